Context: an optimization exercise on an open-source flow, tuned for small area and few clock cycles per item. The choices shown serve that exercise and are no tape-out recipe.
In this exercise RTL edits were held to simulation tests only and were not proved equivalent to the original.
Runs are listed by start time; runs that overlapped did not see each other's results, and the first one shown may already differ from the original design.
Some runs may be left out. An edit can pass the tests and still lose a function that they never use.

## flow/design.v

```verilog
module h2o_serial_accum #(
  parameter int                 N_HIDDEN = 20,
  parameter int                 DATA_W   = 32,
  parameter int                 FRAC     = 15,
  parameter int                 ACC_W    = 40,
  parameter logic signed [31:0] BIAS     = 32'sd0
) (
  input  logic                     clk,
  input  logic                     rst_n,
  input  logic signed [DATA_W-1:0] h_data,
  input  logic                     h_valid,
  input  logic                     h_last,
  output logic                     h_ready,
  output logic signed [DATA_W-1:0] y_data,
  output logic                     y_valid,
  input  logic                     y_ready,
  output logic                     frame_err
);
  localparam int COEF_W = 16;
  localparam int IDX_W  = $clog2(N_HIDDEN);
  localparam int MUL_W  = DATA_W + COEF_W;
  localparam int PROD_W = MUL_W - FRAC;
  localparam logic [IDX_W-1:0] LAST_IDX = IDX_W'(N_HIDDEN - 1);
  localparam logic signed [ACC_W:0] SAT_MAX =
    {{(ACC_W - DATA_W + 2){1'b0}}, {(DATA_W - 1){1'b1}}};
  localparam logic signed [ACC_W:0] SAT_MIN =
    {{(ACC_W - DATA_W + 2){1'b1}}, {(DATA_W - 1){1'b0}}};
  typedef enum logic [1:0] {
    S_IDLE,
    S_ACCUM,
    S_DRAIN,
    S_OUT
  } state_t;
  function automatic logic signed [COEF_W-1:0] coef(input logic [IDX_W-1:0] i);
    logic signed [COEF_W-1:0] c;
    c = '0;
    case (i)
      0:  c =  16'sd800;
      1:  c = -16'sd2047;
      2:  c =  16'sd1374;
      3:  c =  16'sd2448;
      4:  c = -16'sd2532;
      5:  c = -16'sd3970;
      6:  c = -16'sd2782;
      7:  c =  16'sd5063;
      8:  c = -16'sd7033;
      9:  c =  16'sd6124;
      10: c = -16'sd1435;
      11: c =  16'sd3729;
      12: c = -16'sd4799;
      13: c =  16'sd7123;
      14: c =  16'sd1851;
      15: c = -16'sd5187;
      16: c =  16'sd8427;
      17: c = -16'sd6695;
      18: c = -16'sd4377;
      19: c = -16'sd1838;
      default: c = '0;
    endcase
    coef = c;
  endfunction
  function automatic logic signed [PROD_W-1:0] scale(
    input logic signed [DATA_W-1:0] x,
    input logic signed [COEF_W-1:0] c
  );
    logic signed [MUL_W-1:0] xe;
    logic signed [MUL_W-1:0] ce;
    logic signed [MUL_W-1:0] m;
    xe = {{COEF_W{x[DATA_W-1]}}, x};
    ce = {{DATA_W{c[COEF_W-1]}}, c};
    m  = xe * ce;
    scale = PROD_W'(m >>> FRAC);
  endfunction
  function automatic logic signed [DATA_W-1:0] sat(input logic signed [ACC_W:0] s);
    logic signed [DATA_W-1:0] r;
    if (s > SAT_MAX)      r = {1'b0, {(DATA_W - 1){1'b1}}};
    else if (s < SAT_MIN) r = {1'b1, {(DATA_W - 1){1'b0}}};
    else                  r = DATA_W'(s);
    sat = r;
  endfunction
  state_t                    r_state;
  logic [IDX_W-1:0]          r_idx;
  logic signed [ACC_W-1:0]   r_acc;
  logic signed [PROD_W-1:0]  r_prod_p1;
  logic                      r_prod_vld_p1;
  logic signed [DATA_W-1:0]  r_y_data;
  logic                      r_y_valid;
  logic                      r_frame_err;
  logic                      w_accept;
  logic                      w_at_last;
  logic                      w_frame_bad;
  logic signed [ACC_W-1:0]   w_prod_ext;
  logic signed [ACC_W:0]     w_bias_ext;
  logic signed [ACC_W:0]     w_biased;
  assign h_ready     = (r_state == S_ACCUM);
  assign w_accept    = h_valid && h_ready;
  assign w_at_last   = (r_idx == LAST_IDX);
  assign w_frame_bad = w_accept && (h_last != w_at_last);
  assign w_prod_ext  = {{(ACC_W - PROD_W){r_prod_p1[PROD_W-1]}}, r_prod_p1};
  assign w_bias_ext  = {{(ACC_W + 1 - 32){BIAS[31]}}, BIAS};
  assign w_biased    = $signed({r_acc[ACC_W-1], r_acc}) + w_bias_ext;
  assign y_data      = r_y_data;
  assign y_valid     = r_y_valid;
  assign frame_err   = r_frame_err;
  always_ff @(posedge clk) begin
    if (w_accept) begin
      r_prod_p1 <= scale(h_data, coef(r_idx));
    end
  end
  always_ff @(posedge clk or negedge rst_n) begin
    if (!rst_n) begin
      r_state       <= S_IDLE;
      r_idx         <= '0;
      r_acc         <= '0;
      r_prod_vld_p1 <= 1'b0;
      r_y_data      <= '0;
      r_y_valid     <= 1'b0;
      r_frame_err   <= 1'b0;
    end else begin
      r_frame_err   <= 1'b0;
      r_prod_vld_p1 <= 1'b0;
      if (r_prod_vld_p1) begin
        r_acc <= r_acc + w_prod_ext;
      end
      case (r_state)
        S_IDLE: begin
          r_state <= S_ACCUM;
        end
        S_ACCUM: begin
          if (w_accept) begin
            if (w_frame_bad) begin
              r_acc       <= '0;
              r_idx       <= '0;
              r_frame_err <= 1'b1;
            end else begin
              r_prod_vld_p1 <= 1'b1;
              r_idx         <= r_idx + IDX_W'(1);
              if (w_at_last) begin
                r_state <= S_DRAIN;
              end
            end
          end
        end
        S_DRAIN: begin
          if (!r_prod_vld_p1) begin
            r_y_data  <= sat(w_biased);
            r_y_valid <= 1'b1;
            r_state   <= S_OUT;
          end
        end
        S_OUT: begin
          if (y_ready) begin
            r_y_valid <= 1'b0;
            r_acc     <= '0;
            r_idx     <= '0;
            r_state   <= S_ACCUM;
          end
        end
        default: begin
          r_state <= S_IDLE;
        end
      endcase
    end
  end
endmodule
```

## flow/run.sh

```bash
#!/bin/bash
# synth_recipe.tcl (not shown) runs the flow's synth.tcl, then flattens the netlist and writes it again
# the make line also repeats each setting of config.mk as NAME=value (left out here)
make -C /OpenROAD-flow-scripts/flow DESIGN_CONFIG=/design/flow/config.mk WORK_HOME=/design/flow/orfs CLKGATE_MAP_FILE= SYNTH_SCRIPT=/design/flow/synth_recipe.tcl finish
```

## flow/config.mk

```make
export PLATFORM = sky130hd
export DESIGN_NAME = h2o_serial_accum
export DESIGN_NICKNAME = h2o_serial_accum
export VERILOG_FILES = /design/flow/design.v
export SDC_FILE = /design/flow/constraint.sdc
export NUM_CORES = 4
export LEC_CHECK = 0
export CAP_MARGIN = 20
export CORE_MARGIN = 2
export CORE_UTILIZATION = 40
export SLEW_MARGIN = 20
```

## flow/constraint.sdc

```tcl
create_clock -name core_clock -period 8.0 [get_ports {clk}]
set_input_delay 1.6000 -clock core_clock [delete_from_list [all_inputs] [get_ports {clk}]]
set_output_delay 1.6000 -clock core_clock [all_outputs]
set_load 0.01 [all_outputs]
```

==> run summary, run 1 <==
Worst hold path:
- The worst hold path belongs to the class flop to flop.
- The end point of the most critical hold path is r_y_valid$_DFFE_PN0P_.
- The instance count along the most critical hold path is 2.
- The worst hold path begins at r_y_valid$_DFFE_PN0P_.

Worst setup path:
- For flop-to-flop paths, the worst setup slack is 0.39 ns.
- The critical path is of the input port to flop type.
- The required time of the worst setup path is 8.15 ns.
- STA puts the critical path data arrival time at ~8 ns.
- By instance count, the cell type seen most on the critical path is fa_1.
- The largest driver fanout on the critical path is 8.
- The endpoint of the most critical register-to-register path is r_prod_p1[32]$_DFFE_PP_.
- The start of the worst register-to-register path is r_idx[1]$_DFFE_PN0P_.
- On the worst path, the slowest cell contributes a delay of 0.63 ns.
- For this design, the slowest cell found on the critical path is clkdlybuf4s50_1.
- The worst reg-to-reg path cell count is 29.
- STA classifies the critical path endpoint as a flop.
- The critical path contains buffers and inverters numbering 3 combined.
- The kind of launch point of the worst setup path is an input port.
- Walking the worst path, the cells encountered are clkdlybuf4s50_1, and2_1, fa_1, inv_1, fa_1, inv_1, fa_1, fa_1, fa_1, fa_1, ha_1, a211oi_1, o21bai_1, or2_2, nand4_1, o311a_1, a21o_2, a31oi_4, a21o_1, o41ai_1, xnor2_1.
- The cell family contributing the most delay on the critical path is adder cells.
- The count of cell instances traversed by the critical path is 21.

GRT:
- The initial antenna violation count came to 0.
- Entering global routing, the biggest net connects 62 pins.
- The first global-routing pass estimated 100000 um of wire.
- The global-route congestion overflow total is 0.
- The via count of the first global-routing pass came to 19317.
- For this run, the total global-route usage over all layers was measured as 0.1975.

Run:
- Across the run, the number of max-cap violations was 0.

STA:
- Once routing completed, OpenROAD measured the worst setup slack at 0.2810 ns.
- At the pin with the least slew margin, the transition time is 1.131 ns.
- Setup repair after global routing left no endpoint under its margin.
- The worst pin sits at a relative slew slack of 0.2436.
- The count of final hold-check violations is 0.
- The time the final worst path needs with I/O delays and setup is 7.719 ns.
- The number of setup violations in the final report is 0.
- The total count of max-transition violations in the final report is 0.
- Static timing analysis puts the maximum clock frequency at 129.6 MHz.
- The share of the cycle needed by the critical path after routing is 0.9649.
- The worst hold slack is 0.5038 ns.
- The worst clock skew is approximately 0.014 ns.

Detailed routing:
- The initial detailed-routing violation count is 1065.
- The detail-routed net length per standard cell is 16.96 um.
- The routed wire length is 59900 um.
- The detailed-routing iteration count for the pre-antenna-repair pass is 8.
- The number of remaining DRC errors is 0.
- The number of antenna-violating nets in the routed design is 0.
- The detailed router placed 17872 vias in this run.
- In the routed layout, each cell is associated on average with a via count of 5.060.

Logic synthesis:
- The proportion of register bits with asynchronous set or reset after synthesis is 0.7130.
- The most common flop cell mapped by yosys is dfrtp_1.
- For this run, the register share of the synthesized area comes to 0.1257.
- The number of warnings reported in the yosys synthesis log is 1.
- Counting every instance in the synthesized netlist gives roughly 2700.
- After synthesis the netlist holds a flip-flop and latch count of between 100 and 150.
- The summed instance area of the synthesized netlist is 0.02421 mm2.
- After synthesis, the netlist uses 79 different library cells.
- Yosys mapped a number of flops with a built-in enable equal to 33.
- The average cell area after synthesis is 9.105 um2.

Finish:
- The net total in the final layout is between 3000 and 4000.
- From synthesis to final layout, the design area changed by 11.99%.
- The antenna diode instance count is 0.
- The layout has 5754 filler cells.
- Of the cells placed in the final design, the portion with a size suffix greater than 1 is 0.06509.
- Once layout is done, the placed cells without fillers occupy 0.02711 mm2.

Clock network:
- The buffer depth of the longest clock path is 2.
- The clock latency at the later pin of the worst-skew pair is 0.41 ns.
- After clock tree synthesis, the repair step resized 0 gates.
- The level count of the clock H-tree is 4.
- The clock sink count is 115.
- After clock tree synthesis, the setup repair step added 0 buffers.
- The number of buffers added by the clock tree synthesis step is 17.
- TritonCTS built the clock tree.
- The tree is rooted in a clkbuf_16.
- The clock-pin slew on the worst setup and hold paths is 0.07 ns.
- The hold-fix buffer count after cts is 0.

Place:
- The placed instances occupy a cell area of 0.02652 mm2.
- The routability congestion estimate from global placement is 0.8865.
- The post-DP HPWL is 49880 um.
- The number of buffer cells added on primary ports is 71.
- The worst setup slack after placement is -0.1199 ns.

Floorplanning:
- The standard-cell row count is 90.
- The initial utilization of the core area, before any placement, comes to 0.4026.
- The area of the core is ~0.060 mm2.
- The floorplan step defined a die boundary enclosing 0.06251 mm2.
- Measured along the x axis, the die boundary spans roughly 250 um.
- The die span in y is 250.0 um.
- The number of top-level design ports is 72.

Outcome:
- The flow ran to the end and the layout has no timing, DRC or antenna violations.
## Yosys cell counts, types with 3 or more instances
cell | count | area, um2
nor3_1 | 19 | 95.09
buf_1 | 4 | 15.01
o22ai_1 | 7 | 43.79
o21ai_1 | 8 | 40.04
and2_1 | 177 | 1107
nand2_1 | 344 | 1291
o21ai_0 | 45 | 225.2
nor2_1 | 131 | 491.7
nor2b_1 | 39 | 244.0
ha_1 | 166 | 2077
or2_2 | 5 | 31.28
fa_1 | 487 | 9749
o211ai_2 | 3 | 37.54
edfxtp_1 | 33 | 991.0
a21o_1 | 40 | 300.3
nand4_1 | 11 | 68.82
o31ai_1 | 6 | 45.04
nor3b_1 | 3 | 22.52
a21boi_1 | 3 | 22.52
xor2_1 | 24 | 210.2
inv_1 | 544 | 2042
or3_1 | 6 | 37.54
mux2i_1 | 26 | 260.3
a211oi_1 | 12 | 90.09
a31oi_1 | 6 | 37.54
dfrtp_1 | 82 | 2052
o31a_1 | 3 | 26.28
a211o_1 | 6 | 52.55
clkbuf_1 | 107 | 401.6
nand3_1 | 17 | 85.08
o21a_1 | 9 | 67.56
and4_1 | 3 | 26.28
a31o_2 | 3 | 26.28
xnor2_1 | 47 | 411.6
o311a_1 | 3 | 30.03
o21bai_1 | 9 | 67.56
nand2b_1 | 13 | 81.33
a21oi_1 | 113 | 565.5
nor4_1 | 5 | 31.28
and3_1 | 31 | 193.9
o211ai_1 | 10 | 75.07
## cell usage in the layout, fill, tap and decap left out, types with 24 or more instances in the layout
cell type and n:
buf_4 86, and2_1 177, edfxtp_1 33, nand2_1 344, clkdlybuf4s50_1 70, xnor2_1 47
fa_1 487, o21ai_0 42, nor2_1 131, dfrtp_1 79, a21o_1 40, a21oi_1 111
ha_1 166, inv_1 544, mux2i_1 26, and3_1 31, nor2b_1 37, xor2_1 24
## flip-flops by register name, indices dropped and copies added, names as in the netlist
signal / flops
r_acc: 40
r_frame_err: 1
r_idx: 5
r_prod_p1: 33
r_prod_vld_p1: 1
r_state: 2
r_y_data: 32
r_y_valid: 1
## worst max-delay path by stage
stage | start | endpoint | slack [ns]
global placement | h_data[10] | r_prod_p1[32]$_DFFE_PP_ | -0.01
global route | h_data[15] | r_prod_p1[32]$_DFFE_PP_ | 0.004
CTS | h_data[5] | r_prod_p1[32]$_DFFE_PP_ | 0.30
detailed placement | h_data[10] | r_prod_p1[32]$_DFFE_PP_ | -0.12
finish | h_data[5] | r_prod_p1[32]$_DFFE_PP_ | 0.28
floorplan | h_data[7] | r_prod_p1[32]$_DFFE_PP_ | 0.73
## kinds of logic (layout without fill, tap and decap cells)
family,after synthesis,in the layout,synth area share
AOI/OAI and AO/OA,317,317,0.08522
xor gates and xnor gates,71,71,0.02569
adders and majority gates,653,653,0.4885
buffers and inverters,665,756,0.1039
DFF,115,115,0.1257
muxes,28,28,0.01168
and+or+nand+nor,810,810,0.1593
## tightest hold or removal path, stage by stage, from the launching register on
cell and delay, ns:
dfrtp_1 0.36, nand2_1 0.05, o21ai_0 0.06
## stage by stage
stage / cells / util / setup TNS (ns)
after global placement: 3500 / 0.4411 / -0.009784
final: 3532 / 0.4509 / 0
after floorplan: 2659 / - / 0
after detailed placement: 3500 / 0.4411 / -0.2568
after global routing: 3532 / 0.4509 / 0
after CTS: 3532 / 0.4507 / 0
## final cells by class
type	count	area, um2	area share
multi-input combinational	1879	18710	0.6900
clock inverter	15	157.7	0.005815
tap	782	978.4	0.03609
clock buffer	17	425.4	0.01569
timing repair buffer	176	1738	0.06410
sequential	115	3047	0.1124
inverter	548	2057	0.07587
## per-layer routing
layer  vias to the layer above  track usage  routed length [um]
li1                       8300            -                   -
met1                      9086       0.2880               28950
met2                       447       0.3191               27330
met3                        39      0.02733                3075
met4                         0      0.03097                 544
met5                         -            0                   0
Testbench counts, summed over its fixed seeds: cycles 11,784, frames 512.
Power of run 1 is not shown: default switching activity piles up to over one toggle a cycle in this logic, so the estimate is an artifact.
==> run 2: changes to the inputs <==
==> flow/design.v (replaced) <==
module h2o_serial_accum (
  input  logic               clk,
  input  logic               rst_n,
  input  logic signed [31:0] h_data,
  input  logic               h_valid,
  input  logic               h_last,
  output logic               h_ready,
  output logic signed [31:0] y_data,
  output logic               y_valid,
  input  logic               y_ready,
  output logic               frame_err
);
  logic [4:0]        r_idx;
  logic [33:0]       r_acc;
  logic              r_y_valid;
  logic              r_frame_err;
  logic              w_accept, w_at_last, w_frame_bad, w_first;
  logic [6:0]        w_one, w_two, w_neg;
  logic [6:0]        c_one, c_two, c_neg;
  logic [33:0]       w_acc_in;
  logic [33:0]       w_acc_nx;
  assign h_ready     = !r_y_valid || y_ready;
  assign w_accept    = h_valid && h_ready;
  assign w_at_last   = (r_idx == 5'd19);
  assign w_frame_bad = h_last != w_at_last;
  assign w_first     = (r_idx == 5'd0);
  always_comb begin
    c_one = '0; c_two = '0; c_neg = '0;
    case (r_idx)
      5'd0: begin c_one = 7'b0111000; c_two = 7'b0000100; c_neg = 7'b0010100; end   
      5'd1: begin c_one = 7'b0000001; c_two = 7'b0100000; c_neg = 7'b0100000; end   
      5'd2: begin c_one = 7'b0111000; c_two = 7'b0000101; c_neg = 7'b0000001; end   
      5'd3: begin c_one = 7'b1000100; c_two = 7'b0111000; c_neg = 7'b0101000; end   
      5'd4: begin c_one = 7'b1000010; c_two = 7'b0110100; c_neg = 7'b1010010; end   
      5'd5: begin c_one = 7'b1000000; c_two = 7'b0001001; c_neg = 7'b1000001; end   
      5'd6: begin c_one = 7'b1111010; c_two = 7'b0000101; c_neg = 7'b1000101; end   
      5'd7: begin c_one = 7'b1101001; c_two = 7'b0000010; c_neg = 7'b0001001; end   
      5'd8: begin c_one = 7'b0110001; c_two = 7'b1001010; c_neg = 7'b1001001; end   
      5'd9: begin c_one = 7'b1000110; c_two = 7'b0100000; c_neg = 7'b0000110; end   
      5'd10: begin c_one = 7'b0100011; c_two = 7'b0011100; c_neg = 7'b0110100; end   
      5'd11: begin c_one = 7'b1010101; c_two = 7'b0001000; c_neg = 7'b0011000; end   
      5'd12: begin c_one = 7'b1111001; c_two = 7'b0000000; c_neg = 7'b1100000; end   
      5'd13: begin c_one = 7'b0101111; c_two = 7'b1000000; c_neg = 7'b0101001; end   
      5'd14: begin c_one = 7'b0011011; c_two = 7'b0100000; c_neg = 7'b0010011; end   
      5'd15: begin c_one = 7'b1101011; c_two = 7'b0000000; c_neg = 7'b1101010; end   
      5'd16: begin c_one = 7'b0010111; c_two = 7'b1000000; c_neg = 7'b0000111; end   
      5'd17: begin c_one = 7'b0101001; c_two = 7'b1010110; c_neg = 7'b1001010; end   
      5'd18: begin c_one = 7'b1010001; c_two = 7'b0000110; c_neg = 7'b1010101; end   
      5'd19: begin c_one = 7'b0011110; c_two = 7'b0100001; c_neg = 7'b0101001; end   
      default: ;
    endcase
  end
  assign w_one    = c_one & {7{w_accept}};
  assign w_two    = c_two & {7{w_accept}};
  assign w_neg    = c_neg & {7{w_accept}};
  assign w_acc_in = r_acc & {34{!(w_accept && w_first)}};
  logic pp0_0;
  logic pp0_1;
  logic pp0_2;
  logic pp0_3;
  logic pp0_4;
  logic pp0_5;
  logic pp0_6;
  logic pp0_7;
  logic pp0_8;
  logic pp0_9;
  logic pp0_10;
  logic pp0_11;
  logic pp0_12;
  logic pp0_13;
  logic pp0_14;
  logic pp0_15;
  logic pp0_16;
  logic pp0_17;
  logic pp0_18;
  logic pp0_19;
  logic pp0_20;
  logic pp0_21;
  logic pp0_22;
  logic pp0_23;
  logic pp0_24;
  logic pp0_25;
  logic pp0_26;
  logic pp0_27;
  logic pp0_28;
  logic pp0_29;
  logic pp0_30;
  logic pp0_31;
  logic pp0_32;
  logic pp1_0;
  logic pp1_1;
  logic pp1_2;
  logic pp1_3;
  logic pp1_4;
  logic pp1_5;
  logic pp1_6;
  logic pp1_7;
  logic pp1_8;
  logic pp1_9;
  logic pp1_10;
  logic pp1_11;
  logic pp1_12;
  logic pp1_13;
  logic pp1_14;
  logic pp1_15;
  logic pp1_16;
  logic pp1_17;
  logic pp1_18;
  logic pp1_19;
  logic pp1_20;
  logic pp1_21;
  logic pp1_22;
  logic pp1_23;
  logic pp1_24;
  logic pp1_25;
  logic pp1_26;
  logic pp1_27;
  logic pp1_28;
  logic pp1_29;
  logic pp1_30;
  logic pp1_31;
  logic pp1_32;
  logic pp2_0;
  logic pp2_1;
  logic pp2_2;
  logic pp2_3;
  logic pp2_4;
  logic pp2_5;
  logic pp2_6;
  logic pp2_7;
  logic pp2_8;
  logic pp2_9;
  logic pp2_10;
  logic pp2_11;
  logic pp2_12;
  logic pp2_13;
  logic pp2_14;
  logic pp2_15;
  logic pp2_16;
  logic pp2_17;
  logic pp2_18;
  logic pp2_19;
  logic pp2_20;
  logic pp2_21;
  logic pp2_22;
  logic pp2_23;
  logic pp2_24;
  logic pp2_25;
  logic pp2_26;
  logic pp2_27;
  logic pp2_28;
  logic pp2_29;
  logic pp2_30;
  logic pp2_31;
  logic pp2_32;
  logic pp3_0;
  logic pp3_1;
  logic pp3_2;
  logic pp3_3;
  logic pp3_4;
  logic pp3_5;
  logic pp3_6;
  logic pp3_7;
  logic pp3_8;
  logic pp3_9;
  logic pp3_10;
  logic pp3_11;
  logic pp3_12;
  logic pp3_13;
  logic pp3_14;
  logic pp3_15;
  logic pp3_16;
  logic pp3_17;
  logic pp3_18;
  logic pp3_19;
  logic pp3_20;
  logic pp3_21;
  logic pp3_22;
  logic pp3_23;
  logic pp3_24;
  logic pp3_25;
  logic pp3_26;
  logic pp3_27;
  logic pp3_28;
  logic pp3_29;
  logic pp3_30;
  logic pp3_31;
  logic pp3_32;
  logic pp4_0;
  logic pp4_1;
  logic pp4_2;
  logic pp4_3;
  logic pp4_4;
  logic pp4_5;
  logic pp4_6;
  logic pp4_7;
  logic pp4_8;
  logic pp4_9;
  logic pp4_10;
  logic pp4_11;
  logic pp4_12;
  logic pp4_13;
  logic pp4_14;
  logic pp4_15;
  logic pp4_16;
  logic pp4_17;
  logic pp4_18;
  logic pp4_19;
  logic pp4_20;
  logic pp4_21;
  logic pp4_22;
  logic pp4_23;
  logic pp4_24;
  logic pp4_25;
  logic pp4_26;
  logic pp4_27;
  logic pp4_28;
  logic pp4_29;
  logic pp4_30;
  logic pp4_31;
  logic pp4_32;
  logic pp5_0;
  logic pp5_1;
  logic pp5_2;
  logic pp5_3;
  logic pp5_4;
  logic pp5_5;
  logic pp5_6;
  logic pp5_7;
  logic pp5_8;
  logic pp5_9;
  logic pp5_10;
  logic pp5_11;
  logic pp5_12;
  logic pp5_13;
  logic pp5_14;
  logic pp5_15;
  logic pp5_16;
  logic pp5_17;
  logic pp5_18;
  logic pp5_19;
  logic pp5_20;
  logic pp5_21;
  logic pp5_22;
  logic pp5_23;
  logic pp5_24;
  logic pp5_25;
  logic pp5_26;
  logic pp5_27;
  logic pp5_28;
  logic pp5_29;
  logic pp5_30;
  logic pp5_31;
  logic pp5_32;
  logic pp6_0;
  logic pp6_1;
  logic pp6_2;
  logic pp6_3;
  logic pp6_4;
  logic pp6_5;
  logic pp6_6;
  logic pp6_7;
  logic pp6_8;
  logic pp6_9;
  logic pp6_10;
  logic pp6_11;
  logic pp6_12;
  logic pp6_13;
  logic pp6_14;
  logic pp6_15;
  logic pp6_16;
  logic pp6_17;
  logic pp6_18;
  logic pp6_19;
  logic pp6_20;
  logic pp6_21;
  logic pp6_22;
  logic pp6_23;
  logic pp6_24;
  logic pp6_25;
  logic pp6_26;
  logic pp6_27;
  logic pp6_28;
  logic pp6_29;
  logic pp6_30;
  logic pp6_31;
  logic pp6_32;
  logic s1;
  logic c2;
  logic s3;
  logic c4;
  logic s5;
  logic c6;
  logic s7;
  logic c8;
  logic s9;
  logic c10;
  logic s11;
  logic c12;
  logic s13;
  logic c14;
  logic s15;
  logic c16;
  logic s17;
  logic c18;
  logic s19;
  logic c20;
  logic s21;
  logic c22;
  logic s23;
  logic c24;
  logic s25;
  logic c26;
  logic s27;
  logic c28;
  logic s29;
  logic c30;
  logic s31;
  logic c32;
  logic s33;
  logic c34;
  logic s35;
  logic c36;
  logic s37;
  logic c38;
  logic s39;
  logic c40;
  logic s41;
  logic c42;
  logic s43;
  logic c44;
  logic s45;
  logic c46;
  logic s47;
  logic c48;
  logic s49;
  logic c50;
  logic s51;
  logic c52;
  logic s53;
  logic c54;
  logic s55;
  logic c56;
  logic s57;
  logic c58;
  logic s59;
  logic c60;
  logic s61;
  logic c62;
  logic s63;
  logic c64;
  logic s65;
  logic c66;
  logic s67;
  logic c68;
  logic s69;
  logic c70;
  logic s71;
  logic c72;
  logic s73;
  logic c74;
  logic s75;
  logic c76;
  logic s77;
  logic c78;
  logic s79;
  logic c80;
  logic s81;
  logic c82;
  logic s83;
  logic c84;
  logic s85;
  logic c86;
  logic s87;
  logic c88;
  logic s89;
  logic c90;
  logic s91;
  logic c92;
  logic s93;
  logic c94;
  logic s95;
  logic c96;
  logic s97;
  logic c98;
  logic s99;
  logic c100;
  logic s101;
  logic c102;
  logic s103;
  logic c104;
  logic s105;
  logic c106;
  logic s107;
  logic c108;
  logic s109;
  logic c110;
  logic s111;
  logic c112;
  logic s113;
  logic c114;
  logic s115;
  logic c116;
  logic s117;
  logic c118;
  logic s119;
  logic c120;
  logic s121;
  logic c122;
  logic s123;
  logic c124;
  logic s125;
  logic c126;
  logic s127;
  logic c128;
  logic s129;
  logic c130;
  logic s131;
  logic c132;
  logic s133;
  logic c134;
  logic s135;
  logic c136;
  logic s137;
  logic c138;
  logic s139;
  logic c140;
  logic s141;
  logic c142;
  logic s143;
  logic c144;
  logic s145;
  logic c146;
  logic s147;
  logic c148;
  logic s149;
  logic c150;
  logic s151;
  logic c152;
  logic s153;
  logic c154;
  logic s155;
  logic c156;
  logic s157;
  logic c158;
  logic s159;
  logic c160;
  logic s161;
  logic c162;
  logic s163;
  logic c164;
  logic s165;
  logic c166;
  logic s167;
  logic c168;
  logic s169;
  logic c170;
  logic s171;
  logic c172;
  logic s173;
  logic c174;
  logic s175;
  logic c176;
  logic s177;
  logic c178;
  logic s179;
  logic c180;
  logic s181;
  logic c182;
  logic s183;
  logic c184;
  logic s185;
  logic c186;
  logic s187;
  logic c188;
  logic s189;
  logic c190;
  logic s191;
  logic c192;
  logic s193;
  logic c194;
  logic s195;
  logic c196;
  logic s197;
  logic c198;
  logic s199;
  logic c200;
  logic s201;
  logic c202;
  logic s203;
  logic c204;
  logic s205;
  logic c206;
  logic s207;
  logic c208;
  logic s209;
  logic c210;
  logic s211;
  logic c212;
  logic s213;
  logic c214;
  logic s215;
  logic c216;
  logic s217;
  logic c218;
  logic s219;
  logic c220;
  logic s221;
  logic c222;
  logic s223;
  logic c224;
  logic s225;
  logic c226;
  logic s227;
  logic c228;
  logic s229;
  logic c230;
  logic s231;
  logic c232;
  logic s233;
  logic c234;
  logic s235;
  logic c236;
  logic s237;
  logic c238;
  logic s239;
  logic c240;
  logic s241;
  logic c242;
  logic s243;
  logic c244;
  logic s245;
  logic c246;
  logic s247;
  logic c248;
  logic s249;
  logic c250;
  logic s251;
  logic c252;
  logic s253;
  logic c254;
  logic s255;
  logic c256;
  logic s257;
  logic c258;
  logic s259;
  logic c260;
  logic s261;
  logic c262;
  logic s263;
  logic c264;
  logic s265;
  logic c266;
  logic s267;
  logic c268;
  logic s269;
  logic c270;
  logic s271;
  logic c272;
  logic s273;
  logic c274;
  logic s275;
  logic c276;
  logic s277;
  logic c278;
  logic s279;
  logic c280;
  logic s281;
  logic c282;
  logic s283;
  logic c284;
  logic s285;
  logic c286;
  logic s287;
  logic c288;
  logic s289;
  logic c290;
  logic s291;
  logic c292;
  logic s293;
  logic c294;
  logic s295;
  logic c296;
  logic s297;
  logic c298;
  logic s299;
  logic c300;
  logic s301;
  logic c302;
  logic s303;
  logic c304;
  logic s305;
  logic c306;
  logic s307;
  logic c308;
  logic s309;
  logic c310;
  logic s311;
  logic c312;
  logic s313;
  logic c314;
  logic s315;
  logic c316;
  logic s317;
  logic c318;
  logic s319;
  logic c320;
  logic s321;
  logic c322;
  logic s323;
  logic c324;
  logic s325;
  logic c326;
  logic s327;
  logic c328;
  logic s329;
  logic c330;
  logic s331;
  logic c332;
  logic s333;
  logic c334;
  logic s335;
  logic c336;
  logic s337;
  logic c338;
  logic s339;
  logic c340;
  logic s341;
  logic c342;
  logic s343;
  logic c344;
  logic s345;
  logic c346;
  logic s347;
  logic c348;
  logic s349;
  logic c350;
  logic s351;
  logic c352;
  logic s353;
  logic c354;
  logic s355;
  logic c356;
  logic s357;
  logic c358;
  logic s359;
  logic c360;
  logic s361;
  logic c362;
  logic s363;
  logic c364;
  logic s365;
  logic c366;
  logic s367;
  logic c368;
  logic s369;
  logic c370;
  logic s371;
  logic c372;
  logic s373;
  logic c374;
  logic s375;
  logic c376;
  logic s377;
  logic c378;
  logic s379;
  logic c380;
  logic s381;
  logic c382;
  logic s383;
  logic c384;
  logic s385;
  logic c386;
  logic s387;
  logic c388;
  logic s389;
  logic c390;
  logic s391;
  logic c392;
  logic s393;
  logic c394;
  logic s395;
  logic c396;
  logic s397;
  logic c398;
  logic s399;
  logic c400;
  logic s401;
  logic c402;
  logic s403;
  logic c404;
  logic s405;
  logic c406;
  logic s407;
  logic c408;
  logic s409;
  logic c410;
  logic s411;
  logic c412;
  logic s413;
  logic c414;
  logic s415;
  logic c416;
  logic s417;
  logic c418;
  logic [48:0] w_ra, w_rb;
  assign pp0_0 = (w_one[0] & h_data[0]) ^ w_neg[0];
  assign pp0_1 = ((w_one[0] & h_data[1]) | (w_two[0] & h_data[0])) ^ w_neg[0];
  assign pp0_2 = ((w_one[0] & h_data[2]) | (w_two[0] & h_data[1])) ^ w_neg[0];
  assign pp0_3 = ((w_one[0] & h_data[3]) | (w_two[0] & h_data[2])) ^ w_neg[0];
  assign pp0_4 = ((w_one[0] & h_data[4]) | (w_two[0] & h_data[3])) ^ w_neg[0];
  assign pp0_5 = ((w_one[0] & h_data[5]) | (w_two[0] & h_data[4])) ^ w_neg[0];
  assign pp0_6 = ((w_one[0] & h_data[6]) | (w_two[0] & h_data[5])) ^ w_neg[0];
  assign pp0_7 = ((w_one[0] & h_data[7]) | (w_two[0] & h_data[6])) ^ w_neg[0];
  assign pp0_8 = ((w_one[0] & h_data[8]) | (w_two[0] & h_data[7])) ^ w_neg[0];
  assign pp0_9 = ((w_one[0] & h_data[9]) | (w_two[0] & h_data[8])) ^ w_neg[0];
  assign pp0_10 = ((w_one[0] & h_data[10]) | (w_two[0] & h_data[9])) ^ w_neg[0];
  assign pp0_11 = ((w_one[0] & h_data[11]) | (w_two[0] & h_data[10])) ^ w_neg[0];
  assign pp0_12 = ((w_one[0] & h_data[12]) | (w_two[0] & h_data[11])) ^ w_neg[0];
  assign pp0_13 = ((w_one[0] & h_data[13]) | (w_two[0] & h_data[12])) ^ w_neg[0];
  assign pp0_14 = ((w_one[0] & h_data[14]) | (w_two[0] & h_data[13])) ^ w_neg[0];
  assign pp0_15 = ((w_one[0] & h_data[15]) | (w_two[0] & h_data[14])) ^ w_neg[0];
  assign pp0_16 = ((w_one[0] & h_data[16]) | (w_two[0] & h_data[15])) ^ w_neg[0];
  assign pp0_17 = ((w_one[0] & h_data[17]) | (w_two[0] & h_data[16])) ^ w_neg[0];
  assign pp0_18 = ((w_one[0] & h_data[18]) | (w_two[0] & h_data[17])) ^ w_neg[0];
  assign pp0_19 = ((w_one[0] & h_data[19]) | (w_two[0] & h_data[18])) ^ w_neg[0];
  assign pp0_20 = ((w_one[0] & h_data[20]) | (w_two[0] & h_data[19])) ^ w_neg[0];
  assign pp0_21 = ((w_one[0] & h_data[21]) | (w_two[0] & h_data[20])) ^ w_neg[0];
  assign pp0_22 = ((w_one[0] & h_data[22]) | (w_two[0] & h_data[21])) ^ w_neg[0];
  assign pp0_23 = ((w_one[0] & h_data[23]) | (w_two[0] & h_data[22])) ^ w_neg[0];
  assign pp0_24 = ((w_one[0] & h_data[24]) | (w_two[0] & h_data[23])) ^ w_neg[0];
  assign pp0_25 = ((w_one[0] & h_data[25]) | (w_two[0] & h_data[24])) ^ w_neg[0];
  assign pp0_26 = ((w_one[0] & h_data[26]) | (w_two[0] & h_data[25])) ^ w_neg[0];
  assign pp0_27 = ((w_one[0] & h_data[27]) | (w_two[0] & h_data[26])) ^ w_neg[0];
  assign pp0_28 = ((w_one[0] & h_data[28]) | (w_two[0] & h_data[27])) ^ w_neg[0];
  assign pp0_29 = ((w_one[0] & h_data[29]) | (w_two[0] & h_data[28])) ^ w_neg[0];
  assign pp0_30 = ((w_one[0] & h_data[30]) | (w_two[0] & h_data[29])) ^ w_neg[0];
  assign pp0_31 = ((w_one[0] & h_data[31]) | (w_two[0] & h_data[30])) ^ w_neg[0];
  assign pp0_32 = ~(((w_one[0] | w_two[0]) & h_data[31]) ^ w_neg[0]);
  assign pp1_0 = (w_one[1] & h_data[0]) ^ w_neg[1];
  assign pp1_1 = ((w_one[1] & h_data[1]) | (w_two[1] & h_data[0])) ^ w_neg[1];
  assign pp1_2 = ((w_one[1] & h_data[2]) | (w_two[1] & h_data[1])) ^ w_neg[1];
  assign pp1_3 = ((w_one[1] & h_data[3]) | (w_two[1] & h_data[2])) ^ w_neg[1];
  assign pp1_4 = ((w_one[1] & h_data[4]) | (w_two[1] & h_data[3])) ^ w_neg[1];
  assign pp1_5 = ((w_one[1] & h_data[5]) | (w_two[1] & h_data[4])) ^ w_neg[1];
  assign pp1_6 = ((w_one[1] & h_data[6]) | (w_two[1] & h_data[5])) ^ w_neg[1];
  assign pp1_7 = ((w_one[1] & h_data[7]) | (w_two[1] & h_data[6])) ^ w_neg[1];
  assign pp1_8 = ((w_one[1] & h_data[8]) | (w_two[1] & h_data[7])) ^ w_neg[1];
  assign pp1_9 = ((w_one[1] & h_data[9]) | (w_two[1] & h_data[8])) ^ w_neg[1];
  assign pp1_10 = ((w_one[1] & h_data[10]) | (w_two[1] & h_data[9])) ^ w_neg[1];
  assign pp1_11 = ((w_one[1] & h_data[11]) | (w_two[1] & h_data[10])) ^ w_neg[1];
  assign pp1_12 = ((w_one[1] & h_data[12]) | (w_two[1] & h_data[11])) ^ w_neg[1];
  assign pp1_13 = ((w_one[1] & h_data[13]) | (w_two[1] & h_data[12])) ^ w_neg[1];
  assign pp1_14 = ((w_one[1] & h_data[14]) | (w_two[1] & h_data[13])) ^ w_neg[1];
  assign pp1_15 = ((w_one[1] & h_data[15]) | (w_two[1] & h_data[14])) ^ w_neg[1];
  assign pp1_16 = ((w_one[1] & h_data[16]) | (w_two[1] & h_data[15])) ^ w_neg[1];
  assign pp1_17 = ((w_one[1] & h_data[17]) | (w_two[1] & h_data[16])) ^ w_neg[1];
  assign pp1_18 = ((w_one[1] & h_data[18]) | (w_two[1] & h_data[17])) ^ w_neg[1];
  assign pp1_19 = ((w_one[1] & h_data[19]) | (w_two[1] & h_data[18])) ^ w_neg[1];
  assign pp1_20 = ((w_one[1] & h_data[20]) | (w_two[1] & h_data[19])) ^ w_neg[1];
  assign pp1_21 = ((w_one[1] & h_data[21]) | (w_two[1] & h_data[20])) ^ w_neg[1];
  assign pp1_22 = ((w_one[1] & h_data[22]) | (w_two[1] & h_data[21])) ^ w_neg[1];
  assign pp1_23 = ((w_one[1] & h_data[23]) | (w_two[1] & h_data[22])) ^ w_neg[1];
  assign pp1_24 = ((w_one[1] & h_data[24]) | (w_two[1] & h_data[23])) ^ w_neg[1];
  assign pp1_25 = ((w_one[1] & h_data[25]) | (w_two[1] & h_data[24])) ^ w_neg[1];
  assign pp1_26 = ((w_one[1] & h_data[26]) | (w_two[1] & h_data[25])) ^ w_neg[1];
  assign pp1_27 = ((w_one[1] & h_data[27]) | (w_two[1] & h_data[26])) ^ w_neg[1];
  assign pp1_28 = ((w_one[1] & h_data[28]) | (w_two[1] & h_data[27])) ^ w_neg[1];
  assign pp1_29 = ((w_one[1] & h_data[29]) | (w_two[1] & h_data[28])) ^ w_neg[1];
  assign pp1_30 = ((w_one[1] & h_data[30]) | (w_two[1] & h_data[29])) ^ w_neg[1];
  assign pp1_31 = ((w_one[1] & h_data[31]) | (w_two[1] & h_data[30])) ^ w_neg[1];
  assign pp1_32 = ~(((w_one[1] | w_two[1]) & h_data[31]) ^ w_neg[1]);
  assign pp2_0 = (w_one[2] & h_data[0]) ^ w_neg[2];
  assign pp2_1 = ((w_one[2] & h_data[1]) | (w_two[2] & h_data[0])) ^ w_neg[2];
  assign pp2_2 = ((w_one[2] & h_data[2]) | (w_two[2] & h_data[1])) ^ w_neg[2];
  assign pp2_3 = ((w_one[2] & h_data[3]) | (w_two[2] & h_data[2])) ^ w_neg[2];
  assign pp2_4 = ((w_one[2] & h_data[4]) | (w_two[2] & h_data[3])) ^ w_neg[2];
  assign pp2_5 = ((w_one[2] & h_data[5]) | (w_two[2] & h_data[4])) ^ w_neg[2];
  assign pp2_6 = ((w_one[2] & h_data[6]) | (w_two[2] & h_data[5])) ^ w_neg[2];
  assign pp2_7 = ((w_one[2] & h_data[7]) | (w_two[2] & h_data[6])) ^ w_neg[2];
  assign pp2_8 = ((w_one[2] & h_data[8]) | (w_two[2] & h_data[7])) ^ w_neg[2];
  assign pp2_9 = ((w_one[2] & h_data[9]) | (w_two[2] & h_data[8])) ^ w_neg[2];
  assign pp2_10 = ((w_one[2] & h_data[10]) | (w_two[2] & h_data[9])) ^ w_neg[2];
  assign pp2_11 = ((w_one[2] & h_data[11]) | (w_two[2] & h_data[10])) ^ w_neg[2];
  assign pp2_12 = ((w_one[2] & h_data[12]) | (w_two[2] & h_data[11])) ^ w_neg[2];
  assign pp2_13 = ((w_one[2] & h_data[13]) | (w_two[2] & h_data[12])) ^ w_neg[2];
  assign pp2_14 = ((w_one[2] & h_data[14]) | (w_two[2] & h_data[13])) ^ w_neg[2];
  assign pp2_15 = ((w_one[2] & h_data[15]) | (w_two[2] & h_data[14])) ^ w_neg[2];
  assign pp2_16 = ((w_one[2] & h_data[16]) | (w_two[2] & h_data[15])) ^ w_neg[2];
  assign pp2_17 = ((w_one[2] & h_data[17]) | (w_two[2] & h_data[16])) ^ w_neg[2];
  assign pp2_18 = ((w_one[2] & h_data[18]) | (w_two[2] & h_data[17])) ^ w_neg[2];
  assign pp2_19 = ((w_one[2] & h_data[19]) | (w_two[2] & h_data[18])) ^ w_neg[2];
  assign pp2_20 = ((w_one[2] & h_data[20]) | (w_two[2] & h_data[19])) ^ w_neg[2];
  assign pp2_21 = ((w_one[2] & h_data[21]) | (w_two[2] & h_data[20])) ^ w_neg[2];
  assign pp2_22 = ((w_one[2] & h_data[22]) | (w_two[2] & h_data[21])) ^ w_neg[2];
  assign pp2_23 = ((w_one[2] & h_data[23]) | (w_two[2] & h_data[22])) ^ w_neg[2];
  assign pp2_24 = ((w_one[2] & h_data[24]) | (w_two[2] & h_data[23])) ^ w_neg[2];
  assign pp2_25 = ((w_one[2] & h_data[25]) | (w_two[2] & h_data[24])) ^ w_neg[2];
  assign pp2_26 = ((w_one[2] & h_data[26]) | (w_two[2] & h_data[25])) ^ w_neg[2];
  assign pp2_27 = ((w_one[2] & h_data[27]) | (w_two[2] & h_data[26])) ^ w_neg[2];
  assign pp2_28 = ((w_one[2] & h_data[28]) | (w_two[2] & h_data[27])) ^ w_neg[2];
  assign pp2_29 = ((w_one[2] & h_data[29]) | (w_two[2] & h_data[28])) ^ w_neg[2];
  assign pp2_30 = ((w_one[2] & h_data[30]) | (w_two[2] & h_data[29])) ^ w_neg[2];
  assign pp2_31 = ((w_one[2] & h_data[31]) | (w_two[2] & h_data[30])) ^ w_neg[2];
  assign pp2_32 = ~(((w_one[2] | w_two[2]) & h_data[31]) ^ w_neg[2]);
  assign pp3_0 = (w_one[3] & h_data[0]) ^ w_neg[3];
  assign pp3_1 = ((w_one[3] & h_data[1]) | (w_two[3] & h_data[0])) ^ w_neg[3];
  assign pp3_2 = ((w_one[3] & h_data[2]) | (w_two[3] & h_data[1])) ^ w_neg[3];
  assign pp3_3 = ((w_one[3] & h_data[3]) | (w_two[3] & h_data[2])) ^ w_neg[3];
  assign pp3_4 = ((w_one[3] & h_data[4]) | (w_two[3] & h_data[3])) ^ w_neg[3];
  assign pp3_5 = ((w_one[3] & h_data[5]) | (w_two[3] & h_data[4])) ^ w_neg[3];
  assign pp3_6 = ((w_one[3] & h_data[6]) | (w_two[3] & h_data[5])) ^ w_neg[3];
  assign pp3_7 = ((w_one[3] & h_data[7]) | (w_two[3] & h_data[6])) ^ w_neg[3];
  assign pp3_8 = ((w_one[3] & h_data[8]) | (w_two[3] & h_data[7])) ^ w_neg[3];
  assign pp3_9 = ((w_one[3] & h_data[9]) | (w_two[3] & h_data[8])) ^ w_neg[3];
  assign pp3_10 = ((w_one[3] & h_data[10]) | (w_two[3] & h_data[9])) ^ w_neg[3];
  assign pp3_11 = ((w_one[3] & h_data[11]) | (w_two[3] & h_data[10])) ^ w_neg[3];
  assign pp3_12 = ((w_one[3] & h_data[12]) | (w_two[3] & h_data[11])) ^ w_neg[3];
  assign pp3_13 = ((w_one[3] & h_data[13]) | (w_two[3] & h_data[12])) ^ w_neg[3];
  assign pp3_14 = ((w_one[3] & h_data[14]) | (w_two[3] & h_data[13])) ^ w_neg[3];
  assign pp3_15 = ((w_one[3] & h_data[15]) | (w_two[3] & h_data[14])) ^ w_neg[3];
  assign pp3_16 = ((w_one[3] & h_data[16]) | (w_two[3] & h_data[15])) ^ w_neg[3];
  assign pp3_17 = ((w_one[3] & h_data[17]) | (w_two[3] & h_data[16])) ^ w_neg[3];
  assign pp3_18 = ((w_one[3] & h_data[18]) | (w_two[3] & h_data[17])) ^ w_neg[3];
  assign pp3_19 = ((w_one[3] & h_data[19]) | (w_two[3] & h_data[18])) ^ w_neg[3];
  assign pp3_20 = ((w_one[3] & h_data[20]) | (w_two[3] & h_data[19])) ^ w_neg[3];
  assign pp3_21 = ((w_one[3] & h_data[21]) | (w_two[3] & h_data[20])) ^ w_neg[3];
  assign pp3_22 = ((w_one[3] & h_data[22]) | (w_two[3] & h_data[21])) ^ w_neg[3];
  assign pp3_23 = ((w_one[3] & h_data[23]) | (w_two[3] & h_data[22])) ^ w_neg[3];
  assign pp3_24 = ((w_one[3] & h_data[24]) | (w_two[3] & h_data[23])) ^ w_neg[3];
  assign pp3_25 = ((w_one[3] & h_data[25]) | (w_two[3] & h_data[24])) ^ w_neg[3];
  assign pp3_26 = ((w_one[3] & h_data[26]) | (w_two[3] & h_data[25])) ^ w_neg[3];
  assign pp3_27 = ((w_one[3] & h_data[27]) | (w_two[3] & h_data[26])) ^ w_neg[3];
  assign pp3_28 = ((w_one[3] & h_data[28]) | (w_two[3] & h_data[27])) ^ w_neg[3];
  assign pp3_29 = ((w_one[3] & h_data[29]) | (w_two[3] & h_data[28])) ^ w_neg[3];
  assign pp3_30 = ((w_one[3] & h_data[30]) | (w_two[3] & h_data[29])) ^ w_neg[3];
  assign pp3_31 = ((w_one[3] & h_data[31]) | (w_two[3] & h_data[30])) ^ w_neg[3];
  assign pp3_32 = ~(((w_one[3] | w_two[3]) & h_data[31]) ^ w_neg[3]);
  assign pp4_0 = (w_one[4] & h_data[0]) ^ w_neg[4];
  assign pp4_1 = ((w_one[4] & h_data[1]) | (w_two[4] & h_data[0])) ^ w_neg[4];
  assign pp4_2 = ((w_one[4] & h_data[2]) | (w_two[4] & h_data[1])) ^ w_neg[4];
  assign pp4_3 = ((w_one[4] & h_data[3]) | (w_two[4] & h_data[2])) ^ w_neg[4];
  assign pp4_4 = ((w_one[4] & h_data[4]) | (w_two[4] & h_data[3])) ^ w_neg[4];
  assign pp4_5 = ((w_one[4] & h_data[5]) | (w_two[4] & h_data[4])) ^ w_neg[4];
  assign pp4_6 = ((w_one[4] & h_data[6]) | (w_two[4] & h_data[5])) ^ w_neg[4];
  assign pp4_7 = ((w_one[4] & h_data[7]) | (w_two[4] & h_data[6])) ^ w_neg[4];
  assign pp4_8 = ((w_one[4] & h_data[8]) | (w_two[4] & h_data[7])) ^ w_neg[4];
  assign pp4_9 = ((w_one[4] & h_data[9]) | (w_two[4] & h_data[8])) ^ w_neg[4];
  assign pp4_10 = ((w_one[4] & h_data[10]) | (w_two[4] & h_data[9])) ^ w_neg[4];
  assign pp4_11 = ((w_one[4] & h_data[11]) | (w_two[4] & h_data[10])) ^ w_neg[4];
  assign pp4_12 = ((w_one[4] & h_data[12]) | (w_two[4] & h_data[11])) ^ w_neg[4];
  assign pp4_13 = ((w_one[4] & h_data[13]) | (w_two[4] & h_data[12])) ^ w_neg[4];
  assign pp4_14 = ((w_one[4] & h_data[14]) | (w_two[4] & h_data[13])) ^ w_neg[4];
  assign pp4_15 = ((w_one[4] & h_data[15]) | (w_two[4] & h_data[14])) ^ w_neg[4];
  assign pp4_16 = ((w_one[4] & h_data[16]) | (w_two[4] & h_data[15])) ^ w_neg[4];
  assign pp4_17 = ((w_one[4] & h_data[17]) | (w_two[4] & h_data[16])) ^ w_neg[4];
  assign pp4_18 = ((w_one[4] & h_data[18]) | (w_two[4] & h_data[17])) ^ w_neg[4];
  assign pp4_19 = ((w_one[4] & h_data[19]) | (w_two[4] & h_data[18])) ^ w_neg[4];
  assign pp4_20 = ((w_one[4] & h_data[20]) | (w_two[4] & h_data[19])) ^ w_neg[4];
  assign pp4_21 = ((w_one[4] & h_data[21]) | (w_two[4] & h_data[20])) ^ w_neg[4];
  assign pp4_22 = ((w_one[4] & h_data[22]) | (w_two[4] & h_data[21])) ^ w_neg[4];
  assign pp4_23 = ((w_one[4] & h_data[23]) | (w_two[4] & h_data[22])) ^ w_neg[4];
  assign pp4_24 = ((w_one[4] & h_data[24]) | (w_two[4] & h_data[23])) ^ w_neg[4];
  assign pp4_25 = ((w_one[4] & h_data[25]) | (w_two[4] & h_data[24])) ^ w_neg[4];
  assign pp4_26 = ((w_one[4] & h_data[26]) | (w_two[4] & h_data[25])) ^ w_neg[4];
  assign pp4_27 = ((w_one[4] & h_data[27]) | (w_two[4] & h_data[26])) ^ w_neg[4];
  assign pp4_28 = ((w_one[4] & h_data[28]) | (w_two[4] & h_data[27])) ^ w_neg[4];
  assign pp4_29 = ((w_one[4] & h_data[29]) | (w_two[4] & h_data[28])) ^ w_neg[4];
  assign pp4_30 = ((w_one[4] & h_data[30]) | (w_two[4] & h_data[29])) ^ w_neg[4];
  assign pp4_31 = ((w_one[4] & h_data[31]) | (w_two[4] & h_data[30])) ^ w_neg[4];
  assign pp4_32 = ~(((w_one[4] | w_two[4]) & h_data[31]) ^ w_neg[4]);
  assign pp5_0 = (w_one[5] & h_data[0]) ^ w_neg[5];
  assign pp5_1 = ((w_one[5] & h_data[1]) | (w_two[5] & h_data[0])) ^ w_neg[5];
  assign pp5_2 = ((w_one[5] & h_data[2]) | (w_two[5] & h_data[1])) ^ w_neg[5];
  assign pp5_3 = ((w_one[5] & h_data[3]) | (w_two[5] & h_data[2])) ^ w_neg[5];
  assign pp5_4 = ((w_one[5] & h_data[4]) | (w_two[5] & h_data[3])) ^ w_neg[5];
  assign pp5_5 = ((w_one[5] & h_data[5]) | (w_two[5] & h_data[4])) ^ w_neg[5];
  assign pp5_6 = ((w_one[5] & h_data[6]) | (w_two[5] & h_data[5])) ^ w_neg[5];
  assign pp5_7 = ((w_one[5] & h_data[7]) | (w_two[5] & h_data[6])) ^ w_neg[5];
  assign pp5_8 = ((w_one[5] & h_data[8]) | (w_two[5] & h_data[7])) ^ w_neg[5];
  assign pp5_9 = ((w_one[5] & h_data[9]) | (w_two[5] & h_data[8])) ^ w_neg[5];
  assign pp5_10 = ((w_one[5] & h_data[10]) | (w_two[5] & h_data[9])) ^ w_neg[5];
  assign pp5_11 = ((w_one[5] & h_data[11]) | (w_two[5] & h_data[10])) ^ w_neg[5];
  assign pp5_12 = ((w_one[5] & h_data[12]) | (w_two[5] & h_data[11])) ^ w_neg[5];
  assign pp5_13 = ((w_one[5] & h_data[13]) | (w_two[5] & h_data[12])) ^ w_neg[5];
  assign pp5_14 = ((w_one[5] & h_data[14]) | (w_two[5] & h_data[13])) ^ w_neg[5];
  assign pp5_15 = ((w_one[5] & h_data[15]) | (w_two[5] & h_data[14])) ^ w_neg[5];
  assign pp5_16 = ((w_one[5] & h_data[16]) | (w_two[5] & h_data[15])) ^ w_neg[5];
  assign pp5_17 = ((w_one[5] & h_data[17]) | (w_two[5] & h_data[16])) ^ w_neg[5];
  assign pp5_18 = ((w_one[5] & h_data[18]) | (w_two[5] & h_data[17])) ^ w_neg[5];
  assign pp5_19 = ((w_one[5] & h_data[19]) | (w_two[5] & h_data[18])) ^ w_neg[5];
  assign pp5_20 = ((w_one[5] & h_data[20]) | (w_two[5] & h_data[19])) ^ w_neg[5];
  assign pp5_21 = ((w_one[5] & h_data[21]) | (w_two[5] & h_data[20])) ^ w_neg[5];
  assign pp5_22 = ((w_one[5] & h_data[22]) | (w_two[5] & h_data[21])) ^ w_neg[5];
  assign pp5_23 = ((w_one[5] & h_data[23]) | (w_two[5] & h_data[22])) ^ w_neg[5];
  assign pp5_24 = ((w_one[5] & h_data[24]) | (w_two[5] & h_data[23])) ^ w_neg[5];
  assign pp5_25 = ((w_one[5] & h_data[25]) | (w_two[5] & h_data[24])) ^ w_neg[5];
  assign pp5_26 = ((w_one[5] & h_data[26]) | (w_two[5] & h_data[25])) ^ w_neg[5];
  assign pp5_27 = ((w_one[5] & h_data[27]) | (w_two[5] & h_data[26])) ^ w_neg[5];
  assign pp5_28 = ((w_one[5] & h_data[28]) | (w_two[5] & h_data[27])) ^ w_neg[5];
  assign pp5_29 = ((w_one[5] & h_data[29]) | (w_two[5] & h_data[28])) ^ w_neg[5];
  assign pp5_30 = ((w_one[5] & h_data[30]) | (w_two[5] & h_data[29])) ^ w_neg[5];
  assign pp5_31 = ((w_one[5] & h_data[31]) | (w_two[5] & h_data[30])) ^ w_neg[5];
  assign pp5_32 = ~(((w_one[5] | w_two[5]) & h_data[31]) ^ w_neg[5]);
  assign pp6_0 = (w_one[6] & h_data[0]) ^ w_neg[6];
  assign pp6_1 = ((w_one[6] & h_data[1]) | (w_two[6] & h_data[0])) ^ w_neg[6];
  assign pp6_2 = ((w_one[6] & h_data[2]) | (w_two[6] & h_data[1])) ^ w_neg[6];
  assign pp6_3 = ((w_one[6] & h_data[3]) | (w_two[6] & h_data[2])) ^ w_neg[6];
  assign pp6_4 = ((w_one[6] & h_data[4]) | (w_two[6] & h_data[3])) ^ w_neg[6];
  assign pp6_5 = ((w_one[6] & h_data[5]) | (w_two[6] & h_data[4])) ^ w_neg[6];
  assign pp6_6 = ((w_one[6] & h_data[6]) | (w_two[6] & h_data[5])) ^ w_neg[6];
  assign pp6_7 = ((w_one[6] & h_data[7]) | (w_two[6] & h_data[6])) ^ w_neg[6];
  assign pp6_8 = ((w_one[6] & h_data[8]) | (w_two[6] & h_data[7])) ^ w_neg[6];
  assign pp6_9 = ((w_one[6] & h_data[9]) | (w_two[6] & h_data[8])) ^ w_neg[6];
  assign pp6_10 = ((w_one[6] & h_data[10]) | (w_two[6] & h_data[9])) ^ w_neg[6];
  assign pp6_11 = ((w_one[6] & h_data[11]) | (w_two[6] & h_data[10])) ^ w_neg[6];
  assign pp6_12 = ((w_one[6] & h_data[12]) | (w_two[6] & h_data[11])) ^ w_neg[6];
  assign pp6_13 = ((w_one[6] & h_data[13]) | (w_two[6] & h_data[12])) ^ w_neg[6];
  assign pp6_14 = ((w_one[6] & h_data[14]) | (w_two[6] & h_data[13])) ^ w_neg[6];
  assign pp6_15 = ((w_one[6] & h_data[15]) | (w_two[6] & h_data[14])) ^ w_neg[6];
  assign pp6_16 = ((w_one[6] & h_data[16]) | (w_two[6] & h_data[15])) ^ w_neg[6];
  assign pp6_17 = ((w_one[6] & h_data[17]) | (w_two[6] & h_data[16])) ^ w_neg[6];
  assign pp6_18 = ((w_one[6] & h_data[18]) | (w_two[6] & h_data[17])) ^ w_neg[6];
  assign pp6_19 = ((w_one[6] & h_data[19]) | (w_two[6] & h_data[18])) ^ w_neg[6];
  assign pp6_20 = ((w_one[6] & h_data[20]) | (w_two[6] & h_data[19])) ^ w_neg[6];
  assign pp6_21 = ((w_one[6] & h_data[21]) | (w_two[6] & h_data[20])) ^ w_neg[6];
  assign pp6_22 = ((w_one[6] & h_data[22]) | (w_two[6] & h_data[21])) ^ w_neg[6];
  assign pp6_23 = ((w_one[6] & h_data[23]) | (w_two[6] & h_data[22])) ^ w_neg[6];
  assign pp6_24 = ((w_one[6] & h_data[24]) | (w_two[6] & h_data[23])) ^ w_neg[6];
  assign pp6_25 = ((w_one[6] & h_data[25]) | (w_two[6] & h_data[24])) ^ w_neg[6];
  assign pp6_26 = ((w_one[6] & h_data[26]) | (w_two[6] & h_data[25])) ^ w_neg[6];
  assign pp6_27 = ((w_one[6] & h_data[27]) | (w_two[6] & h_data[26])) ^ w_neg[6];
  assign pp6_28 = ((w_one[6] & h_data[28]) | (w_two[6] & h_data[27])) ^ w_neg[6];
  assign pp6_29 = ((w_one[6] & h_data[29]) | (w_two[6] & h_data[28])) ^ w_neg[6];
  assign pp6_30 = ((w_one[6] & h_data[30]) | (w_two[6] & h_data[29])) ^ w_neg[6];
  assign pp6_31 = ((w_one[6] & h_data[31]) | (w_two[6] & h_data[30])) ^ w_neg[6];
  assign pp6_32 = ~(((w_one[6] | w_two[6]) & h_data[31]) ^ w_neg[6]);
  assign s1 = pp0_10 ^ pp1_8;
  assign c2 = pp0_10 & pp1_8;
  assign s3 = pp0_11 ^ pp1_9;
  assign c4 = pp0_11 & pp1_9;
  assign s5 = pp0_12 ^ pp1_10 ^ pp2_8;
  assign c6 = (pp0_12 & pp1_10) | (pp0_12 & pp2_8) | (pp1_10 & pp2_8);
  assign s7 = pp3_6 ^ pp4_4;
  assign c8 = pp3_6 & pp4_4;
  assign s9 = pp0_13 ^ pp1_11 ^ pp2_9;
  assign c10 = (pp0_13 & pp1_11) | (pp0_13 & pp2_9) | (pp1_11 & pp2_9);
  assign s11 = pp3_7 ^ pp4_5;
  assign c12 = pp3_7 & pp4_5;
  assign s13 = pp0_14 ^ pp1_12 ^ pp2_10;
  assign c14 = (pp0_14 & pp1_12) | (pp0_14 & pp2_10) | (pp1_12 & pp2_10);
  assign s15 = pp3_8 ^ pp4_6;
  assign c16 = pp3_8 & pp4_6;
  assign s17 = pp0_15 ^ pp1_13 ^ pp2_11;
  assign c18 = (pp0_15 & pp1_13) | (pp0_15 & pp2_11) | (pp1_13 & pp2_11);
  assign s19 = pp3_9 ^ pp4_7 ^ pp5_5;
  assign c20 = (pp3_9 & pp4_7) | (pp3_9 & pp5_5) | (pp4_7 & pp5_5);
  assign s21 = pp0_16 ^ pp1_14 ^ pp2_12;
  assign c22 = (pp0_16 & pp1_14) | (pp0_16 & pp2_12) | (pp1_14 & pp2_12);
  assign s23 = pp3_10 ^ pp4_8 ^ pp5_6;
  assign c24 = (pp3_10 & pp4_8) | (pp3_10 & pp5_6) | (pp4_8 & pp5_6);
  assign s25 = pp0_17 ^ pp1_15 ^ pp2_13;
  assign c26 = (pp0_17 & pp1_15) | (pp0_17 & pp2_13) | (pp1_15 & pp2_13);
  assign s27 = pp3_11 ^ pp4_9 ^ pp5_7;
  assign c28 = (pp3_11 & pp4_9) | (pp3_11 & pp5_7) | (pp4_9 & pp5_7);
  assign s29 = pp0_18 ^ pp1_16 ^ pp2_14;
  assign c30 = (pp0_18 & pp1_16) | (pp0_18 & pp2_14) | (pp1_16 & pp2_14);
  assign s31 = pp3_12 ^ pp4_10 ^ pp5_8;
  assign c32 = (pp3_12 & pp4_10) | (pp3_12 & pp5_8) | (pp4_10 & pp5_8);
  assign s33 = pp0_19 ^ pp1_17 ^ pp2_15;
  assign c34 = (pp0_19 & pp1_17) | (pp0_19 & pp2_15) | (pp1_17 & pp2_15);
  assign s35 = pp3_13 ^ pp4_11 ^ pp5_9;
  assign c36 = (pp3_13 & pp4_11) | (pp3_13 & pp5_9) | (pp4_11 & pp5_9);
  assign s37 = pp0_20 ^ pp1_18 ^ pp2_16;
  assign c38 = (pp0_20 & pp1_18) | (pp0_20 & pp2_16) | (pp1_18 & pp2_16);
  assign s39 = pp3_14 ^ pp4_12 ^ pp5_10;
  assign c40 = (pp3_14 & pp4_12) | (pp3_14 & pp5_10) | (pp4_12 & pp5_10);
  assign s41 = pp0_21 ^ pp1_19 ^ pp2_17;
  assign c42 = (pp0_21 & pp1_19) | (pp0_21 & pp2_17) | (pp1_19 & pp2_17);
  assign s43 = pp3_15 ^ pp4_13 ^ pp5_11;
  assign c44 = (pp3_15 & pp4_13) | (pp3_15 & pp5_11) | (pp4_13 & pp5_11);
  assign s45 = pp0_22 ^ pp1_20 ^ pp2_18;
  assign c46 = (pp0_22 & pp1_20) | (pp0_22 & pp2_18) | (pp1_20 & pp2_18);
  assign s47 = pp3_16 ^ pp4_14 ^ pp5_12;
  assign c48 = (pp3_16 & pp4_14) | (pp3_16 & pp5_12) | (pp4_14 & pp5_12);
  assign s49 = pp0_23 ^ pp1_21 ^ pp2_19;
  assign c50 = (pp0_23 & pp1_21) | (pp0_23 & pp2_19) | (pp1_21 & pp2_19);
  assign s51 = pp3_17 ^ pp4_15 ^ pp5_13;
  assign c52 = (pp3_17 & pp4_15) | (pp3_17 & pp5_13) | (pp4_15 & pp5_13);
  assign s53 = pp0_24 ^ pp1_22 ^ pp2_20;
  assign c54 = (pp0_24 & pp1_22) | (pp0_24 & pp2_20) | (pp1_22 & pp2_20);
  assign s55 = pp3_18 ^ pp4_16 ^ pp5_14;
  assign c56 = (pp3_18 & pp4_16) | (pp3_18 & pp5_14) | (pp4_16 & pp5_14);
  assign s57 = pp0_25 ^ pp1_23 ^ pp2_21;
  assign c58 = (pp0_25 & pp1_23) | (pp0_25 & pp2_21) | (pp1_23 & pp2_21);
  assign s59 = pp3_19 ^ pp4_17 ^ pp5_15;
  assign c60 = (pp3_19 & pp4_17) | (pp3_19 & pp5_15) | (pp4_17 & pp5_15);
  assign s61 = pp0_26 ^ pp1_24 ^ pp2_22;
  assign c62 = (pp0_26 & pp1_24) | (pp0_26 & pp2_22) | (pp1_24 & pp2_22);
  assign s63 = pp3_20 ^ pp4_18 ^ pp5_16;
  assign c64 = (pp3_20 & pp4_18) | (pp3_20 & pp5_16) | (pp4_18 & pp5_16);
  assign s65 = pp0_27 ^ pp1_25 ^ pp2_23;
  assign c66 = (pp0_27 & pp1_25) | (pp0_27 & pp2_23) | (pp1_25 & pp2_23);
  assign s67 = pp3_21 ^ pp4_19 ^ pp5_17;
  assign c68 = (pp3_21 & pp4_19) | (pp3_21 & pp5_17) | (pp4_19 & pp5_17);
  assign s69 = pp0_28 ^ pp1_26 ^ pp2_24;
  assign c70 = (pp0_28 & pp1_26) | (pp0_28 & pp2_24) | (pp1_26 & pp2_24);
  assign s71 = pp3_22 ^ pp4_20 ^ pp5_18;
  assign c72 = (pp3_22 & pp4_20) | (pp3_22 & pp5_18) | (pp4_20 & pp5_18);
  assign s73 = pp0_29 ^ pp1_27 ^ pp2_25;
  assign c74 = (pp0_29 & pp1_27) | (pp0_29 & pp2_25) | (pp1_27 & pp2_25);
  assign s75 = pp3_23 ^ pp4_21 ^ pp5_19;
  assign c76 = (pp3_23 & pp4_21) | (pp3_23 & pp5_19) | (pp4_21 & pp5_19);
  assign s77 = pp0_30 ^ pp1_28 ^ pp2_26;
  assign c78 = (pp0_30 & pp1_28) | (pp0_30 & pp2_26) | (pp1_28 & pp2_26);
  assign s79 = pp3_24 ^ pp4_22 ^ pp5_20;
  assign c80 = (pp3_24 & pp4_22) | (pp3_24 & pp5_20) | (pp4_22 & pp5_20);
  assign s81 = pp0_31 ^ pp1_29 ^ pp2_27;
  assign c82 = (pp0_31 & pp1_29) | (pp0_31 & pp2_27) | (pp1_29 & pp2_27);
  assign s83 = pp3_25 ^ pp4_23 ^ pp5_21;
  assign c84 = (pp3_25 & pp4_23) | (pp3_25 & pp5_21) | (pp4_23 & pp5_21);
  assign s85 = pp0_32 ^ pp1_30 ^ pp2_28;
  assign c86 = (pp0_32 & pp1_30) | (pp0_32 & pp2_28) | (pp1_30 & pp2_28);
  assign s87 = pp3_26 ^ pp4_24 ^ pp5_22;
  assign c88 = (pp3_26 & pp4_24) | (pp3_26 & pp5_22) | (pp4_24 & pp5_22);
  assign s89 = pp6_20 ^ w_acc_in[17];
  assign c90 = pp6_20 & w_acc_in[17];
  assign s91 = pp1_31 ^ pp2_29 ^ pp3_27;
  assign c92 = (pp1_31 & pp2_29) | (pp1_31 & pp3_27) | (pp2_29 & pp3_27);
  assign s93 = pp4_25 ^ pp5_23 ^ pp6_21;
  assign c94 = (pp4_25 & pp5_23) | (pp4_25 & pp6_21) | (pp5_23 & pp6_21);
  assign s95 = w_acc_in[18] ^ 1'b1;
  assign c96 = w_acc_in[18] & 1'b1;
  assign s97 = pp1_32 ^ pp2_30 ^ pp3_28;
  assign c98 = (pp1_32 & pp2_30) | (pp1_32 & pp3_28) | (pp2_30 & pp3_28);
  assign s99 = pp4_26 ^ pp5_24 ^ pp6_22;
  assign c100 = (pp4_26 & pp5_24) | (pp4_26 & pp6_22) | (pp5_24 & pp6_22);
  assign s101 = pp2_31 ^ pp3_29 ^ pp4_27;
  assign c102 = (pp2_31 & pp3_29) | (pp2_31 & pp4_27) | (pp3_29 & pp4_27);
  assign s103 = pp5_25 ^ pp6_23;
  assign c104 = pp5_25 & pp6_23;
  assign s105 = pp2_32 ^ pp3_30 ^ pp4_28;
  assign c106 = (pp2_32 & pp3_30) | (pp2_32 & pp4_28) | (pp3_30 & pp4_28);
  assign s107 = pp3_31 ^ pp4_29;
  assign c108 = pp3_31 & pp4_29;
  assign s109 = pp0_6 ^ pp1_4;
  assign c110 = pp0_6 & pp1_4;
  assign s111 = pp0_7 ^ pp1_5;
  assign c112 = pp0_7 & pp1_5;
  assign s113 = pp0_8 ^ pp1_6 ^ pp2_4;
  assign c114 = (pp0_8 & pp1_6) | (pp0_8 & pp2_4) | (pp1_6 & pp2_4);
  assign s115 = pp3_2 ^ pp4_0;
  assign c116 = pp3_2 & pp4_0;
  assign s117 = pp0_9 ^ pp1_7 ^ pp2_5;
  assign c118 = (pp0_9 & pp1_7) | (pp0_9 & pp2_5) | (pp1_7 & pp2_5);
  assign s119 = pp3_3 ^ pp4_1;
  assign c120 = pp3_3 & pp4_1;
  assign s121 = pp2_6 ^ pp3_4 ^ pp4_2;
  assign c122 = (pp2_6 & pp3_4) | (pp2_6 & pp4_2) | (pp3_4 & pp4_2);
  assign s123 = pp5_0 ^ w_neg[5] ^ s1;
  assign c124 = (pp5_0 & w_neg[5]) | (pp5_0 & s1) | (w_neg[5] & s1);
  assign s125 = pp2_7 ^ pp3_5 ^ pp4_3;
  assign c126 = (pp2_7 & pp3_5) | (pp2_7 & pp4_3) | (pp3_5 & pp4_3);
  assign s127 = pp5_1 ^ s3 ^ c2;
  assign c128 = (pp5_1 & s3) | (pp5_1 & c2) | (s3 & c2);
  assign s129 = pp5_2 ^ pp6_0 ^ w_neg[6];
  assign c130 = (pp5_2 & pp6_0) | (pp5_2 & w_neg[6]) | (pp6_0 & w_neg[6]);
  assign s131 = s5 ^ s7 ^ c4;
  assign c132 = (s5 & s7) | (s5 & c4) | (s7 & c4);
  assign s133 = pp5_3 ^ pp6_1 ^ s9;
  assign c134 = (pp5_3 & pp6_1) | (pp5_3 & s9) | (pp6_1 & s9);
  assign s135 = s11 ^ c6 ^ c8;
  assign c136 = (s11 & c6) | (s11 & c8) | (c6 & c8);
  assign s137 = pp5_4 ^ pp6_2 ^ s13;
  assign c138 = (pp5_4 & pp6_2) | (pp5_4 & s13) | (pp6_2 & s13);
  assign s139 = s15 ^ c10 ^ c12;
  assign c140 = (s15 & c10) | (s15 & c12) | (c10 & c12);
  assign s141 = pp6_3 ^ w_acc_in[0] ^ s17;
  assign c142 = (pp6_3 & w_acc_in[0]) | (pp6_3 & s17) | (w_acc_in[0] & s17);
  assign s143 = s19 ^ c14 ^ c16;
  assign c144 = (s19 & c14) | (s19 & c16) | (c14 & c16);
  assign s145 = pp6_4 ^ w_acc_in[1] ^ s21;
  assign c146 = (pp6_4 & w_acc_in[1]) | (pp6_4 & s21) | (w_acc_in[1] & s21);
  assign s147 = s23 ^ c18 ^ c20;
  assign c148 = (s23 & c18) | (s23 & c20) | (c18 & c20);
  assign s149 = pp6_5 ^ w_acc_in[2] ^ s25;
  assign c150 = (pp6_5 & w_acc_in[2]) | (pp6_5 & s25) | (w_acc_in[2] & s25);
  assign s151 = s27 ^ c22 ^ c24;
  assign c152 = (s27 & c22) | (s27 & c24) | (c22 & c24);
  assign s153 = pp6_6 ^ w_acc_in[3] ^ s29;
  assign c154 = (pp6_6 & w_acc_in[3]) | (pp6_6 & s29) | (w_acc_in[3] & s29);
  assign s155 = s31 ^ c26 ^ c28;
  assign c156 = (s31 & c26) | (s31 & c28) | (c26 & c28);
  assign s157 = pp6_7 ^ w_acc_in[4] ^ s33;
  assign c158 = (pp6_7 & w_acc_in[4]) | (pp6_7 & s33) | (w_acc_in[4] & s33);
  assign s159 = s35 ^ c30 ^ c32;
  assign c160 = (s35 & c30) | (s35 & c32) | (c30 & c32);
  assign s161 = pp6_8 ^ w_acc_in[5] ^ s37;
  assign c162 = (pp6_8 & w_acc_in[5]) | (pp6_8 & s37) | (w_acc_in[5] & s37);
  assign s163 = s39 ^ c34 ^ c36;
  assign c164 = (s39 & c34) | (s39 & c36) | (c34 & c36);
  assign s165 = pp6_9 ^ w_acc_in[6] ^ s41;
  assign c166 = (pp6_9 & w_acc_in[6]) | (pp6_9 & s41) | (w_acc_in[6] & s41);
  assign s167 = s43 ^ c38 ^ c40;
  assign c168 = (s43 & c38) | (s43 & c40) | (c38 & c40);
  assign s169 = pp6_10 ^ w_acc_in[7] ^ s45;
  assign c170 = (pp6_10 & w_acc_in[7]) | (pp6_10 & s45) | (w_acc_in[7] & s45);
  assign s171 = s47 ^ c42 ^ c44;
  assign c172 = (s47 & c42) | (s47 & c44) | (c42 & c44);
  assign s173 = pp6_11 ^ w_acc_in[8] ^ s49;
  assign c174 = (pp6_11 & w_acc_in[8]) | (pp6_11 & s49) | (w_acc_in[8] & s49);
  assign s175 = s51 ^ c46 ^ c48;
  assign c176 = (s51 & c46) | (s51 & c48) | (c46 & c48);
  assign s177 = pp6_12 ^ w_acc_in[9] ^ s53;
  assign c178 = (pp6_12 & w_acc_in[9]) | (pp6_12 & s53) | (w_acc_in[9] & s53);
  assign s179 = s55 ^ c50 ^ c52;
  assign c180 = (s55 & c50) | (s55 & c52) | (c50 & c52);
  assign s181 = pp6_13 ^ w_acc_in[10] ^ s57;
  assign c182 = (pp6_13 & w_acc_in[10]) | (pp6_13 & s57) | (w_acc_in[10] & s57);
  assign s183 = s59 ^ c54 ^ c56;
  assign c184 = (s59 & c54) | (s59 & c56) | (c54 & c56);
  assign s185 = pp6_14 ^ w_acc_in[11] ^ s61;
  assign c186 = (pp6_14 & w_acc_in[11]) | (pp6_14 & s61) | (w_acc_in[11] & s61);
  assign s187 = s63 ^ c58 ^ c60;
  assign c188 = (s63 & c58) | (s63 & c60) | (c58 & c60);
  assign s189 = pp6_15 ^ w_acc_in[12] ^ s65;
  assign c190 = (pp6_15 & w_acc_in[12]) | (pp6_15 & s65) | (w_acc_in[12] & s65);
  assign s191 = s67 ^ c62 ^ c64;
  assign c192 = (s67 & c62) | (s67 & c64) | (c62 & c64);
  assign s193 = pp6_16 ^ w_acc_in[13] ^ s69;
  assign c194 = (pp6_16 & w_acc_in[13]) | (pp6_16 & s69) | (w_acc_in[13] & s69);
  assign s195 = s71 ^ c66 ^ c68;
  assign c196 = (s71 & c66) | (s71 & c68) | (c66 & c68);
  assign s197 = pp6_17 ^ w_acc_in[14] ^ s73;
  assign c198 = (pp6_17 & w_acc_in[14]) | (pp6_17 & s73) | (w_acc_in[14] & s73);
  assign s199 = s75 ^ c70 ^ c72;
  assign c200 = (s75 & c70) | (s75 & c72) | (c70 & c72);
  assign s201 = pp6_18 ^ w_acc_in[15] ^ s77;
  assign c202 = (pp6_18 & w_acc_in[15]) | (pp6_18 & s77) | (w_acc_in[15] & s77);
  assign s203 = s79 ^ c74 ^ c76;
  assign c204 = (s79 & c74) | (s79 & c76) | (c74 & c76);
  assign s205 = pp6_19 ^ w_acc_in[16] ^ s81;
  assign c206 = (pp6_19 & w_acc_in[16]) | (pp6_19 & s81) | (w_acc_in[16] & s81);
  assign s207 = s83 ^ c78 ^ c80;
  assign c208 = (s83 & c78) | (s83 & c80) | (c78 & c80);
  assign s209 = 1'b1 ^ s85 ^ s87;
  assign c210 = (1'b1 & s85) | (1'b1 & s87) | (s85 & s87);
  assign s211 = s89 ^ c82 ^ c84;
  assign c212 = (s89 & c82) | (s89 & c84) | (c82 & c84);
  assign s213 = s91 ^ s93 ^ s95;
  assign c214 = (s91 & s93) | (s91 & s95) | (s93 & s95);
  assign s215 = c86 ^ c88 ^ c90;
  assign c216 = (c86 & c88) | (c86 & c90) | (c88 & c90);
  assign s217 = w_acc_in[19] ^ s97 ^ s99;
  assign c218 = (w_acc_in[19] & s97) | (w_acc_in[19] & s99) | (s97 & s99);
  assign s219 = c92 ^ c94 ^ c96;
  assign c220 = (c92 & c94) | (c92 & c96) | (c94 & c96);
  assign s221 = w_acc_in[20] ^ 1'b1 ^ s101;
  assign c222 = (w_acc_in[20] & 1'b1) | (w_acc_in[20] & s101) | (1'b1 & s101);
  assign s223 = s103 ^ c98 ^ c100;
  assign c224 = (s103 & c98) | (s103 & c100) | (c98 & c100);
  assign s225 = pp5_26 ^ pp6_24 ^ w_acc_in[21];
  assign c226 = (pp5_26 & pp6_24) | (pp5_26 & w_acc_in[21]) | (pp6_24 & w_acc_in[21]);
  assign s227 = s105 ^ c102 ^ c104;
  assign c228 = (s105 & c102) | (s105 & c104) | (c102 & c104);
  assign s229 = pp5_27 ^ pp6_25 ^ w_acc_in[22];
  assign c230 = (pp5_27 & pp6_25) | (pp5_27 & w_acc_in[22]) | (pp6_25 & w_acc_in[22]);
  assign s231 = 1'b1 ^ s107 ^ c106;
  assign c232 = (1'b1 & s107) | (1'b1 & c106) | (s107 & c106);
  assign s233 = pp3_32 ^ pp4_30 ^ pp5_28;
  assign c234 = (pp3_32 & pp4_30) | (pp3_32 & pp5_28) | (pp4_30 & pp5_28);
  assign s235 = pp6_26 ^ w_acc_in[23] ^ c108;
  assign c236 = (pp6_26 & w_acc_in[23]) | (pp6_26 & c108) | (w_acc_in[23] & c108);
  assign s237 = pp4_31 ^ pp5_29 ^ pp6_27;
  assign c238 = (pp4_31 & pp5_29) | (pp4_31 & pp6_27) | (pp5_29 & pp6_27);
  assign s239 = w_acc_in[24] ^ 1'b1;
  assign c240 = w_acc_in[24] & 1'b1;
  assign s241 = pp4_32 ^ pp5_30 ^ pp6_28;
  assign c242 = (pp4_32 & pp5_30) | (pp4_32 & pp6_28) | (pp5_30 & pp6_28);
  assign s243 = pp5_31 ^ pp6_29;
  assign c244 = pp5_31 & pp6_29;
  assign s245 = pp0_4 ^ pp1_2;
  assign c246 = pp0_4 & pp1_2;
  assign s247 = pp0_5 ^ pp1_3;
  assign c248 = pp0_5 & pp1_3;
  assign s249 = pp2_2 ^ pp3_0 ^ w_neg[3];
  assign c250 = (pp2_2 & pp3_0) | (pp2_2 & w_neg[3]) | (pp3_0 & w_neg[3]);
  assign s251 = pp2_3 ^ pp3_1 ^ s111;
  assign c252 = (pp2_3 & pp3_1) | (pp2_3 & s111) | (pp3_1 & s111);
  assign s253 = w_neg[4] ^ s113 ^ s115;
  assign c254 = (w_neg[4] & s113) | (w_neg[4] & s115) | (s113 & s115);
  assign s255 = s117 ^ s119 ^ c114;
  assign c256 = (s117 & s119) | (s117 & c114) | (s119 & c114);
  assign s257 = s121 ^ s123 ^ c118;
  assign c258 = (s121 & s123) | (s121 & c118) | (s123 & c118);
  assign s259 = s125 ^ s127 ^ c122;
  assign c260 = (s125 & s127) | (s125 & c122) | (s127 & c122);
  assign s261 = s129 ^ s131 ^ c126;
  assign c262 = (s129 & s131) | (s129 & c126) | (s131 & c126);
  assign s263 = s133 ^ s135 ^ c130;
  assign c264 = (s133 & s135) | (s133 & c130) | (s135 & c130);
  assign s265 = s137 ^ s139 ^ c134;
  assign c266 = (s137 & s139) | (s137 & c134) | (s139 & c134);
  assign s267 = s141 ^ s143 ^ c138;
  assign c268 = (s141 & s143) | (s141 & c138) | (s143 & c138);
  assign s269 = s145 ^ s147 ^ c142;
  assign c270 = (s145 & s147) | (s145 & c142) | (s147 & c142);
  assign s271 = s149 ^ s151 ^ c146;
  assign c272 = (s149 & s151) | (s149 & c146) | (s151 & c146);
  assign s273 = s153 ^ s155 ^ c150;
  assign c274 = (s153 & s155) | (s153 & c150) | (s155 & c150);
  assign s275 = s157 ^ s159 ^ c154;
  assign c276 = (s157 & s159) | (s157 & c154) | (s159 & c154);
  assign s277 = s161 ^ s163 ^ c158;
  assign c278 = (s161 & s163) | (s161 & c158) | (s163 & c158);
  assign s279 = s165 ^ s167 ^ c162;
  assign c280 = (s165 & s167) | (s165 & c162) | (s167 & c162);
  assign s281 = s169 ^ s171 ^ c166;
  assign c282 = (s169 & s171) | (s169 & c166) | (s171 & c166);
  assign s283 = s173 ^ s175 ^ c170;
  assign c284 = (s173 & s175) | (s173 & c170) | (s175 & c170);
  assign s285 = s177 ^ s179 ^ c174;
  assign c286 = (s177 & s179) | (s177 & c174) | (s179 & c174);
  assign s287 = s181 ^ s183 ^ c178;
  assign c288 = (s181 & s183) | (s181 & c178) | (s183 & c178);
  assign s289 = s185 ^ s187 ^ c182;
  assign c290 = (s185 & s187) | (s185 & c182) | (s187 & c182);
  assign s291 = s189 ^ s191 ^ c186;
  assign c292 = (s189 & s191) | (s189 & c186) | (s191 & c186);
  assign s293 = s193 ^ s195 ^ c190;
  assign c294 = (s193 & s195) | (s193 & c190) | (s195 & c190);
  assign s295 = s197 ^ s199 ^ c194;
  assign c296 = (s197 & s199) | (s197 & c194) | (s199 & c194);
  assign s297 = s201 ^ s203 ^ c198;
  assign c298 = (s201 & s203) | (s201 & c198) | (s203 & c198);
  assign s299 = s205 ^ s207 ^ c202;
  assign c300 = (s205 & s207) | (s205 & c202) | (s207 & c202);
  assign s301 = s209 ^ s211 ^ c206;
  assign c302 = (s209 & s211) | (s209 & c206) | (s211 & c206);
  assign s303 = s213 ^ s215 ^ c210;
  assign c304 = (s213 & s215) | (s213 & c210) | (s215 & c210);
  assign s305 = s217 ^ s219 ^ c214;
  assign c306 = (s217 & s219) | (s217 & c214) | (s219 & c214);
  assign s307 = s221 ^ s223 ^ c218;
  assign c308 = (s221 & s223) | (s221 & c218) | (s223 & c218);
  assign s309 = s225 ^ s227 ^ c222;
  assign c310 = (s225 & s227) | (s225 & c222) | (s227 & c222);
  assign s311 = s229 ^ s231 ^ c226;
  assign c312 = (s229 & s231) | (s229 & c226) | (s231 & c226);
  assign s313 = s233 ^ s235 ^ c230;
  assign c314 = (s233 & s235) | (s233 & c230) | (s235 & c230);
  assign s315 = s237 ^ s239 ^ c234;
  assign c316 = (s237 & s239) | (s237 & c234) | (s239 & c234);
  assign s317 = w_acc_in[25] ^ s241 ^ c238;
  assign c318 = (w_acc_in[25] & s241) | (w_acc_in[25] & c238) | (s241 & c238);
  assign s319 = w_acc_in[26] ^ 1'b1 ^ s243;
  assign c320 = (w_acc_in[26] & 1'b1) | (w_acc_in[26] & s243) | (1'b1 & s243);
  assign s321 = pp5_32 ^ pp6_30 ^ w_acc_in[27];
  assign c322 = (pp5_32 & pp6_30) | (pp5_32 & w_acc_in[27]) | (pp6_30 & w_acc_in[27]);
  assign s323 = pp6_31 ^ w_acc_in[28];
  assign c324 = pp6_31 & w_acc_in[28];
  assign s325 = pp0_2 ^ pp1_0;
  assign c326 = pp0_2 & pp1_0;
  assign s327 = pp0_3 ^ pp1_1;
  assign c328 = pp0_3 & pp1_1;
  assign s329 = pp2_0 ^ w_neg[2] ^ s245;
  assign c330 = (pp2_0 & w_neg[2]) | (pp2_0 & s245) | (w_neg[2] & s245);
  assign s331 = pp2_1 ^ s247 ^ c246;
  assign c332 = (pp2_1 & s247) | (pp2_1 & c246) | (s247 & c246);
  assign s333 = s109 ^ s249 ^ c248;
  assign c334 = (s109 & s249) | (s109 & c248) | (s249 & c248);
  assign s335 = c110 ^ s251 ^ c250;
  assign c336 = (c110 & s251) | (c110 & c250) | (s251 & c250);
  assign s337 = c112 ^ s253 ^ c252;
  assign c338 = (c112 & s253) | (c112 & c252) | (s253 & c252);
  assign s339 = c116 ^ s255 ^ c254;
  assign c340 = (c116 & s255) | (c116 & c254) | (s255 & c254);
  assign s341 = c120 ^ s257 ^ c256;
  assign c342 = (c120 & s257) | (c120 & c256) | (s257 & c256);
  assign s343 = c124 ^ s259 ^ c258;
  assign c344 = (c124 & s259) | (c124 & c258) | (s259 & c258);
  assign s345 = c128 ^ s261 ^ c260;
  assign c346 = (c128 & s261) | (c128 & c260) | (s261 & c260);
  assign s347 = c132 ^ s263 ^ c262;
  assign c348 = (c132 & s263) | (c132 & c262) | (s263 & c262);
  assign s349 = c136 ^ s265 ^ c264;
  assign c350 = (c136 & s265) | (c136 & c264) | (s265 & c264);
  assign s351 = c140 ^ s267 ^ c266;
  assign c352 = (c140 & s267) | (c140 & c266) | (s267 & c266);
  assign s353 = c144 ^ s269 ^ c268;
  assign c354 = (c144 & s269) | (c144 & c268) | (s269 & c268);
  assign s355 = c148 ^ s271 ^ c270;
  assign c356 = (c148 & s271) | (c148 & c270) | (s271 & c270);
  assign s357 = c152 ^ s273 ^ c272;
  assign c358 = (c152 & s273) | (c152 & c272) | (s273 & c272);
  assign s359 = c156 ^ s275 ^ c274;
  assign c360 = (c156 & s275) | (c156 & c274) | (s275 & c274);
  assign s361 = c160 ^ s277 ^ c276;
  assign c362 = (c160 & s277) | (c160 & c276) | (s277 & c276);
  assign s363 = c164 ^ s279 ^ c278;
  assign c364 = (c164 & s279) | (c164 & c278) | (s279 & c278);
  assign s365 = c168 ^ s281 ^ c280;
  assign c366 = (c168 & s281) | (c168 & c280) | (s281 & c280);
  assign s367 = c172 ^ s283 ^ c282;
  assign c368 = (c172 & s283) | (c172 & c282) | (s283 & c282);
  assign s369 = c176 ^ s285 ^ c284;
  assign c370 = (c176 & s285) | (c176 & c284) | (s285 & c284);
  assign s371 = c180 ^ s287 ^ c286;
  assign c372 = (c180 & s287) | (c180 & c286) | (s287 & c286);
  assign s373 = c184 ^ s289 ^ c288;
  assign c374 = (c184 & s289) | (c184 & c288) | (s289 & c288);
  assign s375 = c188 ^ s291 ^ c290;
  assign c376 = (c188 & s291) | (c188 & c290) | (s291 & c290);
  assign s377 = c192 ^ s293 ^ c292;
  assign c378 = (c192 & s293) | (c192 & c292) | (s293 & c292);
  assign s379 = c196 ^ s295 ^ c294;
  assign c380 = (c196 & s295) | (c196 & c294) | (s295 & c294);
  assign s381 = c200 ^ s297 ^ c296;
  assign c382 = (c200 & s297) | (c200 & c296) | (s297 & c296);
  assign s383 = c204 ^ s299 ^ c298;
  assign c384 = (c204 & s299) | (c204 & c298) | (s299 & c298);
  assign s385 = c208 ^ s301 ^ c300;
  assign c386 = (c208 & s301) | (c208 & c300) | (s301 & c300);
  assign s387 = c212 ^ s303 ^ c302;
  assign c388 = (c212 & s303) | (c212 & c302) | (s303 & c302);
  assign s389 = c216 ^ s305 ^ c304;
  assign c390 = (c216 & s305) | (c216 & c304) | (s305 & c304);
  assign s391 = c220 ^ s307 ^ c306;
  assign c392 = (c220 & s307) | (c220 & c306) | (s307 & c306);
  assign s393 = c224 ^ s309 ^ c308;
  assign c394 = (c224 & s309) | (c224 & c308) | (s309 & c308);
  assign s395 = c228 ^ s311 ^ c310;
  assign c396 = (c228 & s311) | (c228 & c310) | (s311 & c310);
  assign s397 = c232 ^ s313 ^ c312;
  assign c398 = (c232 & s313) | (c232 & c312) | (s313 & c312);
  assign s399 = c236 ^ s315 ^ c314;
  assign c400 = (c236 & s315) | (c236 & c314) | (s315 & c314);
  assign s401 = c240 ^ s317 ^ c316;
  assign c402 = (c240 & s317) | (c240 & c316) | (s317 & c316);
  assign s403 = c242 ^ s319 ^ c318;
  assign c404 = (c242 & s319) | (c242 & c318) | (s319 & c318);
  assign s405 = c244 ^ s321 ^ c320;
  assign c406 = (c244 & s321) | (c244 & c320) | (s321 & c320);
  assign s407 = 1'b1 ^ s323 ^ c322;
  assign c408 = (1'b1 & s323) | (1'b1 & c322) | (s323 & c322);
  assign s409 = pp6_32 ^ w_acc_in[29] ^ c324;
  assign c410 = (pp6_32 & w_acc_in[29]) | (pp6_32 & c324) | (w_acc_in[29] & c324);
  assign s411 = w_acc_in[30] ^ 1'b1;
  assign c412 = w_acc_in[30] & 1'b1;
  assign s413 = w_acc_in[31] ^ 1'b1;
  assign c414 = w_acc_in[31] & 1'b1;
  assign s415 = w_acc_in[32] ^ 1'b1;
  assign c416 = w_acc_in[32] & 1'b1;
  assign s417 = w_acc_in[33] ^ 1'b1;
  assign c418 = w_acc_in[33] & 1'b1;
  assign w_ra[0] = pp0_0;
  assign w_rb[0] = w_neg[0];
  assign w_ra[1] = pp0_1;
  assign w_rb[1] = 1'b0;
  assign w_ra[2] = w_neg[1];
  assign w_rb[2] = s325;
  assign w_ra[3] = s327;
  assign w_rb[3] = c326;
  assign w_ra[4] = s329;
  assign w_rb[4] = c328;
  assign w_ra[5] = s331;
  assign w_rb[5] = c330;
  assign w_ra[6] = s333;
  assign w_rb[6] = c332;
  assign w_ra[7] = s335;
  assign w_rb[7] = c334;
  assign w_ra[8] = s337;
  assign w_rb[8] = c336;
  assign w_ra[9] = s339;
  assign w_rb[9] = c338;
  assign w_ra[10] = s341;
  assign w_rb[10] = c340;
  assign w_ra[11] = s343;
  assign w_rb[11] = c342;
  assign w_ra[12] = s345;
  assign w_rb[12] = c344;
  assign w_ra[13] = s347;
  assign w_rb[13] = c346;
  assign w_ra[14] = s349;
  assign w_rb[14] = c348;
  assign w_ra[15] = s351;
  assign w_rb[15] = c350;
  assign w_ra[16] = s353;
  assign w_rb[16] = c352;
  assign w_ra[17] = s355;
  assign w_rb[17] = c354;
  assign w_ra[18] = s357;
  assign w_rb[18] = c356;
  assign w_ra[19] = s359;
  assign w_rb[19] = c358;
  assign w_ra[20] = s361;
  assign w_rb[20] = c360;
  assign w_ra[21] = s363;
  assign w_rb[21] = c362;
  assign w_ra[22] = s365;
  assign w_rb[22] = c364;
  assign w_ra[23] = s367;
  assign w_rb[23] = c366;
  assign w_ra[24] = s369;
  assign w_rb[24] = c368;
  assign w_ra[25] = s371;
  assign w_rb[25] = c370;
  assign w_ra[26] = s373;
  assign w_rb[26] = c372;
  assign w_ra[27] = s375;
  assign w_rb[27] = c374;
  assign w_ra[28] = s377;
  assign w_rb[28] = c376;
  assign w_ra[29] = s379;
  assign w_rb[29] = c378;
  assign w_ra[30] = s381;
  assign w_rb[30] = c380;
  assign w_ra[31] = s383;
  assign w_rb[31] = c382;
  assign w_ra[32] = s385;
  assign w_rb[32] = c384;
  assign w_ra[33] = s387;
  assign w_rb[33] = c386;
  assign w_ra[34] = s389;
  assign w_rb[34] = c388;
  assign w_ra[35] = s391;
  assign w_rb[35] = c390;
  assign w_ra[36] = s393;
  assign w_rb[36] = c392;
  assign w_ra[37] = s395;
  assign w_rb[37] = c394;
  assign w_ra[38] = s397;
  assign w_rb[38] = c396;
  assign w_ra[39] = s399;
  assign w_rb[39] = c398;
  assign w_ra[40] = s401;
  assign w_rb[40] = c400;
  assign w_ra[41] = s403;
  assign w_rb[41] = c402;
  assign w_ra[42] = s405;
  assign w_rb[42] = c404;
  assign w_ra[43] = s407;
  assign w_rb[43] = c406;
  assign w_ra[44] = s409;
  assign w_rb[44] = c408;
  assign w_ra[45] = s411;
  assign w_rb[45] = c410;
  assign w_ra[46] = s413;
  assign w_rb[46] = c412;
  assign w_ra[47] = s415;
  assign w_rb[47] = c414;
  assign w_ra[48] = s417;
  assign w_rb[48] = c416;
  logic [48:0] w_g, w_p, w_cy;
  assign w_g = w_ra & w_rb;
  assign w_p = w_ra ^ w_rb;
  logic pg1;
  logic pp1x;
  logic pg2;
  logic pp2x;
  logic pg3;
  logic pp3x;
  logic pg4;
  logic pp4x;
  logic pg5;
  logic pp5x;
  logic pg6;
  logic pp6x;
  logic pg7;
  logic pp7x;
  logic pg8;
  logic pp8x;
  logic pg9;
  logic pp9x;
  logic pg10;
  logic pp10x;
  logic pg11;
  logic pp11x;
  logic pg12;
  logic pp12x;
  logic pg13;
  logic pp13x;
  logic pg14;
  logic pp14x;
  logic pg15;
  logic pp15x;
  logic pg16;
  logic pp16x;
  logic pg17;
  logic pp17x;
  logic pg18;
  logic pp18x;
  logic pg19;
  logic pp19x;
  logic pg20;
  logic pp20x;
  logic pg21;
  logic pp21x;
  logic pg22;
  logic pp22x;
  logic pg23;
  logic pp23x;
  logic pg24;
  logic pp24x;
  logic pg25;
  logic pp25x;
  logic pg26;
  logic pp26x;
  logic pg27;
  logic pp27x;
  logic pg28;
  logic pp28x;
  logic pg29;
  logic pp29x;
  logic pg30;
  logic pp30x;
  logic pg31;
  logic pp31x;
  logic pg32;
  logic pp32x;
  logic pg33;
  logic pp33x;
  logic pg34;
  logic pp34x;
  logic pg35;
  logic pp35x;
  logic pg36;
  logic pp36x;
  logic pg37;
  logic pp37x;
  logic pg38;
  logic pp38x;
  logic pg39;
  logic pp39x;
  logic pg40;
  logic pp40x;
  logic pg41;
  logic pp41x;
  logic pg42;
  logic pp42x;
  logic pg43;
  logic pp43x;
  logic pg44;
  logic pp44x;
  logic pg45;
  logic pp45x;
  logic pg46;
  logic pp46x;
  logic pg47;
  logic pp47x;
  logic pg48;
  logic pp48x;
  logic pg49;
  logic pp49x;
  logic pg50;
  logic pp50x;
  logic pg51;
  logic pp51x;
  logic pg52;
  logic pp52x;
  logic pg53;
  logic pp53x;
  logic pg54;
  logic pp54x;
  logic pg55;
  logic pp55x;
  logic pg56;
  logic pp56x;
  logic pg57;
  logic pp57x;
  logic pg58;
  logic pp58x;
  logic pg59;
  logic pp59x;
  logic pg60;
  logic pp60x;
  logic pg61;
  logic pp61x;
  logic pg62;
  logic pp62x;
  logic pg63;
  logic pp63x;
  logic pg64;
  logic pp64x;
  logic pg65;
  logic pp65x;
  logic pg66;
  logic pp66x;
  logic pg67;
  logic pp67x;
  logic pg68;
  logic pp68x;
  logic pg69;
  logic pp69x;
  logic pg70;
  logic pp70x;
  logic pg71;
  logic pp71x;
  logic pg72;
  logic pp72x;
  logic pg73;
  logic pp73x;
  logic pg74;
  logic pp74x;
  logic pg75;
  logic pp75x;
  logic pg76;
  logic pp76x;
  logic pg77;
  logic pp77x;
  logic pg78;
  logic pp78x;
  logic pg79;
  logic pp79x;
  logic pg80;
  logic pp80x;
  logic pg81;
  logic pp81x;
  logic pg82;
  logic pp82x;
  logic pg83;
  logic pp83x;
  logic pg84;
  logic pp84x;
  logic pg85;
  logic pp85x;
  logic pg86;
  logic pp86x;
  logic pg87;
  logic pp87x;
  logic pg88;
  logic pp88x;
  logic pg89;
  logic pp89x;
  logic pg90;
  logic pp90x;
  logic pg91;
  logic pp91x;
  logic pg92;
  logic pp92x;
  logic pg93;
  logic pp93x;
  logic pg94;
  logic pp94x;
  logic pg95;
  logic pp95x;
  logic pg96;
  logic pp96x;
  logic pg97;
  logic pp97x;
  logic pg98;
  logic pp98x;
  logic pg99;
  logic pp99x;
  logic pg100;
  logic pp100x;
  logic pg101;
  logic pp101x;
  logic pg102;
  logic pp102x;
  logic pg103;
  logic pp103x;
  logic pg104;
  logic pp104x;
  logic pg105;
  logic pp105x;
  logic pg106;
  logic pp106x;
  logic pg107;
  logic pp107x;
  logic pg108;
  logic pp108x;
  logic pg109;
  logic pp109x;
  logic pg110;
  logic pp110x;
  logic pg111;
  logic pp111x;
  logic pg112;
  logic pp112x;
  logic pg113;
  logic pp113x;
  logic pg114;
  logic pp114x;
  logic pg115;
  logic pp115x;
  logic pg116;
  logic pp116x;
  logic pg117;
  logic pp117x;
  logic pg118;
  logic pp118x;
  logic pg119;
  logic pp119x;
  logic pg120;
  logic pp120x;
  logic pg121;
  logic pp121x;
  logic pg122;
  logic pp122x;
  logic pg123;
  logic pp123x;
  logic pg124;
  logic pp124x;
  logic pg125;
  logic pp125x;
  logic pg126;
  logic pp126x;
  logic pg127;
  logic pp127x;
  logic pg128;
  logic pp128x;
  logic pg129;
  logic pp129x;
  logic pg130;
  logic pp130x;
  assign pg1 = w_g[1] | (w_p[1] & w_g[0]);
  assign pp1x = w_p[1] & w_p[0];
  assign pg2 = w_g[3] | (w_p[3] & w_g[2]);
  assign pp2x = w_p[3] & w_p[2];
  assign pg3 = w_g[5] | (w_p[5] & w_g[4]);
  assign pp3x = w_p[5] & w_p[4];
  assign pg4 = w_g[7] | (w_p[7] & w_g[6]);
  assign pp4x = w_p[7] & w_p[6];
  assign pg5 = w_g[9] | (w_p[9] & w_g[8]);
  assign pp5x = w_p[9] & w_p[8];
  assign pg6 = w_g[11] | (w_p[11] & w_g[10]);
  assign pp6x = w_p[11] & w_p[10];
  assign pg7 = w_g[13] | (w_p[13] & w_g[12]);
  assign pp7x = w_p[13] & w_p[12];
  assign pg8 = w_g[15] | (w_p[15] & w_g[14]);
  assign pp8x = w_p[15] & w_p[14];
  assign pg9 = w_g[17] | (w_p[17] & w_g[16]);
  assign pp9x = w_p[17] & w_p[16];
  assign pg10 = w_g[19] | (w_p[19] & w_g[18]);
  assign pp10x = w_p[19] & w_p[18];
  assign pg11 = w_g[21] | (w_p[21] & w_g[20]);
  assign pp11x = w_p[21] & w_p[20];
  assign pg12 = w_g[23] | (w_p[23] & w_g[22]);
  assign pp12x = w_p[23] & w_p[22];
  assign pg13 = w_g[25] | (w_p[25] & w_g[24]);
  assign pp13x = w_p[25] & w_p[24];
  assign pg14 = w_g[27] | (w_p[27] & w_g[26]);
  assign pp14x = w_p[27] & w_p[26];
  assign pg15 = w_g[29] | (w_p[29] & w_g[28]);
  assign pp15x = w_p[29] & w_p[28];
  assign pg16 = w_g[31] | (w_p[31] & w_g[30]);
  assign pp16x = w_p[31] & w_p[30];
  assign pg17 = w_g[33] | (w_p[33] & w_g[32]);
  assign pp17x = w_p[33] & w_p[32];
  assign pg18 = w_g[35] | (w_p[35] & w_g[34]);
  assign pp18x = w_p[35] & w_p[34];
  assign pg19 = w_g[37] | (w_p[37] & w_g[36]);
  assign pp19x = w_p[37] & w_p[36];
  assign pg20 = w_g[39] | (w_p[39] & w_g[38]);
  assign pp20x = w_p[39] & w_p[38];
  assign pg21 = w_g[41] | (w_p[41] & w_g[40]);
  assign pp21x = w_p[41] & w_p[40];
  assign pg22 = w_g[43] | (w_p[43] & w_g[42]);
  assign pp22x = w_p[43] & w_p[42];
  assign pg23 = w_g[45] | (w_p[45] & w_g[44]);
  assign pp23x = w_p[45] & w_p[44];
  assign pg24 = w_g[47] | (w_p[47] & w_g[46]);
  assign pp24x = w_p[47] & w_p[46];
  assign pg25 = w_g[2] | (w_p[2] & pg1);
  assign pp25x = w_p[2] & pp1x;
  assign pg26 = pg2 | (pp2x & pg1);
  assign pp26x = pp2x & pp1x;
  assign pg27 = w_g[6] | (w_p[6] & pg3);
  assign pp27x = w_p[6] & pp3x;
  assign pg28 = pg4 | (pp4x & pg3);
  assign pp28x = pp4x & pp3x;
  assign pg29 = w_g[10] | (w_p[10] & pg5);
  assign pp29x = w_p[10] & pp5x;
  assign pg30 = pg6 | (pp6x & pg5);
  assign pp30x = pp6x & pp5x;
  assign pg31 = w_g[14] | (w_p[14] & pg7);
  assign pp31x = w_p[14] & pp7x;
  assign pg32 = pg8 | (pp8x & pg7);
  assign pp32x = pp8x & pp7x;
  assign pg33 = w_g[18] | (w_p[18] & pg9);
  assign pp33x = w_p[18] & pp9x;
  assign pg34 = pg10 | (pp10x & pg9);
  assign pp34x = pp10x & pp9x;
  assign pg35 = w_g[22] | (w_p[22] & pg11);
  assign pp35x = w_p[22] & pp11x;
  assign pg36 = pg12 | (pp12x & pg11);
  assign pp36x = pp12x & pp11x;
  assign pg37 = w_g[26] | (w_p[26] & pg13);
  assign pp37x = w_p[26] & pp13x;
  assign pg38 = pg14 | (pp14x & pg13);
  assign pp38x = pp14x & pp13x;
  assign pg39 = w_g[30] | (w_p[30] & pg15);
  assign pp39x = w_p[30] & pp15x;
  assign pg40 = pg16 | (pp16x & pg15);
  assign pp40x = pp16x & pp15x;
  assign pg41 = w_g[34] | (w_p[34] & pg17);
  assign pp41x = w_p[34] & pp17x;
  assign pg42 = pg18 | (pp18x & pg17);
  assign pp42x = pp18x & pp17x;
  assign pg43 = w_g[38] | (w_p[38] & pg19);
  assign pp43x = w_p[38] & pp19x;
  assign pg44 = pg20 | (pp20x & pg19);
  assign pp44x = pp20x & pp19x;
  assign pg45 = w_g[42] | (w_p[42] & pg21);
  assign pp45x = w_p[42] & pp21x;
  assign pg46 = pg22 | (pp22x & pg21);
  assign pp46x = pp22x & pp21x;
  assign pg47 = w_g[46] | (w_p[46] & pg23);
  assign pp47x = w_p[46] & pp23x;
  assign pg48 = pg24 | (pp24x & pg23);
  assign pp48x = pp24x & pp23x;
  assign pg49 = w_g[4] | (w_p[4] & pg26);
  assign pp49x = w_p[4] & pp26x;
  assign pg50 = pg3 | (pp3x & pg26);
  assign pp50x = pp3x & pp26x;
  assign pg51 = pg27 | (pp27x & pg26);
  assign pp51x = pp27x & pp26x;
  assign pg52 = pg28 | (pp28x & pg26);
  assign pp52x = pp28x & pp26x;
  assign pg53 = w_g[12] | (w_p[12] & pg30);
  assign pp53x = w_p[12] & pp30x;
  assign pg54 = pg7 | (pp7x & pg30);
  assign pp54x = pp7x & pp30x;
  assign pg55 = pg31 | (pp31x & pg30);
  assign pp55x = pp31x & pp30x;
  assign pg56 = pg32 | (pp32x & pg30);
  assign pp56x = pp32x & pp30x;
  assign pg57 = w_g[20] | (w_p[20] & pg34);
  assign pp57x = w_p[20] & pp34x;
  assign pg58 = pg11 | (pp11x & pg34);
  assign pp58x = pp11x & pp34x;
  assign pg59 = pg35 | (pp35x & pg34);
  assign pp59x = pp35x & pp34x;
  assign pg60 = pg36 | (pp36x & pg34);
  assign pp60x = pp36x & pp34x;
  assign pg61 = w_g[28] | (w_p[28] & pg38);
  assign pp61x = w_p[28] & pp38x;
  assign pg62 = pg15 | (pp15x & pg38);
  assign pp62x = pp15x & pp38x;
  assign pg63 = pg39 | (pp39x & pg38);
  assign pp63x = pp39x & pp38x;
  assign pg64 = pg40 | (pp40x & pg38);
  assign pp64x = pp40x & pp38x;
  assign pg65 = w_g[36] | (w_p[36] & pg42);
  assign pp65x = w_p[36] & pp42x;
  assign pg66 = pg19 | (pp19x & pg42);
  assign pp66x = pp19x & pp42x;
  assign pg67 = pg43 | (pp43x & pg42);
  assign pp67x = pp43x & pp42x;
  assign pg68 = pg44 | (pp44x & pg42);
  assign pp68x = pp44x & pp42x;
  assign pg69 = w_g[44] | (w_p[44] & pg46);
  assign pp69x = w_p[44] & pp46x;
  assign pg70 = pg23 | (pp23x & pg46);
  assign pp70x = pp23x & pp46x;
  assign pg71 = pg47 | (pp47x & pg46);
  assign pp71x = pp47x & pp46x;
  assign pg72 = pg48 | (pp48x & pg46);
  assign pp72x = pp48x & pp46x;
  assign pg73 = w_g[8] | (w_p[8] & pg52);
  assign pp73x = w_p[8] & pp52x;
  assign pg74 = pg5 | (pp5x & pg52);
  assign pp74x = pp5x & pp52x;
  assign pg75 = pg29 | (pp29x & pg52);
  assign pp75x = pp29x & pp52x;
  assign pg76 = pg30 | (pp30x & pg52);
  assign pp76x = pp30x & pp52x;
  assign pg77 = pg53 | (pp53x & pg52);
  assign pp77x = pp53x & pp52x;
  assign pg78 = pg54 | (pp54x & pg52);
  assign pp78x = pp54x & pp52x;
  assign pg79 = pg55 | (pp55x & pg52);
  assign pp79x = pp55x & pp52x;
  assign pg80 = pg56 | (pp56x & pg52);
  assign pp80x = pp56x & pp52x;
  assign pg81 = w_g[24] | (w_p[24] & pg60);
  assign pp81x = w_p[24] & pp60x;
  assign pg82 = pg13 | (pp13x & pg60);
  assign pp82x = pp13x & pp60x;
  assign pg83 = pg37 | (pp37x & pg60);
  assign pp83x = pp37x & pp60x;
  assign pg84 = pg38 | (pp38x & pg60);
  assign pp84x = pp38x & pp60x;
  assign pg85 = pg61 | (pp61x & pg60);
  assign pp85x = pp61x & pp60x;
  assign pg86 = pg62 | (pp62x & pg60);
  assign pp86x = pp62x & pp60x;
  assign pg87 = pg63 | (pp63x & pg60);
  assign pp87x = pp63x & pp60x;
  assign pg88 = pg64 | (pp64x & pg60);
  assign pp88x = pp64x & pp60x;
  assign pg89 = w_g[40] | (w_p[40] & pg68);
  assign pp89x = w_p[40] & pp68x;
  assign pg90 = pg21 | (pp21x & pg68);
  assign pp90x = pp21x & pp68x;
  assign pg91 = pg45 | (pp45x & pg68);
  assign pp91x = pp45x & pp68x;
  assign pg92 = pg46 | (pp46x & pg68);
  assign pp92x = pp46x & pp68x;
  assign pg93 = pg69 | (pp69x & pg68);
  assign pp93x = pp69x & pp68x;
  assign pg94 = pg70 | (pp70x & pg68);
  assign pp94x = pp70x & pp68x;
  assign pg95 = pg71 | (pp71x & pg68);
  assign pp95x = pp71x & pp68x;
  assign pg96 = pg72 | (pp72x & pg68);
  assign pp96x = pp72x & pp68x;
  assign pg97 = w_g[16] | (w_p[16] & pg80);
  assign pp97x = w_p[16] & pp80x;
  assign pg98 = pg9 | (pp9x & pg80);
  assign pp98x = pp9x & pp80x;
  assign pg99 = pg33 | (pp33x & pg80);
  assign pp99x = pp33x & pp80x;
  assign pg100 = pg34 | (pp34x & pg80);
  assign pp100x = pp34x & pp80x;
  assign pg101 = pg57 | (pp57x & pg80);
  assign pp101x = pp57x & pp80x;
  assign pg102 = pg58 | (pp58x & pg80);
  assign pp102x = pp58x & pp80x;
  assign pg103 = pg59 | (pp59x & pg80);
  assign pp103x = pp59x & pp80x;
  assign pg104 = pg60 | (pp60x & pg80);
  assign pp104x = pp60x & pp80x;
  assign pg105 = pg81 | (pp81x & pg80);
  assign pp105x = pp81x & pp80x;
  assign pg106 = pg82 | (pp82x & pg80);
  assign pp106x = pp82x & pp80x;
  assign pg107 = pg83 | (pp83x & pg80);
  assign pp107x = pp83x & pp80x;
  assign pg108 = pg84 | (pp84x & pg80);
  assign pp108x = pp84x & pp80x;
  assign pg109 = pg85 | (pp85x & pg80);
  assign pp109x = pp85x & pp80x;
  assign pg110 = pg86 | (pp86x & pg80);
  assign pp110x = pp86x & pp80x;
  assign pg111 = pg87 | (pp87x & pg80);
  assign pp111x = pp87x & pp80x;
  assign pg112 = pg88 | (pp88x & pg80);
  assign pp112x = pp88x & pp80x;
  assign pg113 = w_g[48] | (w_p[48] & pg96);
  assign pp113x = w_p[48] & pp96x;
  assign pg114 = w_g[32] | (w_p[32] & pg112);
  assign pp114x = w_p[32] & pp112x;
  assign pg115 = pg17 | (pp17x & pg112);
  assign pp115x = pp17x & pp112x;
  assign pg116 = pg41 | (pp41x & pg112);
  assign pp116x = pp41x & pp112x;
  assign pg117 = pg42 | (pp42x & pg112);
  assign pp117x = pp42x & pp112x;
  assign pg118 = pg65 | (pp65x & pg112);
  assign pp118x = pp65x & pp112x;
  assign pg119 = pg66 | (pp66x & pg112);
  assign pp119x = pp66x & pp112x;
  assign pg120 = pg67 | (pp67x & pg112);
  assign pp120x = pp67x & pp112x;
  assign pg121 = pg68 | (pp68x & pg112);
  assign pp121x = pp68x & pp112x;
  assign pg122 = pg89 | (pp89x & pg112);
  assign pp122x = pp89x & pp112x;
  assign pg123 = pg90 | (pp90x & pg112);
  assign pp123x = pp90x & pp112x;
  assign pg124 = pg91 | (pp91x & pg112);
  assign pp124x = pp91x & pp112x;
  assign pg125 = pg92 | (pp92x & pg112);
  assign pp125x = pp92x & pp112x;
  assign pg126 = pg93 | (pp93x & pg112);
  assign pp126x = pp93x & pp112x;
  assign pg127 = pg94 | (pp94x & pg112);
  assign pp127x = pp94x & pp112x;
  assign pg128 = pg95 | (pp95x & pg112);
  assign pp128x = pp95x & pp112x;
  assign pg129 = pg96 | (pp96x & pg112);
  assign pp129x = pp96x & pp112x;
  assign pg130 = pg113 | (pp113x & pg112);
  assign pp130x = pp113x & pp112x;
  assign w_cy[0] = w_g[0];
  assign w_cy[1] = pg1;
  assign w_cy[2] = pg25;
  assign w_cy[3] = pg26;
  assign w_cy[4] = pg49;
  assign w_cy[5] = pg50;
  assign w_cy[6] = pg51;
  assign w_cy[7] = pg52;
  assign w_cy[8] = pg73;
  assign w_cy[9] = pg74;
  assign w_cy[10] = pg75;
  assign w_cy[11] = pg76;
  assign w_cy[12] = pg77;
  assign w_cy[13] = pg78;
  assign w_cy[14] = pg79;
  assign w_cy[15] = pg80;
  assign w_cy[16] = pg97;
  assign w_cy[17] = pg98;
  assign w_cy[18] = pg99;
  assign w_cy[19] = pg100;
  assign w_cy[20] = pg101;
  assign w_cy[21] = pg102;
  assign w_cy[22] = pg103;
  assign w_cy[23] = pg104;
  assign w_cy[24] = pg105;
  assign w_cy[25] = pg106;
  assign w_cy[26] = pg107;
  assign w_cy[27] = pg108;
  assign w_cy[28] = pg109;
  assign w_cy[29] = pg110;
  assign w_cy[30] = pg111;
  assign w_cy[31] = pg112;
  assign w_cy[32] = pg114;
  assign w_cy[33] = pg115;
  assign w_cy[34] = pg116;
  assign w_cy[35] = pg117;
  assign w_cy[36] = pg118;
  assign w_cy[37] = pg119;
  assign w_cy[38] = pg120;
  assign w_cy[39] = pg121;
  assign w_cy[40] = pg122;
  assign w_cy[41] = pg123;
  assign w_cy[42] = pg124;
  assign w_cy[43] = pg125;
  assign w_cy[44] = pg126;
  assign w_cy[45] = pg127;
  assign w_cy[46] = pg128;
  assign w_cy[47] = pg129;
  assign w_cy[48] = pg130;
  assign w_acc_nx = w_p[48:15] ^ w_cy[47:14];
  logic w_ovf;
  assign w_ovf = (r_acc[33] != r_acc[31]) || (r_acc[32] != r_acc[31]);
  assign y_data = {r_acc[33], w_ovf ? {31{!r_acc[33]}} : r_acc[30:0]};
  assign y_valid   = r_y_valid;
  assign frame_err = r_frame_err;
  always_ff @(posedge clk) begin
    r_acc <= w_acc_nx;
  end
  always_ff @(posedge clk or negedge rst_n) begin
    if (!rst_n) begin
      r_idx       <= '0;
      r_y_valid   <= 1'b0;
      r_frame_err <= 1'b0;
    end else begin
      r_frame_err <= w_accept && w_frame_bad;
      if (r_y_valid && y_ready) r_y_valid <= 1'b0;
      if (w_accept) begin
        if (w_frame_bad || w_at_last) r_idx <= '0;
        else                          r_idx <= r_idx + 5'd1;
        if (!w_frame_bad && w_at_last) r_y_valid <= 1'b1;
      end
    end
  end
endmodule
==> run 2 against run 1 <==
Compared with the run above: clock skew up 0.0037 ns; non-clock buffer count grew 7; worst hold slack improved by 0.17 ns; sequential cell count shrank 74; first-iteration DRC count fell by 12%; worst setup slack gained 0.017 ns; count of clock-buffer cells in the layout decreased by 12; register-to-register slack improved by 0.29 ns; via count shrank 38%; fmax is 0.22% higher; wire length is 36% lower.
==> run summary, run 2 <==
Finish:
- The most frequent standard cell in the layout excluding fill and tap cells is inv_1.
- In the layout the commonest cells are inv_1 (221), a22oi_1 (215), fa_1 (178).
- The register with the most flip-flops in the layout has 34 of them.
- At the end of the flow the core is filled with cells to 0.4691.
- The antenna diode instance count is 0.
- The layout overhead on the synthesized area is 15.94%.
- The net count of the finished layout is 1869.
- The layout has 3043 filler cells.
- The share of layout cells above drive strength 1 is 0.09975.
- The number of standard cells in the final layout excluding fillers is 1976.
- The top register by number of flip-flops is r_acc.
- The largest registers in the layout are r_acc (34), r_idx (5).

Worst hold path:
- The class of the tightest hold or removal check is flop to flop.

Place:
- The routability congestion estimate from global placement is about 0.9.
- During placement, the flow inserted port buffers numbering 71.
- The post-DP HPWL is 30430 um.
- The total instance count after detailed placement is 1968.
- The worst setup slack after placement is -0.1600 ns.

Worst setup path:
- The critical path arrival is 7.91 ns.
- For this design, the slowest cell found on the critical path is fa_1.
- The required time of the worst setup path is between 8 and 9 ns.
- The kind of end point of the critical path is a flop.
- The setup path with the least slack is of type input port to flop.
- The kind of launch point of the worst setup path is an input port.
- The cell type with the highest occurrence count on the critical path is fa_1.
- The largest driver fanout on the critical path is 5.
- For this run, the slowest stage of the critical path takes 0.57 ns.

Logic synthesis:
- The synthesized design contains 0 enable-type register cells.
- Dividing the synthesized area by the synthesized cell count gives about 8.4 um2.
- The most common cell in the synthesized netlist is inv_1.
- The most common flop cell mapped by yosys is dfxtp_1.
- The synthesized design spends more area on one cell type than any other, namely fa_1.
- The proportion of register bits with asynchronous set or reset after synthesis is 0.1707.
- The number of synthesized register bits is 41.
- For this run, the number of Yosys warnings is 1.
- The count of mapped cells out of synthesis is 1508.
- The share of synthesized area in the top cell type comes to 0.2798.
- The synthesized netlist contains 59 unique library cells.
- By area the synthesized netlist is led by fa_1 (28%), a22oi_1 (13%), xnor2_1 (10%).
- By count the netlist is led by inv_1 (221), a22oi_1 (215), fa_1 (178), xnor2_1 (149), clkbuf_1 (116).
- The summed instance area of the synthesized netlist is around 0.013 mm2.
- The sequential element share of the synthesized area is 0.06720.

Outcome:
- The flow ran to the end and the layout has no timing, DRC or antenna violations.

Floorplanning:
- The number of top-level design ports is 72.
- The region available for standard cell placement spans about 0.031 mm2.
- The die is 182.4 um tall.
- For this configuration, the core starts out at a cell density of 0.4046.
- From left edge to right edge, the die measures between 150 and 200 um.
- The overall die area is around 0.033 mm2.
- The floorplan has 65 rows.

Detailed routing:
- The highest signal layer in the routed design is met4.
- The detail-routed net length per standard cell is 19.27 um.
- The routed design uses 17840 um of met2 wire.
- The routed length on met3 is 2507 um.
- The number of antenna-violating nets in the routed design is 0.
- In the final routing, the length of wire on met1 measures 17170 um.
- The first detailed-routing pass ran for 6 iterations.
- The routed wire length is 38070 um.
- After detailed routing, the number of remaining DRC violations is 0.
- The post-detailed-route via-to-cell ratio is 5.587.
- The detailed router placed between 10000 and 15000 vias in this run.
- The initial detailed-routing violation count is 940.

GRT:
- The first global-routing pass estimated between 60000 and 70000 um of wire.
- After global routing the overflow that remains totals 0.
- The via count of the first global-routing pass is 11618.
- The pin count of the biggest net entering global routing is 32.
- The initial antenna violation count is 0.
- Across every metal layer, demand over resource in global routing totals 0.2381.

STA:
- The smallest clock period supported by the final layout is computed as 7.702 ns.
- Hold is met by 0.6716 ns.
- Setup violations remaining at the end of the flow were counted as 0.
- The count of final hold-check violations came to 0.
- In the finished design, the share of the clock period the worst path needs comes to 0.9627.
- The total count of max-transition violations in the final report is 0.
- The maximum clock frequency is 129.8 MHz.
- The relative slew slack is 0.5076.
- The worst clock skew is 0.01776 ns.
- The final worst-path setup slack is 0.2982 ns.
- The measured slew at the worst slew-check pin is 0.7291 ns.

Clock network:
- After clock tree synthesis, the clock-pin slew on the worst setup and hold paths is 0.08 ns.
- In this run, post-CTS hold repair placed 0 buffers.
- At the later pin of the worst-skew pair, clock insertion delay measures 0.32 ns.
- TritonCTS built the clock tree.
- The H-tree was split into 2 levels.
- The clock sink count is 41.
- After clock tree synthesis, the setup repair step added 0 buffers.
- The count of cells resized by post-cts repair is 0.
- Buffers inserted during clock tree synthesis total 5.
- The tree is rooted in a clkbuf_16.
- The buffer depth of the longest clock path is 2.

Run:
- The max-cap violation count is 0.
[run 2: layer usage]
layer  global-route usage  up-vias
met3              0.03592       46
met2               0.3954      429
met4              0.04968        0
li1                     -     5125
met1               0.3298     5440
met5                    0        -
[run 2: stage by stage]
| step | TNS, ns | instance area, um2 |
|---|---|---|
| after floorplan | 0 | 12730 |
| after global placement | -0.07829 | 14530 |
| after detailed placement | -0.6691 | 14530 |
| after CTS | 0 | 14680 |
| after global routing | -0.005180 | 14760 |
| final | 0 | 14760 |
[run 2: layout make-up]
cell class | instances | area, um2 | area share
Clock buffer | 5 | 125.1 | 0.008475
Clock inverter | 3 | 23.77 | 0.001610
Inverter | 222 | 833.3 | 0.05644
Multi-Input combinational cell | 1120 | 10750 | 0.7280
Sequential cell | 41 | 855.8 | 0.05797
Tap cell | 402 | 503.0 | 0.03407
Timing Repair Buffer | 183 | 1675 | 0.1135
[run 2: cell families after synthesis]
family / after synthesis / share of synthesized area
muxes: 6 / 0.004913
AOI/OAI and AO/OA: 379 / 0.2108
DFF: 41 / 0.06720
and+or+nand+nor: 218 / 0.07722
buffers and inverters: 347 / 0.1031
adders and majority gates: 259 / 0.3594
xor gates and xnor gates: 258 / 0.1774
[run 2: worst max-delay path, delay by kind of cell]
family / cells / cell delay, ns
XOR/XNOR: 2 / 0.34
AO/OA/AOI/OAI: 6 / 1.10
adder cells (fa/ha/maj): 6 / 2.79
AND/OR/NAND/NOR: 5 / 0.79
buffers and inverters: 7 / 1.29
[run 2: path summary, 6_finish.rpt]
path                                      start                    to  slack (ns)  cells after the start
min                         r_y_valid$_DFF_PN0_   r_y_valid$_DFF_PN0_        0.67                      3
min reg2reg                 r_y_valid$_DFF_PN0_   r_y_valid$_DFF_PN0_        0.67                      3
max reg2reg                r_idx[1]$_DFFE_PN0N_     r_acc[18]$_DFF_P_        0.68                     26
min in group asynchronous                 rst_n   r_y_valid$_DFF_PN0_        1.54                      1
max in group asynchronous                 rst_n  r_idx[1]$_DFFE_PN0N_        6.22                      1
max                                     y_ready     r_acc[18]$_DFF_P_        0.30                     26
Testbench counts for the RTL of run 2, summed over its fixed seeds: cycles 10,248, frames 512.
Power of run 2 is left out for the same reason.
==> run 3: changes to the inputs <==
--- a/flow/design.v
+++ b/flow/design.v
@@ -54,5 +54,5 @@
   assign w_two    = c_two & {7{w_accept}};
   assign w_neg    = c_neg & {7{w_accept}};
-  assign w_acc_in = r_acc & {34{!(w_accept && w_first)}};
+  assign w_acc_in = (w_accept && w_first) ? 34'haab80000 : r_acc;
   logic pp0_0;
   logic pp0_1;
@@ -682,26 +682,4 @@
   logic s395;
   logic c396;
-  logic s397;
-  logic c398;
-  logic s399;
-  logic c400;
-  logic s401;
-  logic c402;
-  logic s403;
-  logic c404;
-  logic s405;
-  logic c406;
-  logic s407;
-  logic c408;
-  logic s409;
-  logic c410;
-  logic s411;
-  logic c412;
-  logic s413;
-  logic c414;
-  logic s415;
-  logic c416;
-  logic s417;
-  logic c418;
   logic [48:0] w_ra, w_rb;
   assign pp0_0 = (w_one[0] & h_data[0]) ^ w_neg[0];
@@ -737,5 +715,5 @@
   assign pp0_30 = ((w_one[0] & h_data[30]) | (w_two[0] & h_data[29])) ^ w_neg[0];
   assign pp0_31 = ((w_one[0] & h_data[31]) | (w_two[0] & h_data[30])) ^ w_neg[0];
-  assign pp0_32 = ~(((w_one[0] | w_two[0]) & h_data[31]) ^ w_neg[0]);
+  assign pp0_32 = w_accept & ~(((w_one[0] | w_two[0]) & h_data[31]) ^ w_neg[0]);
   assign pp1_0 = (w_one[1] & h_data[0]) ^ w_neg[1];
   assign pp1_1 = ((w_one[1] & h_data[1]) | (w_two[1] & h_data[0])) ^ w_neg[1];
@@ -770,5 +748,5 @@
   assign pp1_30 = ((w_one[1] & h_data[30]) | (w_two[1] & h_data[29])) ^ w_neg[1];
   assign pp1_31 = ((w_one[1] & h_data[31]) | (w_two[1] & h_data[30])) ^ w_neg[1];
-  assign pp1_32 = ~(((w_one[1] | w_two[1]) & h_data[31]) ^ w_neg[1]);
+  assign pp1_32 = w_accept & ~(((w_one[1] | w_two[1]) & h_data[31]) ^ w_neg[1]);
   assign pp2_0 = (w_one[2] & h_data[0]) ^ w_neg[2];
   assign pp2_1 = ((w_one[2] & h_data[1]) | (w_two[2] & h_data[0])) ^ w_neg[2];
@@ -803,5 +781,5 @@
   assign pp2_30 = ((w_one[2] & h_data[30]) | (w_two[2] & h_data[29])) ^ w_neg[2];
   assign pp2_31 = ((w_one[2] & h_data[31]) | (w_two[2] & h_data[30])) ^ w_neg[2];
-  assign pp2_32 = ~(((w_one[2] | w_two[2]) & h_data[31]) ^ w_neg[2]);
+  assign pp2_32 = w_accept & ~(((w_one[2] | w_two[2]) & h_data[31]) ^ w_neg[2]);
   assign pp3_0 = (w_one[3] & h_data[0]) ^ w_neg[3];
   assign pp3_1 = ((w_one[3] & h_data[1]) | (w_two[3] & h_data[0])) ^ w_neg[3];
@@ -836,5 +814,5 @@
   assign pp3_30 = ((w_one[3] & h_data[30]) | (w_two[3] & h_data[29])) ^ w_neg[3];
   assign pp3_31 = ((w_one[3] & h_data[31]) | (w_two[3] & h_data[30])) ^ w_neg[3];
-  assign pp3_32 = ~(((w_one[3] | w_two[3]) & h_data[31]) ^ w_neg[3]);
+  assign pp3_32 = w_accept & ~(((w_one[3] | w_two[3]) & h_data[31]) ^ w_neg[3]);
   assign pp4_0 = (w_one[4] & h_data[0]) ^ w_neg[4];
   assign pp4_1 = ((w_one[4] & h_data[1]) | (w_two[4] & h_data[0])) ^ w_neg[4];
@@ -869,5 +847,5 @@
   assign pp4_30 = ((w_one[4] & h_data[30]) | (w_two[4] & h_data[29])) ^ w_neg[4];
   assign pp4_31 = ((w_one[4] & h_data[31]) | (w_two[4] & h_data[30])) ^ w_neg[4];
-  assign pp4_32 = ~(((w_one[4] | w_two[4]) & h_data[31]) ^ w_neg[4]);
+  assign pp4_32 = w_accept & ~(((w_one[4] | w_two[4]) & h_data[31]) ^ w_neg[4]);
   assign pp5_0 = (w_one[5] & h_data[0]) ^ w_neg[5];
   assign pp5_1 = ((w_one[5] & h_data[1]) | (w_two[5] & h_data[0])) ^ w_neg[5];
@@ -902,5 +880,5 @@
   assign pp5_30 = ((w_one[5] & h_data[30]) | (w_two[5] & h_data[29])) ^ w_neg[5];
   assign pp5_31 = ((w_one[5] & h_data[31]) | (w_two[5] & h_data[30])) ^ w_neg[5];
-  assign pp5_32 = ~(((w_one[5] | w_two[5]) & h_data[31]) ^ w_neg[5]);
+  assign pp5_32 = w_accept & ~(((w_one[5] | w_two[5]) & h_data[31]) ^ w_neg[5]);
   assign pp6_0 = (w_one[6] & h_data[0]) ^ w_neg[6];
   assign pp6_1 = ((w_one[6] & h_data[1]) | (w_two[6] & h_data[0])) ^ w_neg[6];
@@ -935,423 +913,203 @@
   assign pp6_30 = ((w_one[6] & h_data[30]) | (w_two[6] & h_data[29])) ^ w_neg[6];
   assign pp6_31 = ((w_one[6] & h_data[31]) | (w_two[6] & h_data[30])) ^ w_neg[6];
-  assign pp6_32 = ~(((w_one[6] | w_two[6]) & h_data[31]) ^ w_neg[6]);
-  assign s1 = pp0_10 ^ pp1_8;
-  assign c2 = pp0_10 & pp1_8;
-  assign s3 = pp0_11 ^ pp1_9;
-  assign c4 = pp0_11 & pp1_9;
-  assign s5 = pp0_12 ^ pp1_10 ^ pp2_8;
-  assign c6 = (pp0_12 & pp1_10) | (pp0_12 & pp2_8) | (pp1_10 & pp2_8);
-  assign s7 = pp3_6 ^ pp4_4;
-  assign c8 = pp3_6 & pp4_4;
-  assign s9 = pp0_13 ^ pp1_11 ^ pp2_9;
-  assign c10 = (pp0_13 & pp1_11) | (pp0_13 & pp2_9) | (pp1_11 & pp2_9);
-  assign s11 = pp3_7 ^ pp4_5;
-  assign c12 = pp3_7 & pp4_5;
-  assign s13 = pp0_14 ^ pp1_12 ^ pp2_10;
-  assign c14 = (pp0_14 & pp1_12) | (pp0_14 & pp2_10) | (pp1_12 & pp2_10);
-  assign s15 = pp3_8 ^ pp4_6;
-  assign c16 = pp3_8 & pp4_6;
-  assign s17 = pp0_15 ^ pp1_13 ^ pp2_11;
-  assign c18 = (pp0_15 & pp1_13) | (pp0_15 & pp2_11) | (pp1_13 & pp2_11);
-  assign s19 = pp3_9 ^ pp4_7 ^ pp5_5;
-  assign c20 = (pp3_9 & pp4_7) | (pp3_9 & pp5_5) | (pp4_7 & pp5_5);
-  assign s21 = pp0_16 ^ pp1_14 ^ pp2_12;
-  assign c22 = (pp0_16 & pp1_14) | (pp0_16 & pp2_12) | (pp1_14 & pp2_12);
-  assign s23 = pp3_10 ^ pp4_8 ^ pp5_6;
-  assign c24 = (pp3_10 & pp4_8) | (pp3_10 & pp5_6) | (pp4_8 & pp5_6);
-  assign s25 = pp0_17 ^ pp1_15 ^ pp2_13;
-  assign c26 = (pp0_17 & pp1_15) | (pp0_17 & pp2_13) | (pp1_15 & pp2_13);
-  assign s27 = pp3_11 ^ pp4_9 ^ pp5_7;
-  assign c28 = (pp3_11 & pp4_9) | (pp3_11 & pp5_7) | (pp4_9 & pp5_7);
-  assign s29 = pp0_18 ^ pp1_16 ^ pp2_14;
-  assign c30 = (pp0_18 & pp1_16) | (pp0_18 & pp2_14) | (pp1_16 & pp2_14);
-  assign s31 = pp3_12 ^ pp4_10 ^ pp5_8;
-  assign c32 = (pp3_12 & pp4_10) | (pp3_12 & pp5_8) | (pp4_10 & pp5_8);
-  assign s33 = pp0_19 ^ pp1_17 ^ pp2_15;
-  assign c34 = (pp0_19 & pp1_17) | (pp0_19 & pp2_15) | (pp1_17 & pp2_15);
-  assign s35 = pp3_13 ^ pp4_11 ^ pp5_9;
-  assign c36 = (pp3_13 & pp4_11) | (pp3_13 & pp5_9) | (pp4_11 & pp5_9);
-  assign s37 = pp0_20 ^ pp1_18 ^ pp2_16;
-  assign c38 = (pp0_20 & pp1_18) | (pp0_20 & pp2_16) | (pp1_18 & pp2_16);
-  assign s39 = pp3_14 ^ pp4_12 ^ pp5_10;
-  assign c40 = (pp3_14 & pp4_12) | (pp3_14 & pp5_10) | (pp4_12 & pp5_10);
-  assign s41 = pp0_21 ^ pp1_19 ^ pp2_17;
-  assign c42 = (pp0_21 & pp1_19) | (pp0_21 & pp2_17) | (pp1_19 & pp2_17);
-  assign s43 = pp3_15 ^ pp4_13 ^ pp5_11;
-  assign c44 = (pp3_15 & pp4_13) | (pp3_15 & pp5_11) | (pp4_13 & pp5_11);
-  assign s45 = pp0_22 ^ pp1_20 ^ pp2_18;
-  assign c46 = (pp0_22 & pp1_20) | (pp0_22 & pp2_18) | (pp1_20 & pp2_18);
-  assign s47 = pp3_16 ^ pp4_14 ^ pp5_12;
-  assign c48 = (pp3_16 & pp4_14) | (pp3_16 & pp5_12) | (pp4_14 & pp5_12);
-  assign s49 = pp0_23 ^ pp1_21 ^ pp2_19;
-  assign c50 = (pp0_23 & pp1_21) | (pp0_23 & pp2_19) | (pp1_21 & pp2_19);
-  assign s51 = pp3_17 ^ pp4_15 ^ pp5_13;
-  assign c52 = (pp3_17 & pp4_15) | (pp3_17 & pp5_13) | (pp4_15 & pp5_13);
-  assign s53 = pp0_24 ^ pp1_22 ^ pp2_20;
-  assign c54 = (pp0_24 & pp1_22) | (pp0_24 & pp2_20) | (pp1_22 & pp2_20);
-  assign s55 = pp3_18 ^ pp4_16 ^ pp5_14;
-  assign c56 = (pp3_18 & pp4_16) | (pp3_18 & pp5_14) | (pp4_16 & pp5_14);
-  assign s57 = pp0_25 ^ pp1_23 ^ pp2_21;
-  assign c58 = (pp0_25 & pp1_23) | (pp0_25 & pp2_21) | (pp1_23 & pp2_21);
-  assign s59 = pp3_19 ^ pp4_17 ^ pp5_15;
-  assign c60 = (pp3_19 & pp4_17) | (pp3_19 & pp5_15) | (pp4_17 & pp5_15);
-  assign s61 = pp0_26 ^ pp1_24 ^ pp2_22;
-  assign c62 = (pp0_26 & pp1_24) | (pp0_26 & pp2_22) | (pp1_24 & pp2_22);
-  assign s63 = pp3_20 ^ pp4_18 ^ pp5_16;
-  assign c64 = (pp3_20 & pp4_18) | (pp3_20 & pp5_16) | (pp4_18 & pp5_16);
-  assign s65 = pp0_27 ^ pp1_25 ^ pp2_23;
-  assign c66 = (pp0_27 & pp1_25) | (pp0_27 & pp2_23) | (pp1_25 & pp2_23);
-  assign s67 = pp3_21 ^ pp4_19 ^ pp5_17;
-  assign c68 = (pp3_21 & pp4_19) | (pp3_21 & pp5_17) | (pp4_19 & pp5_17);
-  assign s69 = pp0_28 ^ pp1_26 ^ pp2_24;
-  assign c70 = (pp0_28 & pp1_26) | (pp0_28 & pp2_24) | (pp1_26 & pp2_24);
-  assign s71 = pp3_22 ^ pp4_20 ^ pp5_18;
-  assign c72 = (pp3_22 & pp4_20) | (pp3_22 & pp5_18) | (pp4_20 & pp5_18);
-  assign s73 = pp0_29 ^ pp1_27 ^ pp2_25;
-  assign c74 = (pp0_29 & pp1_27) | (pp0_29 & pp2_25) | (pp1_27 & pp2_25);
-  assign s75 = pp3_23 ^ pp4_21 ^ pp5_19;
-  assign c76 = (pp3_23 & pp4_21) | (pp3_23 & pp5_19) | (pp4_21 & pp5_19);
-  assign s77 = pp0_30 ^ pp1_28 ^ pp2_26;
-  assign c78 = (pp0_30 & pp1_28) | (pp0_30 & pp2_26) | (pp1_28 & pp2_26);
-  assign s79 = pp3_24 ^ pp4_22 ^ pp5_20;
-  assign c80 = (pp3_24 & pp4_22) | (pp3_24 & pp5_20) | (pp4_22 & pp5_20);
-  assign s81 = pp0_31 ^ pp1_29 ^ pp2_27;
-  assign c82 = (pp0_31 & pp1_29) | (pp0_31 & pp2_27) | (pp1_29 & pp2_27);
-  assign s83 = pp3_25 ^ pp4_23 ^ pp5_21;
-  assign c84 = (pp3_25 & pp4_23) | (pp3_25 & pp5_21) | (pp4_23 & pp5_21);
-  assign s85 = pp0_32 ^ pp1_30 ^ pp2_28;
-  assign c86 = (pp0_32 & pp1_30) | (pp0_32 & pp2_28) | (pp1_30 & pp2_28);
-  assign s87 = pp3_26 ^ pp4_24 ^ pp5_22;
-  assign c88 = (pp3_26 & pp4_24) | (pp3_26 & pp5_22) | (pp4_24 & pp5_22);
-  assign s89 = pp6_20 ^ w_acc_in[17];
-  assign c90 = pp6_20 & w_acc_in[17];
-  assign s91 = pp1_31 ^ pp2_29 ^ pp3_27;
-  assign c92 = (pp1_31 & pp2_29) | (pp1_31 & pp3_27) | (pp2_29 & pp3_27);
-  assign s93 = pp4_25 ^ pp5_23 ^ pp6_21;
-  assign c94 = (pp4_25 & pp5_23) | (pp4_25 & pp6_21) | (pp5_23 & pp6_21);
-  assign s95 = w_acc_in[18] ^ 1'b1;
-  assign c96 = w_acc_in[18] & 1'b1;
-  assign s97 = pp1_32 ^ pp2_30 ^ pp3_28;
-  assign c98 = (pp1_32 & pp2_30) | (pp1_32 & pp3_28) | (pp2_30 & pp3_28);
-  assign s99 = pp4_26 ^ pp5_24 ^ pp6_22;
-  assign c100 = (pp4_26 & pp5_24) | (pp4_26 & pp6_22) | (pp5_24 & pp6_22);
-  assign s101 = pp2_31 ^ pp3_29 ^ pp4_27;
-  assign c102 = (pp2_31 & pp3_29) | (pp2_31 & pp4_27) | (pp3_29 & pp4_27);
-  assign s103 = pp5_25 ^ pp6_23;
-  assign c104 = pp5_25 & pp6_23;
-  assign s105 = pp2_32 ^ pp3_30 ^ pp4_28;
-  assign c106 = (pp2_32 & pp3_30) | (pp2_32 & pp4_28) | (pp3_30 & pp4_28);
-  assign s107 = pp3_31 ^ pp4_29;
-  assign c108 = pp3_31 & pp4_29;
-  assign s109 = pp0_6 ^ pp1_4;
-  assign c110 = pp0_6 & pp1_4;
-  assign s111 = pp0_7 ^ pp1_5;
-  assign c112 = pp0_7 & pp1_5;
-  assign s113 = pp0_8 ^ pp1_6 ^ pp2_4;
-  assign c114 = (pp0_8 & pp1_6) | (pp0_8 & pp2_4) | (pp1_6 & pp2_4);
-  assign s115 = pp3_2 ^ pp4_0;
-  assign c116 = pp3_2 & pp4_0;
-  assign s117 = pp0_9 ^ pp1_7 ^ pp2_5;
-  assign c118 = (pp0_9 & pp1_7) | (pp0_9 & pp2_5) | (pp1_7 & pp2_5);
-  assign s119 = pp3_3 ^ pp4_1;
-  assign c120 = pp3_3 & pp4_1;
-  assign s121 = pp2_6 ^ pp3_4 ^ pp4_2;
-  assign c122 = (pp2_6 & pp3_4) | (pp2_6 & pp4_2) | (pp3_4 & pp4_2);
-  assign s123 = pp5_0 ^ w_neg[5] ^ s1;
-  assign c124 = (pp5_0 & w_neg[5]) | (pp5_0 & s1) | (w_neg[5] & s1);
-  assign s125 = pp2_7 ^ pp3_5 ^ pp4_3;
-  assign c126 = (pp2_7 & pp3_5) | (pp2_7 & pp4_3) | (pp3_5 & pp4_3);
-  assign s127 = pp5_1 ^ s3 ^ c2;
-  assign c128 = (pp5_1 & s3) | (pp5_1 & c2) | (s3 & c2);
-  assign s129 = pp5_2 ^ pp6_0 ^ w_neg[6];
-  assign c130 = (pp5_2 & pp6_0) | (pp5_2 & w_neg[6]) | (pp6_0 & w_neg[6]);
-  assign s131 = s5 ^ s7 ^ c4;
-  assign c132 = (s5 & s7) | (s5 & c4) | (s7 & c4);
-  assign s133 = pp5_3 ^ pp6_1 ^ s9;
-  assign c134 = (pp5_3 & pp6_1) | (pp5_3 & s9) | (pp6_1 & s9);
-  assign s135 = s11 ^ c6 ^ c8;
-  assign c136 = (s11 & c6) | (s11 & c8) | (c6 & c8);
-  assign s137 = pp5_4 ^ pp6_2 ^ s13;
-  assign c138 = (pp5_4 & pp6_2) | (pp5_4 & s13) | (pp6_2 & s13);
-  assign s139 = s15 ^ c10 ^ c12;
-  assign c140 = (s15 & c10) | (s15 & c12) | (c10 & c12);
-  assign s141 = pp6_3 ^ w_acc_in[0] ^ s17;
-  assign c142 = (pp6_3 & w_acc_in[0]) | (pp6_3 & s17) | (w_acc_in[0] & s17);
-  assign s143 = s19 ^ c14 ^ c16;
-  assign c144 = (s19 & c14) | (s19 & c16) | (c14 & c16);
-  assign s145 = pp6_4 ^ w_acc_in[1] ^ s21;
-  assign c146 = (pp6_4 & w_acc_in[1]) | (pp6_4 & s21) | (w_acc_in[1] & s21);
-  assign s147 = s23 ^ c18 ^ c20;
-  assign c148 = (s23 & c18) | (s23 & c20) | (c18 & c20);
-  assign s149 = pp6_5 ^ w_acc_in[2] ^ s25;
-  assign c150 = (pp6_5 & w_acc_in[2]) | (pp6_5 & s25) | (w_acc_in[2] & s25);
-  assign s151 = s27 ^ c22 ^ c24;
-  assign c152 = (s27 & c22) | (s27 & c24) | (c22 & c24);
-  assign s153 = pp6_6 ^ w_acc_in[3] ^ s29;
-  assign c154 = (pp6_6 & w_acc_in[3]) | (pp6_6 & s29) | (w_acc_in[3] & s29);
-  assign s155 = s31 ^ c26 ^ c28;
-  assign c156 = (s31 & c26) | (s31 & c28) | (c26 & c28);
-  assign s157 = pp6_7 ^ w_acc_in[4] ^ s33;
-  assign c158 = (pp6_7 & w_acc_in[4]) | (pp6_7 & s33) | (w_acc_in[4] & s33);
-  assign s159 = s35 ^ c30 ^ c32;
-  assign c160 = (s35 & c30) | (s35 & c32) | (c30 & c32);
-  assign s161 = pp6_8 ^ w_acc_in[5] ^ s37;
-  assign c162 = (pp6_8 & w_acc_in[5]) | (pp6_8 & s37) | (w_acc_in[5] & s37);
-  assign s163 = s39 ^ c34 ^ c36;
-  assign c164 = (s39 & c34) | (s39 & c36) | (c34 & c36);
-  assign s165 = pp6_9 ^ w_acc_in[6] ^ s41;
-  assign c166 = (pp6_9 & w_acc_in[6]) | (pp6_9 & s41) | (w_acc_in[6] & s41);
-  assign s167 = s43 ^ c38 ^ c40;
-  assign c168 = (s43 & c38) | (s43 & c40) | (c38 & c40);
-  assign s169 = pp6_10 ^ w_acc_in[7] ^ s45;
-  assign c170 = (pp6_10 & w_acc_in[7]) | (pp6_10 & s45) | (w_acc_in[7] & s45);
-  assign s171 = s47 ^ c42 ^ c44;
-  assign c172 = (s47 & c42) | (s47 & c44) | (c42 & c44);
-  assign s173 = pp6_11 ^ w_acc_in[8] ^ s49;
-  assign c174 = (pp6_11 & w_acc_in[8]) | (pp6_11 & s49) | (w_acc_in[8] & s49);
-  assign s175 = s51 ^ c46 ^ c48;
-  assign c176 = (s51 & c46) | (s51 & c48) | (c46 & c48);
-  assign s177 = pp6_12 ^ w_acc_in[9] ^ s53;
-  assign c178 = (pp6_12 & w_acc_in[9]) | (pp6_12 & s53) | (w_acc_in[9] & s53);
-  assign s179 = s55 ^ c50 ^ c52;
-  assign c180 = (s55 & c50) | (s55 & c52) | (c50 & c52);
-  assign s181 = pp6_13 ^ w_acc_in[10] ^ s57;
-  assign c182 = (pp6_13 & w_acc_in[10]) | (pp6_13 & s57) | (w_acc_in[10] & s57);
-  assign s183 = s59 ^ c54 ^ c56;
-  assign c184 = (s59 & c54) | (s59 & c56) | (c54 & c56);
-  assign s185 = pp6_14 ^ w_acc_in[11] ^ s61;
-  assign c186 = (pp6_14 & w_acc_in[11]) | (pp6_14 & s61) | (w_acc_in[11] & s61);
-  assign s187 = s63 ^ c58 ^ c60;
-  assign c188 = (s63 & c58) | (s63 & c60) | (c58 & c60);
-  assign s189 = pp6_15 ^ w_acc_in[12] ^ s65;
-  assign c190 = (pp6_15 & w_acc_in[12]) | (pp6_15 & s65) | (w_acc_in[12] & s65);
-  assign s191 = s67 ^ c62 ^ c64;
-  assign c192 = (s67 & c62) | (s67 & c64) | (c62 & c64);
-  assign s193 = pp6_16 ^ w_acc_in[13] ^ s69;
-  assign c194 = (pp6_16 & w_acc_in[13]) | (pp6_16 & s69) | (w_acc_in[13] & s69);
-  assign s195 = s71 ^ c66 ^ c68;
-  assign c196 = (s71 & c66) | (s71 & c68) | (c66 & c68);
-  assign s197 = pp6_17 ^ w_acc_in[14] ^ s73;
-  assign c198 = (pp6_17 & w_acc_in[14]) | (pp6_17 & s73) | (w_acc_in[14] & s73);
-  assign s199 = s75 ^ c70 ^ c72;
-  assign c200 = (s75 & c70) | (s75 & c72) | (c70 & c72);
-  assign s201 = pp6_18 ^ w_acc_in[15] ^ s77;
-  assign c202 = (pp6_18 & w_acc_in[15]) | (pp6_18 & s77) | (w_acc_in[15] & s77);
-  assign s203 = s79 ^ c74 ^ c76;
-  assign c204 = (s79 & c74) | (s79 & c76) | (c74 & c76);
-  assign s205 = pp6_19 ^ w_acc_in[16] ^ s81;
-  assign c206 = (pp6_19 & w_acc_in[16]) | (pp6_19 & s81) | (w_acc_in[16] & s81);
-  assign s207 = s83 ^ c78 ^ c80;
-  assign c208 = (s83 & c78) | (s83 & c80) | (c78 & c80);
-  assign s209 = 1'b1 ^ s85 ^ s87;
-  assign c210 = (1'b1 & s85) | (1'b1 & s87) | (s85 & s87);
-  assign s211 = s89 ^ c82 ^ c84;
-  assign c212 = (s89 & c82) | (s89 & c84) | (c82 & c84);
-  assign s213 = s91 ^ s93 ^ s95;
-  assign c214 = (s91 & s93) | (s91 & s95) | (s93 & s95);
-  assign s215 = c86 ^ c88 ^ c90;
-  assign c216 = (c86 & c88) | (c86 & c90) | (c88 & c90);
-  assign s217 = w_acc_in[19] ^ s97 ^ s99;
-  assign c218 = (w_acc_in[19] & s97) | (w_acc_in[19] & s99) | (s97 & s99);
-  assign s219 = c92 ^ c94 ^ c96;
-  assign c220 = (c92 & c94) | (c92 & c96) | (c94 & c96);
-  assign s221 = w_acc_in[20] ^ 1'b1 ^ s101;
-  assign c222 = (w_acc_in[20] & 1'b1) | (w_acc_in[20] & s101) | (1'b1 & s101);
-  assign s223 = s103 ^ c98 ^ c100;
-  assign c224 = (s103 & c98) | (s103 & c100) | (c98 & c100);
-  assign s225 = pp5_26 ^ pp6_24 ^ w_acc_in[21];
-  assign c226 = (pp5_26 & pp6_24) | (pp5_26 & w_acc_in[21]) | (pp6_24 & w_acc_in[21]);
-  assign s227 = s105 ^ c102 ^ c104;
-  assign c228 = (s105 & c102) | (s105 & c104) | (c102 & c104);
-  assign s229 = pp5_27 ^ pp6_25 ^ w_acc_in[22];
-  assign c230 = (pp5_27 & pp6_25) | (pp5_27 & w_acc_in[22]) | (pp6_25 & w_acc_in[22]);
-  assign s231 = 1'b1 ^ s107 ^ c106;
-  assign c232 = (1'b1 & s107) | (1'b1 & c106) | (s107 & c106);
-  assign s233 = pp3_32 ^ pp4_30 ^ pp5_28;
-  assign c234 = (pp3_32 & pp4_30) | (pp3_32 & pp5_28) | (pp4_30 & pp5_28);
-  assign s235 = pp6_26 ^ w_acc_in[23] ^ c108;
-  assign c236 = (pp6_26 & w_acc_in[23]) | (pp6_26 & c108) | (w_acc_in[23] & c108);
-  assign s237 = pp4_31 ^ pp5_29 ^ pp6_27;
-  assign c238 = (pp4_31 & pp5_29) | (pp4_31 & pp6_27) | (pp5_29 & pp6_27);
-  assign s239 = w_acc_in[24] ^ 1'b1;
-  assign c240 = w_acc_in[24] & 1'b1;
-  assign s241 = pp4_32 ^ pp5_30 ^ pp6_28;
-  assign c242 = (pp4_32 & pp5_30) | (pp4_32 & pp6_28) | (pp5_30 & pp6_28);
-  assign s243 = pp5_31 ^ pp6_29;
-  assign c244 = pp5_31 & pp6_29;
-  assign s245 = pp0_4 ^ pp1_2;
-  assign c246 = pp0_4 & pp1_2;
-  assign s247 = pp0_5 ^ pp1_3;
-  assign c248 = pp0_5 & pp1_3;
-  assign s249 = pp2_2 ^ pp3_0 ^ w_neg[3];
-  assign c250 = (pp2_2 & pp3_0) | (pp2_2 & w_neg[3]) | (pp3_0 & w_neg[3]);
-  assign s251 = pp2_3 ^ pp3_1 ^ s111;
-  assign c252 = (pp2_3 & pp3_1) | (pp2_3 & s111) | (pp3_1 & s111);
-  assign s253 = w_neg[4] ^ s113 ^ s115;
-  assign c254 = (w_neg[4] & s113) | (w_neg[4] & s115) | (s113 & s115);
-  assign s255 = s117 ^ s119 ^ c114;
-  assign c256 = (s117 & s119) | (s117 & c114) | (s119 & c114);
-  assign s257 = s121 ^ s123 ^ c118;
-  assign c258 = (s121 & s123) | (s121 & c118) | (s123 & c118);
-  assign s259 = s125 ^ s127 ^ c122;
-  assign c260 = (s125 & s127) | (s125 & c122) | (s127 & c122);
-  assign s261 = s129 ^ s131 ^ c126;
-  assign c262 = (s129 & s131) | (s129 & c126) | (s131 & c126);
-  assign s263 = s133 ^ s135 ^ c130;
-  assign c264 = (s133 & s135) | (s133 & c130) | (s135 & c130);
-  assign s265 = s137 ^ s139 ^ c134;
-  assign c266 = (s137 & s139) | (s137 & c134) | (s139 & c134);
-  assign s267 = s141 ^ s143 ^ c138;
-  assign c268 = (s141 & s143) | (s141 & c138) | (s143 & c138);
-  assign s269 = s145 ^ s147 ^ c142;
-  assign c270 = (s145 & s147) | (s145 & c142) | (s147 & c142);
-  assign s271 = s149 ^ s151 ^ c146;
-  assign c272 = (s149 & s151) | (s149 & c146) | (s151 & c146);
-  assign s273 = s153 ^ s155 ^ c150;
-  assign c274 = (s153 & s155) | (s153 & c150) | (s155 & c150);
-  assign s275 = s157 ^ s159 ^ c154;
-  assign c276 = (s157 & s159) | (s157 & c154) | (s159 & c154);
-  assign s277 = s161 ^ s163 ^ c158;
-  assign c278 = (s161 & s163) | (s161 & c158) | (s163 & c158);
-  assign s279 = s165 ^ s167 ^ c162;
-  assign c280 = (s165 & s167) | (s165 & c162) | (s167 & c162);
-  assign s281 = s169 ^ s171 ^ c166;
-  assign c282 = (s169 & s171) | (s169 & c166) | (s171 & c166);
-  assign s283 = s173 ^ s175 ^ c170;
-  assign c284 = (s173 & s175) | (s173 & c170) | (s175 & c170);
-  assign s285 = s177 ^ s179 ^ c174;
-  assign c286 = (s177 & s179) | (s177 & c174) | (s179 & c174);
-  assign s287 = s181 ^ s183 ^ c178;
-  assign c288 = (s181 & s183) | (s181 & c178) | (s183 & c178);
-  assign s289 = s185 ^ s187 ^ c182;
-  assign c290 = (s185 & s187) | (s185 & c182) | (s187 & c182);
-  assign s291 = s189 ^ s191 ^ c186;
-  assign c292 = (s189 & s191) | (s189 & c186) | (s191 & c186);
-  assign s293 = s193 ^ s195 ^ c190;
-  assign c294 = (s193 & s195) | (s193 & c190) | (s195 & c190);
-  assign s295 = s197 ^ s199 ^ c194;
-  assign c296 = (s197 & s199) | (s197 & c194) | (s199 & c194);
-  assign s297 = s201 ^ s203 ^ c198;
-  assign c298 = (s201 & s203) | (s201 & c198) | (s203 & c198);
-  assign s299 = s205 ^ s207 ^ c202;
-  assign c300 = (s205 & s207) | (s205 & c202) | (s207 & c202);
-  assign s301 = s209 ^ s211 ^ c206;
-  assign c302 = (s209 & s211) | (s209 & c206) | (s211 & c206);
-  assign s303 = s213 ^ s215 ^ c210;
-  assign c304 = (s213 & s215) | (s213 & c210) | (s215 & c210);
-  assign s305 = s217 ^ s219 ^ c214;
-  assign c306 = (s217 & s219) | (s217 & c214) | (s219 & c214);
-  assign s307 = s221 ^ s223 ^ c218;
-  assign c308 = (s221 & s223) | (s221 & c218) | (s223 & c218);
-  assign s309 = s225 ^ s227 ^ c222;
-  assign c310 = (s225 & s227) | (s225 & c222) | (s227 & c222);
-  assign s311 = s229 ^ s231 ^ c226;
-  assign c312 = (s229 & s231) | (s229 & c226) | (s231 & c226);
-  assign s313 = s233 ^ s235 ^ c230;
-  assign c314 = (s233 & s235) | (s233 & c230) | (s235 & c230);
-  assign s315 = s237 ^ s239 ^ c234;
-  assign c316 = (s237 & s239) | (s237 & c234) | (s239 & c234);
-  assign s317 = w_acc_in[25] ^ s241 ^ c238;
-  assign c318 = (w_acc_in[25] & s241) | (w_acc_in[25] & c238) | (s241 & c238);
-  assign s319 = w_acc_in[26] ^ 1'b1 ^ s243;
-  assign c320 = (w_acc_in[26] & 1'b1) | (w_acc_in[26] & s243) | (1'b1 & s243);
-  assign s321 = pp5_32 ^ pp6_30 ^ w_acc_in[27];
-  assign c322 = (pp5_32 & pp6_30) | (pp5_32 & w_acc_in[27]) | (pp6_30 & w_acc_in[27]);
-  assign s323 = pp6_31 ^ w_acc_in[28];
-  assign c324 = pp6_31 & w_acc_in[28];
-  assign s325 = pp0_2 ^ pp1_0;
-  assign c326 = pp0_2 & pp1_0;
-  assign s327 = pp0_3 ^ pp1_1;
-  assign c328 = pp0_3 & pp1_1;
-  assign s329 = pp2_0 ^ w_neg[2] ^ s245;
-  assign c330 = (pp2_0 & w_neg[2]) | (pp2_0 & s245) | (w_neg[2] & s245);
-  assign s331 = pp2_1 ^ s247 ^ c246;
-  assign c332 = (pp2_1 & s247) | (pp2_1 & c246) | (s247 & c246);
-  assign s333 = s109 ^ s249 ^ c248;
-  assign c334 = (s109 & s249) | (s109 & c248) | (s249 & c248);
-  assign s335 = c110 ^ s251 ^ c250;
-  assign c336 = (c110 & s251) | (c110 & c250) | (s251 & c250);
-  assign s337 = c112 ^ s253 ^ c252;
-  assign c338 = (c112 & s253) | (c112 & c252) | (s253 & c252);
-  assign s339 = c116 ^ s255 ^ c254;
-  assign c340 = (c116 & s255) | (c116 & c254) | (s255 & c254);
-  assign s341 = c120 ^ s257 ^ c256;
-  assign c342 = (c120 & s257) | (c120 & c256) | (s257 & c256);
-  assign s343 = c124 ^ s259 ^ c258;
-  assign c344 = (c124 & s259) | (c124 & c258) | (s259 & c258);
-  assign s345 = c128 ^ s261 ^ c260;
-  assign c346 = (c128 & s261) | (c128 & c260) | (s261 & c260);
-  assign s347 = c132 ^ s263 ^ c262;
-  assign c348 = (c132 & s263) | (c132 & c262) | (s263 & c262);
-  assign s349 = c136 ^ s265 ^ c264;
-  assign c350 = (c136 & s265) | (c136 & c264) | (s265 & c264);
-  assign s351 = c140 ^ s267 ^ c266;
-  assign c352 = (c140 & s267) | (c140 & c266) | (s267 & c266);
-  assign s353 = c144 ^ s269 ^ c268;
-  assign c354 = (c144 & s269) | (c144 & c268) | (s269 & c268);
-  assign s355 = c148 ^ s271 ^ c270;
-  assign c356 = (c148 & s271) | (c148 & c270) | (s271 & c270);
-  assign s357 = c152 ^ s273 ^ c272;
-  assign c358 = (c152 & s273) | (c152 & c272) | (s273 & c272);
-  assign s359 = c156 ^ s275 ^ c274;
-  assign c360 = (c156 & s275) | (c156 & c274) | (s275 & c274);
-  assign s361 = c160 ^ s277 ^ c276;
-  assign c362 = (c160 & s277) | (c160 & c276) | (s277 & c276);
-  assign s363 = c164 ^ s279 ^ c278;
-  assign c364 = (c164 & s279) | (c164 & c278) | (s279 & c278);
-  assign s365 = c168 ^ s281 ^ c280;
-  assign c366 = (c168 & s281) | (c168 & c280) | (s281 & c280);
-  assign s367 = c172 ^ s283 ^ c282;
-  assign c368 = (c172 & s283) | (c172 & c282) | (s283 & c282);
-  assign s369 = c176 ^ s285 ^ c284;
-  assign c370 = (c176 & s285) | (c176 & c284) | (s285 & c284);
-  assign s371 = c180 ^ s287 ^ c286;
-  assign c372 = (c180 & s287) | (c180 & c286) | (s287 & c286);
-  assign s373 = c184 ^ s289 ^ c288;
-  assign c374 = (c184 & s289) | (c184 & c288) | (s289 & c288);
-  assign s375 = c188 ^ s291 ^ c290;
-  assign c376 = (c188 & s291) | (c188 & c290) | (s291 & c290);
-  assign s377 = c192 ^ s293 ^ c292;
-  assign c378 = (c192 & s293) | (c192 & c292) | (s293 & c292);
-  assign s379 = c196 ^ s295 ^ c294;
-  assign c380 = (c196 & s295) | (c196 & c294) | (s295 & c294);
-  assign s381 = c200 ^ s297 ^ c296;
-  assign c382 = (c200 & s297) | (c200 & c296) | (s297 & c296);
-  assign s383 = c204 ^ s299 ^ c298;
-  assign c384 = (c204 & s299) | (c204 & c298) | (s299 & c298);
-  assign s385 = c208 ^ s301 ^ c300;
-  assign c386 = (c208 & s301) | (c208 & c300) | (s301 & c300);
-  assign s387 = c212 ^ s303 ^ c302;
-  assign c388 = (c212 & s303) | (c212 & c302) | (s303 & c302);
-  assign s389 = c216 ^ s305 ^ c304;
-  assign c390 = (c216 & s305) | (c216 & c304) | (s305 & c304);
-  assign s391 = c220 ^ s307 ^ c306;
-  assign c392 = (c220 & s307) | (c220 & c306) | (s307 & c306);
-  assign s393 = c224 ^ s309 ^ c308;
-  assign c394 = (c224 & s309) | (c224 & c308) | (s309 & c308);
-  assign s395 = c228 ^ s311 ^ c310;
-  assign c396 = (c228 & s311) | (c228 & c310) | (s311 & c310);
-  assign s397 = c232 ^ s313 ^ c312;
-  assign c398 = (c232 & s313) | (c232 & c312) | (s313 & c312);
-  assign s399 = c236 ^ s315 ^ c314;
-  assign c400 = (c236 & s315) | (c236 & c314) | (s315 & c314);
-  assign s401 = c240 ^ s317 ^ c316;
-  assign c402 = (c240 & s317) | (c240 & c316) | (s317 & c316);
-  assign s403 = c242 ^ s319 ^ c318;
-  assign c404 = (c242 & s319) | (c242 & c318) | (s319 & c318);
-  assign s405 = c244 ^ s321 ^ c320;
-  assign c406 = (c244 & s321) | (c244 & c320) | (s321 & c320);
-  assign s407 = 1'b1 ^ s323 ^ c322;
-  assign c408 = (1'b1 & s323) | (1'b1 & c322) | (s323 & c322);
-  assign s409 = pp6_32 ^ w_acc_in[29] ^ c324;
-  assign c410 = (pp6_32 & w_acc_in[29]) | (pp6_32 & c324) | (w_acc_in[29] & c324);
-  assign s411 = w_acc_in[30] ^ 1'b1;
-  assign c412 = w_acc_in[30] & 1'b1;
-  assign s413 = w_acc_in[31] ^ 1'b1;
-  assign c414 = w_acc_in[31] & 1'b1;
-  assign s415 = w_acc_in[32] ^ 1'b1;
-  assign c416 = w_acc_in[32] & 1'b1;
-  assign s417 = w_acc_in[33] ^ 1'b1;
-  assign c418 = w_acc_in[33] & 1'b1;
+  assign pp6_32 = w_accept & ~(((w_one[6] | w_two[6]) & h_data[31]) ^ w_neg[6]);
+  h2o_ha u_s1 (.a(pp0_10), .b(pp1_8), .s(s1), .co(c2));
+  h2o_ha u_s3 (.a(pp0_11), .b(pp1_9), .s(s3), .co(c4));
+  h2o_fa u_s5 (.a(pp0_12), .b(pp1_10), .c(pp2_8), .s(s5), .co(c6));
+  h2o_ha u_s7 (.a(pp3_6), .b(pp4_4), .s(s7), .co(c8));
+  h2o_fa u_s9 (.a(pp0_13), .b(pp1_11), .c(pp2_9), .s(s9), .co(c10));
+  h2o_ha u_s11 (.a(pp3_7), .b(pp4_5), .s(s11), .co(c12));
+  h2o_fa u_s13 (.a(pp0_14), .b(pp1_12), .c(pp2_10), .s(s13), .co(c14));
+  h2o_ha u_s15 (.a(pp3_8), .b(pp4_6), .s(s15), .co(c16));
+  h2o_fa u_s17 (.a(pp0_15), .b(pp1_13), .c(pp2_11), .s(s17), .co(c18));
+  h2o_fa u_s19 (.a(pp3_9), .b(pp4_7), .c(pp5_5), .s(s19), .co(c20));
+  h2o_fa u_s21 (.a(pp0_16), .b(pp1_14), .c(pp2_12), .s(s21), .co(c22));
+  h2o_fa u_s23 (.a(pp3_10), .b(pp4_8), .c(pp5_6), .s(s23), .co(c24));
+  h2o_fa u_s25 (.a(pp0_17), .b(pp1_15), .c(pp2_13), .s(s25), .co(c26));
+  h2o_fa u_s27 (.a(pp3_11), .b(pp4_9), .c(pp5_7), .s(s27), .co(c28));
+  h2o_fa u_s29 (.a(pp0_18), .b(pp1_16), .c(pp2_14), .s(s29), .co(c30));
+  h2o_fa u_s31 (.a(pp3_12), .b(pp4_10), .c(pp5_8), .s(s31), .co(c32));
+  h2o_fa u_s33 (.a(pp0_19), .b(pp1_17), .c(pp2_15), .s(s33), .co(c34));
+  h2o_fa u_s35 (.a(pp3_13), .b(pp4_11), .c(pp5_9), .s(s35), .co(c36));
+  h2o_fa u_s37 (.a(pp0_20), .b(pp1_18), .c(pp2_16), .s(s37), .co(c38));
+  h2o_fa u_s39 (.a(pp3_14), .b(pp4_12), .c(pp5_10), .s(s39), .co(c40));
+  h2o_fa u_s41 (.a(pp0_21), .b(pp1_19), .c(pp2_17), .s(s41), .co(c42));
+  h2o_fa u_s43 (.a(pp3_15), .b(pp4_13), .c(pp5_11), .s(s43), .co(c44));
+  h2o_fa u_s45 (.a(pp0_22), .b(pp1_20), .c(pp2_18), .s(s45), .co(c46));
+  h2o_fa u_s47 (.a(pp3_16), .b(pp4_14), .c(pp5_12), .s(s47), .co(c48));
+  h2o_fa u_s49 (.a(pp0_23), .b(pp1_21), .c(pp2_19), .s(s49), .co(c50));
+  h2o_fa u_s51 (.a(pp3_17), .b(pp4_15), .c(pp5_13), .s(s51), .co(c52));
+  h2o_fa u_s53 (.a(pp0_24), .b(pp1_22), .c(pp2_20), .s(s53), .co(c54));
+  h2o_fa u_s55 (.a(pp3_18), .b(pp4_16), .c(pp5_14), .s(s55), .co(c56));
+  h2o_fa u_s57 (.a(pp0_25), .b(pp1_23), .c(pp2_21), .s(s57), .co(c58));
+  h2o_fa u_s59 (.a(pp3_19), .b(pp4_17), .c(pp5_15), .s(s59), .co(c60));
+  h2o_fa u_s61 (.a(pp0_26), .b(pp1_24), .c(pp2_22), .s(s61), .co(c62));
+  h2o_fa u_s63 (.a(pp3_20), .b(pp4_18), .c(pp5_16), .s(s63), .co(c64));
+  h2o_fa u_s65 (.a(pp0_27), .b(pp1_25), .c(pp2_23), .s(s65), .co(c66));
+  h2o_fa u_s67 (.a(pp3_21), .b(pp4_19), .c(pp5_17), .s(s67), .co(c68));
+  h2o_fa u_s69 (.a(pp0_28), .b(pp1_26), .c(pp2_24), .s(s69), .co(c70));
+  h2o_fa u_s71 (.a(pp3_22), .b(pp4_20), .c(pp5_18), .s(s71), .co(c72));
+  h2o_fa u_s73 (.a(pp0_29), .b(pp1_27), .c(pp2_25), .s(s73), .co(c74));
+  h2o_fa u_s75 (.a(pp3_23), .b(pp4_21), .c(pp5_19), .s(s75), .co(c76));
+  h2o_fa u_s77 (.a(pp0_30), .b(pp1_28), .c(pp2_26), .s(s77), .co(c78));
+  h2o_fa u_s79 (.a(pp3_24), .b(pp4_22), .c(pp5_20), .s(s79), .co(c80));
+  h2o_fa u_s81 (.a(pp0_31), .b(pp1_29), .c(pp2_27), .s(s81), .co(c82));
+  h2o_fa u_s83 (.a(pp3_25), .b(pp4_23), .c(pp5_21), .s(s83), .co(c84));
+  h2o_fa u_s85 (.a(pp0_32), .b(pp1_30), .c(pp2_28), .s(s85), .co(c86));
+  h2o_fa u_s87 (.a(pp3_26), .b(pp4_24), .c(pp5_22), .s(s87), .co(c88));
+  h2o_fa u_s89 (.a(pp1_31), .b(pp2_29), .c(pp3_27), .s(s89), .co(c90));
+  h2o_ha u_s91 (.a(pp4_25), .b(pp5_23), .s(s91), .co(c92));
+  h2o_fa u_s93 (.a(pp1_32), .b(pp2_30), .c(pp3_28), .s(s93), .co(c94));
+  h2o_ha u_s95 (.a(pp4_26), .b(pp5_24), .s(s95), .co(c96));
+  h2o_fa u_s97 (.a(pp2_31), .b(pp3_29), .c(pp4_27), .s(s97), .co(c98));
+  h2o_ha u_s99 (.a(pp2_32), .b(pp3_30), .s(s99), .co(c100));
+  h2o_ha u_s101 (.a(pp0_6), .b(pp1_4), .s(s101), .co(c102));
+  h2o_ha u_s103 (.a(pp0_7), .b(pp1_5), .s(s103), .co(c104));
+  h2o_fa u_s105 (.a(pp0_8), .b(pp1_6), .c(pp2_4), .s(s105), .co(c106));
+  h2o_ha u_s107 (.a(pp3_2), .b(pp4_0), .s(s107), .co(c108));
+  h2o_fa u_s109 (.a(pp0_9), .b(pp1_7), .c(pp2_5), .s(s109), .co(c110));
+  h2o_ha u_s111 (.a(pp3_3), .b(pp4_1), .s(s111), .co(c112));
+  h2o_fa u_s113 (.a(pp2_6), .b(pp3_4), .c(pp4_2), .s(s113), .co(c114));
+  h2o_fa u_s115 (.a(pp5_0), .b(w_neg[5]), .c(s1), .s(s115), .co(c116));
+  h2o_fa u_s117 (.a(pp2_7), .b(pp3_5), .c(pp4_3), .s(s117), .co(c118));
+  h2o_fa u_s119 (.a(pp5_1), .b(s3), .c(c2), .s(s119), .co(c120));
+  h2o_fa u_s121 (.a(pp5_2), .b(pp6_0), .c(w_neg[6]), .s(s121), .co(c122));
+  h2o_fa u_s123 (.a(s5), .b(s7), .c(c4), .s(s123), .co(c124));
+  h2o_fa u_s125 (.a(pp5_3), .b(pp6_1), .c(s9), .s(s125), .co(c126));
+  h2o_fa u_s127 (.a(s11), .b(c6), .c(c8), .s(s127), .co(c128));
+  h2o_fa u_s129 (.a(pp5_4), .b(pp6_2), .c(s13), .s(s129), .co(c130));
+  h2o_fa u_s131 (.a(s15), .b(c10), .c(c12), .s(s131), .co(c132));
+  h2o_fa u_s133 (.a(pp6_3), .b(w_acc_in[0]), .c(s17), .s(s133), .co(c134));
+  h2o_fa u_s135 (.a(s19), .b(c14), .c(c16), .s(s135), .co(c136));
+  h2o_fa u_s137 (.a(pp6_4), .b(w_acc_in[1]), .c(s21), .s(s137), .co(c138));
+  h2o_fa u_s139 (.a(s23), .b(c18), .c(c20), .s(s139), .co(c140));
+  h2o_fa u_s141 (.a(pp6_5), .b(w_acc_in[2]), .c(s25), .s(s141), .co(c142));
+  h2o_fa u_s143 (.a(s27), .b(c22), .c(c24), .s(s143), .co(c144));
+  h2o_fa u_s145 (.a(pp6_6), .b(w_acc_in[3]), .c(s29), .s(s145), .co(c146));
+  h2o_fa u_s147 (.a(s31), .b(c26), .c(c28), .s(s147), .co(c148));
+  h2o_fa u_s149 (.a(pp6_7), .b(w_acc_in[4]), .c(s33), .s(s149), .co(c150));
+  h2o_fa u_s151 (.a(s35), .b(c30), .c(c32), .s(s151), .co(c152));
+  h2o_fa u_s153 (.a(pp6_8), .b(w_acc_in[5]), .c(s37), .s(s153), .co(c154));
+  h2o_fa u_s155 (.a(s39), .b(c34), .c(c36), .s(s155), .co(c156));
+  h2o_fa u_s157 (.a(pp6_9), .b(w_acc_in[6]), .c(s41), .s(s157), .co(c158));
+  h2o_fa u_s159 (.a(s43), .b(c38), .c(c40), .s(s159), .co(c160));
+  h2o_fa u_s161 (.a(pp6_10), .b(w_acc_in[7]), .c(s45), .s(s161), .co(c162));
+  h2o_fa u_s163 (.a(s47), .b(c42), .c(c44), .s(s163), .co(c164));
+  h2o_fa u_s165 (.a(pp6_11), .b(w_acc_in[8]), .c(s49), .s(s165), .co(c166));
+  h2o_fa u_s167 (.a(s51), .b(c46), .c(c48), .s(s167), .co(c168));
+  h2o_fa u_s169 (.a(pp6_12), .b(w_acc_in[9]), .c(s53), .s(s169), .co(c170));
+  h2o_fa u_s171 (.a(s55), .b(c50), .c(c52), .s(s171), .co(c172));
+  h2o_fa u_s173 (.a(pp6_13), .b(w_acc_in[10]), .c(s57), .s(s173), .co(c174));
+  h2o_fa u_s175 (.a(s59), .b(c54), .c(c56), .s(s175), .co(c176));
+  h2o_fa u_s177 (.a(pp6_14), .b(w_acc_in[11]), .c(s61), .s(s177), .co(c178));
+  h2o_fa u_s179 (.a(s63), .b(c58), .c(c60), .s(s179), .co(c180));
+  h2o_fa u_s181 (.a(pp6_15), .b(w_acc_in[12]), .c(s65), .s(s181), .co(c182));
+  h2o_fa u_s183 (.a(s67), .b(c62), .c(c64), .s(s183), .co(c184));
+  h2o_fa u_s185 (.a(pp6_16), .b(w_acc_in[13]), .c(s69), .s(s185), .co(c186));
+  h2o_fa u_s187 (.a(s71), .b(c66), .c(c68), .s(s187), .co(c188));
+  h2o_fa u_s189 (.a(pp6_17), .b(w_acc_in[14]), .c(s73), .s(s189), .co(c190));
+  h2o_fa u_s191 (.a(s75), .b(c70), .c(c72), .s(s191), .co(c192));
+  h2o_fa u_s193 (.a(pp6_18), .b(w_acc_in[15]), .c(s77), .s(s193), .co(c194));
+  h2o_fa u_s195 (.a(s79), .b(c74), .c(c76), .s(s195), .co(c196));
+  h2o_fa u_s197 (.a(pp6_19), .b(w_acc_in[16]), .c(s81), .s(s197), .co(c198));
+  h2o_fa u_s199 (.a(s83), .b(c78), .c(c80), .s(s199), .co(c200));
+  h2o_fa u_s201 (.a(pp6_20), .b(w_acc_in[17]), .c(s85), .s(s201), .co(c202));
+  h2o_fa u_s203 (.a(s87), .b(c82), .c(c84), .s(s203), .co(c204));
+  h2o_fa u_s205 (.a(pp6_21), .b(w_acc_in[18]), .c(s89), .s(s205), .co(c206));
+  h2o_fa u_s207 (.a(s91), .b(c86), .c(c88), .s(s207), .co(c208));
+  h2o_fa u_s209 (.a(pp6_22), .b(w_acc_in[19]), .c(s93), .s(s209), .co(c210));
+  h2o_fa u_s211 (.a(s95), .b(c90), .c(c92), .s(s211), .co(c212));
+  h2o_fa u_s213 (.a(pp5_25), .b(pp6_23), .c(w_acc_in[20]), .s(s213), .co(c214));
+  h2o_fa u_s215 (.a(s97), .b(c94), .c(c96), .s(s215), .co(c216));
+  h2o_fa u_s217 (.a(pp4_28), .b(pp5_26), .c(pp6_24), .s(s217), .co(c218));
+  h2o_fa u_s219 (.a(w_acc_in[21]), .b(s99), .c(c98), .s(s219), .co(c220));
+  h2o_fa u_s221 (.a(pp3_31), .b(pp4_29), .c(pp5_27), .s(s221), .co(c222));
+  h2o_fa u_s223 (.a(pp6_25), .b(w_acc_in[22]), .c(c100), .s(s223), .co(c224));
+  h2o_fa u_s225 (.a(pp3_32), .b(pp4_30), .c(pp5_28), .s(s225), .co(c226));
+  h2o_ha u_s227 (.a(pp6_26), .b(w_acc_in[23]), .s(s227), .co(c228));
+  h2o_fa u_s229 (.a(pp4_31), .b(pp5_29), .c(pp6_27), .s(s229), .co(c230));
+  h2o_ha u_s231 (.a(pp4_32), .b(pp5_30), .s(s231), .co(c232));
+  h2o_ha u_s233 (.a(pp0_4), .b(pp1_2), .s(s233), .co(c234));
+  h2o_ha u_s235 (.a(pp0_5), .b(pp1_3), .s(s235), .co(c236));
+  h2o_fa u_s237 (.a(pp2_2), .b(pp3_0), .c(w_neg[3]), .s(s237), .co(c238));
+  h2o_fa u_s239 (.a(pp2_3), .b(pp3_1), .c(s103), .s(s239), .co(c240));
+  h2o_fa u_s241 (.a(w_neg[4]), .b(s105), .c(s107), .s(s241), .co(c242));
+  h2o_fa u_s243 (.a(s109), .b(s111), .c(c106), .s(s243), .co(c244));
+  h2o_fa u_s245 (.a(s113), .b(s115), .c(c110), .s(s245), .co(c246));
+  h2o_fa u_s247 (.a(s117), .b(s119), .c(c114), .s(s247), .co(c248));
+  h2o_fa u_s249 (.a(s121), .b(s123), .c(c118), .s(s249), .co(c250));
+  h2o_fa u_s251 (.a(s125), .b(s127), .c(c122), .s(s251), .co(c252));
+  h2o_fa u_s253 (.a(s129), .b(s131), .c(c126), .s(s253), .co(c254));
+  h2o_fa u_s255 (.a(s133), .b(s135), .c(c130), .s(s255), .co(c256));
+  h2o_fa u_s257 (.a(s137), .b(s139), .c(c134), .s(s257), .co(c258));
+  h2o_fa u_s259 (.a(s141), .b(s143), .c(c138), .s(s259), .co(c260));
+  h2o_fa u_s261 (.a(s145), .b(s147), .c(c142), .s(s261), .co(c262));
+  h2o_fa u_s263 (.a(s149), .b(s151), .c(c146), .s(s263), .co(c264));
+  h2o_fa u_s265 (.a(s153), .b(s155), .c(c150), .s(s265), .co(c266));
+  h2o_fa u_s267 (.a(s157), .b(s159), .c(c154), .s(s267), .co(c268));
+  h2o_fa u_s269 (.a(s161), .b(s163), .c(c158), .s(s269), .co(c270));
+  h2o_fa u_s271 (.a(s165), .b(s167), .c(c162), .s(s271), .co(c272));
+  h2o_fa u_s273 (.a(s169), .b(s171), .c(c166), .s(s273), .co(c274));
+  h2o_fa u_s275 (.a(s173), .b(s175), .c(c170), .s(s275), .co(c276));
+  h2o_fa u_s277 (.a(s177), .b(s179), .c(c174), .s(s277), .co(c278));
+  h2o_fa u_s279 (.a(s181), .b(s183), .c(c178), .s(s279), .co(c280));
+  h2o_fa u_s281 (.a(s185), .b(s187), .c(c182), .s(s281), .co(c282));
+  h2o_fa u_s283 (.a(s189), .b(s191), .c(c186), .s(s283), .co(c284));
+  h2o_fa u_s285 (.a(s193), .b(s195), .c(c190), .s(s285), .co(c286));
+  h2o_fa u_s287 (.a(s197), .b(s199), .c(c194), .s(s287), .co(c288));
+  h2o_fa u_s289 (.a(s201), .b(s203), .c(c198), .s(s289), .co(c290));
+  h2o_fa u_s291 (.a(s205), .b(s207), .c(c202), .s(s291), .co(c292));
+  h2o_fa u_s293 (.a(s209), .b(s211), .c(c206), .s(s293), .co(c294));
+  h2o_fa u_s295 (.a(s213), .b(s215), .c(c210), .s(s295), .co(c296));
+  h2o_fa u_s297 (.a(s217), .b(s219), .c(c214), .s(s297), .co(c298));
+  h2o_fa u_s299 (.a(s221), .b(s223), .c(c218), .s(s299), .co(c300));
+  h2o_fa u_s301 (.a(s225), .b(s227), .c(c222), .s(s301), .co(c302));
+  h2o_fa u_s303 (.a(w_acc_in[24]), .b(s229), .c(c226), .s(s303), .co(c304));
+  h2o_fa u_s305 (.a(pp6_28), .b(w_acc_in[25]), .c(s231), .s(s305), .co(c306));
+  h2o_fa u_s307 (.a(pp5_31), .b(pp6_29), .c(w_acc_in[26]), .s(s307), .co(c308));
+  h2o_ha u_s309 (.a(pp5_32), .b(pp6_30), .s(s309), .co(c310));
+  h2o_ha u_s311 (.a(pp0_2), .b(pp1_0), .s(s311), .co(c312));
+  h2o_ha u_s313 (.a(pp0_3), .b(pp1_1), .s(s313), .co(c314));
+  h2o_fa u_s315 (.a(pp2_0), .b(w_neg[2]), .c(s233), .s(s315), .co(c316));
+  h2o_fa u_s317 (.a(pp2_1), .b(s235), .c(c234), .s(s317), .co(c318));
+  h2o_fa u_s319 (.a(s101), .b(s237), .c(c236), .s(s319), .co(c320));
+  h2o_fa u_s321 (.a(c102), .b(s239), .c(c238), .s(s321), .co(c322));
+  h2o_fa u_s323 (.a(c104), .b(s241), .c(c240), .s(s323), .co(c324));
+  h2o_fa u_s325 (.a(c108), .b(s243), .c(c242), .s(s325), .co(c326));
+  h2o_fa u_s327 (.a(c112), .b(s245), .c(c244), .s(s327), .co(c328));
+  h2o_fa u_s329 (.a(c116), .b(s247), .c(c246), .s(s329), .co(c330));
+  h2o_fa u_s331 (.a(c120), .b(s249), .c(c248), .s(s331), .co(c332));
+  h2o_fa u_s333 (.a(c124), .b(s251), .c(c250), .s(s333), .co(c334));
+  h2o_fa u_s335 (.a(c128), .b(s253), .c(c252), .s(s335), .co(c336));
+  h2o_fa u_s337 (.a(c132), .b(s255), .c(c254), .s(s337), .co(c338));
+  h2o_fa u_s339 (.a(c136), .b(s257), .c(c256), .s(s339), .co(c340));
+  h2o_fa u_s341 (.a(c140), .b(s259), .c(c258), .s(s341), .co(c342));
+  h2o_fa u_s343 (.a(c144), .b(s261), .c(c260), .s(s343), .co(c344));
+  h2o_fa u_s345 (.a(c148), .b(s263), .c(c262), .s(s345), .co(c346));
+  h2o_fa u_s347 (.a(c152), .b(s265), .c(c264), .s(s347), .co(c348));
+  h2o_fa u_s349 (.a(c156), .b(s267), .c(c266), .s(s349), .co(c350));
+  h2o_fa u_s351 (.a(c160), .b(s269), .c(c268), .s(s351), .co(c352));
+  h2o_fa u_s353 (.a(c164), .b(s271), .c(c270), .s(s353), .co(c354));
+  h2o_fa u_s355 (.a(c168), .b(s273), .c(c272), .s(s355), .co(c356));
+  h2o_fa u_s357 (.a(c172), .b(s275), .c(c274), .s(s357), .co(c358));
+  h2o_fa u_s359 (.a(c176), .b(s277), .c(c276), .s(s359), .co(c360));
+  h2o_fa u_s361 (.a(c180), .b(s279), .c(c278), .s(s361), .co(c362));
+  h2o_fa u_s363 (.a(c184), .b(s281), .c(c280), .s(s363), .co(c364));
+  h2o_fa u_s365 (.a(c188), .b(s283), .c(c282), .s(s365), .co(c366));
+  h2o_fa u_s367 (.a(c192), .b(s285), .c(c284), .s(s367), .co(c368));
+  h2o_fa u_s369 (.a(c196), .b(s287), .c(c286), .s(s369), .co(c370));
+  h2o_fa u_s371 (.a(c200), .b(s289), .c(c288), .s(s371), .co(c372));
+  h2o_fa u_s373 (.a(c204), .b(s291), .c(c290), .s(s373), .co(c374));
+  h2o_fa u_s375 (.a(c208), .b(s293), .c(c292), .s(s375), .co(c376));
+  h2o_fa u_s377 (.a(c212), .b(s295), .c(c294), .s(s377), .co(c378));
+  h2o_fa u_s379 (.a(c216), .b(s297), .c(c296), .s(s379), .co(c380));
+  h2o_fa u_s381 (.a(c220), .b(s299), .c(c298), .s(s381), .co(c382));
+  h2o_fa u_s383 (.a(c224), .b(s301), .c(c300), .s(s383), .co(c384));
+  h2o_fa u_s385 (.a(c228), .b(s303), .c(c302), .s(s385), .co(c386));
+  h2o_fa u_s387 (.a(c230), .b(s305), .c(c304), .s(s387), .co(c388));
+  h2o_fa u_s389 (.a(c232), .b(s307), .c(c306), .s(s389), .co(c390));
+  h2o_fa u_s391 (.a(w_acc_in[27]), .b(s309), .c(c308), .s(s391), .co(c392));
+  h2o_fa u_s393 (.a(pp6_31), .b(w_acc_in[28]), .c(c310), .s(s393), .co(c394));
+  h2o_ha u_s395 (.a(pp6_32), .b(w_acc_in[29]), .s(s395), .co(c396));
   assign w_ra[0] = pp0_0;
   assign w_rb[0] = w_neg[0];
@@ -1359,97 +1117,97 @@
   assign w_rb[1] = 1'b0;
   assign w_ra[2] = w_neg[1];
-  assign w_rb[2] = s325;
-  assign w_ra[3] = s327;
-  assign w_rb[3] = c326;
-  assign w_ra[4] = s329;
-  assign w_rb[4] = c328;
-  assign w_ra[5] = s331;
-  assign w_rb[5] = c330;
-  assign w_ra[6] = s333;
-  assign w_rb[6] = c332;
-  assign w_ra[7] = s335;
-  assign w_rb[7] = c334;
-  assign w_ra[8] = s337;
-  assign w_rb[8] = c336;
-  assign w_ra[9] = s339;
-  assign w_rb[9] = c338;
-  assign w_ra[10] = s341;
-  assign w_rb[10] = c340;
-  assign w_ra[11] = s343;
-  assign w_rb[11] = c342;
-  assign w_ra[12] = s345;
-  assign w_rb[12] = c344;
-  assign w_ra[13] = s347;
-  assign w_rb[13] = c346;
-  assign w_ra[14] = s349;
-  assign w_rb[14] = c348;
-  assign w_ra[15] = s351;
-  assign w_rb[15] = c350;
-  assign w_ra[16] = s353;
-  assign w_rb[16] = c352;
-  assign w_ra[17] = s355;
-  assign w_rb[17] = c354;
-  assign w_ra[18] = s357;
-  assign w_rb[18] = c356;
-  assign w_ra[19] = s359;
-  assign w_rb[19] = c358;
-  assign w_ra[20] = s361;
-  assign w_rb[20] = c360;
-  assign w_ra[21] = s363;
-  assign w_rb[21] = c362;
-  assign w_ra[22] = s365;
-  assign w_rb[22] = c364;
-  assign w_ra[23] = s367;
-  assign w_rb[23] = c366;
-  assign w_ra[24] = s369;
-  assign w_rb[24] = c368;
-  assign w_ra[25] = s371;
-  assign w_rb[25] = c370;
-  assign w_ra[26] = s373;
-  assign w_rb[26] = c372;
-  assign w_ra[27] = s375;
-  assign w_rb[27] = c374;
-  assign w_ra[28] = s377;
-  assign w_rb[28] = c376;
-  assign w_ra[29] = s379;
-  assign w_rb[29] = c378;
-  assign w_ra[30] = s381;
-  assign w_rb[30] = c380;
-  assign w_ra[31] = s383;
-  assign w_rb[31] = c382;
-  assign w_ra[32] = s385;
-  assign w_rb[32] = c384;
-  assign w_ra[33] = s387;
-  assign w_rb[33] = c386;
-  assign w_ra[34] = s389;
-  assign w_rb[34] = c388;
-  assign w_ra[35] = s391;
-  assign w_rb[35] = c390;
-  assign w_ra[36] = s393;
-  assign w_rb[36] = c392;
-  assign w_ra[37] = s395;
-  assign w_rb[37] = c394;
-  assign w_ra[38] = s397;
-  assign w_rb[38] = c396;
-  assign w_ra[39] = s399;
-  assign w_rb[39] = c398;
-  assign w_ra[40] = s401;
-  assign w_rb[40] = c400;
-  assign w_ra[41] = s403;
-  assign w_rb[41] = c402;
-  assign w_ra[42] = s405;
-  assign w_rb[42] = c404;
-  assign w_ra[43] = s407;
-  assign w_rb[43] = c406;
-  assign w_ra[44] = s409;
-  assign w_rb[44] = c408;
-  assign w_ra[45] = s411;
-  assign w_rb[45] = c410;
-  assign w_ra[46] = s413;
-  assign w_rb[46] = c412;
-  assign w_ra[47] = s415;
-  assign w_rb[47] = c414;
-  assign w_ra[48] = s417;
-  assign w_rb[48] = c416;
+  assign w_rb[2] = s311;
+  assign w_ra[3] = s313;
+  assign w_rb[3] = c312;
+  assign w_ra[4] = s315;
+  assign w_rb[4] = c314;
+  assign w_ra[5] = s317;
+  assign w_rb[5] = c316;
+  assign w_ra[6] = s319;
+  assign w_rb[6] = c318;
+  assign w_ra[7] = s321;
+  assign w_rb[7] = c320;
+  assign w_ra[8] = s323;
+  assign w_rb[8] = c322;
+  assign w_ra[9] = s325;
+  assign w_rb[9] = c324;
+  assign w_ra[10] = s327;
+  assign w_rb[10] = c326;
+  assign w_ra[11] = s329;
+  assign w_rb[11] = c328;
+  assign w_ra[12] = s331;
+  assign w_rb[12] = c330;
+  assign w_ra[13] = s333;
+  assign w_rb[13] = c332;
+  assign w_ra[14] = s335;
+  assign w_rb[14] = c334;
+  assign w_ra[15] = s337;
+  assign w_rb[15] = c336;
+  assign w_ra[16] = s339;
+  assign w_rb[16] = c338;
+  assign w_ra[17] = s341;
+  assign w_rb[17] = c340;
+  assign w_ra[18] = s343;
+  assign w_rb[18] = c342;
+  assign w_ra[19] = s345;
+  assign w_rb[19] = c344;
+  assign w_ra[20] = s347;
+  assign w_rb[20] = c346;
+  assign w_ra[21] = s349;
+  assign w_rb[21] = c348;
+  assign w_ra[22] = s351;
+  assign w_rb[22] = c350;
+  assign w_ra[23] = s353;
+  assign w_rb[23] = c352;
+  assign w_ra[24] = s355;
+  assign w_rb[24] = c354;
+  assign w_ra[25] = s357;
+  assign w_rb[25] = c356;
+  assign w_ra[26] = s359;
+  assign w_rb[26] = c358;
+  assign w_ra[27] = s361;
+  assign w_rb[27] = c360;
+  assign w_ra[28] = s363;
+  assign w_rb[28] = c362;
+  assign w_ra[29] = s365;
+  assign w_rb[29] = c364;
+  assign w_ra[30] = s367;
+  assign w_rb[30] = c366;
+  assign w_ra[31] = s369;
+  assign w_rb[31] = c368;
+  assign w_ra[32] = s371;
+  assign w_rb[32] = c370;
+  assign w_ra[33] = s373;
+  assign w_rb[33] = c372;
+  assign w_ra[34] = s375;
+  assign w_rb[34] = c374;
+  assign w_ra[35] = s377;
+  assign w_rb[35] = c376;
+  assign w_ra[36] = s379;
+  assign w_rb[36] = c378;
+  assign w_ra[37] = s381;
+  assign w_rb[37] = c380;
+  assign w_ra[38] = s383;
+  assign w_rb[38] = c382;
+  assign w_ra[39] = s385;
+  assign w_rb[39] = c384;
+  assign w_ra[40] = s387;
+  assign w_rb[40] = c386;
+  assign w_ra[41] = s389;
+  assign w_rb[41] = c388;
+  assign w_ra[42] = s391;
+  assign w_rb[42] = c390;
+  assign w_ra[43] = s393;
+  assign w_rb[43] = c392;
+  assign w_ra[44] = s395;
+  assign w_rb[44] = c394;
+  assign w_ra[45] = w_acc_in[30];
+  assign w_rb[45] = c396;
+  assign w_ra[46] = w_acc_in[31];
+  assign w_rb[46] = 1'b0;
+  assign w_ra[47] = w_acc_in[32];
+  assign w_rb[47] = 1'b0;
+  assign w_ra[48] = w_acc_in[33];
+  assign w_rb[48] = 1'b0;
   logic [48:0] w_g, w_p, w_cy;
   assign w_g = w_ra & w_rb;
@@ -2049,2 +1807,10 @@
   end
 endmodule
+module h2o_fa (input logic a, b, c, output logic s, co);
+  assign s  = a ^ b ^ c;
+  assign co = (a & b) | (a & c) | (b & c);
+endmodule
+module h2o_ha (input logic a, b, output logic s, co);
+  assign s  = a ^ b;
+  assign co = a & b;
+endmodule
--- a/flow/config.mk
+++ b/flow/config.mk
@@ -10,2 +10,4 @@
 export CORE_UTILIZATION = 40
 export SLEW_MARGIN = 20
+export SYNTH_HIERARCHICAL = 1
+export SYNTH_MINIMUM_KEEP_SIZE = 0
==> run 3 against run 2 <==
Compared with the run above: still clean on timing, DRC and antenna; final cell count decreased by 6.7%; die area decreased by 5.0%; non-clock buffer count increased by 61; via count decreased by 3.0%; worst setup slack improved by 0.058 ns; critical endpoint is now r_acc[17]$_DFF_P_.
==> run summary, run 3 <==
Finish:
- The net total in the final layout is 1745.
- 0 antenna diodes ended up in the layout.
- The final core utilization is 0.4967.
- The register with the most flip-flops in the layout has 34 of them.
- The layout overhead on the synthesized area is 22.18%.
- The share of layout cells above drive strength 1 is 0.1645.
- The top register by number of flip-flops is r_acc.
- The largest registers in the layout are r_acc (34), r_idx (5).
- The top cell types in the final layout, fill and taps aside, are a22oi_1 (212), xnor2_1 (207), fa_1 (178).
- The most frequent standard cell in the layout excluding fill and tap cells is a22oi_1.

STA:
- The final worst-path setup slack is 0.3559 ns.
- The count of final hold-check violations was 0.
- The measured slew at the worst slew-check pin is ~0.91 ns.
- The number of setup violations in the final report is 0.
- The setup TNS is 0 ns.
- Setup repair after global routing left no endpoint under its margin.
- Across all hold checks on the routed design, the worst slack comes to 0.5469 ns.
- Dividing the final minimum period by the clock period gives 0.9555.
- The total count of max-transition violations in the final report is 0.
- Headroom to the max-slew limit came out at 0.3887.
- The time the final worst path needs with I/O delays and setup is about 7.6 ns.
- On the final layout, the worst clock skew is 0.008306 ns.
- Derived from the worst setup path, the maximum achievable clock frequency is 130.8 MHz.

GRT:
- The first global-routing pass estimated ~60000 um of wire.
- The initial antenna violation count was 0.
- The pin count of the biggest net entering global routing is 32.
- The via count of the first global-routing pass is 10929.
- Summed over all layers, the global routing overflow is 0.
- The combined global-route utilization of all metal layers is 0.2423.

Worst hold path:
- The worst hold path belongs to the class flop to flop.
- Along the worst hold path, the cell count comes to 2.

Clock network:
- After clock tree synthesis, the clock-pin slew on the worst setup and hold paths is roughly 0.070 ns.
- TritonCTS built the clock tree.
- The number of buffers added by the clock tree synthesis step is 5.
- CTS placed an instance of clkbuf_16 at the clock tree root.
- The hold-fix buffer count after cts is 0.
- The clock net in this run drives a total of 41 sinks.
- The level count of the clock H-tree is 2.
- The clock passes through at most 2 buffers.
- Clock latency on the worst-skew pair, taken at its later pin, is 0.32 ns.

Detailed routing:
- The post-detailed-route via-to-cell ratio is 5.812.
- The routed wire length is approximately 38000 um.
- The number of antenna-violating nets in the routed design is 0.
- The number of remaining DRC errors is 0.
- In this run, the number of DRC markers left after iteration 0 of detailed routing was 848.
- The detailed-routing iteration count for the pre-antenna-repair pass is 6.
- Dividing the detail-routed wire length by the instance count gives ~20 um.
- The via count is 10711.

Logic synthesis:
- The sequential element share of the synthesized area is 0.07084.
- The average instance in the mapped netlist occupies 9.117 um2.
- Synthesis handed over a netlist of 1325 instances.
- The dominant cell by count in the synthesized netlist is a22oi_1.
- Synthesis instantiated 65 different standard cells from the library.
- The number of synthesized register bits is 41.
- The cell area that synthesis handed to floorplanning was 0.01208 mm2.
- Yosys printed 7 warnings.
- The proportion of register bits with asynchronous set or reset after synthesis is 0.1707.
- In the post-synthesis netlist, the biggest area contributors are fa_1 (30%), xnor2_1 (15%), a22oi_1 (14%).
- The commonest cells after synthesis are a22oi_1 (218), xnor2_1 (209), fa_1 (180), nand2_1 (99), clkbuf_1 (96).
- The share of synthesized area in the top cell type comes to 0.2983.
- The most common flop cell mapped by yosys is dfxtp_1.
- The number of enable-type register cells in the synthesized netlist is 0.
- The biggest area contributor in the post-synthesis netlist is fa_1.

Floorplanning:
- The die covers around 0.032 mm2.
- The area of the core is 0.02972 mm2.
- The initial core utilization is 0.4065.
- The standard-cell row count is 63.
- The number of top-level design ports is between 70 and 80.
- The horizontal die dimension is 177.8 um.
- The die is 177.8 um tall.

Place:
- The worst setup slack after placement is -0.3621 ns.
- The number of buffer cells added on primary ports is ~70.
- Routability-driven placement finished with a final weighted congestion of between 0.9 and 1.
- Summed over all nets, the half-perimeter wirelength after detailed placement is roughly 29000 um.

Run:
- Max-cap violations in this run came to 0.

Worst setup path:
- The worst reg-to-reg setup slack is 0.45 ns.
- The startpoint-to-endpoint class of the critical path is input port to flop.
- The kind of end point of the critical path is a flop.
- The kind of launch point of the worst setup path is an input port.
- The largest driver fanout on the critical path is 10.
- The critical path arrival is just under 8 ns.
- The required time of the worst setup path is 8.22 ns.
- The worst reg-to-reg path cell count is 22.

Outcome:
- The run finished with no timing, DRC or antenna violations.
run 3: cell types whose count changed in the layout (fill, tap and decap cells not counted), moves of 7 or more:
cell      change
a21oi_1      -34
and2_1       +14
buf_4        +52
ha_1         -10
inv_1       -197
nand2_1      +30
nand2b_1      +7
nor2_1       -16
xnor2_1      +58
xor2_1       -70
run 3: repair_timing:
item / 4_1_cts / 5_1_grt
gates resized for setup: 2 / 57
pin swaps: 1 / 70
cloned: 0 / 4
setup buffers: 0 / 11
hold endpoints to repair: 0 / 0
setup endpoints to repair: 6 / 19
run 3: worst paths after layout:
path                                           start                    to
worst max register to register  r_idx[1]$_DFFE_PN0P_     r_acc[17]$_DFF_P_
min in group asynchronous                      rst_n  r_idx[1]$_DFFE_PN0P_
max in group asynchronous                      rst_n  r_idx[1]$_DFFE_PN0P_
worst min-delay path               r_acc[33]$_DFF_P_     r_acc[33]$_DFF_P_
worst max-delay path                      h_data[10]     r_acc[17]$_DFF_P_
worst min register to register     r_acc[33]$_DFF_P_     r_acc[33]$_DFF_P_
run 3: per-layer routing:
metal  vias to the layer above  GRT usage  wire length (um)
met5                         -          0                 0
li1                       4897          -                 -
met2                       364     0.4099             18360
met4                         0    0.05840               822
met3                        46    0.02528              1958
met1                      5404     0.3319             16730
run 3: per-module statistics from Yosys, one instance, submodules excluded:
module | cells inside | copies in the design
h2o_ha | 1 | 20
h2o_fa | 1 | 178
h2o_serial_accum | 1127 | 1
run 3: cell families (layout without fill, tap and decap cells):
family | after synthesis | count (layout) | share of synthesized area
DFF | 41 | 41 | 0.07084
xor gates and xnor gates | 248 | 248 | 0.1798
and+or+nand+nor | 259 | 259 | 0.1009
AOI/OAI and AO/OA | 362 | 363 | 0.2175
adders and majority gates | 256 | 256 | 0.3770
muxes | 5 | 5 | 0.004350
buffers and inverters | 154 | 281 | 0.04961
run 3: worst max-delay path, cell delays in order:
cell and delay [ns]:
clkdlybuf4s50_1 0.87, a22oi_1 0.21, xnor2_1 0.22, fa_1 0.47, fa_1 0.58, fa_1 0.43
fa_1 0.51, ha_4 0.30, nand4_1 0.10, or2_1 0.27, or4b_4 0.51, or4_4 0.61
and2_4 0.22, o31ai_4 0.31, inv_2 0.07, fa_2 0.52, inv_1 0.04
run 3: final cells by class:
class / count / area, um2
well taps: 390 / 488.0
clock buffers: 5 / 125.1
repair buffers: 244 / 2212
clock inverters: 3 / 21.27
multi-input cells: 1131 / 10940
inverters: 29 / 111.4
flip-flops and latches: 41 / 857.1
fillers: 2786 / 14960
run 3: stage by stage:
| stage | cell area, um2 | cells |
|---|---|---|
| after floorplan | 12080 | 1325 |
| after global placement | 14190 | 1820 |
| after detailed placement | 14190 | 1820 |
| after CTS | 14350 | 1828 |
| after global routing | 14760 | 1843 |
| final | 14760 | 1843 |
Testbench counts for the RTL of run 3, summed over its fixed seeds: cycles 10,248, frames 512.
Power of run 3 is not shown: the default activity estimate is doubtful for this run.
==> run 4: changes to the inputs <==
==> flow/flow/run.sh (new file) <==
#!/bin/bash
# The standard layout, with the smallest buffer on each port.
set -euo pipefail
export BUFFER_PORTS_ARGS="-buffer_cell sky130_fd_sc_hd__buf_1"
bash standard.sh > standard.log 2>&1
==> flow/standard.sh (new file) <==
#!/bin/bash
# synth_recipe.tcl (not shown) runs the flow's synth.tcl, then flattens the netlist and writes it again
# the make line also repeats each setting of config.mk as NAME=value (left out here)
make -C /OpenROAD-flow-scripts/flow DESIGN_CONFIG=/design/flow/config.mk WORK_HOME=/design/flow/orfs CLKGATE_MAP_FILE= SYNTH_SCRIPT=/design/flow/synth_recipe.tcl "${@:-finish}"
removed: flow/run.sh
==> run 4 against run 3 <==
Compared with the run above: wire length shrank 3.1%; still clean; largest cell class unchanged; clock skew grew 0.0032 ns; sequential cell count is the same.
==> run summary, run 4 <==
Floorplanning:
- The overall die area is 0.03161 mm2.
- The horizontal die dimension is 177.8 um.
- The die span in y is 177.8 um.
- Pin placement for this block handled 72 I/O pins.
- The core region is 0.02972 mm2.
- The initial core utilization is 0.4065.
- The floorplan has 63 rows.

Logic synthesis:
- After synthesis, the cell types taking the most area are fa_1 (30%), xnor2_1 (15%), a22oi_1 (14%).
- Synthesis handed over a netlist of 1325 instances.
- In this run the cell area of the synthesized design comes to 0.01208 mm2.
- Counting flops with a built-in enable in the synthesized netlist gives 0.
- The dominant cell by count in the synthesized netlist is a22oi_1.
- By count the netlist is led by a22oi_1 (218), xnor2_1 (209), fa_1 (180), nand2_1 (99), clkbuf_1 (96).
- The share of the synthesized area in the top cell type is 0.2983.
- The biggest area contributor in the post-synthesis netlist is fa_1.
- The average cell area after synthesis is 9.117 um2.
- The number of distinct library cell variants in the gate-level netlist after synthesis is 65.
- The number of synthesized register bits is 41.
- During synthesis, Yosys emitted a total of 7 warnings.
- The proportion of register bits with asynchronous set or reset after synthesis is 0.1707.
- The share of the Yosys chip area taken by registers is 0.07084.
- In the synthesized netlist the dominant register cell turns out to be dfxtp_1.

Detailed routing:
- The initial detailed-routing violation count is around 1000.
- After detailed routing, the number of remaining DRC violations is 0.
- The via count is 10378.
- The detailed-routing iteration count for the pre-antenna-repair pass is 7.
- The post-detailed-route via-to-cell ratio is about 5.8.
- Dividing the detail-routed wire length by the instance count gives a little over 20 um.
- The routed wire length is roughly 37000 um.
- The number of antenna-violating nets in the routed design is 0.

STA:
- Static timing analysis puts the maximum clock frequency at approximately 130 MHz.
- For the pin with the worst max-slew slack, the measured transition is 1.072 ns.
- The total count of max-transition violations in the final report is 0.
- The count of final hold-check violations is 0.
- The worst hold slack is 0.5273 ns.
- The clock arrives with 0.01146 ns of skew.
- The time the final worst path needs with I/O delays and setup is 7.702 ns.
- Dividing the final minimum period by the clock period gives 0.9627.
- The number of setup violations in the final report is 0.
- Setup repair after global routing left no endpoint under its margin.
- Headroom to the max-slew limit came out at 0.2667.

Clock network:
- Clock latency on the worst-skew pair, taken at its later pin, is 0.33 ns.
- For this design, the sink count on the clock tree is 41.
- TritonCTS built the clock tree.
- The hold-fix buffer count after cts is 0.
- The count of cells resized by post-cts repair is 0.
- The level count of the clock H-tree is 2.
- The clock-pin slew on the worst setup and hold paths is ~0.07 ns.
- The cell at the root of the clock tree is clkbuf_16.
- The clock passes through at most 2 buffers.
- Buffers inserted during clock tree synthesis total 5.
- The post-CTS setup-driven buffer insertion count is 0.

Place:
- Summed over all nets, the half-perimeter wirelength after detailed placement is ~28000 um.
- Input and output buffers added on the ports amount to 71.
- At the end of routability-driven placement, the weighted congestion stood at 0.8958.

GRT:
- For met1 alone, demand over resource in global routing was 0.3291.
- The via count of the first global-routing pass is 10745.
- Global routing finished with a remaining overflow of 0.
- The global routing usage on met2 is 0.3899.
- Entering global routing, the biggest net connects 33 pins.
- The layer flagged by global routing as most heavily used is met2.
- The global-route wire length before repair is 59400 um.
- The initial antenna violation count was 1.
- The met3 demand-to-capacity share in global routing is 0.03792.
- The combined global-route utilization of all metal layers is 0.2429.

Finish:
- The most frequent standard cell in the layout excluding fill and tap cells is a22oi_1.
- The top register by number of flip-flops is r_acc.
- In the layout the commonest cells are a22oi_1 (218), xnor2_1 (209), fa_1 (180).
- In the final layout, the registers with the most flip-flops are r_acc (34), r_idx (5).
- The multi-input combinational cells in the finished layout cover a total of 0.01070 mm2.
- The number of fill cells is roughly 2900.
- The share of layout cells above drive strength 1 is 0.1110.
- The layout overhead on the synthesized area is 12.60%.
- The footprint of the flip-flops and latches is approximately 860 um2.
- The register with the most flip-flops in the layout has 34 of them.
- The net total in the final layout is 1689.

Worst hold path:
- In this run the worst hold path is classified as flop to flop.

Worst setup path:
- In this run the worst path has a maximum fanout of 7.
- The kind of end point of the critical path is a flop.
- The required time of the worst setup path is 8.23 ns.
- The kind of launch point of the worst setup path is an input port.
- At the worst endpoint, the arrival time is 7.93 ns.
- The startpoint-to-endpoint class of the critical path is input port to flop.

Outcome:
- The run finished with no timing, DRC or antenna violations.

Run:
- The max-cap violation count is 0.
==> run 4: per-layer routing <==
| layer | vias up | part of all wire |
|---|---|---|
| met3 | 55 | 0.058 |
| met4 | 2 | 0.030 |
| li1 | 4784 | - |
| met1 | 5175 | 0.44 |
| met5 | - | 0.0013 |
| met2 | 362 | 0.47 |
==> run 4: cell families (layout without fill, tap and decap cells) <==
family	after synthesis	count (layout)	synth area share
compound gates	362	362	0.2175
xor+xnor	248	248	0.1798
fa+ha+maj	256	256	0.3770
buf+inv	154	226	0.04961
flops	41	41	0.07084
mux	5	5	0.004350
other cells	0	2	0
simple gates	259	259	0.1009
==> run 4: area by class of cell <==
cell class              count  share of cell area
multi-input cells        1130              0.7866
repair buffers            189             0.09391
flip-flops and latches     41             0.06291
well taps                 390             0.03587
clock buffers               6            0.009474
inverters                  29            0.008002
clock inverters             2            0.002851
diodes                      2           0.0003679
==> run 4: per-module statistics from Yosys (local to each module, per instance) <==
module            cell area, um2  flops+latches
h2o_serial_accum            8267             41
h2o_fa                     20.02              0
h2o_ha                     12.51              0
==> run 4: worst paths after layout <==
| check | start | endpoint | slack (ns) | cells after the start |
|---|---|---|---|---|
| min in group asynchronous | rst_n | r_y_valid$_DFF_PN0_ | 1.15 | 1 |
| min | r_acc[33]$_DFF_P_ | r_acc[33]$_DFF_P_ | 0.53 | 2 |
| max reg2reg | r_idx[0]$_DFFE_PN0P_ | r_acc[18]$_DFF_P_ | 0.57 | 23 |
| min reg2reg | r_acc[33]$_DFF_P_ | r_acc[33]$_DFF_P_ | 0.53 | 2 |
| max in group asynchronous | rst_n | r_idx[3]$_DFFE_PN0P_ | 6.56 | 1 |
| max | y_ready | r_acc[18]$_DFF_P_ | 0.30 | 22 |
==> run 4: per-stage QoR <==
step                        TNS, ns  instance area (um2)  std cells    util  setup slack [ns]
after global placement    -0.004619                13420       1779  0.4517         -0.004619
final                             0                13600       1789  0.4577            0.2983
after CTS                         0                13590       1787  0.4573            0.2676
after floorplan                   0                12080       1325       -           0.01507
after global routing              0                13600       1788  0.4577           0.03473
after detailed placement   -0.06074                13420       1779  0.4517          -0.06012
==> run 4: critical path, cell delays in order <==
cell and delay, ns:
buf_1 0.06, nand2b_1 0.13, nand2_1 0.10, buf_4 0.18, a2111oi_2 0.37, buf_4 0.24
a22oi_1 0.10, xnor2_1 0.19, fa_1 0.53, fa_1 0.57, fa_1 0.46, fa_1 0.48
ha_1 0.31, and4_1 0.23, and3_1 0.22, or4b_1 0.53, or4_4 0.49, and2_4 0.18
o31ai_4 0.31, inv_1 0.11, fa_1 0.39, xnor2_1 0.13
Power of run 4 is not shown: the default activity estimate is doubtful for this run.
==> run 5: too many edits to list; what changed since run 4 <==
flow/design.v: 1816 -> 1908 lines; modules unchanged: 2
  h2o_serial_accum: edited, 1808 -> 1897 lines, shown in part
  h2o_sel3: new, 3 lines
==> module h2o_serial_accum, changes in run 5, first 44 of 2028 lines <==
@@ -16,6 +16,4 @@
   logic              r_frame_err;
   logic              w_accept, w_at_last, w_frame_bad, w_first;
-  logic [6:0]        w_one, w_two, w_neg;
-  logic [6:0]        c_one, c_two, c_neg;
   logic [33:0]       w_acc_in;
   logic [33:0]       w_acc_nx;
@@ -25,34 +23,89 @@
   assign w_frame_bad = h_last != w_at_last;
   assign w_first     = (r_idx == 5'd0);
+  logic c_p1_0, w_p1_0;
+  logic c_n1_0, w_n1_0;
+  logic c_p2_0, w_p2_0;
+  logic c_p1_1, w_p1_1;
+  logic c_n1_1, w_n1_1;
+  logic c_p2_1, w_p2_1;
+  logic c_p1_2, w_p1_2;
+  logic c_n1_2, w_n1_2;
+  logic c_p2_2, w_p2_2;
+  logic c_p1_3, w_p1_3;
+  logic c_n1_3, w_n1_3;
+  logic c_p2_3, w_p2_3;
+  logic c_p1_4, w_p1_4;
+  logic c_n1_4, w_n1_4;
+  logic c_p2_4, w_p2_4;
+  logic c_p1_5, w_p1_5;
+  logic c_n1_5, w_n1_5;
+  logic c_p2_5, w_p2_5;
+  logic c_p1_6, w_p1_6;
+  logic c_n1_6, w_n1_6;
+  logic c_p2_6, w_p2_6;
+  logic c_n2_6, w_n2_6;
+  logic c_pos_0, w_pos_0;
+  logic c_pos_1, w_pos_1;
+  logic c_pos_2, w_pos_2;
+  logic c_pos_3, w_pos_3;
+  logic c_pos_4, w_pos_4;
+  logic c_pos_5, w_pos_5;
+  logic c_pos_6, w_pos_6;
   always_comb begin
-    c_one = '0; c_two = '0; c_neg = '0;
+    c_p1_0 = 1'b0; c_n1_0 = 1'b0; c_p2_0 = 1'b0; c_p1_1 = 1'b0; c_n1_1 = 1'b0; c_p2_1 = 1'b0; c_p1_2 = 1'b0; c_n1_2 = 1'b0; c_p2_2 = 1'b0; c_p1_3 = 1'b0; c_n1_3 = 1'b0; c_p2_3 = 1'b0; c_p1_4 = 1'b0; c_n1_4 = 1'b0; c_p2_4 = 1'b0; c_p1_5 = 1'b0; c_n1_5 = 1'b0; c_p2_5 = 1'b0; c_p1_6 = 1'b0; c_n1_6 = 1'b0; c_p2_6 = 1'b0; c_n2_6 = 1'b0; c_pos_0 = 1'b0; c_pos_1 = 1'b0; c_pos_2 = 1'b0; c_pos_3 = 1'b0; c_pos_4 = 1'b0; c_pos_5 = 1'b0; c_pos_6 = 1'b0;
     case (r_idx)
-      5'd0: begin c_one = 7'b0111000; c_two = 7'b0000100; c_neg = 7'b0010100; end   
==> module h2o_sel3 as of run 5 <==
module h2o_sel3 (input logic a1, b1, a2, b2, a3, b3, output logic y);
  assign y = ~((a1 & b1) | (a2 & b2) | (a3 & b3));
endmodule
==> run 5 against run 4 <==
Compared with the run above: critical path depth grew 2; clock skew rose by 0.0088 ns; final cell count shrank 13%; core utilization up 1.4 points; via count is 3.0% higher; still clean; non-clock buffer count decreased by 20; sequential share of layout area grew 0.63 points; worst setup slack lost 0.011 ns; sequential cell count did not move.
==> run summary, run 5 <==
Detailed routing:
- For this block, the routed nets add up to 38480 um of wire.
- Once detail routing completed, the nets flagged for antenna violations numbered 0.
- The via count is between 10000 and 15000.
- In the routed layout, each cell is associated on average with a via count of 6.831.
- For this run, design rule violations remaining after detail routing come to 0.
- The detailed router finished its first iteration with 2874 violations.
- The detailed-routing iteration count for the pre-antenna-repair pass is 20.
- The detail-routed net length per standard cell is about 25 um.

Clock network:
- The cell at the root of the clock tree is clkbuf_16.
- No sink is reached through more buffers than the 2 on the longest clock path.
- Clock tree synthesis found a total of 41 sinks.
- TritonCTS built the clock tree.
- Clock-pin slew was measured on the worst setup and hold paths at 0.08 ns.
- The level count of the clock H-tree is 2.
- After clock tree synthesis, the repair step resized 0 gates.
- For the worst-skew pair, the clock arrives at the later sink with an insertion delay of 0.33 ns.
- The hold-fix buffer count after cts is 0.
- The post-CTS setup-driven buffer insertion count is 0.
- Clock tree synthesis inserted a total of 5 buffers.

Place:
- The post-place instance area is 0.01219 mm2.
- The congestion estimate from routability-driven global placement came to approximately 0.95.
- The post-DP HPWL is 28840 um.
- The number of buffer cells added on primary ports is 71.

Logic synthesis:
- The number of synthesized register bits is 41.
- After synthesis the cells add up to 0.01072 mm2.
- The proportion of register bits with asynchronous set or reset after synthesis is 0.1707.
- The number of distinct library cell variants in the gate-level netlist after synthesis is 65.
- Among all cell types in the netlist, the one instantiated most often is fa_1.
- Of the post-synthesis cell area, the dominant cell type holds 0.3493.
- Yosys attributes the largest share of cell area to fa_1 (35%), a222oi_1 (17%), ha_1 (8.2%).
- The sequential element share of the synthesized area is 0.07985.
- The most common flop cell mapped by yosys is dfxtp_1.
- The cell count after synthesis came out at 1091.
- A synthesized cell averages 9.824 um2.
- Yosys printed 7 warnings.
- The number of enable-type register cells in the synthesized netlist is 0.
- The library cell with the largest summed area after synthesis is fa_1.
- Ranked by instance count, the synthesized netlist is headed by fa_1 (187), a222oi_1 (186), nand2_1 (124), ha_1 (70), inv_1 (58).

Finish:
- Once layout is complete, the utilization of the core stands at 0.4719.
- The number of flip-flops in the largest register is 34.
- The top cell types in the final layout, fill and taps aside, are fa_1 (187), a222oi_1 (186), nand2_1 (123).
- The top register by number of flip-flops is r_acc.
- In the final layout, the registers with the most flip-flops are r_acc (34), r_idx (5).
- The most frequent standard cell in the layout excluding fill and tap cells is fa_1.
- The net count of the finished layout is 1523.
- Compared with the post-synthesis result, the final layout area differs by 15.39%.
- The final standard cell area without fillers is roughly 0.012 mm2.
- Of the cells placed in the final design, the portion with a size suffix greater than 1 is 0.1122.
- The number of antenna diodes in the final layout is 0.

Worst setup path:
- The sum of buffers and inverters on the critical path is 5.
- The required time of the worst setup path is around 8.2 ns.
- The peak per-stage delay on the critical path is 0.59 ns.
- The setup path with the least slack is of type input port to flop.
- The worst setup path is launched from an input port.
- On the critical path the largest part of the delay comes from compound AO/OA/AOI/OAI gates.
- The largest driver fanout on the critical path is 13.
- The slowest library cell on the worst path is a222oi_1.
- The cell type with the highest occurrence count on the critical path is fa_1.
- The critical path goes through buf_1, inv_1, nand2_1, nand2_1, buf_4, a21oi_2, buf_12, a222oi_1, fa_1, fa_1, fa_1, fa_1, ha_1, buf_4, a21oi_1, nand2_1, a221oi_1, o21ai_0, a21o_1, o2111ai_2, a211oi_4, a2111oi_1, nor3_2, xor2_1.
- The critical path arrival is 7.93 ns.
- The kind of end point of the critical path is a flop.

STA:
- Measured against its own limit, the worst slew margin works out to 0.2963.
- For the pin with the worst max-slew slack, the measured transition is 1.039 ns.
- The total count of max-transition violations in the final report was 0.
- For the final routed database, the setup TNS stands at 0 ns.
- The count of final hold-check violations is 0.
- Setup violations remaining at the end of the flow were counted as 0.
- The time the final worst path needs with I/O delays and setup is 7.713 ns.
- Based on the critical path, the design can be clocked at up to 129.7 MHz.
- The share of the cycle needed by the critical path after routing is 0.9641.
- The worst clock skew is 0.02022 ns.
- Setup repair after global routing left no endpoint under its margin.
- Hold is met by around 0.65 ns.

GRT:
- The combined global-route utilization of all metal layers is 0.2772.
- The global-route wire length before repair is 61580 um.
- The via count of the first global-routing pass is approximately 11000.
- The initial antenna violation count is 0.
- Summed over all layers, the global routing overflow is 0.
- Entering global routing, the biggest net connects 34 pins.

Floorplanning:
- The standard-cell row count is a little under 60.
- The number of top-level design ports is 72.
- In this run the vertical extent of the chip is ~170 um.
- The horizontal die dimension is between 150 and 200 um.
- The initial utilization of the core area, before any placement, comes to 0.4090.
- In this run the standard cell core region covers 0.02621 mm2.
- The floorplan step defined a die boundary enclosing 0.02812 mm2.

Run:
- Max-cap violations in this run came to 0.

Worst hold path:
- In this run the worst hold path is classified as flop to flop.

Outcome:
- The flow ran to the end and the layout has no timing, DRC or antenna violations.
-- run 5: cell types whose count changed after synthesis, sizes merged, moves of 7 or more --
| cell | previous run | this run |
|---|---|---|
| clkbuf | 96 | 28 |
| buf | 29 | 10 |
| xnor2 | 209 | 49 |
| inv | 29 | 60 |
| a22oi | 218 | 31 |
| a222oi | 0 | 186 |
| xor2 | 39 | 12 |
| nor2 | 58 | 46 |
| nand2 | 99 | 124 |
| fa | 180 | 187 |
| a21oi | 36 | 43 |
-- run 5: metrics by stage --
step	worst slack (ns)	std cells
floorplan	0.01294	1091
global placement	-0.2457	1556
detailed placement	-0.1886	1556
CTS	0.1334	1564
global route	0.001847	1565
finish	0.2872	1565
-- run 5: cell type report --
| cell class | instances | area, um2 |
|---|---|---|
| Clock buffer | 5 | 125.1 |
| Inverter | 61 | 229.0 |
| Clock inverter | 3 | 28.78 |
| Fill cell | 2502 | 13840 |
| Multi-Input combinational cell | 951 | 9590 |
| Tap cell | 335 | 419.2 |
| Sequential cell | 41 | 855.8 |
| Timing Repair Buffer | 169 | 1119 |
-- run 5: tightest hold or removal path, cell delays in order (launching register included) --
cell and delay (ns):
dfxtp_1 0.39, xor2_1 0.08, nand2_1 0.07, xor2_1 0.06
-- run 5: Yosys stat by module, one instance, submodules excluded --
module | flip-flops and latches | cells
h2o_serial_accum | 41 | 707
h2o_fa | 0 | 1
h2o_ha | 0 | 1
h2o_sel3 | 0 | 1
-- run 5: cell families after synthesis --
| group | after synthesis | share of synthesized area |
|---|---|---|
| AOI/OAI and AO/OA | 369 | 0.2900 |
| xor gates and xnor gates | 61 | 0.04985 |
| adders and majority gates | 257 | 0.4310 |
| buffers and inverters | 99 | 0.03584 |
| DFF | 41 | 0.07985 |
| muxes | 1 | 0.001051 |
| and+or+nand+nor | 263 | 0.1124 |
-- run 5: path summary, 6_finish.rpt --
kind | start | to | slack (ns) | depth (start not counted)
setup / recovery | y_ready | r_acc[33]$_DFF_P_ | 0.29 | 24
hold / removal | r_acc[30]$_DFF_P_ | r_acc[33]$_DFF_P_ | 0.65 | 3
hold reg to reg | r_acc[30]$_DFF_P_ | r_acc[33]$_DFF_P_ | 0.65 | 3
setup reg to reg | r_idx[1]$_DFFE_PN0P_ | r_acc[33]$_DFF_P_ | 0.46 | 24
max in group asynchronous | rst_n | r_idx[3]$_DFFE_PN0P_ | 6.54 | 1
min in group asynchronous | rst_n | r_idx[0]$_DFFE_PN0P_ | 1.18 | 1
-- run 5: per-layer routing --
metal	global-route usage	vias to the layer above	wire, um
met3	0.05838	103	4235
met1	0.3916	5228	15950
met4	0.09036	0	1328
li1	-	4616	-
met5	0.001739	-	0
met2	0.4252	743	16970
Testbench counts for the RTL of run 5, summed over its fixed seeds: cycles 10,248, frames 512.
Power of run 5 is not shown: default switching activity piles up to over one toggle a cycle in this logic, so the estimate is an artifact.
==> run 6: changes to the inputs <==
--- a/flow/config.mk
+++ b/flow/config.mk
@@ -7,6 +7,9 @@
 export LEC_CHECK = 0
 export CAP_MARGIN = 20
+export CELL_PAD_IN_SITES_DETAIL_PLACEMENT = 1
+export CELL_PAD_IN_SITES_GLOBAL_PLACEMENT = 1
 export CORE_MARGIN = 2
 export CORE_UTILIZATION = 40
+export PLACE_DENSITY = 0.4
 export SLEW_MARGIN = 20
 export SYNTH_HIERARCHICAL = 1
==> run 6 against run 5 <==
Compared with the run above: still clean on timing, DRC and antenna; count of clock-buffer cells in the layout increased by 1; area after synthesis unchanged; worst hold slack got worse by 0.062 ns; core utilization increased by 0.63 points; worst setup slack improved by 0.0033 ns; fmax about the same; critical path depth increased by 1; wire length increased by 10%; clock skew decreased by 0.0067 ns; die area unchanged; critical endpoint is now r_acc[28]$_DFF_P_.
==> run summary, run 6 <==
STA:
- The maximum clock frequency is 129.7 MHz.
- Counting I/O delays and the setup requirement, the final critical path takes approximately 7.7 ns.
- The measured slew at the worst slew-check pin is 0.8138 ns.
- The total count of max-transition violations in the final report came to 0.
- The relative slew slack is 0.4542.
- The count of final hold-check violations is 0.
- Setup repair after global routing could not meet its margin everywhere.
- The number of setup violations in the final report is 0.
- The worst clock skew is 0.01347 ns.
- Dividing the final minimum period by the clock period gives 0.9637.

Clock network:
- Once the clock tree was built, the resizer swapped 0 gates to a different size.
- CTS saw just over 40 sinks.
- The hold-fix buffer count after cts is 0.
- The root buffer cell chosen for the clock tree is clkbuf_16.
- Buffers added to address setup during post-CTS repair amount to 0.
- The clock passes through at most 2 buffers.
- The number of buffers added by the clock tree synthesis step is 5.
- After clock tree synthesis, the clock-pin slew on the worst setup and hold paths is 0.09 ns.
- The level count of the clock H-tree is 2.
- At the later pin of the worst-skew pair, clock insertion delay measures 0.32 ns.
- The clock tree from TritonCTS is built.

Worst setup path:
- The kind of end point of the critical path is a flop.
- The endpoint identified for the worst register-to-register timing path is r_acc[28]$_DFF_P_.
- The launching instance or port of the critical path is y_ready.
- The startpoint-to-endpoint class of the critical path is input port to flop.
- For this run, the slowest stage of the critical path takes about 0.57 ns.
- For the worst setup path, the data required time is slightly above 8 ns.
- The critical path contains buffers and inverters numbering 5 combined.
- The largest driver fanout on the critical path is 19.
- The largest individual stage delay along the critical path comes from the cell fa_1.
- The kind of launch point of the worst setup path is an input port.
- Counting stages on the worst path, the most repeated cell is fa_1.
- At the worst endpoint, the arrival time is 7.96 ns.
- The worst reg-to-reg path cell count is 24.
- The start of the worst register-to-register path is r_idx[2]$_DFFE_PN0P_.
- The cell family contributing the most delay on the critical path is adder cells.
- The worst register-to-register path has a setup slack of slightly above 0.3 ns.

Floorplanning:
- Measured along the x axis, the die boundary spans 167.7 um.
- The core region is 0.02621 mm2.
- The die span in y is roughly 170 um.
- The number of top-level design ports is 72.
- For this configuration, the core starts out at a cell density of 0.4090.
- The overall die area is 0.02812 mm2.
- The floorplan has 59 rows.

Logic synthesis:
- The number of synthesized register bits is 41.
- Yosys mapped the design onto 65 distinct sky130hd cell types.
- In this run the mean area of a mapped cell was 9.824 um2.
- The commonest cells after synthesis are fa_1 (187), a222oi_1 (186), nand2_1 (124), ha_1 (70), inv_1 (58).
- By area the synthesized netlist is led by fa_1 (35%), a222oi_1 (17%), ha_1 (8.2%).
- The number of warnings reported in the yosys synthesis log is 7.
- The share of the synthesized area in the top cell type is 0.3493.
- The synthesized design contains 0 enable-type register cells.
- For this run, the leading register cell type out of synthesis is dfxtp_1.
- The library cell with the largest summed area after synthesis is fa_1.
- Summing every instance area after synthesis gives 0.01072 mm2.
- The sequential element share of the synthesized area is 0.07985.
- Yosys instantiated no cell more often than fa_1.
- The count of mapped cells out of synthesis is 1091.
- The proportion of register bits with asynchronous set or reset after synthesis is 0.1707.

Detailed routing:
- Summed over all layers, the routed wires come to 42380 um.
- After detailed routing, no signal wire sits above met4.
- Summing over every cut layer, the via total after detailed routing is 10752.
- The routed design uses 3779 um of met3 wire.
- In the routed layout, each cell is associated on average with a via count of 6.844.
- Detailed routing placed a total of 19480 um of wire on met2.
- The detailed-routing iteration count for the pre-antenna-repair pass is 17.
- For this run, design rule violations remaining after detail routing come to 0.
- The wire length on met1 is 18050 um.
- The detail-routed net length per standard cell is 26.98 um.
- The first routing iteration left roughly 2300 violations.
- The number of antenna-violating nets in the routed design is 0.

Place:
- The routability congestion estimate from global placement is slightly above 0.9.
- The number of buffer cells added on primary ports is 71.
- After legalization and detailed placement, the total HPWL measured 32490 um.

Finish:
- The library cell used most frequently in the layout, excluding fill and tap cells, is fa_1.
- In the layout the commonest cells are fa_1 (187), a222oi_1 (186), nand2_1 (124).
- The antenna diode instance count is 0.
- The number of flip-flops in the largest register is 34.
- The net total in the final layout is ~1500.
- Compared with the post-synthesis result, the final layout area differs by 16.93%.
- In the final layout, the share of cells above drive strength 1 is 0.1165.
- At the end of the flow the core is filled with cells to 0.4782.
- Counting the fill cells in the layout gives between 2000 and 3000.
- The largest registers in the layout are r_acc (34), r_idx (5).
- The top register by number of flip-flops is r_acc.

GRT:
- The first global-routing pass estimated around 67000 um of wire.
- The initial antenna violation count came to 0.
- The pin count of the biggest net entering global routing is 34.
- The via count of the first global-routing pass is 11309.
- For this run, the total global-route usage over all layers was measured as 0.3050.
- The global-route congestion overflow total is 0.

Outcome:
- The flow ran to the end and the layout has no timing, DRC or antenna violations.

Worst hold path:
- The tightest min-delay check is of the flop to flop type.
- The worst hold path begins at r_y_valid$_DFF_PN0_.
- The instance count along the most critical hold path is 2.
- The path with the worst hold slack has its endpoint at r_y_valid$_DFF_PN0_.

Run:
- Max-cap violations in this run came to 0.
[run 6: worst max path at each step]
stage	to	slack, ns	cells past startpoint
CTS	r_acc[28]$_DFF_P_	0.03	23
global placement	r_acc[33]$_DFF_P_	-0.20	22
finish	r_acc[28]$_DFF_P_	0.29	25
detailed placement	r_acc[28]$_DFF_P_	-0.29	23
floorplan	r_acc[33]$_DFF_P_	0.01	21
global route	r_acc[28]$_DFF_P_	-0.005	26
[run 6: cells by family after synthesis]
group,synth area share
and+or+nand+nor,0.1124
buffers and inverters,0.03584
adders and majority gates,0.4310
DFF,0.07985
AOI/OAI and AO/OA,0.2900
muxes,0.001051
xor gates and xnor gates,0.04985
[run 6: tightest hold or removal path, cell delays in order, from the launching register on]
cell     delay [ns]
dfrtp_1        0.39
nand2_1        0.10
nand2_1        0.07
[run 6: area by class of cell]
cell class              count  area, um2  share of cell area
clock inverters             2      38.79            0.003095
well taps                 335      419.2             0.03345
inverters                  61      229.0             0.01827
flip-flops and latches     41      855.8             0.06829
repair buffers            175       1242             0.09914
multi-input cells         951       9597              0.7658
clock buffers               6      150.1             0.01198
[run 6: metal layers]
| layer | up-vias | track usage |
|---|---|---|
| li1 | 4626 | - |
| met1 | 5455 | 0.4329 |
| met2 | 605 | 0.4820 |
| met3 | 66 | 0.04727 |
| met4 | 0 | 0.09112 |
| met5 | - | 0 |
[run 6: Yosys stat by module (local to each module, per instance)]
module            copies in the design  cell area (um2)
h2o_serial_accum                     1             4990
h2o_fa                             185            20.02
h2o_ha                              13            12.51
h2o_sel3                           186            10.01
[run 6: metrics by stage]
stage | cell area, um2 | setup WS (ns) | cells | hold WS, ns | setup TNS [ns]
floorplan | 10760 | 0.01294 | 1091 | 0.5725 | 0
global placement | 12300 | -0.1975 | 1562 | 0.5651 | -1.589
detailed placement | 12300 | -0.2945 | 1562 | 0.5731 | -2.608
CTS | 12490 | 0.03040 | 1570 | 0.5956 | 0
global route | 12530 | -0.005267 | 1571 | 0.6451 | -0.005365
finish | 12530 | 0.2904 | 1571 | 0.5896 | 0
Power of run 6 is left out for the same reason.
==> run 7: changes to the inputs <==
==> flow/design.v: back to that of run 3 <==
==> flow/flow/run.sh (replaced) <==
#!/bin/bash
# The standard layout, with the smallest buffer on each port and, after
# global routing, non-critical cells sized down as far as timing allows.
set -euo pipefail
export BUFFER_PORTS_ARGS="-buffer_cell sky130_fd_sc_hd__buf_1"
export RECOVER_POWER=100
bash standard.sh > standard.log 2>&1
--- a/flow/config.mk
+++ b/flow/config.mk
@@ -7,9 +7,6 @@
 export LEC_CHECK = 0
 export CAP_MARGIN = 20
-export CELL_PAD_IN_SITES_DETAIL_PLACEMENT = 1
-export CELL_PAD_IN_SITES_GLOBAL_PLACEMENT = 1
 export CORE_MARGIN = 2
 export CORE_UTILIZATION = 40
-export PLACE_DENSITY = 0.4
 export SLEW_MARGIN = 20
 export SYNTH_HIERARCHICAL = 1
==> run 7 against run 6 <==
Compared with the run above: the layout now fails its checks (capacitance limit, slew limit); cell area up 8.3%; non-clock buffer count grew 14; clock skew down 0.0020 ns; worst hold slack got worse by 0.062 ns; wire length fell by 13%; area after synthesis rose by 13%; largest cell class unchanged.
==> run summary, run 7 <==
Outcome:
- The run finished, with violations left.
- The run did not pass the layout checks because of capacitance limit, slew limit.

GRT:
- The combined global-route utilization of all metal layers is 0.2429.
- The initial antenna violation count is 1.
- The via count of the first global-routing pass is 10745.
- The total overflow left after global routing is 0.
- The first global-routing pass estimated 59400 um of wire.
- The pin count of the biggest net entering global routing is 33.

STA:
- The time the final worst path needs with I/O delays and setup is 7.712 ns.
- The share of the cycle needed by the critical path after routing is 0.9640.
- For the final database, setup skew stands at ~0.011 ns.
- The total count of max-transition violations in the final report is 32.
- Setup violations remaining at the end of the flow were counted as 0.
- Setup repair after global routing left no endpoint under its margin.
- Based on the critical path, the design can be clocked at up to around 130 MHz.
- The count of final hold-check violations is 0.
- For the pin with the worst max-slew slack, the measured transition is 1.661 ns.
- The relative slew slack is -0.1074.

Clock network:
- The clock sink count is between 40 and 50.
- The H-tree was split into 2 levels.
- The clock-pin slew on the worst setup and hold paths is 0.07 ns.
- Clock latency on the worst-skew pair, taken at its later pin, is 0.33 ns.
- TritonCTS built the clock tree.
- Once the clock tree was built, the setup fixing pass inserted 0 buffers.
- The cell at the root of the clock tree is clkbuf_16.
- The number of buffers added by the clock tree synthesis step is 5.
- The clock passes through at most 2 buffers.

Logic synthesis:
- By count the netlist is led by a22oi_1 (218), xnor2_1 (209), fa_1 (180), nand2_1 (99), clkbuf_1 (96).
- Dividing the synthesized area by the synthesized cell count gives 9.117 um2.
- Of the synthesized area, sequential elements account for 0.07084.
- Among all flip-flop cells after synthesis, the most frequent one is dfxtp_1.
- a22oi_1 is the most common cell in the netlist.
- After synthesis the cells add up to 0.01208 mm2.
- The share of synthesized area in the top cell type comes to 0.2983.
- Sorting the synthesized cells by area gives the leading types as fa_1 (30%), xnor2_1 (15%), a22oi_1 (14%).
- The netlist uses 65 different library cells.
- The synthesized design contains 0 enable-type register cells.
- The largest total area in the synthesized netlist belongs to fa_1.
- Synthesis produced 1325 cells.
- The proportion of register bits with asynchronous set or reset after synthesis is 0.1707.
- The number of synthesized register bits is 41.
- The Yosys step of the flow raised 7 warnings.

Floorplanning:
- The initial utilization of the core area, before any placement, comes to 0.4065.
- The area of the core is between 0.02 and 0.03 mm2.
- The floorplan step set the die width to approximately 180 um.
- 72 I/O pins were placed.
- The die span in y is ~180 um.
- The standard-cell row count is 63.
- The die covers about 0.032 mm2.

Detailed routing:
- After detailed routing, the number of remaining DRC violations is 0.
- The initial detailed-routing violation count is 943.
- Summed over all layers, the routed wires come to 36850 um.
- Using the TritonRoute via totals, the vias-per-cell ratio works out to 5.811.
- The detail-routed net length per standard cell is 20.60 um.
- The detailed-routing iteration count for the pre-antenna-repair pass is 6.
- In this run the remaining antenna-violating nets after routing total 0.
- The routed layout has just over 10000 vias.

Place:
- The post-DP HPWL is between 20000 and 30000 um.
- The routability congestion estimate from global placement is around 0.90.
- The number of buffer cells added on primary ports is 71.

Finish:
- The final core utilization is 0.4568.
- In the final layout, the registers with the most flip-flops are r_acc (34), r_idx (5).
- The number of flip-flops in the largest register is 34.
- The share of layout cells above drive strength 1 is 0.1059.
- In the layout the commonest cells are a22oi_1 (218), xnor2_1 (209), fa_1 (180).
- For this run, the post-layout net count is 1689.
- The register with the most flip-flops in the final layout is r_acc.
- Relative to the synthesized area, the layout overhead comes to 12.37%.
- The library cell used most frequently in the layout, excluding fill and tap cells, is a22oi_1.

Worst setup path:
- The kind of launch point of the worst setup path is an input port.
- The largest driver fanout on the critical path is 14.
- The startpoint-to-endpoint class of the critical path is input port to flop.
- The critical path arrival is a little under 8 ns.
- The worst register-to-register path has a setup slack of around 0.58 ns.
- The worst setup path is captured at a flop.
- The required time of the worst setup path is 8.23 ns.

Run:
- The max-cap violation count is 1.

Worst hold path:
- The class of the tightest hold or removal check is flop to flop.
[run 7: cell types whose count changed in the layout (fill, tap and decap cells not counted), moves of 10 or more]
cell / before / now
nand2_1: 124 / 99
a222oi_1: 186 / 0
xor2_1: 12 / 39
buf_4: 88 / 99
inv_1: 58 / 25
a22oi_1: 31 / 218
xnor2_1: 49 / 209
nor2_1: 39 / 49
[run 7: repair_timing]
action                                  in CTS  in global routing
hold buffers                                 0                  0
endpoints found under the setup margin       0                  1
resized for setup                            0                  1
[run 7: cell families (layout without fill, tap and decap cells)]
kind of cell | after synthesis | after routing | synth area share
flops | 41 | 41 | 0.07084
mux | 5 | 5 | 0.004350
other cells | 0 | 2 | 0
fa+ha+maj | 256 | 256 | 0.3770
compound gates | 362 | 362 | 0.2175
buf+inv | 154 | 226 | 0.04961
xor+xnor | 248 | 248 | 0.1798
simple gates | 259 | 259 | 0.1009
[run 7: worst paths after layout]
path	startpoint	to	cells past startpoint
setup / recovery	y_ready	r_acc[18]$_DFF_P_	23
hold / removal	r_acc[33]$_DFF_P_	r_acc[33]$_DFF_P_	2
setup reg to reg	r_idx[3]$_DFFE_PN0P_	r_acc[18]$_DFF_P_	22
hold reg to reg	r_acc[33]$_DFF_P_	r_acc[33]$_DFF_P_	2
max in group asynchronous	rst_n	r_idx[3]$_DFFE_PN0P_	1
min in group asynchronous	rst_n	r_y_valid$_DFF_PN0_	1
[run 7: area by class of cell]
cell class / instances / area (um2)
well taps: 390 / 488.0
flip-flops and latches: 41 / 855.8
clock buffers: 6 / 128.9
fillers: 2935 / 16140
diodes: 2 / 5.005
clock inverters: 2 / 38.79
repair buffers: 189 / 1249
inverters: 29 / 108.9
multi-input cells: 1130 / 10700
[run 7: critical path, stage by stage]
cell	delay [ns]
buf_1	0.06
nand2b_1	0.13
nand2_1	0.10
buf_4	0.18
buf_4	0.18
nor2_2	0.15
buf_4	0.23
a22oi_1	0.11
xnor2_1	0.29
fa_1	0.48
fa_1	0.48
fa_1	0.59
fa_1	0.44
ha_1	0.31
and4_1	0.23
and3_1	0.22
or4b_1	0.53
or4_4	0.50
and2_4	0.18
o31ai_4	0.31
inv_1	0.11
fa_1	0.39
xnor2_1	0.13
[run 7: modules after synthesis, one instance, submodules excluded]
module / cell area [um2] / times used / flops+latches
h2o_serial_accum: 8267 / 1 / 41
h2o_fa: 20.02 / 178 / 0
h2o_ha: 12.51 / 20 / 0
[run 7: per-layer routing]
metal | global-route usage | wire, um
met5 | 0.01122 | 46
met4 | 0.09016 | 1100
met3 | 0.03792 | 2113
met2 | 0.3899 | 17310
met1 | 0.3291 | 16280
[run 7: through the flow]
stage	hold slack [ns]	setup WS, ns	area [um2]	TNS [ns]	instances
final	0.5275	0.2883	13570	0	1789
after detailed placement	0.5260	-0.06012	13420	-0.06074	1779
after floorplan	0.4898	0.01507	12080	0	1325
after global routing	0.5734	0.02487	13570	0	1788
after CTS	0.5389	0.2676	13590	0	1787
after global placement	0.5378	-0.004619	13420	-0.004619	1779
Testbench counts for the RTL of run 7, summed over its fixed seeds: cycles 10,248, frames 512.
Power of run 7 is not shown: the default activity estimate is doubtful for this run.
==> run 8: changes to the inputs <==
==> flow/flow/run.sh (replaced) <==
#!/bin/bash
# The standard layout, with the smallest buffer on each port.
set -euo pipefail
export BUFFER_PORTS_ARGS="-buffer_cell sky130_fd_sc_hd__buf_1"
bash standard.sh > standard.log 2>&1
--- a/flow/config.mk
+++ b/flow/config.mk
@@ -9,4 +9,5 @@
 export CORE_MARGIN = 2
 export CORE_UTILIZATION = 40
+export GPL_TIMING_DRIVEN = 0
 export SLEW_MARGIN = 20
 export SYNTH_HIERARCHICAL = 1
==> run 8 against run 7 <==
Compared with the run above: now clean on timing, DRC and antenna; synthesized cell count unchanged; register-to-register slack worse by 0.33 ns; area after synthesis unchanged; final cell count up 0.84%; cell area down 1.2%; global-route usage up 0.43 points; sequential share of layout area up 0.085 points; critical path depth down 1; via count up 1.6%; wire length up 2.2%; die area unchanged; count of clock-buffer cells in the layout unchanged; critical path type unchanged.
==> run summary, run 8 <==
Outcome:
- The run finished with no timing, DRC or antenna violations.

Worst hold path:
- Counting instances, the worst hold path has a depth of 2.
- The class of the tightest hold or removal check is flop to flop.
- For hold timing, the worst endpoint is r_acc[33]$_DFF_P_.
- In this run the most critical hold path is launched from r_acc[33]$_DFF_P_.

Logic synthesis:
- The average cell area after synthesis is 9.117 um2.
- Sorting the synthesized cells by area gives the leading types as fa_1 (30%), xnor2_1 (15%), a22oi_1 (14%).
- The share of synthesized area in the top cell type comes to 0.2983.
- In the synthesized netlist, the cells that appear most often are a22oi_1 (218), xnor2_1 (209), fa_1 (180), nand2_1 (99), clkbuf_1 (96).
- Of the synthesized area, sequential elements account for 0.07084.
- The simple-gate area share of the yosys netlist is 0.1009.
- Measured against the total synthesized area, the mux share comes to 0.004350.
- The combinational family with the most area after synthesis is adder cells.
- Synthesis instantiated 65 different standard cells from the library.
- The largest total area in the synthesized netlist belongs to fa_1.
- In the synthesized netlist, the number of instances is 1325.
- The most common cell in the synthesized netlist is a22oi_1.
- Counting flops with a built-in enable in the synthesized netlist gives 0.
- In the synthesized netlist the async set-or-reset flop fraction comes to 0.1707.
- After synthesis the cells add up to 0.01208 mm2.
- Of the total synthesized cell area, the portion taken by XOR and XNOR cells is 0.1798.
- The complex-gate fraction of the synthesized area is 0.2175.
- The number of synthesized register bits is slightly above 40.
- The adder and majority gate portion of the synthesized area is 0.3770.
- The most common flop cell mapped by yosys is dfxtp_1.
- The Yosys step of the flow raised 7 warnings.

STA:
- Setup violations remaining at the end of the flow were counted as 0.
- For the pin with the worst max-slew slack, the measured transition is 0.7747 ns.
- Counting I/O delays and the setup requirement, the final critical path takes 7.864 ns.
- The final worst-path setup slack is 0.1356 ns.
- Hold is met by about 0.54 ns.
- Dividing the final minimum period by the clock period gives 0.9830.
- The worst clock skew is 0.008108 ns.
- The total count of max-transition violations in the final report is 0.
- The maximum clock frequency is ~130 MHz.
- The count of final hold-check violations is 0.
- In this run the tightest slew margin relative to its limit is 0.4835.

GRT:
- The met3 demand-to-capacity share in global routing is 0.04092.
- The global-route wire length before repair is 59820 um.
- Entering global routing, the biggest net connects 14 pins.
- The via count of the first global-routing pass is between 10000 and 15000.
- The initial antenna violation count is 0.
- The global routing stage identified its most utilized layer as met2.
- The global-route congestion overflow total is 0.
- For this run, global-route usage on met2 was measured as 0.4097.
- The combined global-route utilization of all metal layers is 0.2472.
- In the global route stage, met1 resource usage came out at 0.3385.

Detailed routing:
- The number of remaining DRC errors is 0.
- Before antenna repair, the detailed router went through 6 iterations.
- Dividing the detail-routed wire length by the instance count gives 20.88 um.
- The routed wire length is 37670 um.
- After the first detailed-routing iteration, the DRC count stood at approximately 1200.
- The number of antenna-violating nets in the routed design is 0.
- The via count is 10559.
- The post-detailed-route via-to-cell ratio is 5.853.

Place:
- The post-place instance area is 0.01284 mm2.
- Detailed placement finished with a half-perimeter wire length of 30320 um.
- Once placement completed, the tool counted placed cells totaling 1786.
- The number of buffer cells added on primary ports is 71.
- The routability congestion estimate from global placement is ~0.94.
- The worst setup slack after placement is -1.420 ns.

Worst setup path:
- The worst register-to-register path has a setup slack of between 0.2 and 0.3 ns.
- The slowest library cell on the worst path is fa_1.
- The signal on the critical path passes through buf_1, nand2b_4, nand2_8, a21oi_2, o31a_1, clkbuf_4, a22oi_1, xnor2_1, fa_1, fa_1, fa_1, fa_1, ha_1, nand3_1, or2_1, or4b_4, or4_4, a21oi_4, a31o_4, a2111oi_2, or4_1, nand2_1.
- Data arrives at the worst endpoint at 8.14 ns.
- The cell family contributing the most delay on the critical path is adder cells.
- Counting stages on the worst path, the most repeated cell is fa_1.
- The endpoint of the most critical register-to-register path is r_acc[33]$_DFF_P_.
- The start of the worst register-to-register path is r_idx[0]$_DFFE_PN0P_.
- The worst setup path is launched from an input port.
- Along the worst path, the maximum fanout reaches 11.
- The peak per-stage delay on the critical path is 0.58 ns.
- For the worst setup path, the data required time is slightly above 8 ns.
- The startpoint-to-endpoint class of the critical path is input port to flop.
- Together, buffers and inverters on the worst path number 2.
- The number of cells on the worst reg-to-reg path is 24.
- The worst setup path is captured at a flop.

Floorplanning:
- The initial core utilization is 0.4065.
- The die is around 180 um tall.
- The core region is 0.02972 mm2.
- The number of top-level design ports is 72.
- The die covers 0.03161 mm2.
- The horizontal die dimension is ~180 um.
- The floorplan has 63 rows.

Finish:
- Leaving out fill and tap cells, the most frequent cells in the layout are a22oi_1 (218), xnor2_1 (208), fa_1 (180).
- The share of layout cells above drive strength 1 is 0.07921.
- In the final layout, the registers with the most flip-flops are r_acc (34), r_idx (5).
- The number of standard cells in the final layout excluding fillers is 1804.
- The number of antenna diodes in the final layout is 0.
- The top register by number of flip-flops is r_acc.
- The register with the most flip-flops in the layout has 34 of them.
- Fill cells in the final layout number 2903.
- Relative to the synthesized area, the layout overhead comes to 11.03%.
- With fillers left out, the area of the finished cells amounts to 0.01341 mm2.
- Leaving out fill and tap cells, the most frequent cell in the layout is a22oi_1.
- The net total in the final layout is 1706.

Clock network:
- The clock-pin slew on the worst setup and hold paths is around 0.060 ns.
- The tree built by TritonCTS fans out to 41 sinks.
- The buffer depth of the longest clock path is 2.
- The H-tree was split into 2 levels.
- Counting the buffers created by CTS gives 5.
- The clock tree from TritonCTS is built.
- The clock latency at the later pin of the worst-skew pair is 0.33 ns.
- Clock tree synthesis selected as its root buffer the cell clkbuf_16.

Run:
- Max-cap violations in this run came to 0.
run 8: how the worst max path moves through the flow:
| stage | slack, ns | end | cells past startpoint | start |
|---|---|---|---|---|
| finish | 0.14 | r_acc[33]$_DFF_P_ | 22 | y_ready |
| global route | -0.02 | r_acc[16]$_DFF_P_ | 22 | y_ready |
| CTS | 0.002 | r_acc[18]$_DFF_P_ | 22 | y_ready |
| detailed placement | -1.42 | r_acc[33]$_DFF_P_ | 22 | y_ready |
| global placement | -1.34 | r_acc[33]$_DFF_P_ | 22 | y_ready |
| floorplan | 0.02 | r_acc[18]$_DFF_P_ | 21 | y_ready |
run 8: metal layers:
layer  wire length (um)  vias up
met5                  0        -
met4                719        0
met3               2662       44
met2              17970      448
met1              16320     5241
li1                   -     4826
run 8: logic make-up (layout without fill, tap and decap cells):
kind of cell	Yosys count	count (layout)
flops	41	41
mux	5	5
xor+xnor	248	248
buf+inv	154	243
compound gates	362	362
simple gates	259	259
fa+ha+maj	256	256
run 8: modules after synthesis, one instance, submodules excluded:
module	cell area (um2)	flops+latches	times used	cells
h2o_serial_accum	8267	41	1	1127
h2o_fa	20.02	0	178	1
h2o_ha	12.51	0	20	1
run 8: cell type report:
type	instances	area [um2]	share of cell area
timing repair buffer	83	357.8	0.02668
inverter	29	108.9	0.008116
clock inverter	2	38.79	0.002892
tap	390	488.0	0.03638
clock buffer	6	128.9	0.009608
buffer	123	611.8	0.04562
multi-input combinational	1130	10820	0.8068
sequential	41	857.1	0.06390
run 8: worst register-to-register path: cells and delay by family (launching register included):
family                     cells  cell delay [ns]
and+or+nand+nor                8             2.39
DFF                            1             0.43
xor gates and xnor gates       1             0.18
adders and majority gates      6             2.69
buffers and inverters          3             0.72
AOI/OAI and AO/OA              6             1.29
run 8: what timing repair did:
action | in CTS | in global routing
resized for setup | 88 | 40
setup buffers | 1 | 11
endpoints found under the setup margin | 26 | 13
pin swaps | 2 | 9
gates cloned | 0 | 0
hold buffers | 0 | 0
run 8: metrics by stage:
stage	setup TNS, ns	util
final	0	0.4513
after global routing	-0.02304	0.4513
after CTS	0	0.4458
after detailed placement	-27.85	0.4320
after global placement	-26.29	0.4320
after floorplan	0	-
Power of run 8 is not shown: the default activity estimate is doubtful for this run.
==> run 9: changes to the inputs <==
==> flow/flow/run.sh (replaced) <==
#!/bin/bash
# The standard layout, with the smallest buffer on each port and the
# synthesis buffers removed at floorplan (placement repair re-buffers).
set -euo pipefail
export BUFFER_PORTS_ARGS="-buffer_cell sky130_fd_sc_hd__buf_1"
export REMOVE_ABC_BUFFERS=1
bash standard.sh > standard.log 2>&1
==> run 9 against run 8 <==
Compared with the run above: fmax grew 0.93%; die area did not move; first-iteration DRC count is 15% lower; non-clock buffer count is 95 lower; critical endpoint unchanged; largest cell class unchanged.
==> run summary, run 9 <==
Detailed routing:
- The post-detailed-route via-to-cell ratio is 6.070.
- The number of remaining DRC errors is 0.
- The count of nets left with antenna violations once routing finished came out at 0.
- Before antenna repair, the detailed router went through 6 iterations.
- The routed wire length is around 37000 um.
- Dividing the detail-routed wire length by the instance count gives 21.46 um.
- The detailed router finished its first iteration with ~1000 violations.
- For this block, the via count after detailed routing is between 10000 and 15000.

Finish:
- At the end of the flow, the number of nets in the layout was 1615.
- Measured on the finished design, the core utilization comes to 0.4521.
- The layout overhead on the synthesized area is 11.23%.
- Counting flops per register, the top entry is r_acc.
- The largest registers in the layout are r_acc (34), r_idx (5).
- In the final layout, the share of cells above drive strength 1 is 0.07937.
- The number of flip-flops in the largest register is 34.
- The antenna diode instance count is 0.
- The library cell used most frequently in the layout, excluding fill and tap cells, is a22oi_1.
- Leaving out fill and tap cells, the most frequent cells in the layout are a22oi_1 (218), xnor2_1 (209), fa_1 (180).

STA:
- The count of final hold-check violations is 0.
- The maximum clock frequency is ~130 MHz.
- Hold is met by 0.5614 ns.
- The share of the cycle needed by the critical path after routing is 0.9740.
- The setup TNS is 0 ns.
- Headroom to the max-slew limit came out at 0.2770.
- For the pin with the worst max-slew slack, the measured transition is around 1.1 ns.
- For the final database, setup skew stands at about 0.013 ns.
- The time the final worst path needs with I/O delays and setup is ~7.8 ns.
- The total count of max-transition violations in the final report was 0.
- Setup slack on the critical path of the routed design comes to between 0.2 and 0.25 ns.
- Setup violations remaining at the end of the flow were counted as 0.

GRT:
- The met1 capacity usage during global routing is 0.3253.
- The via count of the first global-routing pass is 10654.
- The met3 demand-to-capacity share in global routing is 0.03770.
- For met2 alone, demand over resource in global routing was 0.3936.
- The initial antenna violation count is 0.
- For this run, the total global-route usage over all layers was measured as 0.2394.
- The first global-routing pass estimated between 50000 and 60000 um of wire.
- The most crowded layer after global routing is met2.
- Entering global routing, the biggest net connects 43 pins.
- Summed over all layers, the global routing overflow is 0.

Worst hold path:
- The min-delay analysis places its worst path in the category flop to flop.
- The instance count along the most critical hold path is 2.

Logic synthesis:
- Synthesis handed over a netlist of 1325 instances.
- During synthesis, Yosys emitted a total of 7 warnings.
- The number of distinct library cell variants in the gate-level netlist after synthesis is 65.
- Among all flip-flop cells after synthesis, the most frequent one is dfxtp_1.
- By area the synthesized netlist is led by fa_1 (30%), xnor2_1 (15%), a22oi_1 (14%).
- The share of synthesized area in the top cell type comes to 0.2983.
- The summed instance area of the synthesized netlist is 0.01208 mm2.
- Yosys instantiated no cell more often than a22oi_1.
- In this run the mean area of a mapped cell was 9.117 um2.
- The library cell with the largest summed area after synthesis is fa_1.
- The number of synthesized register bits is 41.
- Counting instances in the post-synthesis netlist gives the leading cell types as a22oi_1 (218), xnor2_1 (209), fa_1 (180), nand2_1 (99), clkbuf_1 (96).
- Of the synthesized area, sequential elements account for 0.07084.
- The proportion of register bits with asynchronous set or reset after synthesis is 0.1707.
- The number of enable-type register cells in the synthesized netlist is 0.

Clock network:
- The clock sink count is 41.
- After clock tree synthesis, the clock-pin slew on the worst setup and hold paths is 0.07 ns.
- The longest clock path from root to sink contains 2 buffers.
- The number of buffers added by the clock tree synthesis step is 5.
- The clock tree from TritonCTS is built.
- Clock latency on the worst-skew pair, taken at its later pin, is 0.33 ns.
- In this run the number of H-tree levels came out at 2.
- The cell sitting at the root of the clock tree is a clkbuf_16.

Worst setup path:
- The cell that appears most often on the critical path is fa_1.
- STA puts the critical path data arrival time at ~8.1 ns.
- The count of cell instances traversed by the critical path is 20.
- The number of buffers and inverters on the critical path is 2.
- Along the worst path, the maximum fanout reaches 21.
- The launching instance or port of the critical path is y_ready.
- The slowest stage of the critical path is the fa_1 cell.
- At the worst endpoint, the required time is 8.27 ns.
- The worst reg-to-reg setup slack is 0.29 ns.
- The worst setup path is launched from an input port.
- The worst setup path is of the input port to flop kind.
- Walking the worst path, the cells encountered are buf_1, nand2b_4, nand3_1, a221o_4, buf_12, xor2_1, fa_1, fa_1, fa_1, fa_1, ha_1, and4_1, and3_4, or4b_1, or4_4, a21oi_4, a31o_4, a2111oi_2, or4_1, nand2_1.
- The startpoint identified for the worst register-to-register timing path is r_idx[0]$_DFFE_PN0P_.
- The endpoint of the most critical register-to-register path is r_acc[33]$_DFF_P_.
- Among cell families on the critical path, the largest total delay comes from adder cells.
- The end of the critical path is r_acc[33]$_DFF_P_.
- In this design, the stage delay of the slowest critical-path cell is a little over 0.6 ns.
- The kind of end point of the critical path is a flop.
- The worst reg-to-reg path cell count is 23.

Floorplanning:
- The area of the core is 0.02972 mm2.
- The standard-cell row count is 63.
- The overall die area is 0.03161 mm2.
- From left edge to right edge, the die measures 177.8 um.
- Pin placement for this block handled 72 I/O pins.
- The die is 177.8 um tall.
- For this configuration, the core starts out at a cell density of 0.4065.

Outcome:
- The flow ran to the end and the layout has no timing, DRC or antenna violations.

Place:
- The count of buffers added on input and output ports is 71.
- The wire-length estimate of the detail-placed layout is 26770 um.
- OpenSTA, run right after detailed placement, puts the worst setup slack at -1.531 ns.
- Routability-driven placement finished with a final weighted congestion of 0.8730.

Run:
- Max-cap violations in this run came to 0.
run 9: changes by cell type in the layout (fill, tap and decap cells not counted), moves of 6 or more:
cell	change
buf_1	-6
buf_12	+8
buf_16	+9
buf_2	-11
clkbuf_1	-67
clkbuf_2	-15
clkbuf_4	-12
run 9: layer usage:
metal,wire (um),vias up
met1,15870,5309
met5,0,-
met3,2405,46
li1,-,4645
met4,660,0
met2,17820,398
run 9: final cells by class:
type                            count  area (um2)
Inverter                           29       140.1
Clock inverter                      3       21.27
Fill cell                        2898       16280
Timing Repair inverter              1       5.005
Clock buffer                        5       125.1
Multi-Input combinational cell   1133       10930
Timing Repair Buffer              111       869.6
Sequential cell                    41       862.1
Tap cell                          390       488.0
run 9: cells by family (layout without fill, tap and decap cells):
group                      Yosys count  count (layout)  share of synthesized area
AOI/OAI and AO/OA                  362             364                     0.2175
and+or+nand+nor                    259             260                     0.1009
adders and majority gates          256             256                     0.3770
xor gates and xnor gates           248             248                     0.1798
buffers and inverters              154             149                    0.04961
DFF                                 41              41                    0.07084
muxes                                5               5                   0.004350
run 9: repair_timing:
item,in CTS,in global routing
pin swaps,3,16
cloned,1,3
setup endpoints to repair,27,17
hold buffers,0,0
setup buffers,4,15
resized for setup,21,27
run 9: worst min-delay path, cell delays in order, from the launching register on:
cell      delay [ns]
dfxtp_1         0.36
o211ai_1        0.11
nand2_1         0.05
run 9: per-module statistics from Yosys, one instance, submodules excluded:
module	times used	cell area, um2	cells	flip-flops and latches
h2o_fa	178	20.02	1	0
h2o_serial_accum	1	8267	1127	41
h2o_ha	20	12.51	1	0
run 9: through the flow:
step / instance area (um2) / instances
6_report: 13440 / 1713
5_1_grt: 13440 / 1713
4_1_cts: 13160 / 1697
3_5_place_dp: 12880 / 1685
3_3_place_gp: 12340 / 1661
2_1_floorplan: 11590 / 1200
run 9: worst min path at each step:
stage | from | to | slack, ns
final | r_acc[33]$_DFF_P_ | r_acc[33]$_DFF_P_ | 0.56
after global routing | r_acc[33]$_DFF_P_ | r_acc[33]$_DFF_P_ | 0.64
after CTS | r_acc[33]$_DFF_P_ | r_acc[33]$_DFF_P_ | 0.56
after detailed placement | r_acc[33]$_DFF_P_ | r_acc[33]$_DFF_P_ | 0.55
after global placement | r_acc[33]$_DFF_P_ | r_acc[33]$_DFF_P_ | 0.53
after floorplan | r_acc[33]$_DFF_P_ | r_acc[33]$_DFF_P_ | 0.53
Power of run 9 is not shown: the default activity estimate is doubtful for this run.
==> run 10: too many edits to list; what changed since run 9 <==
flow/design.v: 1816 -> 1907 lines; modules unchanged: 2
  h2o_serial_accum: edited, 1808 -> 1893 lines, shown in part
  h2o_sel3: new, 3 lines
  h2o_bsel: new, 3 lines
==> module h2o_serial_accum, changes in run 10, first 43 of 2024 lines <==
@@ -16,6 +16,4 @@
   logic              r_frame_err;
   logic              w_accept, w_at_last, w_frame_bad, w_first;
-  logic [6:0]        w_one, w_two, w_neg;
-  logic [6:0]        c_one, c_two, c_neg;
   logic [33:0]       w_acc_in;
   logic [33:0]       w_acc_nx;
@@ -25,34 +23,85 @@
   assign w_frame_bad = h_last != w_at_last;
   assign w_first     = (r_idx == 5'd0);
+  logic c_p1_0, w_p1_0;
+  logic c_n1_0, w_n1_0;
+  logic c_n2_0, w_n2_0;
+  logic c_pos_0, w_pos_0;
+  logic c_p1_1, w_p1_1;
+  logic c_n1_1, w_n1_1;
+  logic c_n2_1, w_n2_1;
+  logic c_pos_1, w_pos_1;
+  logic c_p1_2, w_p1_2;
+  logic c_n1_2, w_n1_2;
+  logic c_n2_2, w_n2_2;
+  logic c_pos_2, w_pos_2;
+  logic c_p1_3, w_p1_3;
+  logic c_n1_3, w_n1_3;
+  logic c_n2_3, w_n2_3;
+  logic c_pos_3, w_pos_3;
+  logic c_p1_4, w_p1_4;
+  logic c_n1_4, w_n1_4;
+  logic c_n2_4, w_n2_4;
+  logic c_pos_4, w_pos_4;
+  logic c_p1_5, w_p1_5;
+  logic c_n1_5, w_n1_5;
+  logic c_n2_5, w_n2_5;
+  logic c_pos_5, w_pos_5;
+  logic c_one_6, w_one_6;
+  logic c_two_6, w_two_6;
+  logic c_neg_6, w_neg_6;
   always_comb begin
-    c_one = '0; c_two = '0; c_neg = '0;
+    c_p1_0 = 1'b0; c_n1_0 = 1'b0; c_n2_0 = 1'b0; c_pos_0 = 1'b0; c_p1_1 = 1'b0; c_n1_1 = 1'b0; c_n2_1 = 1'b0; c_pos_1 = 1'b0; c_p1_2 = 1'b0; c_n1_2 = 1'b0; c_n2_2 = 1'b0; c_pos_2 = 1'b0; c_p1_3 = 1'b0; c_n1_3 = 1'b0; c_n2_3 = 1'b0; c_pos_3 = 1'b0; c_p1_4 = 1'b0; c_n1_4 = 1'b0; c_n2_4 = 1'b0; c_pos_4 = 1'b0; c_p1_5 = 1'b0; c_n1_5 = 1'b0; c_n2_5 = 1'b0; c_pos_5 = 1'b0; c_one_6 = 1'b0; c_two_6 = 1'b0; c_neg_6 = 1'b0;
     case (r_idx)
-      5'd0: begin c_one = 7'b0111000; c_two = 7'b0000100; c_neg = 7'b0010100; end   
-      5'd1: begin c_one = 7'b0000001; c_two = 7'b0100000; c_neg = 7'b0100000; end   
==> module h2o_sel3 as of run 10 <==
module h2o_sel3 (input logic a1, b1, a2, b2, a3, b3, output logic y);
  assign y = ~((a1 & b1) | (a2 & b2) | (a3 & b3));
endmodule
==> module h2o_bsel as of run 10 <==
module h2o_bsel (input logic one, two, neg, x1, x2, output logic y);
  assign y = ((one & x1) | (two & x2)) ^ neg;
endmodule
==> flow/flow/run.sh (replaced) <==
#!/bin/bash
# The standard layout, with the smallest buffer on each port.
set -euo pipefail
export BUFFER_PORTS_ARGS="-buffer_cell sky130_fd_sc_hd__buf_1"
bash standard.sh > standard.log 2>&1
--- a/flow/config.mk
+++ b/flow/config.mk
@@ -7,7 +7,9 @@
 export LEC_CHECK = 0
 export CAP_MARGIN = 20
+export CELL_PAD_IN_SITES_DETAIL_PLACEMENT = 1
+export CELL_PAD_IN_SITES_GLOBAL_PLACEMENT = 1
 export CORE_MARGIN = 2
 export CORE_UTILIZATION = 40
-export GPL_TIMING_DRIVEN = 0
+export PLACE_DENSITY = 0.4
 export SLEW_MARGIN = 20
 export SYNTH_HIERARCHICAL = 1
==> run 10 against run 9 <==
Compared with the run above: still clean; cell area fell by 10%; worst setup slack improved by 0.29 ns; synthesized cell count is 20% lower; critical path depth did not move; first-iteration DRC count is 110% higher; sequential share of layout area up 0.68 points; critical path type unchanged; wire length increased by 9.4%; core utilization grew 1.2 points; clock skew up 0.0020 ns.
==> run summary, run 10 <==
Logic synthesis:
- fa_1 takes more of the synthesized area than any other cell.
- The number of enable-type register cells in the synthesized netlist is 0.
- The share of the synthesized area in the top cell type is 0.3550.
- Summing every instance area after synthesis gives 0.01054 mm2.
- By area the synthesized netlist is led by fa_1 (36%), a222oi_1 (18%), ha_1 (8.3%).
- The average cell area after synthesis is 9.910 um2.
- In the synthesized netlist, the cells that appear most often are fa_1 (187), a222oi_1 (186), nand2_1 (115), ha_1 (70), inv_1 (61).
- Counting flops with an async set or reset pin after synthesis yields a share of 0.1707.
- The sequential element share of the synthesized area is 0.08117.
- The most used flip-flop cell after synthesis is dfxtp_1.
- During synthesis, Yosys emitted a total of 7 warnings.
- Counting flops and latches in the post-synthesis netlist gives 41.
- The dominant cell by count in the synthesized netlist is fa_1.
- In the synthesized netlist, the number of instances is 1064.
- The number of distinct library cell variants in the gate-level netlist after synthesis is 57.

Finish:
- In the layout the commonest cells are fa_1 (187), a222oi_1 (186), nand2_1 (115).
- Counting flops per register, the top entry is r_acc.
- Compared with the post-synthesis result, the final layout area differs by 14.44%.
- The number of fill cells is 2988.
- The number of flip-flops in the largest register is 34.
- In the final design database the tool counted 1488 nets.
- The antenna diode instance count is 0.
- The library cell used most frequently in the layout, excluding fill and tap cells, is fa_1.
- In the final layout, the registers with the most flip-flops are r_acc (34), r_idx (5).
- Of the cells placed in the final design, the portion with a size suffix greater than 1 is 0.09456.

Clock network:
- Gates resized during post-CTS repair numbered 0.
- Buffers inserted to repair hold after CTS numbered 0.
- Clock tree synthesis selected as its root buffer the cell clkbuf_16.
- The clock net in this run drives a total of 41 sinks.
- Counting the buffers created by CTS gives 5.
- TritonCTS built the clock tree.
- The number of setup buffers added after CTS is 0.
- In this run the deepest clock path goes through 2 buffers.
- The level count of the clock H-tree is 2.
- The clock-pin slew on the worst setup and hold paths is 0.09 ns.
- Clock latency on the worst-skew pair, taken at its later pin, is 0.32 ns.

STA:
- The total count of max-transition violations in the final report is 0.
- The relative slew slack is 0.5191.
- The final worst-path setup slack is 0.5014 ns.
- The count of final hold-check violations is 0.
- At the pin with the least slew margin, the transition time is 0.7206 ns.
- In the final timing run, aggregate negative setup slack is 0 ns.
- Setup repair after global routing left no endpoint under its margin.
- The maximum clock frequency is around 130 MHz.
- Of the available clock period, the critical path in the final layout requires 0.9373.
- The time the final worst path needs with I/O delays and setup is 7.499 ns.
- Clock skew on the completed layout was measured at 0.01524 ns.
- Final hold analysis gives a worst-case slack of roughly 0.63 ns.
- The number of setup violations in the final report is 0.

Worst setup path:
- Traced cell by cell, the critical path runs through buf_1, nand2b_1, and2_1, o311ai_0, inv_1, buf_12, a222oi_1, fa_1, fa_1, fa_1, fa_1, ha_1, a2111oi_0, a21oi_1, o21ai_0, a21oi_1, nor4_1, nor2_1, a211oi_1, xnor2_1.
- The critical path arrival is 7.74 ns.
- In this design, the stage delay of the slowest critical-path cell is roughly 0.60 ns.
- The start of the worst register-to-register path is r_idx[0]$_DFFE_PN0P_.
- The kind of end point of the critical path is a flop.
- The worst reg-to-reg setup slack is slightly below 0.6 ns.
- The required time of the worst setup path is about 8.2 ns.
- STA classifies the critical path startpoint as an input port.
- The endpoint of the most critical register-to-register path is r_acc[17]$_DFF_P_.
- Measured in cells, the most critical reg-to-reg path has a length of 24.
- For this design, the slowest cell found on the critical path is fa_1.
- The largest driver fanout on the critical path is 31.
- The worst setup path is of the input port to flop kind.
- Among the stages of the critical path, the cell type that occurs most often is fa_1.

Place:
- The congestion estimate from routability-driven global placement came to between 0.9 and 1.
- The HPWL after detailed placement is approximately 30000 um.
- The number of buffer cells added on primary ports is 71.
- At the placement stage, the worst setup path has a slack of 0.2752 ns.

Detailed routing:
- For this run, the detailed router's first-pass iteration total came to 15.
- Using the TritonRoute via totals, the vias-per-cell ratio works out to 6.793.
- The detail-routed net length per standard cell is 26.29 um.
- The number of antenna-violating nets in the routed design is 0.
- The initial detailed-routing violation count is 2047.
- Across all layers, the routed design uses between 10000 and 15000 vias.
- The final layout contains routed wiring with a total length of approximately 40000 um.
- For this run, design rule violations remaining after detail routing come to 0.

Floorplanning:
- The floorplan has 59 rows.
- In this run the count of I/O pins placed on the die edge is 72.
- Measured along the x axis, the die boundary spans 166.4 um.
- Measured along the y axis, the die boundary spans approximately 170 um.
- The die covers 0.02767 mm2.
- The area of the core is 0.02598 mm2.
- The initial utilization of the core area, before any placement, comes to 0.4058.

Worst hold path:
- The instance count along the most critical hold path is 2.
- The class of the tightest hold or removal check is flop to flop.
- The startpoint of the worst hold path is r_y_valid$_DFF_PN0_.
- The path with the worst hold slack has its endpoint at r_y_valid$_DFF_PN0_.

Outcome:
- The flow ran to the end and the layout has no timing, DRC or antenna violations.

GRT:
- The via count of the first global-routing pass is 10894.
- The global-route congestion overflow total is 0.
- The first global-routing pass estimated 64590 um of wire.
- The initial antenna violation count was 0.
- The pin count of the biggest net entering global routing is 34.
- Across every metal layer, demand over resource in global routing totals 0.2930.

Run:
- The tool flagged a number of max-cap violations equal to 0.
run 10: changes by cell type after synthesis, sizes merged, moves of 8 or more:
| cell | delta |
|---|---|
| a222oi | +186 |
| a22oi | -187 |
| buf | -20 |
| clkbuf | -73 |
| inv | +34 |
| nand2 | +17 |
| nand2b | -8 |
| nand3 | +9 |
| nor2 | -18 |
| o21ai | +15 |
| xnor2 | -161 |
| xor2 | -24 |
run 10: routing by layer:
layer	up-vias	track usage	routed length, um
met4	0	0.05847	719
met2	510	0.4620	18290
met5	-	0	0
li1	4514	-	-
met3	46	0.03122	3046
met1	5323	0.4385	18170
run 10: worst max-delay path, delay by kind of cell:
family,cells,cell delay [ns]
xor gates and xnor gates,1,0.17
and+or+nand+nor,4,1.06
AOI/OAI and AO/OA,7,2.06
buffers and inverters,3,0.44
adders and majority gates,5,2.39
run 10: worst max path at each step:
stage,startpoint,endpoint,cells past startpoint,slack [ns]
4_1_cts,y_ready,r_acc[7]$_DFF_P_,20,0.57
2_1_floorplan,y_ready,r_acc[33]$_DFF_P_,19,0.25
6_report,y_ready,r_acc[7]$_DFF_P_,20,0.50
5_1_grt,y_ready,r_acc[7]$_DFF_P_,20,0.04
3_3_place_gp,y_ready,r_acc[33]$_DFF_P_,20,0.40
3_5_place_dp,y_ready,r_acc[7]$_DFF_P_,20,0.28
run 10: final cells by class:
type / count / area (um2) / area share
Inverter: 63 / 236.5 / 0.01960
Multi-Input combinational cell: 928 / 9366 / 0.7762
Tap cell: 335 / 419.2 / 0.03474
Timing Repair Buffer: 155 / 1035 / 0.08575
Sequential cell: 41 / 855.8 / 0.07092
Clock inverter: 3 / 28.78 / 0.002385
Clock buffer: 5 / 125.1 / 0.01037
run 10: stage by stage:
stage | std cells | cell area, um2 | utilization
after global placement | 1522 | 11910 | 0.4584
final | 1530 | 12070 | 0.4644
after floorplan | 1064 | 10560 | -
after global routing | 1530 | 12070 | 0.4644
after CTS | 1530 | 12070 | 0.4644
after detailed placement | 1522 | 11910 | 0.4584
run 10: cells by family (layout without fill, tap and decap cells):
group / Yosys count / count (layout) / synth area share
DFF: 41 / 41 / 0.08117
adders and majority gates: 257 / 257 / 0.4381
buffers and inverters: 95 / 226 / 0.03477
and+or+nand+nor: 251 / 251 / 0.1096
AOI/OAI and AO/OA: 357 / 357 / 0.2840
xor gates and xnor gates: 63 / 63 / 0.05233
run 10: per-module statistics from Yosys (local to each module, per instance):
module	area, um2	flops+latches	copies in the design	cells
h2o_serial_accum	4816	41	1	680
h2o_sel3	10.01	0	186	1
h2o_ha	12.51	0	13	1
h2o_fa	20.02	0	185	1
Testbench counts for the RTL of run 10, summed over its fixed seeds: cycles 10,248, frames 512.
Power of run 10 is left out: the tool's default activity adds up to more than one toggle a clock period on the data nets, which glitch-free logic cannot reach.
==> run 11: changes to the inputs <==
--- a/flow/config.mk
+++ b/flow/config.mk
@@ -7,9 +7,6 @@
 export LEC_CHECK = 0
 export CAP_MARGIN = 20
-export CELL_PAD_IN_SITES_DETAIL_PLACEMENT = 1
-export CELL_PAD_IN_SITES_GLOBAL_PLACEMENT = 1
 export CORE_MARGIN = 2
 export CORE_UTILIZATION = 40
-export PLACE_DENSITY = 0.4
 export SLEW_MARGIN = 20
 export SYNTH_HIERARCHICAL = 1
==> run 11 against run 10 <==
Compared with the run above: highest routed layer unchanged; register-to-register slack improved by 0.14 ns; sequential share of layout area rose by 0.084 points; wire length is 8.0% lower; worst setup slack got worse by 0.15 ns; count of clock-buffer cells in the layout stayed put; critical endpoint is now r_acc[17]$_DFF_P_; still clean on timing, DRC and antenna; largest cell class unchanged; sequential cell count unchanged; clock skew decreased by 0.011 ns.
==> run summary, run 11 <==
Detailed routing:
- The detail-routed net length per standard cell is 24.34 um.
- The detailed-routing iteration count for the pre-antenna-repair pass is 19.
- The number of antenna-violating nets in the routed design is 0.
- The routed wire length is approximately 37000 um.
- For this block, the initial DRC count from the detailed router was 2099.
- Summing over every cut layer, the via total after detailed routing is 10462.
- The number of remaining DRC errors is 0.
- The post-detailed-route via-to-cell ratio is 6.883.

Place:
- The number of placed instances, taps included, is between 1500 and 2000.
- The post-place instance area is 0.01175 mm2.
- The number of buffer cells added on primary ports is between 70 and 80.
- At the end of routability-driven placement, the weighted congestion stood at 0.8731.
- The HPWL after detailed placement is between 20000 and 30000 um.

Floorplanning:
- The standard-cell row count is 59.
- For this design the top-level I/O count stands at 72.
- The floorplan step defined a die boundary enclosing 0.02767 mm2.
- The initial core utilization is 0.4058.
- The horizontal die dimension is ~170 um.
- The area of the core is 0.02598 mm2.
- The die span in y is 166.4 um.

Logic synthesis:
- In this run the mean area of a mapped cell was approximately 9.9 um2.
- The most common flop cell mapped by yosys is dfxtp_1.
- The sequential element share of the synthesized area is 0.08117.
- For this run, asynchronously set or reset flops after synthesis account for 0.1707.
- After synthesis, the netlist uses 57 different library cells.
- The number of synthesized register bits is 41.
- The share of the synthesized area in the top cell type is 0.3550.
- The count of mapped cells out of synthesis is approximately 1100.
- Sorting the synthesized cells by how often they occur yields fa_1 (187), a222oi_1 (186), nand2_1 (115), ha_1 (70), inv_1 (61).
- The most common cell in the synthesized netlist is fa_1.
- The biggest area contributor in the post-synthesis netlist is fa_1.
- Counting flops with a built-in enable in the synthesized netlist gives 0.
- Yosys printed 7 warnings.
- The synthesized netlist occupies a cell area of 0.01054 mm2.
- Yosys attributes the largest share of cell area to fa_1 (36%), a222oi_1 (18%), ha_1 (8.3%).

Finish:
- Once layout is done, the placed cells without fillers occupy about 0.012 mm2.
- The most frequent standard cell in the layout excluding fill and tap cells is fa_1.
- The largest registers in the layout are r_acc (34), r_idx (5).
- The layout overhead on the synthesized area is 13.10%.
- The number of flip-flops in the largest register is 34.
- For this run, the post-layout net count is around 1500.
- 0 antenna diodes ended up in the layout.
- In the final layout, the share of cells above drive strength 1 is 0.08692.
- The finished layout holds 1520 standard cells, fillers aside.
- The top register by number of flip-flops is r_acc.
- The layout has approximately 2600 filler cells.
- In the layout the commonest cells are fa_1 (187), a222oi_1 (186), nand2_1 (115).

Run:
- The max-cap violation count is 0.

Worst hold path:
- The min-delay analysis places its worst path in the category flop to flop.

Clock network:
- The clock-pin slew on the worst setup and hold paths is around 0.08 ns.
- After clock tree synthesis, the setup repair step added 0 buffers.
- The level count of the clock H-tree is 2.
- The clock tree from TritonCTS is built.
- The clock sink count is 41.
- The later pin in the worst-skew pair is clocked with a latency of approximately 0.31 ns.
- CTS placed an instance of clkbuf_16 at the clock tree root.
- The buffer depth of the longest clock path is 2.
- The number of buffers added by the clock tree synthesis step is 5.

GRT:
- The global-route congestion overflow total is 0.
- Entering global routing, the biggest net connects 34 pins.
- The initial antenna violation count is 0.
- The global-route wire length before repair is approximately 60000 um.
- The via count of the first global-routing pass was 10461.
- The combined global-route utilization of all metal layers is 0.2687.

Worst setup path:
- The kind of end point of the critical path is a flop.
- The required time of the worst setup path is 8.26 ns.
- The kind of launch point of the worst setup path is an input port.
- The critical path arrival is 7.90 ns.
- The startpoint-to-endpoint class of the critical path is input port to flop.
- The largest driver fanout on the critical path is 21.

Outcome:
- The flow ran to the end and the layout has no timing, DRC or antenna violations.

STA:
- Setup repair after global routing left no endpoint under its margin.
- The setup TNS is 0 ns.
- The time the final worst path needs with I/O delays and setup is about 7.6 ns.
- The worst hold slack is 0.6191 ns.
- The count of final hold-check violations came to 0.
- Setup violations remaining at the end of the flow were counted as 0.
- The measured slew at the worst slew-check pin is 0.8585 ns.
- The total count of max-transition violations in the final report came to 0.
- The maximum clock frequency is 130.8 MHz.
- The worst pin sits at a relative slew slack of 0.4277.
- The share of the cycle needed by the critical path after routing is 0.9559.
- Across the routed clock network, the largest skew measured is 0.004367 ns.
run 11: cell counts after synthesis:
No cell type changed its count.
run 11: worst max-delay path, cell delays in order:
cell      delay [ns]
buf_1           0.06
nand2b_1        0.18
nand2_1         0.20
buf_4           0.23
o31a_1          0.33
inv_1           0.58
a222oi_1        0.29
fa_1            0.62
fa_1            0.46
fa_1            0.58
fa_1            0.42
ha_1            0.37
a21o_1          0.18
a21oi_1         0.17
o21ai_1         0.09
a221oi_1        0.32
buf_4           0.21
o21a_1          0.13
o21ai_1         0.08
a21oi_1         0.26
fa_1            0.47
inv_1           0.07
run 11: final cells by class:
type	count	area, um2	share of cell area
Clock buffer	5	125.1	0.01049
Clock inverter	3	45.04	0.003777
Inverter	63	236.5	0.01983
Multi-Input combinational cell	928	9371	0.7859
Sequential cell	41	855.8	0.07177
Tap cell	335	419.2	0.03515
Timing Repair Buffer	145	872.1	0.07313
run 11: per-layer routing:
layer / vias to the layer above / part of all wire / track usage / wire [um]
met1: 5122 / 0.41 / 0.3855 / 15180
met4: 0 / 0.029 / 0.08246 / 1057
li1: 4491 / - / - / -
met3: 93 / 0.11 / 0.03908 / 3915
met5: - / 0 / 0 / 0
met2: 756 / 0.46 / 0.4218 / 16840
run 11: worst paths after layout:
| path | endpoint | startpoint | cells after the start | slack (ns) |
|---|---|---|---|---|
| min in group asynchronous | r_idx[1]$_DFFE_PN0P_ | rst_n | 1 | 1.21 |
| hold / removal | r_y_valid$_DFF_PN0_ | r_y_valid$_DFF_PN0_ | 2 | 0.62 |
| setup / recovery | r_acc[17]$_DFF_P_ | y_ready | 22 | 0.35 |
| setup reg to reg | r_acc[17]$_DFF_P_ | r_idx[0]$_DFFE_PN0P_ | 24 | 0.73 |
| hold reg to reg | r_y_valid$_DFF_PN0_ | r_y_valid$_DFF_PN0_ | 2 | 0.62 |
| max in group asynchronous | r_idx[2]$_DFFE_PN0P_ | rst_n | 1 | 6.47 |
run 11: kinds of logic after synthesis:
group / Yosys count / synth area share
xor+xnor: 63 / 0.05233
buf+inv: 95 / 0.03477
compound gates: 357 / 0.2840
flops: 41 / 0.08117
fa+ha+maj: 257 / 0.4381
simple gates: 251 / 0.1096
run 11: per-stage QoR:
stage	worst slack (ns)	util
2_1_floorplan	0.2463	-
3_3_place_gp	0.2458	0.4522
3_5_place_dp	0.1769	0.4522
4_1_cts	0.4553	0.4587
5_1_grt	0.006618	0.4589
6_report	0.3530	0.4589
run 11: Yosys stat by module (local to each module, per instance):
module,cells,flip-flops and latches
h2o_serial_accum,680,41
h2o_fa,1,0
h2o_ha,1,0
h2o_sel3,1,0
run 11: repair_timing:
item                                    4_1_cts  5_1_grt
resized for setup                             0        1
hold buffers                                  0        0
endpoints found under the setup margin        0        1
Power of run 11 is left out for the same reason.
==> run 12: changes to the inputs <==
==> flow/flow/run.sh (replaced) <==
#!/bin/bash
# The standard layout with buf_2 on each input port and buf_1 on each
# output port (flow/ports.tcl).
set -euo pipefail
export PRE_GLOBAL_PLACE_TCL="$PWD/flow/ports.tcl"
bash standard.sh > standard.log 2>&1
==> flow/flow/ports.tcl (new file) <==
# Sourced before global placement (PRE_GLOBAL_PLACE_TCL). Every port still
# gets one buffer; inputs, which fan out widely, get buf_2 and outputs buf_1.
rename buffer_ports my_orig_buffer_ports
proc buffer_ports { args } {
  my_orig_buffer_ports -inputs -buffer_cell sky130_fd_sc_hd__buf_2
  my_orig_buffer_ports -outputs -buffer_cell sky130_fd_sc_hd__buf_1
}
--- a/flow/config.mk
+++ b/flow/config.mk
@@ -7,6 +7,9 @@
 export LEC_CHECK = 0
 export CAP_MARGIN = 20
+export CELL_PAD_IN_SITES_DETAIL_PLACEMENT = 1
+export CELL_PAD_IN_SITES_GLOBAL_PLACEMENT = 1
 export CORE_MARGIN = 2
 export CORE_UTILIZATION = 40
+export PLACE_DENSITY = 0.4
 export SLEW_MARGIN = 20
 export SYNTH_HIERARCHICAL = 1
==> run 12 against run 11 <==
Compared with the run above: cell area down 0.59%; largest cell class unchanged; non-clock buffer count fell by 20; final cell count decreased by 1.3%; global-route usage increased by 2.6 points; sequential cell count did not move; critical path depth down 1; first-iteration DRC count fell by 0.14%.
==> run summary, run 12 <==
Worst hold path:
- The path class of the tightest hold or removal check is flop to flop.
- The instance count along the most critical hold path is 1.

Finish:
- The layout overhead on the synthesized area is 12.44%.
- The largest registers in the layout are r_acc (34), r_idx (5).
- The number of flip-flops in the largest register is 34.
- Leaving out fill and tap cells, the most frequent cells in the layout are fa_1 (187), a222oi_1 (186), nand2_1 (115).
- The net total in the final layout is between 1000 and 1500.
- After the flow finishes, the layout carries non-filler instances totaling 1500.
- The antenna diode instance count is 0.
- The library cell used most frequently in the layout, excluding fill and tap cells, is fa_1.
- Ranked by flip-flop count, first place goes to r_acc.
- Of the cells placed in the final design, the portion with a size suffix greater than 1 is 0.1021.

Floorplanning:
- The die span in y is approximately 170 um.
- The die covers approximately 0.028 mm2.
- The initial core utilization is 0.4058.
- The horizontal die dimension is 166.4 um.
- The area of the core is 0.02598 mm2.
- The number of top-level design ports is 72.
- Row generation in the floorplan step produced between 50 and 60 rows.

Detailed routing:
- The number of remaining DRC errors is 0.
- The number of antenna-violating nets in the routed design is 0.
- The detail-routed net length per standard cell is 27.10 um.
- The via count is slightly above 10000.
- The post-detailed-route via-to-cell ratio is around 6.9.
- The first detailed-routing pass took 13 iterations.
- The first routing iteration left between 2000 and 2500 violations.
- The routed wire length is 40650 um.

GRT:
- In the global route stage, met1 resource usage came out at 0.4191.
- For this run, global-route usage on met2 was measured as 0.4689.
- The total overflow left after global routing is 0.
- The met3 demand-to-capacity share in global routing is 0.05243.
- The initial antenna violation count is 0.
- In the global route stage, overall resource usage came out at 0.2944.
- The via count of the first global-routing pass is 10799.
- The pin count of the biggest net entering global routing is 34.
- The first global-routing pass estimated 64310 um of wire.
- The most crowded layer after global routing is met2.

Clock network:
- After clock tree synthesis, the flow added hold-fix buffers numbering 0.
- In this run, post-CTS repair resized a total of 0 instances.
- For the worst-skew pair, the clock arrives at the later sink with an insertion delay of just over 0.3 ns.
- The post-CTS setup-driven buffer insertion count is 0.
- In this run the number of H-tree levels came out at 2.
- The clock-pin slew on the worst setup and hold paths is 0.08 ns.
- The number of buffers added by the clock tree synthesis step is 5.
- TritonCTS built the clock tree.
- In this run the deepest clock path goes through 2 buffers.
- The tree built by TritonCTS fans out to 41 sinks.
- The cell sitting at the root of the clock tree is a clkbuf_16.

STA:
- Setup repair after global routing left no endpoint under its margin.
- The clock arrives with roughly 0.0075 ns of skew.
- The worst path needs 7.572 ns of the cycle, external delays included.
- Dividing the final minimum period by the clock period gives 0.9465.
- For the pin with the worst max-slew slack, the measured transition is ~1 ns.
- For this run, the top clock speed supported by timing is 132.1 MHz.
- After routing, the total negative slack on setup checks comes to 0 ns.
- Setup violations remaining at the end of the flow were counted as 0.
- The count of final hold-check violations is 0.
- Headroom to the max-slew limit came out at 0.3347.
- The total count of max-transition violations in the final report came to 0.

Place:
- The routability congestion estimate from global placement is 0.8582.
- Detailed placement ended at an HPWL of a little over 30000 um.
- In this run, placement finished with an instance count of 1492.
- The number of buffer cells added on primary ports is 71.

Worst setup path:
- The largest driver fanout on the critical path is 23.
- STA classifies the critical path startpoint as an input port.
- For the worst setup path, the data required time is 8.26 ns.
- The number of cells on the worst reg-to-reg path is 20.
- The startpoint-to-endpoint class of the critical path is input port to flop.
- The worst setup path is captured at a flop.
- For the worst setup path, the data arrival time is 7.83 ns.

Logic synthesis:
- The number of synthesized register bits is 41.
- The summed instance area of the synthesized netlist is 0.01054 mm2.
- Of all flip-flops after synthesis, the portion carrying an async set or reset was 0.1707.
- The library cell with the largest summed area after synthesis is fa_1.
- Yosys attributes the largest share of cell area to fa_1 (36%), a222oi_1 (18%), ha_1 (8.3%).
- Synthesis handed over a netlist of ~1100 instances.
- The number of enable-type register cells in the synthesized netlist is 0.
- The most common flop cell mapped by yosys is dfxtp_1.
- The average cell area after synthesis is ~9.9 um2.
- The sequential element share of the synthesized area is 0.08117.
- The share of the synthesized area in the top cell type is 0.3550.
- Yosys printed 7 warnings.
- Sorting the synthesized cells by how often they occur yields fa_1 (187), a222oi_1 (186), nand2_1 (115), ha_1 (70), inv_1 (61).
- fa_1 is the most common cell in the netlist.
- The number of different library cells used by synthesis comes to 57.

Outcome:
- The flow ran to the end and the layout has no timing, DRC or antenna violations.

Run:
- Max-cap violations in this run came to 0.
[run 12: cell counts after synthesis]
Identical to the previous run, type by type.
[run 12: cell families (layout without fill, tap and decap cells)]
kind of cell	count (synthesis)	after routing	synth area share
xor gates and xnor gates	63	63	0.05233
AOI/OAI and AO/OA	357	357	0.2840
and+or+nand+nor	251	251	0.1096
DFF	41	41	0.08117
buffers and inverters	95	196	0.03477
adders and majority gates	257	257	0.4381
[run 12: routing by layer]
metal	routed length, um	share of wire	up-vias
met5	0	0	-
met4	811	0.020	0
met3	3614	0.089	64
met2	18710	0.46	546
met1	17520	0.43	5275
li1	-	-	4452
[run 12: area by class of cell]
class | count | area [um2]
clock buffer | 6 | 150.1
clock inverter | 2 | 35.03
fill | 2948 | 14130
inverter | 63 | 236.5
multi-input combinational | 928 | 9366
sequential | 41 | 855.8
tap | 335 | 419.2
timing repair buffer | 125 | 792.0
[run 12: metrics by stage]
stage          instance area, um2  worst slack [ns]    util  hold slack (ns)
6_report                    11860            0.4276  0.4562           0.6207
5_1_grt                     11860           0.02688  0.4562           0.6580
4_1_cts                     11860            0.4749  0.4562           0.6266
3_5_place_dp                11670            0.1678  0.4491           0.6093
3_3_place_gp                11670            0.2478  0.4491           0.5969
2_1_floorplan               10560            0.2463       -           0.5808
[run 12: final timing paths]
check                                          start                    end  slack (ns)
worst max-delay path                         y_ready      r_acc[17]$_DFF_P_        0.43
worst min-delay path            r_idx[3]$_DFFE_PN0P_   r_idx[3]$_DFFE_PN0P_        0.62
worst max register to register  r_idx[0]$_DFFE_PN0P_      r_acc[33]$_DFF_P_        0.61
worst min register to register  r_idx[3]$_DFFE_PN0P_   r_idx[3]$_DFFE_PN0P_        0.62
max in group asynchronous                      rst_n  r_frame_err$_DFF_PN0_        6.72
min in group asynchronous                      rst_n   r_idx[2]$_DFFE_PN0P_        1.11
[run 12: critical path, stage by stage]
cell	delay [ns]
buf_2	0.07
nand2b_1	0.19
nand2_1	0.18
a21oi_1	0.25
o21a_1	0.78
a222oi_1	0.28
fa_1	0.61
fa_1	0.45
fa_1	0.57
fa_1	0.42
ha_1	0.37
a21o_1	0.18
a21oi_1	0.20
o21ai_1	0.10
a221oi_1	0.30
buf_4	0.24
o21a_1	0.15
o21ai_1	0.08
a21oi_1	0.24
fa_1	0.46
inv_1	0.06
[run 12: per-module statistics from Yosys, one instance, submodules excluded]
module	copies in the design	cells inside	area, um2
h2o_sel3	186	1	10.01
h2o_serial_accum	1	680	4816
h2o_fa	185	1	20.02
h2o_ha	13	1	12.51
Power of run 12 is left out for the same reason.
==> run 13: changes to the inputs <==
--- a/flow/config.mk
+++ b/flow/config.mk
@@ -7,9 +7,6 @@
 export LEC_CHECK = 0
 export CAP_MARGIN = 20
-export CELL_PAD_IN_SITES_DETAIL_PLACEMENT = 1
-export CELL_PAD_IN_SITES_GLOBAL_PLACEMENT = 1
 export CORE_MARGIN = 2
 export CORE_UTILIZATION = 40
-export PLACE_DENSITY = 0.4
 export SLEW_MARGIN = 20
 export SYNTH_HIERARCHICAL = 1
==> run 13 against run 12 <==
Compared with the run above: sequential share of layout area up 0.090 points; clock skew about the same; non-clock buffer count fell by 11; register-to-register slack improved by 0.07 ns; global-route usage fell by 3.8 points; area after synthesis stayed put; wire length down 13%; synthesized cell count is the same; fmax down 0.63%.
==> run summary, run 13 <==
Worst setup path:
- The worst setup path is launched from an input port.
- The required time of the worst setup path is ~8.2 ns.
- The largest driver fanout on the critical path is 11.
- Data arrives at the worst endpoint at 7.86 ns.
- The number of cells on the worst reg-to-reg path is 24.
- The startpoint-to-endpoint class of the critical path is input port to flop.
- The worst setup path is captured at a flop.

STA:
- Across the routed clock network, the largest skew measured is approximately 0.007 ns.
- Setup repair after global routing left no endpoint under its margin.
- The maximum clock frequency is 131.2 MHz.
- The count of final hold-check violations is 0.
- Of the available clock period, the critical path in the final layout requires 0.9525.
- Summed over all failing endpoints, the final setup total negative slack is 0 ns.
- The total count of max-transition violations in the final report is 0.
- The time the final worst path needs with I/O delays and setup is 7.620 ns.
- Setup violations remaining at the end of the flow were counted as 0.
- The worst pin sits at a relative slew slack of 0.3543.
- For the pin with the worst max-slew slack, the measured transition is 0.9675 ns.

Outcome:
- The run finished with no timing, DRC or antenna violations.

Logic synthesis:
- The average cell area after synthesis is 9.910 um2.
- After synthesis, the most frequently instantiated cells are fa_1 (187), a222oi_1 (186), nand2_1 (115), ha_1 (70), inv_1 (61).
- The biggest area contributor in the post-synthesis netlist is fa_1.
- The dominant cell by count in the synthesized netlist is fa_1.
- Synthesis instantiated 57 different standard cells from the library.
- The share of the synthesized area in the top cell type is 0.3550.
- The number of synthesized register bits is 41.
- The sequential element share of the synthesized area is 0.08117.
- Yosys mapped a number of flops with a built-in enable equal to 0.
- The number of warnings reported in the yosys synthesis log is 7.
- By area the synthesized netlist is led by fa_1 (36%), a222oi_1 (18%), ha_1 (8.3%).
- The proportion of register bits with asynchronous set or reset after synthesis is 0.1707.
- After technology mapping, the gate count stands at approximately 1100.
- The summed instance area of the synthesized netlist is 0.01054 mm2.
- In the synthesized netlist the dominant register cell turns out to be dfxtp_1.

Finish:
- The layout overhead on the synthesized area is 11.05%.
- The register with the most flip-flops in the layout has 34 of them.
- The most frequent standard cell in the layout excluding fill and tap cells is fa_1.
- Counting flops per register, the top entry is r_acc.
- The share of layout cells above drive strength 1 is 0.09359.
- The net total in the final layout is 1447.
- Leaving out fill and tap cells, the most frequent cells in the layout are fa_1 (187), a222oi_1 (186), nand2_1 (115).
- In the final layout, the registers with the most flip-flops are r_acc (34), r_idx (5).

Clock network:
- The clock tree from TritonCTS is built.
- After clock tree synthesis, the repair step resized 0 gates.
- Hold repair after CTS inserted 0 buffers.
- The number of buffers added by the clock tree synthesis step is 5.
- The clock sink count is 41.
- Clock-pin slew was measured on the worst setup and hold paths at 0.07 ns.
- Once the clock tree was built, the setup fixing pass inserted 0 buffers.
- Clock latency on the worst-skew pair, taken at its later pin, is 0.30 ns.
- No sink is reached through more buffers than the 2 on the longest clock path.
- The cell at the root of the clock tree is clkbuf_16.
- The clock tree synthesis step divided the H-tree into 2 levels.

Detailed routing:
- Dividing the detail-routed wire length by the instance count gives 23.82 um.
- The detailed-routing iteration count for the pre-antenna-repair pass is 13.
- The number of remaining DRC errors is 0.
- The initial detailed-routing violation count is 2122.
- Summed over all layers, the routed wires come to about 36000 um.
- For this block, the via count after detailed routing is ~10000.
- Once detail routing completed, the nets flagged for antenna violations numbered 0.
- The post-detailed-route via-to-cell ratio is 6.858.

Place:
- Once detailed placement completed, the half-perimeter wirelength came to 26540 um.
- The number of buffer cells added on primary ports is 71.
- The routability congestion estimate from global placement is 0.9122.

Floorplanning:
- For this configuration, the core starts out at a cell density of 0.4058.
- The total area inside the core boundary comes to about 0.026 mm2.
- The die covers 0.02767 mm2.
- The die span in y is 166.4 um.
- The horizontal die dimension is 166.4 um.
- 72 I/O pins were placed.
- The initialized floorplan defines 59 standard-cell rows.

GRT:
- In the global route stage, overall resource usage came out at 0.2564.
- The via count of the first global-routing pass is 10165.
- The global-route congestion overflow total is 0.
- Entering global routing, the biggest net connects 34 pins.
- The first global-routing pass estimated 57590 um of wire.
- The initial antenna violation count is 4.

Worst hold path:
- The worst hold path was traced through 3 stages.
- The path class of the tightest hold or removal check is flop to flop.

Run:
- The max-cap violation count is 0.
run 13: cell counts after synthesis:
No cell type changed its count.
run 13: area by class of cell:
class                   count  area [um2]
clock inverters             2       16.27
fillers                  2549       14280
flip-flops and latches     41       855.8
repair buffers            114       659.4
clock buffers               6       150.1
diodes                      2       5.005
well taps                 335       419.2
multi-input cells         928        9366
inverters                  63       236.5
run 13: critical path, stage by stage:
cell and delay (ns):
buf_2 0.09, nand2b_1 0.22, nand4_1 0.27, o31a_1 0.31, inv_1 0.23, buf_4 0.25, a222oi_1 0.60, fa_1 0.53
fa_1 0.49, fa_1 0.57, fa_1 0.43, ha_1 0.21, or4_1 0.54, o22ai_2 0.22, o21ai_1 0.14, a221o_1 0.37
o2bb2ai_1 0.14, or3_4 0.35, a21oi_2 0.16, xnor2_1 0.12
run 13: worst paths after layout:
check                                startpoint              endpoint  slack, ns
max                                     y_ready     r_acc[33]$_DFF_P_       0.38
min                           r_acc[30]$_DFF_P_     r_acc[33]$_DFF_P_       0.64
max reg2reg                r_idx[0]$_DFFE_PN0P_     r_acc[30]$_DFF_P_       0.68
min reg2reg                   r_acc[30]$_DFF_P_     r_acc[33]$_DFF_P_       0.64
max in group asynchronous                 rst_n  r_idx[3]$_DFFE_PN0P_       6.72
min in group asynchronous                 rst_n  r_idx[1]$_DFFE_PN0P_       1.12
run 13: metrics by stage:
step | utilization | setup slack, ns | hold WS, ns | instance area [um2] | cells
final | 0.4506 | 0.3799 | 0.6362 | 11710 | 1491
after global routing | 0.4505 | 0.07293 | 0.6903 | 11710 | 1490
after CTS | 0.4504 | 0.4833 | 0.6311 | 11700 | 1489
after detailed placement | 0.4440 | 0.1895 | 0.6172 | 11540 | 1481
after global placement | 0.4440 | 0.2007 | 0.5767 | 11540 | 1481
after floorplan | - | 0.2463 | 0.5808 | 10560 | 1064
run 13: kinds of logic (layout without fill, tap and decap cells):
logic type / after synthesis / after routing / share of synthesized area
DFF: 41 / 41 / 0.08117
and+or+nand+nor: 251 / 251 / 0.1096
AOI/OAI and AO/OA: 357 / 357 / 0.2840
adders and majority gates: 257 / 257 / 0.4381
buffers and inverters: 95 / 185 / 0.03477
other: 0 / 2 / 0
xor gates and xnor gates: 63 / 63 / 0.05233
run 13: layer usage:
metal  vias to the layer above  part of all wire  track usage
met4                         4             0.026      0.06972
met2                       676              0.45       0.4001
met5                         -           0.00073            0
met3                        87              0.11      0.04647
met1                      5011              0.42       0.3678
li1                       4447                 -            -
run 13: Yosys stat by module (local to each module, per instance):
module | flip-flops and latches | copies in the design
h2o_ha | 0 | 13
h2o_sel3 | 0 | 186
h2o_serial_accum | 41 | 1
h2o_fa | 0 | 185
Power of run 13 is left out for the same reason.

==> re-timing with driven ports <==
In the flow no input, the clock included, has a driving cell. The finished layouts below were timed again as built, in two steps.
Step 1 (the two cells are an assumption about what drives the block):
set clk [get_ports {clk}]
set_driving_cell -lib_cell sky130_fd_sc_hd__clkbuf_16 $clk
set_driving_cell -lib_cell sky130_fd_sc_hd__buf_2 [delete_from_list [all_inputs] $clk]
Step 2 times the ports against the registers' clock, not the clock port: input delays grow and output delays shrink by t, the midpoint of the rising clock arrivals with the driver on.
Three values: ideal ports, drivers, drivers and shift; two values: the first two.
| run | t, ns | setup WS [ns] | slew at the worst register clock pin (ns) | cell pins on the clock port's net |
|---|---|---|---|---|
| run 1 | 0.453 | 0.281 / 0.301 / -0.152 | 0.07 / 0.07 | 1 |
| run 2 | 0.362 | 0.298 / 0.326 / -0.036 | 0.09 / 0.09 | 1 |
| run 3 | 0.366 | 0.356 / 0.380 / 0.013 | 0.07 / 0.07 | 1 |
| run 4 | 0.376 | 0.298 / 0.323 / -0.053 | 0.07 / 0.07 | 1 |
| run 5 | 0.368 | 0.287 / 0.316 / -0.053 | 0.09 / 0.09 | 1 |
| run 6 | 0.359 | 0.290 / 0.311 / -0.040 | 0.09 / 0.09 | 1 |
| run 7 | 0.376 | 0.288 / 0.313 / -0.063 | 0.07 / 0.07 | 1 |
| run 8 | 0.375 | 0.136 / 0.163 / -0.212 | 0.07 / 0.07 | 1 |
| run 9 | 0.374 | 0.208 / 0.232 / -0.142 | 0.07 / 0.07 | 1 |
| run 10 | 0.367 | 0.501 / 0.530 / 0.163 | 0.09 / 0.09 | 1 |
| run 11 | 0.351 | 0.353 / 0.377 / 0.026 | 0.08 / 0.08 | 1 |
| run 12 | 0.357 | 0.428 / 0.450 / 0.093 | 0.08 / 0.08 | 1 |
| run 13 | 0.348 | 0.380 / 0.405 / 0.056 | 0.08 / 0.08 | 1 |
The setup slack of run 1, which loses most, moves by +0.020 ns with the drivers and by -0.433 ns with both steps.
